What follows belongs to an exercise in optimizing a design on an open flow for small area; a production flow would make more cautious choices. Only simulation tests tie the RTL to the original design; equivalence was not proved. Order is by start time. A run may have started before the one above it ended, and the first run may already hold edits. Some runs may be left out. An edit can pass the tests and still lose a function that they never use. No activity file was given, so power comes from the tool's default toggle rates.

### flow/config.mk
export PLATFORM = sky130hd
export DESIGN_NAME = lockin_top
export DESIGN_NICKNAME = lockin_top
export VERILOG_FILES = /design/flow/design.v
export SDC_FILE = /design/flow/constraint.sdc
export NUM_CORES = 4
export LEC_CHECK = 0
export CAP_MARGIN = 20
export CORE_MARGIN = 2
export CORE_UTILIZATION = 40
export CTS_BUF_LIST = sky130_fd_sc_hd__clkbuf_8
export CTS_CLUSTER_DIAMETER = 60
export CTS_CLUSTER_SIZE = 12
export SLEW_MARGIN = 20
### flow/constraint.sdc
create_clock -name core_clock -period 10.5 [get_ports {clk}]
set_input_delay 2.1000 -clock core_clock [delete_from_list [all_inputs] [get_ports {clk}]]
set_output_delay 2.1000 -clock core_clock [all_outputs]
set_load 0.01 [all_outputs]
### flow/design.v
package lockin_pkg;
    typedef logic signed [14-1:0] sample_t;    
    typedef logic        [32-1:0]    bus_word_t;
    typedef logic        [20-1:0]   reg_addr_t;
    typedef logic        [3:0]                  tau_t;        
    typedef logic        [3:0]                  out_sel_t;    
    typedef logic        [4:0]                  scope_sel_t;  
    typedef struct packed {
        scope_sel_t scope_a_sel;
        scope_sel_t scope_b_sel;
        out_sel_t   out1_sel;
        out_sel_t   out2_sel;
        tau_t       hp_tau;
        tau_t       lp_tau;
        logic       hp_dis;    
        logic       lp_dis;    
        sample_t    offset;
        sample_t    gain;
    } ctrl_regs_t;
    typedef struct packed {
        sample_t hp;
        sample_t sign;
        sample_t rect;
        sample_t lp;
        sample_t sum;
        sample_t gain;
    } chain_taps_t;
    localparam int SAMPLE_MAX = (1 << (14 - 1)) - 1;
    localparam int SAMPLE_MIN = -SAMPLE_MAX - 1;
    localparam sample_t SAMPLE_HI      = {1'b0, {(14-1){1'b1}}};
    localparam sample_t SAMPLE_LO      = {1'b1, {(14-1){1'b0}}};
    localparam sample_t SAMPLE_ONE     = {{(14-1){1'b0}}, 1'b1};
    localparam sample_t SAMPLE_NEG_ONE = {14{1'b1}};
    function automatic sample_t sat_sample(input logic signed [31:0] v);
        if (v > SAMPLE_MAX)      sat_sample = SAMPLE_HI;
        else if (v < SAMPLE_MIN) sat_sample = SAMPLE_LO;
        else                     sat_sample = v[14-1:0];
    endfunction
endpackage
module lk_hp_upd (
    input  logic [33:0] a,
    input  logic [13:0] x,
    input  logic [3:0]  s,
    output logic [33:0] y
);
    wire n0 = a[0] | a[1];
    wire n1 = a[2] | a[3];
    wire n2 = a[4] | a[5];
    wire n3 = a[6] | a[7];
    wire n4 = a[8] | a[9];
    wire n5 = a[10] | a[11];
    wire n6 = a[12] | a[13];
    wire n7 = a[14] | a[15];
    wire n8 = a[16] | a[17];
    wire n9 = a[18] | a[19];
    wire n10 = n0 | a[2];
    wire n11 = n0 | n1;
    wire n12 = n2 | a[6];
    wire n13 = n2 | n3;
    wire n14 = n4 | a[10];
    wire n15 = n4 | n5;
    wire n16 = n6 | a[14];
    wire n17 = n6 | n7;
    wire n18 = n8 | a[18];
    wire n19 = n8 | n9;
    wire n20 = n11 | a[4];
    wire n21 = n11 | n2;
    wire n22 = n11 | n12;
    wire n23 = n11 | n13;
    wire n24 = n15 | a[12];
    wire n25 = n15 | n6;
    wire n26 = n15 | n16;
    wire n27 = n15 | n17;
    wire n28 = n23 | a[8];
    wire n29 = n23 | n4;
    wire n30 = n23 | n14;
    wire n31 = n23 | n15;
    wire n32 = n23 | n24;
    wire n33 = n23 | n25;
    wire n34 = n23 | n26;
    wire n35 = n23 | n27;
    wire n36 = n35 | a[16];
    wire n37 = n35 | n8;
    wire n38 = n35 | n18;
    wire n39 = n35 | n19;
    wire n40 = a[1] ^ a[0];
    wire n41 = a[2] ^ n0;
    wire n42 = a[3] ^ n10;
    wire n43 = a[4] ^ n11;
    wire n44 = a[5] ^ n20;
    wire n45 = a[6] ^ n21;
    wire n46 = a[7] ^ n22;
    wire n47 = a[8] ^ n23;
    wire n48 = a[9] ^ n28;
    wire n49 = a[10] ^ n29;
    wire n50 = a[11] ^ n30;
    wire n51 = a[12] ^ n31;
    wire n52 = a[13] ^ n32;
    wire n53 = a[14] ^ n33;
    wire n54 = a[15] ^ n34;
    wire n55 = a[16] ^ n35;
    wire n56 = a[17] ^ n36;
    wire n57 = a[18] ^ n37;
    wire n58 = a[19] ^ n38;
    wire n59 = ~n39;
    wire n60 = ~a[20];
    wire n61 = ~a[21];
    wire n62 = ~a[22];
    wire n63 = ~a[23];
    wire n64 = ~a[24];
    wire n65 = ~a[25];
    wire n66 = ~a[26];
    wire n67 = ~a[27];
    wire n68 = ~a[28];
    wire n69 = ~a[29];
    wire n70 = ~a[30];
    wire n71 = ~a[31];
    wire n72 = ~a[32];
    wire n73 = ~a[33];
    wire s74 = x[0] ^ n60 ^ n59;
    wire c75 = (x[0] | n60) & (x[0] | n59) & (n60 | n59);
    wire s76 = x[1] ^ n61 ^ c75;
    wire c77 = (x[1] | n61) & (x[1] | c75) & (n61 | c75);
    wire s78 = x[2] ^ n62 ^ c77;
    wire c79 = (x[2] | n62) & (x[2] | c77) & (n62 | c77);
    wire s80 = x[3] ^ n63 ^ c79;
    wire c81 = (x[3] | n63) & (x[3] | c79) & (n63 | c79);
    wire s82 = x[4] ^ n64;
    wire c83 = x[4] & n64;
    wire s84 = x[5] ^ n65 ^ c83;
    wire c85 = (x[5] | n65) & (x[5] | c83) & (n65 | c83);
    wire s86 = x[6] ^ n66 ^ c85;
    wire c87 = (x[6] | n66) & (x[6] | c85) & (n66 | c85);
    wire s88 = x[7] ^ n67 ^ c87;
    wire c89 = (x[7] | n67) & (x[7] | c87) & (n67 | c87);
    wire n90 = s82 ^ c81;
    wire n91 = c81 & s82;
    wire n92 = s84 ^ n91;
    wire n93 = s82 & s84;
    wire n94 = c81 & n93;
    wire n95 = s86 ^ n94;
    wire n96 = n93 & s86;
    wire n97 = c81 & n96;
    wire n98 = s88 ^ n97;
    wire n99 = n96 & s88;
    wire n100 = c81 & n99;
    wire n101 = c89 | n100;
    wire s102 = x[8] ^ n68;
    wire c103 = x[8] & n68;
    wire s104 = x[9] ^ n69 ^ c103;
    wire c105 = (x[9] | n69) & (x[9] | c103) & (n69 | c103);
    wire s106 = x[10] ^ n70 ^ c105;
    wire c107 = (x[10] | n70) & (x[10] | c105) & (n70 | c105);
    wire s108 = x[11] ^ n71 ^ c107;
    wire c109 = (x[11] | n71) & (x[11] | c107) & (n71 | c107);
    wire n110 = s102 ^ n101;
    wire n111 = n101 & s102;
    wire n112 = s104 ^ n111;
    wire n113 = s102 & s104;
    wire n114 = n101 & n113;
    wire n115 = s106 ^ n114;
    wire n116 = n113 & s106;
    wire n117 = n101 & n116;
    wire n118 = s108 ^ n117;
    wire n119 = n116 & s108;
    wire n120 = n101 & n119;
    wire n121 = c109 | n120;
    wire s122 = x[12] ^ n72;
    wire c123 = x[12] & n72;
    wire s124 = x[13] ^ n73 ^ c123;
    wire c125 = (x[13] | n73) & (x[13] | c123) & (n73 | c123);
    wire s126 = x[13] ^ n73 ^ c125;
    wire c127 = (x[13] | n73) & (x[13] | c125) & (n73 | c125);
    wire n128 = s122 ^ n121;
    wire n129 = n121 & s122;
    wire n130 = s124 ^ n129;
    wire n131 = s122 & s124;
    wire n132 = n121 & n131;
    wire n133 = s126 ^ n132;
    wire n134 = n131 & s126;
    wire n135 = n121 & n134;
    wire n136 = c127 | n135;
    wire n137 = s[0] ? n40 : a[0];
    wire n138 = s[0] ? n41 : n40;
    wire n139 = s[0] ? n42 : n41;
    wire n140 = s[0] ? n43 : n42;
    wire n141 = s[0] ? n44 : n43;
    wire n142 = s[0] ? n45 : n44;
    wire n143 = s[0] ? n46 : n45;
    wire n144 = s[0] ? n47 : n46;
    wire n145 = s[0] ? n48 : n47;
    wire n146 = s[0] ? n49 : n48;
    wire n147 = s[0] ? n50 : n49;
    wire n148 = s[0] ? n51 : n50;
    wire n149 = s[0] ? n52 : n51;
    wire n150 = s[0] ? n53 : n52;
    wire n151 = s[0] ? n54 : n53;
    wire n152 = s[0] ? n55 : n54;
    wire n153 = s[0] ? n56 : n55;
    wire n154 = s[0] ? n57 : n56;
    wire n155 = s[0] ? n58 : n57;
    wire n156 = s[0] ? s74 : n58;
    wire n157 = s[0] ? s76 : s74;
    wire n158 = s[0] ? s78 : s76;
    wire n159 = s[0] ? s80 : s78;
    wire n160 = s[0] ? n90 : s80;
    wire n161 = s[0] ? n92 : n90;
    wire n162 = s[0] ? n95 : n92;
    wire n163 = s[0] ? n98 : n95;
    wire n164 = s[0] ? n110 : n98;
    wire n165 = s[0] ? n112 : n110;
    wire n166 = s[0] ? n115 : n112;
    wire n167 = s[0] ? n118 : n115;
    wire n168 = s[0] ? n128 : n118;
    wire n169 = s[0] ? n130 : n128;
    wire n170 = s[0] ? n133 : n130;
    wire n171 = s[1] ? n139 : n137;
    wire n172 = s[1] ? n140 : n138;
    wire n173 = s[1] ? n141 : n139;
    wire n174 = s[1] ? n142 : n140;
    wire n175 = s[1] ? n143 : n141;
    wire n176 = s[1] ? n144 : n142;
    wire n177 = s[1] ? n145 : n143;
    wire n178 = s[1] ? n146 : n144;
    wire n179 = s[1] ? n147 : n145;
    wire n180 = s[1] ? n148 : n146;
    wire n181 = s[1] ? n149 : n147;
    wire n182 = s[1] ? n150 : n148;
    wire n183 = s[1] ? n151 : n149;
    wire n184 = s[1] ? n152 : n150;
    wire n185 = s[1] ? n153 : n151;
    wire n186 = s[1] ? n154 : n152;
    wire n187 = s[1] ? n155 : n153;
    wire n188 = s[1] ? n156 : n154;
    wire n189 = s[1] ? n157 : n155;
    wire n190 = s[1] ? n158 : n156;
    wire n191 = s[1] ? n159 : n157;
    wire n192 = s[1] ? n160 : n158;
    wire n193 = s[1] ? n161 : n159;
    wire n194 = s[1] ? n162 : n160;
    wire n195 = s[1] ? n163 : n161;
    wire n196 = s[1] ? n164 : n162;
    wire n197 = s[1] ? n165 : n163;
    wire n198 = s[1] ? n166 : n164;
    wire n199 = s[1] ? n167 : n165;
    wire n200 = s[1] ? n168 : n166;
    wire n201 = s[1] ? n169 : n167;
    wire n202 = s[1] ? n170 : n168;
    wire n203 = s[1] ? n133 : n169;
    wire n204 = s[1] ? n133 : n170;
    wire n205 = s[2] ? n175 : n171;
    wire n206 = s[2] ? n176 : n172;
    wire n207 = s[2] ? n177 : n173;
    wire n208 = s[2] ? n178 : n174;
    wire n209 = s[2] ? n179 : n175;
    wire n210 = s[2] ? n180 : n176;
    wire n211 = s[2] ? n181 : n177;
    wire n212 = s[2] ? n182 : n178;
    wire n213 = s[2] ? n183 : n179;
    wire n214 = s[2] ? n184 : n180;
    wire n215 = s[2] ? n185 : n181;
    wire n216 = s[2] ? n186 : n182;
    wire n217 = s[2] ? n187 : n183;
    wire n218 = s[2] ? n188 : n184;
    wire n219 = s[2] ? n189 : n185;
    wire n220 = s[2] ? n190 : n186;
    wire n221 = s[2] ? n191 : n187;
    wire n222 = s[2] ? n192 : n188;
    wire n223 = s[2] ? n193 : n189;
    wire n224 = s[2] ? n194 : n190;
    wire n225 = s[2] ? n195 : n191;
    wire n226 = s[2] ? n196 : n192;
    wire n227 = s[2] ? n197 : n193;
    wire n228 = s[2] ? n198 : n194;
    wire n229 = s[2] ? n199 : n195;
    wire n230 = s[2] ? n200 : n196;
    wire n231 = s[2] ? n201 : n197;
    wire n232 = s[2] ? n202 : n198;
    wire n233 = s[2] ? n203 : n199;
    wire n234 = s[2] ? n204 : n200;
    wire n235 = s[2] ? n133 : n201;
    wire n236 = s[2] ? n133 : n202;
    wire n237 = s[2] ? n133 : n203;
    wire n238 = s[2] ? n133 : n204;
    wire n239 = s[3] ? n213 : n205;
    wire n240 = s[3] ? n214 : n206;
    wire n241 = s[3] ? n215 : n207;
    wire n242 = s[3] ? n216 : n208;
    wire n243 = s[3] ? n217 : n209;
    wire n244 = s[3] ? n218 : n210;
    wire n245 = s[3] ? n219 : n211;
    wire n246 = s[3] ? n220 : n212;
    wire n247 = s[3] ? n221 : n213;
    wire n248 = s[3] ? n222 : n214;
    wire n249 = s[3] ? n223 : n215;
    wire n250 = s[3] ? n224 : n216;
    wire n251 = s[3] ? n225 : n217;
    wire n252 = s[3] ? n226 : n218;
    wire n253 = s[3] ? n227 : n219;
    wire n254 = s[3] ? n228 : n220;
    wire n255 = s[3] ? n229 : n221;
    wire n256 = s[3] ? n230 : n222;
    wire n257 = s[3] ? n231 : n223;
    wire n258 = s[3] ? n232 : n224;
    wire n259 = s[3] ? n233 : n225;
    wire n260 = s[3] ? n234 : n226;
    wire n261 = s[3] ? n235 : n227;
    wire n262 = s[3] ? n236 : n228;
    wire n263 = s[3] ? n237 : n229;
    wire n264 = s[3] ? n238 : n230;
    wire n265 = s[3] ? n133 : n231;
    wire n266 = s[3] ? n133 : n232;
    wire n267 = s[3] ? n133 : n233;
    wire n268 = s[3] ? n133 : n234;
    wire n269 = s[3] ? n133 : n235;
    wire n270 = s[3] ? n133 : n236;
    wire n271 = s[3] ? n133 : n237;
    wire n272 = s[3] ? n133 : n238;
    wire s273 = a[0] ^ n239;
    wire c274 = a[0] & n239;
    wire s275 = a[1] ^ n240 ^ c274;
    wire c276 = (a[1] | n240) & (a[1] | c274) & (n240 | c274);
    wire s277 = a[2] ^ n241 ^ c276;
    wire c278 = (a[2] | n241) & (a[2] | c276) & (n241 | c276);
    wire s279 = a[3] ^ n242 ^ c278;
    wire c280 = (a[3] | n242) & (a[3] | c278) & (n242 | c278);
    wire s281 = a[4] ^ n243 ^ c280;
    wire c282 = (a[4] | n243) & (a[4] | c280) & (n243 | c280);
    wire s283 = a[5] ^ n244 ^ c282;
    wire c284 = (a[5] | n244) & (a[5] | c282) & (n244 | c282);
    wire s285 = a[6] ^ n245;
    wire c286 = a[6] & n245;
    wire s287 = a[7] ^ n246 ^ c286;
    wire c288 = (a[7] | n246) & (a[7] | c286) & (n246 | c286);
    wire s289 = a[8] ^ n247 ^ c288;
    wire c290 = (a[8] | n247) & (a[8] | c288) & (n247 | c288);
    wire s291 = a[9] ^ n248 ^ c290;
    wire c292 = (a[9] | n248) & (a[9] | c290) & (n248 | c290);
    wire s293 = a[10] ^ n249 ^ c292;
    wire c294 = (a[10] | n249) & (a[10] | c292) & (n249 | c292);
    wire s295 = a[11] ^ n250 ^ c294;
    wire c296 = (a[11] | n250) & (a[11] | c294) & (n250 | c294);
    wire n297 = s285 ^ c284;
    wire n298 = c284 & s285;
    wire n299 = s287 ^ n298;
    wire n300 = s285 & s287;
    wire n301 = c284 & n300;
    wire n302 = s289 ^ n301;
    wire n303 = n300 & s289;
    wire n304 = c284 & n303;
    wire n305 = s291 ^ n304;
    wire n306 = n303 & s291;
    wire n307 = c284 & n306;
    wire n308 = s293 ^ n307;
    wire n309 = n306 & s293;
    wire n310 = c284 & n309;
    wire n311 = s295 ^ n310;
    wire n312 = n309 & s295;
    wire n313 = c284 & n312;
    wire n314 = c296 | n313;
    wire s315 = a[12] ^ n251;
    wire c316 = a[12] & n251;
    wire s317 = a[13] ^ n252 ^ c316;
    wire c318 = (a[13] | n252) & (a[13] | c316) & (n252 | c316);
    wire s319 = a[14] ^ n253 ^ c318;
    wire c320 = (a[14] | n253) & (a[14] | c318) & (n253 | c318);
    wire s321 = a[15] ^ n254 ^ c320;
    wire c322 = (a[15] | n254) & (a[15] | c320) & (n254 | c320);
    wire s323 = a[16] ^ n255 ^ c322;
    wire c324 = (a[16] | n255) & (a[16] | c322) & (n255 | c322);
    wire s325 = a[17] ^ n256 ^ c324;
    wire c326 = (a[17] | n256) & (a[17] | c324) & (n256 | c324);
    wire n327 = s315 ^ n314;
    wire n328 = n314 & s315;
    wire n329 = s317 ^ n328;
    wire n330 = s315 & s317;
    wire n331 = n314 & n330;
    wire n332 = s319 ^ n331;
    wire n333 = n330 & s319;
    wire n334 = n314 & n333;
    wire n335 = s321 ^ n334;
    wire n336 = n333 & s321;
    wire n337 = n314 & n336;
    wire n338 = s323 ^ n337;
    wire n339 = n336 & s323;
    wire n340 = n314 & n339;
    wire n341 = s325 ^ n340;
    wire n342 = n339 & s325;
    wire n343 = n314 & n342;
    wire n344 = c326 | n343;
    wire s345 = a[18] ^ n257;
    wire c346 = a[18] & n257;
    wire s347 = a[19] ^ n258 ^ c346;
    wire c348 = (a[19] | n258) & (a[19] | c346) & (n258 | c346);
    wire s349 = a[20] ^ n259 ^ c348;
    wire c350 = (a[20] | n259) & (a[20] | c348) & (n259 | c348);
    wire s351 = a[21] ^ n260 ^ c350;
    wire c352 = (a[21] | n260) & (a[21] | c350) & (n260 | c350);
    wire s353 = a[22] ^ n261 ^ c352;
    wire c354 = (a[22] | n261) & (a[22] | c352) & (n261 | c352);
    wire s355 = a[23] ^ n262 ^ c354;
    wire c356 = (a[23] | n262) & (a[23] | c354) & (n262 | c354);
    wire n357 = s345 ^ n344;
    wire n358 = n344 & s345;
    wire n359 = s347 ^ n358;
    wire n360 = s345 & s347;
    wire n361 = n344 & n360;
    wire n362 = s349 ^ n361;
    wire n363 = n360 & s349;
    wire n364 = n344 & n363;
    wire n365 = s351 ^ n364;
    wire n366 = n363 & s351;
    wire n367 = n344 & n366;
    wire n368 = s353 ^ n367;
    wire n369 = n366 & s353;
    wire n370 = n344 & n369;
    wire n371 = s355 ^ n370;
    wire n372 = n369 & s355;
    wire n373 = n344 & n372;
    wire n374 = c356 | n373;
    wire s375 = a[24] ^ n263;
    wire c376 = a[24] & n263;
    wire s377 = a[25] ^ n264 ^ c376;
    wire c378 = (a[25] | n264) & (a[25] | c376) & (n264 | c376);
    wire s379 = a[26] ^ n265 ^ c378;
    wire c380 = (a[26] | n265) & (a[26] | c378) & (n265 | c378);
    wire s381 = a[27] ^ n266 ^ c380;
    wire c382 = (a[27] | n266) & (a[27] | c380) & (n266 | c380);
    wire s383 = a[28] ^ n267 ^ c382;
    wire c384 = (a[28] | n267) & (a[28] | c382) & (n267 | c382);
    wire n385 = s375 ^ n374;
    wire n386 = n374 & s375;
    wire n387 = s377 ^ n386;
    wire n388 = s375 & s377;
    wire n389 = n374 & n388;
    wire n390 = s379 ^ n389;
    wire n391 = n388 & s379;
    wire n392 = n374 & n391;
    wire n393 = s381 ^ n392;
    wire n394 = n391 & s381;
    wire n395 = n374 & n394;
    wire n396 = s383 ^ n395;
    wire n397 = n394 & s383;
    wire n398 = n374 & n397;
    wire n399 = c384 | n398;
    wire s400 = a[29] ^ n268;
    wire c401 = a[29] & n268;
    wire s402 = a[30] ^ n269 ^ c401;
    wire c403 = (a[30] | n269) & (a[30] | c401) & (n269 | c401);
    wire s404 = a[31] ^ n270 ^ c403;
    wire c405 = (a[31] | n270) & (a[31] | c403) & (n270 | c403);
    wire s406 = a[32] ^ n271 ^ c405;
    wire c407 = (a[32] | n271) & (a[32] | c405) & (n271 | c405);
    wire s408 = a[33] ^ n272 ^ c407;
    wire c409 = (a[33] | n272) & (a[33] | c407) & (n272 | c407);
    wire n410 = s400 ^ n399;
    wire n411 = n399 & s400;
    wire n412 = s402 ^ n411;
    wire n413 = s400 & s402;
    wire n414 = n399 & n413;
    wire n415 = s404 ^ n414;
    wire n416 = n413 & s404;
    wire n417 = n399 & n416;
    wire n418 = s406 ^ n417;
    wire n419 = n416 & s406;
    wire n420 = n399 & n419;
    wire n421 = s408 ^ n420;
    wire n422 = n419 & s408;
    wire n423 = n399 & n422;
    wire n424 = c409 | n423;
    assign y = {n421, n418, n415, n412, n410, n396, n393, n390, n387, n385, n371, n368, n365, n362, n359, n357, n341, n338, n335, n332, n329, n327, n311, n308, n305, n302, n299, n297, s283, s281, s279, s277, s275, s273};
endmodule
module lk_lp_upd (
    input  logic [33:0] a,
    input  logic [13:0] x,
    input  logic [3:0]  s,
    output logic [33:0] y
);
    wire n0 = a[0] | a[1];
    wire n1 = a[2] | a[3];
    wire n2 = a[4] | a[5];
    wire n3 = a[6] | a[7];
    wire n4 = a[8] | a[9];
    wire n5 = a[10] | a[11];
    wire n6 = a[12] | a[13];
    wire n7 = a[14] | a[15];
    wire n8 = a[16] | a[17];
    wire n9 = a[18] | a[19];
    wire n10 = n0 | a[2];
    wire n11 = n0 | n1;
    wire n12 = n2 | a[6];
    wire n13 = n2 | n3;
    wire n14 = n4 | a[10];
    wire n15 = n4 | n5;
    wire n16 = n6 | a[14];
    wire n17 = n6 | n7;
    wire n18 = n8 | a[18];
    wire n19 = n8 | n9;
    wire n20 = n11 | a[4];
    wire n21 = n11 | n2;
    wire n22 = n11 | n12;
    wire n23 = n11 | n13;
    wire n24 = n15 | a[12];
    wire n25 = n15 | n6;
    wire n26 = n15 | n16;
    wire n27 = n15 | n17;
    wire n28 = n23 | a[8];
    wire n29 = n23 | n4;
    wire n30 = n23 | n14;
    wire n31 = n23 | n15;
    wire n32 = n23 | n24;
    wire n33 = n23 | n25;
    wire n34 = n23 | n26;
    wire n35 = n23 | n27;
    wire n36 = n35 | a[16];
    wire n37 = n35 | n8;
    wire n38 = n35 | n18;
    wire n39 = n35 | n19;
    wire n40 = a[1] ^ a[0];
    wire n41 = a[2] ^ n0;
    wire n42 = a[3] ^ n10;
    wire n43 = a[4] ^ n11;
    wire n44 = a[5] ^ n20;
    wire n45 = a[6] ^ n21;
    wire n46 = a[7] ^ n22;
    wire n47 = a[8] ^ n23;
    wire n48 = a[9] ^ n28;
    wire n49 = a[10] ^ n29;
    wire n50 = a[11] ^ n30;
    wire n51 = a[12] ^ n31;
    wire n52 = a[13] ^ n32;
    wire n53 = a[14] ^ n33;
    wire n54 = a[15] ^ n34;
    wire n55 = a[16] ^ n35;
    wire n56 = a[17] ^ n36;
    wire n57 = a[18] ^ n37;
    wire n58 = a[19] ^ n38;
    wire n59 = ~n39;
    wire n60 = ~a[20];
    wire n61 = ~a[21];
    wire n62 = ~a[22];
    wire n63 = ~a[23];
    wire n64 = ~a[24];
    wire n65 = ~a[25];
    wire n66 = ~a[26];
    wire n67 = ~a[27];
    wire n68 = ~a[28];
    wire n69 = ~a[29];
    wire n70 = ~a[30];
    wire n71 = ~a[31];
    wire n72 = ~a[32];
    wire n73 = ~a[33];
    wire s74 = x[0] ^ n60 ^ n59;
    wire c75 = (x[0] | n60) & (x[0] | n59) & (n60 | n59);
    wire s76 = x[1] ^ n61 ^ c75;
    wire c77 = (x[1] | n61) & (x[1] | c75) & (n61 | c75);
    wire s78 = x[2] ^ n62 ^ c77;
    wire c79 = (x[2] | n62) & (x[2] | c77) & (n62 | c77);
    wire s80 = x[3] ^ n63 ^ c79;
    wire c81 = (x[3] | n63) & (x[3] | c79) & (n63 | c79);
    wire s82 = x[4] ^ n64 ^ c81;
    wire c83 = (x[4] | n64) & (x[4] | c81) & (n64 | c81);
    wire s84 = x[5] ^ n65 ^ c83;
    wire c85 = (x[5] | n65) & (x[5] | c83) & (n65 | c83);
    wire s86 = x[6] ^ n66 ^ c85;
    wire c87 = (x[6] | n66) & (x[6] | c85) & (n66 | c85);
    wire s88 = x[7] ^ n67 ^ c87;
    wire c89 = (x[7] | n67) & (x[7] | c87) & (n67 | c87);
    wire s90 = x[8] ^ n68;
    wire c91 = x[8] & n68;
    wire s92 = x[9] ^ n69 ^ c91;
    wire c93 = (x[9] | n69) & (x[9] | c91) & (n69 | c91);
    wire s94 = x[10] ^ n70 ^ c93;
    wire c95 = (x[10] | n70) & (x[10] | c93) & (n70 | c93);
    wire s96 = x[11] ^ n71 ^ c95;
    wire c97 = (x[11] | n71) & (x[11] | c95) & (n71 | c95);
    wire s98 = x[12] ^ n72 ^ c97;
    wire c99 = (x[12] | n72) & (x[12] | c97) & (n72 | c97);
    wire s100 = x[13] ^ n73 ^ c99;
    wire c101 = (x[13] | n73) & (x[13] | c99) & (n73 | c99);
    wire s102 = x[13] ^ n73 ^ c101;
    wire c103 = (x[13] | n73) & (x[13] | c101) & (n73 | c101);
    wire n104 = s90 ^ c89;
    wire n105 = c89 & s90;
    wire n106 = s92 ^ n105;
    wire n107 = s90 & s92;
    wire n108 = c89 & n107;
    wire n109 = s94 ^ n108;
    wire n110 = n107 & s94;
    wire n111 = c89 & n110;
    wire n112 = s96 ^ n111;
    wire n113 = n110 & s96;
    wire n114 = c89 & n113;
    wire n115 = s98 ^ n114;
    wire n116 = n113 & s98;
    wire n117 = c89 & n116;
    wire n118 = s100 ^ n117;
    wire n119 = n116 & s100;
    wire n120 = c89 & n119;
    wire n121 = s102 ^ n120;
    wire n122 = n119 & s102;
    wire n123 = c89 & n122;
    wire n124 = c103 | n123;
    wire n125 = s[0] ? n45 : n44;
    wire n126 = s[0] ? n46 : n45;
    wire n127 = s[0] ? n47 : n46;
    wire n128 = s[0] ? n48 : n47;
    wire n129 = s[0] ? n49 : n48;
    wire n130 = s[0] ? n50 : n49;
    wire n131 = s[0] ? n51 : n50;
    wire n132 = s[0] ? n52 : n51;
    wire n133 = s[0] ? n53 : n52;
    wire n134 = s[0] ? n54 : n53;
    wire n135 = s[0] ? n55 : n54;
    wire n136 = s[0] ? n56 : n55;
    wire n137 = s[0] ? n57 : n56;
    wire n138 = s[0] ? n58 : n57;
    wire n139 = s[0] ? s74 : n58;
    wire n140 = s[0] ? s76 : s74;
    wire n141 = s[0] ? s78 : s76;
    wire n142 = s[0] ? s80 : s78;
    wire n143 = s[0] ? s82 : s80;
    wire n144 = s[0] ? s84 : s82;
    wire n145 = s[0] ? s86 : s84;
    wire n146 = s[0] ? s88 : s86;
    wire n147 = s[0] ? n104 : s88;
    wire n148 = s[0] ? n106 : n104;
    wire n149 = s[0] ? n109 : n106;
    wire n150 = s[0] ? n112 : n109;
    wire n151 = s[0] ? n115 : n112;
    wire n152 = s[0] ? n118 : n115;
    wire n153 = s[0] ? n121 : n118;
    wire n154 = s[1] ? n127 : n125;
    wire n155 = s[1] ? n128 : n126;
    wire n156 = s[1] ? n129 : n127;
    wire n157 = s[1] ? n130 : n128;
    wire n158 = s[1] ? n131 : n129;
    wire n159 = s[1] ? n132 : n130;
    wire n160 = s[1] ? n133 : n131;
    wire n161 = s[1] ? n134 : n132;
    wire n162 = s[1] ? n135 : n133;
    wire n163 = s[1] ? n136 : n134;
    wire n164 = s[1] ? n137 : n135;
    wire n165 = s[1] ? n138 : n136;
    wire n166 = s[1] ? n139 : n137;
    wire n167 = s[1] ? n140 : n138;
    wire n168 = s[1] ? n141 : n139;
    wire n169 = s[1] ? n142 : n140;
    wire n170 = s[1] ? n143 : n141;
    wire n171 = s[1] ? n144 : n142;
    wire n172 = s[1] ? n145 : n143;
    wire n173 = s[1] ? n146 : n144;
    wire n174 = s[1] ? n147 : n145;
    wire n175 = s[1] ? n148 : n146;
    wire n176 = s[1] ? n149 : n147;
    wire n177 = s[1] ? n150 : n148;
    wire n178 = s[1] ? n151 : n149;
    wire n179 = s[1] ? n152 : n150;
    wire n180 = s[1] ? n153 : n151;
    wire n181 = s[1] ? n121 : n152;
    wire n182 = s[1] ? n121 : n153;
    wire n183 = s[2] ? n158 : n154;
    wire n184 = s[2] ? n159 : n155;
    wire n185 = s[2] ? n160 : n156;
    wire n186 = s[2] ? n161 : n157;
    wire n187 = s[2] ? n162 : n158;
    wire n188 = s[2] ? n163 : n159;
    wire n189 = s[2] ? n164 : n160;
    wire n190 = s[2] ? n165 : n161;
    wire n191 = s[2] ? n166 : n162;
    wire n192 = s[2] ? n167 : n163;
    wire n193 = s[2] ? n168 : n164;
    wire n194 = s[2] ? n169 : n165;
    wire n195 = s[2] ? n170 : n166;
    wire n196 = s[2] ? n171 : n167;
    wire n197 = s[2] ? n172 : n168;
    wire n198 = s[2] ? n173 : n169;
    wire n199 = s[2] ? n174 : n170;
    wire n200 = s[2] ? n175 : n171;
    wire n201 = s[2] ? n176 : n172;
    wire n202 = s[2] ? n177 : n173;
    wire n203 = s[2] ? n178 : n174;
    wire n204 = s[2] ? n179 : n175;
    wire n205 = s[2] ? n180 : n176;
    wire n206 = s[2] ? n181 : n177;
    wire n207 = s[2] ? n182 : n178;
    wire n208 = s[2] ? n121 : n179;
    wire n209 = s[2] ? n121 : n180;
    wire n210 = s[2] ? n121 : n181;
    wire n211 = s[2] ? n121 : n182;
    wire n212 = s[3] ? n191 : n183;
    wire n213 = s[3] ? n192 : n184;
    wire n214 = s[3] ? n193 : n185;
    wire n215 = s[3] ? n194 : n186;
    wire n216 = s[3] ? n195 : n187;
    wire n217 = s[3] ? n196 : n188;
    wire n218 = s[3] ? n197 : n189;
    wire n219 = s[3] ? n198 : n190;
    wire n220 = s[3] ? n199 : n191;
    wire n221 = s[3] ? n200 : n192;
    wire n222 = s[3] ? n201 : n193;
    wire n223 = s[3] ? n202 : n194;
    wire n224 = s[3] ? n203 : n195;
    wire n225 = s[3] ? n204 : n196;
    wire n226 = s[3] ? n205 : n197;
    wire n227 = s[3] ? n206 : n198;
    wire n228 = s[3] ? n207 : n199;
    wire n229 = s[3] ? n208 : n200;
    wire n230 = s[3] ? n209 : n201;
    wire n231 = s[3] ? n210 : n202;
    wire n232 = s[3] ? n211 : n203;
    wire n233 = s[3] ? n121 : n204;
    wire n234 = s[3] ? n121 : n205;
    wire n235 = s[3] ? n121 : n206;
    wire n236 = s[3] ? n121 : n207;
    wire n237 = s[3] ? n121 : n208;
    wire n238 = s[3] ? n121 : n209;
    wire n239 = s[3] ? n121 : n210;
    wire n240 = s[3] ? n121 : n211;
    wire s241 = a[0] ^ n212;
    wire c242 = a[0] & n212;
    wire s243 = a[1] ^ n213 ^ c242;
    wire c244 = (a[1] | n213) & (a[1] | c242) & (n213 | c242);
    wire s245 = a[2] ^ n214 ^ c244;
    wire c246 = (a[2] | n214) & (a[2] | c244) & (n214 | c244);
    wire s247 = a[3] ^ n215 ^ c246;
    wire c248 = (a[3] | n215) & (a[3] | c246) & (n215 | c246);
    wire s249 = a[4] ^ n216 ^ c248;
    wire c250 = (a[4] | n216) & (a[4] | c248) & (n216 | c248);
    wire s251 = a[5] ^ n217 ^ c250;
    wire c252 = (a[5] | n217) & (a[5] | c250) & (n217 | c250);
    wire s253 = a[6] ^ n218;
    wire c254 = a[6] & n218;
    wire s255 = a[7] ^ n219 ^ c254;
    wire c256 = (a[7] | n219) & (a[7] | c254) & (n219 | c254);
    wire s257 = a[8] ^ n220 ^ c256;
    wire c258 = (a[8] | n220) & (a[8] | c256) & (n220 | c256);
    wire s259 = a[9] ^ n221 ^ c258;
    wire c260 = (a[9] | n221) & (a[9] | c258) & (n221 | c258);
    wire s261 = a[10] ^ n222 ^ c260;
    wire c262 = (a[10] | n222) & (a[10] | c260) & (n222 | c260);
    wire s263 = a[11] ^ n223 ^ c262;
    wire c264 = (a[11] | n223) & (a[11] | c262) & (n223 | c262);
    wire n265 = s253 ^ c252;
    wire n266 = c252 & s253;
    wire n267 = s255 ^ n266;
    wire n268 = s253 & s255;
    wire n269 = c252 & n268;
    wire n270 = s257 ^ n269;
    wire n271 = n268 & s257;
    wire n272 = c252 & n271;
    wire n273 = s259 ^ n272;
    wire n274 = n271 & s259;
    wire n275 = c252 & n274;
    wire n276 = s261 ^ n275;
    wire n277 = n274 & s261;
    wire n278 = c252 & n277;
    wire n279 = s263 ^ n278;
    wire n280 = n277 & s263;
    wire n281 = c252 & n280;
    wire n282 = c264 | n281;
    wire s283 = a[12] ^ n224;
    wire c284 = a[12] & n224;
    wire s285 = a[13] ^ n225 ^ c284;
    wire c286 = (a[13] | n225) & (a[13] | c284) & (n225 | c284);
    wire s287 = a[14] ^ n226 ^ c286;
    wire c288 = (a[14] | n226) & (a[14] | c286) & (n226 | c286);
    wire s289 = a[15] ^ n227 ^ c288;
    wire c290 = (a[15] | n227) & (a[15] | c288) & (n227 | c288);
    wire s291 = a[16] ^ n228 ^ c290;
    wire c292 = (a[16] | n228) & (a[16] | c290) & (n228 | c290);
    wire s293 = a[17] ^ n229 ^ c292;
    wire c294 = (a[17] | n229) & (a[17] | c292) & (n229 | c292);
    wire n295 = s283 ^ n282;
    wire n296 = n282 & s283;
    wire n297 = s285 ^ n296;
    wire n298 = s283 & s285;
    wire n299 = n282 & n298;
    wire n300 = s287 ^ n299;
    wire n301 = n298 & s287;
    wire n302 = n282 & n301;
    wire n303 = s289 ^ n302;
    wire n304 = n301 & s289;
    wire n305 = n282 & n304;
    wire n306 = s291 ^ n305;
    wire n307 = n304 & s291;
    wire n308 = n282 & n307;
    wire n309 = s293 ^ n308;
    wire n310 = n307 & s293;
    wire n311 = n282 & n310;
    wire n312 = c294 | n311;
    wire s313 = a[18] ^ n230;
    wire c314 = a[18] & n230;
    wire s315 = a[19] ^ n231 ^ c314;
    wire c316 = (a[19] | n231) & (a[19] | c314) & (n231 | c314);
    wire s317 = a[20] ^ n232 ^ c316;
    wire c318 = (a[20] | n232) & (a[20] | c316) & (n232 | c316);
    wire s319 = a[21] ^ n233 ^ c318;
    wire c320 = (a[21] | n233) & (a[21] | c318) & (n233 | c318);
    wire s321 = a[22] ^ n234 ^ c320;
    wire c322 = (a[22] | n234) & (a[22] | c320) & (n234 | c320);
    wire s323 = a[23] ^ n235 ^ c322;
    wire c324 = (a[23] | n235) & (a[23] | c322) & (n235 | c322);
    wire n325 = s313 ^ n312;
    wire n326 = n312 & s313;
    wire n327 = s315 ^ n326;
    wire n328 = s313 & s315;
    wire n329 = n312 & n328;
    wire n330 = s317 ^ n329;
    wire n331 = n328 & s317;
    wire n332 = n312 & n331;
    wire n333 = s319 ^ n332;
    wire n334 = n331 & s319;
    wire n335 = n312 & n334;
    wire n336 = s321 ^ n335;
    wire n337 = n334 & s321;
    wire n338 = n312 & n337;
    wire n339 = s323 ^ n338;
    wire n340 = n337 & s323;
    wire n341 = n312 & n340;
    wire n342 = c324 | n341;
    wire s343 = a[24] ^ n236;
    wire c344 = a[24] & n236;
    wire s345 = a[25] ^ n237 ^ c344;
    wire c346 = (a[25] | n237) & (a[25] | c344) & (n237 | c344);
    wire s347 = a[26] ^ n238 ^ c346;
    wire c348 = (a[26] | n238) & (a[26] | c346) & (n238 | c346);
    wire s349 = a[27] ^ n239 ^ c348;
    wire c350 = (a[27] | n239) & (a[27] | c348) & (n239 | c348);
    wire s351 = a[28] ^ n240 ^ c350;
    wire c352 = (a[28] | n240) & (a[28] | c350) & (n240 | c350);
    wire n353 = s343 ^ n342;
    wire n354 = n342 & s343;
    wire n355 = s345 ^ n354;
    wire n356 = s343 & s345;
    wire n357 = n342 & n356;
    wire n358 = s347 ^ n357;
    wire n359 = n356 & s347;
    wire n360 = n342 & n359;
    wire n361 = s349 ^ n360;
    wire n362 = n359 & s349;
    wire n363 = n342 & n362;
    wire n364 = s351 ^ n363;
    wire n365 = n362 & s351;
    wire n366 = n342 & n365;
    wire n367 = c352 | n366;
    wire s368 = a[29] ^ n121;
    wire c369 = a[29] & n121;
    wire s370 = a[30] ^ n121 ^ c369;
    wire c371 = (a[30] | n121) & (a[30] | c369) & (n121 | c369);
    wire s372 = a[31] ^ n121 ^ c371;
    wire c373 = (a[31] | n121) & (a[31] | c371) & (n121 | c371);
    wire s374 = a[32] ^ n121 ^ c373;
    wire c375 = (a[32] | n121) & (a[32] | c373) & (n121 | c373);
    wire s376 = a[33] ^ n121 ^ c375;
    wire c377 = (a[33] | n121) & (a[33] | c375) & (n121 | c375);
    wire n378 = s368 ^ n367;
    wire n379 = n367 & s368;
    wire n380 = s370 ^ n379;
    wire n381 = s368 & s370;
    wire n382 = n367 & n381;
    wire n383 = s372 ^ n382;
    wire n384 = n381 & s372;
    wire n385 = n367 & n384;
    wire n386 = s374 ^ n385;
    wire n387 = n384 & s374;
    wire n388 = n367 & n387;
    wire n389 = s376 ^ n388;
    wire n390 = n387 & s376;
    wire n391 = n367 & n390;
    wire n392 = c377 | n391;
    assign y = {n389, n386, n383, n380, n378, n364, n361, n358, n355, n353, n339, n336, n333, n330, n327, n325, n309, n306, n303, n300, n297, n295, n279, n276, n273, n270, n267, n265, s251, s249, s247, s245, s243, s241};
endmodule
module lk_mul_sat (
    input  logic [13:0] a,
    input  logic [13:0] b,
    output logic [13:0] y
);
    wire two0 = b[1] & ~b[0];
    wire n1 = a[0] ^ b[1];
    wire n2 = a[1] ^ b[1];
    wire n3 = a[2] ^ b[1];
    wire n4 = a[3] ^ b[1];
    wire n5 = a[4] ^ b[1];
    wire n6 = a[5] ^ b[1];
    wire n7 = a[6] ^ b[1];
    wire n8 = a[7] ^ b[1];
    wire n9 = a[8] ^ b[1];
    wire n10 = a[9] ^ b[1];
    wire n11 = a[10] ^ b[1];
    wire n12 = a[11] ^ b[1];
    wire n13 = a[12] ^ b[1];
    wire n14 = a[13] ^ b[1];
    wire n15 = a[13] ^ b[1];
    wire pp16 = (b[0] & n1) | (two0 & b[1]);
    wire pp17 = (b[0] & n2) | (two0 & n1);
    wire pp18 = (b[0] & n3) | (two0 & n2);
    wire pp19 = (b[0] & n4) | (two0 & n3);
    wire pp20 = (b[0] & n5) | (two0 & n4);
    wire pp21 = (b[0] & n6) | (two0 & n5);
    wire pp22 = (b[0] & n7) | (two0 & n6);
    wire pp23 = (b[0] & n8) | (two0 & n7);
    wire pp24 = (b[0] & n9) | (two0 & n8);
    wire pp25 = (b[0] & n10) | (two0 & n9);
    wire pp26 = (b[0] & n11) | (two0 & n10);
    wire pp27 = (b[0] & n12) | (two0 & n11);
    wire pp28 = (b[0] & n13) | (two0 & n12);
    wire pp29 = (b[0] & n14) | (two0 & n13);
    wire pp30 = ~((b[0] & n15) | (two0 & n14));
    wire n31 = b[2] ^ b[1];
    wire two32 = (b[3] & ~b[2] & ~b[1]) | (~b[3] & b[2] & b[1]);
    wire neg33 = b[3] & ~(b[2] & b[1]);
    wire n34 = a[0] ^ neg33;
    wire n35 = a[1] ^ neg33;
    wire n36 = a[2] ^ neg33;
    wire n37 = a[3] ^ neg33;
    wire n38 = a[4] ^ neg33;
    wire n39 = a[5] ^ neg33;
    wire n40 = a[6] ^ neg33;
    wire n41 = a[7] ^ neg33;
    wire n42 = a[8] ^ neg33;
    wire n43 = a[9] ^ neg33;
    wire n44 = a[10] ^ neg33;
    wire n45 = a[11] ^ neg33;
    wire n46 = a[12] ^ neg33;
    wire n47 = a[13] ^ neg33;
    wire n48 = a[13] ^ neg33;
    wire pp49 = (n31 & n34) | (two32 & neg33);
    wire pp50 = (n31 & n35) | (two32 & n34);
    wire pp51 = (n31 & n36) | (two32 & n35);
    wire pp52 = (n31 & n37) | (two32 & n36);
    wire pp53 = (n31 & n38) | (two32 & n37);
    wire pp54 = (n31 & n39) | (two32 & n38);
    wire pp55 = (n31 & n40) | (two32 & n39);
    wire pp56 = (n31 & n41) | (two32 & n40);
    wire pp57 = (n31 & n42) | (two32 & n41);
    wire pp58 = (n31 & n43) | (two32 & n42);
    wire pp59 = (n31 & n44) | (two32 & n43);
    wire pp60 = (n31 & n45) | (two32 & n44);
    wire pp61 = (n31 & n46) | (two32 & n45);
    wire pp62 = (n31 & n47) | (two32 & n46);
    wire pp63 = ~((n31 & n48) | (two32 & n47));
    wire n64 = b[4] ^ b[3];
    wire two65 = (b[5] & ~b[4] & ~b[3]) | (~b[5] & b[4] & b[3]);
    wire neg66 = b[5] & ~(b[4] & b[3]);
    wire n67 = a[0] ^ neg66;
    wire n68 = a[1] ^ neg66;
    wire n69 = a[2] ^ neg66;
    wire n70 = a[3] ^ neg66;
    wire n71 = a[4] ^ neg66;
    wire n72 = a[5] ^ neg66;
    wire n73 = a[6] ^ neg66;
    wire n74 = a[7] ^ neg66;
    wire n75 = a[8] ^ neg66;
    wire n76 = a[9] ^ neg66;
    wire n77 = a[10] ^ neg66;
    wire n78 = a[11] ^ neg66;
    wire n79 = a[12] ^ neg66;
    wire n80 = a[13] ^ neg66;
    wire n81 = a[13] ^ neg66;
    wire pp82 = (n64 & n67) | (two65 & neg66);
    wire pp83 = (n64 & n68) | (two65 & n67);
    wire pp84 = (n64 & n69) | (two65 & n68);
    wire pp85 = (n64 & n70) | (two65 & n69);
    wire pp86 = (n64 & n71) | (two65 & n70);
    wire pp87 = (n64 & n72) | (two65 & n71);
    wire pp88 = (n64 & n73) | (two65 & n72);
    wire pp89 = (n64 & n74) | (two65 & n73);
    wire pp90 = (n64 & n75) | (two65 & n74);
    wire pp91 = (n64 & n76) | (two65 & n75);
    wire pp92 = (n64 & n77) | (two65 & n76);
    wire pp93 = (n64 & n78) | (two65 & n77);
    wire pp94 = (n64 & n79) | (two65 & n78);
    wire pp95 = (n64 & n80) | (two65 & n79);
    wire pp96 = ~((n64 & n81) | (two65 & n80));
    wire n97 = b[6] ^ b[5];
    wire two98 = (b[7] & ~b[6] & ~b[5]) | (~b[7] & b[6] & b[5]);
    wire neg99 = b[7] & ~(b[6] & b[5]);
    wire n100 = a[0] ^ neg99;
    wire n101 = a[1] ^ neg99;
    wire n102 = a[2] ^ neg99;
    wire n103 = a[3] ^ neg99;
    wire n104 = a[4] ^ neg99;
    wire n105 = a[5] ^ neg99;
    wire n106 = a[6] ^ neg99;
    wire n107 = a[7] ^ neg99;
    wire n108 = a[8] ^ neg99;
    wire n109 = a[9] ^ neg99;
    wire n110 = a[10] ^ neg99;
    wire n111 = a[11] ^ neg99;
    wire n112 = a[12] ^ neg99;
    wire n113 = a[13] ^ neg99;
    wire n114 = a[13] ^ neg99;
    wire pp115 = (n97 & n100) | (two98 & neg99);
    wire pp116 = (n97 & n101) | (two98 & n100);
    wire pp117 = (n97 & n102) | (two98 & n101);
    wire pp118 = (n97 & n103) | (two98 & n102);
    wire pp119 = (n97 & n104) | (two98 & n103);
    wire pp120 = (n97 & n105) | (two98 & n104);
    wire pp121 = (n97 & n106) | (two98 & n105);
    wire pp122 = (n97 & n107) | (two98 & n106);
    wire pp123 = (n97 & n108) | (two98 & n107);
    wire pp124 = (n97 & n109) | (two98 & n108);
    wire pp125 = (n97 & n110) | (two98 & n109);
    wire pp126 = (n97 & n111) | (two98 & n110);
    wire pp127 = (n97 & n112) | (two98 & n111);
    wire pp128 = (n97 & n113) | (two98 & n112);
    wire pp129 = ~((n97 & n114) | (two98 & n113));
    wire n130 = b[8] ^ b[7];
    wire two131 = (b[9] & ~b[8] & ~b[7]) | (~b[9] & b[8] & b[7]);
    wire neg132 = b[9] & ~(b[8] & b[7]);
    wire n133 = a[0] ^ neg132;
    wire n134 = a[1] ^ neg132;
    wire n135 = a[2] ^ neg132;
    wire n136 = a[3] ^ neg132;
    wire n137 = a[4] ^ neg132;
    wire n138 = a[5] ^ neg132;
    wire n139 = a[6] ^ neg132;
    wire n140 = a[7] ^ neg132;
    wire n141 = a[8] ^ neg132;
    wire n142 = a[9] ^ neg132;
    wire n143 = a[10] ^ neg132;
    wire n144 = a[11] ^ neg132;
    wire n145 = a[12] ^ neg132;
    wire n146 = a[13] ^ neg132;
    wire n147 = a[13] ^ neg132;
    wire pp148 = (n130 & n133) | (two131 & neg132);
    wire pp149 = (n130 & n134) | (two131 & n133);
    wire pp150 = (n130 & n135) | (two131 & n134);
    wire pp151 = (n130 & n136) | (two131 & n135);
    wire pp152 = (n130 & n137) | (two131 & n136);
    wire pp153 = (n130 & n138) | (two131 & n137);
    wire pp154 = (n130 & n139) | (two131 & n138);
    wire pp155 = (n130 & n140) | (two131 & n139);
    wire pp156 = (n130 & n141) | (two131 & n140);
    wire pp157 = (n130 & n142) | (two131 & n141);
    wire pp158 = (n130 & n143) | (two131 & n142);
    wire pp159 = (n130 & n144) | (two131 & n143);
    wire pp160 = (n130 & n145) | (two131 & n144);
    wire pp161 = (n130 & n146) | (two131 & n145);
    wire pp162 = ~((n130 & n147) | (two131 & n146));
    wire n163 = b[10] ^ b[9];
    wire two164 = (b[11] & ~b[10] & ~b[9]) | (~b[11] & b[10] & b[9]);
    wire neg165 = b[11] & ~(b[10] & b[9]);
    wire n166 = a[0] ^ neg165;
    wire n167 = a[1] ^ neg165;
    wire n168 = a[2] ^ neg165;
    wire n169 = a[3] ^ neg165;
    wire n170 = a[4] ^ neg165;
    wire n171 = a[5] ^ neg165;
    wire n172 = a[6] ^ neg165;
    wire n173 = a[7] ^ neg165;
    wire n174 = a[8] ^ neg165;
    wire n175 = a[9] ^ neg165;
    wire n176 = a[10] ^ neg165;
    wire n177 = a[11] ^ neg165;
    wire n178 = a[12] ^ neg165;
    wire n179 = a[13] ^ neg165;
    wire n180 = a[13] ^ neg165;
    wire pp181 = (n163 & n166) | (two164 & neg165);
    wire pp182 = (n163 & n167) | (two164 & n166);
    wire pp183 = (n163 & n168) | (two164 & n167);
    wire pp184 = (n163 & n169) | (two164 & n168);
    wire pp185 = (n163 & n170) | (two164 & n169);
    wire pp186 = (n163 & n171) | (two164 & n170);
    wire pp187 = (n163 & n172) | (two164 & n171);
    wire pp188 = (n163 & n173) | (two164 & n172);
    wire pp189 = (n163 & n174) | (two164 & n173);
    wire pp190 = (n163 & n175) | (two164 & n174);
    wire pp191 = (n163 & n176) | (two164 & n175);
    wire pp192 = (n163 & n177) | (two164 & n176);
    wire pp193 = (n163 & n178) | (two164 & n177);
    wire pp194 = (n163 & n179) | (two164 & n178);
    wire pp195 = ~((n163 & n180) | (two164 & n179));
    wire n196 = b[12] ^ b[11];
    wire two197 = (b[13] & ~b[12] & ~b[11]) | (~b[13] & b[12] & b[11]);
    wire neg198 = b[13] & ~(b[12] & b[11]);
    wire n199 = a[0] ^ neg198;
    wire n200 = a[1] ^ neg198;
    wire n201 = a[2] ^ neg198;
    wire n202 = a[3] ^ neg198;
    wire n203 = a[4] ^ neg198;
    wire n204 = a[5] ^ neg198;
    wire n205 = a[6] ^ neg198;
    wire n206 = a[7] ^ neg198;
    wire n207 = a[8] ^ neg198;
    wire n208 = a[9] ^ neg198;
    wire n209 = a[10] ^ neg198;
    wire n210 = a[11] ^ neg198;
    wire n211 = a[12] ^ neg198;
    wire n212 = a[13] ^ neg198;
    wire n213 = a[13] ^ neg198;
    wire pp214 = (n196 & n199) | (two197 & neg198);
    wire pp215 = (n196 & n200) | (two197 & n199);
    wire pp216 = (n196 & n201) | (two197 & n200);
    wire pp217 = (n196 & n202) | (two197 & n201);
    wire pp218 = (n196 & n203) | (two197 & n202);
    wire pp219 = (n196 & n204) | (two197 & n203);
    wire pp220 = (n196 & n205) | (two197 & n204);
    wire pp221 = (n196 & n206) | (two197 & n205);
    wire pp222 = (n196 & n207) | (two197 & n206);
    wire pp223 = (n196 & n208) | (two197 & n207);
    wire pp224 = (n196 & n209) | (two197 & n208);
    wire pp225 = (n196 & n210) | (two197 & n209);
    wire pp226 = (n196 & n211) | (two197 & n210);
    wire pp227 = (n196 & n212) | (two197 & n211);
    wire pp228 = ~((n196 & n213) | (two197 & n212));
    wire s229 = pp26 ^ pp57;
    wire c230 = pp26 & pp57;
    wire s231 = pp27 ^ pp58;
    wire c232 = pp27 & pp58;
    wire s233 = pp28 ^ pp59 ^ pp90;
    wire c234 = (pp28 | pp59) & (pp28 | pp90) & (pp59 | pp90);
    wire s235 = pp121 ^ pp152;
    wire c236 = pp121 & pp152;
    wire s237 = pp29 ^ pp60 ^ pp91;
    wire c238 = (pp29 | pp60) & (pp29 | pp91) & (pp60 | pp91);
    wire s239 = pp122 ^ pp153;
    wire c240 = pp122 & pp153;
    wire s241 = pp30 ^ pp61 ^ pp92;
    wire c242 = (pp30 | pp61) & (pp30 | pp92) & (pp61 | pp92);
    wire s243 = pp123 ^ pp154 ^ pp185;
    wire c244 = (pp123 | pp154) & (pp123 | pp185) & (pp154 | pp185);
    wire s245 = pp62 ^ pp93 ^ pp124;
    wire c246 = (pp62 | pp93) & (pp62 | pp124) & (pp93 | pp124);
    wire s247 = pp155 ^ pp186;
    wire c248 = pp155 & pp186;
    wire s249 = pp63 ^ pp94 ^ pp125;
    wire c250 = (pp63 | pp94) & (pp63 | pp125) & (pp94 | pp125);
    wire s251 = pp95 ^ pp126;
    wire c252 = pp95 & pp126;
    wire s253 = pp22 ^ pp53;
    wire c254 = pp22 & pp53;
    wire s255 = pp23 ^ pp54;
    wire c256 = pp23 & pp54;
    wire s257 = pp24 ^ pp55 ^ pp86;
    wire c258 = (pp24 | pp55) & (pp24 | pp86) & (pp55 | pp86);
    wire s259 = pp117 ^ pp148;
    wire c260 = pp117 & pp148;
    wire s261 = pp25 ^ pp56 ^ pp87;
    wire c262 = (pp25 | pp56) & (pp25 | pp87) & (pp56 | pp87);
    wire s263 = pp118 ^ pp149;
    wire c264 = pp118 & pp149;
    wire s265 = pp88 ^ pp119 ^ pp150;
    wire c266 = (pp88 | pp119) & (pp88 | pp150) & (pp119 | pp150);
    wire s267 = pp181 ^ neg165 ^ s229;
    wire c268 = (pp181 | neg165) & (pp181 | s229) & (neg165 | s229);
    wire s269 = pp89 ^ pp120 ^ pp151;
    wire c270 = (pp89 | pp120) & (pp89 | pp151) & (pp120 | pp151);
    wire s271 = pp182 ^ c230 ^ s231;
    wire c272 = (pp182 | c230) & (pp182 | s231) & (c230 | s231);
    wire s273 = pp183 ^ pp214 ^ neg198;
    wire c274 = (pp183 | pp214) & (pp183 | neg198) & (pp214 | neg198);
    wire s275 = c232 ^ s233 ^ s235;
    wire c276 = (c232 | s233) & (c232 | s235) & (s233 | s235);
    wire s277 = pp184 ^ pp215 ^ c234;
    wire c278 = (pp184 | pp215) & (pp184 | c234) & (pp215 | c234);
    wire s279 = c236 ^ s237 ^ s239;
    wire c280 = (c236 | s237) & (c236 | s239) & (s237 | s239);
    wire n281 = ~(pp216 ^ c238);
    wire n282 = pp216 | c238;
    wire s283 = c240 ^ s241 ^ s243;
    wire c284 = (c240 | s241) & (c240 | s243) & (s241 | s243);
    wire n285 = ~(pp217 ^ c242);
    wire n286 = pp217 | c242;
    wire s287 = c244 ^ s245 ^ s247;
    wire c288 = (c244 | s245) & (c244 | s247) & (s245 | s247);
    wire s289 = pp156 ^ pp187 ^ pp218;
    wire c290 = (pp156 | pp187) & (pp156 | pp218) & (pp187 | pp218);
    wire s291 = c246 ^ c248 ^ s249;
    wire c292 = (c246 | c248) & (c246 | s249) & (c248 | s249);
    wire s293 = pp157 ^ pp188 ^ pp219;
    wire c294 = (pp157 | pp188) & (pp157 | pp219) & (pp188 | pp219);
    wire n295 = ~(c250 ^ s251);
    wire n296 = c250 | s251;
    wire s297 = pp96 ^ pp127 ^ pp158;
    wire c298 = (pp96 | pp127) & (pp96 | pp158) & (pp127 | pp158);
    wire s299 = pp189 ^ pp220 ^ c252;
    wire c300 = (pp189 | pp220) & (pp189 | c252) & (pp220 | c252);
    wire s301 = pp128 ^ pp159 ^ pp190;
    wire c302 = (pp128 | pp159) & (pp128 | pp190) & (pp159 | pp190);
    wire n303 = ~pp221;
    wire s304 = pp129 ^ pp160 ^ pp191;
    wire c305 = (pp129 | pp160) & (pp129 | pp191) & (pp160 | pp191);
    wire s306 = pp161 ^ pp192;
    wire c307 = pp161 & pp192;
    wire s308 = pp20 ^ pp51;
    wire c309 = pp20 & pp51;
    wire s310 = pp21 ^ pp52;
    wire c311 = pp21 & pp52;
    wire s312 = pp84 ^ pp115 ^ neg99;
    wire c313 = (pp84 | pp115) & (pp84 | neg99) & (pp115 | neg99);
    wire s314 = pp85 ^ pp116 ^ c254;
    wire c315 = (pp85 | pp116) & (pp85 | c254) & (pp116 | c254);
    wire s316 = neg132 ^ c256 ^ s257;
    wire c317 = (neg132 | c256) & (neg132 | s257) & (c256 | s257);
    wire s318 = c258 ^ c260 ^ s261;
    wire c319 = (c258 | c260) & (c258 | s261) & (c260 | s261);
    wire s320 = c262 ^ c264 ^ s265;
    wire c321 = (c262 | c264) & (c262 | s265) & (c264 | s265);
    wire s322 = c266 ^ c268 ^ s269;
    wire c323 = (c266 | c268) & (c266 | s269) & (c268 | s269);
    wire s324 = c270 ^ c272 ^ s273;
    wire c325 = (c270 | c272) & (c270 | s273) & (c272 | s273);
    wire s326 = c274 ^ c276 ^ s277;
    wire c327 = (c274 | c276) & (c274 | s277) & (c276 | s277);
    wire s328 = c278 ^ c280 ^ n281;
    wire c329 = (c278 | c280) & (c278 | n281) & (c280 | n281);
    wire s330 = n282 ^ c284 ^ n285;
    wire c331 = (n282 | c284) & (n282 | n285) & (c284 | n285);
    wire s332 = n286 ^ c288 ^ s289;
    wire c333 = (n286 | c288) & (n286 | s289) & (c288 | s289);
    wire s334 = c290 ^ c292 ^ s293;
    wire c335 = (c290 | c292) & (c290 | s293) & (c292 | s293);
    wire s336 = c294 ^ n296 ^ s297;
    wire c337 = (c294 | n296) & (c294 | s297) & (n296 | s297);
    wire s338 = c298 ^ c300 ^ s301;
    wire c339 = (c298 | c300) & (c298 | s301) & (c300 | s301);
    wire s340 = pp222 ^ c302 ^ pp221;
    wire c341 = (pp222 | c302) & (pp222 | pp221) & (c302 | pp221);
    wire n342 = ~(pp223 ^ c305);
    wire n343 = pp223 | c305;
    wire s344 = pp162 ^ pp193 ^ pp224;
    wire c345 = (pp162 | pp193) & (pp162 | pp224) & (pp193 | pp224);
    wire s346 = pp194 ^ pp225;
    wire c347 = pp194 & pp225;
    wire s348 = pp18 ^ pp49;
    wire c349 = pp18 & pp49;
    wire s350 = pp19 ^ pp50;
    wire c351 = pp19 & pp50;
    wire s352 = pp82 ^ neg66 ^ s308;
    wire c353 = (pp82 | neg66) & (pp82 | s308) & (neg66 | s308);
    wire s354 = pp83 ^ c309 ^ s310;
    wire c355 = (pp83 | c309) & (pp83 | s310) & (c309 | s310);
    wire s356 = s253 ^ c311 ^ s312;
    wire c357 = (s253 | c311) & (s253 | s312) & (c311 | s312);
    wire s358 = s255 ^ c313 ^ s314;
    wire c359 = (s255 | c313) & (s255 | s314) & (c313 | s314);
    wire s360 = s259 ^ c315 ^ s316;
    wire c361 = (s259 | c315) & (s259 | s316) & (c315 | s316);
    wire s362 = s263 ^ c317 ^ s318;
    wire c363 = (s263 | c317) & (s263 | s318) & (c317 | s318);
    wire s364 = s267 ^ c319 ^ s320;
    wire c365 = (s267 | c319) & (s267 | s320) & (c319 | s320);
    wire s366 = s271 ^ c321 ^ s322;
    wire c367 = (s271 | c321) & (s271 | s322) & (c321 | s322);
    wire s368 = s275 ^ c323 ^ s324;
    wire c369 = (s275 | c323) & (s275 | s324) & (c323 | s324);
    wire s370 = s279 ^ c325 ^ s326;
    wire c371 = (s279 | c325) & (s279 | s326) & (c325 | s326);
    wire s372 = s283 ^ c327 ^ s328;
    wire c373 = (s283 | c327) & (s283 | s328) & (c327 | s328);
    wire s374 = s287 ^ c329 ^ s330;
    wire c375 = (s287 | c329) & (s287 | s330) & (c329 | s330);
    wire s376 = s291 ^ c331 ^ s332;
    wire c377 = (s291 | c331) & (s291 | s332) & (c331 | s332);
    wire s378 = n295 ^ c333 ^ s334;
    wire c379 = (n295 | c333) & (n295 | s334) & (c333 | s334);
    wire s380 = s299 ^ c335 ^ s336;
    wire c381 = (s299 | c335) & (s299 | s336) & (c335 | s336);
    wire s382 = n303 ^ c337 ^ s338;
    wire c383 = (n303 | c337) & (n303 | s338) & (c337 | s338);
    wire s384 = s304 ^ c339 ^ s340;
    wire c385 = (s304 | c339) & (s304 | s340) & (c339 | s340);
    wire s386 = s306 ^ c341 ^ n342;
    wire c387 = (s306 | c341) & (s306 | n342) & (c341 | n342);
    wire s388 = c307 ^ n343 ^ s344;
    wire c389 = (c307 | n343) & (c307 | s344) & (n343 | s344);
    wire n390 = ~(c345 ^ s346);
    wire n391 = c345 | s346;
    wire s392 = pp195 ^ pp226 ^ c347;
    wire c393 = (pp195 | pp226) & (pp195 | c347) & (pp226 | c347);
    wire n394 = ~pp227;
    wire s395 = pp16 ^ b[1];
    wire c396 = pp16 & b[1];
    wire s397 = pp17 ^ c396;
    wire c398 = pp17 & c396;
    wire s399 = neg33 ^ s348 ^ c398;
    wire c400 = (neg33 | s348) & (neg33 | c398) & (s348 | c398);
    wire s401 = c349 ^ s350 ^ c400;
    wire c402 = (c349 | s350) & (c349 | c400) & (s350 | c400);
    wire s403 = c351 ^ s352 ^ c402;
    wire c404 = (c351 | s352) & (c351 | c402) & (s352 | c402);
    wire s405 = c353 ^ s354 ^ c404;
    wire c406 = (c353 | s354) & (c353 | c404) & (s354 | c404);
    wire s407 = c355 ^ s356 ^ c406;
    wire c408 = (c355 | s356) & (c355 | c406) & (s356 | c406);
    wire s409 = c357 ^ s358 ^ c408;
    wire c410 = (c357 | s358) & (c357 | c408) & (s358 | c408);
    wire s411 = c359 ^ s360 ^ c410;
    wire c412 = (c359 | s360) & (c359 | c410) & (s360 | c410);
    wire s413 = c361 ^ s362 ^ c412;
    wire c414 = (c361 | s362) & (c361 | c412) & (s362 | c412);
    wire s415 = c363 ^ s364;
    wire c416 = c363 & s364;
    wire s417 = c365 ^ s366 ^ c416;
    wire c418 = (c365 | s366) & (c365 | c416) & (s366 | c416);
    wire s419 = c367 ^ s368 ^ c418;
    wire c420 = (c367 | s368) & (c367 | c418) & (s368 | c418);
    wire s421 = c369 ^ s370 ^ c420;
    wire c422 = (c369 | s370) & (c369 | c420) & (s370 | c420);
    wire s423 = c371 ^ s372 ^ c422;
    wire c424 = (c371 | s372) & (c371 | c422) & (s372 | c422);
    wire s425 = c373 ^ s374 ^ c424;
    wire c426 = (c373 | s374) & (c373 | c424) & (s374 | c424);
    wire n427 = s415 ^ c414;
    wire n428 = c414 & s415;
    wire n429 = s417 ^ n428;
    wire n430 = s415 & s417;
    wire n431 = c414 & n430;
    wire n432 = s419 ^ n431;
    wire n433 = n430 & s419;
    wire n434 = c414 & n433;
    wire n435 = s421 ^ n434;
    wire n436 = n433 & s421;
    wire n437 = c414 & n436;
    wire n438 = s423 ^ n437;
    wire n439 = n436 & s423;
    wire n440 = c414 & n439;
    wire n441 = s425 ^ n440;
    wire n442 = n439 & s425;
    wire n443 = c414 & n442;
    wire n444 = c426 | n443;
    wire s445 = c375 ^ s376;
    wire c446 = c375 & s376;
    wire s447 = c377 ^ s378 ^ c446;
    wire c448 = (c377 | s378) & (c377 | c446) & (s378 | c446);
    wire s449 = c379 ^ s380 ^ c448;
    wire c450 = (c379 | s380) & (c379 | c448) & (s380 | c448);
    wire s451 = c381 ^ s382 ^ c450;
    wire c452 = (c381 | s382) & (c381 | c450) & (s382 | c450);
    wire s453 = c383 ^ s384 ^ c452;
    wire c454 = (c383 | s384) & (c383 | c452) & (s384 | c452);
    wire s455 = c385 ^ s386 ^ c454;
    wire c456 = (c385 | s386) & (c385 | c454) & (s386 | c454);
    wire n457 = s445 ^ n444;
    wire n458 = n444 & s445;
    wire n459 = s447 ^ n458;
    wire n460 = s445 & s447;
    wire n461 = n444 & n460;
    wire n462 = s449 ^ n461;
    wire n463 = n460 & s449;
    wire n464 = n444 & n463;
    wire n465 = s451 ^ n464;
    wire n466 = n463 & s451;
    wire n467 = n444 & n466;
    wire n468 = s453 ^ n467;
    wire n469 = n466 & s453;
    wire n470 = n444 & n469;
    wire n471 = s455 ^ n470;
    wire n472 = n469 & s455;
    wire n473 = n444 & n472;
    wire n474 = c456 | n473;
    wire s475 = c387 ^ s388;
    wire c476 = c387 & s388;
    wire s477 = c389 ^ n390 ^ c476;
    wire c478 = (c389 | n390) & (c389 | c476) & (n390 | c476);
    wire s479 = n391 ^ s392 ^ c478;
    wire c480 = (n391 | s392) & (n391 | c478) & (s392 | c478);
    wire s481 = c393 ^ n394 ^ c480;
    wire c482 = (c393 | n394) & (c393 | c480) & (n394 | c480);
    wire s483 = pp228 ^ pp227 ^ c482;
    wire c484 = (pp228 | pp227) & (pp228 | c482) & (pp227 | c482);
    wire n485 = ~c484;
    wire n486 = s475 ^ n474;
    wire n487 = n474 & s475;
    wire n488 = s477 ^ n487;
    wire n489 = s475 & s477;
    wire n490 = n474 & n489;
    wire n491 = s479 ^ n490;
    wire n492 = n489 & s479;
    wire n493 = n474 & n492;
    wire n494 = s481 ^ n493;
    wire n495 = n492 & s481;
    wire n496 = n474 & n495;
    wire n497 = s483 ^ n496;
    wire n498 = n495 & s483;
    wire n499 = n474 & n498;
    wire n500 = n485 ^ n499;
    wire n501 = n498 & n485;
    wire n502 = n474 & n501;
    wire n503 = c484 | n502;
    wire n504 = ~(n488 | n491 | n494 | n497 | n500);
    wire n505 = n488 & n491 & n494 & n497 & n500;
    wire n506 = n504 | n505;
    wire n507 = ~n500;
    wire n508 = n506 ? n427 : n507;
    wire n509 = ~n500;
    wire n510 = n506 ? n429 : n509;
    wire n511 = ~n500;
    wire n512 = n506 ? n432 : n511;
    wire n513 = ~n500;
    wire n514 = n506 ? n435 : n513;
    wire n515 = ~n500;
    wire n516 = n506 ? n438 : n515;
    wire n517 = ~n500;
    wire n518 = n506 ? n441 : n517;
    wire n519 = ~n500;
    wire n520 = n506 ? n457 : n519;
    wire n521 = ~n500;
    wire n522 = n506 ? n459 : n521;
    wire n523 = ~n500;
    wire n524 = n506 ? n462 : n523;
    wire n525 = ~n500;
    wire n526 = n506 ? n465 : n525;
    wire n527 = ~n500;
    wire n528 = n506 ? n468 : n527;
    wire n529 = ~n500;
    wire n530 = n506 ? n471 : n529;
    wire n531 = ~n500;
    wire n532 = n506 ? n486 : n531;
    wire n533 = n506 ? n488 : n500;
    assign y = {n533, n532, n530, n528, n526, n524, n522, n520, n518, n516, n514, n512, n510, n508};
endmodule
module lk_sub_sat (
    input  logic [13:0] x,
    input  logic [13:0] h,
    output logic [13:0] y
);
    wire n0 = ~h[0];
    wire n1 = ~h[1];
    wire n2 = ~h[2];
    wire n3 = ~h[3];
    wire n4 = ~h[4];
    wire n5 = ~h[5];
    wire n6 = ~h[6];
    wire n7 = ~h[7];
    wire n8 = ~h[8];
    wire n9 = ~h[9];
    wire n10 = ~h[10];
    wire n11 = ~h[11];
    wire n12 = ~h[12];
    wire n13 = ~h[13];
    wire n14 = ~(x[0] ^ n0);
    wire n15 = x[0] | n0;
    wire s16 = x[1] ^ n1 ^ n15;
    wire c17 = (x[1] | n1) & (x[1] | n15) & (n1 | n15);
    wire s18 = x[2] ^ n2 ^ c17;
    wire c19 = (x[2] | n2) & (x[2] | c17) & (n2 | c17);
    wire s20 = x[3] ^ n3 ^ c19;
    wire c21 = (x[3] | n3) & (x[3] | c19) & (n3 | c19);
    wire s22 = x[4] ^ n4 ^ c21;
    wire c23 = (x[4] | n4) & (x[4] | c21) & (n4 | c21);
    wire s24 = x[5] ^ n5 ^ c23;
    wire c25 = (x[5] | n5) & (x[5] | c23) & (n5 | c23);
    wire s26 = x[6] ^ n6 ^ c25;
    wire c27 = (x[6] | n6) & (x[6] | c25) & (n6 | c25);
    wire s28 = x[7] ^ n7 ^ c27;
    wire c29 = (x[7] | n7) & (x[7] | c27) & (n7 | c27);
    wire s30 = x[8] ^ n8 ^ c29;
    wire c31 = (x[8] | n8) & (x[8] | c29) & (n8 | c29);
    wire s32 = x[9] ^ n9 ^ c31;
    wire c33 = (x[9] | n9) & (x[9] | c31) & (n9 | c31);
    wire s34 = x[10] ^ n10 ^ c33;
    wire c35 = (x[10] | n10) & (x[10] | c33) & (n10 | c33);
    wire s36 = x[11] ^ n11 ^ c35;
    wire c37 = (x[11] | n11) & (x[11] | c35) & (n11 | c35);
    wire s38 = x[12] ^ n12 ^ c37;
    wire c39 = (x[12] | n12) & (x[12] | c37) & (n12 | c37);
    wire s40 = x[13] ^ n13 ^ c39;
    wire c41 = (x[13] | n13) & (x[13] | c39) & (n13 | c39);
    wire s42 = x[13] ^ n13 ^ c41;
    wire c43 = (x[13] | n13) & (x[13] | c41) & (n13 | c41);
    wire n44 = s42 ^ s40;
    wire n45 = ~s42;
    wire n46 = n44 ? n45 : n14;
    wire n47 = ~s42;
    wire n48 = n44 ? n47 : s16;
    wire n49 = ~s42;
    wire n50 = n44 ? n49 : s18;
    wire n51 = ~s42;
    wire n52 = n44 ? n51 : s20;
    wire n53 = ~s42;
    wire n54 = n44 ? n53 : s22;
    wire n55 = ~s42;
    wire n56 = n44 ? n55 : s24;
    wire n57 = ~s42;
    wire n58 = n44 ? n57 : s26;
    wire n59 = ~s42;
    wire n60 = n44 ? n59 : s28;
    wire n61 = ~s42;
    wire n62 = n44 ? n61 : s30;
    wire n63 = ~s42;
    wire n64 = n44 ? n63 : s32;
    wire n65 = ~s42;
    wire n66 = n44 ? n65 : s34;
    wire n67 = ~s42;
    wire n68 = n44 ? n67 : s36;
    wire n69 = ~s42;
    wire n70 = n44 ? n69 : s38;
    wire n71 = n44 ? s42 : s40;
    assign y = {n71, n70, n68, n66, n64, n62, n60, n58, n56, n54, n52, n50, n48, n46};
endmodule
module lk_add_sat (
    input  logic [13:0] x,
    input  logic [13:0] h,
    output logic [13:0] y
);
    wire s0 = x[0] ^ h[0];
    wire c1 = x[0] & h[0];
    wire s2 = x[1] ^ h[1] ^ c1;
    wire c3 = (x[1] | h[1]) & (x[1] | c1) & (h[1] | c1);
    wire s4 = x[2] ^ h[2] ^ c3;
    wire c5 = (x[2] | h[2]) & (x[2] | c3) & (h[2] | c3);
    wire s6 = x[3] ^ h[3] ^ c5;
    wire c7 = (x[3] | h[3]) & (x[3] | c5) & (h[3] | c5);
    wire s8 = x[4] ^ h[4] ^ c7;
    wire c9 = (x[4] | h[4]) & (x[4] | c7) & (h[4] | c7);
    wire s10 = x[5] ^ h[5] ^ c9;
    wire c11 = (x[5] | h[5]) & (x[5] | c9) & (h[5] | c9);
    wire s12 = x[6] ^ h[6] ^ c11;
    wire c13 = (x[6] | h[6]) & (x[6] | c11) & (h[6] | c11);
    wire s14 = x[7] ^ h[7] ^ c13;
    wire c15 = (x[7] | h[7]) & (x[7] | c13) & (h[7] | c13);
    wire s16 = x[8] ^ h[8] ^ c15;
    wire c17 = (x[8] | h[8]) & (x[8] | c15) & (h[8] | c15);
    wire s18 = x[9] ^ h[9] ^ c17;
    wire c19 = (x[9] | h[9]) & (x[9] | c17) & (h[9] | c17);
    wire s20 = x[10] ^ h[10] ^ c19;
    wire c21 = (x[10] | h[10]) & (x[10] | c19) & (h[10] | c19);
    wire s22 = x[11] ^ h[11] ^ c21;
    wire c23 = (x[11] | h[11]) & (x[11] | c21) & (h[11] | c21);
    wire s24 = x[12] ^ h[12] ^ c23;
    wire c25 = (x[12] | h[12]) & (x[12] | c23) & (h[12] | c23);
    wire s26 = x[13] ^ h[13] ^ c25;
    wire c27 = (x[13] | h[13]) & (x[13] | c25) & (h[13] | c25);
    wire s28 = x[13] ^ h[13] ^ c27;
    wire c29 = (x[13] | h[13]) & (x[13] | c27) & (h[13] | c27);
    wire n30 = s28 ^ s26;
    wire n31 = ~s28;
    wire n32 = n30 ? n31 : s0;
    wire n33 = ~s28;
    wire n34 = n30 ? n33 : s2;
    wire n35 = ~s28;
    wire n36 = n30 ? n35 : s4;
    wire n37 = ~s28;
    wire n38 = n30 ? n37 : s6;
    wire n39 = ~s28;
    wire n40 = n30 ? n39 : s8;
    wire n41 = ~s28;
    wire n42 = n30 ? n41 : s10;
    wire n43 = ~s28;
    wire n44 = n30 ? n43 : s12;
    wire n45 = ~s28;
    wire n46 = n30 ? n45 : s14;
    wire n47 = ~s28;
    wire n48 = n30 ? n47 : s16;
    wire n49 = ~s28;
    wire n50 = n30 ? n49 : s18;
    wire n51 = ~s28;
    wire n52 = n30 ? n51 : s20;
    wire n53 = ~s28;
    wire n54 = n30 ? n53 : s22;
    wire n55 = ~s28;
    wire n56 = n30 ? n55 : s24;
    wire n57 = n30 ? s28 : s26;
    assign y = {n57, n56, n54, n52, n50, n48, n46, n44, n42, n40, n38, n36, n34, n32};
endmodule
module lk_neg_sat (
    input  logic [13:0] v,
    output logic [13:0] y
);
    wire n0 = ~v[0];
    wire n1 = ~v[1];
    wire n2 = ~v[2];
    wire n3 = ~v[3];
    wire n4 = ~v[4];
    wire n5 = ~v[5];
    wire n6 = ~v[6];
    wire n7 = ~v[7];
    wire n8 = ~v[8];
    wire n9 = ~v[9];
    wire n10 = ~v[10];
    wire n11 = ~v[11];
    wire n12 = ~v[12];
    wire n13 = ~v[13];
    wire n14 = ~n0;
    wire s15 = n1 ^ n0;
    wire c16 = n1 & n0;
    wire s17 = n2 ^ c16;
    wire c18 = n2 & c16;
    wire s19 = n3 ^ c18;
    wire c20 = n3 & c18;
    wire s21 = n4 ^ c20;
    wire c22 = n4 & c20;
    wire s23 = n5 ^ c22;
    wire c24 = n5 & c22;
    wire s25 = n6 ^ c24;
    wire c26 = n6 & c24;
    wire s27 = n7 ^ c26;
    wire c28 = n7 & c26;
    wire s29 = n8 ^ c28;
    wire c30 = n8 & c28;
    wire s31 = n9 ^ c30;
    wire c32 = n9 & c30;
    wire s33 = n10 ^ c32;
    wire c34 = n10 & c32;
    wire s35 = n11 ^ c34;
    wire c36 = n11 & c34;
    wire s37 = n12 ^ c36;
    wire c38 = n12 & c36;
    wire s39 = n13 ^ c38;
    wire c40 = n13 & c38;
    wire n41 = s39 & v[13];
    wire n42 = n41 ? 1'b1 : n14;
    wire n43 = n41 ? 1'b1 : s15;
    wire n44 = n41 ? 1'b1 : s17;
    wire n45 = n41 ? 1'b1 : s19;
    wire n46 = n41 ? 1'b1 : s21;
    wire n47 = n41 ? 1'b1 : s23;
    wire n48 = n41 ? 1'b1 : s25;
    wire n49 = n41 ? 1'b1 : s27;
    wire n50 = n41 ? 1'b1 : s29;
    wire n51 = n41 ? 1'b1 : s31;
    wire n52 = n41 ? 1'b1 : s33;
    wire n53 = n41 ? 1'b1 : s35;
    wire n54 = n41 ? 1'b1 : s37;
    wire n55 = n41 ? 1'b0 : s39;
    assign y = {n55, n54, n53, n52, n51, n50, n49, n48, n47, n46, n45, n44, n43, n42};
endmodule
module lockin_top (
    input  logic                  clk,
    input  logic                  rst,
    input  lockin_pkg::sample_t   i_in1,
    input  lockin_pkg::sample_t   i_in2,
    input  lockin_pkg::bus_word_t i_sys_addr,
    input  lockin_pkg::bus_word_t i_sys_wdata,
    input  logic                  i_sys_wen,
    input  logic                  i_sys_ren,
    output lockin_pkg::sample_t   o_out1,
    output lockin_pkg::sample_t   o_out2,
    output lockin_pkg::sample_t   o_osc1,
    output lockin_pkg::sample_t   o_osc2,
    output lockin_pkg::bus_word_t o_sys_rdata,
    output logic                  o_sys_err,
    output logic                  o_sys_ack
);
    logic [4:0]  sa_q, sb_q;
    logic [3:0]  o1s_q, o2s_q, hpt_q, lpt_q;
    logic        hpd_q, lpd_q;
    logic [13:0] off_q, gn_q;
    logic        page;       
    logic [5:0]  wi;         
    assign page = ~|i_sys_addr[19:8] & ~|i_sys_addr[1:0];
    assign wi   = i_sys_addr[7:2];
    logic wr;
    assign wr = i_sys_wen & page;
    always_ff @(posedge clk or posedge rst) begin
        if (rst) begin
            sa_q  <= 5'd1;
            sb_q  <= 5'd2;
            o1s_q <= '0;
            o2s_q <= '0;
            hpt_q <= '0;
            lpt_q <= '0;
            hpd_q <= 1'b0;
            lpd_q <= 1'b0;
            off_q <= '0;
            gn_q  <= '0;
        end else if (wr) begin
            case (wi)
                6'h00: sa_q  <= i_sys_wdata[4:0];
                6'h01: sb_q  <= i_sys_wdata[4:0];
                6'h04: o1s_q <= i_sys_wdata[3:0];
                6'h05: o2s_q <= i_sys_wdata[3:0];
                6'h14: hpt_q <= i_sys_wdata[3:0];
                6'h15: lpt_q <= i_sys_wdata[3:0];
                6'h16: off_q <= i_sys_wdata[13:0];
                6'h17: gn_q  <= i_sys_wdata[13:0];
                6'h18: hpd_q <= |i_sys_wdata;
                6'h19: lpd_q <= |i_sys_wdata;
                default: ;
            endcase
        end
    end
    logic [13:0] sig_d;           
    logic        run_q;           
    logic        hb_q;            
    logic [33:0] hacc;            
    logic        neg_q;           
    logic [13:0] rect_q;
    logic [33:0] lacc;            
    logic [13:0] sum_q, gain_q;
    logic [13:0] hdiff;
    logic [13:0] hp;
    lk_sub_sat hp_sub (.x(sig_d), .h(hacc[33:20]), .y(hdiff));
    always_comb begin
        if (!run_q)     hp = '0;
        else if (hb_q)  hp = sig_d;
        else            hp = hdiff;
    end
    logic [3:0]  hsh;
    logic [33:0] hacc_n;
    assign hsh = hpd_q ? 4'd0 : hpt_q;
    lk_hp_upd hp_upd (.a(hacc), .x(i_in1), .s(hsh), .y(hacc_n));
    logic        ref_neg;
    logic [13:0] rect_n, sig_neg;
    assign ref_neg = hp[13];
    lk_neg_sat sig_negate (.v(sig_d), .y(sig_neg));
    assign rect_n  = ref_neg ? sig_neg : sig_d;
    logic [33:0] lacc_n;
    lk_lp_upd lp_upd (.a(lacc), .x(rect_q), .s(lpt_q), .y(lacc_n));
    logic [13:0] sum_n;
    lk_add_sat sum_add (.x(lacc[33:20]), .h(off_q), .y(sum_n));
    logic [13:0] gain_n;
    lk_mul_sat gain_mul (.a(sum_q), .b(gn_q), .y(gain_n));
    always_ff @(posedge clk) sig_d <= i_in1;
    always_ff @(posedge clk or posedge rst) begin
        if (rst) begin
            run_q  <= 1'b0;
            hb_q   <= 1'b0;
            hacc   <= '0;
            neg_q  <= 1'b0;
            rect_q <= '0;
            lacc   <= '0;
            sum_q  <= '0;
            gain_q <= '0;
        end else begin
            run_q  <= 1'b1;
            hb_q   <= hpd_q;
            hacc   <= hacc_n;
            neg_q  <= ref_neg;
            rect_q <= rect_n;
            lacc   <= lpd_q ? {rect_q, 20'b0} : lacc_n;
            sum_q  <= sum_n;
            gain_q <= gain_n;
        end
    end
    logic [13:0] sign_t, lp_t;
    assign sign_t = {{13{neg_q}}, run_q};
    assign lp_t   = lacc[33:20];
    logic o1_a, o1_b, o1_g, o2_a, o2_b, o2_g;
    assign o1_a = (o1s_q == 4'd1);
    assign o1_b = (o1s_q == 4'd2);
    assign o1_g = (o1s_q == 4'd3);
    assign o2_a = (o2s_q == 4'd1);
    assign o2_b = (o2s_q == 4'd2);
    assign o2_g = (o2s_q == 4'd3);
    assign o_out1 = ({14{o1_a}} & i_in1) | ({14{o1_b}} & i_in2) | ({14{o1_g}} & gain_q);
    assign o_out2 = ({14{o2_a}} & i_in1) | ({14{o2_b}} & i_in2) | ({14{o2_g}} & gain_q);
    function automatic logic [13:0] scope_pick(input logic [4:0] sel, input logic [13:0] a,
                                               input logic [13:0] b, input logic [13:0] h,
                                               input logic [13:0] s, input logic [13:0] r,
                                               input logic [13:0] l, input logic [13:0] u,
                                               input logic [13:0] g);
        scope_pick = ({14{sel == 5'd1}} & a) | ({14{sel == 5'd2}} & b)
                   | ({14{sel == 5'd3}} & h) | ({14{sel == 5'd4}} & s)
                   | ({14{sel == 5'd5}} & r) | ({14{sel == 5'd6}} & l)
                   | ({14{sel == 5'd7}} & u) | ({14{sel == 5'd8}} & g);
    endfunction
    always_ff @(posedge clk or posedge rst) begin
        if (rst) begin
            o_osc1 <= '0;
            o_osc2 <= '0;
        end else begin
            o_osc1 <= scope_pick(sa_q, i_in1, i_in2, hp, sign_t, rect_q, lp_t, sum_q, gain_q);
            o_osc2 <= scope_pick(sb_q, i_in1, i_in2, hp, sign_t, rect_q, lp_t, sum_q, gain_q);
        end
    end
    logic [33:0] ra;     
    always_comb begin
        for (int k = 0; k < 34; k++) ra[k] = page && (wi == 6'(k));
    end
    logic r_in1, r_in2, r_gt;
    assign r_in1 = ra[6'h0a] | (ra[6'h0c] & o1_a) | (ra[6'h0d] & o2_a);
    assign r_in2 = ra[6'h0b] | (ra[6'h0c] & o1_b) | (ra[6'h0d] & o2_b);
    assign r_gt  = ra[6'h21] | (ra[6'h0c] & o1_g) | (ra[6'h0d] & o2_g);
    logic [13:0] rd_n;
    assign rd_n = ({14{r_in1}}     & i_in1)
                | ({14{r_in2}}     & i_in2)
                | ({14{r_gt}}      & gain_q)
                | ({14{ra[6'h12]}} & o_osc1)
                | ({14{ra[6'h13]}} & o_osc2)
                | ({14{ra[6'h16]}} & off_q)
                | ({14{ra[6'h17]}} & gn_q)
                | ({14{ra[6'h1c]}} & hp)
                | ({14{ra[6'h1d]}} & sign_t)
                | ({14{ra[6'h1e]}} & rect_q)
                | ({14{ra[6'h1f]}} & lp_t)
                | ({14{ra[6'h20]}} & sum_q)
                | ({9'b0,  {5{ra[6'h00]}} & sa_q})
                | ({9'b0,  {5{ra[6'h01]}} & sb_q})
                | ({10'b0, {4{ra[6'h04]}} & o1s_q})
                | ({10'b0, {4{ra[6'h05]}} & o2s_q})
                | ({10'b0, {4{ra[6'h14]}} & hpt_q})
                | ({10'b0, {4{ra[6'h15]}} & lpt_q})
                | ({13'b0, ra[6'h18] & hpd_q})
                | ({13'b0, ra[6'h19] & lpd_q});
    logic [13:0] rd_q;
    always_ff @(posedge clk) rd_q <= rd_n;
    assign o_sys_rdata = {{18{rd_q[13]}}, rd_q};
    always_ff @(posedge clk or posedge rst) begin
        if (rst) o_sys_ack <= 1'b0;
        else     o_sys_ack <= i_sys_wen | i_sys_ren;
    end
    assign o_sys_err = 1'b0;
endmodule
### flow/run.sh
#!/bin/bash
# synth_recipe.tcl (not shown) runs the flow's synth.tcl, then flattens the netlist and writes it again
# the make line also repeats each setting of config.mk as NAME=value (left out here)
make -C /OpenROAD-flow-scripts/flow DESIGN_CONFIG=/design/flow/config.mk WORK_HOME=/design/flow/orfs CLKGATE_MAP_FILE= SYNTH_SCRIPT=/design/flow/synth_recipe.tcl finish
==> results of run 1 <==
-- cells by family after synthesis --
kind of cell | after synthesis
AND/OR/NAND/NOR | 679
adder cells (fa/ha/maj) | 277
flip-flops | 226
multiplexers | 154
AO/OA/AOI/OAI | 637
other | 2
buffers and inverters | 390
XOR/XNOR | 173
-- cells in the mapped netlist (55+ instances only) --
cell type / n / share of area
a21oi_1: 126 / 0.028
a222oi_1: 69 / 0.030
a22oi_1: 55 / 0.018
clkbuf_1: 126 / 0.021
dfrtp_1: 196 / 0.22
fa_1: 180 / 0.16
ha_1: 84 / 0.046
inv_1: 204 / 0.034
mux2_2: 79 / 0.039
mux2i_1: 71 / 0.031
nand2_1: 262 / 0.043
nand3_1: 57 / 0.013
nor2_1: 136 / 0.022
o21ai_0: 118 / 0.026
xnor2_1: 120 / 0.046
-- stage by stage --
step	worst slack, ns	std cells	hold slack, ns	instance area [µm²]
final	0.523	3393	0.457	25800
after global routing	0.0482	3393	0.470	25800
after CTS	0.488	3392	0.456	25800
after detailed placement	0.335	3342	0.434	25200
after global placement	0.496	3342	0.425	25200
after floorplan	1.21	2538	0.364	22700
-- worst max-delay path: cells and delay by family, from the launching register on --
family                     cells  cell delay (ns)
AOI/OAI and AO/OA              6             1.12
xor gates and xnor gates       1             0.27
adders and majority gates     16             6.28
DFF                            1             0.48
muxes                          2             0.48
and+or+nand+nor                7             1.24
-- worst min path at each step --
stage / slack [ns] / from / endpoint / cells past startpoint
final: 0.46 / sig_d[0]$_DFF_P_ / rect_q[0]$_DFF_PP0_ / 1
after global routing: 0.47 / sig_d[0]$_DFF_P_ / rect_q[0]$_DFF_PP0_ / 1
after CTS: 0.46 / sig_d[0]$_DFF_P_ / rect_q[0]$_DFF_PP0_ / 1
after detailed placement: 0.43 / sig_d[0]$_DFF_P_ / rect_q[0]$_DFF_PP0_ / 1
after global placement: 0.43 / sig_d[0]$_DFF_P_ / rect_q[0]$_DFF_PP0_ / 1
after floorplan: 0.36 / hpd_q$_DFFE_PP0P_ / hb_q$_DFF_PP0_ / 0
-- cell usage in the layout, fill, tap and decap left out, types with 14 or more instances in the layout --
cell type	synthesis	routed
a211oi_1	15	15
a21oi_1	126	124
a221oi_1	34	34
a222oi_1	69	69
a22o_1	14	14
a22oi_1	55	55
a31oi_1	19	19
and3_1	27	27
buf_4	20	58
clkbuf_8	0	29
clkdlybuf4s50_1	0	172
dfrtp_1	196	195
dfxtp_1	28	28
fa_1	180	180
ha_1	84	84
inv_1	204	212
mux2_2	79	79
mux2i_1	71	71
nand2_1	262	262
nand2b_1	14	14
nand3_1	57	57
nand4_1	20	20
nor2_1	136	136
nor2b_1	30	25
nor3_1	38	35
nor4_1	23	22
o211ai_1	24	24
o21ai_0	118	118
o22ai_1	53	53
xnor2_1	120	120
xor2_1	53	53
-- routing by layer --
metal  track usage  wire [µm]
met1         0.380      34900
met2         0.416      36100
met3        0.0620       8020
met4        0.0750       2260
met5       0.00163         12
-- power groups by stage --
stage / sequential [mW] / clock, mW / combinational [mW]
6_report: 1.61 / 0.718 / 4.65
5_1_grt: 1.63 / 0.767 / 5.23
4_1_cts: 1.58 / 0.738 / 4.64
3_5_place_dp: 1.60 / 0 / 4.58
3_3_place_gp: 1.59 / 0 / 4.45
2_1_floorplan: 1.35 / 0 / 3.64
-- final cells by class --
type                    instances  area (µm²)  area share
clock buffers                  29         399      0.0155
well taps                     756         946      0.0367
repair buffers                231        2160      0.0840
inverters                     208         788      0.0306
flip-flops and latches        226        5520       0.214
clock inverters                21         194     0.00753
multi-input cells            1922       15800       0.612
==> results_tabular.tex, run 1 <==
\begin{tabular}{lr}
\hline
Metric & Value \\
\hline
\multicolumn{2}{l}{\textbf{Run status}} \\
Outcome & timing/DRC/antenna clean \\
\multicolumn{2}{l}{\textbf{Clock network}} \\
CTS clk-pin slew, worst paths & 0.10 ns \\
CTS H-tree lvls & 1 \\
Buffer depth of the longest clock path & 3 \\
Clock network latency to the later pin of the worst-skew pair & 0.66 ns \\
Clock Sinks & 226 \\
Post-CTS resize count & 0 \\
Hold buffer count at cts & 0 \\
Clock root cell & clkbuf\_8 \\
TritonCTS clock tree & done \\
Post-CTS Setup Inserts & 0 \\
Number of buffers added by the clock tree synthesis step & 27 \\
\multicolumn{2}{l}{\textbf{Synth}} \\
FF+latch count, synth & 226 \\
Compound-Gate Fraction of Synth Area & 0.195 \\
Avg Synthesized Cell Area & 8.96 µm² \\
Xor-xnor portion of the synthesized cell area & 0.0666 \\
Number of enable flip-flop cells after synthesis & 0 \\
Mux share of post-synthesis cell area & 0.0743 \\
Synthesized-area fraction occupied by and/or/nand/nor cells & 0.142 \\
Number of nets produced by synthesis & 2,898 \\
Yosys cell types & 84 \\
Combinational family with the most area after synthesis & adder cells \\
Adder-cell share of the synthesized area & 0.210 \\
Most common flop cell mapped by yosys & dfrtp\_1 \\
Fraction of registers with async set or reset after synthesis & 0.876 \\
Seq/Total Area, Yosys & 0.243 \\
Warnings from Yosys & 1 \\
Synthesized cell area & 0.0227 mm² \\
Mapped Cells & 2,538 \\
\multicolumn{2}{l}{\textbf{Global routing}} \\
Antenna violations before repair & 3 \\
Via count of the first global-routing pass & 20,529 \\
Overflow after GRT & 0 \\
Global-route wire length before repair & 124,000 µm \\
Total GRT Usage & 0.270 \\
Maximum number of pins on one net before global-route repair & 141 \\
\multicolumn{2}{l}{\textbf{Routing}} \\
Drc violations & 0 \\
Vias per Instance & 6.12 \\
DRT iter0 DRCs & 2,617 \\
Count of antenna-violating nets left after detailed routing & 0 \\
Total length of routed wires & 81,200 µm \\
Length of the first detailed-routing pass in iterations & 13 \\
Post-DR wirelength/cell & 23.9 µm \\
Total via count after detailed routing & 20,776 \\
\multicolumn{2}{l}{\textbf{STA}} \\
Clock tree skew after final layout & 0.0512 ns \\
Total of endpoints with negative setup slack in the final report & 0 \\
Unrepaired setup endpoints after global routing & no \\
Maximum clock frequency & 100 MHz \\
Count of endpoints failing hold in the final timing report & 0 \\
Final Max Slew Viols & 0 \\
Min cycle time layout & 9.98 ns \\
Post-route clock period utilization & 0.950 \\
Total Negative Setup Slacks & 0 ns \\
Worst-case headroom to the max-slew limit & 0.240 \\
Transition time at the pin with the least slew margin & 1.13 ns \\
\multicolumn{2}{l}{\textbf{Finish}} \\
Number of antenna cells inserted & 0 \\
Relative area change from synthesis to final layout & 13.3\% \\
Share of cells above drive strength 1 & 0.0849 \\
Post-Route Utilization & 0.458 \\
Leading registers by flop count & hacc x34, lacc x34 \\
Final net count & 2,976 \\
Count of fill cells added during filler insertion & 5,414 \\
\multicolumn{2}{l}{\textbf{Worst setup path}} \\
CP Class & reg -> reg \\
Worst reg-to-reg setup slack & 0.52 ns \\
Critical path launch point type & flop \\
Critical Path Slowest Stage Cell & fa\_1 \\
Critical path capture point type & flop \\
Worst path required time & 11.01 ns \\
CP dominant cell by count & fa\_1 \\
CP endpoint & lacc[29]\$\_DFF\_PP0\_ \\
Reg-to-reg startpoint & lacc[7]\$\_DFF\_PP0\_ \\
Arrival @ worst endpoint & 10.48 ns \\
Delay contributed by the slowest stage of the critical path & 0.49 ns \\
Endpoint of the most critical register-to-register path & lacc[29]\$\_DFF\_PP0\_ \\
Beginning of the critical path & lacc[7]\$\_DFF\_PP0\_ \\
Crit-path max FO & 7 \\
Path depth of the worst reg2reg path & 32 \\
\multicolumn{2}{l}{\textbf{Floorplanning}} \\
Floorplan row count & 87 \\
Die H & 242 µm \\
Placeable Area & 0.0563 mm² \\
Horiz. Die Dim & 242 µm \\
Number of ports placed on the die boundary & 186 \\
Die area & 0.0588 mm² \\
Initial standard-cell utilization of the core & 0.404 \\
\multicolumn{2}{l}{\textbf{Pwr}} \\
Proportion of total power due to net switching & 0.493 \\
Worst vdd rail ir drop & 0.000259 V \\
Total power consumption of the routed design & 6.97 mW \\
Power density cells & 271 mW/mm² \\
Relative contribution of combinational cells to total power & 0.667 \\
Relative contribution of the clock network to total power & 0.103 \\
Net Sw Power & 3.44 mW \\
Cell internal pwr & 3.54 mW \\
Leak pwr & 11.0 nW \\
Part of the total power dissipated in sequential elements & 0.230 \\
\multicolumn{2}{l}{\textbf{Flow run}} \\
Maximum Capacitance Violations & 0 \\
\multicolumn{2}{l}{\textbf{Min path}} \\
Hold Path Class & reg -> reg \\
\multicolumn{2}{l}{\textbf{Placement}} \\
Half-perimeter wire length after placement & 61,600 µm \\
Routability congestion estimate & 0.937 \\
Count of input and output buffers & 172 \\
\hline
\end{tabular}
==> inputs of run 2 (changes only) <==
==> flow/flow/run.sh (new file) <==
#!/bin/bash
# Standard layout, except that the port buffers are the smallest buffer cell.
set -o pipefail
export BUFFER_PORTS_ARGS="-buffer_cell sky130_fd_sc_hd__buf_1"
bash standard.sh 2>&1 | tee standard.log
==> flow/standard.sh (new file) <==
#!/bin/bash
# synth_recipe.tcl (not shown) runs the flow's synth.tcl, then flattens the netlist and writes it again
# the make line also repeats each setting of config.mk as NAME=value (left out here)
make -C /OpenROAD-flow-scripts/flow DESIGN_CONFIG=/design/flow/config.mk WORK_HOME=/design/flow/orfs CLKGATE_MAP_FILE= SYNTH_SCRIPT=/design/flow/synth_recipe.tcl "${@:-finish}"
removed: flow/run.sh
==> results_tabular.tex, run 2 <==
\begin{tabular}{lr}
\hline
Metric & Value \\
\hline
\multicolumn{2}{l}{\textbf{STA}} \\
Final Max Slew Viols & 0 (unchanged) \\
Transition time at the pin with the least slew margin & 1.13 ns (about the same) \\
Min cycle time layout & 9.89 ns (was 9.98 ns) \\
Total Negative Setup Slacks & 0 ns (unchanged) \\
Count of endpoints failing hold in the final timing report & 0 (unchanged) \\
Unrepaired setup endpoints after global routing & no (unchanged) \\
Worst-case headroom to the max-slew limit & 0.243 (was 0.240) \\
Clock tree skew after final layout & 0.0746 ns (was 0.0512 ns) \\
Post-route clock period utilization & 0.942 (was 0.950) \\
Total of endpoints with negative setup slack in the final report & 0 (unchanged) \\
Maximum clock frequency & 101 MHz (was 100 MHz) \\
Fin worst setup slack & 0.608 ns (was 0.523 ns) \\
\multicolumn{2}{l}{\textbf{Synth}} \\
Yosys cell types & 84 (unchanged) \\
Most common flop cell mapped by yosys & dfrtp\_1 (unchanged) \\
FF+latch count, synth & 226 (unchanged) \\
Number of nets produced by synthesis & 2,898 (unchanged) \\
Area share of the largest cell type after synthesis & 0.216 (unchanged) \\
Synth area leaders & dfrtp\_1 22\%, fa\_1 16\%, ha\_1 4.6\% (unchanged) \\
Warnings from Yosys & 1 (unchanged) \\
Most used standard cells in the synthesized netlist & 262 x nand2\_1, 204 x inv\_1, 196 x dfrtp\_1 (unchanged) \\
Mapped Cells & 2,538 (unchanged) \\
Fraction of registers with async set or reset after synthesis & 0.876 (unchanged) \\
Cell with the most instances after synthesis & nand2\_1 (unchanged) \\
Avg Synthesized Cell Area & 8.96 µm² (unchanged) \\
Area leader, netlist & dfrtp\_1 (unchanged) \\
Seq/Total Area, Yosys & 0.243 (unchanged) \\
Number of enable flip-flop cells after synthesis & 0 (unchanged) \\
Synthesized cell area & 0.0227 mm² (unchanged) \\
\multicolumn{2}{l}{\textbf{Routing}} \\
Total via count after detailed routing & 20,691 (was 20,776) \\
Post-DR wirelength/cell & 23.3 µm (was 23.9 µm) \\
Drc violations & 0 (unchanged) \\
Count of antenna-violating nets left after detailed routing & 0 (unchanged) \\
Total length of routed wires & 78,900 µm (was 81,200 µm) \\
Length of the first detailed-routing pass in iterations & 12 (was 13) \\
Vias per Instance & 6.11 (was 6.12) \\
DRT iter0 DRCs & 2,611 (was 2,617) \\
\multicolumn{2}{l}{\textbf{Placement}} \\
Count of input and output buffers & 172 (unchanged) \\
Routability congestion estimate & 0.918 (was 0.937) \\
Worst setup slack before clock tree synthesis & 0.531 ns (was 0.335 ns) \\
Half-perimeter wire length after placement & 60,200 µm (was 61,600 µm) \\
\multicolumn{2}{l}{\textbf{Global routing}} \\
Met2 demand-to-capacity share in global routing & 0.405 (was 0.416) \\
Antenna violations before repair & 2 (was 3) \\
Overflow after GRT & 0 (unchanged) \\
Busiest layer in global routing & met2 (unchanged) \\
Global-route wire length before repair & 121,000 µm (was 124,000 µm) \\
Via count of the first global-routing pass & 20,159 (was 20,529) \\
Met1 usage in global routing & 0.365 (was 0.380) \\
Met3 routing resource usage after global routing & 0.0548 (was 0.0620) \\
Total GRT Usage & 0.263 (was 0.270) \\
Maximum number of pins on one net before global-route repair & 129 (was 141) \\
\multicolumn{2}{l}{\textbf{Floorplanning}} \\
Floorplan row count & 87 (unchanged) \\
Initial standard-cell utilization of the core & 0.404 (unchanged) \\
Number of ports placed on the die boundary & 186 (unchanged) \\
Placeable Area & 0.0563 mm² (unchanged) \\
Horiz. Die Dim & 242 µm (unchanged) \\
Die H & 242 µm (unchanged) \\
Die area & 0.0588 mm² (unchanged) \\
\multicolumn{2}{l}{\textbf{Clock network}} \\
Number of buffers added by the clock tree synthesis step & 26 (was 27) \\
CTS H-tree lvls & 1 (unchanged) \\
Clock Sinks & 226 (unchanged) \\
TritonCTS clock tree & done (unchanged) \\
Post-CTS Setup Inserts & 0 (unchanged) \\
Clock root cell & clkbuf\_8 (unchanged) \\
CTS clk-pin slew, worst paths & 0.09 ns (was 0.10 ns) \\
Buffer depth of the longest clock path & 3 (unchanged) \\
Clock network latency to the later pin of the worst-skew pair & 0.67 ns (was 0.66 ns) \\
\multicolumn{2}{l}{\textbf{Worst setup path}} \\
Crit-path max FO & 7 (unchanged) \\
CP dominant cell by count & fa\_1 (unchanged) \\
Critical path launch point type & flop (unchanged) \\
Worst path required time & 11.00 ns (was 11.01 ns) \\
Worst reg-to-reg setup slack & 0.61 ns (was 0.52 ns) \\
CP Class & reg -> reg (unchanged) \\
Critical path capture point type & flop (unchanged) \\
Critical Path Slowest Stage Cell & fa\_1 (unchanged) \\
Endpoint of the most critical register-to-register path & lacc[29]\$\_DFF\_PP0\_ (unchanged) \\
Arrival @ worst endpoint & 10.39 ns (was 10.48 ns) \\
Delay contributed by the slowest stage of the critical path & 0.53 ns (was 0.49 ns) \\
Reg-to-reg startpoint & lacc[7]\$\_DFF\_PP0\_ (unchanged) \\
Path depth of the worst reg2reg path & 29 (was 32) \\
\multicolumn{2}{l}{\textbf{Min path}} \\
Hold Crit Start & sig\_d[0]\$\_DFF\_P\_ (unchanged) \\
Count of cells along the worst hold path & 1 (unchanged) \\
Hold Path Class & reg -> reg (unchanged) \\
Hold Path Sink & rect\_q[0]\$\_DFF\_PP0\_ (unchanged) \\
\multicolumn{2}{l}{\textbf{Flow run}} \\
Maximum Capacitance Violations & 0 (unchanged) \\
\multicolumn{2}{l}{\textbf{Finish}} \\
Commonest non-fill, non-tap cells in the layout & 262 x nand2\_1, 214 x inv\_1, 195 x dfrtp\_1 (was 262 x nand2\_1, 212 x inv\_1, 195 x dfrtp\_1) \\
Final net count & 2,966 (was 2,976) \\
Share of cells above drive strength 1 & 0.0811 (was 0.0849) \\
Leading registers by flop count & hacc x34, lacc x34 (unchanged) \\
Relative area change from synthesis to final layout & 8.24\% (was 13.3\%) \\
Most common library cell in the layout ignoring fill and taps & nand2\_1 (unchanged) \\
Post-Route Utilization & 0.437 (was 0.458) \\
\multicolumn{2}{l}{\textbf{Pwr}} \\
Proportion of total power due to net switching & 0.495 (was 0.493) \\
Total power consumption of the routed design & 6.88 mW (was 6.97 mW) \\
Cell internal pwr & 3.47 mW (was 3.54 mW) \\
Relative contribution of combinational cells to total power & 0.667 (about the same) \\
Relative contribution of the clock network to total power & 0.099 (was 0.103) \\
Leak pwr & 10.5 nW (was 11.0 nW) \\
Worst vdd rail ir drop & 0.000372 V (was 0.000259 V) \\
Part of the total power dissipated in sequential elements & 0.235 (was 0.230) \\
Power density cells & 280 mW/mm² (was 271 mW/mm²) \\
Net Sw Power & 3.41 mW (was 3.44 mW) \\
\multicolumn{2}{l}{\textbf{Run status}} \\
Outcome & timing/DRC/antenna clean (unchanged) \\
\hline
\end{tabular}
-- run 2: cell types whose count changed in the layout (fill, tap and decap cells not counted), sizes merged, moves of 2 or more --
cell / change
clkdlybuf4s50: -172
buf: +164
clkinvlp: -3
diode: +3
clkbuf: -2
inv: +2
-- run 2: area by class of cell --
| cell class | count | area, µm² |
|---|---|---|
| Clock inverter | 20 | 165 |
| Multi-Input combinational cell | 1922 | 15800 |
| Fill cell | 5569 | 31700 |
| Tap cell | 756 | 946 |
| Timing Repair Buffer | 222 | 1020 |
| Clock buffer | 28 | 385 |
| Sequential cell | 226 | 5520 |
| Inverter | 208 | 788 |
| Antenna cell | 3 | 7.51 |
-- run 2: through the flow --
stage / instances / hold slack (ns) / area [µm²]
3_5_place_dp: 3334 / 0.424 / 24000
5_1_grt: 3384 / 0.471 / 24600
2_1_floorplan: 2538 / 0.364 / 22700
4_1_cts: 3382 / 0.452 / 24600
6_report: 3385 / 0.451 / 24600
3_3_place_gp: 3334 / 0.429 / 24000
-- run 2: per-layer routing --
metal	part of all wire	wire, µm
met1	0.43	33900
met4	0.039	3090
met2	0.44	34700
met5	0	0
met3	0.092	7280
-- run 2: cells by family after synthesis --
family,synth area share
adder cells (fa/ha/maj),0.210
AND/OR/NAND/NOR,0.142
multiplexers,0.0743
other,0.000330
AO/OA/AOI/OAI,0.195
XOR/XNOR,0.0666
buffers and inverters,0.0680
flip-flops,0.243
-- run 2: worst max-delay path: cells and delay by family, from the launching register on --
| kind | cells | cell delay, ns |
|---|---|---|
| multiplexers | 2 | 0.77 |
| AO/OA/AOI/OAI | 7 | 1.62 |
| flip-flops | 1 | 0.47 |
| adder cells (fa/ha/maj) | 14 | 5.99 |
| AND/OR/NAND/NOR | 6 | 0.90 |
-- run 2: power by group through the flow --
stage	Sequential [mW]	Combinational, mW	Clock [mW]
3_5_place_dp	1.62	4.53	0
5_1_grt	1.64	5.19	0.730
3_3_place_gp	1.61	4.39	0
6_report	1.62	4.59	0.678
2_1_floorplan	1.35	3.64	0
4_1_cts	1.60	4.57	0.694
-- run 2: worst max path at each step --
stage                         end  slack (ns)               from
2_1_floorplan  lacc[29]$_DFF_PP0_        1.21  lacc[7]$_DFF_PP0_
3_3_place_gp   lacc[29]$_DFF_PP0_        0.65  lacc[7]$_DFF_PP0_
3_5_place_dp   lacc[29]$_DFF_PP0_        0.53  lacc[7]$_DFF_PP0_
4_1_cts        lacc[29]$_DFF_PP0_        0.51  lacc[7]$_DFF_PP0_
5_1_grt        lacc[29]$_DFF_PP0_        0.09  lacc[7]$_DFF_PP0_
6_report       lacc[29]$_DFF_PP0_        0.61  lacc[7]$_DFF_PP0_
-- run 2: repair_timing --
action / 4_1_cts / 5_1_grt
hold buffers: 0 / 0
hold endpoints to repair: 0 / 0
endpoints found under the setup margin: 0 / 2
resized for setup: 0 / 1
==> inputs of run 3 (changes only) <==
==> flow/run.sh (new file) <==
#!/bin/bash
# synth_recipe.tcl (not shown) runs the flow's synth.tcl, then flattens the netlist and writes it again
# the make line also repeats each setting of config.mk as NAME=value (left out here)
make -C /OpenROAD-flow-scripts/flow DESIGN_CONFIG=/design/flow/config.mk WORK_HOME=/design/flow/orfs CLKGATE_MAP_FILE= SYNTH_SCRIPT=/design/flow/synth_recipe.tcl finish
--- a/flow/config.mk
+++ b/flow/config.mk
@@ -5,10 +5,12 @@
 export SDC_FILE = /design/flow/constraint.sdc
 export NUM_CORES = 4
 export LEC_CHECK = 0
+export ABC_AREA = 1
 export CAP_MARGIN = 20
 export CORE_MARGIN = 2
-export CORE_UTILIZATION = 40
+export CORE_UTILIZATION = 60
 export CTS_BUF_LIST = sky130_fd_sc_hd__clkbuf_8
 export CTS_CLUSTER_DIAMETER = 60
 export CTS_CLUSTER_SIZE = 12
+export PLACE_DENSITY = 0.7
 export SLEW_MARGIN = 20
removed: flow/flow/run.sh
removed: flow/standard.sh
==> results_tabular.tex, run 3 <==
\begin{tabular}{lr}
\hline
Metric & Value \\
\hline
\multicolumn{2}{l}{\textbf{STA}} \\
Worst-case headroom to the max-slew limit & 0.244 (was 0.243) \\
Clock tree skew after final layout & 0.0384 ns (was 0.0746 ns) \\
Min cycle time layout & 9.90 ns (was 9.89 ns) \\
Count of endpoints failing hold in the final timing report & 0 (unchanged) \\
Maximum clock frequency & 101 MHz (about the same) \\
Post-route clock period utilization & 0.943 (was 0.942) \\
Total of endpoints with negative setup slack in the final report & 0 (unchanged) \\
Fin worst setup slack & 0.598 ns (was 0.608 ns) \\
Transition time at the pin with the least slew margin & 1.13 ns (about the same) \\
Final Max Slew Viols & 0 (unchanged) \\
Worst hold slack across all endpoints & 0.497 ns (was 0.451 ns) \\
\multicolumn{2}{l}{\textbf{Worst setup path}} \\
Crit-path max FO & 8 (was 7) \\
Endpoint of the most critical register-to-register path & lacc[29]\$\_DFF\_PP0\_ (unchanged) \\
Worst reg-to-reg setup slack & 0.60 ns (was 0.61 ns) \\
Path depth of the worst reg2reg path & 51 (was 29) \\
Critical path launch point type & flop (unchanged) \\
Worst path required time & 10.99 ns (was 11.00 ns) \\
Beginning of the critical path & lacc[3]\$\_DFF\_PP0\_ (was lacc[7]\$\_DFF\_PP0\_) \\
Arrival @ worst endpoint & 10.39 ns (about the same) \\
Delay contributed by the slowest stage of the critical path & 0.52 ns (was 0.53 ns) \\
Reg-to-reg startpoint & lacc[3]\$\_DFF\_PP0\_ (was lacc[7]\$\_DFF\_PP0\_) \\
CP Class & reg -> reg (unchanged) \\
Critical Path Slowest Stage Cell & fa\_1 (unchanged) \\
CP dominant cell by count & fa\_1 (unchanged) \\
Critical path capture point type & flop (unchanged) \\
\multicolumn{2}{l}{\textbf{Global routing}} \\
Via count of the first global-routing pass & 21,523 (was 20,159) \\
Antenna violations before repair & 6 (was 2) \\
Maximum number of pins on one net before global-route repair & 131 (was 129) \\
Overflow after GRT & 0 (unchanged) \\
Global-route wire length before repair & 124,000 µm (was 121,000 µm) \\
Total GRT Usage & 0.424 (was 0.263) \\
\multicolumn{2}{l}{\textbf{Synth}} \\
Number of enable flip-flop cells after synthesis & 0 (unchanged) \\
Adder-cell share of the synthesized area & 0.207 (was 0.210) \\
Area leader, netlist & dfrtp\_1 (unchanged) \\
Warnings from Yosys & 1 (unchanged) \\
Xor-xnor portion of the synthesized cell area & 0.0513 (was 0.0666) \\
Compound-Gate Fraction of Synth Area & 0.186 (was 0.195) \\
Seq/Total Area, Yosys & 0.245 (was 0.243) \\
Number of nets produced by synthesis & 3,304 (was 2,898) \\
Synthesized-area fraction occupied by and/or/nand/nor cells & 0.199 (was 0.142) \\
Mapped Cells & 2,944 (was 2,538) \\
Area share of the largest cell type after synthesis & 0.218 (was 0.216) \\
Fraction of registers with async set or reset after synthesis & 0.876 (unchanged) \\
Combinational family with the most area after synthesis & adder cells (unchanged) \\
Avg Synthesized Cell Area & 7.64 µm² (was 8.96 µm²) \\
Most used standard cells in the synthesized netlist & 584 x nand2\_1, 455 x inv\_1, 263 x o21ai\_0 (was 262 x nand2\_1, 204 x inv\_1, 196 x dfrtp\_1) \\
Most common flop cell mapped by yosys & dfrtp\_1 (unchanged) \\
Synthesized cell area & 0.0225 mm² (was 0.0227 mm²) \\
Cell with the most instances after synthesis & nand2\_1 (unchanged) \\
Synth area leaders & dfrtp\_1 22\%, fa\_1 16\%, nand2\_1 9.7\% (was dfrtp\_1 22\%, fa\_1 16\%, ha\_1 4.6\%) \\
Yosys cell types & 63 (was 84) \\
Mux share of post-synthesis cell area & 0.00445 (was 0.0743) \\
FF+latch count, synth & 226 (unchanged) \\
\multicolumn{2}{l}{\textbf{Placement}} \\
Count of input and output buffers & 172 (unchanged) \\
Routability congestion estimate & 1.11 (was 0.918) \\
Worst setup slack before clock tree synthesis & 0.424 ns (was 0.531 ns) \\
Half-perimeter wire length after placement & 64,300 µm (was 60,200 µm) \\
\multicolumn{2}{l}{\textbf{Routing}} \\
DRT iter0 DRCs & 3,028 (was 2,611) \\
Length of the first detailed-routing pass in iterations & 9 (was 12) \\
Drc violations & 0 (unchanged) \\
Vias per Instance & 6.31 (was 6.11) \\
Count of antenna-violating nets left after detailed routing & 0 (unchanged) \\
Total via count after detailed routing & 22,164 (was 20,691) \\
Total length of routed wires & 81,800 µm (was 78,900 µm) \\
Post-DR wirelength/cell & 23.3 µm (about the same) \\
\multicolumn{2}{l}{\textbf{Floorplanning}} \\
Die H & 198 µm (was 242 µm) \\
Horiz. Die Dim & 198 µm (was 242 µm) \\
Die area & 0.0391 mm² (was 0.0588 mm²) \\
Floorplan row count & 70 (was 87) \\
Initial standard-cell utilization of the core & 0.612 (was 0.404) \\
Number of ports placed on the die boundary & 186 (unchanged) \\
Placeable Area & 0.0368 mm² (was 0.0563 mm²) \\
\multicolumn{2}{l}{\textbf{Min path}} \\
Count of cells along the worst hold path & 2 (was 1) \\
Hold Crit Start & sb\_q[2]\$\_DFFE\_PP0P\_ (was sig\_d[0]\$\_DFF\_P\_) \\
Hold Path Sink & sb\_q[2]\$\_DFFE\_PP0P\_ (was rect\_q[0]\$\_DFF\_PP0\_) \\
Hold Path Class & reg -> reg (unchanged) \\
\multicolumn{2}{l}{\textbf{Clock network}} \\
Post-CTS resize count & 0 (unchanged) \\
CTS H-tree lvls & 1 (unchanged) \\
Buffer depth of the longest clock path & 3 (unchanged) \\
Post-CTS Setup Inserts & 0 (unchanged) \\
Clock root cell & clkbuf\_8 (unchanged) \\
Number of buffers added by the clock tree synthesis step & 29 (was 26) \\
TritonCTS clock tree & done (unchanged) \\
Clock Sinks & 226 (unchanged) \\
Clock network latency to the later pin of the worst-skew pair & 0.66 ns (was 0.67 ns) \\
CTS clk-pin slew, worst paths & 0.09 ns (about the same) \\
Hold buffer count at cts & 0 (unchanged) \\
\multicolumn{2}{l}{\textbf{Pwr}} \\
Total power consumption of the routed design & 3.56 mW (was 6.88 mW) \\
Worst vdd rail ir drop & 0.000400 V (was 0.000372 V) \\
Proportion of total power due to net switching & 0.443 (was 0.495) \\
Relative contribution of combinational cells to total power & 0.491 (was 0.667) \\
Net Sw Power & 1.58 mW (was 3.41 mW) \\
Part of the total power dissipated in sequential elements & 0.296 (was 0.235) \\
Leak pwr & 11.8 nW (was 10.5 nW) \\
Relative contribution of the clock network to total power & 0.213 (was 0.099) \\
Power density cells & 143 mW/mm² (was 280 mW/mm²) \\
Cell internal pwr & 1.99 mW (was 3.47 mW) \\
\multicolumn{2}{l}{\textbf{Finish}} \\
Area occupied by registers & 0.00552 mm² (about the same) \\
Share of cells above drive strength 1 & 0.0589 (was 0.0811) \\
Count of fill cells added during filler insertion & 3,089 (was 5,569) \\
Relative area change from synthesis to final layout & 11.1\% (was 8.24\%) \\
Leading registers by flop count & hacc x34, lacc x34 (unchanged) \\
Most common library cell in the layout ignoring fill and taps & nand2\_1 (unchanged) \\
Multi-input gate area & 0.0146 mm² (was 0.0158 mm²) \\
Final net count & 3,379 (was 2,966) \\
Commonest non-fill, non-tap cells in the layout & 583 x nand2\_1, 459 x inv\_1, 263 x o21ai\_0 (was 262 x nand2\_1, 214 x inv\_1, 195 x dfrtp\_1) \\
\multicolumn{2}{l}{\textbf{Flow run}} \\
Maximum Capacitance Violations & 0 (unchanged) \\
\multicolumn{2}{l}{\textbf{Run status}} \\
Outcome & timing/DRC/antenna clean (unchanged) \\
\hline
\end{tabular}
==> run 3: cell count changes after synthesis, sizes merged, moves of 57 or more <==
cell / change
nand2: +346
inv: +257
o21ai: +162
xnor2: -99
nand3: +96
o22ai: +88
mux2: -79
a222oi: -69
mux2i: -61
xor2: +57
==> run 3: final cells by class <==
| class | instances | area share |
|---|---|---|
| timing repair buffer | 191 | 0.0748 |
| clock inverter | 21 | 0.00836 |
| sequential | 226 | 0.221 |
| inverter | 467 | 0.0705 |
| multi-input combinational | 2104 | 0.584 |
| clock buffer | 32 | 0.0176 |
| antenna | 4 | 0.000401 |
| tap | 468 | 0.0234 |
==> run 3: worst max-delay path by stage <==
| stage | to | cells past startpoint | slack [ns] |
|---|---|---|---|
| after floorplan | lacc[30]$_DFF_PP0_ | 51 | 1.57 |
| after global placement | lacc[29]$_DFF_PP0_ | 51 | 0.90 |
| after detailed placement | lacc[29]$_DFF_PP0_ | 51 | 0.42 |
| after CTS | lacc[30]$_DFF_PP0_ | 51 | 0.42 |
| after global routing | lacc[29]$_DFF_PP0_ | 48 | -0.01 |
| final | lacc[29]$_DFF_PP0_ | 51 | 0.60 |
==> run 3: cells by family after synthesis <==
kind of cell | Yosys count
simple gates | 1019
compound gates | 678
other cells | 2
xor+xnor | 131
flops | 226
buf+inv | 614
mux | 10
fa+ha+maj | 264
==> run 3: routing by layer <==
metal / routed length [µm] / GRT usage
met5: 86 / 0.0128
met4: 5580 / 0.221
met3: 9320 / 0.104
met2: 34900 / 0.647
met1: 31900 / 0.559
==> run 3: critical path: cells and delay by family, from the launching register on <==
| kind | cells | cell delay (ns) |
|---|---|---|
| compound gates | 3 | 0.33 |
| fa+ha+maj | 15 | 6.11 |
| simple gates | 27 | 2.44 |
| flops | 1 | 0.38 |
| buf+inv | 6 | 0.49 |
==> run 3: power by group through the flow <==
stage | registers [mW] | logic, mW | clock network, mW
global placement | 1.06 | 1.61 | 0
finish | 1.05 | 1.75 | 0.760
floorplan | 1.01 | 1.30 | 0
global route | 1.06 | 1.99 | 0.797
detailed placement | 1.07 | 1.69 | 0
CTS | 1.05 | 1.72 | 0.764
==> run 3: metrics by stage <==
step	setup TNS (ns)	instances	util	instance area, µm²
2_1_floorplan	0	2944	-	22500
3_3_place_gp	0	3455	0.660	24300
3_5_place_dp	0	3456	0.661	24300
4_1_cts	0	3509	0.678	25000
5_1_grt	-0.0114	3509	0.679	25000
6_report	0	3513	0.679	25000
==> inputs of run 4 (changes only) <==
==> flow/flow/run.sh (new file) <==
#!/bin/bash
# Standard layout, except that the port buffers are the smallest buffer cell.
set -o pipefail
export BUFFER_PORTS_ARGS="-buffer_cell sky130_fd_sc_hd__buf_1"
bash standard.sh 2>&1 | tee standard.log
==> flow/standard.sh (new file) <==
#!/bin/bash
# synth_recipe.tcl (not shown) runs the flow's synth.tcl, then flattens the netlist and writes it again
# the make line also repeats each setting of config.mk as NAME=value (left out here)
make -C /OpenROAD-flow-scripts/flow DESIGN_CONFIG=/design/flow/config.mk WORK_HOME=/design/flow/orfs CLKGATE_MAP_FILE= SYNTH_SCRIPT=/design/flow/synth_recipe.tcl "${@:-finish}"
removed: flow/run.sh
==> results_tabular.tex, run 4 <==
\begin{tabular}{lr}
\hline
Metric & Value \\
\hline
\multicolumn{2}{l}{\textbf{Run status}} \\
Outcome & timing/DRC/antenna clean (unchanged) \\
\multicolumn{2}{l}{\textbf{Placement}} \\
Half-perimeter wire length after placement & 64,900 µm (was 64,300 µm) \\
Count of input and output buffers & 172 (unchanged) \\
Worst setup slack before clock tree synthesis & 0.634 ns (was 0.424 ns) \\
Routability congestion estimate & 1.06 (was 1.11) \\
Dpl cell area & 0.0232 mm² (was 0.0243 mm²) \\
\multicolumn{2}{l}{\textbf{Worst setup path}} \\
Arrival @ worst endpoint & 10.31 ns (was 10.39 ns) \\
Worst reg-to-reg setup slack & 0.67 ns (was 0.60 ns) \\
Reg-to-reg startpoint & lacc[3]\$\_DFF\_PP0\_ (unchanged) \\
Worst path required time & 10.98 ns (was 10.99 ns) \\
Beginning of the critical path & lacc[3]\$\_DFF\_PP0\_ (unchanged) \\
Critical path launch point type & flop (unchanged) \\
Crit-path max FO & 5 (was 8) \\
Critical Path Slowest Stage Cell & fa\_1 (unchanged) \\
CP dominant cell by count & fa\_1 (unchanged) \\
Critical path capture point type & flop (unchanged) \\
Path depth of the worst reg2reg path & 45 (was 51) \\
Delay contributed by the slowest stage of the critical path & 0.54 ns (was 0.52 ns) \\
CP Class & reg -> reg (unchanged) \\
Endpoint of the most critical register-to-register path & lacc[29]\$\_DFF\_PP0\_ (unchanged) \\
CP endpoint & lacc[29]\$\_DFF\_PP0\_ (unchanged) \\
\multicolumn{2}{l}{\textbf{Finish}} \\
Multi-input gate area & 0.0146 mm² (about the same) \\
Relative area change from synthesis to final layout & 5.47\% (was 11.1\%) \\
Count of fill cells added during filler insertion & 3,311 (was 3,089) \\
Most common library cell in the layout ignoring fill and taps & nand2\_1 (unchanged) \\
Final net count & 3,375 (was 3,379) \\
Area occupied by registers & 0.00552 mm² (unchanged) \\
Share of cells above drive strength 1 & 0.0554 (was 0.0589) \\
Leading registers by flop count & hacc x34, lacc x34 (unchanged) \\
Commonest non-fill, non-tap cells in the layout & 583 x nand2\_1, 461 x inv\_1, 263 x o21ai\_0 (was 583 x nand2\_1, 459 x inv\_1, 263 x o21ai\_0) \\
Total non-filler cell area in the finished layout & 0.0237 mm² (was 0.0250 mm²) \\
\multicolumn{2}{l}{\textbf{Clock network}} \\
CTS H-tree lvls & 1 (unchanged) \\
Post-CTS resize count & 0 (unchanged) \\
Clock root cell & clkbuf\_8 (unchanged) \\
TritonCTS clock tree & done (unchanged) \\
Post-CTS Setup Inserts & 0 (unchanged) \\
Buffer depth of the longest clock path & 3 (unchanged) \\
Clock Sinks & 226 (unchanged) \\
CTS clk-pin slew, worst paths & 0.09 ns (about the same) \\
Hold buffer count at cts & 0 (unchanged) \\
Number of buffers added by the clock tree synthesis step & 27 (was 29) \\
Clock network latency to the later pin of the worst-skew pair & 0.64 ns (was 0.66 ns) \\
\multicolumn{2}{l}{\textbf{Synth}} \\
Seq/Total Area, Yosys & 0.245 (unchanged) \\
Mapped Cells & 2,944 (unchanged) \\
Most used standard cells in the synthesized netlist & 584 x nand2\_1, 455 x inv\_1, 263 x o21ai\_0 (unchanged) \\
Number of enable flip-flop cells after synthesis & 0 (unchanged) \\
Synthesized cell area & 0.0225 mm² (unchanged) \\
Synth area leaders & dfrtp\_1 22\%, fa\_1 16\%, nand2\_1 9.7\% (unchanged) \\
FF+latch count, synth & 226 (unchanged) \\
Number of nets produced by synthesis & 3,304 (unchanged) \\
Most common flop cell mapped by yosys & dfrtp\_1 (unchanged) \\
Yosys cell types & 63 (unchanged) \\
Area leader, netlist & dfrtp\_1 (unchanged) \\
Cell with the most instances after synthesis & nand2\_1 (unchanged) \\
Fraction of registers with async set or reset after synthesis & 0.876 (unchanged) \\
Avg Synthesized Cell Area & 7.64 µm² (unchanged) \\
Area share of the largest cell type after synthesis & 0.218 (unchanged) \\
Warnings from Yosys & 1 (unchanged) \\
\multicolumn{2}{l}{\textbf{STA}} \\
Worst hold slack across all endpoints & 0.500 ns (was 0.497 ns) \\
Maximum clock frequency & 102 MHz (was 101 MHz) \\
Min cycle time layout & 9.83 ns (was 9.90 ns) \\
Total of endpoints with negative setup slack in the final report & 0 (unchanged) \\
Final Max Slew Viols & 0 (unchanged) \\
Total Negative Setup Slacks & 0 ns (unchanged) \\
Post-route clock period utilization & 0.936 (was 0.943) \\
Worst-case headroom to the max-slew limit & 0.259 (was 0.244) \\
Fin worst setup slack & 0.675 ns (was 0.598 ns) \\
Count of endpoints failing hold in the final timing report & 0 (unchanged) \\
Unrepaired setup endpoints after global routing & no \\
Transition time at the pin with the least slew margin & 1.11 ns (was 1.13 ns) \\
Clock tree skew after final layout & 0.0229 ns (was 0.0384 ns) \\
\multicolumn{2}{l}{\textbf{Global routing}} \\
Total GRT Usage & 0.425 (was 0.424) \\
Overflow after GRT & 0 (unchanged) \\
Antenna violations before repair & 4 (was 6) \\
Maximum number of pins on one net before global-route repair & 132 (was 131) \\
Via count of the first global-routing pass & 21,246 (was 21,523) \\
Global-route wire length before repair & 125,000 µm (was 124,000 µm) \\
\multicolumn{2}{l}{\textbf{Floorplanning}} \\
Die H & 198 µm (unchanged) \\
Initial standard-cell utilization of the core & 0.612 (unchanged) \\
Die area & 0.0391 mm² (unchanged) \\
Floorplan row count & 70 (unchanged) \\
Horiz. Die Dim & 198 µm (unchanged) \\
Placeable Area & 0.0368 mm² (unchanged) \\
Number of ports placed on the die boundary & 186 (unchanged) \\
\multicolumn{2}{l}{\textbf{Routing}} \\
Length of the first detailed-routing pass in iterations & 8 (was 9) \\
DRT iter0 DRCs & 2,597 (was 3,028) \\
Count of antenna-violating nets left after detailed routing & 0 (unchanged) \\
Vias per Instance & 6.29 (was 6.31) \\
Post-DR wirelength/cell & 23.5 µm (was 23.3 µm) \\
Total via count after detailed routing & 22,041 (was 22,164) \\
Drc violations & 0 (unchanged) \\
Total length of routed wires & 82,400 µm (was 81,800 µm) \\
\multicolumn{2}{l}{\textbf{Pwr}} \\
Leak pwr & 11.2 nW (was 11.8 nW) \\
Power density cells & 143 mW/mm² (about the same) \\
Worst vdd rail ir drop & 0.000394 V (was 0.000400 V) \\
\multicolumn{2}{l}{\textbf{Min path}} \\
Hold Path Class & reg -> reg (unchanged) \\
Hold Crit Start & hpt\_q[1]\$\_DFFE\_PP0P\_ (was sb\_q[2]\$\_DFFE\_PP0P\_) \\
\multicolumn{2}{l}{\textbf{Flow run}} \\
Maximum Capacitance Violations & 0 (unchanged) \\
\hline
\end{tabular}
-- run 4: cell count changes in the layout (fill, tap and decap cells not counted), sizes merged --
cell           delta
clkdlybuf4s50   -172
bufinv            -3
clkbuf            -3
clkinv            -2
diode             -3
inv               +1
clkinvlp          +3
buf             +170
-- run 4: final cells by class --
type | count | share of cell area
Sequential cell | 226 | 0.233
Clock inverter | 20 | 0.00490
Antenna cell | 1 | 0.000105
Clock buffer | 29 | 0.0168
Timing Repair Buffer | 189 | 0.0326
Tap cell | 468 | 0.0247
Inverter | 467 | 0.0742
Multi-Input combinational cell | 2104 | 0.614
-- run 4: through the flow --
stage          utilization  instances  power, mW
2_1_floorplan            -       2944       2.31
3_3_place_gp         0.631       3454       2.65
3_5_place_dp         0.631       3454       2.73
4_1_cts              0.645       3503       3.38
5_1_grt              0.645       3503       3.70
6_report             0.645       3504       3.40
-- run 4: worst min-delay path by stage --
stage / endpoint / cells past startpoint / slack, ns
4_1_cts: hpt_q[1]$_DFFE_PP0P_ / 2 / 0.50
2_1_floorplan: hb_q$_DFF_PP0_ / 0 / 0.41
6_report: hpt_q[1]$_DFFE_PP0P_ / 2 / 0.50
5_1_grt: hb_q$_DFF_PP0_ / 0 / 0.53
3_3_place_gp: sb_q[2]$_DFFE_PP0P_ / 2 / 0.47
3_5_place_dp: hpt_q[1]$_DFFE_PP0P_ / 2 / 0.48
-- run 4: report_power, final --
group	total (mW)	leakage, nW	internal [mW]	switching [mW]
combinational	1.72	8.14	0.650	1.07
clock	0.635	0.277	0.262	0.373
sequential	1.05	2.83	0.947	0.0987
-- run 4: metal layers --
| layer | part of all wire | vias to the layer above | track usage |
|---|---|---|---|
| li1 | - | 9863 | - |
| met1 | 0.40 | 10509 | 0.567 |
| met2 | 0.43 | 1375 | 0.655 |
| met3 | 0.11 | 290 | 0.0901 |
| met4 | 0.061 | 4 | 0.215 |
| met5 | 0.00087 | - | 0.0128 |
-- run 4: cell families (layout without fill, tap and decap cells) --
group           after synthesis  after routing  share of synthesized area
xor+xnor                    131            131                     0.0513
flops                       226            226                      0.245
other cells                   2              3                   0.000334
fa+ha+maj                   264            264                      0.207
buf+inv                     614            705                      0.107
compound gates              678            678                      0.186
simple gates               1019           1019                      0.199
mux                          10             10                    0.00445
-- run 4: critical path: cells and delay by family (launching register included) --
| family | cells | cell delay [ns] |
|---|---|---|
| compound gates | 4 | 0.75 |
| mux | 1 | 0.28 |
| buf+inv | 3 | 0.26 |
| flops | 1 | 0.39 |
| fa+ha+maj | 14 | 5.91 |
| simple gates | 23 | 2.06 |
==> inputs of run 5 (changes only) <==
--- a/flow/design.v
+++ b/flow/design.v
@@ -1713,8 +1713,6 @@
             neg_q  <= 1'b0;
             rect_q <= '0;
             lacc   <= '0;
-            sum_q  <= '0;
-            gain_q <= '0;
         end else begin
             run_q  <= 1'b1;
             hb_q   <= hpd_q;
@@ -1722,10 +1720,12 @@
             neg_q  <= ref_neg;
             rect_q <= rect_n;
             lacc   <= lpd_q ? {rect_q, 20'b0} : lacc_n;
-            sum_q  <= sum_n;
-            gain_q <= gain_n;
         end
     end
+    always_ff @(posedge clk) begin
+        sum_q  <= sum_n;
+        gain_q <= gain_n;
+    end
     logic [13:0] sign_t, lp_t;
     assign sign_t = {{13{neg_q}}, run_q};
     assign lp_t   = lacc[33:20];
==> results_tabular.tex, run 5 <==
\begin{tabular}{lr}
\hline
Metric & Value \\
\hline
\multicolumn{2}{l}{\textbf{Routing}} \\
DRT iter0 DRCs & 2,812 (was 2,597) \\
Count of antenna-violating nets left after detailed routing & 0 (unchanged) \\
Total length of routed wires & 86,000 µm (was 82,400 µm) \\
Post-DR wirelength/cell & 24.3 µm (was 23.5 µm) \\
Total via count after detailed routing & 22,576 (was 22,041) \\
Vias per Instance & 6.38 (was 6.29) \\
Drc violations & 0 (unchanged) \\
Length of the first detailed-routing pass in iterations & 7 (was 8) \\
\multicolumn{2}{l}{\textbf{Synth}} \\
Mapped Cells & 2,967 (was 2,944) \\
Most used standard cells in the synthesized netlist & 624 x nand2\_1, 440 x inv\_1, 273 x o21ai\_0 (was 584 x nand2\_1, 455 x inv\_1, 263 x o21ai\_0) \\
Synthesized cell area & 0.0224 mm² (was 0.0225 mm²) \\
Compound-Gate Fraction of Synth Area & 0.178 (was 0.186) \\
Cell with the most instances after synthesis & nand2\_1 (unchanged) \\
Synthesized-area fraction occupied by and/or/nand/nor cells & 0.213 (was 0.199) \\
Area share of the largest cell type after synthesis & 0.187 (was 0.218) \\
Synth area leaders & dfrtp\_1 19\%, fa\_1 16\%, nand2\_1 10\% (was dfrtp\_1 22\%, fa\_1 16\%, nand2\_1 9.7\%) \\
Combinational family with the most area after synthesis & simple AND/OR/NAND/NOR gates (was adder cells) \\
Mux share of post-synthesis cell area & 0.00357 (was 0.00445) \\
Xor-xnor portion of the synthesized cell area & 0.0518 (was 0.0513) \\
Number of nets produced by synthesis & 3,327 (was 3,304) \\
Adder-cell share of the synthesized area & 0.207 (about the same) \\
FF+latch count, synth & 226 (unchanged) \\
Yosys cell types & 66 (was 63) \\
Number of enable flip-flop cells after synthesis & 0 (unchanged) \\
Warnings from Yosys & 1 (unchanged) \\
Avg Synthesized Cell Area & 7.56 µm² (was 7.64 µm²) \\
Seq/Total Area, Yosys & 0.240 (was 0.245) \\
Most common flop cell mapped by yosys & dfrtp\_1 (unchanged) \\
Fraction of registers with async set or reset after synthesis & 0.752 (was 0.876) \\
Area leader, netlist & dfrtp\_1 (unchanged) \\
\multicolumn{2}{l}{\textbf{Global routing}} \\
Total GRT Usage & 0.447 (was 0.425) \\
Antenna violations before repair & 4 (unchanged) \\
Global-route wire length before repair & 130,000 µm (was 125,000 µm) \\
Via count of the first global-routing pass & 21,712 (was 21,246) \\
Maximum number of pins on one net before global-route repair & 61 (was 132) \\
Overflow after GRT & 0 (unchanged) \\
\multicolumn{2}{l}{\textbf{STA}} \\
Total of endpoints with negative setup slack in the final report & 0 (unchanged) \\
Min cycle time layout & 9.85 ns (was 9.83 ns) \\
Maximum clock frequency & 102 MHz (about the same) \\
Worst hold slack across all endpoints & 0.492 ns (was 0.500 ns) \\
Post-route clock period utilization & 0.938 (was 0.936) \\
Unrepaired setup endpoints after global routing & no (unchanged) \\
Count of endpoints failing hold in the final timing report & 0 (unchanged) \\
Clock tree skew after final layout & 0.0222 ns (was 0.0229 ns) \\
Final Max Slew Viols & 0 (unchanged) \\
Total Negative Setup Slacks & 0 ns (unchanged) \\
Fin worst setup slack & 0.653 ns (was 0.675 ns) \\
Worst-case headroom to the max-slew limit & 0.226 (was 0.259) \\
Transition time at the pin with the least slew margin & 1.15 ns (was 1.11 ns) \\
\multicolumn{2}{l}{\textbf{Run status}} \\
Outcome & timing/DRC/antenna clean (unchanged) \\
\multicolumn{2}{l}{\textbf{Flow run}} \\
Maximum Capacitance Violations & 0 (unchanged) \\
\multicolumn{2}{l}{\textbf{Pwr}} \\
Worst vdd rail ir drop & 0.000406 V (was 0.000394 V) \\
Total power consumption of the routed design & 6.67 mW (was 3.40 mW) \\
Power density cells & 280 mW/mm² (was 143 mW/mm²) \\
Leak pwr & 11.1 nW (was 11.2 nW) \\
\multicolumn{2}{l}{\textbf{Placement}} \\
Worst setup slack before clock tree synthesis & 0.623 ns (was 0.634 ns) \\
Count of input and output buffers & 172 (unchanged) \\
Routability congestion estimate & 1.07 (was 1.06) \\
Half-perimeter wire length after placement & 68,100 µm (was 64,900 µm) \\
\multicolumn{2}{l}{\textbf{Worst setup path}} \\
Arrival @ worst endpoint & 10.37 ns (was 10.31 ns) \\
Delay contributed by the slowest stage of the critical path & 0.52 ns (was 0.54 ns) \\
Worst path required time & 11.03 ns (was 10.98 ns) \\
Critical Path Slowest Stage Cell & fa\_1 (unchanged) \\
Crit-path max FO & 8 (was 5) \\
Worst reg-to-reg setup slack & 0.65 ns (was 0.67 ns) \\
Critical path launch point type & flop (unchanged) \\
CP dominant cell by count & fa\_1 (unchanged) \\
CP Class & reg -> reg (unchanged) \\
Critical path capture point type & flop (unchanged) \\
\multicolumn{2}{l}{\textbf{Finish}} \\
Leading registers by flop count & hacc x34, lacc x34 (unchanged) \\
Relative area change from synthesis to final layout & 6.07\% (was 5.47\%) \\
Share of cells above drive strength 1 & 0.0612 (was 0.0554) \\
Most common library cell in the layout ignoring fill and taps & nand2\_1 (unchanged) \\
Number of antenna cells inserted & 0 (was 1) \\
Final net count & 3,410 (was 3,375) \\
Commonest non-fill, non-tap cells in the layout & 624 x nand2\_1, 447 x inv\_1, 273 x o21ai\_0 (was 583 x nand2\_1, 461 x inv\_1, 263 x o21ai\_0) \\
Count of fill cells added during filler insertion & 3,173 (was 3,311) \\
\multicolumn{2}{l}{\textbf{Floorplanning}} \\
Die area & 0.0390 mm² (was 0.0391 mm²) \\
Die H & 197 µm (was 198 µm) \\
Number of ports placed on the die boundary & 186 (unchanged) \\
Placeable Area & 0.0367 mm² (was 0.0368 mm²) \\
Floorplan row count & 70 (unchanged) \\
Initial standard-cell utilization of the core & 0.612 (about the same) \\
Horiz. Die Dim & 197 µm (was 198 µm) \\
\multicolumn{2}{l}{\textbf{Clock network}} \\
CTS clk-pin slew, worst paths & 0.09 ns (about the same) \\
Buffer depth of the longest clock path & 3 (unchanged) \\
TritonCTS clock tree & done (unchanged) \\
Clock root cell & clkbuf\_8 (unchanged) \\
Clock network latency to the later pin of the worst-skew pair & 0.65 ns (was 0.64 ns) \\
Clock Sinks & 226 (unchanged) \\
Post-CTS Setup Inserts & 0 (unchanged) \\
Number of buffers added by the clock tree synthesis step & 29 (was 27) \\
CTS H-tree lvls & 1 (unchanged) \\
\multicolumn{2}{l}{\textbf{Min path}} \\
Hold Path Class & reg -> reg (unchanged) \\
\hline
\end{tabular}
==> run 5: cell families after synthesis <==
family,Yosys count
xor gates and xnor gates,132
buffers and inverters,598
adders and majority gates,264
muxes,8
other,2
and+or+nand+nor,1076
DFF,226
AOI/OAI and AO/OA,661
==> run 5: area by class of cell <==
| class | count | area (µm²) | share of cell area |
|---|---|---|---|
| inverter | 451 | 1700 | 0.0714 |
| tap | 468 | 586 | 0.0246 |
| multi-input combinational | 2143 | 14700 | 0.618 |
| timing repair buffer | 199 | 848 | 0.0356 |
| clock buffer | 31 | 427 | 0.0179 |
| sequential | 226 | 5380 | 0.226 |
| clock inverter | 23 | 149 | 0.00625 |
==> run 5: power by group <==
group	switching, mW	internal, mW	total, mW	leakage [nW]
clock	0.400	0.286	0.687	0.318
combinational	2.74	1.70	4.44	8.13
sequential	0.417	1.13	1.55	2.63
total	3.56	3.11	6.67	11.1
==> run 5: path summary, 6_finish.rpt <==
kind	from	cells past startpoint	end
max in group asynchronous	rst	3	lpt_q[3]$_DFFE_PP0P_
hold / removal	hpt_q[0]$_DFFE_PP0P_	2	hpt_q[0]$_DFFE_PP0P_
min in group asynchronous	rst	2	o_sys_ack$_DFF_PP0_
hold reg to reg	hpt_q[0]$_DFFE_PP0P_	2	hpt_q[0]$_DFFE_PP0P_
setup / recovery	lacc[5]$_DFF_PP0_	49	lacc[29]$_DFF_PP0_
setup reg to reg	lacc[5]$_DFF_PP0_	49	lacc[29]$_DFF_PP0_
==> run 5: repair_timing <==
item | CTS | global route
gates resized for setup | 0 | 1
hold buffers | 0 | 0
setup endpoints to repair | 0 | 5
==> run 5: worst max-delay path, delay by kind of cell (launching register included) <==
kind,cells,cell delay (ns)
AND/OR/NAND/NOR,24,2.53
AO/OA/AOI/OAI,3,0.46
buffers and inverters,7,0.53
adder cells (fa/ha/maj),14,5.65
multiplexers,1,0.14
flip-flops,1,0.40
==> run 5: per-layer routing <==
metal	track usage	part of all wire	vias to the layer above
li1	-	-	9962
met1	0.612	0.39	10661
met2	0.640	0.40	1646
met3	0.157	0.15	297
met4	0.190	0.052	10
met5	0	0.00077	-
==> run 5: metrics by stage <==
step | instances | instance area [µm²] | utilization
5_1_grt | 3541 | 23800 | 0.649
3_3_place_gp | 3487 | 23200 | 0.633
6_report | 3541 | 23800 | 0.649
2_1_floorplan | 2967 | 22400 | -
4_1_cts | 3541 | 23800 | 0.648
3_5_place_dp | 3487 | 23200 | 0.633
==> inputs of run 6 (changes only) <==
--- a/flow/design.v
+++ b/flow/design.v
@@ -558,90 +558,90 @@
     wire c79 = (x[2] | n62) & (x[2] | c77) & (n62 | c77);
     wire s80 = x[3] ^ n63 ^ c79;
     wire c81 = (x[3] | n63) & (x[3] | c79) & (n63 | c79);
-    wire s82 = x[4] ^ n64 ^ c81;
-    wire c83 = (x[4] | n64) & (x[4] | c81) & (n64 | c81);
+    wire s82 = x[4] ^ n64;
+    wire c83 = x[4] & n64;
     wire s84 = x[5] ^ n65 ^ c83;
     wire c85 = (x[5] | n65) & (x[5] | c83) & (n65 | c83);
     wire s86 = x[6] ^ n66 ^ c85;
     wire c87 = (x[6] | n66) & (x[6] | c85) & (n66 | c85);
     wire s88 = x[7] ^ n67 ^ c87;
     wire c89 = (x[7] | n67) & (x[7] | c87) & (n67 | c87);
-    wire s90 = x[8] ^ n68;
-    wire c91 = x[8] & n68;
-    wire s92 = x[9] ^ n69 ^ c91;
-    wire c93 = (x[9] | n69) & (x[9] | c91) & (n69 | c91);
-    wire s94 = x[10] ^ n70 ^ c93;
-    wire c95 = (x[10] | n70) & (x[10] | c93) & (n70 | c93);
-    wire s96 = x[11] ^ n71 ^ c95;
-    wire c97 = (x[11] | n71) & (x[11] | c95) & (n71 | c95);
-    wire s98 = x[12] ^ n72 ^ c97;
-    wire c99 = (x[12] | n72) & (x[12] | c97) & (n72 | c97);
-    wire s100 = x[13] ^ n73 ^ c99;
-    wire c101 = (x[13] | n73) & (x[13] | c99) & (n73 | c99);
-    wire s102 = x[13] ^ n73 ^ c101;
-    wire c103 = (x[13] | n73) & (x[13] | c101) & (n73 | c101);
-    wire n104 = s90 ^ c89;
-    wire n105 = c89 & s90;
-    wire n106 = s92 ^ n105;
-    wire n107 = s90 & s92;
-    wire n108 = c89 & n107;
-    wire n109 = s94 ^ n108;
-    wire n110 = n107 & s94;
-    wire n111 = c89 & n110;
-    wire n112 = s96 ^ n111;
-    wire n113 = n110 & s96;
-    wire n114 = c89 & n113;
-    wire n115 = s98 ^ n114;
-    wire n116 = n113 & s98;
-    wire n117 = c89 & n116;
-    wire n118 = s100 ^ n117;
-    wire n119 = n116 & s100;
-    wire n120 = c89 & n119;
-    wire n121 = s102 ^ n120;
-    wire n122 = n119 & s102;
-    wire n123 = c89 & n122;
-    wire n124 = c103 | n123;
-    wire n125 = s[0] ? n45 : n44;
-    wire n126 = s[0] ? n46 : n45;
-    wire n127 = s[0] ? n47 : n46;
-    wire n128 = s[0] ? n48 : n47;
-    wire n129 = s[0] ? n49 : n48;
-    wire n130 = s[0] ? n50 : n49;
-    wire n131 = s[0] ? n51 : n50;
-    wire n132 = s[0] ? n52 : n51;
-    wire n133 = s[0] ? n53 : n52;
-    wire n134 = s[0] ? n54 : n53;
-    wire n135 = s[0] ? n55 : n54;
-    wire n136 = s[0] ? n56 : n55;
-    wire n137 = s[0] ? n57 : n56;
-    wire n138 = s[0] ? n58 : n57;
-    wire n139 = s[0] ? s74 : n58;
-    wire n140 = s[0] ? s76 : s74;
-    wire n141 = s[0] ? s78 : s76;
-    wire n142 = s[0] ? s80 : s78;
-    wire n143 = s[0] ? s82 : s80;
-    wire n144 = s[0] ? s84 : s82;
-    wire n145 = s[0] ? s86 : s84;
-    wire n146 = s[0] ? s88 : s86;
-    wire n147 = s[0] ? n104 : s88;
-    wire n148 = s[0] ? n106 : n104;
-    wire n149 = s[0] ? n109 : n106;
-    wire n150 = s[0] ? n112 : n109;
-    wire n151 = s[0] ? n115 : n112;
-    wire n152 = s[0] ? n118 : n115;
-    wire n153 = s[0] ? n121 : n118;
-    wire n154 = s[1] ? n127 : n125;
-    wire n155 = s[1] ? n128 : n126;
-    wire n156 = s[1] ? n129 : n127;
-    wire n157 = s[1] ? n130 : n128;
-    wire n158 = s[1] ? n131 : n129;
-    wire n159 = s[1] ? n132 : n130;
-    wire n160 = s[1] ? n133 : n131;
-    wire n161 = s[1] ? n134 : n132;
-    wire n162 = s[1] ? n135 : n133;
-    wire n163 = s[1] ? n136 : n134;
-    wire n164 = s[1] ? n137 : n135;
-    wire n165 = s[1] ? n138 : n136;
+    wire n90 = s82 ^ c81;
+    wire n91 = c81 & s82;
+    wire n92 = s84 ^ n91;
+    wire n93 = s82 & s84;
+    wire n94 = c81 & n93;
+    wire n95 = s86 ^ n94;
+    wire n96 = n93 & s86;
+    wire n97 = c81 & n96;
+    wire n98 = s88 ^ n97;
+    wire n99 = n96 & s88;
+    wire n100 = c81 & n99;
+    wire n101 = c89 | n100;
+    wire s102 = x[8] ^ n68;
+    wire c103 = x[8] & n68;
+    wire s104 = x[9] ^ n69 ^ c103;
+    wire c105 = (x[9] | n69) & (x[9] | c103) & (n69 | c103);
+    wire s106 = x[10] ^ n70 ^ c105;
+    wire c107 = (x[10] | n70) & (x[10] | c105) & (n70 | c105);
+    wire s108 = x[11] ^ n71 ^ c107;
+    wire c109 = (x[11] | n71) & (x[11] | c107) & (n71 | c107);
+    wire n110 = s102 ^ n101;
+    wire n111 = n101 & s102;
+    wire n112 = s104 ^ n111;
+    wire n113 = s102 & s104;
+    wire n114 = n101 & n113;
+    wire n115 = s106 ^ n114;
+    wire n116 = n113 & s106;
+    wire n117 = n101 & n116;
+    wire n118 = s108 ^ n117;
+    wire n119 = n116 & s108;
+    wire n120 = n101 & n119;
+    wire n121 = c109 | n120;
+    wire s122 = x[12] ^ n72;
+    wire c123 = x[12] & n72;
+    wire s124 = x[13] ^ n73 ^ c123;
+    wire c125 = (x[13] | n73) & (x[13] | c123) & (n73 | c123);
+    wire s126 = x[13] ^ n73 ^ c125;
+    wire c127 = (x[13] | n73) & (x[13] | c125) & (n73 | c125);
+    wire n128 = s122 ^ n121;
+    wire n129 = n121 & s122;
+    wire n130 = s124 ^ n129;
+    wire n131 = s122 & s124;
+    wire n132 = n121 & n131;
+    wire n133 = s126 ^ n132;
+    wire n134 = n131 & s126;
+    wire n135 = n121 & n134;
+    wire n136 = c127 | n135;
+    wire n137 = s[0] ? n45 : n44;
+    wire n138 = s[0] ? n46 : n45;
+    wire n139 = s[0] ? n47 : n46;
+    wire n140 = s[0] ? n48 : n47;
+    wire n141 = s[0] ? n49 : n48;
+    wire n142 = s[0] ? n50 : n49;
+    wire n143 = s[0] ? n51 : n50;
+    wire n144 = s[0] ? n52 : n51;
+    wire n145 = s[0] ? n53 : n52;
+    wire n146 = s[0] ? n54 : n53;
+    wire n147 = s[0] ? n55 : n54;
+    wire n148 = s[0] ? n56 : n55;
+    wire n149 = s[0] ? n57 : n56;
+    wire n150 = s[0] ? n58 : n57;
+    wire n151 = s[0] ? s74 : n58;
+    wire n152 = s[0] ? s76 : s74;
+    wire n153 = s[0] ? s78 : s76;
+    wire n154 = s[0] ? s80 : s78;
+    wire n155 = s[0] ? n90 : s80;
+    wire n156 = s[0] ? n92 : n90;
+    wire n157 = s[0] ? n95 : n92;
+    wire n158 = s[0] ? n98 : n95;
+    wire n159 = s[0] ? n110 : n98;
+    wire n160 = s[0] ? n112 : n110;
+    wire n161 = s[0] ? n115 : n112;
+    wire n162 = s[0] ? n118 : n115;
+    wire n163 = s[0] ? n128 : n118;
+    wire n164 = s[0] ? n130 : n128;
+    wire n165 = s[0] ? n133 : n130;
     wire n166 = s[1] ? n139 : n137;
     wire n167 = s[1] ? n140 : n138;
     wire n168 = s[1] ? n141 : n139;
@@ -657,20 +657,20 @@
     wire n178 = s[1] ? n151 : n149;
     wire n179 = s[1] ? n152 : n150;
     wire n180 = s[1] ? n153 : n151;
-    wire n181 = s[1] ? n121 : n152;
-    wire n182 = s[1] ? n121 : n153;
-    wire n183 = s[2] ? n158 : n154;
-    wire n184 = s[2] ? n159 : n155;
-    wire n185 = s[2] ? n160 : n156;
-    wire n186 = s[2] ? n161 : n157;
-    wire n187 = s[2] ? n162 : n158;
-    wire n188 = s[2] ? n163 : n159;
-    wire n189 = s[2] ? n164 : n160;
-    wire n190 = s[2] ? n165 : n161;
-    wire n191 = s[2] ? n166 : n162;
-    wire n192 = s[2] ? n167 : n163;
-    wire n193 = s[2] ? n168 : n164;
-    wire n194 = s[2] ? n169 : n165;
+    wire n181 = s[1] ? n154 : n152;
+    wire n182 = s[1] ? n155 : n153;
+    wire n183 = s[1] ? n156 : n154;
+    wire n184 = s[1] ? n157 : n155;
+    wire n185 = s[1] ? n158 : n156;
+    wire n186 = s[1] ? n159 : n157;
+    wire n187 = s[1] ? n160 : n158;
+    wire n188 = s[1] ? n161 : n159;
+    wire n189 = s[1] ? n162 : n160;
+    wire n190 = s[1] ? n163 : n161;
+    wire n191 = s[1] ? n164 : n162;
+    wire n192 = s[1] ? n165 : n163;
+    wire n193 = s[1] ? n133 : n164;
+    wire n194 = s[1] ? n133 : n165;
     wire n195 = s[2] ? n170 : n166;
     wire n196 = s[2] ? n171 : n167;
     wire n197 = s[2] ? n172 : n168;
@@ -684,22 +684,22 @@
     wire n205 = s[2] ? n180 : n176;
     wire n206 = s[2] ? n181 : n177;
     wire n207 = s[2] ? n182 : n178;
-    wire n208 = s[2] ? n121 : n179;
-    wire n209 = s[2] ? n121 : n180;
-    wire n210 = s[2] ? n121 : n181;
-    wire n211 = s[2] ? n121 : n182;
-    wire n212 = s[3] ? n191 : n183;
-    wire n213 = s[3] ? n192 : n184;
-    wire n214 = s[3] ? n193 : n185;
-    wire n215 = s[3] ? n194 : n186;
-    wire n216 = s[3] ? n195 : n187;
-    wire n217 = s[3] ? n196 : n188;
-    wire n218 = s[3] ? n197 : n189;
-    wire n219 = s[3] ? n198 : n190;
-    wire n220 = s[3] ? n199 : n191;
-    wire n221 = s[3] ? n200 : n192;
-    wire n222 = s[3] ? n201 : n193;
-    wire n223 = s[3] ? n202 : n194;
+    wire n208 = s[2] ? n183 : n179;
+    wire n209 = s[2] ? n184 : n180;
+    wire n210 = s[2] ? n185 : n181;
+    wire n211 = s[2] ? n186 : n182;
+    wire n212 = s[2] ? n187 : n183;
+    wire n213 = s[2] ? n188 : n184;
+    wire n214 = s[2] ? n189 : n185;
+    wire n215 = s[2] ? n190 : n186;
+    wire n216 = s[2] ? n191 : n187;
+    wire n217 = s[2] ? n192 : n188;
+    wire n218 = s[2] ? n193 : n189;
+    wire n219 = s[2] ? n194 : n190;
+    wire n220 = s[2] ? n133 : n191;
+    wire n221 = s[2] ? n133 : n192;
+    wire n222 = s[2] ? n133 : n193;
+    wire n223 = s[2] ? n133 : n194;
     wire n224 = s[3] ? n203 : n195;
     wire n225 = s[3] ? n204 : n196;
     wire n226 = s[3] ? n205 : n197;
@@ -709,167 +709,185 @@
     wire n230 = s[3] ? n209 : n201;
     wire n231 = s[3] ? n210 : n202;
     wire n232 = s[3] ? n211 : n203;
-    wire n233 = s[3] ? n121 : n204;
-    wire n234 = s[3] ? n121 : n205;
-    wire n235 = s[3] ? n121 : n206;
-    wire n236 = s[3] ? n121 : n207;
-    wire n237 = s[3] ? n121 : n208;
-    wire n238 = s[3] ? n121 : n209;
-    wire n239 = s[3] ? n121 : n210;
-    wire n240 = s[3] ? n121 : n211;
-    wire s241 = a[0] ^ n212;
-    wire c242 = a[0] & n212;
-    wire s243 = a[1] ^ n213 ^ c242;
-    wire c244 = (a[1] | n213) & (a[1] | c242) & (n213 | c242);
-    wire s245 = a[2] ^ n214 ^ c244;
-    wire c246 = (a[2] | n214) & (a[2] | c244) & (n214 | c244);
-    wire s247 = a[3] ^ n215 ^ c246;
-    wire c248 = (a[3] | n215) & (a[3] | c246) & (n215 | c246);
-    wire s249 = a[4] ^ n216 ^ c248;
-    wire c250 = (a[4] | n216) & (a[4] | c248) & (n216 | c248);
-    wire s251 = a[5] ^ n217 ^ c250;
-    wire c252 = (a[5] | n217) & (a[5] | c250) & (n217 | c250);
-    wire s253 = a[6] ^ n218;
-    wire c254 = a[6] & n218;
-    wire s255 = a[7] ^ n219 ^ c254;
-    wire c256 = (a[7] | n219) & (a[7] | c254) & (n219 | c254);
-    wire s257 = a[8] ^ n220 ^ c256;
-    wire c258 = (a[8] | n220) & (a[8] | c256) & (n220 | c256);
-    wire s259 = a[9] ^ n221 ^ c258;
-    wire c260 = (a[9] | n221) & (a[9] | c258) & (n221 | c258);
-    wire s261 = a[10] ^ n222 ^ c260;
-    wire c262 = (a[10] | n222) & (a[10] | c260) & (n222 | c260);
-    wire s263 = a[11] ^ n223 ^ c262;
-    wire c264 = (a[11] | n223) & (a[11] | c262) & (n223 | c262);
-    wire n265 = s253 ^ c252;
-    wire n266 = c252 & s253;
-    wire n267 = s255 ^ n266;
-    wire n268 = s253 & s255;
-    wire n269 = c252 & n268;
-    wire n270 = s257 ^ n269;
-    wire n271 = n268 & s257;
-    wire n272 = c252 & n271;
-    wire n273 = s259 ^ n272;
-    wire n274 = n271 & s259;
-    wire n275 = c252 & n274;
-    wire n276 = s261 ^ n275;
-    wire n277 = n274 & s261;
-    wire n278 = c252 & n277;
-    wire n279 = s263 ^ n278;
-    wire n280 = n277 & s263;
-    wire n281 = c252 & n280;
-    wire n282 = c264 | n281;
-    wire s283 = a[12] ^ n224;
-    wire c284 = a[12] & n224;
-    wire s285 = a[13] ^ n225 ^ c284;
-    wire c286 = (a[13] | n225) & (a[13] | c284) & (n225 | c284);
-    wire s287 = a[14] ^ n226 ^ c286;
-    wire c288 = (a[14] | n226) & (a[14] | c286) & (n226 | c286);
-    wire s289 = a[15] ^ n227 ^ c288;
-    wire c290 = (a[15] | n227) & (a[15] | c288) & (n227 | c288);
-    wire s291 = a[16] ^ n228 ^ c290;
-    wire c292 = (a[16] | n228) & (a[16] | c290) & (n228 | c290);
-    wire s293 = a[17] ^ n229 ^ c292;
-    wire c294 = (a[17] | n229) & (a[17] | c292) & (n229 | c292);
-    wire n295 = s283 ^ n282;
-    wire n296 = n282 & s283;
-    wire n297 = s285 ^ n296;
-    wire n298 = s283 & s285;
-    wire n299 = n282 & n298;
-    wire n300 = s287 ^ n299;
-    wire n301 = n298 & s287;
-    wire n302 = n282 & n301;
-    wire n303 = s289 ^ n302;
-    wire n304 = n301 & s289;
-    wire n305 = n282 & n304;
-    wire n306 = s291 ^ n305;
-    wire n307 = n304 & s291;
-    wire n308 = n282 & n307;
-    wire n309 = s293 ^ n308;
-    wire n310 = n307 & s293;
-    wire n311 = n282 & n310;
-    wire n312 = c294 | n311;
-    wire s313 = a[18] ^ n230;
-    wire c314 = a[18] & n230;
-    wire s315 = a[19] ^ n231 ^ c314;
-    wire c316 = (a[19] | n231) & (a[19] | c314) & (n231 | c314);
-    wire s317 = a[20] ^ n232 ^ c316;
-    wire c318 = (a[20] | n232) & (a[20] | c316) & (n232 | c316);
-    wire s319 = a[21] ^ n233 ^ c318;
-    wire c320 = (a[21] | n233) & (a[21] | c318) & (n233 | c318);
-    wire s321 = a[22] ^ n234 ^ c320;
-    wire c322 = (a[22] | n234) & (a[22] | c320) & (n234 | c320);
-    wire s323 = a[23] ^ n235 ^ c322;
-    wire c324 = (a[23] | n235) & (a[23] | c322) & (n235 | c322);
-    wire n325 = s313 ^ n312;
-    wire n326 = n312 & s313;
-    wire n327 = s315 ^ n326;
-    wire n328 = s313 & s315;
-    wire n329 = n312 & n328;
-    wire n330 = s317 ^ n329;
-    wire n331 = n328 & s317;
-    wire n332 = n312 & n331;
-    wire n333 = s319 ^ n332;
-    wire n334 = n331 & s319;
-    wire n335 = n312 & n334;
-    wire n336 = s321 ^ n335;
-    wire n337 = n334 & s321;
-    wire n338 = n312 & n337;
-    wire n339 = s323 ^ n338;
-    wire n340 = n337 & s323;
-    wire n341 = n312 & n340;
-    wire n342 = c324 | n341;
-    wire s343 = a[24] ^ n236;
-    wire c344 = a[24] & n236;
-    wire s345 = a[25] ^ n237 ^ c344;
-    wire c346 = (a[25] | n237) & (a[25] | c344) & (n237 | c344);
-    wire s347 = a[26] ^ n238 ^ c346;
-    wire c348 = (a[26] | n238) & (a[26] | c346) & (n238 | c346);
-    wire s349 = a[27] ^ n239 ^ c348;
-    wire c350 = (a[27] | n239) & (a[27] | c348) & (n239 | c348);
-    wire s351 = a[28] ^ n240 ^ c350;
-    wire c352 = (a[28] | n240) & (a[28] | c350) & (n240 | c350);
-    wire n353 = s343 ^ n342;
-    wire n354 = n342 & s343;
-    wire n355 = s345 ^ n354;
-    wire n356 = s343 & s345;
-    wire n357 = n342 & n356;
-    wire n358 = s347 ^ n357;
-    wire n359 = n356 & s347;
-    wire n360 = n342 & n359;
-    wire n361 = s349 ^ n360;
-    wire n362 = n359 & s349;
-    wire n363 = n342 & n362;
-    wire n364 = s351 ^ n363;
-    wire n365 = n362 & s351;
-    wire n366 = n342 & n365;
-    wire n367 = c352 | n366;
-    wire s368 = a[29] ^ n121;
-    wire c369 = a[29] & n121;
-    wire s370 = a[30] ^ n121 ^ c369;
-    wire c371 = (a[30] | n121) & (a[30] | c369) & (n121 | c369);
-    wire s372 = a[31] ^ n121 ^ c371;
-    wire c373 = (a[31] | n121) & (a[31] | c371) & (n121 | c371);
-    wire s374 = a[32] ^ n121 ^ c373;
-    wire c375 = (a[32] | n121) & (a[32] | c373) & (n121 | c373);
-    wire s376 = a[33] ^ n121 ^ c375;
-    wire c377 = (a[33] | n121) & (a[33] | c375) & (n121 | c375);
-    wire n378 = s368 ^ n367;
-    wire n379 = n367 & s368;
-    wire n380 = s370 ^ n379;
-    wire n381 = s368 & s370;
-    wire n382 = n367 & n381;
-    wire n383 = s372 ^ n382;
-    wire n384 = n381 & s372;
-    wire n385 = n367 & n384;
-    wire n386 = s374 ^ n385;
-    wire n387 = n384 & s374;
-    wire n388 = n367 & n387;
-    wire n389 = s376 ^ n388;
-    wire n390 = n387 & s376;
-    wire n391 = n367 & n390;
-    wire n392 = c377 | n391;
-    assign y = {n389, n386, n383, n380, n378, n364, n361, n358, n355, n353, n339, n336, n333, n330, n327, n325, n309, n306, n303, n300, n297, n295, n279, n276, n273, n270, n267, n265, s251, s249, s247, s245, s243, s241};
+    wire n233 = s[3] ? n212 : n204;
+    wire n234 = s[3] ? n213 : n205;
+    wire n235 = s[3] ? n214 : n206;
+    wire n236 = s[3] ? n215 : n207;
+    wire n237 = s[3] ? n216 : n208;
+    wire n238 = s[3] ? n217 : n209;
+    wire n239 = s[3] ? n218 : n210;
+    wire n240 = s[3] ? n219 : n211;
+    wire n241 = s[3] ? n220 : n212;
+    wire n242 = s[3] ? n221 : n213;
+    wire n243 = s[3] ? n222 : n214;
+    wire n244 = s[3] ? n223 : n215;
+    wire n245 = s[3] ? n133 : n216;
+    wire n246 = s[3] ? n133 : n217;
+    wire n247 = s[3] ? n133 : n218;
+    wire n248 = s[3] ? n133 : n219;
+    wire n249 = s[3] ? n133 : n220;
+    wire n250 = s[3] ? n133 : n221;
+    wire n251 = s[3] ? n133 : n222;
+    wire n252 = s[3] ? n133 : n223;
+    wire s253 = a[0] ^ n224;
+    wire c254 = a[0] & n224;
+    wire s255 = a[1] ^ n225 ^ c254;
+    wire c256 = (a[1] | n225) & (a[1] | c254) & (n225 | c254);
+    wire s257 = a[2] ^ n226 ^ c256;
+    wire c258 = (a[2] | n226) & (a[2] | c256) & (n226 | c256);
+    wire s259 = a[3] ^ n227 ^ c258;
+    wire c260 = (a[3] | n227) & (a[3] | c258) & (n227 | c258);
+    wire s261 = a[4] ^ n228;
+    wire c262 = a[4] & n228;
+    wire s263 = a[5] ^ n229 ^ c262;
+    wire c264 = (a[5] | n229) & (a[5] | c262) & (n229 | c262);
+    wire s265 = a[6] ^ n230 ^ c264;
+    wire c266 = (a[6] | n230) & (a[6] | c264) & (n230 | c264);
+    wire s267 = a[7] ^ n231 ^ c266;
+    wire c268 = (a[7] | n231) & (a[7] | c266) & (n231 | c266);
+    wire s269 = a[8] ^ n232 ^ c268;
+    wire c270 = (a[8] | n232) & (a[8] | c268) & (n232 | c268);
+    wire n271 = s261 ^ c260;
+    wire n272 = c260 & s261;
+    wire n273 = s263 ^ n272;
+    wire n274 = s261 & s263;
+    wire n275 = c260 & n274;
+    wire n276 = s265 ^ n275;
+    wire n277 = n274 & s265;
+    wire n278 = c260 & n277;
+    wire n279 = s267 ^ n278;
+    wire n280 = n277 & s267;
+    wire n281 = c260 & n280;
+    wire n282 = s269 ^ n281;
+    wire n283 = n280 & s269;
+    wire n284 = c260 & n283;
+    wire n285 = c270 | n284;
+    wire s286 = a[9] ^ n233;
+    wire c287 = a[9] & n233;
+    wire s288 = a[10] ^ n234 ^ c287;
+    wire c289 = (a[10] | n234) & (a[10] | c287) & (n234 | c287);
+    wire s290 = a[11] ^ n235 ^ c289;
+    wire c291 = (a[11] | n235) & (a[11] | c289) & (n235 | c289);
+    wire s292 = a[12] ^ n236 ^ c291;
+    wire c293 = (a[12] | n236) & (a[12] | c291) & (n236 | c291);
+    wire s294 = a[13] ^ n237 ^ c293;
+    wire c295 = (a[13] | n237) & (a[13] | c293) & (n237 | c293);
+    wire n296 = s286 ^ n285;
+    wire n297 = n285 & s286;
+    wire n298 = s288 ^ n297;
+    wire n299 = s286 & s288;
+    wire n300 = n285 & n299;
+    wire n301 = s290 ^ n300;
+    wire n302 = n299 & s290;
+    wire n303 = n285 & n302;
+    wire n304 = s292 ^ n303;
+    wire n305 = n302 & s292;
+    wire n306 = n285 & n305;
+    wire n307 = s294 ^ n306;
+    wire n308 = n305 & s294;
+    wire n309 = n285 & n308;
+    wire n310 = c295 | n309;
+    wire s311 = a[14] ^ n238;
+    wire c312 = a[14] & n238;
+    wire s313 = a[15] ^ n239 ^ c312;
+    wire c314 = (a[15] | n239) & (a[15] | c312) & (n239 | c312);
+    wire s315 = a[16] ^ n240 ^ c314;
+    wire c316 = (a[16] | n240) & (a[16] | c314) & (n240 | c314);
+    wire s317 = a[17] ^ n241 ^ c316;
+    wire c318 = (a[17] | n241) & (a[17] | c316) & (n241 | c316);
+    wire s319 = a[18] ^ n242 ^ c318;
+    wire c320 = (a[18] | n242) & (a[18] | c318) & (n242 | c318);
+    wire n321 = s311 ^ n310;
+    wire n322 = n310 & s311;
+    wire n323 = s313 ^ n322;
+    wire n324 = s311 & s313;
+    wire n325 = n310 & n324;
+    wire n326 = s315 ^ n325;
+    wire n327 = n324 & s315;
+    wire n328 = n310 & n327;
+    wire n329 = s317 ^ n328;
+    wire n330 = n327 & s317;
+    wire n331 = n310 & n330;
+    wire n332 = s319 ^ n331;
+    wire n333 = n330 & s319;
+    wire n334 = n310 & n333;
+    wire n335 = c320 | n334;
+    wire s336 = a[19] ^ n243;
+    wire c337 = a[19] & n243;
+    wire s338 = a[20] ^ n244 ^ c337;
+    wire c339 = (a[20] | n244) & (a[20] | c337) & (n244 | c337);
+    wire s340 = a[21] ^ n245 ^ c339;
+    wire c341 = (a[21] | n245) & (a[21] | c339) & (n245 | c339);
+    wire s342 = a[22] ^ n246 ^ c341;
+    wire c343 = (a[22] | n246) & (a[22] | c341) & (n246 | c341);
+    wire s344 = a[23] ^ n247 ^ c343;
+    wire c345 = (a[23] | n247) & (a[23] | c343) & (n247 | c343);
+    wire n346 = s336 ^ n335;
+    wire n347 = n335 & s336;
+    wire n348 = s338 ^ n347;
+    wire n349 = s336 & s338;
+    wire n350 = n335 & n349;
+    wire n351 = s340 ^ n350;
+    wire n352 = n349 & s340;
+    wire n353 = n335 & n352;
+    wire n354 = s342 ^ n353;
+    wire n355 = n352 & s342;
+    wire n356 = n335 & n355;
+    wire n357 = s344 ^ n356;
+    wire n358 = n355 & s344;
+    wire n359 = n335 & n358;
+    wire n360 = c345 | n359;
+    wire s361 = a[24] ^ n248;
+    wire c362 = a[24] & n248;
+    wire s363 = a[25] ^ n249 ^ c362;
+    wire c364 = (a[25] | n249) & (a[25] | c362) & (n249 | c362);
+    wire s365 = a[26] ^ n250 ^ c364;
+    wire c366 = (a[26] | n250) & (a[26] | c364) & (n250 | c364);
+    wire s367 = a[27] ^ n251 ^ c366;
+    wire c368 = (a[27] | n251) & (a[27] | c366) & (n251 | c366);
+    wire s369 = a[28] ^ n252 ^ c368;
+    wire c370 = (a[28] | n252) & (a[28] | c368) & (n252 | c368);
+    wire n371 = s361 ^ n360;
+    wire n372 = n360 & s361;
+    wire n373 = s363 ^ n372;
+    wire n374 = s361 & s363;
+    wire n375 = n360 & n374;
+    wire n376 = s365 ^ n375;
+    wire n377 = n374 & s365;
+    wire n378 = n360 & n377;
+    wire n379 = s367 ^ n378;
+    wire n380 = n377 & s367;
+    wire n381 = n360 & n380;
+    wire n382 = s369 ^ n381;
+    wire n383 = n380 & s369;
+    wire n384 = n360 & n383;
+    wire n385 = c370 | n384;
+    wire s386 = a[29] ^ n133;
+    wire c387 = a[29] & n133;
+    wire s388 = a[30] ^ n133 ^ c387;
+    wire c389 = (a[30] | n133) & (a[30] | c387) & (n133 | c387);
+    wire s390 = a[31] ^ n133 ^ c389;
+    wire c391 = (a[31] | n133) & (a[31] | c389) & (n133 | c389);
+    wire s392 = a[32] ^ n133 ^ c391;
+    wire c393 = (a[32] | n133) & (a[32] | c391) & (n133 | c391);
+    wire s394 = a[33] ^ n133 ^ c393;
+    wire c395 = (a[33] | n133) & (a[33] | c393) & (n133 | c393);
+    wire n396 = s386 ^ n385;
+    wire n397 = n385 & s386;
+    wire n398 = s388 ^ n397;
+    wire n399 = s386 & s388;
+    wire n400 = n385 & n399;
+    wire n401 = s390 ^ n400;
+    wire n402 = n399 & s390;
+    wire n403 = n385 & n402;
+    wire n404 = s392 ^ n403;
+    wire n405 = n402 & s392;
+    wire n406 = n385 & n405;
+    wire n407 = s394 ^ n406;
+    wire n408 = n405 & s394;
+    wire n409 = n385 & n408;
+    wire n410 = c395 | n409;
+    assign y = {n407, n404, n401, n398, n396, n382, n379, n376, n373, n371, n357, n354, n351, n348, n346, n332, n329, n326, n323, n321, n307, n304, n301, n298, n296, n282, n279, n276, n273, n271, s259, s257, s255, s253};
 endmodule
 module lk_mul_sat (
     input  logic [13:0] a,
@@ -1713,6 +1731,8 @@
             neg_q  <= 1'b0;
             rect_q <= '0;
             lacc   <= '0;
+            sum_q  <= '0;
+            gain_q <= '0;
         end else begin
             run_q  <= 1'b1;
             hb_q   <= hpd_q;
@@ -1720,12 +1740,10 @@
             neg_q  <= ref_neg;
             rect_q <= rect_n;
             lacc   <= lpd_q ? {rect_q, 20'b0} : lacc_n;
+            sum_q  <= sum_n;
+            gain_q <= gain_n;
         end
     end
-    always_ff @(posedge clk) begin
-        sum_q  <= sum_n;
-        gain_q <= gain_n;
-    end
     logic [13:0] sign_t, lp_t;
     assign sign_t = {{13{neg_q}}, run_q};
     assign lp_t   = lacc[33:20];
==> flow/flow/run.sh (replaced) <==
#!/bin/bash
# The standard layout with two changes:
#  - the port buffers are the smallest buffer cell (buf_1);
#  - ABC maps the logic with an area-oriented script (flow/abc_area.script,
#    amap instead of map). Everything else, registers included, is the
#    standard synthesis and flow: the ORFS scripts are copied unchanged and
#    only abc_area.script is replaced in the copy.
set -o pipefail
rm -rf scripts_area
cp -r "$FLOW_HOME/scripts" scripts_area
chmod -R u+w scripts_area
cp flow/abc_area.script scripts_area/abc_area.script
export BUFFER_PORTS_ARGS="-buffer_cell sky130_fd_sc_hd__buf_1"
bash standard.sh SCRIPTS_DIR="$PWD/scripts_area" finish 2>&1 | tee standard.log
==> flow/flow/abc_area.script (new file) <==
strash
dc2
dch -f
amap
topo
stime -c
buffer -c
upsize -c
dnsize -c
==> results_tabular.tex, run 6 <==
\begin{tabular}{lr}
\hline
Metric & Value \\
\hline
\multicolumn{2}{l}{\textbf{Finish}} \\
Relative area change from synthesis to final layout & 6.79\% (was 6.07\%) \\
Commonest non-fill, non-tap cells in the layout & 292 x inv\_1, 292 x o22ai\_1, 277 x nor2\_1 (was 624 x nand2\_1, 447 x inv\_1, 273 x o21ai\_0) \\
Post-Route Utilization & 0.647 (was 0.649) \\
Leading registers by flop count & hacc x34, lacc x34 (unchanged) \\
Final net count & 2,905 (was 3,410) \\
Number of antenna cells inserted & 0 (unchanged) \\
Share of cells above drive strength 1 & 0.0746 (was 0.0612) \\
Count of fill cells added during filler insertion & 3,027 (was 3,173) \\
\multicolumn{2}{l}{\textbf{Routing}} \\
Total length of routed wires & 78,300 µm (was 86,000 µm) \\
Vias per Instance & 6.90 (was 6.38) \\
Post-DR wirelength/cell & 25.9 µm (was 24.3 µm) \\
Length of the first detailed-routing pass in iterations & 7 (unchanged) \\
Drc violations & 0 (unchanged) \\
DRT iter0 DRCs & 2,748 (was 2,812) \\
Count of antenna-violating nets left after detailed routing & 0 (unchanged) \\
Total via count after detailed routing & 20,846 (was 22,576) \\
\multicolumn{2}{l}{\textbf{Worst setup path}} \\
CP Class & reg -> reg (unchanged) \\
Worst path required time & 10.97 ns (was 11.03 ns) \\
CP dominant cell by count & and3\_4 (was fa\_1) \\
Path depth of the worst reg2reg path & 53 (was 49) \\
Endpoint of the most critical register-to-register path & lacc[33]\$\_DFF\_PP0\_ (was lacc[29]\$\_DFF\_PP0\_) \\
Buffers and inverters on the worst path & 6 (was 7) \\
Worst reg-to-reg setup slack & 0.43 ns (was 0.65 ns) \\
Crit-path max FO & 4 (was 8) \\
Arrival @ worst endpoint & 10.55 ns (was 10.37 ns) \\
Delay contributed by the slowest stage of the critical path & 0.45 ns (was 0.52 ns) \\
Critical Path Slowest Stage Cell & fa\_1 (unchanged) \\
Kind of cell adding the most delay to the critical path & simple AND/OR/NAND/NOR gates (was adder cells) \\
Critical path launch point type & flop (unchanged) \\
Critical path capture point type & flop (unchanged) \\
Reg-to-reg startpoint & lacc[1]\$\_DFF\_PP0\_ (was lacc[5]\$\_DFF\_PP0\_) \\
\multicolumn{2}{l}{\textbf{STA}} \\
Post-route clock period utilization & 0.959 (was 0.938) \\
Maximum clock frequency & 99.3 MHz (was 102 MHz) \\
Total of endpoints with negative setup slack in the final report & 0 (unchanged) \\
Count of endpoints failing hold in the final timing report & 0 (unchanged) \\
Clock tree skew after final layout & 0.0305 ns (was 0.0222 ns) \\
Final Max Slew Viols & 0 (unchanged) \\
Worst-case headroom to the max-slew limit & 0.202 (was 0.226) \\
Total Negative Setup Slacks & 0 ns (unchanged) \\
Min cycle time layout & 10.07 ns (was 9.85 ns) \\
Transition time at the pin with the least slew margin & 1.19 ns (was 1.15 ns) \\
\multicolumn{2}{l}{\textbf{Global routing}} \\
Via count of the first global-routing pass & 19,633 (was 21,712) \\
Overflow after GRT & 0 (unchanged) \\
Global-route wire length before repair & 117,000 µm (was 130,000 µm) \\
Maximum number of pins on one net before global-route repair & 129 (was 61) \\
Antenna violations before repair & 0 (was 4) \\
Total GRT Usage & 0.422 (was 0.447) \\
\multicolumn{2}{l}{\textbf{Floorplanning}} \\
Number of ports placed on the die boundary & 186 (unchanged) \\
Placeable Area & 0.0353 mm² (was 0.0367 mm²) \\
Horiz. Die Dim & 193 µm (was 197 µm) \\
Floorplan row count & 69 (was 70) \\
Die H & 193 µm (was 197 µm) \\
Die area & 0.0372 mm² (was 0.0390 mm²) \\
Initial standard-cell utilization of the core & 0.606 (was 0.612) \\
\multicolumn{2}{l}{\textbf{Synth}} \\
Area leader, netlist & dfrtp\_1 (unchanged) \\
Yosys cell types & 64 (was 66) \\
Compound-Gate Fraction of Synth Area & 0.298 (was 0.178) \\
Most common flop cell mapped by yosys & dfrtp\_1 (unchanged) \\
Adder-cell share of the synthesized area & 0.218 (was 0.207) \\
Seq/Total Area, Yosys & 0.258 (was 0.240) \\
Number of nets produced by synthesis & 2,848 (was 3,327) \\
Combinational family with the most area after synthesis & compound AO/OA/AOI/OAI gates (was simple AND/OR/NAND/NOR gates) \\
Synth area leaders & dfrtp\_1 23\%, fa\_1 17\%, o22a\_1 9.0\% (was dfrtp\_1 19\%, fa\_1 16\%, nand2\_1 10\%) \\
Cell with the most instances after synthesis & o22ai\_1 (was nand2\_1) \\
Most used standard cells in the synthesized netlist & 292 x o22ai\_1, 288 x nor2\_1, 287 x inv\_1 (was 624 x nand2\_1, 440 x inv\_1, 273 x o21ai\_0) \\
Mapped Cells & 2,485 (was 2,967) \\
Synthesized cell area & 0.0214 mm² (was 0.0224 mm²) \\
Avg Synthesized Cell Area & 8.61 µm² (was 7.56 µm²) \\
Number of enable flip-flop cells after synthesis & 0 (unchanged) \\
Fraction of registers with async set or reset after synthesis & 0.876 (was 0.752) \\
FF+latch count, synth & 226 (unchanged) \\
Area share of the largest cell type after synthesis & 0.229 (was 0.187) \\
Mux share of post-synthesis cell area & 0 (was 0.00357) \\
Warnings from Yosys & 1 (unchanged) \\
Xor-xnor portion of the synthesized cell area & 0 (was 0.0518) \\
Synthesized-area fraction occupied by and/or/nand/nor cells & 0.133 (was 0.213) \\
\multicolumn{2}{l}{\textbf{Clock network}} \\
Hold buffer count at cts & 0 (unchanged) \\
Clock root cell & clkbuf\_8 (unchanged) \\
Clock network latency to the later pin of the worst-skew pair & 0.63 ns (was 0.65 ns) \\
Clock Sinks & 226 (unchanged) \\
CTS clk-pin slew, worst paths & 0.08 ns (was 0.09 ns) \\
Number of buffers added by the clock tree synthesis step & 27 (was 29) \\
Buffer depth of the longest clock path & 3 (unchanged) \\
TritonCTS clock tree & done (unchanged) \\
CTS H-tree lvls & 1 (unchanged) \\
\multicolumn{2}{l}{\textbf{Min path}} \\
Hold Path Class & reg -> reg (unchanged) \\
Hold Crit Start & sig\_d[0]\$\_DFF\_P\_ (was hpt\_q[0]\$\_DFFE\_PP0P\_) \\
Hold Path Sink & rect\_q[0]\$\_DFF\_PP0\_ (was hpt\_q[0]\$\_DFFE\_PP0P\_) \\
Count of cells along the worst hold path & 2 (unchanged) \\
\multicolumn{2}{l}{\textbf{Pwr}} \\
Worst vdd rail ir drop & 0.000405 V (was 0.000406 V) \\
Leak pwr & 9.65 nW (was 11.1 nW) \\
Part of the total power dissipated in sequential elements & 0.201 (was 0.232) \\
Proportion of total power due to net switching & 0.479 (was 0.533) \\
Cell internal pwr & 3.72 mW (was 3.11 mW) \\
Power density cells & 312 mW/mm² (was 280 mW/mm²) \\
Relative contribution of combinational cells to total power & 0.700 (was 0.665) \\
Relative contribution of the clock network to total power & 0.099 (was 0.103) \\
Net Sw Power & 3.42 mW (was 3.56 mW) \\
\multicolumn{2}{l}{\textbf{Placement}} \\
Half-perimeter wire length after placement & 60,400 µm (was 68,100 µm) \\
Count of input and output buffers & 172 (unchanged) \\
Routability congestion estimate & 1.01 (was 1.07) \\
\multicolumn{2}{l}{\textbf{Run status}} \\
Outcome & timing/DRC/antenna clean (unchanged) \\
\multicolumn{2}{l}{\textbf{Flow run}} \\
Maximum Capacitance Violations & 0 (unchanged) \\
\hline
\end{tabular}
==> run 6: cell types whose count changed after synthesis, sizes merged, moves of 30 or more <==
cell and delta:
xor2 -109, nand3 -132, o21a +45, nor2 +106, o22ai +149, inv -139
or3 +30, o21ai -183, clkbuf +63, nand2 -580, o22a +219, buf -30
==> run 6: metal layers <==
layer	up-vias	GRT usage	routed length, µm
met5	-	0.00549	27
met4	2	0.176	3970
met3	258	0.129	10500
met2	1390	0.602	32300
met1	10092	0.593	31600
li1	9104	-	-
==> run 6: layout make-up <==
type	instances	area, µm²	area share
well taps	461	577	0.0252
repair buffers	208	916	0.0401
clock buffers	33	454	0.0199
clock inverters	16	139	0.00608
multi-input cells	1754	14000	0.614
inverters	325	1230	0.0537
flip-flops and latches	226	5520	0.241
==> run 6: how the worst max path moves through the flow <==
stage	slack, ns	to	depth (start not counted)	start
2_1_floorplan	0.74	lacc[31]$_DFF_PP0_	52	lacc[1]$_DFF_PP0_
6_report	0.43	lacc[33]$_DFF_PP0_	53	lacc[1]$_DFF_PP0_
4_1_cts	0.05	lacc[32]$_DFF_PP0_	52	lacc[1]$_DFF_PP0_
3_5_place_dp	-0.06	lacc[32]$_DFF_PP0_	52	lacc[1]$_DFF_PP0_
5_1_grt	-0.11	lacc[33]$_DFF_PP0_	53	lacc[1]$_DFF_PP0_
3_3_place_gp	0.12	lacc[33]$_DFF_PP0_	53	lacc[1]$_DFF_PP0_
==> run 6: through the flow <==
step                hold slack (ns)  total power, mW  std cells  instance area, µm²  setup WS (ns)
floorplan                     0.454             5.06       2485               21400          0.741
CTS                           0.519             7.00       3017               22700         0.0493
finish                        0.515             7.14       3023               22900          0.425
global placement              0.506             6.02       2968               22100          0.116
detailed placement            0.500             6.24       2968               22100        -0.0619
global route                  0.550             7.75       3023               22900         -0.107
==> run 6: cell families (layout without fill, tap and decap cells) <==
group	Yosys count	in the layout
buffers and inverters	505	582
DFF	226	226
other	2	2
AOI/OAI and AO/OA	897	897
and+or+nand+nor	588	588
adders and majority gates	267	267
==> run 6: tightest hold or removal path: stages (launching register included) <==
cell and delay, ns:
dfxtp_1 0.34, inv_1 0.07, o21ai_0 0.07
==> run 6: power by group through the flow <==
stage / clock, mW / sequential [mW] / combinational, mW
final: 0.706 / 1.43 / 5.00
after floorplan: 0 / 1.28 / 3.78
after CTS: 0.710 / 1.40 / 4.88
after detailed placement: 0 / 1.41 / 4.83
after global routing: 0.744 / 1.46 / 5.55
after global placement: 0 / 1.41 / 4.61
==> run 6: timing repair <==
action,CTS,global route
setup buffers,0,6
setup endpoints to repair,4,14
pin swaps,0,7
gates resized for setup,2,22
hold endpoints to repair,0,0
==> inputs of run 7 (changes only) <==
--- a/flow/design.v
+++ b/flow/design.v
@@ -324,151 +324,157 @@
     wire c278 = (a[2] | n241) & (a[2] | c276) & (n241 | c276);
     wire s279 = a[3] ^ n242 ^ c278;
     wire c280 = (a[3] | n242) & (a[3] | c278) & (n242 | c278);
-    wire s281 = a[4] ^ n243 ^ c280;
-    wire c282 = (a[4] | n243) & (a[4] | c280) & (n243 | c280);
+    wire s281 = a[4] ^ n243;
+    wire c282 = a[4] & n243;
     wire s283 = a[5] ^ n244 ^ c282;
     wire c284 = (a[5] | n244) & (a[5] | c282) & (n244 | c282);
-    wire s285 = a[6] ^ n245;
-    wire c286 = a[6] & n245;
+    wire s285 = a[6] ^ n245 ^ c284;
+    wire c286 = (a[6] | n245) & (a[6] | c284) & (n245 | c284);
     wire s287 = a[7] ^ n246 ^ c286;
     wire c288 = (a[7] | n246) & (a[7] | c286) & (n246 | c286);
     wire s289 = a[8] ^ n247 ^ c288;
     wire c290 = (a[8] | n247) & (a[8] | c288) & (n247 | c288);
-    wire s291 = a[9] ^ n248 ^ c290;
-    wire c292 = (a[9] | n248) & (a[9] | c290) & (n248 | c290);
-    wire s293 = a[10] ^ n249 ^ c292;
-    wire c294 = (a[10] | n249) & (a[10] | c292) & (n249 | c292);
-    wire s295 = a[11] ^ n250 ^ c294;
-    wire c296 = (a[11] | n250) & (a[11] | c294) & (n250 | c294);
-    wire n297 = s285 ^ c284;
-    wire n298 = c284 & s285;
+    wire n291 = s281 ^ c280;
+    wire n292 = c280 & s281;
+    wire n293 = s283 ^ n292;
+    wire n294 = s281 & s283;
+    wire n295 = c280 & n294;
+    wire n296 = s285 ^ n295;
+    wire n297 = n294 & s285;
+    wire n298 = c280 & n297;
     wire n299 = s287 ^ n298;
-    wire n300 = s285 & s287;
-    wire n301 = c284 & n300;
+    wire n300 = n297 & s287;
+    wire n301 = c280 & n300;
     wire n302 = s289 ^ n301;
     wire n303 = n300 & s289;
-    wire n304 = c284 & n303;
-    wire n305 = s291 ^ n304;
-    wire n306 = n303 & s291;
-    wire n307 = c284 & n306;
-    wire n308 = s293 ^ n307;
-    wire n309 = n306 & s293;
-    wire n310 = c284 & n309;
-    wire n311 = s295 ^ n310;
-    wire n312 = n309 & s295;
-    wire n313 = c284 & n312;
-    wire n314 = c296 | n313;
-    wire s315 = a[12] ^ n251;
-    wire c316 = a[12] & n251;
-    wire s317 = a[13] ^ n252 ^ c316;
-    wire c318 = (a[13] | n252) & (a[13] | c316) & (n252 | c316);
-    wire s319 = a[14] ^ n253 ^ c318;
-    wire c320 = (a[14] | n253) & (a[14] | c318) & (n253 | c318);
-    wire s321 = a[15] ^ n254 ^ c320;
-    wire c322 = (a[15] | n254) & (a[15] | c320) & (n254 | c320);
-    wire s323 = a[16] ^ n255 ^ c322;
-    wire c324 = (a[16] | n255) & (a[16] | c322) & (n255 | c322);
-    wire s325 = a[17] ^ n256 ^ c324;
-    wire c326 = (a[17] | n256) & (a[17] | c324) & (n256 | c324);
-    wire n327 = s315 ^ n314;
-    wire n328 = n314 & s315;
-    wire n329 = s317 ^ n328;
-    wire n330 = s315 & s317;
-    wire n331 = n314 & n330;
-    wire n332 = s319 ^ n331;
-    wire n333 = n330 & s319;
-    wire n334 = n314 & n333;
-    wire n335 = s321 ^ n334;
-    wire n336 = n333 & s321;
-    wire n337 = n314 & n336;
-    wire n338 = s323 ^ n337;
-    wire n339 = n336 & s323;
-    wire n340 = n314 & n339;
-    wire n341 = s325 ^ n340;
-    wire n342 = n339 & s325;
-    wire n343 = n314 & n342;
-    wire n344 = c326 | n343;
-    wire s345 = a[18] ^ n257;
-    wire c346 = a[18] & n257;
-    wire s347 = a[19] ^ n258 ^ c346;
-    wire c348 = (a[19] | n258) & (a[19] | c346) & (n258 | c346);
-    wire s349 = a[20] ^ n259 ^ c348;
-    wire c350 = (a[20] | n259) & (a[20] | c348) & (n259 | c348);
-    wire s351 = a[21] ^ n260 ^ c350;
-    wire c352 = (a[21] | n260) & (a[21] | c350) & (n260 | c350);
-    wire s353 = a[22] ^ n261 ^ c352;
-    wire c354 = (a[22] | n261) & (a[22] | c352) & (n261 | c352);
-    wire s355 = a[23] ^ n262 ^ c354;
-    wire c356 = (a[23] | n262) & (a[23] | c354) & (n262 | c354);
-    wire n357 = s345 ^ n344;
-    wire n358 = n344 & s345;
-    wire n359 = s347 ^ n358;
-    wire n360 = s345 & s347;
-    wire n361 = n344 & n360;
-    wire n362 = s349 ^ n361;
-    wire n363 = n360 & s349;
-    wire n364 = n344 & n363;
-    wire n365 = s351 ^ n364;
-    wire n366 = n363 & s351;
-    wire n367 = n344 & n366;
-    wire n368 = s353 ^ n367;
-    wire n369 = n366 & s353;
-    wire n370 = n344 & n369;
-    wire n371 = s355 ^ n370;
-    wire n372 = n369 & s355;
-    wire n373 = n344 & n372;
-    wire n374 = c356 | n373;
-    wire s375 = a[24] ^ n263;
-    wire c376 = a[24] & n263;
-    wire s377 = a[25] ^ n264 ^ c376;
-    wire c378 = (a[25] | n264) & (a[25] | c376) & (n264 | c376);
-    wire s379 = a[26] ^ n265 ^ c378;
-    wire c380 = (a[26] | n265) & (a[26] | c378) & (n265 | c378);
-    wire s381 = a[27] ^ n266 ^ c380;
-    wire c382 = (a[27] | n266) & (a[27] | c380) & (n266 | c380);
-    wire s383 = a[28] ^ n267 ^ c382;
-    wire c384 = (a[28] | n267) & (a[28] | c382) & (n267 | c382);
-    wire n385 = s375 ^ n374;
-    wire n386 = n374 & s375;
-    wire n387 = s377 ^ n386;
-    wire n388 = s375 & s377;
-    wire n389 = n374 & n388;
-    wire n390 = s379 ^ n389;
-    wire n391 = n388 & s379;
-    wire n392 = n374 & n391;
-    wire n393 = s381 ^ n392;
-    wire n394 = n391 & s381;
-    wire n395 = n374 & n394;
-    wire n396 = s383 ^ n395;
-    wire n397 = n394 & s383;
-    wire n398 = n374 & n397;
-    wire n399 = c384 | n398;
-    wire s400 = a[29] ^ n268;
-    wire c401 = a[29] & n268;
-    wire s402 = a[30] ^ n269 ^ c401;
-    wire c403 = (a[30] | n269) & (a[30] | c401) & (n269 | c401);
-    wire s404 = a[31] ^ n270 ^ c403;
-    wire c405 = (a[31] | n270) & (a[31] | c403) & (n270 | c403);
-    wire s406 = a[32] ^ n271 ^ c405;
-    wire c407 = (a[32] | n271) & (a[32] | c405) & (n271 | c405);
-    wire s408 = a[33] ^ n272 ^ c407;
-    wire c409 = (a[33] | n272) & (a[33] | c407) & (n272 | c407);
-    wire n410 = s400 ^ n399;
-    wire n411 = n399 & s400;
-    wire n412 = s402 ^ n411;
-    wire n413 = s400 & s402;
-    wire n414 = n399 & n413;
-    wire n415 = s404 ^ n414;
-    wire n416 = n413 & s404;
-    wire n417 = n399 & n416;
-    wire n418 = s406 ^ n417;
-    wire n419 = n416 & s406;
-    wire n420 = n399 & n419;
-    wire n421 = s408 ^ n420;
-    wire n422 = n419 & s408;
-    wire n423 = n399 & n422;
-    wire n424 = c409 | n423;
-    assign y = {n421, n418, n415, n412, n410, n396, n393, n390, n387, n385, n371, n368, n365, n362, n359, n357, n341, n338, n335, n332, n329, n327, n311, n308, n305, n302, n299, n297, s283, s281, s279, s277, s275, s273};
+    wire n304 = c280 & n303;
+    wire n305 = c290 | n304;
+    wire s306 = a[9] ^ n248;
+    wire c307 = a[9] & n248;
+    wire s308 = a[10] ^ n249 ^ c307;
+    wire c309 = (a[10] | n249) & (a[10] | c307) & (n249 | c307);
+    wire s310 = a[11] ^ n250 ^ c309;
+    wire c311 = (a[11] | n250) & (a[11] | c309) & (n250 | c309);
+    wire s312 = a[12] ^ n251 ^ c311;
+    wire c313 = (a[12] | n251) & (a[12] | c311) & (n251 | c311);
+    wire s314 = a[13] ^ n252 ^ c313;
+    wire c315 = (a[13] | n252) & (a[13] | c313) & (n252 | c313);
+    wire n316 = s306 ^ n305;
+    wire n317 = n305 & s306;
+    wire n318 = s308 ^ n317;
+    wire n319 = s306 & s308;
+    wire n320 = n305 & n319;
+    wire n321 = s310 ^ n320;
+    wire n322 = n319 & s310;
+    wire n323 = n305 & n322;
+    wire n324 = s312 ^ n323;
+    wire n325 = n322 & s312;
+    wire n326 = n305 & n325;
+    wire n327 = s314 ^ n326;
+    wire n328 = n325 & s314;
+    wire n329 = n305 & n328;
+    wire n330 = c315 | n329;
+    wire s331 = a[14] ^ n253;
+    wire c332 = a[14] & n253;
+    wire s333 = a[15] ^ n254 ^ c332;
+    wire c334 = (a[15] | n254) & (a[15] | c332) & (n254 | c332);
+    wire s335 = a[16] ^ n255 ^ c334;
+    wire c336 = (a[16] | n255) & (a[16] | c334) & (n255 | c334);
+    wire s337 = a[17] ^ n256 ^ c336;
+    wire c338 = (a[17] | n256) & (a[17] | c336) & (n256 | c336);
+    wire s339 = a[18] ^ n257 ^ c338;
+    wire c340 = (a[18] | n257) & (a[18] | c338) & (n257 | c338);
+    wire n341 = s331 ^ n330;
+    wire n342 = n330 & s331;
+    wire n343 = s333 ^ n342;
+    wire n344 = s331 & s333;
+    wire n345 = n330 & n344;
+    wire n346 = s335 ^ n345;
+    wire n347 = n344 & s335;
+    wire n348 = n330 & n347;
+    wire n349 = s337 ^ n348;
+    wire n350 = n347 & s337;
+    wire n351 = n330 & n350;
+    wire n352 = s339 ^ n351;
+    wire n353 = n350 & s339;
+    wire n354 = n330 & n353;
+    wire n355 = c340 | n354;
+    wire s356 = a[19] ^ n258;
+    wire c357 = a[19] & n258;
+    wire s358 = a[20] ^ n259 ^ c357;
+    wire c359 = (a[20] | n259) & (a[20] | c357) & (n259 | c357);
+    wire s360 = a[21] ^ n260 ^ c359;
+    wire c361 = (a[21] | n260) & (a[21] | c359) & (n260 | c359);
+    wire s362 = a[22] ^ n261 ^ c361;
+    wire c363 = (a[22] | n261) & (a[22] | c361) & (n261 | c361);
+    wire s364 = a[23] ^ n262 ^ c363;
+    wire c365 = (a[23] | n262) & (a[23] | c363) & (n262 | c363);
+    wire n366 = s356 ^ n355;
+    wire n367 = n355 & s356;
+    wire n368 = s358 ^ n367;
+    wire n369 = s356 & s358;
+    wire n370 = n355 & n369;
+    wire n371 = s360 ^ n370;
+    wire n372 = n369 & s360;
+    wire n373 = n355 & n372;
+    wire n374 = s362 ^ n373;
+    wire n375 = n372 & s362;
+    wire n376 = n355 & n375;
+    wire n377 = s364 ^ n376;
+    wire n378 = n375 & s364;
+    wire n379 = n355 & n378;
+    wire n380 = c365 | n379;
+    wire s381 = a[24] ^ n263;
+    wire c382 = a[24] & n263;
+    wire s383 = a[25] ^ n264 ^ c382;
+    wire c384 = (a[25] | n264) & (a[25] | c382) & (n264 | c382);
+    wire s385 = a[26] ^ n265 ^ c384;
+    wire c386 = (a[26] | n265) & (a[26] | c384) & (n265 | c384);
+    wire s387 = a[27] ^ n266 ^ c386;
+    wire c388 = (a[27] | n266) & (a[27] | c386) & (n266 | c386);
+    wire s389 = a[28] ^ n267 ^ c388;
+    wire c390 = (a[28] | n267) & (a[28] | c388) & (n267 | c388);
+    wire n391 = s381 ^ n380;
+    wire n392 = n380 & s381;
+    wire n393 = s383 ^ n392;
+    wire n394 = s381 & s383;
+    wire n395 = n380 & n394;
+    wire n396 = s385 ^ n395;
+    wire n397 = n394 & s385;
+    wire n398 = n380 & n397;
+    wire n399 = s387 ^ n398;
+    wire n400 = n397 & s387;
+    wire n401 = n380 & n400;
+    wire n402 = s389 ^ n401;
+    wire n403 = n400 & s389;
+    wire n404 = n380 & n403;
+    wire n405 = c390 | n404;
+    wire s406 = a[29] ^ n268;
+    wire c407 = a[29] & n268;
+    wire s408 = a[30] ^ n269 ^ c407;
+    wire c409 = (a[30] | n269) & (a[30] | c407) & (n269 | c407);
+    wire s410 = a[31] ^ n270 ^ c409;
+    wire c411 = (a[31] | n270) & (a[31] | c409) & (n270 | c409);
+    wire s412 = a[32] ^ n271 ^ c411;
+    wire c413 = (a[32] | n271) & (a[32] | c411) & (n271 | c411);
+    wire s414 = a[33] ^ n272 ^ c413;
+    wire c415 = (a[33] | n272) & (a[33] | c413) & (n272 | c413);
+    wire n416 = s406 ^ n405;
+    wire n417 = n405 & s406;
+    wire n418 = s408 ^ n417;
+    wire n419 = s406 & s408;
+    wire n420 = n405 & n419;
+    wire n421 = s410 ^ n420;
+    wire n422 = n419 & s410;
+    wire n423 = n405 & n422;
+    wire n424 = s412 ^ n423;
+    wire n425 = n422 & s412;
+    wire n426 = n405 & n425;
+    wire n427 = s414 ^ n426;
+    wire n428 = n425 & s414;
+    wire n429 = n405 & n428;
+    wire n430 = c415 | n429;
+    assign y = {n427, n424, n421, n418, n416, n402, n399, n396, n393, n391, n377, n374, n371, n368, n366, n352, n349, n346, n343, n341, n327, n324, n321, n318, n316, n302, n299, n296, n293, n291, s279, s277, s275, s273};
 endmodule
 module lk_lp_upd (
     input  logic [33:0] a,
@@ -556,95 +562,95 @@
     wire c77 = (x[1] | n61) & (x[1] | c75) & (n61 | c75);
     wire s78 = x[2] ^ n62 ^ c77;
     wire c79 = (x[2] | n62) & (x[2] | c77) & (n62 | c77);
-    wire s80 = x[3] ^ n63 ^ c79;
-    wire c81 = (x[3] | n63) & (x[3] | c79) & (n63 | c79);
-    wire s82 = x[4] ^ n64;
-    wire c83 = x[4] & n64;
+    wire s80 = x[3] ^ n63;
+    wire c81 = x[3] & n63;
+    wire s82 = x[4] ^ n64 ^ c81;
+    wire c83 = (x[4] | n64) & (x[4] | c81) & (n64 | c81);
     wire s84 = x[5] ^ n65 ^ c83;
     wire c85 = (x[5] | n65) & (x[5] | c83) & (n65 | c83);
-    wire s86 = x[6] ^ n66 ^ c85;
-    wire c87 = (x[6] | n66) & (x[6] | c85) & (n66 | c85);
-    wire s88 = x[7] ^ n67 ^ c87;
-    wire c89 = (x[7] | n67) & (x[7] | c87) & (n67 | c87);
-    wire n90 = s82 ^ c81;
-    wire n91 = c81 & s82;
-    wire n92 = s84 ^ n91;
-    wire n93 = s82 & s84;
-    wire n94 = c81 & n93;
-    wire n95 = s86 ^ n94;
-    wire n96 = n93 & s86;
-    wire n97 = c81 & n96;
-    wire n98 = s88 ^ n97;
-    wire n99 = n96 & s88;
-    wire n100 = c81 & n99;
-    wire n101 = c89 | n100;
-    wire s102 = x[8] ^ n68;
-    wire c103 = x[8] & n68;
-    wire s104 = x[9] ^ n69 ^ c103;
-    wire c105 = (x[9] | n69) & (x[9] | c103) & (n69 | c103);
-    wire s106 = x[10] ^ n70 ^ c105;
-    wire c107 = (x[10] | n70) & (x[10] | c105) & (n70 | c105);
-    wire s108 = x[11] ^ n71 ^ c107;
-    wire c109 = (x[11] | n71) & (x[11] | c107) & (n71 | c107);
-    wire n110 = s102 ^ n101;
-    wire n111 = n101 & s102;
-    wire n112 = s104 ^ n111;
-    wire n113 = s102 & s104;
-    wire n114 = n101 & n113;
-    wire n115 = s106 ^ n114;
-    wire n116 = n113 & s106;
-    wire n117 = n101 & n116;
-    wire n118 = s108 ^ n117;
-    wire n119 = n116 & s108;
-    wire n120 = n101 & n119;
-    wire n121 = c109 | n120;
-    wire s122 = x[12] ^ n72;
-    wire c123 = x[12] & n72;
-    wire s124 = x[13] ^ n73 ^ c123;
-    wire c125 = (x[13] | n73) & (x[13] | c123) & (n73 | c123);
-    wire s126 = x[13] ^ n73 ^ c125;
-    wire c127 = (x[13] | n73) & (x[13] | c125) & (n73 | c125);
-    wire n128 = s122 ^ n121;
-    wire n129 = n121 & s122;
-    wire n130 = s124 ^ n129;
-    wire n131 = s122 & s124;
-    wire n132 = n121 & n131;
-    wire n133 = s126 ^ n132;
-    wire n134 = n131 & s126;
-    wire n135 = n121 & n134;
-    wire n136 = c127 | n135;
-    wire n137 = s[0] ? n45 : n44;
-    wire n138 = s[0] ? n46 : n45;
-    wire n139 = s[0] ? n47 : n46;
-    wire n140 = s[0] ? n48 : n47;
-    wire n141 = s[0] ? n49 : n48;
-    wire n142 = s[0] ? n50 : n49;
-    wire n143 = s[0] ? n51 : n50;
-    wire n144 = s[0] ? n52 : n51;
-    wire n145 = s[0] ? n53 : n52;
-    wire n146 = s[0] ? n54 : n53;
-    wire n147 = s[0] ? n55 : n54;
-    wire n148 = s[0] ? n56 : n55;
-    wire n149 = s[0] ? n57 : n56;
-    wire n150 = s[0] ? n58 : n57;
-    wire n151 = s[0] ? s74 : n58;
-    wire n152 = s[0] ? s76 : s74;
-    wire n153 = s[0] ? s78 : s76;
-    wire n154 = s[0] ? s80 : s78;
-    wire n155 = s[0] ? n90 : s80;
-    wire n156 = s[0] ? n92 : n90;
-    wire n157 = s[0] ? n95 : n92;
-    wire n158 = s[0] ? n98 : n95;
-    wire n159 = s[0] ? n110 : n98;
-    wire n160 = s[0] ? n112 : n110;
-    wire n161 = s[0] ? n115 : n112;
-    wire n162 = s[0] ? n118 : n115;
-    wire n163 = s[0] ? n128 : n118;
-    wire n164 = s[0] ? n130 : n128;
-    wire n165 = s[0] ? n133 : n130;
-    wire n166 = s[1] ? n139 : n137;
-    wire n167 = s[1] ? n140 : n138;
-    wire n168 = s[1] ? n141 : n139;
+    wire n86 = s80 ^ c79;
+    wire n87 = c79 & s80;
+    wire n88 = s82 ^ n87;
+    wire n89 = s80 & s82;
+    wire n90 = c79 & n89;
+    wire n91 = s84 ^ n90;
+    wire n92 = n89 & s84;
+    wire n93 = c79 & n92;
+    wire n94 = c85 | n93;
+    wire s95 = x[6] ^ n66;
+    wire c96 = x[6] & n66;
+    wire s97 = x[7] ^ n67 ^ c96;
+    wire c98 = (x[7] | n67) & (x[7] | c96) & (n67 | c96);
+    wire s99 = x[8] ^ n68 ^ c98;
+    wire c100 = (x[8] | n68) & (x[8] | c98) & (n68 | c98);
+    wire n101 = s95 ^ n94;
+    wire n102 = n94 & s95;
+    wire n103 = s97 ^ n102;
+    wire n104 = s95 & s97;
+    wire n105 = n94 & n104;
+    wire n106 = s99 ^ n105;
+    wire n107 = n104 & s99;
+    wire n108 = n94 & n107;
+    wire n109 = c100 | n108;
+    wire s110 = x[9] ^ n69;
+    wire c111 = x[9] & n69;
+    wire s112 = x[10] ^ n70 ^ c111;
+    wire c113 = (x[10] | n70) & (x[10] | c111) & (n70 | c111);
+    wire s114 = x[11] ^ n71 ^ c113;
+    wire c115 = (x[11] | n71) & (x[11] | c113) & (n71 | c113);
+    wire n116 = s110 ^ n109;
+    wire n117 = n109 & s110;
+    wire n118 = s112 ^ n117;
+    wire n119 = s110 & s112;
+    wire n120 = n109 & n119;
+    wire n121 = s114 ^ n120;
+    wire n122 = n119 & s114;
+    wire n123 = n109 & n122;
+    wire n124 = c115 | n123;
+    wire s125 = x[12] ^ n72;
+    wire c126 = x[12] & n72;
+    wire s127 = x[13] ^ n73 ^ c126;
+    wire c128 = (x[13] | n73) & (x[13] | c126) & (n73 | c126);
+    wire s129 = x[13] ^ n73 ^ c128;
+    wire c130 = (x[13] | n73) & (x[13] | c128) & (n73 | c128);
+    wire n131 = s125 ^ n124;
+    wire n132 = n124 & s125;
+    wire n133 = s127 ^ n132;
+    wire n134 = s125 & s127;
+    wire n135 = n124 & n134;
+    wire n136 = s129 ^ n135;
+    wire n137 = n134 & s129;
+    wire n138 = n124 & n137;
+    wire n139 = c130 | n138;
+    wire n140 = s[0] ? n45 : n44;
+    wire n141 = s[0] ? n46 : n45;
+    wire n142 = s[0] ? n47 : n46;
+    wire n143 = s[0] ? n48 : n47;
+    wire n144 = s[0] ? n49 : n48;
+    wire n145 = s[0] ? n50 : n49;
+    wire n146 = s[0] ? n51 : n50;
+    wire n147 = s[0] ? n52 : n51;
+    wire n148 = s[0] ? n53 : n52;
+    wire n149 = s[0] ? n54 : n53;
+    wire n150 = s[0] ? n55 : n54;
+    wire n151 = s[0] ? n56 : n55;
+    wire n152 = s[0] ? n57 : n56;
+    wire n153 = s[0] ? n58 : n57;
+    wire n154 = s[0] ? s74 : n58;
+    wire n155 = s[0] ? s76 : s74;
+    wire n156 = s[0] ? s78 : s76;
+    wire n157 = s[0] ? n86 : s78;
+    wire n158 = s[0] ? n88 : n86;
+    wire n159 = s[0] ? n91 : n88;
+    wire n160 = s[0] ? n101 : n91;
+    wire n161 = s[0] ? n103 : n101;
+    wire n162 = s[0] ? n106 : n103;
+    wire n163 = s[0] ? n116 : n106;
+    wire n164 = s[0] ? n118 : n116;
+    wire n165 = s[0] ? n121 : n118;
+    wire n166 = s[0] ? n131 : n121;
+    wire n167 = s[0] ? n133 : n131;
+    wire n168 = s[0] ? n136 : n133;
     wire n169 = s[1] ? n142 : n140;
     wire n170 = s[1] ? n143 : n141;
     wire n171 = s[1] ? n144 : n142;
@@ -669,11 +675,11 @@
     wire n190 = s[1] ? n163 : n161;
     wire n191 = s[1] ? n164 : n162;
     wire n192 = s[1] ? n165 : n163;
-    wire n193 = s[1] ? n133 : n164;
-    wire n194 = s[1] ? n133 : n165;
-    wire n195 = s[2] ? n170 : n166;
-    wire n196 = s[2] ? n171 : n167;
-    wire n197 = s[2] ? n172 : n168;
+    wire n193 = s[1] ? n166 : n164;
+    wire n194 = s[1] ? n167 : n165;
+    wire n195 = s[1] ? n168 : n166;
+    wire n196 = s[1] ? n136 : n167;
+    wire n197 = s[1] ? n136 : n168;
     wire n198 = s[2] ? n173 : n169;
     wire n199 = s[2] ? n174 : n170;
     wire n200 = s[2] ? n175 : n171;
@@ -696,13 +702,13 @@
     wire n217 = s[2] ? n192 : n188;
     wire n218 = s[2] ? n193 : n189;
     wire n219 = s[2] ? n194 : n190;
-    wire n220 = s[2] ? n133 : n191;
-    wire n221 = s[2] ? n133 : n192;
-    wire n222 = s[2] ? n133 : n193;
-    wire n223 = s[2] ? n133 : n194;
-    wire n224 = s[3] ? n203 : n195;
-    wire n225 = s[3] ? n204 : n196;
-    wire n226 = s[3] ? n205 : n197;
+    wire n220 = s[2] ? n195 : n191;
+    wire n221 = s[2] ? n196 : n192;
+    wire n222 = s[2] ? n197 : n193;
+    wire n223 = s[2] ? n136 : n194;
+    wire n224 = s[2] ? n136 : n195;
+    wire n225 = s[2] ? n136 : n196;
+    wire n226 = s[2] ? n136 : n197;
     wire n227 = s[3] ? n206 : n198;
     wire n228 = s[3] ? n207 : n199;
     wire n229 = s[3] ? n208 : n200;
@@ -721,173 +727,179 @@
     wire n242 = s[3] ? n221 : n213;
     wire n243 = s[3] ? n222 : n214;
     wire n244 = s[3] ? n223 : n215;
-    wire n245 = s[3] ? n133 : n216;
-    wire n246 = s[3] ? n133 : n217;
-    wire n247 = s[3] ? n133 : n218;
-    wire n248 = s[3] ? n133 : n219;
-    wire n249 = s[3] ? n133 : n220;
-    wire n250 = s[3] ? n133 : n221;
-    wire n251 = s[3] ? n133 : n222;
-    wire n252 = s[3] ? n133 : n223;
-    wire s253 = a[0] ^ n224;
-    wire c254 = a[0] & n224;
-    wire s255 = a[1] ^ n225 ^ c254;
-    wire c256 = (a[1] | n225) & (a[1] | c254) & (n225 | c254);
-    wire s257 = a[2] ^ n226 ^ c256;
-    wire c258 = (a[2] | n226) & (a[2] | c256) & (n226 | c256);
-    wire s259 = a[3] ^ n227 ^ c258;
-    wire c260 = (a[3] | n227) & (a[3] | c258) & (n227 | c258);
-    wire s261 = a[4] ^ n228;
-    wire c262 = a[4] & n228;
-    wire s263 = a[5] ^ n229 ^ c262;
-    wire c264 = (a[5] | n229) & (a[5] | c262) & (n229 | c262);
-    wire s265 = a[6] ^ n230 ^ c264;
-    wire c266 = (a[6] | n230) & (a[6] | c264) & (n230 | c264);
-    wire s267 = a[7] ^ n231 ^ c266;
-    wire c268 = (a[7] | n231) & (a[7] | c266) & (n231 | c266);
-    wire s269 = a[8] ^ n232 ^ c268;
-    wire c270 = (a[8] | n232) & (a[8] | c268) & (n232 | c268);
-    wire n271 = s261 ^ c260;
-    wire n272 = c260 & s261;
-    wire n273 = s263 ^ n272;
-    wire n274 = s261 & s263;
-    wire n275 = c260 & n274;
-    wire n276 = s265 ^ n275;
-    wire n277 = n274 & s265;
-    wire n278 = c260 & n277;
-    wire n279 = s267 ^ n278;
-    wire n280 = n277 & s267;
-    wire n281 = c260 & n280;
-    wire n282 = s269 ^ n281;
-    wire n283 = n280 & s269;
-    wire n284 = c260 & n283;
-    wire n285 = c270 | n284;
-    wire s286 = a[9] ^ n233;
-    wire c287 = a[9] & n233;
-    wire s288 = a[10] ^ n234 ^ c287;
-    wire c289 = (a[10] | n234) & (a[10] | c287) & (n234 | c287);
-    wire s290 = a[11] ^ n235 ^ c289;
-    wire c291 = (a[11] | n235) & (a[11] | c289) & (n235 | c289);
-    wire s292 = a[12] ^ n236 ^ c291;
-    wire c293 = (a[12] | n236) & (a[12] | c291) & (n236 | c291);
-    wire s294 = a[13] ^ n237 ^ c293;
-    wire c295 = (a[13] | n237) & (a[13] | c293) & (n237 | c293);
-    wire n296 = s286 ^ n285;
-    wire n297 = n285 & s286;
+    wire n245 = s[3] ? n224 : n216;
+    wire n246 = s[3] ? n225 : n217;
+    wire n247 = s[3] ? n226 : n218;
+    wire n248 = s[3] ? n136 : n219;
+    wire n249 = s[3] ? n136 : n220;
+    wire n250 = s[3] ? n136 : n221;
+    wire n251 = s[3] ? n136 : n222;
+    wire n252 = s[3] ? n136 : n223;
+    wire n253 = s[3] ? n136 : n224;
+    wire n254 = s[3] ? n136 : n225;
+    wire n255 = s[3] ? n136 : n226;
+    wire s256 = a[0] ^ n227;
+    wire c257 = a[0] & n227;
+    wire s258 = a[1] ^ n228 ^ c257;
+    wire c259 = (a[1] | n228) & (a[1] | c257) & (n228 | c257);
+    wire s260 = a[2] ^ n229 ^ c259;
+    wire c261 = (a[2] | n229) & (a[2] | c259) & (n229 | c259);
+    wire s262 = a[3] ^ n230;
+    wire c263 = a[3] & n230;
+    wire s264 = a[4] ^ n231 ^ c263;
+    wire c265 = (a[4] | n231) & (a[4] | c263) & (n231 | c263);
+    wire s266 = a[5] ^ n232 ^ c265;
+    wire c267 = (a[5] | n232) & (a[5] | c265) & (n232 | c265);
+    wire s268 = a[6] ^ n233 ^ c267;
+    wire c269 = (a[6] | n233) & (a[6] | c267) & (n233 | c267);
+    wire n270 = s262 ^ c261;
+    wire n271 = c261 & s262;
+    wire n272 = s264 ^ n271;
+    wire n273 = s262 & s264;
+    wire n274 = c261 & n273;
+    wire n275 = s266 ^ n274;
+    wire n276 = n273 & s266;
+    wire n277 = c261 & n276;
+    wire n278 = s268 ^ n277;
+    wire n279 = n276 & s268;
+    wire n280 = c261 & n279;
+    wire n281 = c269 | n280;
+    wire s282 = a[7] ^ n234;
+    wire c283 = a[7] & n234;
+    wire s284 = a[8] ^ n235 ^ c283;
+    wire c285 = (a[8] | n235) & (a[8] | c283) & (n235 | c283);
+    wire s286 = a[9] ^ n236 ^ c285;
+    wire c287 = (a[9] | n236) & (a[9] | c285) & (n236 | c285);
+    wire s288 = a[10] ^ n237 ^ c287;
+    wire c289 = (a[10] | n237) & (a[10] | c287) & (n237 | c287);
+    wire n290 = s282 ^ n281;
+    wire n291 = n281 & s282;
+    wire n292 = s284 ^ n291;
+    wire n293 = s282 & s284;
+    wire n294 = n281 & n293;
+    wire n295 = s286 ^ n294;
+    wire n296 = n293 & s286;
+    wire n297 = n281 & n296;
     wire n298 = s288 ^ n297;
-    wire n299 = s286 & s288;
-    wire n300 = n285 & n299;
-    wire n301 = s290 ^ n300;
-    wire n302 = n299 & s290;
-    wire n303 = n285 & n302;
-    wire n304 = s292 ^ n303;
-    wire n305 = n302 & s292;
-    wire n306 = n285 & n305;
-    wire n307 = s294 ^ n306;
-    wire n308 = n305 & s294;
-    wire n309 = n285 & n308;
-    wire n310 = c295 | n309;
-    wire s311 = a[14] ^ n238;
-    wire c312 = a[14] & n238;
-    wire s313 = a[15] ^ n239 ^ c312;
-    wire c314 = (a[15] | n239) & (a[15] | c312) & (n239 | c312);
-    wire s315 = a[16] ^ n240 ^ c314;
-    wire c316 = (a[16] | n240) & (a[16] | c314) & (n240 | c314);
-    wire s317 = a[17] ^ n241 ^ c316;
-    wire c318 = (a[17] | n241) & (a[17] | c316) & (n241 | c316);
-    wire s319 = a[18] ^ n242 ^ c318;
-    wire c320 = (a[18] | n242) & (a[18] | c318) & (n242 | c318);
-    wire n321 = s311 ^ n310;
-    wire n322 = n310 & s311;
-    wire n323 = s313 ^ n322;
-    wire n324 = s311 & s313;
-    wire n325 = n310 & n324;
-    wire n326 = s315 ^ n325;
-    wire n327 = n324 & s315;
-    wire n328 = n310 & n327;
-    wire n329 = s317 ^ n328;
-    wire n330 = n327 & s317;
-    wire n331 = n310 & n330;
-    wire n332 = s319 ^ n331;
-    wire n333 = n330 & s319;
-    wire n334 = n310 & n333;
-    wire n335 = c320 | n334;
-    wire s336 = a[19] ^ n243;
-    wire c337 = a[19] & n243;
-    wire s338 = a[20] ^ n244 ^ c337;
-    wire c339 = (a[20] | n244) & (a[20] | c337) & (n244 | c337);
-    wire s340 = a[21] ^ n245 ^ c339;
-    wire c341 = (a[21] | n245) & (a[21] | c339) & (n245 | c339);
-    wire s342 = a[22] ^ n246 ^ c341;
-    wire c343 = (a[22] | n246) & (a[22] | c341) & (n246 | c341);
-    wire s344 = a[23] ^ n247 ^ c343;
-    wire c345 = (a[23] | n247) & (a[23] | c343) & (n247 | c343);
-    wire n346 = s336 ^ n335;
-    wire n347 = n335 & s336;
-    wire n348 = s338 ^ n347;
-    wire n349 = s336 & s338;
-    wire n350 = n335 & n349;
-    wire n351 = s340 ^ n350;
-    wire n352 = n349 & s340;
-    wire n353 = n335 & n352;
-    wire n354 = s342 ^ n353;
-    wire n355 = n352 & s342;
-    wire n356 = n335 & n355;
-    wire n357 = s344 ^ n356;
-    wire n358 = n355 & s344;
-    wire n359 = n335 & n358;
-    wire n360 = c345 | n359;
-    wire s361 = a[24] ^ n248;
-    wire c362 = a[24] & n248;
-    wire s363 = a[25] ^ n249 ^ c362;
-    wire c364 = (a[25] | n249) & (a[25] | c362) & (n249 | c362);
-    wire s365 = a[26] ^ n250 ^ c364;
-    wire c366 = (a[26] | n250) & (a[26] | c364) & (n250 | c364);
-    wire s367 = a[27] ^ n251 ^ c366;
-    wire c368 = (a[27] | n251) & (a[27] | c366) & (n251 | c366);
-    wire s369 = a[28] ^ n252 ^ c368;
-    wire c370 = (a[28] | n252) & (a[28] | c368) & (n252 | c368);
-    wire n371 = s361 ^ n360;
-    wire n372 = n360 & s361;
-    wire n373 = s363 ^ n372;
-    wire n374 = s361 & s363;
-    wire n375 = n360 & n374;
-    wire n376 = s365 ^ n375;
-    wire n377 = n374 & s365;
-    wire n378 = n360 & n377;
-    wire n379 = s367 ^ n378;
-    wire n380 = n377 & s367;
-    wire n381 = n360 & n380;
-    wire n382 = s369 ^ n381;
-    wire n383 = n380 & s369;
-    wire n384 = n360 & n383;
-    wire n385 = c370 | n384;
-    wire s386 = a[29] ^ n133;
-    wire c387 = a[29] & n133;
-    wire s388 = a[30] ^ n133 ^ c387;
-    wire c389 = (a[30] | n133) & (a[30] | c387) & (n133 | c387);
-    wire s390 = a[31] ^ n133 ^ c389;
-    wire c391 = (a[31] | n133) & (a[31] | c389) & (n133 | c389);
-    wire s392 = a[32] ^ n133 ^ c391;
-    wire c393 = (a[32] | n133) & (a[32] | c391) & (n133 | c391);
-    wire s394 = a[33] ^ n133 ^ c393;
-    wire c395 = (a[33] | n133) & (a[33] | c393) & (n133 | c393);
-    wire n396 = s386 ^ n385;
-    wire n397 = n385 & s386;
-    wire n398 = s388 ^ n397;
-    wire n399 = s386 & s388;
-    wire n400 = n385 & n399;
-    wire n401 = s390 ^ n400;
-    wire n402 = n399 & s390;
-    wire n403 = n385 & n402;
-    wire n404 = s392 ^ n403;
-    wire n405 = n402 & s392;
-    wire n406 = n385 & n405;
-    wire n407 = s394 ^ n406;
-    wire n408 = n405 & s394;
-    wire n409 = n385 & n408;
-    wire n410 = c395 | n409;
-    assign y = {n407, n404, n401, n398, n396, n382, n379, n376, n373, n371, n357, n354, n351, n348, n346, n332, n329, n326, n323, n321, n307, n304, n301, n298, n296, n282, n279, n276, n273, n271, s259, s257, s255, s253};
+    wire n299 = n296 & s288;
+    wire n300 = n281 & n299;
+    wire n301 = c289 | n300;
+    wire s302 = a[11] ^ n238;
+    wire c303 = a[11] & n238;
+    wire s304 = a[12] ^ n239 ^ c303;
+    wire c305 = (a[12] | n239) & (a[12] | c303) & (n239 | c303);
+    wire s306 = a[13] ^ n240 ^ c305;
+    wire c307 = (a[13] | n240) & (a[13] | c305) & (n240 | c305);
+    wire s308 = a[14] ^ n241 ^ c307;
+    wire c309 = (a[14] | n241) & (a[14] | c307) & (n241 | c307);
+    wire n310 = s302 ^ n301;
+    wire n311 = n301 & s302;
+    wire n312 = s304 ^ n311;
+    wire n313 = s302 & s304;
+    wire n314 = n301 & n313;
+    wire n315 = s306 ^ n314;
+    wire n316 = n313 & s306;
+    wire n317 = n301 & n316;
+    wire n318 = s308 ^ n317;
+    wire n319 = n316 & s308;
+    wire n320 = n301 & n319;
+    wire n321 = c309 | n320;
+    wire s322 = a[15] ^ n242;
+    wire c323 = a[15] & n242;
+    wire s324 = a[16] ^ n243 ^ c323;
+    wire c325 = (a[16] | n243) & (a[16] | c323) & (n243 | c323);
+    wire s326 = a[17] ^ n244 ^ c325;
+    wire c327 = (a[17] | n244) & (a[17] | c325) & (n244 | c325);
+    wire s328 = a[18] ^ n245 ^ c327;
+    wire c329 = (a[18] | n245) & (a[18] | c327) & (n245 | c327);
+    wire n330 = s322 ^ n321;
+    wire n331 = n321 & s322;
+    wire n332 = s324 ^ n331;
+    wire n333 = s322 & s324;
+    wire n334 = n321 & n333;
+    wire n335 = s326 ^ n334;
+    wire n336 = n333 & s326;
+    wire n337 = n321 & n336;
+    wire n338 = s328 ^ n337;
+    wire n339 = n336 & s328;
+    wire n340 = n321 & n339;
+    wire n341 = c329 | n340;
+    wire s342 = a[19] ^ n246;
+    wire c343 = a[19] & n246;
+    wire s344 = a[20] ^ n247 ^ c343;
+    wire c345 = (a[20] | n247) & (a[20] | c343) & (n247 | c343);
+    wire s346 = a[21] ^ n248 ^ c345;
+    wire c347 = (a[21] | n248) & (a[21] | c345) & (n248 | c345);
+    wire s348 = a[22] ^ n249 ^ c347;
+    wire c349 = (a[22] | n249) & (a[22] | c347) & (n249 | c347);
+    wire s350 = a[23] ^ n250 ^ c349;
+    wire c351 = (a[23] | n250) & (a[23] | c349) & (n250 | c349);
+    wire n352 = s342 ^ n341;
+    wire n353 = n341 & s342;
+    wire n354 = s344 ^ n353;
+    wire n355 = s342 & s344;
+    wire n356 = n341 & n355;
+    wire n357 = s346 ^ n356;
+    wire n358 = n355 & s346;
+    wire n359 = n341 & n358;
+    wire n360 = s348 ^ n359;
+    wire n361 = n358 & s348;
+    wire n362 = n341 & n361;
+    wire n363 = s350 ^ n362;
+    wire n364 = n361 & s350;
+    wire n365 = n341 & n364;
+    wire n366 = c351 | n365;
+    wire s367 = a[24] ^ n251;
+    wire c368 = a[24] & n251;
+    wire s369 = a[25] ^ n252 ^ c368;
+    wire c370 = (a[25] | n252) & (a[25] | c368) & (n252 | c368);
+    wire s371 = a[26] ^ n253 ^ c370;
+    wire c372 = (a[26] | n253) & (a[26] | c370) & (n253 | c370);
+    wire s373 = a[27] ^ n254 ^ c372;
+    wire c374 = (a[27] | n254) & (a[27] | c372) & (n254 | c372);
+    wire s375 = a[28] ^ n255 ^ c374;
+    wire c376 = (a[28] | n255) & (a[28] | c374) & (n255 | c374);
+    wire n377 = s367 ^ n366;
+    wire n378 = n366 & s367;
+    wire n379 = s369 ^ n378;
+    wire n380 = s367 & s369;
+    wire n381 = n366 & n380;
+    wire n382 = s371 ^ n381;
+    wire n383 = n380 & s371;
+    wire n384 = n366 & n383;
+    wire n385 = s373 ^ n384;
+    wire n386 = n383 & s373;
+    wire n387 = n366 & n386;
+    wire n388 = s375 ^ n387;
+    wire n389 = n386 & s375;
+    wire n390 = n366 & n389;
+    wire n391 = c376 | n390;
+    wire s392 = a[29] ^ n136;
+    wire c393 = a[29] & n136;
+    wire s394 = a[30] ^ n136 ^ c393;
+    wire c395 = (a[30] | n136) & (a[30] | c393) & (n136 | c393);
+    wire s396 = a[31] ^ n136 ^ c395;
+    wire c397 = (a[31] | n136) & (a[31] | c395) & (n136 | c395);
+    wire s398 = a[32] ^ n136 ^ c397;
+    wire c399 = (a[32] | n136) & (a[32] | c397) & (n136 | c397);
+    wire s400 = a[33] ^ n136 ^ c399;
+    wire c401 = (a[33] | n136) & (a[33] | c399) & (n136 | c399);
+    wire n402 = s392 ^ n391;
+    wire n403 = n391 & s392;
+    wire n404 = s394 ^ n403;
+    wire n405 = s392 & s394;
+    wire n406 = n391 & n405;
+    wire n407 = s396 ^ n406;
+    wire n408 = n405 & s396;
+    wire n409 = n391 & n408;
+    wire n410 = s398 ^ n409;
+    wire n411 = n408 & s398;
+    wire n412 = n391 & n411;
+    wire n413 = s400 ^ n412;
+    wire n414 = n411 & s400;
+    wire n415 = n391 & n414;
+    wire n416 = c401 | n415;
+    assign y = {n413, n410, n407, n404, n402, n388, n385, n382, n379, n377, n363, n360, n357, n354, n352, n338, n335, n332, n330, n318, n315, n312, n310, n298, n295, n292, n290, n278, n275, n272, n270, s260, s258, s256};
 endmodule
 module lk_mul_sat (
     input  logic [13:0] a,
--- a/flow/flow/run.sh
+++ b/flow/flow/run.sh
@@ -2,7 +2,8 @@
 # The standard layout with two changes:
 #  - the port buffers are the smallest buffer cell (buf_1);
 #  - ABC maps the logic with an area-oriented script (flow/abc_area.script,
-#    amap instead of map). Everything else, registers included, is the
+#    amap with more area iterations instead of map, and no ABC buffering
+#    or upsizing, which the layout repairs do instead). Everything else, registers included, is the
 #    standard synthesis and flow: the ORFS scripts are copied unchanged and
 #    only abc_area.script is replaced in the copy.
 set -o pipefail
==> flow/flow/abc_area.script (replaced) <==
strash
dc2
dch
amap -F 8 -A 16
topo
stime -c
dnsize -c
==> results_tabular.tex, run 7 <==
\begin{tabular}{lr}
\hline
Metric & Value \\
\hline
\multicolumn{2}{l}{\textbf{Routing}} \\
Vias per Instance & 7.15 (was 6.90) \\
Length of the first detailed-routing pass in iterations & 14 (was 7) \\
DRT iter0 DRCs & 3,600 (was 2,748) \\
Drc violations & 0 (unchanged) \\
Total via count after detailed routing & 21,476 (was 20,846) \\
Post-DR wirelength/cell & 27.0 µm (was 25.9 µm) \\
Total length of routed wires & 81,100 µm (was 78,300 µm) \\
Count of antenna-violating nets left after detailed routing & 0 (unchanged) \\
\multicolumn{2}{l}{\textbf{Floorplanning}} \\
Die area & 0.0353 mm² (was 0.0372 mm²) \\
Floorplan row count & 67 (was 69) \\
Horiz. Die Dim & 188 µm (was 193 µm) \\
Number of ports placed on the die boundary & 186 (unchanged) \\
Initial standard-cell utilization of the core & 0.607 (was 0.606) \\
Die H & 188 µm (was 193 µm) \\
Placeable Area & 0.0334 mm² (was 0.0353 mm²) \\
\multicolumn{2}{l}{\textbf{Clock network}} \\
Clock network latency to the later pin of the worst-skew pair & 0.64 ns (was 0.63 ns) \\
Buffer depth of the longest clock path & 3 (unchanged) \\
Number of buffers added by the clock tree synthesis step & 29 (was 27) \\
TritonCTS clock tree & done (unchanged) \\
Hold buffer count at cts & 0 (unchanged) \\
Clock Sinks & 226 (unchanged) \\
CTS clk-pin slew, worst paths & 0.09 ns (was 0.08 ns) \\
Clock root cell & clkbuf\_8 (unchanged) \\
CTS H-tree lvls & 1 (unchanged) \\
\multicolumn{2}{l}{\textbf{STA}} \\
Min cycle time layout & 10.07 ns (about the same) \\
Clock tree skew after final layout & 0.0397 ns (was 0.0305 ns) \\
Count of endpoints failing hold in the final timing report & 0 (unchanged) \\
Worst hold slack across all endpoints & 0.525 ns (was 0.515 ns) \\
Post-route clock period utilization & 0.959 (about the same) \\
Final Max Slew Viols & 0 (unchanged) \\
Worst-case headroom to the max-slew limit & 0.253 (was 0.202) \\
Maximum clock frequency & 99.3 MHz (about the same) \\
Total of endpoints with negative setup slack in the final report & 0 (unchanged) \\
Transition time at the pin with the least slew margin & 1.11 ns (was 1.19 ns) \\
Total Negative Setup Slacks & 0 ns (unchanged) \\
\multicolumn{2}{l}{\textbf{Worst setup path}} \\
Critical path launch point type & flop (unchanged) \\
Worst path required time & 11.00 ns (was 10.97 ns) \\
Delay contributed by the slowest stage of the critical path & 0.51 ns (was 0.45 ns) \\
CP Class & reg -> reg (unchanged) \\
Crit-path max FO & 4 (unchanged) \\
CP dominant cell by count & nand2\_1 (was and3\_4) \\
Critical path capture point type & flop (unchanged) \\
Critical Path Slowest Stage Cell & fa\_1 (unchanged) \\
Arrival @ worst endpoint & 10.57 ns (was 10.55 ns) \\
\multicolumn{2}{l}{\textbf{Placement}} \\
Count of input and output buffers & 172 (unchanged) \\
Half-perimeter wire length after placement & 61,600 µm (was 60,400 µm) \\
Routability congestion estimate & 1.09 (was 1.01) \\
\multicolumn{2}{l}{\textbf{Synth}} \\
Cell with the most instances after synthesis & clkinv\_1 (was o22ai\_1) \\
Number of enable flip-flop cells after synthesis & 0 (unchanged) \\
Yosys cell types & 47 (was 64) \\
Seq/Total Area, Yosys & 0.272 (was 0.258) \\
Area leader, netlist & dfrtp\_1 (unchanged) \\
Synthesized cell area & 0.0203 mm² (was 0.0214 mm²) \\
Number of nets produced by synthesis & 2,651 (was 2,848) \\
Mapped Cells & 2,285 (was 2,485) \\
Most common flop cell mapped by yosys & dfrtp\_1 (unchanged) \\
Warnings from Yosys & 1 (unchanged) \\
Most used standard cells in the synthesized netlist & 311 x clkinv\_1, 230 x o22ai\_1, 203 x nor2\_1 (was 292 x o22ai\_1, 288 x nor2\_1, 287 x inv\_1) \\
FF+latch count, synth & 226 (unchanged) \\
Synth area leaders & dfrtp\_1 24\%, fa\_1 17\%, o22ai\_1 7.1\% (was dfrtp\_1 23\%, fa\_1 17\%, o22a\_1 9.0\%) \\
Fraction of registers with async set or reset after synthesis & 0.876 (unchanged) \\
Area share of the largest cell type after synthesis & 0.241 (was 0.229) \\
Avg Synthesized Cell Area & 8.89 µm² (was 8.61 µm²) \\
\multicolumn{2}{l}{\textbf{Finish}} \\
Leading registers by flop count & hacc x34, lacc x34 (unchanged) \\
Final net count & 2,900 (was 2,905) \\
Most common library cell in the layout ignoring fill and taps & clkinv\_1 \\
Share of cells above drive strength 1 & 0.0591 (was 0.0746) \\
Commonest non-fill, non-tap cells in the layout & 309 x clkinv\_1, 228 x o22ai\_1, 201 x o21ai\_0 (was 292 x inv\_1, 292 x o22ai\_1, 277 x nor2\_1) \\
Relative area change from synthesis to final layout & 11.5\% (was 6.79\%) \\
\multicolumn{2}{l}{\textbf{Global routing}} \\
Antenna violations before repair & 2 (was 0) \\
Global-route wire length before repair & 121,000 µm (was 117,000 µm) \\
Total GRT Usage & 0.453 (was 0.422) \\
Maximum number of pins on one net before global-route repair & 132 (was 129) \\
Overflow after GRT & 0 (unchanged) \\
Via count of the first global-routing pass & 20,641 (was 19,633) \\
\multicolumn{2}{l}{\textbf{Pwr}} \\
Power density cells & 319 mW/mm² (was 312 mW/mm²) \\
Leak pwr & 8.62 nW (was 9.65 nW) \\
Worst vdd rail ir drop & 0.000305 V (was 0.000405 V) \\
\multicolumn{2}{l}{\textbf{Flow run}} \\
Maximum Capacitance Violations & 0 (unchanged) \\
\multicolumn{2}{l}{\textbf{Run status}} \\
Outcome & timing/DRC/antenna clean (unchanged) \\
\multicolumn{2}{l}{\textbf{Min path}} \\
Hold Path Class & reg -> reg (unchanged) \\
\hline
\end{tabular}
run 7: worst paths after layout:
| check | end | slack, ns | cells past startpoint | startpoint |
|---|---|---|---|---|
| max | lacc[33]$_DFF_PP0_ | 0.43 | 53 | lacc[1]$_DFF_PP0_ |
| min in group asynchronous | hpt_q[1]$_DFFE_PP0P_ | 1.69 | 2 | rst |
| min reg2reg | rect_q[5]$_DFF_PP0_ | 0.53 | 2 | sig_d[5]$_DFF_P_ |
| max in group asynchronous | gn_q[11]$_DFFE_PP0P_ | 7.30 | 3 | rst |
| min | rect_q[5]$_DFF_PP0_ | 0.53 | 2 | sig_d[5]$_DFF_P_ |
| max reg2reg | lacc[33]$_DFF_PP0_ | 0.43 | 53 | lacc[1]$_DFF_PP0_ |
run 7: per-layer routing:
| layer | track usage | vias to the layer above | part of all wire |
|---|---|---|---|
| met4 | 0.251 | 2 | 0.071 |
| li1 | - | 9152 | - |
| met3 | 0.141 | 445 | 0.14 |
| met1 | 0.588 | 10135 | 0.37 |
| met2 | 0.675 | 1742 | 0.42 |
| met5 | 0.0110 | - | 0.00021 |
run 7: logic make-up after synthesis:
kind of cell    share of synthesized area
compound gates                      0.324
other cells                      0.000370
xor+xnor                         0.000431
buf+inv                            0.0645
simple gates                        0.108
fa+ha+maj                           0.231
flops                               0.272
run 7: what timing repair did:
| item | in CTS | in global routing |
|---|---|---|
| setup buffers | 0 | 11 |
| gates resized for setup | 2 | 33 |
| pin swaps | 0 | 16 |
| endpoints found under the setup margin | 2 | 9 |
run 7: final cells by class:
class,instances,area [µm²]
antenna,1,2.50
clock inverter,23,213
inverter,311,1170
sequential,226,5520
tap,448,561
timing repair buffer,237,1130
clock buffer,30,413
fill,2734,10800
multi-input combinational,1729,13600
run 7: critical path: cells and delay by family (launching register included):
kind / cells / cell delay (ns)
AOI/OAI and AO/OA: 10 / 1.68
DFF: 1 / 0.40
buffers and inverters: 5 / 0.37
and+or+nand+nor: 31 / 5.07
adders and majority gates: 7 / 2.38
run 7: where the power goes:
part | internal [mW] | switching, mW
clock | 0.350 | 0.394
combinational | 2.07 | 2.97
sequential | 1.07 | 0.364
total | 3.49 | 3.73
run 7: through the flow:
stage / instance area (µm²) / setup slack [ns] / util / std cells / power [mW]
floorplan: 20300 / 0.948 / - / 2285 / 4.73
global placement: 21800 / 0.231 / 0.652 / 2940 / 5.97
detailed placement: 21800 / -0.0767 / 0.652 / 2940 / 6.17
CTS: 22500 / 0.0474 / 0.671 / 2993 / 6.96
global route: 22600 / -0.113 / 0.677 / 3004 / 7.79
finish: 22600 / 0.430 / 0.677 / 3005 / 7.22
==> inputs of run 8 (changes only) <==
--- a/flow/design.v
+++ b/flow/design.v
@@ -556,110 +556,110 @@
     wire n71 = ~a[31];
     wire n72 = ~a[32];
     wire n73 = ~a[33];
-    wire s74 = x[0] ^ n60 ^ n59;
-    wire c75 = (x[0] | n60) & (x[0] | n59) & (n60 | n59);
+    wire s74 = x[0] ^ n60;
+    wire c75 = x[0] & n60;
     wire s76 = x[1] ^ n61 ^ c75;
     wire c77 = (x[1] | n61) & (x[1] | c75) & (n61 | c75);
     wire s78 = x[2] ^ n62 ^ c77;
     wire c79 = (x[2] | n62) & (x[2] | c77) & (n62 | c77);
-    wire s80 = x[3] ^ n63;
-    wire c81 = x[3] & n63;
-    wire s82 = x[4] ^ n64 ^ c81;
-    wire c83 = (x[4] | n64) & (x[4] | c81) & (n64 | c81);
-    wire s84 = x[5] ^ n65 ^ c83;
-    wire c85 = (x[5] | n65) & (x[5] | c83) & (n65 | c83);
-    wire n86 = s80 ^ c79;
-    wire n87 = c79 & s80;
-    wire n88 = s82 ^ n87;
-    wire n89 = s80 & s82;
-    wire n90 = c79 & n89;
-    wire n91 = s84 ^ n90;
-    wire n92 = n89 & s84;
-    wire n93 = c79 & n92;
-    wire n94 = c85 | n93;
-    wire s95 = x[6] ^ n66;
-    wire c96 = x[6] & n66;
-    wire s97 = x[7] ^ n67 ^ c96;
-    wire c98 = (x[7] | n67) & (x[7] | c96) & (n67 | c96);
-    wire s99 = x[8] ^ n68 ^ c98;
-    wire c100 = (x[8] | n68) & (x[8] | c98) & (n68 | c98);
-    wire n101 = s95 ^ n94;
-    wire n102 = n94 & s95;
-    wire n103 = s97 ^ n102;
-    wire n104 = s95 & s97;
-    wire n105 = n94 & n104;
-    wire n106 = s99 ^ n105;
-    wire n107 = n104 & s99;
-    wire n108 = n94 & n107;
-    wire n109 = c100 | n108;
-    wire s110 = x[9] ^ n69;
-    wire c111 = x[9] & n69;
-    wire s112 = x[10] ^ n70 ^ c111;
-    wire c113 = (x[10] | n70) & (x[10] | c111) & (n70 | c111);
-    wire s114 = x[11] ^ n71 ^ c113;
-    wire c115 = (x[11] | n71) & (x[11] | c113) & (n71 | c113);
-    wire n116 = s110 ^ n109;
-    wire n117 = n109 & s110;
-    wire n118 = s112 ^ n117;
-    wire n119 = s110 & s112;
-    wire n120 = n109 & n119;
-    wire n121 = s114 ^ n120;
-    wire n122 = n119 & s114;
-    wire n123 = n109 & n122;
-    wire n124 = c115 | n123;
-    wire s125 = x[12] ^ n72;
-    wire c126 = x[12] & n72;
-    wire s127 = x[13] ^ n73 ^ c126;
-    wire c128 = (x[13] | n73) & (x[13] | c126) & (n73 | c126);
-    wire s129 = x[13] ^ n73 ^ c128;
-    wire c130 = (x[13] | n73) & (x[13] | c128) & (n73 | c128);
-    wire n131 = s125 ^ n124;
-    wire n132 = n124 & s125;
-    wire n133 = s127 ^ n132;
-    wire n134 = s125 & s127;
-    wire n135 = n124 & n134;
-    wire n136 = s129 ^ n135;
-    wire n137 = n134 & s129;
-    wire n138 = n124 & n137;
-    wire n139 = c130 | n138;
-    wire n140 = s[0] ? n45 : n44;
-    wire n141 = s[0] ? n46 : n45;
-    wire n142 = s[0] ? n47 : n46;
-    wire n143 = s[0] ? n48 : n47;
-    wire n144 = s[0] ? n49 : n48;
-    wire n145 = s[0] ? n50 : n49;
-    wire n146 = s[0] ? n51 : n50;
-    wire n147 = s[0] ? n52 : n51;
-    wire n148 = s[0] ? n53 : n52;
-    wire n149 = s[0] ? n54 : n53;
-    wire n150 = s[0] ? n55 : n54;
-    wire n151 = s[0] ? n56 : n55;
-    wire n152 = s[0] ? n57 : n56;
-    wire n153 = s[0] ? n58 : n57;
-    wire n154 = s[0] ? s74 : n58;
-    wire n155 = s[0] ? s76 : s74;
-    wire n156 = s[0] ? s78 : s76;
-    wire n157 = s[0] ? n86 : s78;
-    wire n158 = s[0] ? n88 : n86;
-    wire n159 = s[0] ? n91 : n88;
-    wire n160 = s[0] ? n101 : n91;
-    wire n161 = s[0] ? n103 : n101;
-    wire n162 = s[0] ? n106 : n103;
-    wire n163 = s[0] ? n116 : n106;
-    wire n164 = s[0] ? n118 : n116;
-    wire n165 = s[0] ? n121 : n118;
-    wire n166 = s[0] ? n131 : n121;
-    wire n167 = s[0] ? n133 : n131;
-    wire n168 = s[0] ? n136 : n133;
-    wire n169 = s[1] ? n142 : n140;
-    wire n170 = s[1] ? n143 : n141;
-    wire n171 = s[1] ? n144 : n142;
-    wire n172 = s[1] ? n145 : n143;
-    wire n173 = s[1] ? n146 : n144;
-    wire n174 = s[1] ? n147 : n145;
-    wire n175 = s[1] ? n148 : n146;
-    wire n176 = s[1] ? n149 : n147;
-    wire n177 = s[1] ? n150 : n148;
+    wire n80 = s74 ^ n59;
+    wire n81 = n59 & s74;
+    wire n82 = s76 ^ n81;
+    wire n83 = s74 & s76;
+    wire n84 = n59 & n83;
+    wire n85 = s78 ^ n84;
+    wire n86 = n83 & s78;
+    wire n87 = n59 & n86;
+    wire n88 = c79 | n87;
+    wire s89 = x[3] ^ n63;
+    wire c90 = x[3] & n63;
+    wire s91 = x[4] ^ n64 ^ c90;
+    wire c92 = (x[4] | n64) & (x[4] | c90) & (n64 | c90);
+    wire s93 = x[5] ^ n65 ^ c92;
+    wire c94 = (x[5] | n65) & (x[5] | c92) & (n65 | c92);
+    wire n95 = s89 ^ n88;
+    wire n96 = n88 & s89;
+    wire n97 = s91 ^ n96;
+    wire n98 = s89 & s91;
+    wire n99 = n88 & n98;
+    wire n100 = s93 ^ n99;
+    wire n101 = n98 & s93;
+    wire n102 = n88 & n101;
+    wire n103 = c94 | n102;
+    wire s104 = x[6] ^ n66;
+    wire c105 = x[6] & n66;
+    wire s106 = x[7] ^ n67 ^ c105;
+    wire c107 = (x[7] | n67) & (x[7] | c105) & (n67 | c105);
+    wire s108 = x[8] ^ n68 ^ c107;
+    wire c109 = (x[8] | n68) & (x[8] | c107) & (n68 | c107);
+    wire n110 = s104 ^ n103;
+    wire n111 = n103 & s104;
+    wire n112 = s106 ^ n111;
+    wire n113 = s104 & s106;
+    wire n114 = n103 & n113;
+    wire n115 = s108 ^ n114;
+    wire n116 = n113 & s108;
+    wire n117 = n103 & n116;
+    wire n118 = c109 | n117;
+    wire s119 = x[9] ^ n69;
+    wire c120 = x[9] & n69;
+    wire s121 = x[10] ^ n70 ^ c120;
+    wire c122 = (x[10] | n70) & (x[10] | c120) & (n70 | c120);
+    wire s123 = x[11] ^ n71 ^ c122;
+    wire c124 = (x[11] | n71) & (x[11] | c122) & (n71 | c122);
+    wire n125 = s119 ^ n118;
+    wire n126 = n118 & s119;
+    wire n127 = s121 ^ n126;
+    wire n128 = s119 & s121;
+    wire n129 = n118 & n128;
+    wire n130 = s123 ^ n129;
+    wire n131 = n128 & s123;
+    wire n132 = n118 & n131;
+    wire n133 = c124 | n132;
+    wire s134 = x[12] ^ n72;
+    wire c135 = x[12] & n72;
+    wire s136 = x[13] ^ n73 ^ c135;
+    wire c137 = (x[13] | n73) & (x[13] | c135) & (n73 | c135);
+    wire s138 = x[13] ^ n73 ^ c137;
+    wire c139 = (x[13] | n73) & (x[13] | c137) & (n73 | c137);
+    wire n140 = s134 ^ n133;
+    wire n141 = n133 & s134;
+    wire n142 = s136 ^ n141;
+    wire n143 = s134 & s136;
+    wire n144 = n133 & n143;
+    wire n145 = s138 ^ n144;
+    wire n146 = n143 & s138;
+    wire n147 = n133 & n146;
+    wire n148 = c139 | n147;
+    wire n149 = s[0] ? n45 : n44;
+    wire n150 = s[0] ? n46 : n45;
+    wire n151 = s[0] ? n47 : n46;
+    wire n152 = s[0] ? n48 : n47;
+    wire n153 = s[0] ? n49 : n48;
+    wire n154 = s[0] ? n50 : n49;
+    wire n155 = s[0] ? n51 : n50;
+    wire n156 = s[0] ? n52 : n51;
+    wire n157 = s[0] ? n53 : n52;
+    wire n158 = s[0] ? n54 : n53;
+    wire n159 = s[0] ? n55 : n54;
+    wire n160 = s[0] ? n56 : n55;
+    wire n161 = s[0] ? n57 : n56;
+    wire n162 = s[0] ? n58 : n57;
+    wire n163 = s[0] ? n80 : n58;
+    wire n164 = s[0] ? n82 : n80;
+    wire n165 = s[0] ? n85 : n82;
+    wire n166 = s[0] ? n95 : n85;
+    wire n167 = s[0] ? n97 : n95;
+    wire n168 = s[0] ? n100 : n97;
+    wire n169 = s[0] ? n110 : n100;
+    wire n170 = s[0] ? n112 : n110;
+    wire n171 = s[0] ? n115 : n112;
+    wire n172 = s[0] ? n125 : n115;
+    wire n173 = s[0] ? n127 : n125;
+    wire n174 = s[0] ? n130 : n127;
+    wire n175 = s[0] ? n140 : n130;
+    wire n176 = s[0] ? n142 : n140;
+    wire n177 = s[0] ? n145 : n142;
     wire n178 = s[1] ? n151 : n149;
     wire n179 = s[1] ? n152 : n150;
     wire n180 = s[1] ? n153 : n151;
@@ -678,17 +678,17 @@
     wire n193 = s[1] ? n166 : n164;
     wire n194 = s[1] ? n167 : n165;
     wire n195 = s[1] ? n168 : n166;
-    wire n196 = s[1] ? n136 : n167;
-    wire n197 = s[1] ? n136 : n168;
-    wire n198 = s[2] ? n173 : n169;
-    wire n199 = s[2] ? n174 : n170;
-    wire n200 = s[2] ? n175 : n171;
-    wire n201 = s[2] ? n176 : n172;
-    wire n202 = s[2] ? n177 : n173;
-    wire n203 = s[2] ? n178 : n174;
-    wire n204 = s[2] ? n179 : n175;
-    wire n205 = s[2] ? n180 : n176;
-    wire n206 = s[2] ? n181 : n177;
+    wire n196 = s[1] ? n169 : n167;
+    wire n197 = s[1] ? n170 : n168;
+    wire n198 = s[1] ? n171 : n169;
+    wire n199 = s[1] ? n172 : n170;
+    wire n200 = s[1] ? n173 : n171;
+    wire n201 = s[1] ? n174 : n172;
+    wire n202 = s[1] ? n175 : n173;
+    wire n203 = s[1] ? n176 : n174;
+    wire n204 = s[1] ? n177 : n175;
+    wire n205 = s[1] ? n145 : n176;
+    wire n206 = s[1] ? n145 : n177;
     wire n207 = s[2] ? n182 : n178;
     wire n208 = s[2] ? n183 : n179;
     wire n209 = s[2] ? n184 : n180;
@@ -705,19 +705,19 @@
     wire n220 = s[2] ? n195 : n191;
     wire n221 = s[2] ? n196 : n192;
     wire n222 = s[2] ? n197 : n193;
-    wire n223 = s[2] ? n136 : n194;
-    wire n224 = s[2] ? n136 : n195;
-    wire n225 = s[2] ? n136 : n196;
-    wire n226 = s[2] ? n136 : n197;
-    wire n227 = s[3] ? n206 : n198;
-    wire n228 = s[3] ? n207 : n199;
-    wire n229 = s[3] ? n208 : n200;
-    wire n230 = s[3] ? n209 : n201;
-    wire n231 = s[3] ? n210 : n202;
-    wire n232 = s[3] ? n211 : n203;
-    wire n233 = s[3] ? n212 : n204;
-    wire n234 = s[3] ? n213 : n205;
-    wire n235 = s[3] ? n214 : n206;
+    wire n223 = s[2] ? n198 : n194;
+    wire n224 = s[2] ? n199 : n195;
+    wire n225 = s[2] ? n200 : n196;
+    wire n226 = s[2] ? n201 : n197;
+    wire n227 = s[2] ? n202 : n198;
+    wire n228 = s[2] ? n203 : n199;
+    wire n229 = s[2] ? n204 : n200;
+    wire n230 = s[2] ? n205 : n201;
+    wire n231 = s[2] ? n206 : n202;
+    wire n232 = s[2] ? n145 : n203;
+    wire n233 = s[2] ? n145 : n204;
+    wire n234 = s[2] ? n145 : n205;
+    wire n235 = s[2] ? n145 : n206;
     wire n236 = s[3] ? n215 : n207;
     wire n237 = s[3] ? n216 : n208;
     wire n238 = s[3] ? n217 : n209;
@@ -730,176 +730,185 @@
     wire n245 = s[3] ? n224 : n216;
     wire n246 = s[3] ? n225 : n217;
     wire n247 = s[3] ? n226 : n218;
-    wire n248 = s[3] ? n136 : n219;
-    wire n249 = s[3] ? n136 : n220;
-    wire n250 = s[3] ? n136 : n221;
-    wire n251 = s[3] ? n136 : n222;
-    wire n252 = s[3] ? n136 : n223;
-    wire n253 = s[3] ? n136 : n224;
-    wire n254 = s[3] ? n136 : n225;
-    wire n255 = s[3] ? n136 : n226;
-    wire s256 = a[0] ^ n227;
-    wire c257 = a[0] & n227;
-    wire s258 = a[1] ^ n228 ^ c257;
-    wire c259 = (a[1] | n228) & (a[1] | c257) & (n228 | c257);
-    wire s260 = a[2] ^ n229 ^ c259;
-    wire c261 = (a[2] | n229) & (a[2] | c259) & (n229 | c259);
-    wire s262 = a[3] ^ n230;
-    wire c263 = a[3] & n230;
-    wire s264 = a[4] ^ n231 ^ c263;
-    wire c265 = (a[4] | n231) & (a[4] | c263) & (n231 | c263);
-    wire s266 = a[5] ^ n232 ^ c265;
-    wire c267 = (a[5] | n232) & (a[5] | c265) & (n232 | c265);
-    wire s268 = a[6] ^ n233 ^ c267;
-    wire c269 = (a[6] | n233) & (a[6] | c267) & (n233 | c267);
-    wire n270 = s262 ^ c261;
-    wire n271 = c261 & s262;
-    wire n272 = s264 ^ n271;
-    wire n273 = s262 & s264;
-    wire n274 = c261 & n273;
-    wire n275 = s266 ^ n274;
-    wire n276 = n273 & s266;
-    wire n277 = c261 & n276;
-    wire n278 = s268 ^ n277;
-    wire n279 = n276 & s268;
-    wire n280 = c261 & n279;
-    wire n281 = c269 | n280;
-    wire s282 = a[7] ^ n234;
-    wire c283 = a[7] & n234;
-    wire s284 = a[8] ^ n235 ^ c283;
-    wire c285 = (a[8] | n235) & (a[8] | c283) & (n235 | c283);
-    wire s286 = a[9] ^ n236 ^ c285;
-    wire c287 = (a[9] | n236) & (a[9] | c285) & (n236 | c285);
-    wire s288 = a[10] ^ n237 ^ c287;
-    wire c289 = (a[10] | n237) & (a[10] | c287) & (n237 | c287);
-    wire n290 = s282 ^ n281;
-    wire n291 = n281 & s282;
-    wire n292 = s284 ^ n291;
-    wire n293 = s282 & s284;
-    wire n294 = n281 & n293;
-    wire n295 = s286 ^ n294;
-    wire n296 = n293 & s286;
-    wire n297 = n281 & n296;
-    wire n298 = s288 ^ n297;
-    wire n299 = n296 & s288;
-    wire n300 = n281 & n299;
-    wire n301 = c289 | n300;
-    wire s302 = a[11] ^ n238;
-    wire c303 = a[11] & n238;
-    wire s304 = a[12] ^ n239 ^ c303;
-    wire c305 = (a[12] | n239) & (a[12] | c303) & (n239 | c303);
-    wire s306 = a[13] ^ n240 ^ c305;
-    wire c307 = (a[13] | n240) & (a[13] | c305) & (n240 | c305);
-    wire s308 = a[14] ^ n241 ^ c307;
-    wire c309 = (a[14] | n241) & (a[14] | c307) & (n241 | c307);
-    wire n310 = s302 ^ n301;
-    wire n311 = n301 & s302;
-    wire n312 = s304 ^ n311;
-    wire n313 = s302 & s304;
-    wire n314 = n301 & n313;
-    wire n315 = s306 ^ n314;
-    wire n316 = n313 & s306;
-    wire n317 = n301 & n316;
-    wire n318 = s308 ^ n317;
-    wire n319 = n316 & s308;
-    wire n320 = n301 & n319;
-    wire n321 = c309 | n320;
-    wire s322 = a[15] ^ n242;
-    wire c323 = a[15] & n242;
-    wire s324 = a[16] ^ n243 ^ c323;
-    wire c325 = (a[16] | n243) & (a[16] | c323) & (n243 | c323);
-    wire s326 = a[17] ^ n244 ^ c325;
-    wire c327 = (a[17] | n244) & (a[17] | c325) & (n244 | c325);
-    wire s328 = a[18] ^ n245 ^ c327;
-    wire c329 = (a[18] | n245) & (a[18] | c327) & (n245 | c327);
-    wire n330 = s322 ^ n321;
-    wire n331 = n321 & s322;
-    wire n332 = s324 ^ n331;
-    wire n333 = s322 & s324;
-    wire n334 = n321 & n333;
-    wire n335 = s326 ^ n334;
-    wire n336 = n333 & s326;
-    wire n337 = n321 & n336;
-    wire n338 = s328 ^ n337;
-    wire n339 = n336 & s328;
-    wire n340 = n321 & n339;
-    wire n341 = c329 | n340;
-    wire s342 = a[19] ^ n246;
-    wire c343 = a[19] & n246;
-    wire s344 = a[20] ^ n247 ^ c343;
-    wire c345 = (a[20] | n247) & (a[20] | c343) & (n247 | c343);
-    wire s346 = a[21] ^ n248 ^ c345;
-    wire c347 = (a[21] | n248) & (a[21] | c345) & (n248 | c345);
-    wire s348 = a[22] ^ n249 ^ c347;
-    wire c349 = (a[22] | n249) & (a[22] | c347) & (n249 | c347);
-    wire s350 = a[23] ^ n250 ^ c349;
-    wire c351 = (a[23] | n250) & (a[23] | c349) & (n250 | c349);
-    wire n352 = s342 ^ n341;
-    wire n353 = n341 & s342;
-    wire n354 = s344 ^ n353;
-    wire n355 = s342 & s344;
-    wire n356 = n341 & n355;
-    wire n357 = s346 ^ n356;
-    wire n358 = n355 & s346;
-    wire n359 = n341 & n358;
-    wire n360 = s348 ^ n359;
-    wire n361 = n358 & s348;
-    wire n362 = n341 & n361;
-    wire n363 = s350 ^ n362;
-    wire n364 = n361 & s350;
-    wire n365 = n341 & n364;
-    wire n366 = c351 | n365;
-    wire s367 = a[24] ^ n251;
-    wire c368 = a[24] & n251;
-    wire s369 = a[25] ^ n252 ^ c368;
-    wire c370 = (a[25] | n252) & (a[25] | c368) & (n252 | c368);
-    wire s371 = a[26] ^ n253 ^ c370;
-    wire c372 = (a[26] | n253) & (a[26] | c370) & (n253 | c370);
-    wire s373 = a[27] ^ n254 ^ c372;
-    wire c374 = (a[27] | n254) & (a[27] | c372) & (n254 | c372);
-    wire s375 = a[28] ^ n255 ^ c374;
-    wire c376 = (a[28] | n255) & (a[28] | c374) & (n255 | c374);
-    wire n377 = s367 ^ n366;
-    wire n378 = n366 & s367;
-    wire n379 = s369 ^ n378;
-    wire n380 = s367 & s369;
-    wire n381 = n366 & n380;
-    wire n382 = s371 ^ n381;
-    wire n383 = n380 & s371;
-    wire n384 = n366 & n383;
-    wire n385 = s373 ^ n384;
-    wire n386 = n383 & s373;
-    wire n387 = n366 & n386;
-    wire n388 = s375 ^ n387;
-    wire n389 = n386 & s375;
-    wire n390 = n366 & n389;
-    wire n391 = c376 | n390;
-    wire s392 = a[29] ^ n136;
-    wire c393 = a[29] & n136;
-    wire s394 = a[30] ^ n136 ^ c393;
-    wire c395 = (a[30] | n136) & (a[30] | c393) & (n136 | c393);
-    wire s396 = a[31] ^ n136 ^ c395;
-    wire c397 = (a[31] | n136) & (a[31] | c395) & (n136 | c395);
-    wire s398 = a[32] ^ n136 ^ c397;
-    wire c399 = (a[32] | n136) & (a[32] | c397) & (n136 | c397);
-    wire s400 = a[33] ^ n136 ^ c399;
-    wire c401 = (a[33] | n136) & (a[33] | c399) & (n136 | c399);
-    wire n402 = s392 ^ n391;
-    wire n403 = n391 & s392;
-    wire n404 = s394 ^ n403;
-    wire n405 = s392 & s394;
-    wire n406 = n391 & n405;
-    wire n407 = s396 ^ n406;
-    wire n408 = n405 & s396;
-    wire n409 = n391 & n408;
-    wire n410 = s398 ^ n409;
-    wire n411 = n408 & s398;
-    wire n412 = n391 & n411;
-    wire n413 = s400 ^ n412;
-    wire n414 = n411 & s400;
-    wire n415 = n391 & n414;
-    wire n416 = c401 | n415;
-    assign y = {n413, n410, n407, n404, n402, n388, n385, n382, n379, n377, n363, n360, n357, n354, n352, n338, n335, n332, n330, n318, n315, n312, n310, n298, n295, n292, n290, n278, n275, n272, n270, s260, s258, s256};
+    wire n248 = s[3] ? n227 : n219;
+    wire n249 = s[3] ? n228 : n220;
+    wire n250 = s[3] ? n229 : n221;
+    wire n251 = s[3] ? n230 : n222;
+    wire n252 = s[3] ? n231 : n223;
+    wire n253 = s[3] ? n232 : n224;
+    wire n254 = s[3] ? n233 : n225;
+    wire n255 = s[3] ? n234 : n226;
+    wire n256 = s[3] ? n235 : n227;
+    wire n257 = s[3] ? n145 : n228;
+    wire n258 = s[3] ? n145 : n229;
+    wire n259 = s[3] ? n145 : n230;
+    wire n260 = s[3] ? n145 : n231;
+    wire n261 = s[3] ? n145 : n232;
+    wire n262 = s[3] ? n145 : n233;
+    wire n263 = s[3] ? n145 : n234;
+    wire n264 = s[3] ? n145 : n235;
+    wire s265 = a[0] ^ n236;
+    wire c266 = a[0] & n236;
+    wire s267 = a[1] ^ n237 ^ c266;
+    wire c268 = (a[1] | n237) & (a[1] | c266) & (n237 | c266);
+    wire s269 = a[2] ^ n238 ^ c268;
+    wire c270 = (a[2] | n238) & (a[2] | c268) & (n238 | c268);
+    wire s271 = a[3] ^ n239;
+    wire c272 = a[3] & n239;
+    wire s273 = a[4] ^ n240 ^ c272;
+    wire c274 = (a[4] | n240) & (a[4] | c272) & (n240 | c272);
+    wire s275 = a[5] ^ n241 ^ c274;
+    wire c276 = (a[5] | n241) & (a[5] | c274) & (n241 | c274);
+    wire s277 = a[6] ^ n242 ^ c276;
+    wire c278 = (a[6] | n242) & (a[6] | c276) & (n242 | c276);
+    wire n279 = s271 ^ c270;
+    wire n280 = c270 & s271;
+    wire n281 = s273 ^ n280;
+    wire n282 = s271 & s273;
+    wire n283 = c270 & n282;
+    wire n284 = s275 ^ n283;
+    wire n285 = n282 & s275;
+    wire n286 = c270 & n285;
+    wire n287 = s277 ^ n286;
+    wire n288 = n285 & s277;
+    wire n289 = c270 & n288;
+    wire n290 = c278 | n289;
+    wire s291 = a[7] ^ n243;
+    wire c292 = a[7] & n243;
+    wire s293 = a[8] ^ n244 ^ c292;
+    wire c294 = (a[8] | n244) & (a[8] | c292) & (n244 | c292);
+    wire s295 = a[9] ^ n245 ^ c294;
+    wire c296 = (a[9] | n245) & (a[9] | c294) & (n245 | c294);
+    wire s297 = a[10] ^ n246 ^ c296;
+    wire c298 = (a[10] | n246) & (a[10] | c296) & (n246 | c296);
+    wire n299 = s291 ^ n290;
+    wire n300 = n290 & s291;
+    wire n301 = s293 ^ n300;
+    wire n302 = s291 & s293;
+    wire n303 = n290 & n302;
+    wire n304 = s295 ^ n303;
+    wire n305 = n302 & s295;
+    wire n306 = n290 & n305;
+    wire n307 = s297 ^ n306;
+    wire n308 = n305 & s297;
+    wire n309 = n290 & n308;
+    wire n310 = c298 | n309;
+    wire s311 = a[11] ^ n247;
+    wire c312 = a[11] & n247;
+    wire s313 = a[12] ^ n248 ^ c312;
+    wire c314 = (a[12] | n248) & (a[12] | c312) & (n248 | c312);
+    wire s315 = a[13] ^ n249 ^ c314;
+    wire c316 = (a[13] | n249) & (a[13] | c314) & (n249 | c314);
+    wire s317 = a[14] ^ n250 ^ c316;
+    wire c318 = (a[14] | n250) & (a[14] | c316) & (n250 | c316);
+    wire n319 = s311 ^ n310;
+    wire n320 = n310 & s311;
+    wire n321 = s313 ^ n320;
+    wire n322 = s311 & s313;
+    wire n323 = n310 & n322;
+    wire n324 = s315 ^ n323;
+    wire n325 = n322 & s315;
+    wire n326 = n310 & n325;
+    wire n327 = s317 ^ n326;
+    wire n328 = n325 & s317;
+    wire n329 = n310 & n328;
+    wire n330 = c318 | n329;
+    wire s331 = a[15] ^ n251;
+    wire c332 = a[15] & n251;
+    wire s333 = a[16] ^ n252 ^ c332;
+    wire c334 = (a[16] | n252) & (a[16] | c332) & (n252 | c332);
+    wire s335 = a[17] ^ n253 ^ c334;
+    wire c336 = (a[17] | n253) & (a[17] | c334) & (n253 | c334);
+    wire s337 = a[18] ^ n254 ^ c336;
+    wire c338 = (a[18] | n254) & (a[18] | c336) & (n254 | c336);
+    wire n339 = s331 ^ n330;
+    wire n340 = n330 & s331;
+    wire n341 = s333 ^ n340;
+    wire n342 = s331 & s333;
+    wire n343 = n330 & n342;
+    wire n344 = s335 ^ n343;
+    wire n345 = n342 & s335;
+    wire n346 = n330 & n345;
+    wire n347 = s337 ^ n346;
+    wire n348 = n345 & s337;
+    wire n349 = n330 & n348;
+    wire n350 = c338 | n349;
+    wire s351 = a[19] ^ n255;
+    wire c352 = a[19] & n255;
+    wire s353 = a[20] ^ n256 ^ c352;
+    wire c354 = (a[20] | n256) & (a[20] | c352) & (n256 | c352);
+    wire s355 = a[21] ^ n257 ^ c354;
+    wire c356 = (a[21] | n257) & (a[21] | c354) & (n257 | c354);
+    wire s357 = a[22] ^ n258 ^ c356;
+    wire c358 = (a[22] | n258) & (a[22] | c356) & (n258 | c356);
+    wire s359 = a[23] ^ n259 ^ c358;
+    wire c360 = (a[23] | n259) & (a[23] | c358) & (n259 | c358);
+    wire n361 = s351 ^ n350;
+    wire n362 = n350 & s351;
+    wire n363 = s353 ^ n362;
+    wire n364 = s351 & s353;
+    wire n365 = n350 & n364;
+    wire n366 = s355 ^ n365;
+    wire n367 = n364 & s355;
+    wire n368 = n350 & n367;
+    wire n369 = s357 ^ n368;
+    wire n370 = n367 & s357;
+    wire n371 = n350 & n370;
+    wire n372 = s359 ^ n371;
+    wire n373 = n370 & s359;
+    wire n374 = n350 & n373;
+    wire n375 = c360 | n374;
+    wire s376 = a[24] ^ n260;
+    wire c377 = a[24] & n260;
+    wire s378 = a[25] ^ n261 ^ c377;
+    wire c379 = (a[25] | n261) & (a[25] | c377) & (n261 | c377);
+    wire s380 = a[26] ^ n262 ^ c379;
+    wire c381 = (a[26] | n262) & (a[26] | c379) & (n262 | c379);
+    wire s382 = a[27] ^ n263 ^ c381;
+    wire c383 = (a[27] | n263) & (a[27] | c381) & (n263 | c381);
+    wire s384 = a[28] ^ n264 ^ c383;
+    wire c385 = (a[28] | n264) & (a[28] | c383) & (n264 | c383);
+    wire n386 = s376 ^ n375;
+    wire n387 = n375 & s376;
+    wire n388 = s378 ^ n387;
+    wire n389 = s376 & s378;
+    wire n390 = n375 & n389;
+    wire n391 = s380 ^ n390;
+    wire n392 = n389 & s380;
+    wire n393 = n375 & n392;
+    wire n394 = s382 ^ n393;
+    wire n395 = n392 & s382;
+    wire n396 = n375 & n395;
+    wire n397 = s384 ^ n396;
+    wire n398 = n395 & s384;
+    wire n399 = n375 & n398;
+    wire n400 = c385 | n399;
+    wire s401 = a[29] ^ n145;
+    wire c402 = a[29] & n145;
+    wire s403 = a[30] ^ n145 ^ c402;
+    wire c404 = (a[30] | n145) & (a[30] | c402) & (n145 | c402);
+    wire s405 = a[31] ^ n145 ^ c404;
+    wire c406 = (a[31] | n145) & (a[31] | c404) & (n145 | c404);
+    wire s407 = a[32] ^ n145 ^ c406;
+    wire c408 = (a[32] | n145) & (a[32] | c406) & (n145 | c406);
+    wire s409 = a[33] ^ n145 ^ c408;
+    wire c410 = (a[33] | n145) & (a[33] | c408) & (n145 | c408);
+    wire n411 = s401 ^ n400;
+    wire n412 = n400 & s401;
+    wire n413 = s403 ^ n412;
+    wire n414 = s401 & s403;
+    wire n415 = n400 & n414;
+    wire n416 = s405 ^ n415;
+    wire n417 = n414 & s405;
+    wire n418 = n400 & n417;
+    wire n419 = s407 ^ n418;
+    wire n420 = n417 & s407;
+    wire n421 = n400 & n420;
+    wire n422 = s409 ^ n421;
+    wire n423 = n420 & s409;
+    wire n424 = n400 & n423;
+    wire n425 = c410 | n424;
+    assign y = {n422, n419, n416, n413, n411, n397, n394, n391, n388, n386, n372, n369, n366, n363, n361, n347, n344, n341, n339, n327, n324, n321, n319, n307, n304, n301, n299, n287, n284, n281, n279, s269, s267, s265};
 endmodule
 module lk_mul_sat (
     input  logic [13:0] a,
==> flow/flow/abc_area.script (replaced) <==
strash
dc2
dch -x
amap -F 8 -A 16
topo
stime -c
dnsize -c
==> results_tabular.tex, run 8 <==
\begin{tabular}{lr}
\hline
Metric & Value \\
\hline
\multicolumn{2}{l}{\textbf{STA}} \\
Count of endpoints failing hold in the final timing report & 0 (unchanged) \\
Min cycle time layout & 10.03 ns (was 10.07 ns) \\
Transition time at the pin with the least slew margin & 1.13 ns (was 1.11 ns) \\
Final Max Slew Viols & 0 (unchanged) \\
Clock tree skew after final layout & 0.0333 ns (was 0.0397 ns) \\
Worst-case headroom to the max-slew limit & 0.244 (was 0.253) \\
Worst hold slack across all endpoints & 0.431 ns (was 0.525 ns) \\
Maximum clock frequency & 99.7 MHz (was 99.3 MHz) \\
Total Negative Setup Slacks & 0 ns (unchanged) \\
Post-route clock period utilization & 0.955 (was 0.959) \\
Total of endpoints with negative setup slack in the final report & 0 (unchanged) \\
\multicolumn{2}{l}{\textbf{Synth}} \\
Number of nets produced by synthesis & 2,629 (was 2,651) \\
Cell with the most instances after synthesis & clkinv\_1 (unchanged) \\
FF+latch count, synth & 226 (unchanged) \\
Seq/Total Area, Yosys & 0.272 (about the same) \\
Synthesized cell area & 0.0203 mm² (about the same) \\
Most common flop cell mapped by yosys & dfrtp\_1 (unchanged) \\
Yosys cell types & 48 (was 47) \\
Most used standard cells in the synthesized netlist & 314 x clkinv\_1, 219 x o22ai\_1, 196 x dfrtp\_1 (was 311 x clkinv\_1, 230 x o22ai\_1, 203 x nor2\_1) \\
Synth area leaders & dfrtp\_1 24\%, fa\_1 17\%, o22ai\_1 6.7\% (was dfrtp\_1 24\%, fa\_1 17\%, o22ai\_1 7.1\%) \\
Avg Synthesized Cell Area & 8.97 µm² (was 8.89 µm²) \\
Number of enable flip-flop cells after synthesis & 0 (unchanged) \\
Area leader, netlist & dfrtp\_1 (unchanged) \\
Warnings from Yosys & 1 (unchanged) \\
Fraction of registers with async set or reset after synthesis & 0.876 (unchanged) \\
Area share of the largest cell type after synthesis & 0.242 (was 0.241) \\
Mapped Cells & 2,262 (was 2,285) \\
\multicolumn{2}{l}{\textbf{Worst setup path}} \\
CP Class & reg -> reg (unchanged) \\
Crit-path max FO & 4 (unchanged) \\
Critical path launch point type & flop (unchanged) \\
Critical path capture point type & flop (unchanged) \\
Arrival @ worst endpoint & 10.57 ns (about the same) \\
Endpoint of the most critical register-to-register path & lacc[33]\$\_DFF\_PP0\_ (unchanged) \\
Path depth of the worst reg2reg path & 56 (was 53) \\
Reg-to-reg startpoint & lacc[1]\$\_DFF\_PP0\_ (unchanged) \\
Worst path required time & 11.04 ns (was 11.00 ns) \\
Delay contributed by the slowest stage of the critical path & 0.50 ns (was 0.51 ns) \\
Worst reg-to-reg setup slack & 0.47 ns (was 0.43 ns) \\
CP dominant cell by count & nand2\_1 (unchanged) \\
Critical Path Slowest Stage Cell & fa\_1 (unchanged) \\
\multicolumn{2}{l}{\textbf{Floorplanning}} \\
Horiz. Die Dim & 188 µm (about the same) \\
Initial standard-cell utilization of the core & 0.607 (about the same) \\
Floorplan row count & 67 (unchanged) \\
Placeable Area & 0.0334 mm² (unchanged) \\
Die H & 188 µm (about the same) \\
Number of ports placed on the die boundary & 186 (unchanged) \\
Die area & 0.0353 mm² (about the same) \\
\multicolumn{2}{l}{\textbf{Pwr}} \\
Relative contribution of combinational cells to total power & 0.661 (was 0.698) \\
Proportion of total power due to net switching & 0.484 (was 0.517) \\
Leak pwr & 8.78 nW (was 8.62 nW) \\
Part of the total power dissipated in sequential elements & 0.219 (was 0.198) \\
Worst vdd rail ir drop & 0.000397 V (was 0.000305 V) \\
Relative contribution of the clock network to total power & 0.120 (was 0.103) \\
Net Sw Power & 2.85 mW (was 3.73 mW) \\
Cell internal pwr & 3.04 mW (was 3.49 mW) \\
Power density cells & 261 mW/mm² (was 319 mW/mm²) \\
\multicolumn{2}{l}{\textbf{Finish}} \\
Relative area change from synthesis to final layout & 11.3\% (was 11.5\%) \\
Post-Route Utilization & 0.676 (was 0.677) \\
Most common library cell in the layout ignoring fill and taps & clkinv\_1 (unchanged) \\
Commonest non-fill, non-tap cells in the layout & 313 x clkinv\_1, 218 x o22ai\_1, 195 x dfrtp\_1 (was 309 x clkinv\_1, 228 x o22ai\_1, 201 x o21ai\_0) \\
Final net count & 2,877 (was 2,900) \\
Share of cells above drive strength 1 & 0.0534 (was 0.0591) \\
Multi-input gate area & 0.0136 mm² (about the same) \\
Count of fill cells added during filler insertion & 2,688 (was 2,734) \\
Area occupied by registers & 0.00552 mm² (unchanged) \\
Leading registers by flop count & hacc x34, lacc x34 (unchanged) \\
Total non-filler cell area in the finished layout & 0.0226 mm² (about the same) \\
\multicolumn{2}{l}{\textbf{Min path}} \\
Hold Crit Start & hpd\_q\$\_DFFE\_PP0P\_ (was sig\_d[5]\$\_DFF\_P\_) \\
Count of cells along the worst hold path & 0 (was 2) \\
Hold Path Sink & hb\_q\$\_DFF\_PP0\_ (was rect\_q[5]\$\_DFF\_PP0\_) \\
Hold Path Class & reg -> reg (unchanged) \\
\multicolumn{2}{l}{\textbf{Clock network}} \\
CTS clk-pin slew, worst paths & 0.09 ns (about the same) \\
CTS H-tree lvls & 1 (unchanged) \\
Clock Sinks & 226 (unchanged) \\
TritonCTS clock tree & done (unchanged) \\
Clock root cell & clkbuf\_8 (unchanged) \\
Buffer depth of the longest clock path & 3 (unchanged) \\
Clock network latency to the later pin of the worst-skew pair & 0.62 ns (was 0.64 ns) \\
Number of buffers added by the clock tree synthesis step & 27 (was 29) \\
\multicolumn{2}{l}{\textbf{Placement}} \\
Count of input and output buffers & 172 (unchanged) \\
Routability congestion estimate & 1.09 (about the same) \\
Half-perimeter wire length after placement & 63,000 µm (was 61,600 µm) \\
Dpl cell area & 0.0218 mm² (about the same) \\
\multicolumn{2}{l}{\textbf{Global routing}} \\
Busiest layer in global routing & met2 (unchanged) \\
Antenna violations before repair & 3 (was 2) \\
Global-route wire length before repair & 126,000 µm (was 121,000 µm) \\
Met1 usage in global routing & 0.594 (was 0.588) \\
Via count of the first global-routing pass & 21,163 (was 20,641) \\
Total GRT Usage & 0.473 (was 0.453) \\
Overflow after GRT & 0 (unchanged) \\
Met2 demand-to-capacity share in global routing & 0.722 (was 0.675) \\
Met3 routing resource usage after global routing & 0.147 (was 0.141) \\
Maximum number of pins on one net before global-route repair & 132 (unchanged) \\
\multicolumn{2}{l}{\textbf{Flow run}} \\
Maximum Capacitance Violations & 0 (unchanged) \\
\multicolumn{2}{l}{\textbf{Routing}} \\
Length of the first detailed-routing pass in iterations & 13 (was 14) \\
Vias per Instance & 7.22 (was 7.15) \\
Total length of routed wires & 83,800 µm (was 81,100 µm) \\
Drc violations & 0 (unchanged) \\
Total via count after detailed routing & 21,531 (was 21,476) \\
Post-DR wirelength/cell & 28.1 µm (was 27.0 µm) \\
DRT iter0 DRCs & 3,822 (was 3,600) \\
Count of antenna-violating nets left after detailed routing & 0 (unchanged) \\
\multicolumn{2}{l}{\textbf{Run status}} \\
Outcome & timing/DRC/antenna clean (unchanged) \\
\hline
\end{tabular}
run 8: worst max path at each step:
| stage | startpoint | end | slack [ns] | cells past startpoint |
|---|---|---|---|---|
| after CTS | lacc[1]$_DFF_PP0_ | lacc[33]$_DFF_PP0_ | 0.02 | 56 |
| after detailed placement | lacc[1]$_DFF_PP0_ | lacc[33]$_DFF_PP0_ | -0.08 | 56 |
| after floorplan | lacc[1]$_DFF_PP0_ | lacc[33]$_DFF_PP0_ | 1.13 | 56 |
| final | lacc[1]$_DFF_PP0_ | lacc[33]$_DFF_PP0_ | 0.47 | 56 |
| after global routing | lacc[1]$_DFF_PP0_ | lacc[33]$_DFF_PP0_ | -0.005 | 56 |
| after global placement | lacc[1]$_DFF_PP0_ | lacc[33]$_DFF_PP0_ | 0.28 | 56 |
run 8: per-layer routing:
layer / part of all wire / wire (µm)
met1: 0.35 / 29600
met2: 0.43 / 36100
met3: 0.14 / 11600
met4: 0.077 / 6490
met5: 0.00043 / 36
run 8: final cells by class:
| type | instances | area share |
|---|---|---|
| tap | 448 | 0.0248 |
| clock inverter | 18 | 0.00775 |
| clock buffer | 30 | 0.0183 |
| timing repair buffer | 238 | 0.0510 |
| antenna | 4 | 0.000443 |
| multi-input combinational | 1703 | 0.601 |
| inverter | 314 | 0.0525 |
| sequential | 226 | 0.244 |
run 8: logic make-up after synthesis:
logic type	share of synthesized area
adders and majority gates	0.231
and+or+nand+nor	0.110
buffers and inverters	0.0651
DFF	0.272
other	0.000370
AOI/OAI and AO/OA	0.322
run 8: worst max-delay path, delay by kind of cell, from the launching register on:
kind | cells | cell delay, ns
simple gates | 36 | 5.58
compound gates | 10 | 1.75
fa+ha+maj | 5 | 1.74
buf+inv | 5 | 0.42
flops | 1 | 0.40
run 8: power by group through the flow:
stage          sequential [mW]  clock (mW)  combinational, mW
3_5_place_dp              1.28           0               3.79
3_3_place_gp              1.28           0               3.58
4_1_cts                   1.27       0.708               3.83
2_1_floorplan             1.20           0               2.84
5_1_grt                   1.29       0.744               4.42
6_report                  1.29       0.710               3.89
run 8: through the flow:
step	total power [mW]	cells	worst slack, ns
after floorplan	4.04	2262	1.13
after global placement	4.86	2923	0.276
after detailed placement	5.07	2923	-0.0805
after CTS	5.80	2971	0.0159
after global routing	6.46	2977	-0.00501
final	5.89	2981	0.472
run 8: what timing repair did:
item / CTS / global route
resized for setup: 4 / 21
hold buffers: 0 / 0
setup buffers: 0 / 4
hold endpoints to repair: 0 / 0
endpoints found under the setup margin: 2 / 7
pin swaps: 0 / 6
==> inputs of run 9 (changes only) <==
--- a/flow/design.v
+++ b/flow/design.v
@@ -1752,8 +1752,6 @@
             neg_q  <= 1'b0;
             rect_q <= '0;
             lacc   <= '0;
-            sum_q  <= '0;
-            gain_q <= '0;
         end else begin
             run_q  <= 1'b1;
             hb_q   <= hpd_q;
@@ -1761,10 +1759,12 @@
             neg_q  <= ref_neg;
             rect_q <= rect_n;
             lacc   <= lpd_q ? {rect_q, 20'b0} : lacc_n;
-            sum_q  <= sum_n;
-            gain_q <= gain_n;
         end
     end
+    always_ff @(posedge clk) begin
+        sum_q  <= sum_n;
+        gain_q <= gain_n;
+    end
     logic [13:0] sign_t, lp_t;
     assign sign_t = {{13{neg_q}}, run_q};
     assign lp_t   = lacc[33:20];
==> results_tabular.tex, run 9 <==
\begin{tabular}{lr}
\hline
Metric & Value \\
\hline
\multicolumn{2}{l}{\textbf{Routing}} \\
Drc violations & 0 (unchanged) \\
Post-DR wirelength/cell & 26.7 µm (was 28.1 µm) \\
DRT iter0 DRCs & 3,600 (was 3,822) \\
Total length of routed wires & 79,100 µm (was 83,800 µm) \\
Total via count after detailed routing & 21,259 (was 21,531) \\
Length of the first detailed-routing pass in iterations & 15 (was 13) \\
Count of antenna-violating nets left after detailed routing & 0 (unchanged) \\
Vias per Instance & 7.17 (was 7.22) \\
\multicolumn{2}{l}{\textbf{Pwr}} \\
Power density cells & 235 mW/mm² (was 261 mW/mm²) \\
Leak pwr & 8.75 nW (was 8.78 nW) \\
Total power consumption of the routed design & 5.28 mW (was 5.89 mW) \\
Net Sw Power & 2.56 mW (was 2.85 mW) \\
Relative contribution of the clock network to total power & 0.134 (was 0.120) \\
Cell internal pwr & 2.72 mW (was 3.04 mW) \\
Part of the total power dissipated in sequential elements & 0.228 (was 0.219) \\
Worst vdd rail ir drop & 0.000302 V (was 0.000397 V) \\
Relative contribution of combinational cells to total power & 0.638 (was 0.661) \\
Proportion of total power due to net switching & 0.484 (about the same) \\
\multicolumn{2}{l}{\textbf{Clock network}} \\
Clock root cell & clkbuf\_8 (unchanged) \\
Hold buffer count at cts & 0 (unchanged) \\
CTS H-tree lvls & 1 (unchanged) \\
Number of buffers added by the clock tree synthesis step & 27 (unchanged) \\
Clock network latency to the later pin of the worst-skew pair & 0.63 ns (was 0.62 ns) \\
Buffer depth of the longest clock path & 3 (unchanged) \\
TritonCTS clock tree & done (unchanged) \\
CTS clk-pin slew, worst paths & 0.09 ns (about the same) \\
Clock Sinks & 226 (unchanged) \\
\multicolumn{2}{l}{\textbf{Worst setup path}} \\
Crit-path max FO & 4 (unchanged) \\
Arrival @ worst endpoint & 10.46 ns (was 10.57 ns) \\
Critical Path Slowest Stage Cell & fa\_1 (unchanged) \\
Worst path required time & 11.00 ns (was 11.04 ns) \\
Path depth of the worst reg2reg path & 56 (unchanged) \\
Delay contributed by the slowest stage of the critical path & 0.49 ns (was 0.50 ns) \\
CP Class & reg -> reg (unchanged) \\
Worst reg-to-reg setup slack & 0.54 ns (was 0.47 ns) \\
CP dominant cell by count & nand2\_1 (unchanged) \\
Critical path launch point type & flop (unchanged) \\
Critical path capture point type & flop (unchanged) \\
\multicolumn{2}{l}{\textbf{Synth}} \\
Combinational family with the most area after synthesis & compound AO/OA/AOI/OAI gates (unchanged) \\
Synth area leaders & dfrtp\_1 21\%, fa\_1 17\%, o22ai\_1 6.8\% (was dfrtp\_1 24\%, fa\_1 17\%, o22ai\_1 6.7\%) \\
Xor-xnor portion of the synthesized cell area & 0 (unchanged) \\
FF+latch count, synth & 226 (unchanged) \\
Most common flop cell mapped by yosys & dfrtp\_1 (unchanged) \\
Number of enable flip-flop cells after synthesis & 0 (unchanged) \\
Fraction of registers with async set or reset after synthesis & 0.752 (was 0.876) \\
Seq/Total Area, Yosys & 0.268 (was 0.272) \\
Number of nets produced by synthesis & 2,612 (was 2,629) \\
Warnings from Yosys & 1 (unchanged) \\
Mux share of post-synthesis cell area & 0 (unchanged) \\
Area share of the largest cell type after synthesis & 0.209 (was 0.242) \\
Compound-Gate Fraction of Synth Area & 0.323 (was 0.322) \\
Most used standard cells in the synthesized netlist & 310 x clkinv\_1, 217 x o22ai\_1, 183 x nor2\_1 (was 314 x clkinv\_1, 219 x o22ai\_1, 196 x dfrtp\_1) \\
Synthesized cell area & 0.0201 mm² (was 0.0203 mm²) \\
Area leader, netlist & dfrtp\_1 (unchanged) \\
Adder-cell share of the synthesized area & 0.233 (was 0.231) \\
Avg Synthesized Cell Area & 8.95 µm² (was 8.97 µm²) \\
Cell with the most instances after synthesis & clkinv\_1 (unchanged) \\
Yosys cell types & 43 (was 48) \\
Synthesized-area fraction occupied by and/or/nand/nor cells & 0.111 (was 0.110) \\
Mapped Cells & 2,245 (was 2,262) \\
\multicolumn{2}{l}{\textbf{Global routing}} \\
Met3 routing resource usage after global routing & 0.153 (was 0.147) \\
Overflow after GRT & 0 (unchanged) \\
Antenna violations before repair & 2 (was 3) \\
Busiest layer in global routing & met2 (unchanged) \\
Maximum number of pins on one net before global-route repair & 105 (was 132) \\
Global-route wire length before repair & 120,000 µm (was 126,000 µm) \\
Total GRT Usage & 0.447 (was 0.473) \\
Met2 demand-to-capacity share in global routing & 0.655 (was 0.722) \\
Via count of the first global-routing pass & 20,463 (was 21,163) \\
Met1 usage in global routing & 0.602 (was 0.594) \\
\multicolumn{2}{l}{\textbf{Run status}} \\
Outcome & timing/DRC/antenna clean (unchanged) \\
\multicolumn{2}{l}{\textbf{STA}} \\
Worst-case headroom to the max-slew limit & 0.264 (was 0.244) \\
Unrepaired setup endpoints after global routing & yes \\
Post-route clock period utilization & 0.949 (was 0.955) \\
Count of endpoints failing hold in the final timing report & 0 (unchanged) \\
Worst hold slack across all endpoints & 0.514 ns (was 0.431 ns) \\
Min cycle time layout & 9.96 ns (was 10.03 ns) \\
Final Max Slew Viols & 0 (unchanged) \\
Maximum clock frequency & 100 MHz (was 99.7 MHz) \\
Transition time at the pin with the least slew margin & 1.10 ns (was 1.13 ns) \\
Clock tree skew after final layout & 0.0364 ns (was 0.0333 ns) \\
Total of endpoints with negative setup slack in the final report & 0 (unchanged) \\
\multicolumn{2}{l}{\textbf{Floorplanning}} \\
Die H & 187 µm (was 188 µm) \\
Initial standard-cell utilization of the core & 0.604 (was 0.607) \\
Floorplan row count & 67 (unchanged) \\
Die area & 0.0350 mm² (was 0.0353 mm²) \\
Horiz. Die Dim & 187 µm (was 188 µm) \\
Placeable Area & 0.0333 mm² (was 0.0334 mm²) \\
Number of ports placed on the die boundary & 186 (unchanged) \\
\multicolumn{2}{l}{\textbf{Finish}} \\
Post-Route Utilization & 0.674 (was 0.676) \\
Total non-filler cell area in the finished layout & 0.0224 mm² (was 0.0226 mm²) \\
Leading registers by flop count & hacc x34, lacc x34 (unchanged) \\
Relative area change from synthesis to final layout & 11.6\% (was 11.3\%) \\
Most common library cell in the layout ignoring fill and taps & clkinv\_1 (unchanged) \\
Filler-free cell count of the finished design & 2,966 (was 2,981) \\
Share of cells above drive strength 1 & 0.0556 (was 0.0534) \\
Commonest non-fill, non-tap cells in the layout & 309 x clkinv\_1, 217 x o22ai\_1, 180 x nor2\_1 (was 313 x clkinv\_1, 218 x o22ai\_1, 195 x dfrtp\_1) \\
Final net count & 2,864 (was 2,877) \\
\multicolumn{2}{l}{\textbf{Placement}} \\
Placed Cells incl. Taps & 2,912 (was 2,923) \\
Half-perimeter wire length after placement & 60,700 µm (was 63,000 µm) \\
Count of input and output buffers & 172 (unchanged) \\
Dpl cell area & 0.0217 mm² (was 0.0218 mm²) \\
Routability congestion estimate & 1.06 (was 1.09) \\
\multicolumn{2}{l}{\textbf{Min path}} \\
Hold Path Class & reg -> reg (unchanged) \\
Count of cells along the worst hold path & 2 (was 0) \\
\multicolumn{2}{l}{\textbf{Flow run}} \\
Maximum Capacitance Violations & 0 (unchanged) \\
\hline
\end{tabular}
## run 9: cell types whose count changed in the layout (fill, tap and decap cells not counted), moves of 7 or more
cell	change
dfxtp_1	+28
dfrtp_1	-27
o211ai_1	-9
a221oi_1	-16
nand4_1	+7
a222oi_1	+27
nor2_1	-9
## run 9: path summary, 6_finish.rpt
check / from / endpoint
setup / recovery: lacc[3]$_DFF_PP0_ / lacc[33]$_DFF_PP0_
hold / removal: sig_d[8]$_DFF_P_ / rect_q[8]$_DFF_PP0_
setup reg to reg: lacc[3]$_DFF_PP0_ / lacc[33]$_DFF_PP0_
hold reg to reg: sig_d[8]$_DFF_P_ / rect_q[8]$_DFF_PP0_
max in group asynchronous: rst / gn_q[10]$_DFFE_PP0P_
min in group asynchronous: rst / hacc[17]$_DFF_PP0_
## run 9: metrics by stage
| stage | setup TNS, ns | worst slack [ns] |
|---|---|---|
| final | 0 | 0.538 |
| after global placement | 0 | 0.260 |
| after CTS | 0 | 0.0121 |
| after detailed placement | -0.0992 | -0.0992 |
| after global routing | -0.136 | -0.136 |
| after floorplan | 0 | 0.983 |
## run 9: kinds of logic after synthesis
kind of cell,Yosys count
other,2
buffers and inverters,329
AND/OR/NAND/NOR,488
AO/OA/AOI/OAI,929
flip-flops,226
adder cells (fa/ha/maj),271
## run 9: repair_timing
action | 4_1_cts | 5_1_grt
pin swaps | 0 | 6
setup endpoints to repair | 1 | 8
setup buffers | 0 | 3
gates cloned | 0 | 0
resized for setup | 2 | 26
## run 9: power groups by stage
stage	Clock (mW)	Combinational, mW	Sequential, mW
floorplan	0	2.37	1.14
global placement	0	3.09	1.20
detailed placement	0	3.26	1.21
CTS	0.707	3.30	1.19
global route	0.735	3.75	1.21
finish	0.706	3.37	1.20
## run 9: cell type report
type                            instances  area, µm²
Tap cell                              448        561
Fill cell                            2750      10900
Antenna cell                            1       2.50
Timing Repair Buffer                  242       1190
Multi-Input combinational cell       1690      13500
Inverter                              310       1170
Sequential cell                       226       5380
Clock inverter                         20        183
Clock buffer                           29        399
## run 9: critical path: cells and delay by family (launching register included)
| family | cells | cell delay (ns) |
|---|---|---|
| simple gates | 35 | 5.48 |
| compound gates | 11 | 1.87 |
| fa+ha+maj | 5 | 1.69 |
| flops | 1 | 0.41 |
| buf+inv | 5 | 0.38 |
## run 9: routing by layer
layer | vias up | part of all wire
met5 | - | 0.00011
met4 | 2 | 0.059
met3 | 363 | 0.15
met2 | 1696 | 0.42
met1 | 10097 | 0.37
li1 | 9101 | -
==> inputs of run 10 (changes only) <==
--- a/flow/config.mk
+++ b/flow/config.mk
@@ -10,7 +10,7 @@
 export CORE_MARGIN = 2
 export CORE_UTILIZATION = 60
 export CTS_BUF_LIST = sky130_fd_sc_hd__clkbuf_8
-export CTS_CLUSTER_DIAMETER = 60
+export CTS_CLUSTER_DIAMETER = 100
 export CTS_CLUSTER_SIZE = 12
 export PLACE_DENSITY = 0.7
 export SLEW_MARGIN = 20
==> results_tabular.tex, run 10 <==
\begin{tabular}{lr}
\hline
Metric & Value \\
\hline
\multicolumn{2}{l}{\textbf{Synth}} \\
Cell with the most instances after synthesis & clkinv\_1 (unchanged) \\
Seq/Total Area, Yosys & 0.268 (unchanged) \\
Avg Synthesized Cell Area & 8.95 µm² (unchanged) \\
Warnings from Yosys & 1 (unchanged) \\
Most used standard cells in the synthesized netlist & 310 x clkinv\_1, 217 x o22ai\_1, 183 x nor2\_1 (unchanged) \\
Number of nets produced by synthesis & 2,612 (unchanged) \\
Synthesized cell area & 0.0201 mm² (unchanged) \\
FF+latch count, synth & 226 (unchanged) \\
Most common flop cell mapped by yosys & dfrtp\_1 (unchanged) \\
Fraction of registers with async set or reset after synthesis & 0.752 (unchanged) \\
Yosys cell types & 43 (unchanged) \\
Number of enable flip-flop cells after synthesis & 0 (unchanged) \\
Synth area leaders & dfrtp\_1 21\%, fa\_1 17\%, o22ai\_1 6.8\% (unchanged) \\
Area share of the largest cell type after synthesis & 0.209 (unchanged) \\
Area leader, netlist & dfrtp\_1 (unchanged) \\
Mapped Cells & 2,245 (unchanged) \\
\multicolumn{2}{l}{\textbf{Finish}} \\
Final net count & 2,860 (was 2,864) \\
Share of cells above drive strength 1 & 0.0502 (was 0.0556) \\
Most common library cell in the layout ignoring fill and taps & clkinv\_1 (unchanged) \\
Relative area change from synthesis to final layout & 10.6\% (was 11.6\%) \\
Filler-free cell count of the finished design & 2,957 (was 2,966) \\
Count of fill cells added during filler insertion & 2,770 (was 2,750) \\
Leading registers by flop count & hacc x34, lacc x34 (unchanged) \\
Commonest non-fill, non-tap cells in the layout & 309 x clkinv\_1, 217 x o22ai\_1, 180 x nor2\_1 (unchanged) \\
Total non-filler cell area in the finished layout & 0.0222 mm² (was 0.0224 mm²) \\
\multicolumn{2}{l}{\textbf{Floorplanning}} \\
Placeable Area & 0.0333 mm² (unchanged) \\
Initial standard-cell utilization of the core & 0.604 (unchanged) \\
Floorplan row count & 67 (unchanged) \\
Horiz. Die Dim & 187 µm (unchanged) \\
Number of ports placed on the die boundary & 186 (unchanged) \\
Die H & 187 µm (unchanged) \\
Die area & 0.0350 mm² (unchanged) \\
\multicolumn{2}{l}{\textbf{Clock network}} \\
Hold buffer count at cts & 0 (unchanged) \\
Buffer depth of the longest clock path & 3 (unchanged) \\
Clock network latency to the later pin of the worst-skew pair & 0.59 ns (was 0.63 ns) \\
Clock Sinks & 226 (unchanged) \\
CTS clk-pin slew, worst paths & 0.10 ns (was 0.09 ns) \\
CTS H-tree lvls & 1 (unchanged) \\
Clock root cell & clkbuf\_8 (unchanged) \\
Number of buffers added by the clock tree synthesis step & 22 (was 27) \\
TritonCTS clock tree & done (unchanged) \\
\multicolumn{2}{l}{\textbf{Routing}} \\
Vias per Instance & 7.16 (was 7.17) \\
Total via count after detailed routing & 21,163 (was 21,259) \\
Total length of routed wires & 78,600 µm (was 79,100 µm) \\
Post-DR wirelength/cell & 26.6 µm (was 26.7 µm) \\
Length of the first detailed-routing pass in iterations & 13 (was 15) \\
DRT iter0 DRCs & 3,499 (was 3,600) \\
Count of antenna-violating nets left after detailed routing & 0 (unchanged) \\
Drc violations & 0 (unchanged) \\
\multicolumn{2}{l}{\textbf{Worst setup path}} \\
Critical path launch point type & flop (unchanged) \\
CP Class & reg -> reg (unchanged) \\
Critical Path Slowest Stage Cell & fa\_1 (unchanged) \\
Crit-path max FO & 4 (unchanged) \\
Critical path capture point type & flop (unchanged) \\
Arrival @ worst endpoint & 10.35 ns (was 10.46 ns) \\
Delay contributed by the slowest stage of the critical path & 0.49 ns (about the same) \\
CP dominant cell by count & nand2\_1 (unchanged) \\
Worst path required time & 10.94 ns (was 11.00 ns) \\
\multicolumn{2}{l}{\textbf{STA}} \\
Count of endpoints failing hold in the final timing report & 0 (unchanged) \\
Unrepaired setup endpoints after global routing & yes (unchanged) \\
Post-route clock period utilization & 0.944 (was 0.949) \\
Clock tree skew after final layout & 0.0213 ns (was 0.0364 ns) \\
Worst-case headroom to the max-slew limit & 0.268 (was 0.264) \\
Total of endpoints with negative setup slack in the final report & 0 (unchanged) \\
Worst hold slack across all endpoints & 0.519 ns (was 0.514 ns) \\
Transition time at the pin with the least slew margin & 1.10 ns (about the same) \\
Final Max Slew Viols & 0 (unchanged) \\
Maximum clock frequency & 101 MHz (was 100 MHz) \\
Min cycle time layout & 9.91 ns (was 9.96 ns) \\
\multicolumn{2}{l}{\textbf{Global routing}} \\
Antenna violations before repair & 2 (unchanged) \\
Maximum number of pins on one net before global-route repair & 105 (unchanged) \\
Overflow after GRT & 0 (unchanged) \\
Via count of the first global-routing pass & 20,417 (was 20,463) \\
Total GRT Usage & 0.447 (about the same) \\
Global-route wire length before repair & 120,000 µm (unchanged) \\
\multicolumn{2}{l}{\textbf{Pwr}} \\
Power density cells & 230 mW/mm² (was 235 mW/mm²) \\
Part of the total power dissipated in sequential elements & 0.235 (was 0.228) \\
Worst vdd rail ir drop & 0.000305 V (was 0.000302 V) \\
Proportion of total power due to net switching & 0.493 (was 0.484) \\
Net Sw Power & 2.52 mW (was 2.56 mW) \\
Cell internal pwr & 2.60 mW (was 2.72 mW) \\
Relative contribution of combinational cells to total power & 0.658 (was 0.638) \\
Relative contribution of the clock network to total power & 0.107 (was 0.134) \\
Leak pwr & 8.68 nW (was 8.75 nW) \\
\multicolumn{2}{l}{\textbf{Placement}} \\
Half-perimeter wire length after placement & 60,700 µm (unchanged) \\
Dpl cell area & 0.0217 mm² (unchanged) \\
Routability congestion estimate & 1.06 (unchanged) \\
Count of input and output buffers & 172 (unchanged) \\
Placed Cells incl. Taps & 2,912 (unchanged) \\
\multicolumn{2}{l}{\textbf{Run status}} \\
Outcome & timing/DRC/antenna clean (unchanged) \\
\multicolumn{2}{l}{\textbf{Flow run}} \\
Maximum Capacitance Violations & 0 (unchanged) \\
\multicolumn{2}{l}{\textbf{Min path}} \\
Hold Path Class & reg -> reg (unchanged) \\
\hline
\end{tabular}
-- run 10: cell counts after synthesis --
No cell type changed its count.
-- run 10: path summary, 6_finish.rpt --
check                           cells past startpoint  slack [ns]                  end         startpoint
worst max-delay path                               56        0.59   lacc[33]$_DFF_PP0_  lacc[1]$_DFF_PP0_
worst min-delay path                                2        0.52  rect_q[6]$_DFF_PP0_   sig_d[6]$_DFF_P_
worst max register to register                     56        0.59   lacc[33]$_DFF_PP0_  lacc[1]$_DFF_PP0_
worst min register to register                      2        0.52  rect_q[6]$_DFF_PP0_   sig_d[6]$_DFF_P_
max in group asynchronous                           4        7.38   lacc[17]$_DFF_PP0_                rst
min in group asynchronous                           2        1.50   hacc[24]$_DFF_PP0_                rst
-- run 10: kinds of logic (layout without fill, tap and decap cells) --
| group | after synthesis | count (layout) | share of synthesized area |
|---|---|---|---|
| compound gates | 929 | 929 | 0.323 |
| fa+ha+maj | 271 | 271 | 0.233 |
| buf+inv | 329 | 592 | 0.0650 |
| flops | 226 | 226 | 0.268 |
| other cells | 2 | 3 | 0.000374 |
| simple gates | 488 | 488 | 0.111 |
-- run 10: repair_timing --
action                                  CTS  global route
gates resized for setup                   2            27
endpoints found under the setup margin    1             7
pin swaps                                 0             9
setup buffers                             0             4
-- run 10: through the flow --
stage / setup slack (ns) / power (mW) / TNS [ns] / utilization
floorplan: 0.983 / 3.51 / 0 / -
global placement: 0.260 / 4.29 / 0 / 0.651
detailed placement: -0.0992 / 4.47 / -0.0992 / 0.651
CTS: 0.00765 / 5.03 / 0 / 0.663
global route: -0.125 / 5.55 / -0.125 / 0.668
finish: 0.593 / 5.12 / 0 / 0.668
-- run 10: layout make-up --
class,count,area (µm²),share of cell area
inverter,310,1170,0.0526
clock buffer,24,330,0.0149
sequential,226,5380,0.242
clock inverter,15,56.3,0.00253
tap,448,561,0.0252
timing repair buffer,243,1200,0.0539
antenna,1,2.50,0.000113
multi-input combinational,1690,13500,0.609
-- run 10: worst max-delay path: cells and delay by family, from the launching register on --
family / cells / cell delay, ns
and+or+nand+nor: 35 / 5.41
AOI/OAI and AO/OA: 11 / 1.87
DFF: 1 / 0.38
adders and majority gates: 5 / 1.70
buffers and inverters: 5 / 0.38
-- run 10: metal layers --
metal,vias up,wire length (µm),GRT usage
li1,9096,-,-
met1,10036,29100,0.602
met2,1688,33000,0.656
met3,341,12100,0.155
met4,2,4330,0.196
met5,-,9,0
-- run 10: power by group through the flow --
stage	Combinational, mW	Clock, mW	Sequential (mW)
finish	3.37	0.547	1.20
global route	3.76	0.574	1.21
detailed placement	3.26	0	1.21
floorplan	2.37	0	1.14
CTS	3.30	0.543	1.19
global placement	3.09	0	1.20

-- what the ideal ports hide --
No port has a modelled driver above. Below, the same layouts with a new extraction and two added sets of constraints.
Step 1 assumes that a clkbuf_16 drives the clock port and a buf_2 every other input.
Step 2 moves the port delays by t, midway between the first and last clock arrival at a register: inputs arrive t later, outputs are due t later. That takes back most of the time a late clock gives input paths.
Three values: ideal ports, drivers, drivers and shift; two values: the first two.
run	t (ns)	slack for setup (ns)	worst setup path after step 2	worst register clock-pin slew, ns	cell pins on the clock port's net
run 1	0.688	0.523 / 0.523 / 0.269	input to register	0.10 / 0.10	1
run 2	0.689	0.608 / 0.608 / 0.544	input to register	0.10 / 0.10	1
run 3	0.695	0.598 / 0.598 / 0.598	register to register	0.09 / 0.09	1
run 4	0.678	0.675 / 0.675 / 0.675	register to register	0.09 / 0.09	1
run 5	0.691	0.653 / 0.653 / 0.653	register to register	0.09 / 0.09	1
run 6	0.671	0.425 / 0.425 / 0.425	register to register	0.09 / 0.09	1
run 7	0.676	0.430 / 0.430 / 0.430	register to register	0.09 / 0.09	1
run 8	0.654	0.472 / 0.472 / 0.472	register to register	0.09 / 0.09	1
run 9	0.661	0.538 / 0.538 / 0.538	register to register	0.10 / 0.10	1
run 10	0.627	0.593 / 0.593 / 0.564	input to register	0.11 / 0.11	1
After both steps every run listed still meets setup and hold. For run 1, which loses most, drivers alone change the setup slack by 0.000 ns; drivers and shift together by -0.254 ns.
